This design comes from an exercise in tuning for small area on the open sky130 flow, not from production work.
At most, simulation tests tie the RTL to the original design; equivalence was not proved.
The runs stand in the order in which they began. Some may have run side by side, so a run need not build on the results above it, and the first need not be the original design.
Some runs may be left out. An edit can pass the tests and still lose a function that they never use.
The RTL of runs 2, 3, 15 and 16 was laid out without a check of its function.

### design/flow/config.mk
export PLATFORM = sky130hd
export DESIGN_NAME = osc_phase_multi
export DESIGN_NICKNAME = osc_phase_multi
export VERILOG_FILES = /design/flow/design.v
export SDC_FILE = /design/flow/constraint.sdc
export NUM_CORES = 4
export LEC_CHECK = 0
export CAP_MARGIN = 20
export CORE_MARGIN = 2
export CORE_UTILIZATION = 40
export SLEW_MARGIN = 20
### design/flow/constraint.sdc
create_clock -name core_clock -period 8.0 [get_ports {clk}]
set_input_delay 1.6000 -clock core_clock [delete_from_list [all_inputs] [get_ports {clk}]]
set_output_delay 1.6000 -clock core_clock [all_outputs]
set_load 0.01 [all_outputs]
### design/flow/design.v
module osc_phase_multi #(
  parameter int ACC_W = 24,
  parameter int OUT_W = 16
) (
  input  logic             clk,
  input  logic             rst_n,
  input  logic             sample_en,
  input  logic [ACC_W-1:0] inc_in,
  input  logic             inc_load,
  input  logic             sync,
  input  logic [OUT_W-1:0] duty,
  input  logic [OUT_W-1:0] amp,
  output logic             inc_pending,
  output logic [OUT_W-1:0] saw,
  output logic [OUT_W-1:0] tri_o,
  output logic [OUT_W-1:0] sqr,
  output logic             out_valid,
  output logic             wrap
);
  localparam logic [OUT_W-1:0] POS_FULL = {1'b0, {(OUT_W-1){1'b1}}};
  localparam logic [OUT_W-1:0] NEG_FULL = {1'b1, {(OUT_W-2){1'b0}}, 1'b1};
  logic [ACC_W-1:0] phase_q, phase_d;
  logic [ACC_W-1:0] inc_act_q, inc_act_d;
  logic [ACC_W-1:0] inc_shd_q, inc_shd_d;
  logic             pending_q, pending_d;
  logic [ACC_W:0]   sum;
  logic             upd_wrap;
  logic             apply;
  logic [OUT_W-1:0] p, p_fold, t;
  logic [OUT_W-1:0] saw_raw_d, tri_raw_d, sqr_raw_d;
  logic [OUT_W-1:0] saw_raw_q, tri_raw_q, sqr_raw_q, amp_q;
  logic             v1_q, wrap1_q;
  logic [OUT_W-1:0] saw_q, tri_q, sqr_q;
  logic             valid_q, wrap_q;
  assign sum      = {1'b0, phase_q} + {1'b0, inc_act_q};
  assign upd_wrap = sync | sum[ACC_W];
  assign apply    = sample_en & (upd_wrap | (inc_act_q == '0));
  always_comb begin
    phase_d   = phase_q;
    inc_act_d = inc_act_q;
    inc_shd_d = inc_shd_q;
    pending_d = pending_q;
    if (sample_en) begin
      phase_d = sync ? '0 : sum[ACC_W-1:0];
    end
    if (apply) begin
      inc_act_d = inc_shd_q;
      pending_d = 1'b0;
    end
    if (inc_load) begin
      inc_shd_d = inc_in;
      pending_d = 1'b1;
    end
  end
  always_comb begin
    p         = phase_d[ACC_W-1 -: OUT_W];
    p_fold    = p[OUT_W-1] ? ~p : p;
    t         = {p_fold[OUT_W-2:0], 1'b0};
    saw_raw_d = {~p[OUT_W-1], p[OUT_W-2:0]};
    tri_raw_d = {~t[OUT_W-1], t[OUT_W-2:0]};
    sqr_raw_d = (p < duty) ? POS_FULL : NEG_FULL;
  end
  function automatic logic [OUT_W-1:0] scale(input logic [OUT_W-1:0] raw,
                                               input logic [OUT_W-1:0] gain);
    logic signed [2*OUT_W:0] a;
    logic signed [2*OUT_W:0] b;
    logic signed [2*OUT_W:0] prod;
    a    = {{(OUT_W+1){raw[OUT_W-1]}}, raw};
    b    = {{(OUT_W+1){1'b0}}, gain};
    prod = a * b;
    scale = prod[2*OUT_W-1:OUT_W];   
  endfunction
  always_ff @(posedge clk or negedge rst_n) begin
    if (!rst_n) begin
      phase_q   <= '0;
      inc_act_q <= '0;
      inc_shd_q <= '0;
      pending_q <= 1'b0;
    end else begin
      phase_q   <= phase_d;
      inc_act_q <= inc_act_d;
      inc_shd_q <= inc_shd_d;
      pending_q <= pending_d;
    end
  end
  always_ff @(posedge clk or negedge rst_n) begin
    if (!rst_n) begin
      saw_raw_q <= '0;
      tri_raw_q <= '0;
      sqr_raw_q <= '0;
      amp_q     <= '0;
      v1_q      <= 1'b0;
      wrap1_q   <= 1'b0;
    end else begin
      v1_q    <= sample_en;
      wrap1_q <= sample_en & upd_wrap;
      if (sample_en) begin
        saw_raw_q <= saw_raw_d;
        tri_raw_q <= tri_raw_d;
        sqr_raw_q <= sqr_raw_d;
        amp_q     <= amp;
      end
    end
  end
  always_ff @(posedge clk or negedge rst_n) begin
    if (!rst_n) begin
      saw_q   <= '0;
      tri_q   <= '0;
      sqr_q   <= '0;
      valid_q <= 1'b0;
      wrap_q  <= 1'b0;
    end else begin
      valid_q <= v1_q;
      wrap_q  <= wrap1_q;
      if (v1_q) begin
        saw_q <= scale(saw_raw_q, amp_q);
        tri_q <= scale(tri_raw_q, amp_q);
        sqr_q <= scale(sqr_raw_q, amp_q);
      end
    end
  end
  assign inc_pending = pending_q;
  assign saw         = saw_q;
  assign tri_o       = tri_q;
  assign sqr         = sqr_q;
  assign out_valid   = valid_q;
  assign wrap        = wrap_q;
endmodule
### design/flow/run.sh
#!/bin/bash
# synth_recipe.tcl (not shown) runs the flow's synth.tcl, then flattens the netlist and writes it again
# the make line also repeats each setting of config.mk as NAME=value (left out here)
make -C /OpenROAD-flow-scripts/flow DESIGN_CONFIG=/design/flow/config.mk WORK_HOME=/design/flow/orfs CLKGATE_MAP_FILE= SYNTH_SCRIPT=/design/flow/synth_recipe.tcl finish
==> reports/results.ini, run 1 <==
[run_status]
status = complete, no violations

[cts]
cts_resized = 0
postCtsHoldBufs = 0
cts_tree = built
cts_max_level = 4
clock_latency_ns = 0.48
clock_path_buffers = 2
numCtsBuffers = 17
clk_pin_slew_worst_paths_ns = 0.07
post_cts_buffers = 0
clk_root_buffer_cell = clkbuf_16
clock_sinks = 175

[worst_setup_path]
r2r-end = sqr_q[14]$_DFFE_PN0P_
reg2reg_depth = 23
r2r_slack_ns = 0.94
cp.arrival_ns = 7.42
setup.worst_path.start_class = flip-flop
crit_top_cell = fa_1
worstSetupEndpointType = flip-flop
r2r-start = sqr_raw_q[14]$_DFFE_PN0P_
cpMaxStageDelayCell = fa_1
path_cells = buf_4 -> nand2_1 -> fa_1 -> inv_1 -> fa_1 -> inv_1 -> fa_1 -> fa_1 -> inv_1 -> fa_1 -> inv_1 -> fa_1 -> inv_1 -> ha_1 -> o21ai_0 -> o21ai_0 -> or3b_2 -> o211ai_1 -> a211oi_1 -> o31ai_1 -> a21oi_1 -> xnor2_1 -> mux2_2
path_max_fanout = 26
path_class = flip-flop to flip-flop
critPathMaxStageDelay_ns = 0.70
critPathRequiredTime_ns = 8.36

[cells_and_area]
syn2layout_area_growth_pct = 8.63
n_antenna_cell = 0
final_nets = 4133
utilization = 0.437
finalNonFillerCells = 4179
drive_above_1_share = 0.0581

[timing]
report.final.setup_viol = 0
fin_tns_setup_ns = 0
max_freq_mhz = 142
min_period_ns = 7.06
slew-limit-headroom = 0.207
grt_setup_unrepaired = no
timing_hold_violations_final = 0
worstMarginPinSlew_ns = 1.18
drv_slew = 0
finalCritPeriodShare = 0.883
fin_worst_skew_ns = 0.0166

[yosys]
syn_area_per_cell_um2 = 9.62
synth_top_area_share = 0.337
synthesis.area_mm2 = 0.0304
synth_cell_types = 72
synth_enable_flop_cells = 0
synthesis.nets = 4105
ys.flop_type = dfrtp_1
async_flop_share = 1.00
netlist_top_cells_area = fa_1 (34%), ha_1 (15%), dfrtp_1 (14%)
seq_area_frac_synth = 0.144
yosysTopAreaCell = fa_1
synthesis.instances = 3160
ys_seq_elements = 175
yosys_warnings = 1

[routing]
vias = 20800
wire_per_inst_um = 17.2
post-route-drc-count = 0
antenna_left = 0
vias_per_cell = 4.98
first_pass_iters = 7
dr.first_iter.drc_count = 1106
drt_wl_total_mm = 71.8

[grt]
grt_pass1_vias = 22300
grt_max_degree = 112
grtUsageMet1 = 0.253
grt-busiest-layer = met2
grt_overflow = 0
gr-usage-all-layers = 0.195
antenna_found_initial = 0
grt_pass1_wl_mm = 120
met3_usage = 0.0204
grt_use_met2 = 0.341

[hold_path]
hold_end = wrap_q$_DFF_PN0_
min_from = wrap1_q$_DFF_PN0_
min_path_cells = 0
hold_path_class = flip-flop to flip-flop

[placement]
place.gp.congestion = 0.890
hpwlAfterDp_mm = 57.4
io_buffers = 111
place_inst = 4147

[floorplanning]
fp.coreArea_mm2 = 0.0756
start_util = 0.402
die_h_um = 280
die_w_um = 280
rows = 101
die_area_mm2 = 0.0782
ios = 112

[job]
drv_cap = 0

-- cells in the mapped netlist, drive strengths merged, types with 3 or more instances --
master / number
inv: 725
fa: 512
ha: 372
nand2: 300
and2: 245
dfrtp: 175
clkbuf: 117
mux2: 94
a21oi: 67
nor2: 66
o21ai: 66
a21o: 59
xnor2: 55
xor2: 41
nand2b: 24
nand3: 22
o21a: 18
buf: 17
nor3: 17
a22o: 14
nand4: 14
a31oi: 13
a211oi: 11
nor4: 9
o211ai: 9
and3: 8
o31ai: 8
a211o: 7
and4: 7
o21bai: 7
or3: 7
nor2b: 5
o2111ai: 5
a2111oi: 4
a21boi: 3
a221o: 3
a31o: 3
a41oi: 3
maj3: 3
nand3b: 3
o2bb2ai: 3
or2: 3
-- layout by cell type, fill, tap and decap left out, types with 9 or more instances in the layout --
cell type	n
o21a_1	18
mux2_4	18
nor2_1	65
nor4_1	9
buf_4	31
nand2_1	299
dfrtp_1	174
a22o_1	13
clkdlybuf4s50_1	108
o21ai_0	56
ha_1	372
nand3_1	22
xnor2_1	55
a211oi_1	10
mux2_2	76
a31oi_1	12
a21o_1	57
nand2b_1	24
nand4_1	13
xor2_1	41
and2_1	244
fa_1	512
clkbuf_16	17
inv_1	725
a21oi_1	67
nor3_1	17
-- worst max-delay path: cells and delay by family, from the launching register on --
family                     cells  cell delay [ns]
AOI/OAI and AO/OA              6             1.46
and+or+nand+nor                2             0.68
buffers and inverters          6             0.59
muxes                          1             0.26
DFF                            1             0.40
xor gates and xnor gates       1             0.15
adders and majority gates      7             3.42
-- metal layers --
metal / wire, µm / share of wire / up-vias
met5: 0 / 0 / -
met4: 2240 / 0.031 / 0
met3: 2180 / 0.030 / 77
met2: 36200 / 0.50 / 350
met1: 31200 / 0.43 / 10600
li1: - / - / 9775
-- metrics by stage --
step	cell area, µm²	setup slack [ns]	hold WS [ns]
floorplan	30400	1.39	0.331
global placement	32400	1.01	0.336
detailed placement	32400	0.922	0.352
CTS	33000	0.914	0.375
global route	33000	0.492	0.376
finish	33000	0.936	0.372
-- registers in the layout, summed over array words and instances, names as in the netlist --
| signal | flops |
|---|---|
| inc_act_q | 24 |
| pending_q | 1 |
| v1_q | 1 |
| inc_shd_q | 24 |
| amp_q | 16 |
| wrap1_q | 1 |
| tri_q | 16 |
| sqr_raw_q | 3 |
| saw_raw_q | 16 |
| valid_q | 1 |
| saw_q | 16 |
| sqr_q | 16 |
| phase_q | 24 |
| tri_raw_q | 15 |
| wrap_q | 1 |
-- cells by family (layout without fill, tap and decap cells) --
kind of cell	Yosys count	in the layout	share of synthesized area
fa+ha+maj	887	887	0.491
flops	175	175	0.144
compound gates	314	314	0.0713
mux	94	94	0.0370
buf+inv	859	900	0.107
simple gates	735	735	0.121
xor+xnor	96	96	0.0277
-- worst max path at each step --
| stage | start | endpoint | slack [ns] | cells after the start |
|---|---|---|---|---|
| 6_report | sqr_raw_q[14]$_DFFE_PN0P_ | sqr_q[14]$_DFFE_PN0P_ | 0.94 | 23 |
| 5_1_grt | sqr_raw_q[14]$_DFFE_PN0P_ | sqr_q[14]$_DFFE_PN0P_ | 0.49 | 23 |
| 4_1_cts | sqr_raw_q[14]$_DFFE_PN0P_ | sqr_q[14]$_DFFE_PN0P_ | 0.91 | 23 |
| 3_5_place_dp | sqr_raw_q[14]$_DFFE_PN0P_ | sqr_q[14]$_DFFE_PN0P_ | 0.92 | 23 |
| 3_3_place_gp | sqr_raw_q[14]$_DFFE_PN0P_ | sqr_q[14]$_DFFE_PN0P_ | 1.01 | 23 |
| 2_1_floorplan | sqr_raw_q[14]$_DFFE_PN0P_ | sqr_q[14]$_DFFE_PN0P_ | 1.39 | 24 |
-- final cells by class --
cell class,instances,area [µm²]
fillers,7332,42500
multi-input cells,2126,22800
flip-flops and latches,175,4380
inverters,725,2720
repair buffers,143,1360
well taps,978,1220
clock buffers,18,429
clock inverters,14,154
Power of run 1 is left out: the tool's default activity adds up to more than one toggle a clock period on the data nets, which glitch-free logic cannot reach.
==> inputs of run 2 (changes only) <==
==> design/flow/design.v (replaced) <==
module osc_phase_multi #(
  parameter int ACC_W = 24,
  parameter int OUT_W = 16
) (
  input  logic             clk,
  input  logic             rst_n,
  input  logic             sample_en,
  input  logic [ACC_W-1:0] inc_in,
  input  logic             inc_load,
  input  logic             sync,
  input  logic [OUT_W-1:0] duty,
  input  logic [OUT_W-1:0] amp,
  output logic             inc_pending,
  output logic [OUT_W-1:0] saw,
  output logic [OUT_W-1:0] tri_o,
  output logic [OUT_W-1:0] sqr,
  output logic             out_valid,
  output logic             wrap
);
  localparam int PW = 2*OUT_W;
  logic [ACC_W-1:0] phase_q, phase_d;
  logic [ACC_W-1:0] inc_act_q;
  logic [ACC_W-1:0] inc_shd_q;
  logic             pending_q;
  logic [ACC_W:0]   sum;
  logic             upd_wrap;
  logic             apply;
  logic [OUT_W-1:0] amp_q;
  logic             sq_q;
  logic             v1_q, wrap1_q;
  logic [OUT_W-1:0] saw_q, tri_q, sqr_q;
  logic             valid_q, wrap_q;
  assign sum      = {1'b0, phase_q} + {1'b0, inc_act_q};
  assign upd_wrap = sync | sum[ACC_W];
  assign apply    = sample_en & (upd_wrap | (inc_act_q == '0));
  assign phase_d  = sync ? '0 : sum[ACC_W-1:0];
  always_ff @(posedge clk or negedge rst_n) begin
    if (!rst_n) begin
      phase_q   <= '0;
      inc_act_q <= '0;
      inc_shd_q <= '0;
      pending_q <= 1'b0;
      v1_q      <= 1'b0;
      wrap1_q   <= 1'b0;
      valid_q   <= 1'b0;
      wrap_q    <= 1'b0;
    end else begin
      if (sample_en) phase_q <= phase_d;
      if (apply) inc_act_q <= inc_shd_q;
      if (inc_load) inc_shd_q <= inc_in;
      pending_q <= inc_load | (pending_q & ~apply);
      v1_q      <= sample_en;
      wrap1_q   <= sample_en & upd_wrap;
      valid_q   <= v1_q;
      wrap_q    <= wrap1_q;
    end
  end
  always_ff @(posedge clk) begin
    amp_q <= amp;
    sq_q  <= (phase_d[ACC_W-1 -: OUT_W] < duty);
  end
  logic             p15;
  logic [OUT_W-2:0] L;
  logic [PW-1:0]    a, m, a15, saw_f, tri_f, sqr_f;
  assign p15 = phase_q[ACC_W-1];
  assign L   = phase_q[ACC_W-2 -: OUT_W-1];
  assign a   = {{OUT_W{1'b0}}, amp_q};
  assign a15 = a << (OUT_W-1);
  assign m   = {{(OUT_W+1){1'b0}}, L} * a;
  assign saw_f = p15 ? m : m - a15;
  assign tri_f = p15 ? a15 - ((m + a) << 1) : (m << 1) - a15;
  assign sqr_f = sq_q ? a15 - a : a - a15;
  always_ff @(posedge clk) begin
    saw_q <= saw_f[PW-1:OUT_W];
    tri_q <= tri_f[PW-1:OUT_W];
    sqr_q <= sqr_f[PW-1:OUT_W];
  end
  assign inc_pending = pending_q;
  assign saw         = saw_q;
  assign tri_o       = tri_q;
  assign sqr         = sqr_q;
  assign out_valid   = valid_q;
  assign wrap        = wrap_q;
endmodule
==> reports/results.ini, run 2 <==
[run_status]
status = complete, but fails checks
violations = negative setup slack

[timing]
timing_hold_violations_final = 0
drv_slew = 0
max_freq_mhz = 122
finalCritPeriodShare = 1.03
worstMarginPinSlew_ns = 0.977
fin_worst_skew_ns = 0.0161
slew-limit-headroom = 0.349
report.final.setup_viol = 10
fin_ws_ns = -0.229
min_period_ns = 8.23
grt_setup_unrepaired = yes

[hold_path]
hold_path_class = flip-flop to flip-flop
min_path_cells = 0

[worst_setup_path]
cp_top_family = adder cells
critPathMaxStageDelay_ns = 0.54
setup.worst_path.start_class = flip-flop
critical_path_buf_inv_count = 7
cpMaxStageDelayCell = fa_1
cp.depth = 31
cp.arrival_ns = 8.58
worstSetupEndpointType = flip-flop
crit_top_cell = fa_1
path_class = flip-flop to flip-flop
reg2reg_depth = 31
path_max_fanout = 6
critPathRequiredTime_ns = 8.35

[grt]
gr-usage-all-layers = 0.219
grt_pass1_vias = 15800
antenna_found_initial = 1
grt_pass1_wl_mm = 81.0
grt_max_degree = 78
grt_overflow = 0

[cells_and_area]
n_fill_cell = 4093
final_nets = 2791
utilization = 0.522
syn2layout_area_growth_pct = 28.2
regArea_mm2 = 0.00324
reg_top3 = inc_act_q x24, inc_shd_q x24, phase_q x24
layout_commonest_cell = buf_4
multi_input_area_mm2 = 0.0142
mostFrequentLayoutCells = buf_4 (281), inv_1 (264), ha_1 (184)
drive_above_1_share = 0.227

[floorplanning]
fp.coreArea_mm2 = 0.0443
ios = 112
die_w_um = 216
die_h_um = 216
rows = 77
die_area_mm2 = 0.0468
start_util = 0.407

[yosys]
syn_area_per_cell_um2 = 9.00
seq_area_frac_synth = 0.179
yosysMostFrequentCell = inv_1
yosys_warnings = 1
synthesis.nets = 2446
yosysTopAreaCell = fa_1
synthesis.instances = 2003
netlist_top_cells_area = fa_1 (20%), ha_1 (14%), dfrtp_1 (11%)
async_flop_share = 0.542
ys_seq_elements = 142
synthesis.area_mm2 = 0.0180
ys_top_cells_by_count = inv_1 (269), ha_1 (198), fa_1 (184), nand2_1 (178), and2_1 (150)
ys.flop_type = dfrtp_1
synth_enable_flop_cells = 0
synth_cell_types = 92
synth_top_area_share = 0.204

[cts]
clock_path_buffers = 2
cts_max_level = 4
cts_tree = built
postCtsHoldBufs = 0
numCtsBuffers = 17
clock_sinks = 142
clock_latency_ns = 0.49
clk_root_buffer_cell = clkbuf_16
clk_pin_slew_worst_paths_ns = 0.08

[routing]
vias = 15200
dr.first_iter.drc_count = 709
vias_per_cell = 5.15
antenna_left = 0
wire_per_inst_um = 16.9
drt_wl_total_mm = 49.9
first_pass_iters = 5
post-route-drc-count = 0

[placement]
place.gp.congestion = 0.912
io_buffers = 111
hpwlAfterDp_mm = 41.1

[job]
drv_cap = 0

-- run 2: per-stage QoR --
step                      std cells  instance area (µm²)  worst slack [ns]  hold WS [ns]  setup TNS [ns]
final                          2954                23100            -0.229         0.354           -1.50
after global routing           2954                23100            -0.587         0.364           -6.71
after CTS                      2941                22700            -0.257         0.357           -1.97
after detailed placement       2896                21800            -0.472         0.339           -4.44
after global placement         2896                21800            -0.504         0.335           -5.33
after floorplan                2003                18400          -0.00815         0.331        -0.00815
-- run 2: logic make-up after synthesis --
kind of cell	after synthesis	synth area share
XOR/XNOR	102	0.0504
AND/OR/NAND/NOR	601	0.173
adder cells (fa/ha/maj)	382	0.342
multiplexers	76	0.0472
buffers and inverters	346	0.0749
AO/OA/AOI/OAI	354	0.134
flip-flops	142	0.179
-- run 2: layout make-up --
cell class,count,share of cell area
Multi-Input combinational cell,1515,0.613
Timing Repair Buffer,402,0.144
Sequential cell,142,0.140
Inverter,270,0.0438
Tap cell,592,0.0320
Clock buffer,18,0.0190
Clock inverter,14,0.00741
Antenna cell,1,0.000108
-- run 2: repair_timing --
action | 4_1_cts | 5_1_grt
resized for setup | 45 | 78
setup buffers | 13 | 13
pin swaps | 40 | 80
setup endpoints to repair | 17 | 22
-- run 2: worst paths after layout --
path                                    startpoint                        end  slack, ns
max                        phase_q[12]$_DFFE_PN0P_          tri_q[15]$_DFF_P_      -0.23
min                                 v1_q$_DFF_PN0_          valid_q$_DFF_PN0_       0.35
max reg2reg                phase_q[12]$_DFFE_PN0P_          tri_q[15]$_DFF_P_      -0.23
min reg2reg                         v1_q$_DFF_PN0_          valid_q$_DFF_PN0_       0.35
max in group asynchronous                    rst_n    phase_q[13]$_DFFE_PN0P_       6.03
min in group asynchronous                    rst_n  inc_act_q[20]$_DFFE_PN0P_       1.27
-- run 2: metal layers --
metal | track usage | wire length (µm) | up-vias
met5 | 0 | 0 | -
met4 | 0.0632 | 982 | 0
met3 | 0.0366 | 1870 | 61
met2 | 0.374 | 24200 | 300
met1 | 0.285 | 22800 | 7438
li1 | - | - | 7419
Power of run 2 is left out for the same reason.
==> inputs of run 3 (changes only) <==
==> design/flow/design.v (replaced) <==
module osc_phase_multi #(
  parameter int ACC_W = 24,
  parameter int OUT_W = 16
) (
  input  logic             clk,
  input  logic             rst_n,
  input  logic             sample_en,
  input  logic [ACC_W-1:0] inc_in,
  input  logic             inc_load,
  input  logic             sync,
  input  logic [OUT_W-1:0] duty,
  input  logic [OUT_W-1:0] amp,
  output logic             inc_pending,
  output logic [OUT_W-1:0] saw,
  output logic [OUT_W-1:0] tri_o,
  output logic [OUT_W-1:0] sqr,
  output logic             out_valid,
  output logic             wrap
);
  logic [ACC_W-1:0] phase_q, phase_d;
  logic [ACC_W-1:0] inc_act_q;
  logic [ACC_W-1:0] inc_shd_q;
  logic             pending_q;
  logic [ACC_W:0]   sum;
  logic             upd_wrap;
  logic             apply;
  logic [15:0]      amp_q;
  logic             sq_q;
  logic             v1_q, wrap1_q;
  logic [15:0]      saw_q, tri_q, sqr_q;
  logic             valid_q, wrap_q;
  assign sum      = {1'b0, phase_q} + {1'b0, inc_act_q};
  assign upd_wrap = sync | sum[ACC_W];
  assign apply    = sample_en & (upd_wrap | (inc_act_q == '0));
  assign phase_d  = sync ? '0 : sum[ACC_W-1:0];
  always_ff @(posedge clk or negedge rst_n) begin
    if (!rst_n) begin
      phase_q   <= '0;
      inc_act_q <= '0;
      inc_shd_q <= '0;
      pending_q <= 1'b0;
      v1_q      <= 1'b0;
      wrap1_q   <= 1'b0;
      valid_q   <= 1'b0;
      wrap_q    <= 1'b0;
    end else begin
      if (sample_en) phase_q <= phase_d;
      if (apply) inc_act_q <= inc_shd_q;
      if (inc_load) inc_shd_q <= inc_in;
      pending_q <= inc_load | (pending_q & ~apply);
      v1_q      <= sample_en;
      wrap1_q   <= sample_en & upd_wrap;
      valid_q   <= v1_q;
      wrap_q    <= wrap1_q;
    end
  end
  always_ff @(posedge clk) begin
    amp_q <= amp;
    sq_q  <= (phase_d[ACC_W-1 -: 16] < duty);
  end
  logic        p15;
  logic [14:0] L;
  logic [15:0] a;
  logic [30:0] r0, r1, w;
  assign p15 = phase_q[ACC_W-1];
  assign L   = phase_q[ACC_W-2 -: 15];
  assign a   = amp_q;
  logic pp1;
  logic pp2;
  logic pp3;
  logic pp4;
  logic pp5;
  logic pp6;
  logic pp7;
  logic pp8;
  logic pp9;
  logic pp10;
  logic pp11;
  logic pp12;
  logic pp13;
  logic pp14;
  logic pp15;
  logic pp16;
  logic pp17;
  logic pp18;
  logic pp19;
  logic pp20;
  logic pp21;
  logic pp22;
  logic pp23;
  logic pp24;
  logic pp25;
  logic pp26;
  logic pp27;
  logic pp28;
  logic pp29;
  logic pp30;
  logic pp31;
  logic pp32;
  logic pp33;
  logic pp34;
  logic pp35;
  logic pp36;
  logic pp37;
  logic pp38;
  logic pp39;
  logic pp40;
  logic pp41;
  logic pp42;
  logic pp43;
  logic pp44;
  logic pp45;
  logic pp46;
  logic pp47;
  logic pp48;
  logic pp49;
  logic pp50;
  logic pp51;
  logic pp52;
  logic pp53;
  logic pp54;
  logic pp55;
  logic pp56;
  logic pp57;
  logic pp58;
  logic pp59;
  logic pp60;
  logic pp61;
  logic pp62;
  logic pp63;
  logic pp64;
  logic pp65;
  logic pp66;
  logic pp67;
  logic pp68;
  logic pp69;
  logic pp70;
  logic pp71;
  logic pp72;
  logic pp73;
  logic pp74;
  logic pp75;
  logic pp76;
  logic pp77;
  logic pp78;
  logic pp79;
  logic pp80;
  logic pp81;
  logic pp82;
  logic pp83;
  logic pp84;
  logic pp85;
  logic pp86;
  logic pp87;
  logic pp88;
  logic pp89;
  logic pp90;
  logic pp91;
  logic pp92;
  logic pp93;
  logic pp94;
  logic pp95;
  logic pp96;
  logic pp97;
  logic pp98;
  logic pp99;
  logic pp100;
  logic pp101;
  logic pp102;
  logic pp103;
  logic pp104;
  logic pp105;
  logic pp106;
  logic pp107;
  logic pp108;
  logic pp109;
  logic pp110;
  logic pp111;
  logic pp112;
  logic pp113;
  logic pp114;
  logic pp115;
  logic pp116;
  logic pp117;
  logic pp118;
  logic pp119;
  logic pp120;
  logic pp121;
  logic pp122;
  logic pp123;
  logic pp124;
  logic pp125;
  logic pp126;
  logic pp127;
  logic pp128;
  logic pp129;
  logic pp130;
  logic pp131;
  logic pp132;
  logic pp133;
  logic pp134;
  logic pp135;
  logic pp136;
  logic pp137;
  logic pp138;
  logic pp139;
  logic pp140;
  logic pp141;
  logic pp142;
  logic pp143;
  logic pp144;
  logic pp145;
  logic pp146;
  logic pp147;
  logic pp148;
  logic pp149;
  logic pp150;
  logic pp151;
  logic pp152;
  logic pp153;
  logic pp154;
  logic pp155;
  logic pp156;
  logic pp157;
  logic pp158;
  logic pp159;
  logic pp160;
  logic pp161;
  logic pp162;
  logic pp163;
  logic pp164;
  logic pp165;
  logic pp166;
  logic pp167;
  logic pp168;
  logic pp169;
  logic pp170;
  logic pp171;
  logic pp172;
  logic pp173;
  logic pp174;
  logic pp175;
  logic pp176;
  logic pp177;
  logic pp178;
  logic pp179;
  logic pp180;
  logic pp181;
  logic pp182;
  logic pp183;
  logic pp184;
  logic pp185;
  logic pp186;
  logic pp187;
  logic pp188;
  logic pp189;
  logic pp190;
  logic pp191;
  logic pp192;
  logic pp193;
  logic pp194;
  logic pp195;
  logic pp196;
  logic pp197;
  logic pp198;
  logic pp199;
  logic pp200;
  logic pp201;
  logic pp202;
  logic pp203;
  logic pp204;
  logic pp205;
  logic pp206;
  logic pp207;
  logic pp208;
  logic pp209;
  logic pp210;
  logic pp211;
  logic pp212;
  logic pp213;
  logic pp214;
  logic pp215;
  logic pp216;
  logic pp217;
  logic pp218;
  logic pp219;
  logic pp220;
  logic pp221;
  logic pp222;
  logic pp223;
  logic pp224;
  logic pp225;
  logic pp226;
  logic pp227;
  logic pp228;
  logic pp229;
  logic pp230;
  logic pp231;
  logic pp232;
  logic pp233;
  logic pp234;
  logic pp235;
  logic pp236;
  logic pp237;
  logic pp238;
  logic pp239;
  logic pp240;
  logic pp241;
  logic pp242;
  logic pp243;
  logic pp244;
  logic pp245;
  logic pp246;
  logic pp247;
  logic pp248;
  logic pp249;
  logic pp250;
  logic pp251;
  logic pp252;
  logic pp253;
  logic pp254;
  logic pp255;
  logic pp256;
  logic s257;
  logic c258;
  logic s259;
  logic c260;
  logic s261;
  logic c262;
  logic s263;
  logic c264;
  logic s265;
  logic c266;
  logic s267;
  logic c268;
  logic s269;
  logic c270;
  logic s271;
  logic c272;
  logic s273;
  logic c274;
  logic s275;
  logic c276;
  logic s277;
  logic c278;
  logic s279;
  logic c280;
  logic s281;
  logic c282;
  logic s283;
  logic c284;
  logic s285;
  logic c286;
  logic s287;
  logic c288;
  logic s289;
  logic c290;
  logic s291;
  logic c292;
  logic s293;
  logic c294;
  logic s295;
  logic c296;
  logic s297;
  logic c298;
  logic s299;
  logic c300;
  logic s301;
  logic c302;
  logic s303;
  logic c304;
  logic s305;
  logic c306;
  logic s307;
  logic c308;
  logic s309;
  logic c310;
  logic s311;
  logic c312;
  logic s313;
  logic c314;
  logic s315;
  logic c316;
  logic s317;
  logic c318;
  logic s319;
  logic c320;
  logic s321;
  logic c322;
  logic s323;
  logic c324;
  logic s325;
  logic c326;
  logic s327;
  logic c328;
  logic s329;
  logic c330;
  logic s331;
  logic c332;
  logic s333;
  logic c334;
  logic s335;
  logic c336;
  logic s337;
  logic c338;
  logic s339;
  logic c340;
  logic s341;
  logic c342;
  logic s343;
  logic c344;
  logic s345;
  logic c346;
  logic s347;
  logic c348;
  logic s349;
  logic c350;
  logic s351;
  logic c352;
  logic s353;
  logic c354;
  logic s355;
  logic c356;
  logic s357;
  logic c358;
  logic s359;
  logic c360;
  logic s361;
  logic c362;
  logic s363;
  logic c364;
  logic s365;
  logic c366;
  logic s367;
  logic c368;
  logic s369;
  logic c370;
  logic s371;
  logic c372;
  logic s373;
  logic c374;
  logic s375;
  logic c376;
  logic s377;
  logic c378;
  logic s379;
  logic c380;
  logic s381;
  logic c382;
  logic s383;
  logic c384;
  logic s385;
  logic c386;
  logic s387;
  logic c388;
  logic s389;
  logic c390;
  logic s391;
  logic c392;
  logic s393;
  logic c394;
  logic s395;
  logic c396;
  logic s397;
  logic c398;
  logic s399;
  logic c400;
  logic s401;
  logic c402;
  logic s403;
  logic c404;
  logic s405;
  logic c406;
  logic s407;
  logic c408;
  logic s409;
  logic c410;
  logic s411;
  logic c412;
  logic s413;
  logic c414;
  logic s415;
  logic c416;
  logic s417;
  logic c418;
  logic s419;
  logic c420;
  logic s421;
  logic c422;
  logic s423;
  logic c424;
  logic s425;
  logic c426;
  logic s427;
  logic c428;
  logic s429;
  logic c430;
  logic s431;
  logic c432;
  logic s433;
  logic c434;
  logic s435;
  logic c436;
  logic s437;
  logic c438;
  logic s439;
  logic c440;
  logic s441;
  logic c442;
  logic s443;
  logic c444;
  logic s445;
  logic c446;
  logic s447;
  logic c448;
  logic s449;
  logic c450;
  logic s451;
  logic c452;
  logic s453;
  logic c454;
  logic s455;
  logic c456;
  logic s457;
  logic c458;
  logic s459;
  logic c460;
  logic s461;
  logic c462;
  logic s463;
  logic c464;
  logic s465;
  logic c466;
  logic s467;
  logic c468;
  logic s469;
  logic c470;
  logic s471;
  logic c472;
  logic s473;
  logic c474;
  logic s475;
  logic c476;
  logic s477;
  logic c478;
  logic s479;
  logic c480;
  logic s481;
  logic c482;
  logic s483;
  logic c484;
  logic s485;
  logic c486;
  logic s487;
  logic c488;
  logic s489;
  logic c490;
  logic s491;
  logic c492;
  logic s493;
  logic c494;
  logic s495;
  logic c496;
  logic s497;
  logic c498;
  logic s499;
  logic c500;
  logic s501;
  logic c502;
  logic s503;
  logic c504;
  logic s505;
  logic c506;
  logic s507;
  logic c508;
  logic s509;
  logic c510;
  logic s511;
  logic c512;
  logic s513;
  logic c514;
  logic s515;
  logic c516;
  logic s517;
  logic c518;
  logic s519;
  logic c520;
  logic s521;
  logic c522;
  logic s523;
  logic c524;
  logic s525;
  logic c526;
  logic s527;
  logic c528;
  logic s529;
  logic c530;
  logic s531;
  logic c532;
  logic s533;
  logic c534;
  logic s535;
  logic c536;
  logic s537;
  logic c538;
  logic s539;
  logic c540;
  logic s541;
  logic c542;
  logic s543;
  logic c544;
  logic s545;
  logic c546;
  logic s547;
  logic c548;
  logic s549;
  logic c550;
  logic s551;
  logic c552;
  logic s553;
  logic c554;
  logic s555;
  logic c556;
  logic s557;
  logic c558;
  logic s559;
  logic c560;
  logic s561;
  logic c562;
  logic s563;
  logic c564;
  logic s565;
  logic c566;
  logic s567;
  logic c568;
  logic s569;
  logic c570;
  logic s571;
  logic c572;
  logic s573;
  logic c574;
  logic s575;
  logic c576;
  logic s577;
  logic c578;
  logic s579;
  logic c580;
  logic s581;
  logic c582;
  logic s583;
  logic c584;
  logic s585;
  logic c586;
  logic s587;
  logic c588;
  logic s589;
  logic c590;
  logic s591;
  logic c592;
  logic s593;
  logic c594;
  logic s595;
  logic c596;
  logic s597;
  logic c598;
  logic s599;
  logic c600;
  logic s601;
  logic c602;
  logic s603;
  logic c604;
  logic s605;
  logic c606;
  logic s607;
  logic c608;
  logic s609;
  logic c610;
  logic s611;
  logic c612;
  logic s613;
  logic c614;
  logic s615;
  logic c616;
  logic s617;
  logic c618;
  logic s619;
  logic c620;
  logic s621;
  logic c622;
  logic s623;
  logic c624;
  logic s625;
  logic c626;
  logic s627;
  logic c628;
  logic s629;
  logic c630;
  logic s631;
  logic c632;
  logic s633;
  logic c634;
  logic s635;
  logic c636;
  logic s637;
  logic c638;
  logic s639;
  logic c640;
  logic s641;
  logic c642;
  logic s643;
  logic c644;
  logic s645;
  logic c646;
  logic s647;
  logic c648;
  logic s649;
  logic c650;
  logic s651;
  logic c652;
  logic s653;
  logic c654;
  logic s655;
  logic c656;
  logic s657;
  logic c658;
  logic s659;
  logic c660;
  logic s661;
  logic c662;
  logic s663;
  logic c664;
  logic s665;
  logic c666;
  logic s667;
  logic c668;
  logic s669;
  logic c670;
  logic s671;
  logic c672;
  logic s673;
  logic c674;
  logic s675;
  logic c676;
  assign pp1 = (L[0] & a[0]);
  assign pp2 = (p15 & a[0]);
  assign pp3 = (L[0] & a[1]);
  assign pp4 = (L[1] & a[0]);
  assign pp5 = (p15 & a[1]);
  assign pp6 = (L[0] & a[2]);
  assign pp7 = (L[1] & a[1]);
  assign pp8 = (L[2] & a[0]);
  assign pp9 = (p15 & a[2]);
  assign pp10 = (L[0] & a[3]);
  assign pp11 = (L[1] & a[2]);
  assign pp12 = (L[2] & a[1]);
  assign pp13 = (L[3] & a[0]);
  assign pp14 = (p15 & a[3]);
  assign pp15 = (L[0] & a[4]);
  assign pp16 = (L[1] & a[3]);
  assign pp17 = (L[2] & a[2]);
  assign pp18 = (L[3] & a[1]);
  assign pp19 = (L[4] & a[0]);
  assign pp20 = (p15 & a[4]);
  assign pp21 = (L[0] & a[5]);
  assign pp22 = (L[1] & a[4]);
  assign pp23 = (L[2] & a[3]);
  assign pp24 = (L[3] & a[2]);
  assign pp25 = (L[4] & a[1]);
  assign pp26 = (L[5] & a[0]);
  assign pp27 = (p15 & a[5]);
  assign pp28 = (L[0] & a[6]);
  assign pp29 = (L[1] & a[5]);
  assign pp30 = (L[2] & a[4]);
  assign pp31 = (L[3] & a[3]);
  assign pp32 = (L[4] & a[2]);
  assign pp33 = (L[5] & a[1]);
  assign pp34 = (L[6] & a[0]);
  assign pp35 = (p15 & a[6]);
  assign pp36 = (L[0] & a[7]);
  assign pp37 = (L[1] & a[6]);
  assign pp38 = (L[2] & a[5]);
  assign pp39 = (L[3] & a[4]);
  assign pp40 = (L[4] & a[3]);
  assign pp41 = (L[5] & a[2]);
  assign pp42 = (L[6] & a[1]);
  assign pp43 = (L[7] & a[0]);
  assign pp44 = (p15 & a[7]);
  assign pp45 = (L[0] & a[8]);
  assign pp46 = (L[1] & a[7]);
  assign pp47 = (L[2] & a[6]);
  assign pp48 = (L[3] & a[5]);
  assign pp49 = (L[4] & a[4]);
  assign pp50 = (L[5] & a[3]);
  assign pp51 = (L[6] & a[2]);
  assign pp52 = (L[7] & a[1]);
  assign pp53 = (L[8] & a[0]);
  assign pp54 = (p15 & a[8]);
  assign pp55 = (L[0] & a[9]);
  assign pp56 = (L[1] & a[8]);
  assign pp57 = (L[2] & a[7]);
  assign pp58 = (L[3] & a[6]);
  assign pp59 = (L[4] & a[5]);
  assign pp60 = (L[5] & a[4]);
  assign pp61 = (L[6] & a[3]);
  assign pp62 = (L[7] & a[2]);
  assign pp63 = (L[8] & a[1]);
  assign pp64 = (L[9] & a[0]);
  assign pp65 = (p15 & a[9]);
  assign pp66 = (L[0] & a[10]);
  assign pp67 = (L[1] & a[9]);
  assign pp68 = (L[2] & a[8]);
  assign pp69 = (L[3] & a[7]);
  assign pp70 = (L[4] & a[6]);
  assign pp71 = (L[5] & a[5]);
  assign pp72 = (L[6] & a[4]);
  assign pp73 = (L[7] & a[3]);
  assign pp74 = (L[8] & a[2]);
  assign pp75 = (L[9] & a[1]);
  assign pp76 = (L[10] & a[0]);
  assign pp77 = (p15 & a[10]);
  assign pp78 = (L[0] & a[11]);
  assign pp79 = (L[1] & a[10]);
  assign pp80 = (L[2] & a[9]);
  assign pp81 = (L[3] & a[8]);
  assign pp82 = (L[4] & a[7]);
  assign pp83 = (L[5] & a[6]);
  assign pp84 = (L[6] & a[5]);
  assign pp85 = (L[7] & a[4]);
  assign pp86 = (L[8] & a[3]);
  assign pp87 = (L[9] & a[2]);
  assign pp88 = (L[10] & a[1]);
  assign pp89 = (L[11] & a[0]);
  assign pp90 = (p15 & a[11]);
  assign pp91 = (L[0] & a[12]);
  assign pp92 = (L[1] & a[11]);
  assign pp93 = (L[2] & a[10]);
  assign pp94 = (L[3] & a[9]);
  assign pp95 = (L[4] & a[8]);
  assign pp96 = (L[5] & a[7]);
  assign pp97 = (L[6] & a[6]);
  assign pp98 = (L[7] & a[5]);
  assign pp99 = (L[8] & a[4]);
  assign pp100 = (L[9] & a[3]);
  assign pp101 = (L[10] & a[2]);
  assign pp102 = (L[11] & a[1]);
  assign pp103 = (L[12] & a[0]);
  assign pp104 = (p15 & a[12]);
  assign pp105 = (L[0] & a[13]);
  assign pp106 = (L[1] & a[12]);
  assign pp107 = (L[2] & a[11]);
  assign pp108 = (L[3] & a[10]);
  assign pp109 = (L[4] & a[9]);
  assign pp110 = (L[5] & a[8]);
  assign pp111 = (L[6] & a[7]);
  assign pp112 = (L[7] & a[6]);
  assign pp113 = (L[8] & a[5]);
  assign pp114 = (L[9] & a[4]);
  assign pp115 = (L[10] & a[3]);
  assign pp116 = (L[11] & a[2]);
  assign pp117 = (L[12] & a[1]);
  assign pp118 = (L[13] & a[0]);
  assign pp119 = (p15 & a[13]);
  assign pp120 = (L[0] & a[14]);
  assign pp121 = (L[1] & a[13]);
  assign pp122 = (L[2] & a[12]);
  assign pp123 = (L[3] & a[11]);
  assign pp124 = (L[4] & a[10]);
  assign pp125 = (L[5] & a[9]);
  assign pp126 = (L[6] & a[8]);
  assign pp127 = (L[7] & a[7]);
  assign pp128 = (L[8] & a[6]);
  assign pp129 = (L[9] & a[5]);
  assign pp130 = (L[10] & a[4]);
  assign pp131 = (L[11] & a[3]);
  assign pp132 = (L[12] & a[2]);
  assign pp133 = (L[13] & a[1]);
  assign pp134 = (L[14] & a[0]);
  assign pp135 = (p15 & a[14]);
  assign pp136 = (L[0] & a[15]);
  assign pp137 = (L[1] & a[14]);
  assign pp138 = (L[2] & a[13]);
  assign pp139 = (L[3] & a[12]);
  assign pp140 = (L[4] & a[11]);
  assign pp141 = (L[5] & a[10]);
  assign pp142 = (L[6] & a[9]);
  assign pp143 = (L[7] & a[8]);
  assign pp144 = (L[8] & a[7]);
  assign pp145 = (L[9] & a[6]);
  assign pp146 = (L[10] & a[5]);
  assign pp147 = (L[11] & a[4]);
  assign pp148 = (L[12] & a[3]);
  assign pp149 = (L[13] & a[2]);
  assign pp150 = (L[14] & a[1]);
  assign pp151 = (p15 & a[15]);
  assign pp152 = (L[1] & a[15]);
  assign pp153 = (L[2] & a[14]);
  assign pp154 = (L[3] & a[13]);
  assign pp155 = (L[4] & a[12]);
  assign pp156 = (L[5] & a[11]);
  assign pp157 = (L[6] & a[10]);
  assign pp158 = (L[7] & a[9]);
  assign pp159 = (L[8] & a[8]);
  assign pp160 = (L[9] & a[7]);
  assign pp161 = (L[10] & a[6]);
  assign pp162 = (L[11] & a[5]);
  assign pp163 = (L[12] & a[4]);
  assign pp164 = (L[13] & a[3]);
  assign pp165 = (L[14] & a[2]);
  assign pp166 = (L[2] & a[15]);
  assign pp167 = (L[3] & a[14]);
  assign pp168 = (L[4] & a[13]);
  assign pp169 = (L[5] & a[12]);
  assign pp170 = (L[6] & a[11]);
  assign pp171 = (L[7] & a[10]);
  assign pp172 = (L[8] & a[9]);
  assign pp173 = (L[9] & a[8]);
  assign pp174 = (L[10] & a[7]);
  assign pp175 = (L[11] & a[6]);
  assign pp176 = (L[12] & a[5]);
  assign pp177 = (L[13] & a[4]);
  assign pp178 = (L[14] & a[3]);
  assign pp179 = (L[3] & a[15]);
  assign pp180 = (L[4] & a[14]);
  assign pp181 = (L[5] & a[13]);
  assign pp182 = (L[6] & a[12]);
  assign pp183 = (L[7] & a[11]);
  assign pp184 = (L[8] & a[10]);
  assign pp185 = (L[9] & a[9]);
  assign pp186 = (L[10] & a[8]);
  assign pp187 = (L[11] & a[7]);
  assign pp188 = (L[12] & a[6]);
  assign pp189 = (L[13] & a[5]);
  assign pp190 = (L[14] & a[4]);
  assign pp191 = (L[4] & a[15]);
  assign pp192 = (L[5] & a[14]);
  assign pp193 = (L[6] & a[13]);
  assign pp194 = (L[7] & a[12]);
  assign pp195 = (L[8] & a[11]);
  assign pp196 = (L[9] & a[10]);
  assign pp197 = (L[10] & a[9]);
  assign pp198 = (L[11] & a[8]);
  assign pp199 = (L[12] & a[7]);
  assign pp200 = (L[13] & a[6]);
  assign pp201 = (L[14] & a[5]);
  assign pp202 = (L[5] & a[15]);
  assign pp203 = (L[6] & a[14]);
  assign pp204 = (L[7] & a[13]);
  assign pp205 = (L[8] & a[12]);
  assign pp206 = (L[9] & a[11]);
  assign pp207 = (L[10] & a[10]);
  assign pp208 = (L[11] & a[9]);
  assign pp209 = (L[12] & a[8]);
  assign pp210 = (L[13] & a[7]);
  assign pp211 = (L[14] & a[6]);
  assign pp212 = (L[6] & a[15]);
  assign pp213 = (L[7] & a[14]);
  assign pp214 = (L[8] & a[13]);
  assign pp215 = (L[9] & a[12]);
  assign pp216 = (L[10] & a[11]);
  assign pp217 = (L[11] & a[10]);
  assign pp218 = (L[12] & a[9]);
  assign pp219 = (L[13] & a[8]);
  assign pp220 = (L[14] & a[7]);
  assign pp221 = (L[7] & a[15]);
  assign pp222 = (L[8] & a[14]);
  assign pp223 = (L[9] & a[13]);
  assign pp224 = (L[10] & a[12]);
  assign pp225 = (L[11] & a[11]);
  assign pp226 = (L[12] & a[10]);
  assign pp227 = (L[13] & a[9]);
  assign pp228 = (L[14] & a[8]);
  assign pp229 = (L[8] & a[15]);
  assign pp230 = (L[9] & a[14]);
  assign pp231 = (L[10] & a[13]);
  assign pp232 = (L[11] & a[12]);
  assign pp233 = (L[12] & a[11]);
  assign pp234 = (L[13] & a[10]);
  assign pp235 = (L[14] & a[9]);
  assign pp236 = (L[9] & a[15]);
  assign pp237 = (L[10] & a[14]);
  assign pp238 = (L[11] & a[13]);
  assign pp239 = (L[12] & a[12]);
  assign pp240 = (L[13] & a[11]);
  assign pp241 = (L[14] & a[10]);
  assign pp242 = (L[10] & a[15]);
  assign pp243 = (L[11] & a[14]);
  assign pp244 = (L[12] & a[13]);
  assign pp245 = (L[13] & a[12]);
  assign pp246 = (L[14] & a[11]);
  assign pp247 = (L[11] & a[15]);
  assign pp248 = (L[12] & a[14]);
  assign pp249 = (L[13] & a[13]);
  assign pp250 = (L[14] & a[12]);
  assign pp251 = (L[12] & a[15]);
  assign pp252 = (L[13] & a[14]);
  assign pp253 = (L[14] & a[13]);
  assign pp254 = (L[13] & a[15]);
  assign pp255 = (L[14] & a[14]);
  assign pp256 = (L[14] & a[15]);
  assign s257 = pp91 ^ pp92;
  assign c258 = pp91 & pp92;
  assign s259 = pp105 ^ pp106 ^ pp107;
  assign c260 = (pp105 & pp106) | (pp105 & pp107) | (pp106 & pp107);
  assign s261 = pp108 ^ pp109;
  assign c262 = pp108 & pp109;
  assign s263 = pp120 ^ pp121 ^ pp122;
  assign c264 = (pp120 & pp121) | (pp120 & pp122) | (pp121 & pp122);
  assign s265 = pp123 ^ pp124 ^ pp125;
  assign c266 = (pp123 & pp124) | (pp123 & pp125) | (pp124 & pp125);
  assign s267 = pp126 ^ pp127;
  assign c268 = pp126 & pp127;
  assign s269 = pp136 ^ pp137 ^ pp138;
  assign c270 = (pp136 & pp137) | (pp136 & pp138) | (pp137 & pp138);
  assign s271 = pp139 ^ pp140 ^ pp141;
  assign c272 = (pp139 & pp140) | (pp139 & pp141) | (pp140 & pp141);
  assign s273 = pp142 ^ pp143 ^ pp144;
  assign c274 = (pp142 & pp143) | (pp142 & pp144) | (pp143 & pp144);
  assign s275 = pp152 ^ pp153 ^ pp154;
  assign c276 = (pp152 & pp153) | (pp152 & pp154) | (pp153 & pp154);
  assign s277 = pp155 ^ pp156 ^ pp157;
  assign c278 = (pp155 & pp156) | (pp155 & pp157) | (pp156 & pp157);
  assign s279 = pp166 ^ pp167 ^ pp168;
  assign c280 = (pp166 & pp167) | (pp166 & pp168) | (pp167 & pp168);
  assign s281 = pp45 ^ pp46;
  assign c282 = pp45 & pp46;
  assign s283 = pp55 ^ pp56 ^ pp57;
  assign c284 = (pp55 & pp56) | (pp55 & pp57) | (pp56 & pp57);
  assign s285 = pp58 ^ pp59;
  assign c286 = pp58 & pp59;
  assign s287 = pp66 ^ pp67 ^ pp68;
  assign c288 = (pp66 & pp67) | (pp66 & pp68) | (pp67 & pp68);
  assign s289 = pp69 ^ pp70 ^ pp71;
  assign c290 = (pp69 & pp70) | (pp69 & pp71) | (pp70 & pp71);
  assign s291 = pp72 ^ pp73;
  assign c292 = pp72 & pp73;
  assign s293 = pp78 ^ pp79 ^ pp80;
  assign c294 = (pp78 & pp79) | (pp78 & pp80) | (pp79 & pp80);
  assign s295 = pp81 ^ pp82 ^ pp83;
  assign c296 = (pp81 & pp82) | (pp81 & pp83) | (pp82 & pp83);
  assign s297 = pp84 ^ pp85 ^ pp86;
  assign c298 = (pp84 & pp85) | (pp84 & pp86) | (pp85 & pp86);
  assign s299 = pp87 ^ pp88;
  assign c300 = pp87 & pp88;
  assign s301 = pp93 ^ pp94 ^ pp95;
  assign c302 = (pp93 & pp94) | (pp93 & pp95) | (pp94 & pp95);
  assign s303 = pp96 ^ pp97 ^ pp98;
  assign c304 = (pp96 & pp97) | (pp96 & pp98) | (pp97 & pp98);
  assign s305 = pp99 ^ pp100 ^ pp101;
  assign c306 = (pp99 & pp100) | (pp99 & pp101) | (pp100 & pp101);
  assign s307 = pp102 ^ pp103 ^ pp104;
  assign c308 = (pp102 & pp103) | (pp102 & pp104) | (pp103 & pp104);
  assign s309 = pp110 ^ pp111 ^ pp112;
  assign c310 = (pp110 & pp111) | (pp110 & pp112) | (pp111 & pp112);
  assign s311 = pp113 ^ pp114 ^ pp115;
  assign c312 = (pp113 & pp114) | (pp113 & pp115) | (pp114 & pp115);
  assign s313 = pp116 ^ pp117 ^ pp118;
  assign c314 = (pp116 & pp117) | (pp116 & pp118) | (pp117 & pp118);
  assign s315 = pp119 ^ c258 ^ s259;
  assign c316 = (pp119 & c258) | (pp119 & s259) | (c258 & s259);
  assign s317 = pp128 ^ pp129 ^ pp130;
  assign c318 = (pp128 & pp129) | (pp128 & pp130) | (pp129 & pp130);
  assign s319 = pp131 ^ pp132 ^ pp133;
  assign c320 = (pp131 & pp132) | (pp131 & pp133) | (pp132 & pp133);
  assign s321 = pp134 ^ pp135 ^ c260;
  assign c322 = (pp134 & pp135) | (pp134 & c260) | (pp135 & c260);
  assign s323 = c262 ^ s263 ^ s265;
  assign c324 = (c262 & s263) | (c262 & s265) | (s263 & s265);
  assign s325 = pp145 ^ pp146 ^ pp147;
  assign c326 = (pp145 & pp146) | (pp145 & pp147) | (pp146 & pp147);
  assign s327 = pp148 ^ pp149 ^ pp150;
  assign c328 = (pp148 & pp149) | (pp148 & pp150) | (pp149 & pp150);
  assign s329 = pp151 ^ c264 ^ c266;
  assign c330 = (pp151 & c264) | (pp151 & c266) | (c264 & c266);
  assign s331 = c268 ^ s269 ^ s271;
  assign c332 = (c268 & s269) | (c268 & s271) | (s269 & s271);
  assign s333 = pp158 ^ pp159 ^ pp160;
  assign c334 = (pp158 & pp159) | (pp158 & pp160) | (pp159 & pp160);
  assign s335 = pp161 ^ pp162 ^ pp163;
  assign c336 = (pp161 & pp162) | (pp161 & pp163) | (pp162 & pp163);
  assign s337 = pp164 ^ pp165 ^ c270;
  assign c338 = (pp164 & pp165) | (pp164 & c270) | (pp165 & c270);
  assign s339 = c272 ^ c274 ^ s275;
  assign c340 = (c272 & c274) | (c272 & s275) | (c274 & s275);
  assign s341 = pp169 ^ pp170 ^ pp171;
  assign c342 = (pp169 & pp170) | (pp169 & pp171) | (pp170 & pp171);
  assign s343 = pp172 ^ pp173 ^ pp174;
  assign c344 = (pp172 & pp173) | (pp172 & pp174) | (pp173 & pp174);
  assign s345 = pp175 ^ pp176 ^ pp177;
  assign c346 = (pp175 & pp176) | (pp175 & pp177) | (pp176 & pp177);
  assign s347 = pp178 ^ c276 ^ c278;
  assign c348 = (pp178 & c276) | (pp178 & c278) | (c276 & c278);
  assign s349 = pp179 ^ pp180 ^ pp181;
  assign c350 = (pp179 & pp180) | (pp179 & pp181) | (pp180 & pp181);
  assign s351 = pp182 ^ pp183 ^ pp184;
  assign c352 = (pp182 & pp183) | (pp182 & pp184) | (pp183 & pp184);
  assign s353 = pp185 ^ pp186 ^ pp187;
  assign c354 = (pp185 & pp186) | (pp185 & pp187) | (pp186 & pp187);
  assign s355 = pp188 ^ pp189 ^ pp190;
  assign c356 = (pp188 & pp189) | (pp188 & pp190) | (pp189 & pp190);
  assign s357 = pp191 ^ pp192 ^ pp193;
  assign c358 = (pp191 & pp192) | (pp191 & pp193) | (pp192 & pp193);
  assign s359 = pp194 ^ pp195 ^ pp196;
  assign c360 = (pp194 & pp195) | (pp194 & pp196) | (pp195 & pp196);
  assign s361 = pp197 ^ pp198 ^ pp199;
  assign c362 = (pp197 & pp198) | (pp197 & pp199) | (pp198 & pp199);
  assign s363 = pp202 ^ pp203 ^ pp204;
  assign c364 = (pp202 & pp203) | (pp202 & pp204) | (pp203 & pp204);
  assign s365 = pp205 ^ pp206 ^ pp207;
  assign c366 = (pp205 & pp206) | (pp205 & pp207) | (pp206 & pp207);
  assign s367 = pp212 ^ pp213 ^ pp214;
  assign c368 = (pp212 & pp213) | (pp212 & pp214) | (pp213 & pp214);
  assign s369 = pp21 ^ pp22;
  assign c370 = pp21 & pp22;
  assign s371 = pp28 ^ pp29 ^ pp30;
  assign c372 = (pp28 & pp29) | (pp28 & pp30) | (pp29 & pp30);
  assign s373 = pp31 ^ pp32;
  assign c374 = pp31 & pp32;
  assign s375 = pp36 ^ pp37 ^ pp38;
  assign c376 = (pp36 & pp37) | (pp36 & pp38) | (pp37 & pp38);
  assign s377 = pp39 ^ pp40 ^ pp41;
  assign c378 = (pp39 & pp40) | (pp39 & pp41) | (pp40 & pp41);
  assign s379 = pp42 ^ pp43;
  assign c380 = pp42 & pp43;
  assign s381 = pp47 ^ pp48 ^ pp49;
  assign c382 = (pp47 & pp48) | (pp47 & pp49) | (pp48 & pp49);
  assign s383 = pp50 ^ pp51 ^ pp52;
  assign c384 = (pp50 & pp51) | (pp50 & pp52) | (pp51 & pp52);
  assign s385 = pp53 ^ pp54 ^ s281;
  assign c386 = (pp53 & pp54) | (pp53 & s281) | (pp54 & s281);
  assign s387 = pp60 ^ pp61 ^ pp62;
  assign c388 = (pp60 & pp61) | (pp60 & pp62) | (pp61 & pp62);
  assign s389 = pp63 ^ pp64 ^ pp65;
  assign c390 = (pp63 & pp64) | (pp63 & pp65) | (pp64 & pp65);
  assign s391 = c282 ^ s283 ^ s285;
  assign c392 = (c282 & s283) | (c282 & s285) | (s283 & s285);
  assign s393 = pp74 ^ pp75 ^ pp76;
  assign c394 = (pp74 & pp75) | (pp74 & pp76) | (pp75 & pp76);
  assign s395 = pp77 ^ c284 ^ c286;
  assign c396 = (pp77 & c284) | (pp77 & c286) | (c284 & c286);
  assign s397 = s287 ^ s289 ^ s291;
  assign c398 = (s287 & s289) | (s287 & s291) | (s289 & s291);
  assign s399 = pp89 ^ pp90 ^ c288;
  assign c400 = (pp89 & pp90) | (pp89 & c288) | (pp90 & c288);
  assign s401 = c290 ^ c292 ^ s293;
  assign c402 = (c290 & c292) | (c290 & s293) | (c292 & s293);
  assign s403 = s295 ^ s297 ^ s299;
  assign c404 = (s295 & s297) | (s295 & s299) | (s297 & s299);
  assign s405 = s257 ^ c294 ^ c296;
  assign c406 = (s257 & c294) | (s257 & c296) | (c294 & c296);
  assign s407 = c298 ^ c300 ^ s301;
  assign c408 = (c298 & c300) | (c298 & s301) | (c300 & s301);
  assign s409 = s303 ^ s305 ^ s307;
  assign c410 = (s303 & s305) | (s303 & s307) | (s305 & s307);
  assign s411 = s261 ^ c302 ^ c304;
  assign c412 = (s261 & c302) | (s261 & c304) | (c302 & c304);
  assign s413 = c306 ^ c308 ^ s309;
  assign c414 = (c306 & c308) | (c306 & s309) | (c308 & s309);
  assign s415 = s311 ^ s313 ^ s315;
  assign c416 = (s311 & s313) | (s311 & s315) | (s313 & s315);
  assign s417 = s267 ^ c310 ^ c312;
  assign c418 = (s267 & c310) | (s267 & c312) | (c310 & c312);
  assign s419 = c314 ^ c316 ^ s317;
  assign c420 = (c314 & c316) | (c314 & s317) | (c316 & s317);
  assign s421 = s319 ^ s321 ^ s323;
  assign c422 = (s319 & s321) | (s319 & s323) | (s321 & s323);
  assign s423 = s273 ^ c318 ^ c320;
  assign c424 = (s273 & c318) | (s273 & c320) | (c318 & c320);
  assign s425 = c322 ^ c324 ^ s325;
  assign c426 = (c322 & c324) | (c322 & s325) | (c324 & s325);
  assign s427 = s327 ^ s329 ^ s331;
  assign c428 = (s327 & s329) | (s327 & s331) | (s329 & s331);
  assign s429 = s277 ^ c326 ^ c328;
  assign c430 = (s277 & c326) | (s277 & c328) | (c326 & c328);
  assign s431 = c330 ^ c332 ^ s333;
  assign c432 = (c330 & c332) | (c330 & s333) | (c332 & s333);
  assign s433 = s335 ^ s337 ^ s339;
  assign c434 = (s335 & s337) | (s335 & s339) | (s337 & s339);
  assign s435 = s279 ^ c334 ^ c336;
  assign c436 = (s279 & c334) | (s279 & c336) | (c334 & c336);
  assign s437 = c338 ^ c340 ^ s341;
  assign c438 = (c338 & c340) | (c338 & s341) | (c340 & s341);
  assign s439 = s343 ^ s345 ^ s347;
  assign c440 = (s343 & s345) | (s343 & s347) | (s345 & s347);
  assign s441 = c280 ^ c342 ^ c344;
  assign c442 = (c280 & c342) | (c280 & c344) | (c342 & c344);
  assign s443 = c346 ^ c348 ^ s349;
  assign c444 = (c346 & c348) | (c346 & s349) | (c348 & s349);
  assign s445 = s351 ^ s353 ^ s355;
  assign c446 = (s351 & s353) | (s351 & s355) | (s353 & s355);
  assign s447 = pp200 ^ pp201 ^ c350;
  assign c448 = (pp200 & pp201) | (pp200 & c350) | (pp201 & c350);
  assign s449 = c352 ^ c354 ^ c356;
  assign c450 = (c352 & c354) | (c352 & c356) | (c354 & c356);
  assign s451 = s357 ^ s359 ^ s361;
  assign c452 = (s357 & s359) | (s357 & s361) | (s359 & s361);
  assign s453 = pp208 ^ pp209 ^ pp210;
  assign c454 = (pp208 & pp209) | (pp208 & pp210) | (pp209 & pp210);
  assign s455 = pp211 ^ c358 ^ c360;
  assign c456 = (pp211 & c358) | (pp211 & c360) | (c358 & c360);
  assign s457 = c362 ^ s363 ^ s365;
  assign c458 = (c362 & s363) | (c362 & s365) | (s363 & s365);
  assign s459 = pp215 ^ pp216 ^ pp217;
  assign c460 = (pp215 & pp216) | (pp215 & pp217) | (pp216 & pp217);
  assign s461 = pp218 ^ pp219 ^ pp220;
  assign c462 = (pp218 & pp219) | (pp218 & pp220) | (pp219 & pp220);
  assign s463 = c364 ^ c366 ^ s367;
  assign c464 = (c364 & c366) | (c364 & s367) | (c366 & s367);
  assign s465 = pp221 ^ pp222 ^ pp223;
  assign c466 = (pp221 & pp222) | (pp221 & pp223) | (pp222 & pp223);
  assign s467 = pp224 ^ pp225 ^ pp226;
  assign c468 = (pp224 & pp225) | (pp224 & pp226) | (pp225 & pp226);
  assign s469 = pp227 ^ pp228 ^ c368;
  assign c470 = (pp227 & pp228) | (pp227 & c368) | (pp228 & c368);
  assign s471 = pp229 ^ pp230 ^ pp231;
  assign c472 = (pp229 & pp230) | (pp229 & pp231) | (pp230 & pp231);
  assign s473 = pp232 ^ pp233 ^ pp234;
  assign c474 = (pp232 & pp233) | (pp232 & pp234) | (pp233 & pp234);
  assign s475 = pp236 ^ pp237 ^ pp238;
  assign c476 = (pp236 & pp237) | (pp236 & pp238) | (pp237 & pp238);
  assign s477 = pp10 ^ pp11;
  assign c478 = pp10 & pp11;
  assign s479 = pp15 ^ pp16 ^ pp17;
  assign c480 = (pp15 & pp16) | (pp15 & pp17) | (pp16 & pp17);
  assign s481 = pp18 ^ pp19;
  assign c482 = pp18 & pp19;
  assign s483 = pp23 ^ pp24 ^ pp25;
  assign c484 = (pp23 & pp24) | (pp23 & pp25) | (pp24 & pp25);
  assign s485 = pp26 ^ pp27 ^ s369;
  assign c486 = (pp26 & pp27) | (pp26 & s369) | (pp27 & s369);
  assign s487 = pp33 ^ pp34 ^ pp35;
  assign c488 = (pp33 & pp34) | (pp33 & pp35) | (pp34 & pp35);
  assign s489 = c370 ^ s371 ^ s373;
  assign c490 = (c370 & s371) | (c370 & s373) | (s371 & s373);
  assign s491 = pp44 ^ c372 ^ c374;
  assign c492 = (pp44 & c372) | (pp44 & c374) | (c372 & c374);
  assign s493 = s375 ^ s377 ^ s379;
  assign c494 = (s375 & s377) | (s375 & s379) | (s377 & s379);
  assign s495 = c376 ^ c378 ^ c380;
  assign c496 = (c376 & c378) | (c376 & c380) | (c378 & c380);
  assign s497 = s381 ^ s383 ^ s385;
  assign c498 = (s381 & s383) | (s381 & s385) | (s383 & s385);
  assign s499 = c382 ^ c384 ^ c386;
  assign c500 = (c382 & c384) | (c382 & c386) | (c384 & c386);
  assign s501 = s387 ^ s389 ^ s391;
  assign c502 = (s387 & s389) | (s387 & s391) | (s389 & s391);
  assign s503 = c388 ^ c390 ^ c392;
  assign c504 = (c388 & c390) | (c388 & c392) | (c390 & c392);
  assign s505 = s393 ^ s395 ^ s397;
  assign c506 = (s393 & s395) | (s393 & s397) | (s395 & s397);
  assign s507 = c394 ^ c396 ^ c398;
  assign c508 = (c394 & c396) | (c394 & c398) | (c396 & c398);
  assign s509 = s399 ^ s401 ^ s403;
  assign c510 = (s399 & s401) | (s399 & s403) | (s401 & s403);
  assign s511 = c400 ^ c402 ^ c404;
  assign c512 = (c400 & c402) | (c400 & c404) | (c402 & c404);
  assign s513 = s405 ^ s407 ^ s409;
  assign c514 = (s405 & s407) | (s405 & s409) | (s407 & s409);
  assign s515 = c406 ^ c408 ^ c410;
  assign c516 = (c406 & c408) | (c406 & c410) | (c408 & c410);
  assign s517 = s411 ^ s413 ^ s415;
  assign c518 = (s411 & s413) | (s411 & s415) | (s413 & s415);
  assign s519 = c412 ^ c414 ^ c416;
  assign c520 = (c412 & c414) | (c412 & c416) | (c414 & c416);
  assign s521 = s417 ^ s419 ^ s421;
  assign c522 = (s417 & s419) | (s417 & s421) | (s419 & s421);
  assign s523 = c418 ^ c420 ^ c422;
  assign c524 = (c418 & c420) | (c418 & c422) | (c420 & c422);
  assign s525 = s423 ^ s425 ^ s427;
  assign c526 = (s423 & s425) | (s423 & s427) | (s425 & s427);
  assign s527 = c424 ^ c426 ^ c428;
  assign c528 = (c424 & c426) | (c424 & c428) | (c426 & c428);
  assign s529 = s429 ^ s431 ^ s433;
  assign c530 = (s429 & s431) | (s429 & s433) | (s431 & s433);
  assign s531 = c430 ^ c432 ^ c434;
  assign c532 = (c430 & c432) | (c430 & c434) | (c432 & c434);
  assign s533 = s435 ^ s437 ^ s439;
  assign c534 = (s435 & s437) | (s435 & s439) | (s437 & s439);
  assign s535 = c436 ^ c438 ^ c440;
  assign c536 = (c436 & c438) | (c436 & c440) | (c438 & c440);
  assign s537 = s441 ^ s443 ^ s445;
  assign c538 = (s441 & s443) | (s441 & s445) | (s443 & s445);
  assign s539 = c442 ^ c444 ^ c446;
  assign c540 = (c442 & c444) | (c442 & c446) | (c444 & c446);
  assign s541 = s447 ^ s449 ^ s451;
  assign c542 = (s447 & s449) | (s447 & s451) | (s449 & s451);
  assign s543 = c448 ^ c450 ^ c452;
  assign c544 = (c448 & c450) | (c448 & c452) | (c450 & c452);
  assign s545 = s453 ^ s455 ^ s457;
  assign c546 = (s453 & s455) | (s453 & s457) | (s455 & s457);
  assign s547 = c454 ^ c456 ^ c458;
  assign c548 = (c454 & c456) | (c454 & c458) | (c456 & c458);
  assign s549 = s459 ^ s461 ^ s463;
  assign c550 = (s459 & s461) | (s459 & s463) | (s461 & s463);
  assign s551 = c460 ^ c462 ^ c464;
  assign c552 = (c460 & c462) | (c460 & c464) | (c462 & c464);
  assign s553 = s465 ^ s467 ^ s469;
  assign c554 = (s465 & s467) | (s465 & s469) | (s467 & s469);
  assign s555 = pp235 ^ c466 ^ c468;
  assign c556 = (pp235 & c466) | (pp235 & c468) | (c466 & c468);
  assign s557 = c470 ^ s471 ^ s473;
  assign c558 = (c470 & s471) | (c470 & s473) | (s471 & s473);
  assign s559 = pp239 ^ pp240 ^ pp241;
  assign c560 = (pp239 & pp240) | (pp239 & pp241) | (pp240 & pp241);
  assign s561 = c472 ^ c474 ^ s475;
  assign c562 = (c472 & c474) | (c472 & s475) | (c474 & s475);
  assign s563 = pp242 ^ pp243 ^ pp244;
  assign c564 = (pp242 & pp243) | (pp242 & pp244) | (pp243 & pp244);
  assign s565 = pp245 ^ pp246 ^ c476;
  assign c566 = (pp245 & pp246) | (pp245 & c476) | (pp246 & c476);
  assign s567 = pp247 ^ pp248 ^ pp249;
  assign c568 = (pp247 & pp248) | (pp247 & pp249) | (pp248 & pp249);
  assign s569 = pp6 ^ pp7;
  assign c570 = pp6 & pp7;
  assign s571 = pp12 ^ pp13 ^ pp14;
  assign c572 = (pp12 & pp13) | (pp12 & pp14) | (pp13 & pp14);
  assign s573 = pp20 ^ c478 ^ s479;
  assign c574 = (pp20 & c478) | (pp20 & s479) | (c478 & s479);
  assign s575 = c480 ^ c482 ^ s483;
  assign c576 = (c480 & c482) | (c480 & s483) | (c482 & s483);
  assign s577 = c484 ^ c486 ^ s487;
  assign c578 = (c484 & c486) | (c484 & s487) | (c486 & s487);
  assign s579 = c488 ^ c490 ^ s491;
  assign c580 = (c488 & c490) | (c488 & s491) | (c490 & s491);
  assign s581 = c492 ^ c494 ^ s495;
  assign c582 = (c492 & c494) | (c492 & s495) | (c494 & s495);
  assign s583 = c496 ^ c498 ^ s499;
  assign c584 = (c496 & c498) | (c496 & s499) | (c498 & s499);
  assign s585 = c500 ^ c502 ^ s503;
  assign c586 = (c500 & c502) | (c500 & s503) | (c502 & s503);
  assign s587 = c504 ^ c506 ^ s507;
  assign c588 = (c504 & c506) | (c504 & s507) | (c506 & s507);
  assign s589 = c508 ^ c510 ^ s511;
  assign c590 = (c508 & c510) | (c508 & s511) | (c510 & s511);
  assign s591 = c512 ^ c514 ^ s515;
  assign c592 = (c512 & c514) | (c512 & s515) | (c514 & s515);
  assign s593 = c516 ^ c518 ^ s519;
  assign c594 = (c516 & c518) | (c516 & s519) | (c518 & s519);
  assign s595 = c520 ^ c522 ^ s523;
  assign c596 = (c520 & c522) | (c520 & s523) | (c522 & s523);
  assign s597 = c524 ^ c526 ^ s527;
  assign c598 = (c524 & c526) | (c524 & s527) | (c526 & s527);
  assign s599 = c528 ^ c530 ^ s531;
  assign c600 = (c528 & c530) | (c528 & s531) | (c530 & s531);
  assign s601 = c532 ^ c534 ^ s535;
  assign c602 = (c532 & c534) | (c532 & s535) | (c534 & s535);
  assign s603 = c536 ^ c538 ^ s539;
  assign c604 = (c536 & c538) | (c536 & s539) | (c538 & s539);
  assign s605 = c540 ^ c542 ^ s543;
  assign c606 = (c540 & c542) | (c540 & s543) | (c542 & s543);
  assign s607 = c544 ^ c546 ^ s547;
  assign c608 = (c544 & c546) | (c544 & s547) | (c546 & s547);
  assign s609 = c548 ^ c550 ^ s551;
  assign c610 = (c548 & c550) | (c548 & s551) | (c550 & s551);
  assign s611 = c552 ^ c554 ^ s555;
  assign c612 = (c552 & c554) | (c552 & s555) | (c554 & s555);
  assign s613 = c556 ^ c558 ^ s559;
  assign c614 = (c556 & c558) | (c556 & s559) | (c558 & s559);
  assign s615 = c560 ^ c562 ^ s563;
  assign c616 = (c560 & c562) | (c560 & s563) | (c562 & s563);
  assign s617 = pp250 ^ c564 ^ c566;
  assign c618 = (pp250 & c564) | (pp250 & c566) | (c564 & c566);
  assign s619 = pp251 ^ pp252 ^ pp253;
  assign c620 = (pp251 & pp252) | (pp251 & pp253) | (pp252 & pp253);
  assign s621 = pp3 ^ pp4;
  assign c622 = pp3 & pp4;
  assign s623 = pp8 ^ pp9 ^ s569;
  assign c624 = (pp8 & pp9) | (pp8 & s569) | (pp9 & s569);
  assign s625 = s477 ^ c570 ^ s571;
  assign c626 = (s477 & c570) | (s477 & s571) | (c570 & s571);
  assign s627 = s481 ^ c572 ^ s573;
  assign c628 = (s481 & c572) | (s481 & s573) | (c572 & s573);
  assign s629 = s485 ^ c574 ^ s575;
  assign c630 = (s485 & c574) | (s485 & s575) | (c574 & s575);
  assign s631 = s489 ^ c576 ^ s577;
  assign c632 = (s489 & c576) | (s489 & s577) | (c576 & s577);
  assign s633 = s493 ^ c578 ^ s579;
  assign c634 = (s493 & c578) | (s493 & s579) | (c578 & s579);
  assign s635 = s497 ^ c580 ^ s581;
  assign c636 = (s497 & c580) | (s497 & s581) | (c580 & s581);
  assign s637 = s501 ^ c582 ^ s583;
  assign c638 = (s501 & c582) | (s501 & s583) | (c582 & s583);
  assign s639 = s505 ^ c584 ^ s585;
  assign c640 = (s505 & c584) | (s505 & s585) | (c584 & s585);
  assign s641 = s509 ^ c586 ^ s587;
  assign c642 = (s509 & c586) | (s509 & s587) | (c586 & s587);
  assign s643 = s513 ^ c588 ^ s589;
  assign c644 = (s513 & c588) | (s513 & s589) | (c588 & s589);
  assign s645 = s517 ^ c590 ^ s591;
  assign c646 = (s517 & c590) | (s517 & s591) | (c590 & s591);
  assign s647 = s521 ^ c592 ^ s593;
  assign c648 = (s521 & c592) | (s521 & s593) | (c592 & s593);
  assign s649 = s525 ^ c594 ^ s595;
  assign c650 = (s525 & c594) | (s525 & s595) | (c594 & s595);
  assign s651 = s529 ^ c596 ^ s597;
  assign c652 = (s529 & c596) | (s529 & s597) | (c596 & s597);
  assign s653 = s533 ^ c598 ^ s599;
  assign c654 = (s533 & c598) | (s533 & s599) | (c598 & s599);
  assign s655 = s537 ^ c600 ^ s601;
  assign c656 = (s537 & c600) | (s537 & s601) | (c600 & s601);
  assign s657 = s541 ^ c602 ^ s603;
  assign c658 = (s541 & c602) | (s541 & s603) | (c602 & s603);
  assign s659 = s545 ^ c604 ^ s605;
  assign c660 = (s545 & c604) | (s545 & s605) | (c604 & s605);
  assign s661 = s549 ^ c606 ^ s607;
  assign c662 = (s549 & c606) | (s549 & s607) | (c606 & s607);
  assign s663 = s553 ^ c608 ^ s609;
  assign c664 = (s553 & c608) | (s553 & s609) | (c608 & s609);
  assign s665 = s557 ^ c610 ^ s611;
  assign c666 = (s557 & c610) | (s557 & s611) | (c610 & s611);
  assign s667 = s561 ^ c612 ^ s613;
  assign c668 = (s561 & c612) | (s561 & s613) | (c612 & s613);
  assign s669 = s565 ^ c614 ^ s615;
  assign c670 = (s565 & c614) | (s565 & s615) | (c614 & s615);
  assign s671 = s567 ^ c616 ^ s617;
  assign c672 = (s567 & c616) | (s567 & s617) | (c616 & s617);
  assign s673 = c568 ^ c618 ^ s619;
  assign c674 = (c568 & c618) | (c568 & s619) | (c618 & s619);
  assign s675 = pp254 ^ pp255 ^ c620;
  assign c676 = (pp254 & pp255) | (pp254 & c620) | (pp255 & c620);
  assign r0 = {1'b0, pp256, c674, c672, c670, c668, c666, c664, c662, c660, c658, c656, c654, c652, c650, c648, c646, c644, c642, c640, c638, c636, c634, c632, c630, c628, c626, c624, c622, pp5, pp1};
  assign r1 = {1'b0, c676, s675, s673, s671, s669, s667, s665, s663, s661, s659, s657, s655, s653, s651, s649, s647, s645, s643, s641, s639, s637, s635, s633, s631, s629, s627, s625, s623, s621, pp2};
  assign w = r0 + r1;
  logic [15:0] x, nx, wh15, wh16, ys, tri_s, saw_s, v;
  logic        a0, w14, w15, nz14, b0, b1, c_lt, cin_t, cin_s, d;
  assign x     = {1'b0, a[15:1]};
  assign nx    = ~x;
  assign a0    = a[0];
  assign wh15  = w[30:15];
  assign wh16  = {1'b0, w[30:16]};
  assign w14   = w[14];
  assign w15   = w[15];
  assign nz14  = |w[13:0];
  assign b0    = a0 & ~w14;                           
  assign b1    = a0 ? (w14 & nz14) : (w14 | nz14);     
  assign c_lt  = (w[15:0] < a);                        
  assign cin_t = p15 ? b1 : ~b0;
  assign cin_s = p15 ? ~c_lt : ~(a0 & ~w15);
  assign ys    = p15 ? 16'hFFFF : nx;
  assign tri_s = wh15 + nx + {15'd0, cin_t};
  assign saw_s = wh16 + ys + {15'd0, cin_s};
  assign d = (a != 16'd0) & (~a0 | a[15]);
  assign v = x - {15'd0, d};
  always_ff @(posedge clk) begin
    saw_q <= saw_s;
    tri_q <= tri_s ^ {16{p15}};
    sqr_q <= sq_q ? v : ((a == 16'd0) ? 16'd0 : ~v);
  end
  assign inc_pending = pending_q;
  assign saw         = saw_q;
  assign tri_o       = tri_q;
  assign sqr         = sqr_q;
  assign out_valid   = valid_q;
  assign wrap        = wrap_q;
endmodule
==> reports/results.ini, run 3 <==
[cts]
cts_max_level = 4
numCtsBuffers = 17
clock_latency_ns = 0.46
postCtsHoldBufs = 0
clk_pin_slew_worst_paths_ns = 0.07
clock_sinks = 142
clock_path_buffers = 2
cts_tree = built
clk_root_buffer_cell = clkbuf_16

[timing]
min_period_ns = 7.71
slew-limit-headroom = 0.418
report.final.setup_viol = 0
timing_hold_violations_final = 0
grt_setup_unrepaired = yes
hold_ws_ns = 0.350
finalCritPeriodShare = 0.964
drv_slew = 0
worstMarginPinSlew_ns = 0.871
fin_worst_skew_ns = 0.0185
max_freq_mhz = 130

[run_status]
status = complete, no violations

[worst_setup_path]
reg2reg_depth = 28
cp_top_family = adder cells
r2r-start = phase_q[10]$_DFFE_PN0P_
crit_top_cell = fa_1
cpMaxStageDelayCell = fa_1
path_max_fanout = 5
r2r_slack_ns = 0.29
setup.worst_path.start_class = flip-flop
critical_path_buf_inv_count = 2
r2r-end = saw_q[14]$_DFF_P_
critPathMaxStageDelay_ns = 0.57
worstSetupEndpointType = flip-flop
cp.depth = 28
critPathRequiredTime_ns = 8.40
path_class = flip-flop to flip-flop
cp-endpoint = saw_q[14]$_DFF_P_
cp.arrival_ns = 8.11
critPathLaunch = phase_q[10]$_DFFE_PN0P_

[floorplanning]
fp.coreArea_mm2 = 0.0386
ios = 112
die_area_mm2 = 0.0408
die_h_um = 202
die_w_um = 202
start_util = 0.406
rows = 72

[routing]
drt_wl_total_mm = 44.8
first_pass_iters = 5
antenna_left = 0
vias_per_cell = 5.16
vias = 12400
dr.first_iter.drc_count = 802
post-route-drc-count = 0
wire_per_inst_um = 18.7

[yosys]
syn_area_per_cell_um2 = 9.34
ys.flop_type = dfrtp_1
synth_top_area_share = 0.258
yosys_warnings = 1
yosysMostFrequentCell = inv_1
async_flop_share = 0.542
synthesis.instances = 1681
yosysTopAreaCell = fa_1
synthesis.nets = 2072
netlist_top_cells_area = fa_1 (26%), dfrtp_1 (12%), ha_1 (10%)
ys_seq_elements = 142
synthesis.area_mm2 = 0.0157
synth_cell_types = 78
synth_enable_flop_cells = 0
seq_area_frac_synth = 0.206
ys_top_cells_by_count = inv_1 (224), fa_1 (202), nand2_1 (173), nor2_1 (137), ha_1 (128)

[cells_and_area]
design_area_mm2 = 0.0188
layout_commonest_cell = inv_1
n_fill_cell = 3608
n_antenna_cell = 0
reg_top3 = inc_act_q x24, inc_shd_q x24, phase_q x24
final_nets = 2262
syn2layout_area_growth_pct = 19.9
drive_above_1_share = 0.135
mostFrequentLayoutCells = inv_1 (224), fa_1 (200), nand2_1 (173)

[placement]
io_buffers = 111
place.gp.congestion = 0.958
hpwlAfterDp_mm = 35.9
placed_area_mm2 = 0.0181

[grt]
antenna_found_initial = 0
grt_pass1_wl_mm = 71.3
grt_pass1_vias = 13100
grt_overflow = 0
grt_max_degree = 78
gr-usage-all-layers = 0.227

[job]
drv_cap = 0

[hold_path]
min_from = wrap1_q$_DFF_PN0_
hold_path_class = flip-flop to flip-flop
min_path_cells = 0

## run 3: logic make-up after synthesis
kind of cell | count (synthesis) | synth area share
AO/OA/AOI/OAI | 229 | 0.0996
XOR/XNOR | 94 | 0.0525
adder cells (fa/ha/maj) | 331 | 0.360
buffers and inverters | 292 | 0.0713
flip-flops | 142 | 0.206
multiplexers | 70 | 0.0548
AND/OR/NAND/NOR | 523 | 0.156
## run 3: metrics by stage
stage,TNS [ns],std cells,util,setup slack [ns]
floorplan,0,1681,-,0.0376
global placement,-0.267,2363,0.467,-0.153
detailed placement,-0.125,2363,0.467,-0.0661
CTS,0,2395,0.483,0.0162
global route,-0.0359,2402,0.487,-0.0359
finish,0,2402,0.487,0.289
## run 3: worst reg2reg max path: cells and delay by family, from the launching register on
kind            cells  cell delay (ns)
compound gates     11             2.15
xor+xnor            1             0.17
buf+inv             2             0.20
flops               1             0.41
simple gates        5             0.92
fa+ha+maj           9             3.81
## run 3: metal layers
layer,GRT usage,share of wire
met2,0.367,0.46
met1,0.305,0.44
met5,0,0
met4,0.0863,0.036
met3,0.0421,0.066
## run 3: worst min path at each step
stage / end / slack [ns]
after detailed placement: valid_q$_DFF_PN0_ / 0.35
after floorplan: valid_q$_DFF_PN0_ / 0.33
after global placement: valid_q$_DFF_PN0_ / 0.33
after CTS: wrap_q$_DFF_PN0_ / 0.35
final: wrap_q$_DFF_PN0_ / 0.35
after global routing: wrap_q$_DFF_PN0_ / 0.36
## run 3: final cells by class
| cell class | count | area, µm² | area share |
|---|---|---|---|
| multi-input combinational | 1247 | 11400 | 0.608 |
| sequential | 142 | 3230 | 0.172 |
| clock inverter | 15 | 161 | 0.00857 |
| timing repair buffer | 230 | 2030 | 0.108 |
| tap | 518 | 648 | 0.0344 |
| inverter | 233 | 875 | 0.0465 |
| clock buffer | 17 | 425 | 0.0226 |
## run 3: timing repair
action | in CTS | in global routing
pin swaps | 0 | 5
setup buffers | 0 | 6
hold endpoints to repair | 0 | 0
setup endpoints to repair | 3 | 7
resized for setup | 6 | 23
Power of run 3 is left out for the same reason.
==> inputs of run 4 (changes only) <==
--- a/design/flow/design.v
+++ b/design/flow/design.v
@@ -29,3 +29,4 @@
   logic             v1_q, wrap1_q;
-  logic [15:0]      saw_q, tri_q, sqr_q;
+  logic [15:0]      wh_q, a2_q;
+  logic             cin_t_q, cin_s_q, p15_q, sq2_q;
   logic             valid_q, wrap_q;
@@ -1422,4 +1423,4 @@
   assign w = r0 + r1;
-  logic [15:0] x, nx, wh15, wh16, ys, tri_s, saw_s, v;
-  logic        a0, w14, w15, nz14, b0, b1, c_lt, cin_t, cin_s, d;
+  logic [15:0] x, nx, wh15, wh16;
+  logic        a0, w14, w15, nz14, b0, b1, c_lt, cin_t, cin_s;
   assign x     = {1'b0, a[15:1]};
@@ -1437,16 +1438,23 @@
   assign cin_s = p15 ? ~c_lt : ~(a0 & ~w15);
-  assign ys    = p15 ? 16'hFFFF : nx;
-  assign tri_s = wh15 + nx + {15'd0, cin_t};
-  assign saw_s = wh16 + ys + {15'd0, cin_s};
-  assign d = (a != 16'd0) & (~a0 | a[15]);
-  assign v = x - {15'd0, d};
   always_ff @(posedge clk) begin
-    saw_q <= saw_s;
-    tri_q <= tri_s ^ {16{p15}};
-    sqr_q <= sq_q ? v : ((a == 16'd0) ? 16'd0 : ~v);
+    wh_q    <= wh15;
+    a2_q    <= a;
+    cin_t_q <= cin_t;
+    cin_s_q <= cin_s;
+    p15_q   <= p15;
+    sq2_q   <= sq_q;
   end
+  logic [15:0] x2, nx2, ys2, tri_s, saw_s, v;
+  logic        d;
+  assign x2    = {1'b0, a2_q[15:1]};
+  assign nx2   = ~x2;
+  assign ys2   = p15_q ? 16'hFFFF : nx2;
+  assign tri_s = wh_q + nx2 + {15'd0, cin_t_q};
+  assign saw_s = {1'b0, wh_q[15:1]} + ys2 + {15'd0, cin_s_q};
+  assign d = (a2_q != 16'd0) & (~a2_q[0] | a2_q[15]);
+  assign v = x2 - {15'd0, d};
   assign inc_pending = pending_q;
-  assign saw         = saw_q;
-  assign tri_o       = tri_q;
-  assign sqr         = sqr_q;
+  assign saw         = saw_s;
+  assign tri_o       = tri_s ^ {16{p15_q}};
+  assign sqr         = sq2_q ? v : ((a2_q == 16'd0) ? 16'd0 : ~v);
   assign out_valid   = valid_q;
--- a/design/flow/config.mk
+++ b/design/flow/config.mk
@@ -10,2 +10,3 @@
 export CORE_UTILIZATION = 40
+export GPL_TIMING_DRIVEN = 0
 export SLEW_MARGIN = 20
==> reports/results.ini, run 4 <==
[run_status]
status = complete, no violations

[placement]
io_buffers = 110
hpwlAfterDp_mm = 34.2
place.gp.congestion = 0.890
placed_area_mm2 = 0.0171
pre_cts_ws_ns = 0.871

[cells_and_area]
regArea_mm2 = 0.00299
drive_above_1_share = 0.0589
layout_commonest_cell = inv_1
final_nets = 2145
syn2layout_area_growth_pct = 15.6
reg_top3 = inc_act_q x24, inc_shd_q x24, phase_q x24
n_fill_cell = 3647
multi_input_area_mm2 = 0.0112
design_area_mm2 = 0.0177
mostFrequentLayoutCells = inv_1 (236), fa_1 (202), nand2_1 (179)

[grt]
grt_pass1_wl_mm = 68.0
gr-usage-all-layers = 0.226
antenna_found_initial = 0
grt_overflow = 0
grt_pass1_vias = 12600
grt_max_degree = 50

[yosys]
synthesis.area_mm2 = 0.0153
synth_top_area_share = 0.264
synth_cell_types = 63
yosysMostFrequentCell = inv_1
synth_enable_flop_cells = 0
syn_area_per_cell_um2 = 9.42
synthesis.nets = 2015
ys_seq_elements = 130
yosysTopAreaCell = fa_1
seq_area_frac_synth = 0.195
ys_top_cells_by_count = inv_1 (236), fa_1 (202), nand2_1 (179), ha_1 (128), and2_1 (120)
async_flop_share = 0.592
synthesis.instances = 1624
netlist_top_cells_area = fa_1 (26%), dfrtp_1 (13%), ha_1 (10%)
ys.flop_type = dfrtp_1
yosys_warnings = 1

[worst_setup_path]
cp.arrival_ns = 7.67
setup.worst_path.start_class = flip-flop
r2r-start = amp_q[10]$_DFF_P_
critPathRequiredTime_ns = 8.38
path_max_fanout = 10
critPathLaunch = amp_q[10]$_DFF_P_
path_class = flip-flop to flip-flop
worstSetupEndpointType = flip-flop

[routing]
first_pass_iters = 5
dr.first_iter.drc_count = 599
wire_per_inst_um = 18.8
post-route-drc-count = 0
antenna_left = 0
vias_per_cell = 5.24
vias = 11900
drt_wl_total_mm = 42.7

[timing]
worstMarginPinSlew_ns = 0.800
slew-limit-headroom = 0.467
fin_tns_setup_ns = 0
report.final.setup_viol = 0
fin_ws_ns = 0.708
min_period_ns = 7.29
grt_setup_unrepaired = no
hold_ws_ns = 0.349
max_freq_mhz = 137
timing_hold_violations_final = 0
fin_worst_skew_ns = 0.0162
drv_slew = 0
finalCritPeriodShare = 0.911

[hold_path]
hold_path_class = flip-flop to flip-flop
min_from = wrap1_q$_DFF_PN0_

[floorplanning]
rows = 71
die_w_um = 200
start_util = 0.406
die_h_um = 200
die_area_mm2 = 0.0398
ios = 112
fp.coreArea_mm2 = 0.0377

[job]
drv_cap = 0

[cts]
cts_max_level = 4
cts_resized = 0
cts_tree = built
post_cts_buffers = 0
clk_pin_slew_worst_paths_ns = 0.07
clk_root_buffer_cell = clkbuf_16
clock_path_buffers = 2
clock_latency_ns = 0.45
clock_sinks = 130
postCtsHoldBufs = 0
numCtsBuffers = 17

run 4: cell families (layout without fill, tap and decap cells):
family / Yosys count / in the layout / synth area share
other: 0 / 1 / 0
XOR/XNOR: 95 / 95 / 0.0544
adder cells (fa/ha/maj): 331 / 331 / 0.370
AND/OR/NAND/NOR: 479 / 479 / 0.155
buffers and inverters: 289 / 432 / 0.0714
multiplexers: 74 / 74 / 0.0545
AO/OA/AOI/OAI: 226 / 226 / 0.0992
flip-flops: 130 / 130 / 0.195
run 4: final cells by class:
| cell class | count | share of cell area |
|---|---|---|
| plain buffers | 50 | 0.0110 |
| inverters | 239 | 0.0508 |
| flip-flops and latches | 130 | 0.169 |
| repair buffers | 111 | 0.0637 |
| well taps | 511 | 0.0362 |
| clock buffers | 17 | 0.0241 |
| clock inverters | 15 | 0.0105 |
| diodes | 1 | 0.000142 |
| multi-input cells | 1205 | 0.634 |
run 4: path summary, 6_finish.rpt:
kind                                      endpoint  slack [ns]  depth (start not counted)
min                               wrap_q$_DFF_PN0_        0.35                          0
min in group asynchronous      pending_q$_DFF_PN0_        1.06                          1
max                                cin_s_q$_DFF_P_        0.71                         21
max reg2reg                        cin_s_q$_DFF_P_        0.71                         21
min reg2reg                       wrap_q$_DFF_PN0_        0.35                          0
max in group asynchronous  phase_q[10]$_DFFE_PN0P_        6.34                          2
run 4: layer usage:
layer	share of wire	vias to the layer above	GRT usage
met5	0	-	0
met4	0.038	0	0.0911
met3	0.062	82	0.0361
met2	0.47	396	0.376
met1	0.43	5935	0.292
li1	-	5532	-
run 4: through the flow:
step	std cells	utilization
floorplan	1624	-
global placement	2245	0.452
detailed placement	2246	0.453
CTS	2278	0.469
global route	2278	0.469
finish	2279	0.469
run 4: critical path, cell delays in order (launching register included):
cell and delay [ns]:
dfxtp_1 0.67, clkbuf_1 0.58, nand2_1 0.18, fa_1 0.53
fa_1 0.54, inv_1 0.05, fa_1 0.39, fa_1 0.54
fa_1 0.43, ha_1 0.39, a21oi_1 0.12, a21boi_0 0.35
o31ai_1 0.13, a31oi_1 0.42, o21ai_0 0.16, nand2b_1 0.11
xor2_1 0.44, ha_1 0.23, nand3_1 0.11, or4_1 0.41
a21oi_1 0.20, o32a_1 0.24
Power of run 4 is left out for the same reason.
==> inputs of run 5 (changes only) <==
--- a/design/flow/config.mk
+++ b/design/flow/config.mk
@@ -10,3 +10,2 @@
 export CORE_UTILIZATION = 40
-export GPL_TIMING_DRIVEN = 0
 export SLEW_MARGIN = 20
==> reports/results.ini, run 5 <==
[run_status]
status = complete, no violations

[yosys]
synth_cell_types = 63
netlist_top_cells_area = fa_1 (26%), dfrtp_1 (13%), ha_1 (10%)
ys_seq_elements = 130
ys_top_cells_by_count = inv_1 (236), fa_1 (202), nand2_1 (179), ha_1 (128), and2_1 (120)
seq_area_frac_synth = 0.195
synthesis.nets = 2015
synthesis.area_mm2 = 0.0153
synthesis.instances = 1624
synth_top_area_share = 0.264
syn_area_per_cell_um2 = 9.42
yosys_warnings = 1
ys.flop_type = dfrtp_1
synth_enable_flop_cells = 0
yosysMostFrequentCell = inv_1
async_flop_share = 0.592
yosysTopAreaCell = fa_1

[worst_setup_path]
setup.worst_path.start_class = flip-flop
path_class = flip-flop to flip-flop
critPathRequiredTime_ns = 8.38
cp.arrival_ns = 6.73
worstSetupEndpointType = flip-flop
path_max_fanout = 18

[placement]
hpwlAfterDp_mm = 31.0
place_inst = 2205
place.gp.congestion = 0.845
pre_cts_ws_ns = 1.70
io_buffers = 111

[timing]
report.final.setup_viol = 0
grt_setup_unrepaired = no
slew-limit-headroom = 0.305
min_period_ns = 6.35
fin_worst_skew_ns = 0.0119
max_freq_mhz = 157
finalCritPeriodShare = 0.794
fin_tns_setup_ns = 0
fin_ws_ns = 1.65
timing_hold_violations_final = 0
worstMarginPinSlew_ns = 1.04
drv_slew = 0
hold_ws_ns = 0.356

[floorplanning]
start_util = 0.406
die_area_mm2 = 0.0398
die_h_um = 200
fp.coreArea_mm2 = 0.0377
rows = 71
die_w_um = 200
ios = 112

[cells_and_area]
n_fill_cell = 3676
mostFrequentLayoutCells = inv_1 (236), fa_1 (202), nand2_1 (179)
finalNonFillerCells = 2238
drive_above_1_share = 0.0643
syn2layout_area_growth_pct = 14.3
layout_commonest_cell = inv_1
regArea_mm2 = 0.00299
multi_input_area_mm2 = 0.0112
reg_top3 = inc_act_q x24, inc_shd_q x24, phase_q x24
final_nets = 2104

[routing]
vias_per_cell = 5.19
drt_wl_total_mm = 40.3
first_pass_iters = 5
post-route-drc-count = 0
wire_per_inst_um = 18.0
dr.first_iter.drc_count = 639
vias = 11600
antenna_left = 0

[cts]
cts_tree = built
numCtsBuffers = 17
post_cts_buffers = 0
cts_resized = 0
clk_pin_slew_worst_paths_ns = 0.07
clk_root_buffer_cell = clkbuf_16
clock_sinks = 130
clock_path_buffers = 2
cts_max_level = 4
clock_latency_ns = 0.44
postCtsHoldBufs = 0

[grt]
grt_pass1_wl_mm = 64.2
grt_overflow = 0
grt_max_degree = 78
grt_pass1_vias = 12200
antenna_found_initial = 0
gr-usage-all-layers = 0.209

[job]
drv_cap = 0

[hold_path]
hold_path_class = flip-flop to flip-flop

## run 5: final cells by class
| type | count | share of cell area |
|---|---|---|
| Multi-Input combinational cell | 1205 | 0.641 |
| Sequential cell | 130 | 0.171 |
| Clock buffer | 17 | 0.0243 |
| Antenna cell | 1 | 0.000143 |
| Inverter | 239 | 0.0513 |
| Timing Repair Buffer | 120 | 0.0670 |
| Tap cell | 511 | 0.0366 |
| Clock inverter | 15 | 0.00816 |
## run 5: cell families (layout without fill, tap and decap cells)
| logic type | Yosys count | count (layout) | share of synthesized area |
|---|---|---|---|
| and+or+nand+nor | 479 | 479 | 0.155 |
| adders and majority gates | 331 | 331 | 0.370 |
| buffers and inverters | 289 | 391 | 0.0714 |
| AOI/OAI and AO/OA | 226 | 226 | 0.0992 |
| DFF | 130 | 130 | 0.195 |
| xor gates and xnor gates | 95 | 95 | 0.0544 |
| muxes | 74 | 74 | 0.0545 |
| other | 0 | 1 | 0 |
## run 5: worst paths after layout
kind                                        start                   endpoint  slack [ns]  depth (start not counted)
max                        phase_q[8]$_DFFE_PN0P_            cin_s_q$_DFF_P_        1.65                         20
min                                v1_q$_DFF_PN0_          valid_q$_DFF_PN0_        0.36                          0
min in group asynchronous                   rst_n  inc_shd_q[12]$_DFFE_PN0P_        1.29                          1
max in group asynchronous                   rst_n    phase_q[15]$_DFFE_PN0P_        6.06                          1
max reg2reg                phase_q[8]$_DFFE_PN0P_            cin_s_q$_DFF_P_        1.65                         20
min reg2reg                        v1_q$_DFF_PN0_          valid_q$_DFF_PN0_        0.36                          0
## run 5: worst max-delay path, cell delays in order, from the launching register on
cell,delay [ns]
dfrtp_1,0.78
nand2_1,0.17
fa_1,0.54
fa_1,0.55
inv_1,0.05
fa_1,0.38
fa_1,0.54
fa_1,0.41
ha_1,0.40
a21oi_1,0.12
a21boi_0,0.37
o31ai_1,0.12
a31oi_1,0.34
o21ai_0,0.13
nand2b_1,0.10
xor2_1,0.27
ha_1,0.19
nand3_1,0.11
or4_1,0.40
a21oi_1,0.14
o32a_1,0.17
## run 5: per-layer routing
layer	vias up	share of wire	GRT usage
met5	-	0	0
met4	0	0.019	0.0576
met3	42	0.052	0.0273
met2	320	0.47	0.350
met1	5809	0.46	0.284
li1	5441	-	-
## run 5: through the flow
step | util | instance area (µm²)
2_1_floorplan | - | 15300
3_3_place_gp | 0.449 | 16900
3_5_place_dp | 0.449 | 16900
4_1_cts | 0.464 | 17500
5_1_grt | 0.464 | 17500
6_report | 0.464 | 17500
Power of run 5 is left out for the same reason.
## Run 6: large edit since run 5, in outline
design/flow/design.v: 1462 -> 2218 lines; modules unchanged: 0
  osc_phase_multi: edited, 1462 -> 2186 lines, shown in part
  osc_fa: new, 4 lines
  osc_ha: new, 4 lines
  osc_xor2: new, 3 lines
  osc_xnor2: new, 3 lines
  osc_a21oi: new, 3 lines
  osc_o21ai: new, 3 lines
  osc_nand2: new, 3 lines
  osc_nor2: new, 3 lines
  osc_or2: new, 3 lines
  osc_and2: new, 3 lines
==> module osc_phase_multi, changes in run 6, first 50 of 3550 lines <==
@@ -19,19 +19,15 @@
 );
-  logic [ACC_W-1:0] phase_q, phase_d;
-  logic [ACC_W-1:0] inc_act_q;
-  logic [ACC_W-1:0] inc_shd_q;
-  logic             pending_q;
-  logic [ACC_W:0]   sum;
-  logic             upd_wrap;
-  logic             apply;
-  logic [15:0]      amp_q;
-  logic             sq_q;
-  logic             v1_q, wrap1_q;
-  logic [15:0]      wh_q, a2_q;
-  logic             cin_t_q, cin_s_q, p15_q, sq2_q;
-  logic             valid_q, wrap_q;
-  assign sum      = {1'b0, phase_q} + {1'b0, inc_act_q};
-  assign upd_wrap = sync | sum[ACC_W];
-  assign apply    = sample_en & (upd_wrap | (inc_act_q == '0));
-  assign phase_d  = sync ? '0 : sum[ACC_W-1:0];
+  logic [23:0] phase_q, inc_act_q, inc_shd_q;
+  logic        pending_q;
+  logic [23:0] inc_g, sum_n, phase_d;
+  logic        carry24, sum_lt_duty, clr, upd_wrap, apply;
+  logic [15:0] amp_q;
+  logic        sq_q, v1_q, wrap1_q;
+  logic [15:0] wh_n_q, a2_q;
+  logic        cin_t_q, cin_s_q, p15_q, sq2_q, valid_q, wrap_q;
+  assign inc_g    = inc_act_q & {24{sample_en}};
+  assign clr      = sample_en & sync;
+  assign phase_d  = ~(sum_n | {24{clr}});         
+  assign upd_wrap = sync | carry24;
+  assign apply    = sample_en & (upd_wrap | (inc_act_q == 24'd0));
   always_ff @(posedge clk or negedge rst_n) begin
@@ -47,3 +43,3 @@
     end else begin
-      if (sample_en) phase_q <= phase_d;
+      phase_q   <= phase_d;
       if (apply) inc_act_q <= inc_shd_q;
@@ -59,3 +55,3 @@
     amp_q <= amp;
-    sq_q  <= (phase_d[ACC_W-1 -: 16] < duty);
+    sq_q  <= sync ? (duty != 16'd0) : sum_lt_duty;    
   end
@@ -63,1379 +59,2109 @@
   logic [14:0] L;
-  logic [15:0] a;
-  logic [30:0] r0, r1, w;
-  assign p15 = phase_q[ACC_W-1];
-  assign L   = phase_q[ACC_W-2 -: 15];
+  logic [15:0] a, w_n;
==> module osc_fa as of run 6 <==
module osc_fa (input logic a, input logic b, input logic ci, output logic s, output logic co);
  assign s  = a ^ b ^ ci;
  assign co = (a & b) | (a & ci) | (b & ci);
endmodule
==> module osc_ha as of run 6 <==
module osc_ha (input logic a, input logic b, output logic s, output logic co);
  assign s  = a ^ b;
  assign co = a & b;
endmodule
==> module osc_xor2 as of run 6 <==
module osc_xor2 (input logic a, input logic b, output logic y);
  assign y = a ^ b;
endmodule
==> module osc_xnor2 as of run 6 <==
module osc_xnor2 (input logic a, input logic b, output logic y);
  assign y = ~(a ^ b);
endmodule
==> module osc_a21oi as of run 6 <==
module osc_a21oi (input logic a1, input logic a2, input logic b1, output logic y);
  assign y = ~((a1 & a2) | b1);
endmodule
==> module osc_o21ai as of run 6 <==
module osc_o21ai (input logic a1, input logic a2, input logic b1, output logic y);
  assign y = ~((a1 | a2) & b1);
endmodule
==> module osc_nand2 as of run 6 <==
module osc_nand2 (input logic a, input logic b, output logic y);
  assign y = ~(a & b);
endmodule
==> module osc_nor2 as of run 6 <==
module osc_nor2 (input logic a, input logic b, output logic y);
  assign y = ~(a | b);
endmodule
==> module osc_or2 as of run 6 <==
module osc_or2 (input logic a, input logic b, output logic y);
  assign y = a | b;
endmodule
==> module osc_and2 as of run 6 <==
module osc_and2 (input logic a, input logic b, output logic y);
  assign y = a & b;
endmodule
--- a/design/flow/config.mk
+++ b/design/flow/config.mk
@@ -11 +11,3 @@
 export SLEW_MARGIN = 20
+export SYNTH_HIERARCHICAL = 1
+export SYNTH_MINIMUM_KEEP_SIZE = 0
==> reports/results.ini, run 6 <==
[timing]
report.final.setup_viol = 0
drv_slew = 0
finalCritPeriodShare = 0.895
worstMarginPinSlew_ns = 1.06
hold_ws_ns = 0.368
min_period_ns = 7.16
fin_worst_skew_ns = 0.0170
slew-limit-headroom = 0.293
max_freq_mhz = 140
timing_hold_violations_final = 0
grt_setup_unrepaired = no
fin_tns_setup_ns = 0

[cts]
clock_path_buffers = 2
cts_tree = built
post_cts_buffers = 0
cts_max_level = 4
cts_resized = 0
postCtsHoldBufs = 0
clock_latency_ns = 0.45
clock_sinks = 130
clk_root_buffer_cell = clkbuf_16
numCtsBuffers = 17
clk_pin_slew_worst_paths_ns = 0.06

[placement]
io_buffers = 111
place.gp.congestion = 0.817
hpwlAfterDp_mm = 23.1

[cells_and_area]
n_antenna_cell = 0
syn2layout_area_growth_pct = 16.4
mostFrequentLayoutCells = nand2_1 (288), fa_1 (196), clkdlybuf4s50_1 (109)
final_nets = 1695
reg_top3 = inc_act_q x24, inc_shd_q x24, phase_q x24
n_fill_cell = 3044
drive_above_1_share = 0.122
layout_commonest_cell = nand2_1

[floorplanning]
die_w_um = 185
fp.coreArea_mm2 = 0.0325
die_h_um = 185
start_util = 0.406
ios = 112
rows = 66
die_area_mm2 = 0.0344

[yosys]
synth_top_area_share = 0.298
ys_top_cells_by_count = nand2_1 (288), fa_1 (196), xor2_1 (105), xnor2_1 (102), nor2_1 (83)
seq_area_frac_synth = 0.227
yosys_warnings = 7
syn_area_per_cell_um2 = 10.1
ys_seq_elements = 130
async_flop_share = 0.592
synthesis.area_mm2 = 0.0132
synthesis.nets = 1582
synthesis.instances = 1307
synth_enable_flop_cells = 0
synth_cell_types = 40
yosysTopAreaCell = fa_1
yosysMostFrequentCell = nand2_1
netlist_top_cells_area = fa_1 (30%), dfrtp_1 (15%), nand2_1 (8.2%)
ys.flop_type = dfrtp_1

[routing]
wire_per_inst_um = 16.8
antenna_left = 0
post-route-drc-count = 0
dr.first_iter.drc_count = 438
vias_per_cell = 5.04
first_pass_iters = 5
vias = 9454
drt_wl_total_mm = 31.5

[grt]
antenna_found_initial = 1
grt_max_degree = 78
gr-usage-all-layers = 0.196
grt_overflow = 0
grt_pass1_vias = 10100
grt_pass1_wl_mm = 52.0

[worst_setup_path]
path_class = input port to flip-flop
r2r-start = phase_q[8]$_DFF_PN0_
critPathMaxStageDelay_ns = 0.55
cpMaxStageDelayCell = clkdlybuf4s50_1
r2r_slack_ns = 1.39
crit_top_cell = a21oi_2
critPathRequiredTime_ns = 8.32
cp.arrival_ns = 7.48
worstSetupEndpointType = flip-flop
r2r-end = wh_n_q[15]$_DFF_P_
path_max_fanout = 25
reg2reg_depth = 26
setup.worst_path.start_class = input port

[hold_path]
min_from = v1_q$_DFF_PN0_
hold_path_class = flip-flop to flip-flop
hold_end = valid_q$_DFF_PN0_
min_path_cells = 0

[run_status]
status = complete, no violations

[job]
drv_cap = 0

==> run 6: cell types whose count changed in the layout (fill, tap and decap cells not counted), sizes merged, moves of 16 or more <==
cell	delta
a21o	-36
and2	-75
ha	-110
inv	-227
nand2	+109
nand2b	-27
nor2	+23
nor3	-16
or2	+54
xnor2	+33
xor2	+79
==> run 6: worst max-delay path by stage <==
stage,from,end,slack (ns),depth (start not counted)
global route,sample_en,inc_act_q[2]$_DFFE_PN0P_,0.25,31
finish,sample_en,inc_act_q[4]$_DFFE_PN0P_,0.84,31
detailed placement,sample_en,inc_act_q[4]$_DFFE_PN0P_,0.35,31
CTS,sample_en,inc_act_q[2]$_DFFE_PN0P_,0.80,31
global placement,sample_en,inc_act_q[9]$_DFFE_PN0P_,0.52,31
floorplan,sample_en,inc_act_q[14]$_DFFE_PN0P_,1.55,30
==> run 6: worst max-delay path: cells and delay by family <==
family	cells	cell delay, ns
AO/OA/AOI/OAI	25	4.02
adder cells (fa/ha/maj)	1	0.32
buffers and inverters	3	0.91
multiplexers	1	0.38
AND/OR/NAND/NOR	1	0.21
==> run 6: Yosys stat by module (local to each module, per instance) <==
module / area (µm²) / cells / flops+latches
osc_nand2: 3.75 / 1 / 0
osc_a21oi: 8.76 / 1 / 0
osc_phase_multi: 5160 / 418 / 130
osc_nor2: 3.75 / 1 / 0
osc_xor2: 8.76 / 1 / 0
osc_and2: 6.26 / 1 / 0
osc_xnor2: 8.76 / 1 / 0
osc_ha: 12.5 / 1 / 0
osc_or2: 6.26 / 1 / 0
osc_fa: 20.0 / 1 / 0
osc_o21ai: 5.00 / 1 / 0
==> run 6: logic make-up after synthesis <==
group / synth area share
AOI/OAI and AO/OA: 0.0630
xor gates and xnor gates: 0.138
adders and majority gates: 0.316
buffers and inverters: 0.0185
DFF: 0.227
muxes: 0.0556
and+or+nand+nor: 0.182
==> run 6: metrics by stage <==
stage | instances | area (µm²) | setup slack (ns) | utilization
floorplan | 1307 | 13200 | 1.55 | -
global placement | 1843 | 14700 | 0.524 | 0.454
detailed placement | 1843 | 14700 | 0.346 | 0.454
CTS | 1875 | 15300 | 0.804 | 0.472
global route | 1875 | 15300 | 0.250 | 0.472
finish | 1875 | 15300 | 0.839 | 0.472
==> run 6: final cells by class <==
cell class / instances / area, µm² / share of cell area
Tap cell: 442 / 553 / 0.0361
Clock inverter: 13 / 150 / 0.00980
Inverter: 13 / 48.8 / 0.00318
Multi-Input combinational cell: 1133 / 9940 / 0.648
Clock buffer: 19 / 443 / 0.0289
Sequential cell: 130 / 2990 / 0.195
Timing Repair Buffer: 125 / 1210 / 0.0789
==> run 6: layer usage <==
metal,GRT usage,part of all wire
met3,0.0527,0.070
met2,0.322,0.47
met1,0.252,0.44
met5,0,0.00035
met4,0.0581,0.020
Power of run 6 is left out for the same reason.
==> inputs of run 7 (changes only) <==
==> design/flow/flow/run.sh (new file) <==
#!/bin/bash
set -euo pipefail
export BUFFER_PORTS_ARGS="-buffer_cell sky130_fd_sc_hd__buf_1"
export CTS_ARGS="-sink_clustering_enable -repair_clock_nets -dont_use_dummy_load"
bash standard.sh > flow.log 2>&1
==> design/flow/standard.sh (new file) <==
#!/bin/bash
# synth_recipe.tcl (not shown) runs the flow's synth.tcl, then flattens the netlist and writes it again
# the make line also repeats each setting of config.mk as NAME=value (left out here)
make -C /OpenROAD-flow-scripts/flow DESIGN_CONFIG=/design/flow/config.mk WORK_HOME=/design/flow/orfs CLKGATE_MAP_FILE= SYNTH_SCRIPT=/design/flow/synth_recipe.tcl "${@:-finish}"
removed: design/flow/run.sh
==> reports/results.ini, run 7 <==
[run_status]
status = complete, no violations

[cts]
clock_sinks = 130
post_cts_buffers = 0
cts_max_level = 4
clk_pin_slew_worst_paths_ns = 0.06
clk_root_buffer_cell = clkbuf_16
numCtsBuffers = 17
clock_latency_ns = 0.43
cts_tree = built
cts_resized = 0
postCtsHoldBufs = 0
clock_path_buffers = 2

[timing]
worstMarginPinSlew_ns = 1.02
timing_hold_violations_final = 0
finalCritPeriodShare = 0.855
max_freq_mhz = 146
min_period_ns = 6.84
fin_tns_setup_ns = 0
drv_slew = 0
fin_worst_skew_ns = 0.0168
grt_setup_unrepaired = no
slew-limit-headroom = 0.322
report.final.setup_viol = 0

[floorplanning]
ios = 112
rows = 66
fp.coreArea_mm2 = 0.0325
die_w_um = 185
start_util = 0.406
die_h_um = 185
die_area_mm2 = 0.0344

[routing]
post-route-drc-count = 0
drt_wl_total_mm = 30.9
vias_per_cell = 5.07
vias = 9442
antenna_left = 0
first_pass_iters = 5
dr.first_iter.drc_count = 444
wire_per_inst_um = 16.6

[yosys]
synth_enable_flop_cells = 0
synthesis.instances = 1307
yosysMostFrequentCell = nand2_1
synth_cell_types = 40
ys.flop_type = dfrtp_1
netlist_top_cells_area = fa_1 (30%), dfrtp_1 (15%), nand2_1 (8.2%)
synthesis.nets = 1582
yosys_warnings = 7
syn_area_per_cell_um2 = 10.1
seq_area_frac_synth = 0.227
synthesis.area_mm2 = 0.0132
ys_top_cells_by_count = nand2_1 (288), fa_1 (196), xor2_1 (105), xnor2_1 (102), nor2_1 (83)
ys_seq_elements = 130
async_flop_share = 0.592
synth_top_area_share = 0.298
yosysTopAreaCell = fa_1

[cells_and_area]
final_nets = 1696
drive_above_1_share = 0.114
layout_commonest_cell = nand2_1
n_antenna_cell = 0
syn2layout_area_growth_pct = 10.1
reg_top3 = inc_act_q x24, inc_shd_q x24, phase_q x24
mostFrequentLayoutCells = nand2_1 (288), fa_1 (196), buf_1 (110)

[worst_setup_path]
crit_top_cell = a21oi_2
critical_path_buf_inv_count = 2
setup.worst_path.start_class = input port
worstSetupEndpointType = flip-flop
cp.arrival_ns = 7.14
cp_top_family = compound AO/OA/AOI/OAI gates
critPathRequiredTime_ns = 8.30
path_max_fanout = 25
path_class = input port to flip-flop
critPathMaxStageDelay_ns = 0.41
cpMaxStageDelayCell = mux2_2

[grt]
gr-usage-all-layers = 0.193
grt_pass1_vias = 10200
grt_pass1_wl_mm = 51.9
antenna_found_initial = 1
grt_overflow = 0
grt_max_degree = 78

[job]
drv_cap = 0

[hold_path]
hold_path_class = flip-flop to flip-flop

[placement]
hpwlAfterDp_mm = 23.0
io_buffers = 111
place.gp.congestion = 0.824

run 7: cell counts after synthesis:
No cell type changed its count.
run 7: stage by stage:
stage	instances	hold slack [ns]	area (µm²)	util	worst slack [ns]
detailed placement	1844	0.345	14100	0.433	0.589
global placement	1844	0.351	14100	0.433	0.790
CTS	1861	0.350	14500	0.446	1.03
floorplan	1307	0.310	13200	-	1.55
finish	1861	0.349	14500	0.447	1.16
global route	1861	0.349	14500	0.447	0.613
run 7: area by class of cell:
| cell class | count | area, µm² |
|---|---|---|
| multi-input cells | 1133 | 9940 |
| fillers | 3110 | 18000 |
| well taps | 442 | 553 |
| inverters | 13 | 48.8 |
| clock buffers | 17 | 425 |
| repair buffers | 126 | 533 |
| flip-flops and latches | 130 | 2990 |
run 7: modules after synthesis, one instance, submodules excluded, excerpt:
module / times used / cells inside
osc_a21oi: 58 / 1
osc_fa: 196 / 1
osc_ha: 12 / 1
osc_nor2: 47 / 1
osc_o21ai: 52 / 1
osc_or2: 57 / 1
osc_xnor2: 93 / 1
osc_xor2: 74 / 1
run 7: metal layers:
| metal | track usage | share of wire | vias up |
|---|---|---|---|
| li1 | - | - | 4418 |
| met1 | 0.249 | 0.44 | 4672 |
| met2 | 0.317 | 0.47 | 290 |
| met3 | 0.0460 | 0.067 | 60 |
| met4 | 0.0683 | 0.024 | 2 |
| met5 | 0 | 0.00052 | - |
run 7: final timing paths:
path / start / endpoint / slack [ns] / cells after the start
max: sample_en / inc_act_q[9]$_DFFE_PN0P_ / 1.16 / 30
min: v1_q$_DFF_PN0_ / valid_q$_DFF_PN0_ / 0.35 / 0
max reg2reg: phase_q[8]$_DFF_PN0_ / wh_n_q[15]$_DFF_P_ / 1.46 / 24
min reg2reg: v1_q$_DFF_PN0_ / valid_q$_DFF_PN0_ / 0.35 / 0
max in group asynchronous: rst_n / phase_q[10]$_DFF_PN0_ / 6.06 / 1
min in group asynchronous: rst_n / inc_shd_q[15]$_DFFE_PN0P_ / 1.31 / 1
run 7: worst reg2reg max path, stage by stage, from the launching register on:
cell and delay (ns):
dfrtp_1 0.87, nand2_1 0.19, fa_1 0.54, fa_1 0.43
fa_1 0.48, fa_1 0.53, xor2_1 0.25, a21oi_2 0.11
o21ai_1 0.23, a21oi_2 0.10, o21ai_1 0.23, a21oi_2 0.10
o21ai_1 0.26, a21oi_2 0.11, o21ai_1 0.27, a21oi_2 0.10
nor2b_1 0.20, nand4_1 0.16, nor2_1 0.17, and2_1 0.16
ha_1 0.17, o2111a_1 0.26, and3_1 0.23, nand3_1 0.10
xor2_1 0.15
run 7: cell families (layout without fill, tap and decap cells):
group,count (synthesis),in the layout,synth area share
adder cells (fa/ha/maj),215,215,0.316
AND/OR/NAND/NOR,528,528,0.182
flip-flops,130,130,0.227
XOR/XNOR,207,207,0.138
buffers and inverters,44,156,0.0185
multiplexers,65,65,0.0556
AO/OA/AOI/OAI,118,118,0.0630
Power of run 7 is left out for the same reason.
==> inputs of run 8 (changes only) <==
--- a/design/flow/design.v
+++ b/design/flow/design.v
@@ -2178,3 +2178,8 @@
   assign d    = anz & (~a2_q[0] | a2_q[15]);
-  assign v    = {1'b0, a2_q[15:1]} - {15'd0, d};
+  logic [15:0] vb;
+  always_comb begin
+    vb[0] = d;
+    for (int k = 1; k < 16; k++) vb[k] = vb[k-1] & ~((k < 16) ? a2_q[k] : 1'b0);
+  end
+  assign v = {1'b0, a2_q[15:1]} ^ vb;
   assign inc_pending = pending_q;
==> design/flow/flow/run.sh (replaced) <==
#!/bin/bash
set -euo pipefail
export BUFFER_PORTS_ARGS="-buffer_cell sky130_fd_sc_hd__buf_1"
export CTS_ARGS="-sink_clustering_enable -repair_clock_nets -dont_use_dummy_load -buf_list sky130_fd_sc_hd__clkbuf_8 -root_buf sky130_fd_sc_hd__clkbuf_8"
bash standard.sh > flow.log 2>&1
==> reports/results.ini, run 8 <==
[worst_setup_path]
cpMaxStageDelayCell = mux2_2
cp.arrival_ns = 7.10
critPathMaxStageDelay_ns = 0.41
cp_top_family = compound AO/OA/AOI/OAI gates
r2r-end = wh_n_q[15]$_DFF_P_
critical_path_buf_inv_count = 2
path_class = input port to flip-flop
r2r-start = amp_q[9]$_DFF_P_
reg2reg_depth = 19
setup.worst_path.start_class = input port
r2r_slack_ns = 1.49
worstSetupEndpointType = flip-flop
crit_top_cell = a21oi_2
critPathRequiredTime_ns = 8.34
path_max_fanout = 25

[yosys]
synth_fa_ha_area_frac = 0.330
yosysTopAreaCell = fa_1
synth_enable_flop_cells = 0
async_flop_share = 0.592
yosys_warnings = 7
yosysMostFrequentCell = nand2_1
ys_top_cells_by_count = nand2_1 (286), fa_1 (196), xnor2_1 (99), xor2_1 (96), nor2_1 (91)
synth-compound-area-share = 0.0644
synthesis.area_mm2 = 0.0131
yosys.area_share.simple = 0.171
seq_area_frac_synth = 0.229
ys_seq_elements = 130
synthesis.instances = 1298
synthesis.nets = 1585
synth_cell_types = 36
syn_area_per_cell_um2 = 10.1
netlist_top_cells_area = fa_1 (30%), dfrtp_1 (15%), nand2_1 (8.2%)
ys.flop_type = dfrtp_1
synth_top_area_share = 0.300
synth_comb_area_leader = adder cells
yosys.area_share.xor_xnor = 0.131
synthMuxAreaShare = 0.0534

[job]
drv_cap = 0

[run_status]
status = complete, no violations

[cts]
clk_root_buffer_cell = clkbuf_8
clock_path_buffers = 2
cts_resized = 0
clock_latency_ns = 0.46
cts_max_level = 4
postCtsHoldBufs = 0
clock_sinks = 130
post_cts_buffers = 0
clk_pin_slew_worst_paths_ns = 0.07
numCtsBuffers = 17
cts_tree = built

[cells_and_area]
mostFrequentLayoutCells = nand2_1 (286), fa_1 (196), buf_1 (110)
syn2layout_area_growth_pct = 8.78
multi_input_area_mm2 = 0.00980
regArea_mm2 = 0.00299
utilization = 0.439
layout_commonest_cell = nand2_1
n_antenna_cell = 0
final_nets = 1700
n_fill_cell = 3197
drive_above_1_share = 0.115
reg_top3 = inc_act_q x24, inc_shd_q x24, phase_q x24

[routing]
first_pass_iters = 5
wire_per_inst_um = 17.0
drt_wl_total_mm = 31.5
vias = 9463
post-route-drc-count = 0
dr.first_iter.drc_count = 471
vias_per_cell = 5.11
antenna_left = 0

[placement]
place.gp.congestion = 0.817
hpwlAfterDp_mm = 23.4
io_buffers = 111
pre_cts_ws_ns = 0.623

[hold_path]
hold_path_class = flip-flop to flip-flop
min_path_cells = 0
hold_end = valid_q$_DFF_PN0_
min_from = v1_q$_DFF_PN0_

[timing]
max_freq_mhz = 148
fin_ws_ns = 1.23
grt_setup_unrepaired = no
fin_tns_setup_ns = 0
report.final.setup_viol = 0
timing_hold_violations_final = 0
worstMarginPinSlew_ns = 1.03
drv_slew = 0
finalCritPeriodShare = 0.846
fin_worst_skew_ns = 0.0331
min_period_ns = 6.77
slew-limit-headroom = 0.309
hold_ws_ns = 0.347

[floorplanning]
die_area_mm2 = 0.0341
die_h_um = 185
die_w_um = 185
ios = 112
rows = 66
fp.coreArea_mm2 = 0.0324
start_util = 0.404

[grt]
grt_pass1_vias = 10100
gr-usage-all-layers = 0.198
grt_pass1_wl_mm = 52.4
grt_max_degree = 78
grt_overflow = 0
antenna_found_initial = 0

-- run 8: per-module statistics from Yosys, one instance, submodules excluded, a selection --
module           times used  cells inside  flip-flops and latches
osc_xnor2                93             1                       0
osc_a21oi                58             1                       0
osc_phase_multi           1           409                     130
osc_and2                 19             1                       0
osc_or2                  57             1                       0
osc_nor2                 47             1                       0
osc_xor2                 74             1                       0
osc_ha                   12             1                       0
osc_o21ai                52             1                       0
osc_nand2               281             1                       0
-- run 8: per-stage QoR --
step / cells / area, µm²
after CTS: 1853 / 14200
after global routing: 1853 / 14200
final: 1853 / 14200
after global placement: 1836 / 14000
after floorplan: 1298 / 13100
after detailed placement: 1836 / 14000
-- run 8: worst register-to-register path, cell delays in order (launching register included) --
cell and delay [ns]:
dfxtp_1 1.00, nand2_1 0.22, fa_1 0.52, fa_1 0.56, fa_1 0.44, fa_1 0.40, fa_1 0.49, fa_1 0.54
xor2_1 0.28, a21oi_2 0.12, o21ai_1 0.25, a21oi_2 0.10, o21ai_1 0.23, xor2_1 0.25, and3_1 0.20, ha_1 0.19
o2111ai_1 0.18, nor2_1 0.21, nand2_1 0.09, xor2_1 0.14
-- run 8: worst max-delay path by stage --
stage               startpoint                         to  slack [ns]  cells after the start
floorplan            sample_en  inc_act_q[11]$_DFFE_PN0P_        1.46                     30
global placement     sample_en  inc_act_q[20]$_DFFE_PN0P_        0.81                     30
detailed placement   sample_en   inc_act_q[3]$_DFFE_PN0P_        0.62                     30
CTS                  sample_en   inc_act_q[6]$_DFFE_PN0P_        1.12                     30
global route         sample_en   inc_act_q[6]$_DFFE_PN0P_        0.61                     30
finish               sample_en   inc_act_q[5]$_DFFE_PN0P_        1.23                     30
-- run 8: cell families (layout without fill, tap and decap cells) --
group,count (synthesis),in the layout
and+or+nand+nor,507,507
muxes,62,62
buffers and inverters,57,170
xor gates and xnor gates,195,195
DFF,130,130
AOI/OAI and AO/OA,120,120
adders and majority gates,227,227
-- run 8: final cells by class --
class                           count  share of cell area
Clock buffer                       17              0.0165
Inverter                           25             0.00660
Multi-Input combinational cell   1111               0.689
Sequential cell                   130               0.210
Tap cell                          442              0.0389
Timing Repair Buffer              128              0.0385
-- run 8: layer usage --
| metal | GRT usage | vias up | part of all wire |
|---|---|---|---|
| li1 | - | 4372 | - |
| met1 | 0.262 | 4734 | 0.45 |
| met2 | 0.329 | 302 | 0.47 |
| met3 | 0.0330 | 55 | 0.057 |
| met4 | 0.0673 | 0 | 0.023 |
| met5 | 0 | - | 0 |
Power of run 8 is left out for the same reason.
==> inputs of run 9 (changes only) <==
--- a/design/flow/flow/run.sh
+++ b/design/flow/flow/run.sh
@@ -4,2 +4,5 @@
 export CTS_ARGS="-sink_clustering_enable -repair_clock_nets -dont_use_dummy_load -buf_list sky130_fd_sc_hd__clkbuf_8 -root_buf sky130_fd_sc_hd__clkbuf_8"
+R=orfs/results/sky130hd/osc_phase_multi/base
+bash standard.sh synth > synth.log 2>&1
+DS_ODB=$R/1_synth.odb openroad -no_init -exit flow/downsize.tcl > downsize.log 2>&1
 bash standard.sh > flow.log 2>&1
==> design/flow/flow/downsize.tcl (new file) <==
# Swap every combinational cell to the smallest-area cell of the same
# function family (same name up to the drive-strength suffix, same pins);
# the flow's later repair steps size cells up again where timing needs it.
set db [ord::get_db]
read_db $::env(DS_ODB)

set masters [dict create]
foreach lib [$db getLibs] { foreach m [$lib getMasters] {
  set n [$m getName]
  if {[regexp {^(sky130_fd_sc_hd__[a-z0-9]+)_([0-9]+)$} $n -> base sz]} {
    set area [expr {[$m getWidth] * [$m getHeight]}]
    # smallest area; among equal areas the strongest drive
    if {![dict exists $masters $base]} {
      dict set masters $base [list $m $area $sz]
    } else {
      lassign [dict get $masters $base] bm ba bs
      if {$area < $ba || ($area == $ba && $sz > $bs)} {
        dict set masters $base [list $m $area $sz]
      }
    }
  }
} }
set dont_use [expr {[info exists ::env(DONT_USE_CELLS)] ? [split $::env(DONT_USE_CELLS)] : {}}]
set n 0
set sw [dict create]
foreach inst [[[$db getChip] getBlock] getInsts] {
  set m [$inst getMaster]
  set name [$m getName]
  if {![regexp {^(sky130_fd_sc_hd__[a-z0-9]+)_([0-9]+)$} $name -> base sz]} continue
  if {[regexp {^sky130_fd_sc_hd__(df|sdf|edf|dl|clk|conb|tap|fill|decap)} $name]} continue
  if {![dict exists $masters $base]} continue
  set best [lindex [dict get $masters $base] 0]
  if {$best eq $m} continue
  if {[lsearch -exact $dont_use [$best getName]] >= 0} continue
  if {[$inst swapMaster $best]} { incr n; dict incr sw "$name->[$best getName]" }
}
puts "downsize: swapped $n instances: $sw"
write_db $::env(DS_ODB)
==> reports/results.ini, run 9 <==
[run_status]
status = complete, no violations

[worst_setup_path]
r2r_slack_ns = 1.37
path_class = input port to flip-flop
worstSetupEndpointType = flip-flop
cp.arrival_ns = 7.44
path_max_fanout = 26
critPathRequiredTime_ns = 8.32
setup.worst_path.start_class = input port
cpMaxStageDelayCell = o21ai_1
critPathMaxStageDelay_ns = 0.41

[floorplanning]
start_util = 0.406
die_h_um = 183
fp.coreArea_mm2 = 0.0315
ios = 112
rows = 65
die_w_um = 183
die_area_mm2 = 0.0334

[timing]
min_period_ns = 7.12
fin_worst_skew_ns = 0.0384
finalCritPeriodShare = 0.890
report.final.setup_viol = 0
drv_slew = 0
fin_tns_setup_ns = 0
worstMarginPinSlew_ns = 0.957
timing_hold_violations_final = 0
grt_setup_unrepaired = no
max_freq_mhz = 140
slew-limit-headroom = 0.361

[grt]
grt_pass1_vias = 9706
grt_max_degree = 78
gr-usage-all-layers = 0.194
grt_pass1_wl_mm = 50.7
antenna_found_initial = 0
grt_overflow = 0

[cts]
numCtsBuffers = 17
postCtsHoldBufs = 0
clock_latency_ns = 0.46
cts_max_level = 4
clk_pin_slew_worst_paths_ns = 0.06
cts_tree = built
clock_path_buffers = 2
post_cts_buffers = 0
cts_resized = 0
clock_sinks = 130
clk_root_buffer_cell = clkbuf_8

[cells_and_area]
reg_top3 = inc_act_q x24, inc_shd_q x24, phase_q x24
n_antenna_cell = 0
drive_above_1_share = 0.126
mostFrequentLayoutCells = nand2_1 (286), fa_1 (196), buf_1 (110)
final_nets = 1697
layout_commonest_cell = nand2_1
n_fill_cell = 2989
finalNonFillerCells = 1810
syn2layout_area_growth_pct = 9.04

[yosys]
synthesis.area_mm2 = 0.0128
synthesis.instances = 1298
syn_area_per_cell_um2 = 9.84
yosys_warnings = 7
synthesis.nets = 1585

[hold_path]
hold_path_class = flip-flop to flip-flop

[routing]
antenna_left = 0
post-route-drc-count = 0
vias_per_cell = 5.14
wire_per_inst_um = 17.1
dr.first_iter.drc_count = 553
drt_wl_total_mm = 30.9
first_pass_iters = 5
vias = 9307

[placement]
io_buffers = 111
place_inst = 1793
place.gp.congestion = 0.819
hpwlAfterDp_mm = 22.9

[job]
drv_cap = 0

[run 9: area by class of cell]
cell class | instances | area, µm² | area share
clock buffers | 17 | 234 | 0.0168
well taps | 402 | 503 | 0.0361
inverters | 25 | 93.8 | 0.00674
repair buffers | 125 | 526 | 0.0377
flip-flops and latches | 130 | 2990 | 0.215
multi-input cells | 1111 | 9580 | 0.688
[run 9: path summary, 6_finish.rpt]
path	startpoint	to	cells past startpoint
max in group asynchronous	rst_n	phase_q[6]$_DFF_PN0_	1
worst max register to register	amp_q[3]$_DFF_P_	wh_n_q[9]$_DFF_P_	24
worst min register to register	v1_q$_DFF_PN0_	valid_q$_DFF_PN0_	0
worst min-delay path	v1_q$_DFF_PN0_	valid_q$_DFF_PN0_	0
worst max-delay path	sample_en	inc_act_q[3]$_DFFE_PN0P_	31
min in group asynchronous	rst_n	pending_q$_DFF_PN0_	1
[run 9: through the flow]
step / utilization / hold slack [ns] / setup slack [ns] / cell area [µm²]
6_report: 0.442 / 0.367 / 0.878 / 13900
5_1_grt: 0.442 / 0.384 / 0.209 / 13900
4_1_cts: 0.442 / 0.370 / 0.827 / 13900
3_5_place_dp: 0.435 / 0.357 / 0.367 / 13700
3_3_place_gp: 0.435 / 0.337 / 0.512 / 13700
2_1_floorplan: - / 0.310 / 1.11 / 12800
[run 9: critical path: cells and delay by family]
kind | cells | cell delay, ns
buf+inv | 3 | 0.33
simple gates | 2 | 0.33
compound gates | 25 | 4.81
mux | 1 | 0.36
[run 9: routing by layer]
| metal | up-vias | global-route usage | share of wire |
|---|---|---|---|
| met3 | 31 | 0.0331 | 0.063 |
| met5 | - | 0 | 0 |
| met4 | 0 | 0.0565 | 0.015 |
| li1 | 4359 | - | - |
| met2 | 315 | 0.320 | 0.47 |
| met1 | 4602 | 0.265 | 0.45 |
Power of run 9 is left out for the same reason.
==> inputs of run 10 (changes only) <==
==> design/flow/flow/run.sh (replaced) <==
#!/bin/bash
set -euo pipefail
export BUFFER_PORTS_ARGS="-buffer_cell sky130_fd_sc_hd__buf_1"
export CTS_ARGS="-sink_clustering_enable -repair_clock_nets -dont_use_dummy_load -buf_list sky130_fd_sc_hd__clkbuf_8 -root_buf sky130_fd_sc_hd__clkbuf_8 -sink_clustering_size 32"
R=orfs/results/sky130hd/osc_phase_multi/base
bash standard.sh synth > synth.log 2>&1
DS_ODB=$R/1_synth.odb openroad -no_init -exit flow/downsize.tcl > downsize.log 2>&1
bash standard.sh > flow.log 2>&1
==> reports/results.ini, run 10 <==
[routing]
first_pass_iters = 5
antenna_left = 0
wire_per_inst_um = 17.1
vias_per_cell = 5.14
dr.first_iter.drc_count = 553
drt_wl_total_mm = 30.9
vias = 9307
post-route-drc-count = 0

[grt]
grt_overflow = 0
grtUsageMet1 = 0.265
gr-usage-all-layers = 0.194
grt_pass1_wl_mm = 50.7
grt_pass1_vias = 9706
grt-busiest-layer = met2
grt_max_degree = 78
antenna_found_initial = 0
met3_usage = 0.0331
grt_use_met2 = 0.320

[cells_and_area]
layout_commonest_cell = nand2_1
mostFrequentLayoutCells = nand2_1 (286), fa_1 (196), buf_1 (110)
final_nets = 1697
finalNonFillerCells = 1810
n_antenna_cell = 0
drive_above_1_share = 0.126
n_fill_cell = 2989
reg_top3 = inc_act_q x24, inc_shd_q x24, phase_q x24
syn2layout_area_growth_pct = 9.04

[timing]
max_freq_mhz = 140
report.final.setup_viol = 0
fin_ws_ns = 0.878
timing_hold_violations_final = 0
slew-limit-headroom = 0.361
grt_setup_unrepaired = no
min_period_ns = 7.12
drv_slew = 0
fin_worst_skew_ns = 0.0384
worstMarginPinSlew_ns = 0.957
fin_tns_setup_ns = 0
finalCritPeriodShare = 0.890

[worst_setup_path]
cp.arrival_ns = 7.44
cp_top_family = compound AO/OA/AOI/OAI gates
r2r-start = amp_q[3]$_DFF_P_
r2r-end = wh_n_q[9]$_DFF_P_
critical_path_buf_inv_count = 3
path_class = input port to flip-flop
setup.worst_path.start_class = input port
reg2reg_depth = 24
critPathRequiredTime_ns = 8.32
worstSetupEndpointType = flip-flop
critPathLaunch = sample_en
cpMaxStageDelayCell = o21ai_1
path_max_fanout = 26
critPathMaxStageDelay_ns = 0.41
r2r_slack_ns = 1.37

[placement]
pre_cts_ws_ns = 0.367
hpwlAfterDp_mm = 22.9
place.gp.congestion = 0.819
place_inst = 1793
io_buffers = 111

[cts]
clock_path_buffers = 2
clk_pin_slew_worst_paths_ns = 0.06
clock_latency_ns = 0.46
cts_tree = built
post_cts_buffers = 0
postCtsHoldBufs = 0
clk_root_buffer_cell = clkbuf_8
clock_sinks = 130
numCtsBuffers = 17
cts_resized = 0
cts_max_level = 4

[run_status]
status = complete, no violations

[floorplanning]
start_util = 0.406
fp.coreArea_mm2 = 0.0315
die_w_um = 183
ios = 112
die_area_mm2 = 0.0334
die_h_um = 183
rows = 65

[hold_path]
min_path_cells = 0
hold_end = valid_q$_DFF_PN0_
hold_path_class = flip-flop to flip-flop
min_from = v1_q$_DFF_PN0_

[yosys]
synthesis.area_mm2 = 0.0128
synthesis.instances = 1298
synthesis.nets = 1585
yosys_warnings = 7
syn_area_per_cell_um2 = 9.84

[job]
drv_cap = 0

-- run 10: worst max-delay path by stage --
| stage | endpoint | slack, ns | depth (start not counted) |
|---|---|---|---|
| global placement | inc_act_q[6]$_DFFE_PN0P_ | 0.51 | 31 |
| global route | inc_act_q[21]$_DFFE_PN0P_ | 0.21 | 31 |
| finish | inc_act_q[3]$_DFFE_PN0P_ | 0.88 | 31 |
| floorplan | inc_act_q[11]$_DFFE_PN0P_ | 1.11 | 30 |
| CTS | inc_act_q[4]$_DFFE_PN0P_ | 0.83 | 31 |
| detailed placement | inc_act_q[0]$_DFFE_PN0P_ | 0.37 | 31 |
-- run 10: per-stage QoR --
step           hold slack, ns  cell area, µm²   util
3_3_place_gp            0.337           13700  0.435
5_1_grt                 0.384           13900  0.442
3_5_place_dp            0.357           13700  0.435
2_1_floorplan           0.310           12800      -
6_report                0.367           13900  0.442
4_1_cts                 0.370           13900  0.442
-- run 10: cell type report --
cell class / count / area, µm² / area share
Clock buffer: 17 / 234 / 0.0168
Sequential cell: 130 / 2990 / 0.215
Tap cell: 402 / 503 / 0.0361
Inverter: 25 / 93.8 / 0.00674
Timing Repair Buffer: 125 / 526 / 0.0377
Multi-Input combinational cell: 1111 / 9580 / 0.688
-- run 10: metal layers --
layer  up-vias  wire (µm)
met4         0        449
met1      4602      13900
met3        31       1940
met5         -          0
met2       315      14600
li1       4359          -
-- run 10: worst reg2reg max path: cells and delay by family (launching register included) --
kind                       cells  cell delay (ns)
xor gates and xnor gates       2             0.37
DFF                            1             0.92
adders and majority gates      5             1.87
and+or+nand+nor                5             1.12
AOI/OAI and AO/OA             12             2.22
Power of run 10 is left out for the same reason.
==> inputs of run 11 (changes only) <==
==> design/flow/flow/run.sh (replaced) <==
#!/bin/bash
set -euo pipefail
export BUFFER_PORTS_ARGS="-buffer_cell sky130_fd_sc_hd__buf_1"
export CTS_ARGS="-sink_clustering_enable -repair_clock_nets -dont_use_dummy_load -buf_list sky130_fd_sc_hd__clkbuf_8 -root_buf sky130_fd_sc_hd__clkbuf_8 -sink_clustering_size 20"
R=orfs/results/sky130hd/osc_phase_multi/base
bash standard.sh synth > synth.log 2>&1
DS_ODB=$R/1_synth.odb openroad -no_init -exit flow/downsize.tcl > downsize.log 2>&1
bash standard.sh > flow.log 2>&1
==> reports/results.ini, run 11 <==
[run_status]
status = complete, no violations

[yosys]
synthesis.nets = 1585
synthesis.area_mm2 = 0.0128
yosys_warnings = 7
synthesis.instances = 1298
syn_area_per_cell_um2 = 9.84

[timing]
max_freq_mhz = 140
timing_hold_violations_final = 0
min_period_ns = 7.12
grt_setup_unrepaired = no
drv_slew = 0
worstMarginPinSlew_ns = 0.957
finalCritPeriodShare = 0.890
slew-limit-headroom = 0.361
report.final.setup_viol = 0
fin_tns_setup_ns = 0
fin_worst_skew_ns = 0.0384

[routing]
vias = 9307
dr.first_iter.drc_count = 553
vias_per_cell = 5.14
first_pass_iters = 5
post-route-drc-count = 0
wire_per_inst_um = 17.1
antenna_left = 0
drt_wl_total_mm = 30.9

[cells_and_area]
drive_above_1_share = 0.126
layout_commonest_cell = nand2_1
n_fill_cell = 2989
mostFrequentLayoutCells = nand2_1 (286), fa_1 (196), buf_1 (110)
syn2layout_area_growth_pct = 9.04
reg_top3 = inc_act_q x24, inc_shd_q x24, phase_q x24
n_antenna_cell = 0
final_nets = 1697

[floorplanning]
die_h_um = 183
rows = 65
die_w_um = 183
start_util = 0.406
die_area_mm2 = 0.0334
ios = 112
fp.coreArea_mm2 = 0.0315

[worst_setup_path]
r2r_slack_ns = 1.37
cpMaxStageDelayCell = o21ai_1
path_class = input port to flip-flop
critPathLaunch = sample_en
critical_path_buf_inv_count = 3
setup.worst_path.start_class = input port
r2r-end = wh_n_q[9]$_DFF_P_
cp.arrival_ns = 7.44
path_max_fanout = 26
worstSetupEndpointType = flip-flop
critPathMaxStageDelay_ns = 0.41
critPathRequiredTime_ns = 8.32
r2r-start = amp_q[3]$_DFF_P_
reg2reg_depth = 24
cp_top_family = compound AO/OA/AOI/OAI gates

[cts]
clock_latency_ns = 0.46
cts_max_level = 4
clock_path_buffers = 2
post_cts_buffers = 0
cts_resized = 0
cts_tree = built
clock_sinks = 130
numCtsBuffers = 17
postCtsHoldBufs = 0
clk_root_buffer_cell = clkbuf_8
clk_pin_slew_worst_paths_ns = 0.06

[placement]
place.gp.congestion = 0.819
io_buffers = 111
hpwlAfterDp_mm = 22.9

[hold_path]
hold_end = valid_q$_DFF_PN0_
min_path_cells = 0
min_from = v1_q$_DFF_PN0_
hold_path_class = flip-flop to flip-flop

[grt]
antenna_found_initial = 0
grt_overflow = 0
grt_pass1_wl_mm = 50.7
gr-usage-all-layers = 0.194
grt_max_degree = 78
grt_pass1_vias = 9706

[job]
drv_cap = 0

run 11: cell counts in the layout (fill, tap and decap cells not counted):
No cell type changed its count.
run 11: how the worst max path moves through the flow:
stage                                endpoint  slack, ns  cells after the start
floorplan           inc_act_q[11]$_DFFE_PN0P_       1.11                     30
global placement     inc_act_q[6]$_DFFE_PN0P_       0.51                     31
detailed placement   inc_act_q[0]$_DFFE_PN0P_       0.37                     31
CTS                  inc_act_q[4]$_DFFE_PN0P_       0.83                     31
global route        inc_act_q[21]$_DFFE_PN0P_       0.21                     31
finish               inc_act_q[3]$_DFFE_PN0P_       0.88                     31
run 11: final cells by class:
class	instances	area, µm²	share of cell area
tap	402	503	0.0361
timing repair buffer	125	526	0.0377
sequential	130	2990	0.215
clock buffer	17	234	0.0168
inverter	25	93.8	0.00674
multi-input combinational	1111	9580	0.688
run 11: per-stage QoR:
stage                     hold slack (ns)  std cells  setup WS [ns]  cell area, µm²  utilization
final                               0.367       1810          0.878           13900        0.442
after global routing                0.384       1810          0.209           13900        0.442
after CTS                           0.370       1810          0.827           13900        0.442
after detailed placement            0.357       1793          0.367           13700        0.435
after global placement              0.337       1793          0.512           13700        0.435
after floorplan                     0.310       1298           1.11           12800            -
run 11: routing by layer:
layer  GRT usage  routed length [µm]  vias to the layer above
met2       0.320               14600                      315
met4      0.0565                 449                        0
li1            -                   -                     4359
met1       0.265               13900                     4602
met3      0.0331                1940                       31
met5           0                   0                        -
Power of run 11 is left out for the same reason.
==> inputs of run 12 (changes only) <==
==> design/flow/flow/run.sh (replaced) <==
#!/bin/bash
set -euo pipefail
export BUFFER_PORTS_ARGS="-buffer_cell sky130_fd_sc_hd__buf_1"
export CTS_ARGS="-sink_clustering_enable -repair_clock_nets -dont_use_dummy_load -buf_list sky130_fd_sc_hd__clkbuf_8 -root_buf sky130_fd_sc_hd__clkbuf_8 -sink_clustering_size 30 -sink_clustering_max_diameter 150"
R=orfs/results/sky130hd/osc_phase_multi/base
bash standard.sh synth > synth.log 2>&1
DS_ODB=$R/1_synth.odb openroad -no_init -exit flow/downsize.tcl > downsize.log 2>&1
bash standard.sh > flow.log 2>&1
==> reports/results.ini, run 12 <==
[job]
drv_cap = 0

[placement]
io_buffers = 111
place.gp.congestion = 0.819
placed_area_mm2 = 0.0137
place_inst = 1793
hpwlAfterDp_mm = 22.9

[cts]
clock_path_buffers = 2
post_cts_buffers = 0
clock_latency_ns = 0.46
clk_root_buffer_cell = clkbuf_8
clock_sinks = 130
numCtsBuffers = 17
clk_pin_slew_worst_paths_ns = 0.06
postCtsHoldBufs = 0
cts_resized = 0
cts_tree = built
cts_max_level = 4

[routing]
wire_per_inst_um = 17.1
drt-met1-wl_mm = 13.9
vias = 9307
route.met2.wl_mm = 14.6
maxUsedRoutingLayer = met4
dr.first_iter.drc_count = 553
first_pass_iters = 5
post-route-drc-count = 0
drt_wl_total_mm = 30.9
vias_per_cell = 5.14
antenna_left = 0
met3WireLength_mm = 1.94

[timing]
slew-limit-headroom = 0.361
grt_setup_unrepaired = no
fin_worst_skew_ns = 0.0384
fin_tns_setup_ns = 0
max_freq_mhz = 140
min_period_ns = 7.12
finalCritPeriodShare = 0.890
worstMarginPinSlew_ns = 0.957
drv_slew = 0
timing_hold_violations_final = 0
report.final.setup_viol = 0

[floorplanning]
die_h_um = 183
rows = 65
ios = 112
die_w_um = 183
fp.coreArea_mm2 = 0.0315
start_util = 0.406
die_area_mm2 = 0.0334

[worst_setup_path]
worstSetupEndpointType = flip-flop
path_max_fanout = 26
critPathRequiredTime_ns = 8.32
critical_path_buf_inv_count = 3
cp.arrival_ns = 7.44
path_class = input port to flip-flop
setup.worst_path.start_class = input port
critPathMaxStageDelay_ns = 0.41
cp_top_family = compound AO/OA/AOI/OAI gates
cpMaxStageDelayCell = o21ai_1

[grt]
grt_overflow = 0
antenna_found_initial = 0
grt_max_degree = 78
grt_pass1_wl_mm = 50.7
grt_pass1_vias = 9706
gr-usage-all-layers = 0.194

[yosys]
synthesis.nets = 1585
synthesis.area_mm2 = 0.0128
synthesis.instances = 1298
yosys_warnings = 7
syn_area_per_cell_um2 = 9.84

[cells_and_area]
finalNonFillerCells = 1810
n_antenna_cell = 0
syn2layout_area_growth_pct = 9.04
drive_above_1_share = 0.126
design_area_mm2 = 0.0139
mostFrequentLayoutCells = nand2_1 (286), fa_1 (196), buf_1 (110)
utilization = 0.442
n_fill_cell = 2989
reg_top3 = inc_act_q x24, inc_shd_q x24, phase_q x24
final_nets = 1697
layout_commonest_cell = nand2_1

[run_status]
status = complete, no violations

[hold_path]
hold_path_class = flip-flop to flip-flop

run 12: per-stage QoR:
| step | setup WS (ns) | hold slack (ns) |
|---|---|---|
| 4_1_cts | 0.827 | 0.370 |
| 3_3_place_gp | 0.512 | 0.337 |
| 3_5_place_dp | 0.367 | 0.357 |
| 5_1_grt | 0.209 | 0.384 |
| 6_report | 0.878 | 0.367 |
| 2_1_floorplan | 1.11 | 0.310 |
run 12: layer usage:
layer / vias up / GRT usage
met4: 0 / 0.0565
met1: 4602 / 0.265
met3: 31 / 0.0331
met5: - / 0
met2: 315 / 0.320
li1: 4359 / -
run 12: cell type report:
class	count	area, µm²	area share
clock buffers	17	234	0.0168
inverters	25	93.8	0.00674
multi-input cells	1111	9580	0.688
flip-flops and latches	130	2990	0.215
well taps	402	503	0.0361
repair buffers	125	526	0.0377
run 12: worst reg2reg max path: stages (launching register included):
cell and delay [ns]:
dfxtp_1 0.92, nand2_1 0.17, fa_1 0.57, fa_1 0.43
fa_1 0.47, xnor2_1 0.25, o21ai_1 0.12, a21oi_1 0.21
o21ai_1 0.14, a21oi_1 0.21, o21ai_1 0.13, a21oi_1 0.22
o21ai_1 0.13, a21oi_1 0.24, o21ai_1 0.15, a21oi_1 0.28
o21ai_1 0.16, a21oi_1 0.23, and3b_1 0.24, and3_1 0.22
and3_1 0.19, ha_1 0.21, or2_2 0.30, ha_1 0.19
xnor2_1 0.12
run 12: final timing paths:
check	to	slack [ns]	cells past startpoint	startpoint
max	inc_act_q[3]$_DFFE_PN0P_	0.88	31	sample_en
min in group asynchronous	pending_q$_DFF_PN0_	1.27	1	rst_n
min reg2reg	valid_q$_DFF_PN0_	0.37	0	v1_q$_DFF_PN0_
max reg2reg	wh_n_q[9]$_DFF_P_	1.37	24	amp_q[3]$_DFF_P_
min	valid_q$_DFF_PN0_	0.37	0	v1_q$_DFF_PN0_
max in group asynchronous	phase_q[6]$_DFF_PN0_	6.06	1	rst_n
Power of run 12 is left out for the same reason.
==> inputs of run 13 (changes only) <==
==> design/flow/flow/run.sh (replaced) <==
#!/bin/bash
set -euo pipefail
export BUFFER_PORTS_ARGS="-buffer_cell sky130_fd_sc_hd__buf_1"
export CTS_ARGS="-repair_clock_nets -dont_use_dummy_load -buf_list sky130_fd_sc_hd__clkbuf_8 -root_buf sky130_fd_sc_hd__clkbuf_8"
R=orfs/results/sky130hd/osc_phase_multi/base
bash standard.sh synth > synth.log 2>&1
DS_ODB=$R/1_synth.odb openroad -no_init -exit flow/downsize.tcl > downsize.log 2>&1
bash standard.sh > flow.log 2>&1
==> reports/results.ini, run 13 <==
[cells_and_area]
n_antenna_cell = 0
drive_above_1_share = 0.126
layout_commonest_cell = nand2_1
reg_top3 = inc_act_q x24, inc_shd_q x24, phase_q x24
syn2layout_area_growth_pct = 9.04
mostFrequentLayoutCells = nand2_1 (286), fa_1 (196), buf_1 (110)
final_nets = 1697
design_area_mm2 = 0.0139

[yosys]
synthesis.instances = 1298
synthesis.nets = 1585
syn_area_per_cell_um2 = 9.84
yosys_warnings = 7
synthesis.area_mm2 = 0.0128

[worst_setup_path]
critical_path_buf_inv_count = 3
path_class = input port to flip-flop
cp_top_family = compound AO/OA/AOI/OAI gates
r2r-start = amp_q[3]$_DFF_P_
r2r-end = wh_n_q[9]$_DFF_P_
critPathMaxStageDelay_ns = 0.41
worstSetupEndpointType = flip-flop
cpMaxStageDelayCell = o21ai_1
setup.worst_path.start_class = input port
critPathRequiredTime_ns = 8.32
cp.arrival_ns = 7.44
reg2reg_depth = 24
path_max_fanout = 26
r2r_slack_ns = 1.37

[cts]
cts_resized = 0
post_cts_buffers = 0
postCtsHoldBufs = 0
clock_path_buffers = 2
cts_max_level = 4
clock_sinks = 130
clock_latency_ns = 0.46
numCtsBuffers = 17
clk_pin_slew_worst_paths_ns = 0.06
cts_tree = built
clk_root_buffer_cell = clkbuf_8

[timing]
slew-limit-headroom = 0.361
worstMarginPinSlew_ns = 0.957
report.final.setup_viol = 0
min_period_ns = 7.12
fin_worst_skew_ns = 0.0384
fin_tns_setup_ns = 0
drv_slew = 0
grt_setup_unrepaired = no
finalCritPeriodShare = 0.890
timing_hold_violations_final = 0
max_freq_mhz = 140

[run_status]
status = complete, no violations

[hold_path]
hold_path_class = flip-flop to flip-flop
hold_end = valid_q$_DFF_PN0_
min_path_cells = 0
min_from = v1_q$_DFF_PN0_

[floorplanning]
die_h_um = 183
start_util = 0.406
die_w_um = 183
fp.coreArea_mm2 = 0.0315
ios = 112
rows = 65
die_area_mm2 = 0.0334

[grt]
grt_pass1_vias = 9706
grt_overflow = 0
gr-usage-all-layers = 0.194
grt_max_degree = 78
grt_pass1_wl_mm = 50.7
antenna_found_initial = 0

[placement]
placed_area_mm2 = 0.0137
place.gp.congestion = 0.819
io_buffers = 111
hpwlAfterDp_mm = 22.9

[routing]
dr.first_iter.drc_count = 553
drt_wl_total_mm = 30.9
post-route-drc-count = 0
vias = 9307
antenna_left = 0
vias_per_cell = 5.14
wire_per_inst_um = 17.1
first_pass_iters = 5

[job]
drv_cap = 0

==> run 13: worst max path at each step <==
stage,start,endpoint,slack [ns],cells after the start
6_report,sample_en,inc_act_q[3]$_DFFE_PN0P_,0.88,31
5_1_grt,sample_en,inc_act_q[21]$_DFFE_PN0P_,0.21,31
4_1_cts,sample_en,inc_act_q[4]$_DFFE_PN0P_,0.83,31
3_5_place_dp,sample_en,inc_act_q[0]$_DFFE_PN0P_,0.37,31
3_3_place_gp,sample_en,inc_act_q[6]$_DFFE_PN0P_,0.51,31
2_1_floorplan,sample_en,inc_act_q[11]$_DFFE_PN0P_,1.11,30
==> run 13: worst reg2reg max path, cell delays in order (launching register included) <==
cell and delay, ns:
dfxtp_1 0.92, nand2_1 0.17, fa_1 0.57, fa_1 0.43, fa_1 0.47, xnor2_1 0.25
o21ai_1 0.12, a21oi_1 0.21, o21ai_1 0.14, a21oi_1 0.21, o21ai_1 0.13, a21oi_1 0.22
o21ai_1 0.13, a21oi_1 0.24, o21ai_1 0.15, a21oi_1 0.28, o21ai_1 0.16, a21oi_1 0.23
and3b_1 0.24, and3_1 0.22, and3_1 0.19, ha_1 0.21, or2_2 0.30, ha_1 0.19
xnor2_1 0.12
==> run 13: routing by layer <==
layer,part of all wire,vias to the layer above,routed length (µm),track usage
li1,-,4359,-,-
met1,0.45,4602,13900,0.265
met2,0.47,315,14600,0.320
met3,0.063,31,1940,0.0331
met4,0.015,0,449,0.0565
met5,0,-,0,0
==> run 13: final cells by class <==
type / count / area [µm²]
flip-flops and latches: 130 / 2990
repair buffers: 125 / 526
clock buffers: 17 / 234
inverters: 25 / 93.8
well taps: 402 / 503
fillers: 2989 / 17600
multi-input cells: 1111 / 9580
==> run 13: through the flow <==
| step | std cells | utilization | setup WS, ns | hold slack, ns |
|---|---|---|---|---|
| final | 1810 | 0.442 | 0.878 | 0.367 |
| after global routing | 1810 | 0.442 | 0.209 | 0.384 |
| after CTS | 1810 | 0.442 | 0.827 | 0.370 |
| after detailed placement | 1793 | 0.435 | 0.367 | 0.357 |
| after global placement | 1793 | 0.435 | 0.512 | 0.337 |
| after floorplan | 1298 | - | 1.11 | 0.310 |
Power of run 13 is left out for the same reason.
==> inputs of run 14 (changes only) <==
==> design/flow/flow/run.sh (replaced) <==
#!/bin/bash
set -euo pipefail
export BUFFER_PORTS_ARGS="-buffer_cell sky130_fd_sc_hd__buf_1"
export CTS_ARGS="-sink_clustering_enable -repair_clock_nets -dont_use_dummy_load -buf_list sky130_fd_sc_hd__clkbuf_8 -root_buf sky130_fd_sc_hd__clkbuf_8 -sink_clustering_levels 1 -sink_clustering_size 40 -sink_clustering_max_diameter 200"
R=orfs/results/sky130hd/osc_phase_multi/base
bash standard.sh synth > synth.log 2>&1
DS_ODB=$R/1_synth.odb openroad -no_init -exit flow/downsize.tcl > downsize.log 2>&1
bash standard.sh > flow.log 2>&1
==> reports/results.ini, run 14 <==
[run_status]
status = complete, no violations

[grt]
gr-usage-all-layers = 0.194
antenna_found_initial = 0
grt_overflow = 0
grt_pass1_vias = 9706
grt_max_degree = 78
grt_pass1_wl_mm = 50.7

[routing]
drt_wl_total_mm = 30.9
first_pass_iters = 5
wire_per_inst_um = 17.1
dr.first_iter.drc_count = 553
maxUsedRoutingLayer = met4
drt-met1-wl_mm = 13.9
vias = 9307
vias_per_cell = 5.14
met3WireLength_mm = 1.94
route.met2.wl_mm = 14.6
antenna_left = 0
post-route-drc-count = 0

[timing]
grt_setup_unrepaired = no
slew-limit-headroom = 0.361
max_freq_mhz = 140
fin_ws_ns = 0.878
report.final.setup_viol = 0
fin_tns_setup_ns = 0
worstMarginPinSlew_ns = 0.957
drv_slew = 0
min_period_ns = 7.12
timing_hold_violations_final = 0
fin_worst_skew_ns = 0.0384
finalCritPeriodShare = 0.890

[worst_setup_path]
r2r_slack_ns = 1.37
worstSetupEndpointType = flip-flop
critPathRequiredTime_ns = 8.32
r2r-start = amp_q[3]$_DFF_P_
setup.worst_path.start_class = input port
cp.arrival_ns = 7.44
path_class = input port to flip-flop
reg2reg_depth = 24
critPathMaxStageDelay_ns = 0.41
path_max_fanout = 26
cpMaxStageDelayCell = o21ai_1
r2r-end = wh_n_q[9]$_DFF_P_

[placement]
placed_area_mm2 = 0.0137
pre_cts_ws_ns = 0.367
hpwlAfterDp_mm = 22.9
io_buffers = 111
place.gp.congestion = 0.819

[hold_path]
min_from = v1_q$_DFF_PN0_
hold_end = valid_q$_DFF_PN0_
hold_path_class = flip-flop to flip-flop
min_path_cells = 0

[cts]
cts_max_level = 4
post_cts_buffers = 0
numCtsBuffers = 17
clk_pin_slew_worst_paths_ns = 0.06
cts_resized = 0
clock_latency_ns = 0.46
clk_root_buffer_cell = clkbuf_8
postCtsHoldBufs = 0
cts_tree = built
clock_path_buffers = 2
clock_sinks = 130

[floorplanning]
start_util = 0.406
fp.coreArea_mm2 = 0.0315
die_w_um = 183
die_h_um = 183
rows = 65
die_area_mm2 = 0.0334
ios = 112

[cells_and_area]
n_antenna_cell = 0
final_nets = 1697
reg_top3 = inc_act_q x24, inc_shd_q x24, phase_q x24
mostFrequentLayoutCells = nand2_1 (286), fa_1 (196), buf_1 (110)
syn2layout_area_growth_pct = 9.04
drive_above_1_share = 0.126
design_area_mm2 = 0.0139
n_fill_cell = 2989
layout_commonest_cell = nand2_1

[job]
drv_cap = 0

[yosys]
synthesis.instances = 1298
synthesis.area_mm2 = 0.0128
yosys_warnings = 7
syn_area_per_cell_um2 = 9.84
synthesis.nets = 1585

[run 14: worst max path at each step]
stage,from,end,slack (ns),cells past startpoint
2_1_floorplan,sample_en,inc_act_q[11]$_DFFE_PN0P_,1.11,30
3_3_place_gp,sample_en,inc_act_q[6]$_DFFE_PN0P_,0.51,31
3_5_place_dp,sample_en,inc_act_q[0]$_DFFE_PN0P_,0.37,31
4_1_cts,sample_en,inc_act_q[4]$_DFFE_PN0P_,0.83,31
5_1_grt,sample_en,inc_act_q[21]$_DFFE_PN0P_,0.21,31
6_report,sample_en,inc_act_q[3]$_DFFE_PN0P_,0.88,31
[run 14: critical path: cells and delay by family]
family,cells,cell delay [ns]
AOI/OAI and AO/OA,25,4.81
buffers and inverters,3,0.33
and+or+nand+nor,2,0.33
muxes,1,0.36
[run 14: stage by stage]
| step | hold WS, ns | std cells | util |
|---|---|---|---|
| after floorplan | 0.310 | 1298 | - |
| after global placement | 0.337 | 1793 | 0.435 |
| after detailed placement | 0.357 | 1793 | 0.435 |
| after CTS | 0.370 | 1810 | 0.442 |
| after global routing | 0.384 | 1810 | 0.442 |
| final | 0.367 | 1810 | 0.442 |
[run 14: layout make-up]
cell class,instances,area (µm²),area share
Inverter,25,93.8,0.00674
Multi-Input combinational cell,1111,9580,0.688
Timing Repair Buffer,125,526,0.0377
Clock buffer,17,234,0.0168
Sequential cell,130,2990,0.215
Tap cell,402,503,0.0361
[run 14: per-layer routing]
layer / global-route usage / up-vias
li1: - / 4359
met1: 0.265 / 4602
met2: 0.320 / 315
met3: 0.0331 / 31
met4: 0.0565 / 0
met5: 0 / -
Power of run 14 is left out for the same reason.
==> inputs of run 15 (changes only) <==
--- a/design/flow/design.v
+++ b/design/flow/design.v
@@ -26,3 +26,3 @@
   logic [15:0] wh_n_q, a2_q;
-  logic        cin_t_q, cin_s_q, p15_q, sq2_q, valid_q, wrap_q;
+  logic        cin_t_n_q, cin_s_n_q, p15_q, sq2_q, valid_q, wrap_q;
   assign inc_g    = inc_act_q & {24{sample_en}};
@@ -886,281 +886,243 @@
   logic g1427;
-  logic x1429;
-  logic g1431;
-  logic x1433;
-  logic c1435;
-  logic x1437;
-  logic x1439;
-  logic g1441;
-  logic c1443;
-  logic x1445;
-  logic g1447;
-  logic x1449;
-  logic c1451;
-  logic x1453;
-  logic x1455;
-  logic g1457;
-  logic c1459;
-  logic x1461;
-  logic g1463;
-  logic x1465;
-  logic c1467;
-  logic x1469;
-  logic x1471;
-  logic g1473;
-  logic c1475;
-  logic x1477;
-  logic g1479;
-  logic x1481;
-  logic c1483;
-  logic x1485;
-  logic x1487;
-  logic g1489;
-  logic c1491;
-  logic x1493;
-  logic g1495;
-  logic x1497;
-  logic c1499;
-  logic x1501;
-  logic x1503;
-  logic g1505;
-  logic c1507;
-  logic x1509;
-  logic g1511;
-  logic x1513;
-  logic c1515;
-  logic x1517;
-  logic x1519;
-  logic g1521;
-  logic c1523;
-  logic x1525;
-  logic g1527;
-  logic x1529;
-  logic c1531;
-  logic x1533;
-  logic x1535;
-  logic g1537;
-  logic c1539;
-  logic x1541;
-  logic g1543;
-  logic x1545;
-  logic c1547;
-  logic x1549;
-  logic g1551;
-  logic x1553;
-  logic g1555;
-  logic x1557;
-  logic c1559;
-  logic x1561;
-  logic x1563;
-  logic g1565;
-  logic c1567;
-  logic x1569;
-  logic g1571;
-  logic x1573;
-  logic c1575;
-  logic x1577;
-  logic x1579;
-  logic g1581;
-  logic c1583;
-  logic x1585;
-  logic g1587;
-  logic x1589;
-  logic c1591;
-  logic x1593;
-  logic x1595;
-  logic g1597;
-  logic c1599;
-  logic x1601;
-  logic g1603;
-  logic x1605;
-  logic g1607;
-  logic x1609;
-  logic c1611;
-  logic x1613;
-  logic x1615;
-  logic g1617;
-  logic c1619;
-  logic x1621;
-  logic g1623;
-  logic x1625;
-  logic c1627;
-  logic x1629;
-  logic x1631;
-  logic g1633;
-  logic c1635;
-  logic x1637;
-  logic g1639;
-  logic x1641;
-  logic c1643;
-  logic x1645;
-  logic x1647;
-  logic g1649;
-  logic c1651;
-  logic g1653;
-  logic g1655;
-  logic g1657;
-  logic l1659;
-  logic g1661;
-  logic g1663;
-  logic l1665;
-  logic g1667;
-  logic g1669;
-  logic l1671;
-  logic g1673;
-  logic g1675;
-  logic l1677;
-  logic g1679;
-  logic g1681;
-  logic l1683;
-  logic g1685;
-  logic g1687;
-  logic l1689;
-  logic g1691;
-  logic g1693;
-  logic l1695;
-  logic g1697;
-  logic g1699;
-  logic l1701;
-  logic g1703;
-  logic g1705;
-  logic l1707;
-  logic g1709;
-  logic g1711;
-  logic l1713;
-  logic g1715;
-  logic g1717;
-  logic l1719;
-  logic g1721;
-  logic g1723;
-  logic l1725;
-  logic g1727;
-  logic g1729;
-  logic l1731;
-  logic g1733;
-  logic g1735;
-  logic l1737;
-  logic g1739;
-  logic g1741;
-  logic l1743;
-  logic x1745;
-  logic g1747;
-  logic x1749;
-  logic c1751;
-  logic x1753;
-  logic x1755;
-  logic g1757;
-  logic c1759;
-  logic x1761;
-  logic g1763;
-  logic x1765;
-  logic c1767;
-  logic x1769;
-  logic x1771;
-  logic g1773;
-  logic c1775;
-  logic x1777;
-  logic g1779;
-  logic x1781;
-  logic c1783;
-  logic x1785;
-  logic x1787;
-  logic g1789;
-  logic c1791;
-  logic x1793;
-  logic g1795;
-  logic x1797;
-  logic c1799;
-  logic x1801;
-  logic x1803;
-  logic g1805;
-  logic c1807;
-  logic x1809;
-  logic g1811;
-  logic x1813;
-  logic c1815;
-  logic x1817;
-  logic x1819;
-  logic g1821;
-  logic c1823;
-  logic x1825;
-  logic g1827;
-  logic x1829;
-  logic c1831;
-  logic x1833;
-  logic x1835;
-  logic g1837;
-  logic c1839;
-  logic x1841;
-  logic g1843;
-  logic x1845;
-  logic c1847;
-  logic x1849;
-  logic x1851;
-  logic g1853;
-  logic c1855;
-  logic x1857;
-  logic g1859;
-  logic x1861;
-  logic c1863;
-  logic x1865;
-  logic x1867;
-  logic g1869;
-  logic x1871;
-  logic c1873;
-  logic x1875;
-  logic x1877;
-  logic g1879;
-  logic c1881;
-  logic x1883;
-  logic g1885;
-  logic x1887;
-  logic c1889;
-  logic x1891;
-  logic x1893;
-  logic g1895;
-  logic c1897;
-  logic x1899;
-  logic g1901;
-  logic x1903;
-  logic c1905;
-  logic x1907;
-  logic x1909;
-  logic g1911;
-  logic c1913;
-  logic x1915;
-  logic g1917;
-  logic x1919;
-  logic c1921;
-  logic x1923;
-  logic x1925;
-  logic g1927;
-  logic c1929;
-  logic x1931;
-  logic g1933;
-  logic x1935;
-  logic c1937;
-  logic x1939;
-  logic x1941;
-  logic g1943;
-  logic c1945;
-  logic x1947;
-  logic g1949;
-  logic x1951;
-  logic c1953;
-  logic x1955;
-  logic x1957;
-  logic g1959;
-  logic c1961;
-  logic x1963;
-  logic g1965;
-  logic x1967;
-  logic c1969;
-  logic x1971;
-  logic x1973;
-  logic g1975;
-  logic c1977;
-  logic x1979;
-  logic g1981;
-  logic x1983;
-  logic c1985;
+  logic s1429;
+  logic c1430;
+  logic s1432;
+  logic c1433;
+  logic s1435;
+  logic c1436;
+  logic s1438;
+  logic c1439;
+  logic s1441;
+  logic c1442;
+  logic s1444;
+  logic c1445;
+  logic s1447;
+  logic c1448;
+  logic x1450;
+  logic x1452;
+  logic g1454;
+  logic c1456;
+  logic x1458;
+  logic g1460;
+  logic x1462;
+  logic c1464;
+  logic x1466;
+  logic x1468;
+  logic g1470;
+  logic c1472;
+  logic x1474;
+  logic g1476;
+  logic x1478;
+  logic c1480;
+  logic x1482;
+  logic x1484;
+  logic g1486;
+  logic c1488;
+  logic x1490;
+  logic g1492;
+  logic x1494;
+  logic c1496;
+  logic x1498;
+  logic x1500;
+  logic g1502;
+  logic c1504;
+  logic x1506;
+  logic g1508;
+  logic x1510;
+  logic c1512;
+  logic x1514;
+  logic g1516;
+  logic x1518;
+  logic g1520;
+  logic x1522;
+  logic c1524;
+  logic x1526;
+  logic x1528;
+  logic g1530;
+  logic c1532;
+  logic x1534;
+  logic g1536;
+  logic x1538;
+  logic c1540;
+  logic x1542;
+  logic x1544;
+  logic g1546;
+  logic c1548;
+  logic x1550;
+  logic g1552;
+  logic x1554;
+  logic c1556;
+  logic x1558;
+  logic x1560;
+  logic g1562;
+  logic c1564;
+  logic x1566;
+  logic g1568;
+  logic x1570;
+  logic g1572;
+  logic x1574;
+  logic c1576;
+  logic x1578;
+  logic x1580;
+  logic g1582;
+  logic c1584;
+  logic x1586;
+  logic g1588;
+  logic x1590;
+  logic c1592;
+  logic x1594;
+  logic x1596;
+  logic g1598;
+  logic c1600;
+  logic x1602;
+  logic g1604;
+  logic x1606;
+  logic c1608;
+  logic x1610;
+  logic x1612;
+  logic g1614;
+  logic c1616;
+  logic g1618;
+  logic g1620;
+  logic g1622;
+  logic l1624;
+  logic g1626;
+  logic g1628;
+  logic l1630;
+  logic g1632;
+  logic g1634;
+  logic l1636;
+  logic g1638;
+  logic g1640;
+  logic l1642;
+  logic g1644;
+  logic g1646;
+  logic l1648;
+  logic g1650;
+  logic g1652;
+  logic l1654;
+  logic g1656;
+  logic g1658;
+  logic l1660;
+  logic g1662;
+  logic g1664;
+  logic l1666;
+  logic g1668;
+  logic g1670;
+  logic l1672;
+  logic g1674;
+  logic g1676;
+  logic l1678;
+  logic g1680;
+  logic g1682;
+  logic l1684;
+  logic g1686;
+  logic g1688;
+  logic l1690;
+  logic g1692;
+  logic g1694;
+  logic l1696;
+  logic g1698;
+  logic g1700;
+  logic l1702;
+  logic g1704;
+  logic g1706;
+  logic l1708;
+  logic s1710;
+  logic c1711;
+  logic s1713;
+  logic c1714;
+  logic s1716;
+  logic c1717;
+  logic s1719;
+  logic c1720;
+  logic s1722;
+  logic c1723;
+  logic s1725;
+  logic c1726;
+  logic s1728;
+  logic c1729;
+  logic s1731;
+  logic c1732;
+  logic x1734;
+  logic x1736;
+  logic g1738;
+  logic c1740;
+  logic x1742;
+  logic g1744;
+  logic x1746;
+  logic c1748;
+  logic x1750;
+  logic x1752;
+  logic g1754;
+  logic c1756;
+  logic x1758;
+  logic g1760;
+  logic x1762;
+  logic c1764;
+  logic x1766;
+  logic x1768;
+  logic g1770;
+  logic c1772;
+  logic x1774;
+  logic g1776;
+  logic x1778;
+  logic c1780;
+  logic x1782;
+  logic x1784;
+  logic g1786;
+  logic c1788;
+  logic x1790;
+  logic s1792;
+  logic c1793;
+  logic i1795;
+  logic s1796;
+  logic c1797;
+  logic i1799;
+  logic s1800;
+  logic c1801;
+  logic i1803;
+  logic s1804;
+  logic c1805;
+  logic i1807;
+  logic s1808;
+  logic c1809;
+  logic i1811;
+  logic s1812;
+  logic c1813;
+  logic i1815;
+  logic s1816;
+  logic c1817;
+  logic i1819;
+  logic s1820;
+  logic c1821;
+  logic i1823;
+  logic x1824;
+  logic x1826;
+  logic g1828;
+  logic c1830;
+  logic x1832;
+  logic g1834;
+  logic x1836;
+  logic c1838;
+  logic x1840;
+  logic x1842;
+  logic g1844;
+  logic c1846;
+  logic x1848;
+  logic g1850;
+  logic x1852;
+  logic c1854;
+  logic x1856;
+  logic x1858;
+  logic g1860;
+  logic c1862;
+  logic x1864;
+  logic g1866;
+  logic x1868;
+  logic c1870;
+  logic x1872;
+  logic x1874;
+  logic g1876;
+  logic c1878;
   osc_xnor2 u2 (.a(phase_q[0]), .b(inc_g[0]), .y(x1));
@@ -1800,348 +1762,287 @@
   osc_xnor2 u1426 (.a(g269), .b(g749), .y(x1425));
-  osc_nor2 u1428 (.a(g269), .b(g749), .y(g1427));
-  osc_xor2 u1430 (.a(g751), .b(x1340), .y(x1429));
-  osc_nor2 u1432 (.a(g751), .b(x1340), .y(g1431));
-  osc_xnor2 u1434 (.a(x1429), .b(g1427), .y(x1433));
-  osc_a21oi u1436 (.a1(x1429), .a2(g1427), .b1(g1431), .y(c1435));
-  osc_xnor2 u1438 (.a(g1342), .b(s1344), .y(x1437));
-  osc_xnor2 u1440 (.a(x1437), .b(c1435), .y(x1439));
-  osc_or2 u1442 (.a(g1342), .b(s1344), .y(g1441));
-  osc_o21ai u1444 (.a1(x1437), .a2(c1435), .b1(g1441), .y(c1443));
-  osc_xor2 u1446 (.a(c1345), .b(s1347), .y(x1445));
-  osc_nor2 u1448 (.a(c1345), .b(s1347), .y(g1447));
-  osc_xnor2 u1450 (.a(x1445), .b(c1443), .y(x1449));
-  osc_a21oi u1452 (.a1(x1445), .a2(c1443), .b1(g1447), .y(c1451));
-  osc_xnor2 u1454 (.a(c1348), .b(s1350), .y(x1453));
-  osc_xnor2 u1456 (.a(x1453), .b(c1451), .y(x1455));
-  osc_or2 u1458 (.a(c1348), .b(s1350), .y(g1457));
-  osc_o21ai u1460 (.a1(x1453), .a2(c1451), .b1(g1457), .y(c1459));
-  osc_xor2 u1462 (.a(c1351), .b(s1353), .y(x1461));
-  osc_nor2 u1464 (.a(c1351), .b(s1353), .y(g1463));
-  osc_xnor2 u1466 (.a(x1461), .b(c1459), .y(x1465));
-  osc_a21oi u1468 (.a1(x1461), .a2(c1459), .b1(g1463), .y(c1467));
-  osc_xnor2 u1470 (.a(c1354), .b(s1356), .y(x1469));
-  osc_xnor2 u1472 (.a(x1469), .b(c1467), .y(x1471));
-  osc_or2 u1474 (.a(c1354), .b(s1356), .y(g1473));
-  osc_o21ai u1476 (.a1(x1469), .a2(c1467), .b1(g1473), .y(c1475));
-  osc_xor2 u1478 (.a(c1357), .b(s1359), .y(x1477));
-  osc_nor2 u1480 (.a(c1357), .b(s1359), .y(g1479));
-  osc_xnor2 u1482 (.a(x1477), .b(c1475), .y(x1481));
-  osc_a21oi u1484 (.a1(x1477), .a2(c1475), .b1(g1479), .y(c1483));
-  osc_xnor2 u1486 (.a(c1360), .b(s1362), .y(x1485));
-  osc_xnor2 u1488 (.a(x1485), .b(c1483), .y(x1487));
-  osc_or2 u1490 (.a(c1360), .b(s1362), .y(g1489));
-  osc_o21ai u1492 (.a1(x1485), .a2(c1483), .b1(g1489), .y(c1491));
-  osc_xor2 u1494 (.a(c1363), .b(s1365), .y(x1493));
-  osc_nor2 u1496 (.a(c1363), .b(s1365), .y(g1495));
-  osc_xnor2 u1498 (.a(x1493), .b(c1491), .y(x1497));
-  osc_a21oi u1500 (.a1(x1493), .a2(c1491), .b1(g1495), .y(c1499));
-  osc_xnor2 u1502 (.a(c1366), .b(s1368), .y(x1501));
-  osc_xnor2 u1504 (.a(x1501), .b(c1499), .y(x1503));
-  osc_or2 u1506 (.a(c1366), .b(s1368), .y(g1505));
-  osc_o21ai u1508 (.a1(x1501), .a2(c1499), .b1(g1505), .y(c1507));
-  osc_xor2 u1510 (.a(c1369), .b(s1371), .y(x1509));
-  osc_nor2 u1512 (.a(c1369), .b(s1371), .y(g1511));
-  osc_xnor2 u1514 (.a(x1509), .b(c1507), .y(x1513));
-  osc_a21oi u1516 (.a1(x1509), .a2(c1507), .b1(g1511), .y(c1515));
-  osc_xnor2 u1518 (.a(c1372), .b(s1374), .y(x1517));
-  osc_xnor2 u1520 (.a(x1517), .b(c1515), .y(x1519));
-  osc_or2 u1522 (.a(c1372), .b(s1374), .y(g1521));
-  osc_o21ai u1524 (.a1(x1517), .a2(c1515), .b1(g1521), .y(c1523));
-  osc_xor2 u1526 (.a(c1375), .b(s1377), .y(x1525));
-  osc_nor2 u1528 (.a(c1375), .b(s1377), .y(g1527));
-  osc_xnor2 u1530 (.a(x1525), .b(c1523), .y(x1529));
-  osc_a21oi u1532 (.a1(x1525), .a2(c1523), .b1(g1527), .y(c1531));
-  osc_xnor2 u1534 (.a(c1378), .b(s1380), .y(x1533));
-  osc_xnor2 u1536 (.a(x1533), .b(c1531), .y(x1535));
-  osc_or2 u1538 (.a(c1378), .b(s1380), .y(g1537));
-  osc_o21ai u1540 (.a1(x1533), .a2(c1531), .b1(g1537), .y(c1539));
-  osc_xor2 u1542 (.a(c1381), .b(s1383), .y(x1541));
-  osc_nor2 u1544 (.a(c1381), .b(s1383), .y(g1543));
-  osc_xnor2 u1546 (.a(x1541), .b(c1539), .y(x1545));
-  osc_a21oi u1548 (.a1(x1541), .a2(c1539), .b1(g1543), .y(c1547));
+  osc_or2 u1428 (.a(g269), .b(g749), .y(g1427));
+  osc_fa u1431 (.a(g751), .b(x1340), .ci(g1427), .s(s1429), .co(c1430));
+  osc_fa u1434 (.a(g1342), .b(s1344), .ci(c1430), .s(s1432), .co(c1433));
+  osc_fa u1437 (.a(c1345), .b(s1347), .ci(c1433), .s(s1435), .co(c1436));
+  osc_fa u1440 (.a(c1348), .b(s1350), .ci(c1436), .s(s1438), .co(c1439));
+  osc_fa u1443 (.a(c1351), .b(s1353), .ci(c1439), .s(s1441), .co(c1442));
+  osc_fa u1446 (.a(c1354), .b(s1356), .ci(c1442), .s(s1444), .co(c1445));
+  osc_fa u1449 (.a(c1357), .b(s1359), .ci(c1445), .s(s1447), .co(c1448));
+  osc_xnor2 u1451 (.a(c1360), .b(s1362), .y(x1450));
+  osc_xnor2 u1453 (.a(x1450), .b(c1448), .y(x1452));
+  osc_or2 u1455 (.a(c1360), .b(s1362), .y(g1454));
+  osc_o21ai u1457 (.a1(x1450), .a2(c1448), .b1(g1454), .y(c1456));
+  osc_xor2 u1459 (.a(c1363), .b(s1365), .y(x1458));
+  osc_nor2 u1461 (.a(c1363), .b(s1365), .y(g1460));
+  osc_xnor2 u1463 (.a(x1458), .b(c1456), .y(x1462));
+  osc_a21oi u1465 (.a1(x1458), .a2(c1456), .b1(g1460), .y(c1464));
+  osc_xnor2 u1467 (.a(c1366), .b(s1368), .y(x1466));
+  osc_xnor2 u1469 (.a(x1466), .b(c1464), .y(x1468));
+  osc_or2 u1471 (.a(c1366), .b(s1368), .y(g1470));
+  osc_o21ai u1473 (.a1(x1466), .a2(c1464), .b1(g1470), .y(c1472));
+  osc_xor2 u1475 (.a(c1369), .b(s1371), .y(x1474));
+  osc_nor2 u1477 (.a(c1369), .b(s1371), .y(g1476));
+  osc_xnor2 u1479 (.a(x1474), .b(c1472), .y(x1478));
+  osc_a21oi u1481 (.a1(x1474), .a2(c1472), .b1(g1476), .y(c1480));
+  osc_xnor2 u1483 (.a(c1372), .b(s1374), .y(x1482));
+  osc_xnor2 u1485 (.a(x1482), .b(c1480), .y(x1484));
+  osc_or2 u1487 (.a(c1372), .b(s1374), .y(g1486));
+  osc_o21ai u1489 (.a1(x1482), .a2(c1480), .b1(g1486), .y(c1488));
+  osc_xor2 u1491 (.a(c1375), .b(s1377), .y(x1490));
+  osc_nor2 u1493 (.a(c1375), .b(s1377), .y(g1492));
+  osc_xnor2 u1495 (.a(x1490), .b(c1488), .y(x1494));
+  osc_a21oi u1497 (.a1(x1490), .a2(c1488), .b1(g1492), .y(c1496));
+  osc_xnor2 u1499 (.a(c1378), .b(s1380), .y(x1498));
+  osc_xnor2 u1501 (.a(x1498), .b(c1496), .y(x1500));
+  osc_or2 u1503 (.a(c1378), .b(s1380), .y(g1502));
+  osc_o21ai u1505 (.a1(x1498), .a2(c1496), .b1(g1502), .y(c1504));
+  osc_xor2 u1507 (.a(c1381), .b(s1383), .y(x1506));
+  osc_nor2 u1509 (.a(c1381), .b(s1383), .y(g1508));
+  osc_xnor2 u1511 (.a(x1506), .b(c1504), .y(x1510));
+  osc_a21oi u1513 (.a1(x1506), .a2(c1504), .b1(g1508), .y(c1512));
   assign w_n[0] = x1425;
-  assign w_n[1] = x1433;
-  assign w_n[2] = x1439;
-  assign w_n[3] = x1449;
-  assign w_n[4] = x1455;
-  assign w_n[5] = x1465;
-  assign w_n[6] = x1471;
-  assign w_n[7] = x1481;
-  assign w_n[8] = x1487;
-  assign w_n[9] = x1497;
-  assign w_n[10] = x1503;
-  assign w_n[11] = x1513;
-  assign w_n[12] = x1519;
-  assign w_n[13] = x1529;
-  assign w_n[14] = x1535;
-  assign w_n[15] = x1545;
-  assign c_lo = ~c1547;
-  osc_xor2 u1550 (.a(c1384), .b(s1386), .y(x1549));
-  osc_nor2 u1552 (.a(c1384), .b(s1386), .y(g1551));
-  osc_xor2 u1554 (.a(c1387), .b(s1389), .y(x1553));
-  osc_nor2 u1556 (.a(c1387), .b(s1389), .y(g1555));
-  osc_xor2 u1558 (.a(x1553), .b(g1551), .y(x1557));
-  osc_a21oi u1560 (.a1(x1553), .a2(g1551), .b1(g1555), .y(c1559));
-  osc_xnor2 u1562 (.a(c1390), .b(s1392), .y(x1561));
-  osc_xor2 u1564 (.a(x1561), .b(c1559), .y(x1563));
-  osc_or2 u1566 (.a(c1390), .b(s1392), .y(g1565));
-  osc_o21ai u1568 (.a1(x1561), .a2(c1559), .b1(g1565), .y(c1567));
-  osc_xor2 u1570 (.a(c1393), .b(s1395), .y(x1569));
-  osc_nor2 u1572 (.a(c1393), .b(s1395), .y(g1571));
-  osc_xor2 u1574 (.a(x1569), .b(c1567), .y(x1573));
-  osc_a21oi u1576 (.a1(x1569), .a2(c1567), .b1(g1571), .y(c1575));
-  osc_xnor2 u1578 (.a(c1396), .b(s1398), .y(x1577));
-  osc_xor2 u1580 (.a(x1577), .b(c1575), .y(x1579));
-  osc_or2 u1582 (.a(c1396), .b(s1398), .y(g1581));
-  osc_o21ai u1584 (.a1(x1577), .a2(c1575), .b1(g1581), .y(c1583));
-  osc_xor2 u1586 (.a(c1399), .b(s1401), .y(x1585));
-  osc_nor2 u1588 (.a(c1399), .b(s1401), .y(g1587));
-  osc_xor2 u1590 (.a(x1585), .b(c1583), .y(x1589));
-  osc_a21oi u1592 (.a1(x1585), .a2(c1583), .b1(g1587), .y(c1591));
-  osc_xnor2 u1594 (.a(c1402), .b(s1404), .y(x1593));
-  osc_xor2 u1596 (.a(x1593), .b(c1591), .y(x1595));
-  osc_or2 u1598 (.a(c1402), .b(s1404), .y(g1597));
-  osc_o21ai u1600 (.a1(x1593), .a2(c1591), .b1(g1597), .y(c1599));
-  assign u0[0] = x1549;
-  assign u0[1] = x1557;
-  assign u0[2] = x1563;
-  assign u0[3] = x1573;
-  assign u0[4] = x1579;
-  assign u0[5] = x1589;
-  assign u0[6] = x1595;
-  assign cu0 = c1599;
-  osc_xor2 u1602 (.a(c1405), .b(s1407), .y(x1601));
-  osc_nor2 u1604 (.a(c1405), .b(s1407), .y(g1603));
-  osc_xor2 u1606 (.a(c1408), .b(s1410), .y(x1605));
-  osc_nor2 u1608 (.a(c1408), .b(s1410), .y(g1607));
-  osc_xor2 u1610 (.a(x1605), .b(g1603), .y(x1609));
-  osc_a21oi u1612 (.a1(x1605), .a2(g1603), .b1(g1607), .y(c1611));
-  osc_xnor2 u1614 (.a(c1411), .b(s1413), .y(x1613));
-  osc_xor2 u1616 (.a(x1613), .b(c1611), .y(x1615));
-  osc_or2 u1618 (.a(c1411), .b(s1413), .y(g1617));
-  osc_o21ai u1620 (.a1(x1613), .a2(c1611), .b1(g1617), .y(c1619));
-  osc_xor2 u1622 (.a(c1414), .b(s1416), .y(x1621));
-  osc_nor2 u1624 (.a(c1414), .b(s1416), .y(g1623));
-  osc_xor2 u1626 (.a(x1621), .b(c1619), .y(x1625));
-  osc_a21oi u1628 (.a1(x1621), .a2(c1619), .b1(g1623), .y(c1627));
-  osc_xnor2 u1630 (.a(c1417), .b(s1419), .y(x1629));
-  osc_xor2 u1632 (.a(x1629), .b(c1627), .y(x1631));
-  osc_or2 u1634 (.a(c1417), .b(s1419), .y(g1633));
-  osc_o21ai u1636 (.a1(x1629), .a2(c1627), .b1(g1633), .y(c1635));
-  osc_xor2 u1638 (.a(c1420), .b(s1422), .y(x1637));
-  osc_nor2 u1640 (.a(c1420), .b(s1422), .y(g1639));
-  osc_xor2 u1642 (.a(x1637), .b(c1635), .y(x1641));
-  osc_a21oi u1644 (.a1(x1637), .a2(c1635), .b1(g1639), .y(c1643));
-  osc_xnor2 u1646 (.a(g747), .b(c1423), .y(x1645));
-  osc_xor2 u1648 (.a(x1645), .b(c1643), .y(x1647));
-  osc_or2 u1650 (.a(g747), .b(c1423), .y(g1649));
-  osc_o21ai u1652 (.a1(x1645), .a2(c1643), .b1(g1649), .y(c1651));
-  assign u1[0] = x1601;
-  assign u1[1] = x1609;
-  assign u1[2] = x1615;
-  assign u1[3] = x1625;
-  assign u1[4] = x1631;
-  assign u1[5] = x1641;
-  assign u1[6] = x1647;
-  assign u1[7] = c1651;
-  osc_and2 u1654 (.a(w_n[0]), .b(a[0]), .y(g1653));
-  osc_and2 u1656 (.a(w_n[1]), .b(a[1]), .y(g1655));
-  osc_or2 u1658 (.a(w_n[1]), .b(a[1]), .y(g1657));
-  osc_a21oi u1660 (.a1(g1657), .a2(g1653), .b1(g1655), .y(l1659));
-  osc_nand2 u1662 (.a(w_n[2]), .b(a[2]), .y(g1661));
-  osc_nor2 u1664 (.a(w_n[2]), .b(a[2]), .y(g1663));
-  osc_o21ai u1666 (.a1(g1663), .a2(l1659), .b1(g1661), .y(l1665));
-  osc_and2 u1668 (.a(w_n[3]), .b(a[3]), .y(g1667));
-  osc_or2 u1670 (.a(w_n[3]), .b(a[3]), .y(g1669));
-  osc_a21oi u1672 (.a1(g1669), .a2(l1665), .b1(g1667), .y(l1671));
-  osc_nand2 u1674 (.a(w_n[4]), .b(a[4]), .y(g1673));
-  osc_nor2 u1676 (.a(w_n[4]), .b(a[4]), .y(g1675));
-  osc_o21ai u1678 (.a1(g1675), .a2(l1671), .b1(g1673), .y(l1677));
-  osc_and2 u1680 (.a(w_n[5]), .b(a[5]), .y(g1679));
-  osc_or2 u1682 (.a(w_n[5]), .b(a[5]), .y(g1681));
-  osc_a21oi u1684 (.a1(g1681), .a2(l1677), .b1(g1679), .y(l1683));
-  osc_nand2 u1686 (.a(w_n[6]), .b(a[6]), .y(g1685));
-  osc_nor2 u1688 (.a(w_n[6]), .b(a[6]), .y(g1687));
-  osc_o21ai u1690 (.a1(g1687), .a2(l1683), .b1(g1685), .y(l1689));
-  osc_and2 u1692 (.a(w_n[7]), .b(a[7]), .y(g1691));
-  osc_or2 u1694 (.a(w_n[7]), .b(a[7]), .y(g1693));
-  osc_a21oi u1696 (.a1(g1693), .a2(l1689), .b1(g1691), .y(l1695));
-  osc_nand2 u1698 (.a(w_n[8]), .b(a[8]), .y(g1697));
-  osc_nor2 u1700 (.a(w_n[8]), .b(a[8]), .y(g1699));
-  osc_o21ai u1702 (.a1(g1699), .a2(l1695), .b1(g1697), .y(l1701));
-  osc_and2 u1704 (.a(w_n[9]), .b(a[9]), .y(g1703));
-  osc_or2 u1706 (.a(w_n[9]), .b(a[9]), .y(g1705));
-  osc_a21oi u1708 (.a1(g1705), .a2(l1701), .b1(g1703), .y(l1707));
-  osc_nand2 u1710 (.a(w_n[10]), .b(a[10]), .y(g1709));
-  osc_nor2 u1712 (.a(w_n[10]), .b(a[10]), .y(g1711));
-  osc_o21ai u1714 (.a1(g1711), .a2(l1707), .b1(g1709), .y(l1713));
-  osc_and2 u1716 (.a(w_n[11]), .b(a[11]), .y(g1715));
-  osc_or2 u1718 (.a(w_n[11]), .b(a[11]), .y(g1717));
-  osc_a21oi u1720 (.a1(g1717), .a2(l1713), .b1(g1715), .y(l1719));
-  osc_nand2 u1722 (.a(w_n[12]), .b(a[12]), .y(g1721));
-  osc_nor2 u1724 (.a(w_n[12]), .b(a[12]), .y(g1723));
-  osc_o21ai u1726 (.a1(g1723), .a2(l1719), .b1(g1721), .y(l1725));
-  osc_and2 u1728 (.a(w_n[13]), .b(a[13]), .y(g1727));
-  osc_or2 u1730 (.a(w_n[13]), .b(a[13]), .y(g1729));
-  osc_a21oi u1732 (.a1(g1729), .a2(l1725), .b1(g1727), .y(l1731));
-  osc_nand2 u1734 (.a(w_n[14]), .b(a[14]), .y(g1733));
-  osc_nor2 u1736 (.a(w_n[14]), .b(a[14]), .y(g1735));
-  osc_o21ai u1738 (.a1(g1735), .a2(l1731), .b1(g1733), .y(l1737));
-  osc_and2 u1740 (.a(w_n[15]), .b(a[15]), .y(g1739));
-  osc_or2 u1742 (.a(w_n[15]), .b(a[15]), .y(g1741));
-  osc_a21oi u1744 (.a1(g1741), .a2(l1737), .b1(g1739), .y(l1743));
-  assign c_lt = ~l1743;
-  osc_xor2 u1746 (.a(wh_n_q[0]), .b(a2_q[1]), .y(x1745));
-  osc_nor2 u1748 (.a(wh_n_q[0]), .b(a2_q[1]), .y(g1747));
-  osc_xor2 u1750 (.a(x1745), .b(cin_t_q), .y(x1749));
-  osc_a21oi u1752 (.a1(x1745), .a2(cin_t_q), .b1(g1747), .y(c1751));
-  osc_xnor2 u1754 (.a(wh_n_q[1]), .b(a2_q[2]), .y(x1753));
-  osc_xor2 u1756 (.a(x1753), .b(c1751), .y(x1755));
-  osc_or2 u1758 (.a(wh_n_q[1]), .b(a2_q[2]), .y(g1757));
-  osc_o21ai u1760 (.a1(x1753), .a2(c1751), .b1(g1757), .y(c1759));
-  osc_xor2 u1762 (.a(wh_n_q[2]), .b(a2_q[3]), .y(x1761));
-  osc_nor2 u1764 (.a(wh_n_q[2]), .b(a2_q[3]), .y(g1763));
-  osc_xor2 u1766 (.a(x1761), .b(c1759), .y(x1765));
-  osc_a21oi u1768 (.a1(x1761), .a2(c1759), .b1(g1763), .y(c1767));
-  osc_xnor2 u1770 (.a(wh_n_q[3]), .b(a2_q[4]), .y(x1769));
-  osc_xor2 u1772 (.a(x1769), .b(c1767), .y(x1771));
-  osc_or2 u1774 (.a(wh_n_q[3]), .b(a2_q[4]), .y(g1773));
-  osc_o21ai u1776 (.a1(x1769), .a2(c1767), .b1(g1773), .y(c1775));
-  osc_xor2 u1778 (.a(wh_n_q[4]), .b(a2_q[5]), .y(x1777));
-  osc_nor2 u1780 (.a(wh_n_q[4]), .b(a2_q[5]), .y(g1779));
-  osc_xor2 u1782 (.a(x1777), .b(c1775), .y(x1781));
-  osc_a21oi u1784 (.a1(x1777), .a2(c1775), .b1(g1779), .y(c1783));
-  osc_xnor2 u1786 (.a(wh_n_q[5]), .b(a2_q[6]), .y(x1785));
-  osc_xor2 u1788 (.a(x1785), .b(c1783), .y(x1787));
-  osc_or2 u1790 (.a(wh_n_q[5]), .b(a2_q[6]), .y(g1789));
-  osc_o21ai u1792 (.a1(x1785), .a2(c1783), .b1(g1789), .y(c1791));
-  osc_xor2 u1794 (.a(wh_n_q[6]), .b(a2_q[7]), .y(x1793));
-  osc_nor2 u1796 (.a(wh_n_q[6]), .b(a2_q[7]), .y(g1795));
-  osc_xor2 u1798 (.a(x1793), .b(c1791), .y(x1797));
-  osc_a21oi u1800 (.a1(x1793), .a2(c1791), .b1(g1795), .y(c1799));
-  osc_xnor2 u1802 (.a(wh_n_q[7]), .b(a2_q[8]), .y(x1801));
-  osc_xor2 u1804 (.a(x1801), .b(c1799), .y(x1803));
-  osc_or2 u1806 (.a(wh_n_q[7]), .b(a2_q[8]), .y(g1805));
-  osc_o21ai u1808 (.a1(x1801), .a2(c1799), .b1(g1805), .y(c1807));
-  osc_xor2 u1810 (.a(wh_n_q[8]), .b(a2_q[9]), .y(x1809));
-  osc_nor2 u1812 (.a(wh_n_q[8]), .b(a2_q[9]), .y(g1811));
-  osc_xor2 u1814 (.a(x1809), .b(c1807), .y(x1813));
-  osc_a21oi u1816 (.a1(x1809), .a2(c1807), .b1(g1811), .y(c1815));
-  osc_xnor2 u1818 (.a(wh_n_q[9]), .b(a2_q[10]), .y(x1817));
-  osc_xor2 u1820 (.a(x1817), .b(c1815), .y(x1819));
-  osc_or2 u1822 (.a(wh_n_q[9]), .b(a2_q[10]), .y(g1821));
-  osc_o21ai u1824 (.a1(x1817), .a2(c1815), .b1(g1821), .y(c1823));
-  osc_xor2 u1826 (.a(wh_n_q[10]), .b(a2_q[11]), .y(x1825));
-  osc_nor2 u1828 (.a(wh_n_q[10]), .b(a2_q[11]), .y(g1827));
-  osc_xor2 u1830 (.a(x1825), .b(c1823), .y(x1829));
-  osc_a21oi u1832 (.a1(x1825), .a2(c1823), .b1(g1827), .y(c1831));
-  osc_xnor2 u1834 (.a(wh_n_q[11]), .b(a2_q[12]), .y(x1833));
-  osc_xor2 u1836 (.a(x1833), .b(c1831), .y(x1835));
-  osc_or2 u1838 (.a(wh_n_q[11]), .b(a2_q[12]), .y(g1837));
-  osc_o21ai u1840 (.a1(x1833), .a2(c1831), .b1(g1837), .y(c1839));
-  osc_xor2 u1842 (.a(wh_n_q[12]), .b(a2_q[13]), .y(x1841));
-  osc_nor2 u1844 (.a(wh_n_q[12]), .b(a2_q[13]), .y(g1843));
-  osc_xor2 u1846 (.a(x1841), .b(c1839), .y(x1845));
-  osc_a21oi u1848 (.a1(x1841), .a2(c1839), .b1(g1843), .y(c1847));
-  osc_xnor2 u1850 (.a(wh_n_q[13]), .b(a2_q[14]), .y(x1849));
-  osc_xor2 u1852 (.a(x1849), .b(c1847), .y(x1851));
-  osc_or2 u1854 (.a(wh_n_q[13]), .b(a2_q[14]), .y(g1853));
-  osc_o21ai u1856 (.a1(x1849), .a2(c1847), .b1(g1853), .y(c1855));
-  osc_xor2 u1858 (.a(wh_n_q[14]), .b(a2_q[15]), .y(x1857));
-  osc_nor2 u1860 (.a(wh_n_q[14]), .b(a2_q[15]), .y(g1859));
-  osc_xor2 u1862 (.a(x1857), .b(c1855), .y(x1861));
-  osc_a21oi u1864 (.a1(x1857), .a2(c1855), .b1(g1859), .y(c1863));
-  osc_xnor2 u1866 (.a(wh_n_q[15]), .b(c1863), .y(x1865));
-  assign tri_s[0] = x1749;
-  assign tri_s[1] = x1755;
-  assign tri_s[2] = x1765;
-  assign tri_s[3] = x1771;
-  assign tri_s[4] = x1781;
-  assign tri_s[5] = x1787;
-  assign tri_s[6] = x1797;
-  assign tri_s[7] = x1803;
-  assign tri_s[8] = x1813;
-  assign tri_s[9] = x1819;
-  assign tri_s[10] = x1829;
-  assign tri_s[11] = x1835;
-  assign tri_s[12] = x1845;
-  assign tri_s[13] = x1851;
-  assign tri_s[14] = x1861;
-  assign tri_s[15] = x1865;
-  osc_xor2 u1868 (.a(wh_n_q[1]), .b(ys_n[0]), .y(x1867));
-  osc_nor2 u1870 (.a(wh_n_q[1]), .b(ys_n[0]), .y(g1869));
-  osc_xor2 u1872 (.a(x1867), .b(cin_s_q), .y(x1871));
-  osc_a21oi u1874 (.a1(x1867), .a2(cin_s_q), .b1(g1869), .y(c1873));
-  osc_xnor2 u1876 (.a(wh_n_q[2]), .b(ys_n[1]), .y(x1875));
-  osc_xor2 u1878 (.a(x1875), .b(c1873), .y(x1877));
-  osc_or2 u1880 (.a(wh_n_q[2]), .b(ys_n[1]), .y(g1879));
-  osc_o21ai u1882 (.a1(x1875), .a2(c1873), .b1(g1879), .y(c1881));
-  osc_xor2 u1884 (.a(wh_n_q[3]), .b(ys_n[2]), .y(x1883));
-  osc_nor2 u1886 (.a(wh_n_q[3]), .b(ys_n[2]), .y(g1885));
-  osc_xor2 u1888 (.a(x1883), .b(c1881), .y(x1887));
-  osc_a21oi u1890 (.a1(x1883), .a2(c1881), .b1(g1885), .y(c1889));
-  osc_xnor2 u1892 (.a(wh_n_q[4]), .b(ys_n[3]), .y(x1891));
-  osc_xor2 u1894 (.a(x1891), .b(c1889), .y(x1893));
-  osc_or2 u1896 (.a(wh_n_q[4]), .b(ys_n[3]), .y(g1895));
-  osc_o21ai u1898 (.a1(x1891), .a2(c1889), .b1(g1895), .y(c1897));
-  osc_xor2 u1900 (.a(wh_n_q[5]), .b(ys_n[4]), .y(x1899));
-  osc_nor2 u1902 (.a(wh_n_q[5]), .b(ys_n[4]), .y(g1901));
-  osc_xor2 u1904 (.a(x1899), .b(c1897), .y(x1903));
-  osc_a21oi u1906 (.a1(x1899), .a2(c1897), .b1(g1901), .y(c1905));
-  osc_xnor2 u1908 (.a(wh_n_q[6]), .b(ys_n[5]), .y(x1907));
-  osc_xor2 u1910 (.a(x1907), .b(c1905), .y(x1909));
-  osc_or2 u1912 (.a(wh_n_q[6]), .b(ys_n[5]), .y(g1911));
-  osc_o21ai u1914 (.a1(x1907), .a2(c1905), .b1(g1911), .y(c1913));
-  osc_xor2 u1916 (.a(wh_n_q[7]), .b(ys_n[6]), .y(x1915));
-  osc_nor2 u1918 (.a(wh_n_q[7]), .b(ys_n[6]), .y(g1917));
-  osc_xor2 u1920 (.a(x1915), .b(c1913), .y(x1919));
-  osc_a21oi u1922 (.a1(x1915), .a2(c1913), .b1(g1917), .y(c1921));
-  osc_xnor2 u1924 (.a(wh_n_q[8]), .b(ys_n[7]), .y(x1923));
-  osc_xor2 u1926 (.a(x1923), .b(c1921), .y(x1925));
-  osc_or2 u1928 (.a(wh_n_q[8]), .b(ys_n[7]), .y(g1927));
-  osc_o21ai u1930 (.a1(x1923), .a2(c1921), .b1(g1927), .y(c1929));
-  osc_xor2 u1932 (.a(wh_n_q[9]), .b(ys_n[8]), .y(x1931));
-  osc_nor2 u1934 (.a(wh_n_q[9]), .b(ys_n[8]), .y(g1933));
-  osc_xor2 u1936 (.a(x1931), .b(c1929), .y(x1935));
-  osc_a21oi u1938 (.a1(x1931), .a2(c1929), .b1(g1933), .y(c1937));
-  osc_xnor2 u1940 (.a(wh_n_q[10]), .b(ys_n[9]), .y(x1939));
-  osc_xor2 u1942 (.a(x1939), .b(c1937), .y(x1941));
-  osc_or2 u1944 (.a(wh_n_q[10]), .b(ys_n[9]), .y(g1943));
-  osc_o21ai u1946 (.a1(x1939), .a2(c1937), .b1(g1943), .y(c1945));
-  osc_xor2 u1948 (.a(wh_n_q[11]), .b(ys_n[10]), .y(x1947));
-  osc_nor2 u1950 (.a(wh_n_q[11]), .b(ys_n[10]), .y(g1949));
-  osc_xor2 u1952 (.a(x1947), .b(c1945), .y(x1951));
-  osc_a21oi u1954 (.a1(x1947), .a2(c1945), .b1(g1949), .y(c1953));
-  osc_xnor2 u1956 (.a(wh_n_q[12]), .b(ys_n[11]), .y(x1955));
-  osc_xor2 u1958 (.a(x1955), .b(c1953), .y(x1957));
-  osc_or2 u1960 (.a(wh_n_q[12]), .b(ys_n[11]), .y(g1959));
-  osc_o21ai u1962 (.a1(x1955), .a2(c1953), .b1(g1959), .y(c1961));
-  osc_xor2 u1964 (.a(wh_n_q[13]), .b(ys_n[12]), .y(x1963));
-  osc_nor2 u1966 (.a(wh_n_q[13]), .b(ys_n[12]), .y(g1965));
-  osc_xor2 u1968 (.a(x1963), .b(c1961), .y(x1967));
-  osc_a21oi u1970 (.a1(x1963), .a2(c1961), .b1(g1965), .y(c1969));
-  osc_xnor2 u1972 (.a(wh_n_q[14]), .b(ys_n[13]), .y(x1971));
-  osc_xor2 u1974 (.a(x1971), .b(c1969), .y(x1973));
-  osc_or2 u1976 (.a(wh_n_q[14]), .b(ys_n[13]), .y(g1975));
-  osc_o21ai u1978 (.a1(x1971), .a2(c1969), .b1(g1975), .y(c1977));
-  osc_xor2 u1980 (.a(wh_n_q[15]), .b(ys_n[14]), .y(x1979));
-  osc_nor2 u1982 (.a(wh_n_q[15]), .b(ys_n[14]), .y(g1981));
-  osc_xor2 u1984 (.a(x1979), .b(c1977), .y(x1983));
-  osc_a21oi u1986 (.a1(x1979), .a2(c1977), .b1(g1981), .y(c1985));
-  assign saw_s[0] = x1871;
-  assign saw_s[1] = x1877;
-  assign saw_s[2] = x1887;
-  assign saw_s[3] = x1893;
-  assign saw_s[4] = x1903;
-  assign saw_s[5] = x1909;
-  assign saw_s[6] = x1919;
-  assign saw_s[7] = x1925;
-  assign saw_s[8] = x1935;
-  assign saw_s[9] = x1941;
-  assign saw_s[10] = x1951;
-  assign saw_s[11] = x1957;
-  assign saw_s[12] = x1967;
-  assign saw_s[13] = x1973;
-  assign saw_s[14] = x1983;
-  assign saw_s[15] = c1985;
+  assign w_n[1] = s1429;
+  assign w_n[2] = s1432;
+  assign w_n[3] = s1435;
+  assign w_n[4] = s1438;
+  assign w_n[5] = s1441;
+  assign w_n[6] = s1444;
+  assign w_n[7] = s1447;
+  assign w_n[8] = x1452;
+  assign w_n[9] = x1462;
+  assign w_n[10] = x1468;
+  assign w_n[11] = x1478;
+  assign w_n[12] = x1484;
+  assign w_n[13] = x1494;
+  assign w_n[14] = x1500;
+  assign w_n[15] = x1510;
+  assign c_lo = ~c1512;
+  osc_xor2 u1515 (.a(c1384), .b(s1386), .y(x1514));
+  osc_nor2 u1517 (.a(c1384), .b(s1386), .y(g1516));
+  osc_xor2 u1519 (.a(c1387), .b(s1389), .y(x1518));
+  osc_nor2 u1521 (.a(c1387), .b(s1389), .y(g1520));
+  osc_xor2 u1523 (.a(x1518), .b(g1516), .y(x1522));
+  osc_a21oi u1525 (.a1(x1518), .a2(g1516), .b1(g1520), .y(c1524));
+  osc_xnor2 u1527 (.a(c1390), .b(s1392), .y(x1526));
+  osc_xor2 u1529 (.a(x1526), .b(c1524), .y(x1528));
+  osc_or2 u1531 (.a(c1390), .b(s1392), .y(g1530));
+  osc_o21ai u1533 (.a1(x1526), .a2(c1524), .b1(g1530), .y(c1532));
+  osc_xor2 u1535 (.a(c1393), .b(s1395), .y(x1534));
+  osc_nor2 u1537 (.a(c1393), .b(s1395), .y(g1536));
+  osc_xor2 u1539 (.a(x1534), .b(c1532), .y(x1538));
+  osc_a21oi u1541 (.a1(x1534), .a2(c1532), .b1(g1536), .y(c1540));
+  osc_xnor2 u1543 (.a(c1396), .b(s1398), .y(x1542));
+  osc_xor2 u1545 (.a(x1542), .b(c1540), .y(x1544));
+  osc_or2 u1547 (.a(c1396), .b(s1398), .y(g1546));
+  osc_o21ai u1549 (.a1(x1542), .a2(c1540), .b1(g1546), .y(c1548));
+  osc_xor2 u1551 (.a(c1399), .b(s1401), .y(x1550));
+  osc_nor2 u1553 (.a(c1399), .b(s1401), .y(g1552));
+  osc_xor2 u1555 (.a(x1550), .b(c1548), .y(x1554));
+  osc_a21oi u1557 (.a1(x1550), .a2(c1548), .b1(g1552), .y(c1556));
+  osc_xnor2 u1559 (.a(c1402), .b(s1404), .y(x1558));
+  osc_xor2 u1561 (.a(x1558), .b(c1556), .y(x1560));
+  osc_or2 u1563 (.a(c1402), .b(s1404), .y(g1562));
+  osc_o21ai u1565 (.a1(x1558), .a2(c1556), .b1(g1562), .y(c1564));
+  assign u0[0] = x1514;
+  assign u0[1] = x1522;
+  assign u0[2] = x1528;
+  assign u0[3] = x1538;
+  assign u0[4] = x1544;
+  assign u0[5] = x1554;
+  assign u0[6] = x1560;
+  assign cu0 = c1564;
+  osc_xor2 u1567 (.a(c1405), .b(s1407), .y(x1566));
+  osc_nor2 u1569 (.a(c1405), .b(s1407), .y(g1568));
+  osc_xor2 u1571 (.a(c1408), .b(s1410), .y(x1570));
+  osc_nor2 u1573 (.a(c1408), .b(s1410), .y(g1572));
+  osc_xor2 u1575 (.a(x1570), .b(g1568), .y(x1574));
+  osc_a21oi u1577 (.a1(x1570), .a2(g1568), .b1(g1572), .y(c1576));
+  osc_xnor2 u1579 (.a(c1411), .b(s1413), .y(x1578));
+  osc_xor2 u1581 (.a(x1578), .b(c1576), .y(x1580));
+  osc_or2 u1583 (.a(c1411), .b(s1413), .y(g1582));
+  osc_o21ai u1585 (.a1(x1578), .a2(c1576), .b1(g1582), .y(c1584));
+  osc_xor2 u1587 (.a(c1414), .b(s1416), .y(x1586));
+  osc_nor2 u1589 (.a(c1414), .b(s1416), .y(g1588));
+  osc_xor2 u1591 (.a(x1586), .b(c1584), .y(x1590));
+  osc_a21oi u1593 (.a1(x1586), .a2(c1584), .b1(g1588), .y(c1592));
+  osc_xnor2 u1595 (.a(c1417), .b(s1419), .y(x1594));
+  osc_xor2 u1597 (.a(x1594), .b(c1592), .y(x1596));
+  osc_or2 u1599 (.a(c1417), .b(s1419), .y(g1598));
+  osc_o21ai u1601 (.a1(x1594), .a2(c1592), .b1(g1598), .y(c1600));
+  osc_xor2 u1603 (.a(c1420), .b(s1422), .y(x1602));
+  osc_nor2 u1605 (.a(c1420), .b(s1422), .y(g1604));
+  osc_xor2 u1607 (.a(x1602), .b(c1600), .y(x1606));
+  osc_a21oi u1609 (.a1(x1602), .a2(c1600), .b1(g1604), .y(c1608));
+  osc_xnor2 u1611 (.a(g747), .b(c1423), .y(x1610));
+  osc_xor2 u1613 (.a(x1610), .b(c1608), .y(x1612));
+  osc_or2 u1615 (.a(g747), .b(c1423), .y(g1614));
+  osc_o21ai u1617 (.a1(x1610), .a2(c1608), .b1(g1614), .y(c1616));
+  assign u1[0] = x1566;
+  assign u1[1] = x1574;
+  assign u1[2] = x1580;
+  assign u1[3] = x1590;
+  assign u1[4] = x1596;
+  assign u1[5] = x1606;
+  assign u1[6] = x1612;
+  assign u1[7] = c1616;
+  osc_and2 u1619 (.a(w_n[0]), .b(a[0]), .y(g1618));
+  osc_and2 u1621 (.a(w_n[1]), .b(a[1]), .y(g1620));
+  osc_or2 u1623 (.a(w_n[1]), .b(a[1]), .y(g1622));
+  osc_a21oi u1625 (.a1(g1622), .a2(g1618), .b1(g1620), .y(l1624));
+  osc_nand2 u1627 (.a(w_n[2]), .b(a[2]), .y(g1626));
+  osc_nor2 u1629 (.a(w_n[2]), .b(a[2]), .y(g1628));
+  osc_o21ai u1631 (.a1(g1628), .a2(l1624), .b1(g1626), .y(l1630));
+  osc_and2 u1633 (.a(w_n[3]), .b(a[3]), .y(g1632));
+  osc_or2 u1635 (.a(w_n[3]), .b(a[3]), .y(g1634));
+  osc_a21oi u1637 (.a1(g1634), .a2(l1630), .b1(g1632), .y(l1636));
+  osc_nand2 u1639 (.a(w_n[4]), .b(a[4]), .y(g1638));
+  osc_nor2 u1641 (.a(w_n[4]), .b(a[4]), .y(g1640));
+  osc_o21ai u1643 (.a1(g1640), .a2(l1636), .b1(g1638), .y(l1642));
+  osc_and2 u1645 (.a(w_n[5]), .b(a[5]), .y(g1644));
+  osc_or2 u1647 (.a(w_n[5]), .b(a[5]), .y(g1646));
+  osc_a21oi u1649 (.a1(g1646), .a2(l1642), .b1(g1644), .y(l1648));
+  osc_nand2 u1651 (.a(w_n[6]), .b(a[6]), .y(g1650));
+  osc_nor2 u1653 (.a(w_n[6]), .b(a[6]), .y(g1652));
+  osc_o21ai u1655 (.a1(g1652), .a2(l1648), .b1(g1650), .y(l1654));
+  osc_and2 u1657 (.a(w_n[7]), .b(a[7]), .y(g1656));
+  osc_or2 u1659 (.a(w_n[7]), .b(a[7]), .y(g1658));
+  osc_a21oi u1661 (.a1(g1658), .a2(l1654), .b1(g1656), .y(l1660));
+  osc_nand2 u1663 (.a(w_n[8]), .b(a[8]), .y(g1662));
+  osc_nor2 u1665 (.a(w_n[8]), .b(a[8]), .y(g1664));
+  osc_o21ai u1667 (.a1(g1664), .a2(l1660), .b1(g1662), .y(l1666));
+  osc_and2 u1669 (.a(w_n[9]), .b(a[9]), .y(g1668));
+  osc_or2 u1671 (.a(w_n[9]), .b(a[9]), .y(g1670));
+  osc_a21oi u1673 (.a1(g1670), .a2(l1666), .b1(g1668), .y(l1672));
+  osc_nand2 u1675 (.a(w_n[10]), .b(a[10]), .y(g1674));
+  osc_nor2 u1677 (.a(w_n[10]), .b(a[10]), .y(g1676));
+  osc_o21ai u1679 (.a1(g1676), .a2(l1672), .b1(g1674), .y(l1678));
+  osc_and2 u1681 (.a(w_n[11]), .b(a[11]), .y(g1680));
+  osc_or2 u1683 (.a(w_n[11]), .b(a[11]), .y(g1682));
+  osc_a21oi u1685 (.a1(g1682), .a2(l1678), .b1(g1680), .y(l1684));
+  osc_nand2 u1687 (.a(w_n[12]), .b(a[12]), .y(g1686));
+  osc_nor2 u1689 (.a(w_n[12]), .b(a[12]), .y(g1688));
+  osc_o21ai u1691 (.a1(g1688), .a2(l1684), .b1(g1686), .y(l1690));
+  osc_and2 u1693 (.a(w_n[13]), .b(a[13]), .y(g1692));
+  osc_or2 u1695 (.a(w_n[13]), .b(a[13]), .y(g1694));
+  osc_a21oi u1697 (.a1(g1694), .a2(l1690), .b1(g1692), .y(l1696));
+  osc_nand2 u1699 (.a(w_n[14]), .b(a[14]), .y(g1698));
+  osc_nor2 u1701 (.a(w_n[14]), .b(a[14]), .y(g1700));
+  osc_o21ai u1703 (.a1(g1700), .a2(l1696), .b1(g1698), .y(l1702));
+  osc_and2 u1705 (.a(w_n[15]), .b(a[15]), .y(g1704));
+  osc_or2 u1707 (.a(w_n[15]), .b(a[15]), .y(g1706));
+  osc_a21oi u1709 (.a1(g1706), .a2(l1702), .b1(g1704), .y(l1708));
+  assign c_lt = ~l1708;
+  osc_fa u1712 (.a(wh_n_q[0]), .b(a2_q[1]), .ci(cin_t_n_q), .s(s1710), .co(c1711));
+  osc_fa u1715 (.a(wh_n_q[1]), .b(a2_q[2]), .ci(c1711), .s(s1713), .co(c1714));
+  osc_fa u1718 (.a(wh_n_q[2]), .b(a2_q[3]), .ci(c1714), .s(s1716), .co(c1717));
+  osc_fa u1721 (.a(wh_n_q[3]), .b(a2_q[4]), .ci(c1717), .s(s1719), .co(c1720));
+  osc_fa u1724 (.a(wh_n_q[4]), .b(a2_q[5]), .ci(c1720), .s(s1722), .co(c1723));
+  osc_fa u1727 (.a(wh_n_q[5]), .b(a2_q[6]), .ci(c1723), .s(s1725), .co(c1726));
+  osc_fa u1730 (.a(wh_n_q[6]), .b(a2_q[7]), .ci(c1726), .s(s1728), .co(c1729));
+  osc_fa u1733 (.a(wh_n_q[7]), .b(a2_q[8]), .ci(c1729), .s(s1731), .co(c1732));
+  osc_xnor2 u1735 (.a(wh_n_q[8]), .b(a2_q[9]), .y(x1734));
+  osc_xnor2 u1737 (.a(x1734), .b(c1732), .y(x1736));
+  osc_or2 u1739 (.a(wh_n_q[8]), .b(a2_q[9]), .y(g1738));
+  osc_o21ai u1741 (.a1(x1734), .a2(c1732), .b1(g1738), .y(c1740));
+  osc_xor2 u1743 (.a(wh_n_q[9]), .b(a2_q[10]), .y(x1742));
+  osc_nor2 u1745 (.a(wh_n_q[9]), .b(a2_q[10]), .y(g1744));
+  osc_xnor2 u1747 (.a(x1742), .b(c1740), .y(x1746));
+  osc_a21oi u1749 (.a1(x1742), .a2(c1740), .b1(g1744), .y(c1748));
+  osc_xnor2 u1751 (.a(wh_n_q[10]), .b(a2_q[11]), .y(x1750));
+  osc_xnor2 u1753 (.a(x1750), .b(c1748), .y(x1752));
+  osc_or2 u1755 (.a(wh_n_q[10]), .b(a2_q[11]), .y(g1754));
+  osc_o21ai u1757 (.a1(x1750), .a2(c1748), .b1(g1754), .y(c1756));
+  osc_xor2 u1759 (.a(wh_n_q[11]), .b(a2_q[12]), .y(x1758));
+  osc_nor2 u1761 (.a(wh_n_q[11]), .b(a2_q[12]), .y(g1760));
+  osc_xnor2 u1763 (.a(x1758), .b(c1756), .y(x1762));
+  osc_a21oi u1765 (.a1(x1758), .a2(c1756), .b1(g1760), .y(c1764));
+  osc_xnor2 u1767 (.a(wh_n_q[12]), .b(a2_q[13]), .y(x1766));
+  osc_xnor2 u1769 (.a(x1766), .b(c1764), .y(x1768));
+  osc_or2 u1771 (.a(wh_n_q[12]), .b(a2_q[13]), .y(g1770));
+  osc_o21ai u1773 (.a1(x1766), .a2(c1764), .b1(g1770), .y(c1772));
+  osc_xor2 u1775 (.a(wh_n_q[13]), .b(a2_q[14]), .y(x1774));
+  osc_nor2 u1777 (.a(wh_n_q[13]), .b(a2_q[14]), .y(g1776));
+  osc_xnor2 u1779 (.a(x1774), .b(c1772), .y(x1778));
+  osc_a21oi u1781 (.a1(x1774), .a2(c1772), .b1(g1776), .y(c1780));
+  osc_xnor2 u1783 (.a(wh_n_q[14]), .b(a2_q[15]), .y(x1782));
+  osc_xnor2 u1785 (.a(x1782), .b(c1780), .y(x1784));
+  osc_or2 u1787 (.a(wh_n_q[14]), .b(a2_q[15]), .y(g1786));
+  osc_o21ai u1789 (.a1(x1782), .a2(c1780), .b1(g1786), .y(c1788));
+  osc_xnor2 u1791 (.a(wh_n_q[15]), .b(c1788), .y(x1790));
+  assign tri_s[0] = ~s1710;
+  assign tri_s[1] = ~s1713;
+  assign tri_s[2] = ~s1716;
+  assign tri_s[3] = ~s1719;
+  assign tri_s[4] = ~s1722;
+  assign tri_s[5] = ~s1725;
+  assign tri_s[6] = ~s1728;
+  assign tri_s[7] = ~s1731;
+  assign tri_s[8] = ~x1736;
+  assign tri_s[9] = ~x1746;
+  assign tri_s[10] = ~x1752;
+  assign tri_s[11] = ~x1762;
+  assign tri_s[12] = ~x1768;
+  assign tri_s[13] = ~x1778;
+  assign tri_s[14] = ~x1784;
+  assign tri_s[15] = ~x1790;
+  osc_fa u1794 (.a(wh_n_q[1]), .b(ys_n[0]), .ci(cin_s_n_q), .s(s1792), .co(c1793));
+  assign i1795 = ~s1792;
+  osc_fa u1798 (.a(wh_n_q[2]), .b(ys_n[1]), .ci(c1793), .s(s1796), .co(c1797));
+  assign i1799 = ~s1796;
+  osc_fa u1802 (.a(wh_n_q[3]), .b(ys_n[2]), .ci(c1797), .s(s1800), .co(c1801));
+  assign i1803 = ~s1800;
+  osc_fa u1806 (.a(wh_n_q[4]), .b(ys_n[3]), .ci(c1801), .s(s1804), .co(c1805));
+  assign i1807 = ~s1804;
+  osc_fa u1810 (.a(wh_n_q[5]), .b(ys_n[4]), .ci(c1805), .s(s1808), .co(c1809));
+  assign i1811 = ~s1808;
+  osc_fa u1814 (.a(wh_n_q[6]), .b(ys_n[5]), .ci(c1809), .s(s1812), .co(c1813));
+  assign i1815 = ~s1812;
+  osc_fa u1818 (.a(wh_n_q[7]), .b(ys_n[6]), .ci(c1813), .s(s1816), .co(c1817));
+  assign i1819 = ~s1816;
+  osc_fa u1822 (.a(wh_n_q[8]), .b(ys_n[7]), .ci(c1817), .s(s1820), .co(c1821));
+  assign i1823 = ~s1820;
+  osc_xnor2 u1825 (.a(wh_n_q[9]), .b(ys_n[8]), .y(x1824));
+  osc_xor2 u1827 (.a(x1824), .b(c1821), .y(x1826));
+  osc_or2 u1829 (.a(wh_n_q[9]), .b(ys_n[8]), .y(g1828));
+  osc_o21ai u1831 (.a1(x1824), .a2(c1821), .b1(g1828), .y(c1830));
+  osc_xor2 u1833 (.a(wh_n_q[10]), .b(ys_n[9]), .y(x1832));
+  osc_nor2 u1835 (.a(wh_n_q[10]), .b(ys_n[9]), .y(g1834));
+  osc_xor2 u1837 (.a(x1832), .b(c1830), .y(x1836));
+  osc_a21oi u1839 (.a1(x1832), .a2(c1830), .b1(g1834), .y(c1838));
+  osc_xnor2 u1841 (.a(wh_n_q[11]), .b(ys_n[10]), .y(x1840));
+  osc_xor2 u1843 (.a(x1840), .b(c1838), .y(x1842));
+  osc_or2 u1845 (.a(wh_n_q[11]), .b(ys_n[10]), .y(g1844));
+  osc_o21ai u1847 (.a1(x1840), .a2(c1838), .b1(g1844), .y(c1846));
+  osc_xor2 u1849 (.a(wh_n_q[12]), .b(ys_n[11]), .y(x1848));
+  osc_nor2 u1851 (.a(wh_n_q[12]), .b(ys_n[11]), .y(g1850));
+  osc_xor2 u1853 (.a(x1848), .b(c1846), .y(x1852));
+  osc_a21oi u1855 (.a1(x1848), .a2(c1846), .b1(g1850), .y(c1854));
+  osc_xnor2 u1857 (.a(wh_n_q[13]), .b(ys_n[12]), .y(x1856));
+  osc_xor2 u1859 (.a(x1856), .b(c1854), .y(x1858));
+  osc_or2 u1861 (.a(wh_n_q[13]), .b(ys_n[12]), .y(g1860));
+  osc_o21ai u1863 (.a1(x1856), .a2(c1854), .b1(g1860), .y(c1862));
+  osc_xor2 u1865 (.a(wh_n_q[14]), .b(ys_n[13]), .y(x1864));
+  osc_nor2 u1867 (.a(wh_n_q[14]), .b(ys_n[13]), .y(g1866));
+  osc_xor2 u1869 (.a(x1864), .b(c1862), .y(x1868));
+  osc_a21oi u1871 (.a1(x1864), .a2(c1862), .b1(g1866), .y(c1870));
+  osc_xnor2 u1873 (.a(wh_n_q[15]), .b(ys_n[14]), .y(x1872));
+  osc_xor2 u1875 (.a(x1872), .b(c1870), .y(x1874));
+  osc_or2 u1877 (.a(wh_n_q[15]), .b(ys_n[14]), .y(g1876));
+  osc_o21ai u1879 (.a1(x1872), .a2(c1870), .b1(g1876), .y(c1878));
+  assign saw_s[0] = i1795;
+  assign saw_s[1] = i1799;
+  assign saw_s[2] = i1803;
+  assign saw_s[3] = i1807;
+  assign saw_s[4] = i1811;
+  assign saw_s[5] = i1815;
+  assign saw_s[6] = i1819;
+  assign saw_s[7] = i1823;
+  assign saw_s[8] = x1826;
+  assign saw_s[9] = x1836;
+  assign saw_s[10] = x1842;
+  assign saw_s[11] = x1852;
+  assign saw_s[12] = x1858;
+  assign saw_s[13] = x1868;
+  assign saw_s[14] = x1874;
+  assign saw_s[15] = ~c1878;
   always_comb begin
@@ -2167,4 +2068,4 @@
     a2_q    <= a;
-    cin_t_q <= cin_t;
-    cin_s_q <= cin_s;
+    cin_t_n_q <= ~cin_t;
+    cin_s_n_q <= ~cin_s;
     p15_q   <= p15;
@@ -2181,3 +2082,3 @@
     vb[0] = d;
-    for (int k = 1; k < 16; k++) vb[k] = vb[k-1] & ~((k < 16) ? a2_q[k] : 1'b0);
+    for (int k = 1; k < 16; k++) vb[k] = vb[k-1] & ~a2_q[k];
   end
==> design/flow/flow/run.sh (replaced) <==
#!/bin/bash
set -euo pipefail
export BUFFER_PORTS_ARGS="-buffer_cell sky130_fd_sc_hd__buf_1"
export CTS_ARGS="-sink_clustering_enable -repair_clock_nets -dont_use_dummy_load -buf_list sky130_fd_sc_hd__clkbuf_8 -root_buf sky130_fd_sc_hd__clkbuf_8"
R=orfs/results/sky130hd/osc_phase_multi/base
bash standard.sh synth > synth.log 2>&1
DS_ODB=$R/1_synth.odb openroad -no_init -exit flow/downsize.tcl > downsize.log 2>&1
bash standard.sh > flow.log 2>&1
==> reports/results.ini, run 15 <==
[routing]
vias = 8975
wire_per_inst_um = 17.4
vias_per_cell = 5.11
drt_wl_total_mm = 30.5
first_pass_iters = 5
post-route-drc-count = 0
dr.first_iter.drc_count = 541
antenna_left = 0

[cells_and_area]
mostFrequentLayoutCells = nand2_1 (286), fa_1 (219), buf_1 (110)
multi_input_area_mm2 = 0.00941
reg_top3 = inc_act_q x24, inc_shd_q x24, phase_q x24
n_fill_cell = 3023
syn2layout_area_growth_pct = 9.66
final_nets = 1667
layout_commonest_cell = nand2_1
regArea_mm2 = 0.00299
drive_above_1_share = 0.137
utilization = 0.442

[timing]
slew-limit-headroom = 0.326
report.final.setup_viol = 0
fin_worst_skew_ns = 0.0378
min_period_ns = 7.20
fin_tns_setup_ns = 0
finalCritPeriodShare = 0.900
max_freq_mhz = 139
grt_setup_unrepaired = no
worstMarginPinSlew_ns = 1.01
hold_ws_ns = 0.356
drv_slew = 0
timing_hold_violations_final = 0

[floorplanning]
fp.coreArea_mm2 = 0.0313
die_w_um = 182
die_h_um = 182
start_util = 0.403
die_area_mm2 = 0.0330
ios = 112
rows = 65

[hold_path]
min_from = wrap1_q$_DFF_PN0_
hold_end = wrap_q$_DFF_PN0_
hold_path_class = flip-flop to flip-flop
min_path_cells = 0

[grt]
grt_pass1_wl_mm = 50.6
antenna_found_initial = 1
grt_overflow = 0
grt_pass1_vias = 9689
gr-usage-all-layers = 0.196
grt_max_degree = 78

[cts]
clock_sinks = 130
cts_resized = 0
clock_path_buffers = 2
clock_latency_ns = 0.46
postCtsHoldBufs = 0
clk_pin_slew_worst_paths_ns = 0.06
cts_max_level = 4
cts_tree = built
clk_root_buffer_cell = clkbuf_8
post_cts_buffers = 0
numCtsBuffers = 17

[worst_setup_path]
critPathRequiredTime_ns = 6.40
r2r-start = amp_q[3]$_DFF_P_
r2r_slack_ns = 0.88
path_class = flip-flop to output port
setup.worst_path.start_class = flip-flop
cp.arrival_ns = 5.60
worstSetupEndpointType = output port
path_max_fanout = 3
r2r-end = wh_n_q[15]$_DFF_P_
reg2reg_depth = 24

[yosys]
synthesis.nets = 1546
syn_area_per_cell_um2 = 10.2
yosys_warnings = 7
synthesis.area_mm2 = 0.0126
synthesis.instances = 1236

[run_status]
status = complete, no violations

[job]
drv_cap = 0

[placement]
io_buffers = 111
hpwlAfterDp_mm = 22.7
place.gp.congestion = 0.829

-- run 15: worst max-delay path, stage by stage, from the launching register on --
cell	delay [ns]
dfxtp_1	0.35
fa_1	0.42
fa_1	0.39
fa_1	0.39
fa_1	0.39
fa_1	0.39
fa_1	0.39
fa_1	0.39
fa_1	0.41
o21ai_1	0.22
a21oi_1	0.13
o21ai_1	0.22
a21oi_1	0.13
o21ai_1	0.21
a21oi_1	0.13
o21ai_1	0.17
xnor2_1	0.15
xnor2_1	0.14
buf_1	0.16
-- run 15: area by class of cell --
class / count / area share
Multi-Input combinational cell: 1042 / 0.680
Sequential cell: 130 / 0.216
Timing Repair Buffer: 133 / 0.0423
Tap cell: 402 / 0.0363
Clock buffer: 17 / 0.0169
Inverter: 33 / 0.00894
Antenna cell: 1 / 0.000181
-- run 15: how the worst max path moves through the flow --
stage	end	start	slack [ns]
finish	tri_o[15]	a2_q[1]$_DFF_P_	0.80
global route	inc_act_q[7]$_DFFE_PN0P_	sample_en	0.29
CTS	tri_o[15]	a2_q[1]$_DFF_P_	0.73
detailed placement	inc_act_q[6]$_DFFE_PN0P_	sample_en	0.47
global placement	inc_act_q[20]$_DFFE_PN0P_	sample_en	0.63
floorplan	inc_act_q[11]$_DFFE_PN0P_	sample_en	1.11
-- run 15: routing by layer --
| layer | routed length [µm] | track usage |
|---|---|---|
| met5 | 0 | 0 |
| met4 | 696 | 0.0618 |
| met3 | 1970 | 0.0361 |
| met2 | 14200 | 0.317 |
| met1 | 13600 | 0.269 |
-- run 15: stage by stage --
step | worst slack (ns) | cell area, µm² | cells
global placement | 0.629 | 13600 | 1740
finish | 0.798 | 13800 | 1758
global route | 0.290 | 13800 | 1757
CTS | 0.733 | 13800 | 1757
detailed placement | 0.467 | 13600 | 1740
floorplan | 1.11 | 12600 | 1236
Power of run 15 is left out for the same reason.
==> inputs of run 16 (changes only) <==
--- a/design/flow/design.v
+++ b/design/flow/design.v
@@ -896,196 +896,189 @@
   logic c1442;
-  logic s1444;
-  logic c1445;
-  logic s1447;
-  logic c1448;
-  logic x1450;
+  logic x1444;
+  logic x1446;
+  logic g1448;
+  logic c1450;
   logic x1452;
   logic g1454;
-  logic c1456;
-  logic x1458;
-  logic g1460;
+  logic x1456;
+  logic c1458;
+  logic x1460;
   logic x1462;
-  logic c1464;
-  logic x1466;
+  logic g1464;
+  logic c1466;
   logic x1468;
   logic g1470;
-  logic c1472;
-  logic x1474;
-  logic g1476;
+  logic x1472;
+  logic c1474;
+  logic x1476;
   logic x1478;
-  logic c1480;
-  logic x1482;
+  logic g1480;
+  logic c1482;
   logic x1484;
   logic g1486;
-  logic c1488;
-  logic x1490;
-  logic g1492;
+  logic x1488;
+  logic c1490;
+  logic x1492;
   logic x1494;
-  logic c1496;
-  logic x1498;
+  logic g1496;
+  logic c1498;
   logic x1500;
   logic g1502;
-  logic c1504;
-  logic x1506;
-  logic g1508;
+  logic x1504;
+  logic c1506;
+  logic x1508;
   logic x1510;
-  logic c1512;
-  logic x1514;
-  logic g1516;
-  logic x1518;
-  logic g1520;
-  logic x1522;
-  logic c1524;
-  logic x1526;
+  logic g1512;
+  logic c1514;
+  logic x1516;
+  logic g1518;
+  logic x1520;
+  logic c1522;
+  logic x1524;
+  logic g1526;
   logic x1528;
   logic g1530;
-  logic c1532;
-  logic x1534;
-  logic g1536;
+  logic x1532;
+  logic c1534;
+  logic x1536;
   logic x1538;
-  logic c1540;
-  logic x1542;
+  logic g1540;
+  logic c1542;
   logic x1544;
   logic g1546;
-  logic c1548;
-  logic x1550;
-  logic g1552;
+  logic x1548;
+  logic c1550;
+  logic x1552;
   logic x1554;
-  logic c1556;
-  logic x1558;
+  logic g1556;
+  logic c1558;
   logic x1560;
   logic g1562;
-  logic c1564;
-  logic x1566;
-  logic g1568;
+  logic x1564;
+  logic c1566;
+  logic x1568;
   logic x1570;
   logic g1572;
-  logic x1574;
-  logic c1576;
-  logic x1578;
+  logic c1574;
+  logic x1576;
+  logic g1578;
   logic x1580;
   logic g1582;
-  logic c1584;
-  logic x1586;
-  logic g1588;
+  logic x1584;
+  logic c1586;
+  logic x1588;
   logic x1590;
-  logic c1592;
-  logic x1594;
+  logic g1592;
+  logic c1594;
   logic x1596;
   logic g1598;
-  logic c1600;
-  logic x1602;
-  logic g1604;
+  logic x1600;
+  logic c1602;
+  logic x1604;
   logic x1606;
-  logic c1608;
-  logic x1610;
+  logic g1608;
+  logic c1610;
   logic x1612;
   logic g1614;
-  logic c1616;
-  logic g1618;
-  logic g1620;
-  logic g1622;
-  logic l1624;
-  logic g1626;
+  logic x1616;
+  logic c1618;
+  logic x1620;
+  logic x1622;
+  logic g1624;
+  logic c1626;
   logic g1628;
-  logic l1630;
+  logic g1630;
   logic g1632;
-  logic g1634;
-  logic l1636;
+  logic l1634;
+  logic g1636;
   logic g1638;
-  logic g1640;
-  logic l1642;
+  logic l1640;
+  logic g1642;
   logic g1644;
-  logic g1646;
-  logic l1648;
+  logic l1646;
+  logic g1648;
   logic g1650;
-  logic g1652;
-  logic l1654;
+  logic l1652;
+  logic g1654;
   logic g1656;
-  logic g1658;
-  logic l1660;
+  logic l1658;
+  logic g1660;
   logic g1662;
-  logic g1664;
-  logic l1666;
+  logic l1664;
+  logic g1666;
   logic g1668;
-  logic g1670;
-  logic l1672;
+  logic l1670;
+  logic g1672;
   logic g1674;
-  logic g1676;
-  logic l1678;
+  logic l1676;
+  logic g1678;
   logic g1680;
-  logic g1682;
-  logic l1684;
+  logic l1682;
+  logic g1684;
   logic g1686;
-  logic g1688;
-  logic l1690;
+  logic l1688;
+  logic g1690;
   logic g1692;
-  logic g1694;
-  logic l1696;
+  logic l1694;
+  logic g1696;
   logic g1698;
-  logic g1700;
-  logic l1702;
+  logic l1700;
+  logic g1702;
   logic g1704;
-  logic g1706;
-  logic l1708;
-  logic s1710;
-  logic c1711;
-  logic s1713;
-  logic c1714;
-  logic s1716;
-  logic c1717;
-  logic s1719;
-  logic c1720;
-  logic s1722;
-  logic c1723;
-  logic s1725;
-  logic c1726;
-  logic s1728;
-  logic c1729;
-  logic s1731;
-  logic c1732;
-  logic x1734;
-  logic x1736;
-  logic g1738;
-  logic c1740;
-  logic x1742;
-  logic g1744;
+  logic l1706;
+  logic g1708;
+  logic g1710;
+  logic l1712;
+  logic g1714;
+  logic g1716;
+  logic l1718;
+  logic s1720;
+  logic c1721;
+  logic s1723;
+  logic c1724;
+  logic s1726;
+  logic c1727;
+  logic s1729;
+  logic c1730;
+  logic s1732;
+  logic c1733;
+  logic s1735;
+  logic c1736;
+  logic x1738;
+  logic x1740;
+  logic g1742;
+  logic c1744;
   logic x1746;
-  logic c1748;
+  logic g1748;
   logic x1750;
-  logic x1752;
-  logic g1754;
-  logic c1756;
-  logic x1758;
-  logic g1760;
+  logic c1752;
+  logic x1754;
+  logic x1756;
+  logic g1758;
+  logic c1760;
   logic x1762;
-  logic c1764;
+  logic g1764;
   logic x1766;
-  logic x1768;
-  logic g1770;
-  logic c1772;
-  logic x1774;
-  logic g1776;
+  logic c1768;
+  logic x1770;
+  logic x1772;
+  logic g1774;
+  logic c1776;
   logic x1778;
-  logic c1780;
+  logic g1780;
   logic x1782;
-  logic x1784;
-  logic g1786;
-  logic c1788;
-  logic x1790;
-  logic s1792;
-  logic c1793;
-  logic i1795;
-  logic s1796;
-  logic c1797;
-  logic i1799;
-  logic s1800;
-  logic c1801;
-  logic i1803;
-  logic s1804;
-  logic c1805;
-  logic i1807;
-  logic s1808;
-  logic c1809;
-  logic i1811;
+  logic c1784;
+  logic x1786;
+  logic x1788;
+  logic g1790;
+  logic c1792;
+  logic x1794;
+  logic g1796;
+  logic x1798;
+  logic c1800;
+  logic x1802;
+  logic x1804;
+  logic g1806;
+  logic c1808;
+  logic x1810;
   logic s1812;
@@ -1099,30 +1092,47 @@
   logic i1823;
-  logic x1824;
-  logic x1826;
-  logic g1828;
-  logic c1830;
-  logic x1832;
-  logic g1834;
+  logic s1824;
+  logic c1825;
+  logic i1827;
+  logic s1828;
+  logic c1829;
+  logic i1831;
+  logic s1832;
+  logic c1833;
+  logic i1835;
   logic x1836;
-  logic c1838;
-  logic x1840;
-  logic x1842;
-  logic g1844;
-  logic c1846;
+  logic x1838;
+  logic g1840;
+  logic c1842;
+  logic x1844;
+  logic g1846;
   logic x1848;
-  logic g1850;
+  logic c1850;
   logic x1852;
-  logic c1854;
-  logic x1856;
-  logic x1858;
-  logic g1860;
-  logic c1862;
+  logic x1854;
+  logic g1856;
+  logic c1858;
+  logic x1860;
+  logic g1862;
   logic x1864;
-  logic g1866;
+  logic c1866;
   logic x1868;
-  logic c1870;
-  logic x1872;
-  logic x1874;
-  logic g1876;
-  logic c1878;
+  logic x1870;
+  logic g1872;
+  logic c1874;
+  logic x1876;
+  logic g1878;
+  logic x1880;
+  logic c1882;
+  logic x1884;
+  logic x1886;
+  logic g1888;
+  logic c1890;
+  logic x1892;
+  logic g1894;
+  logic x1896;
+  logic c1898;
+  logic x1900;
+  logic x1902;
+  logic g1904;
+  logic c1906;
   osc_xnor2 u2 (.a(phase_q[0]), .b(inc_g[0]), .y(x1));
@@ -1768,36 +1778,42 @@
   osc_fa u1443 (.a(c1351), .b(s1353), .ci(c1439), .s(s1441), .co(c1442));
-  osc_fa u1446 (.a(c1354), .b(s1356), .ci(c1442), .s(s1444), .co(c1445));
-  osc_fa u1449 (.a(c1357), .b(s1359), .ci(c1445), .s(s1447), .co(c1448));
-  osc_xnor2 u1451 (.a(c1360), .b(s1362), .y(x1450));
-  osc_xnor2 u1453 (.a(x1450), .b(c1448), .y(x1452));
-  osc_or2 u1455 (.a(c1360), .b(s1362), .y(g1454));
-  osc_o21ai u1457 (.a1(x1450), .a2(c1448), .b1(g1454), .y(c1456));
-  osc_xor2 u1459 (.a(c1363), .b(s1365), .y(x1458));
-  osc_nor2 u1461 (.a(c1363), .b(s1365), .y(g1460));
-  osc_xnor2 u1463 (.a(x1458), .b(c1456), .y(x1462));
-  osc_a21oi u1465 (.a1(x1458), .a2(c1456), .b1(g1460), .y(c1464));
-  osc_xnor2 u1467 (.a(c1366), .b(s1368), .y(x1466));
-  osc_xnor2 u1469 (.a(x1466), .b(c1464), .y(x1468));
-  osc_or2 u1471 (.a(c1366), .b(s1368), .y(g1470));
-  osc_o21ai u1473 (.a1(x1466), .a2(c1464), .b1(g1470), .y(c1472));
-  osc_xor2 u1475 (.a(c1369), .b(s1371), .y(x1474));
-  osc_nor2 u1477 (.a(c1369), .b(s1371), .y(g1476));
-  osc_xnor2 u1479 (.a(x1474), .b(c1472), .y(x1478));
-  osc_a21oi u1481 (.a1(x1474), .a2(c1472), .b1(g1476), .y(c1480));
-  osc_xnor2 u1483 (.a(c1372), .b(s1374), .y(x1482));
-  osc_xnor2 u1485 (.a(x1482), .b(c1480), .y(x1484));
-  osc_or2 u1487 (.a(c1372), .b(s1374), .y(g1486));
-  osc_o21ai u1489 (.a1(x1482), .a2(c1480), .b1(g1486), .y(c1488));
-  osc_xor2 u1491 (.a(c1375), .b(s1377), .y(x1490));
-  osc_nor2 u1493 (.a(c1375), .b(s1377), .y(g1492));
-  osc_xnor2 u1495 (.a(x1490), .b(c1488), .y(x1494));
-  osc_a21oi u1497 (.a1(x1490), .a2(c1488), .b1(g1492), .y(c1496));
-  osc_xnor2 u1499 (.a(c1378), .b(s1380), .y(x1498));
-  osc_xnor2 u1501 (.a(x1498), .b(c1496), .y(x1500));
-  osc_or2 u1503 (.a(c1378), .b(s1380), .y(g1502));
-  osc_o21ai u1505 (.a1(x1498), .a2(c1496), .b1(g1502), .y(c1504));
-  osc_xor2 u1507 (.a(c1381), .b(s1383), .y(x1506));
-  osc_nor2 u1509 (.a(c1381), .b(s1383), .y(g1508));
-  osc_xnor2 u1511 (.a(x1506), .b(c1504), .y(x1510));
-  osc_a21oi u1513 (.a1(x1506), .a2(c1504), .b1(g1508), .y(c1512));
+  osc_xnor2 u1445 (.a(c1354), .b(s1356), .y(x1444));
+  osc_xnor2 u1447 (.a(x1444), .b(c1442), .y(x1446));
+  osc_or2 u1449 (.a(c1354), .b(s1356), .y(g1448));
+  osc_o21ai u1451 (.a1(x1444), .a2(c1442), .b1(g1448), .y(c1450));
+  osc_xor2 u1453 (.a(c1357), .b(s1359), .y(x1452));
+  osc_nor2 u1455 (.a(c1357), .b(s1359), .y(g1454));
+  osc_xnor2 u1457 (.a(x1452), .b(c1450), .y(x1456));
+  osc_a21oi u1459 (.a1(x1452), .a2(c1450), .b1(g1454), .y(c1458));
+  osc_xnor2 u1461 (.a(c1360), .b(s1362), .y(x1460));
+  osc_xnor2 u1463 (.a(x1460), .b(c1458), .y(x1462));
+  osc_or2 u1465 (.a(c1360), .b(s1362), .y(g1464));
+  osc_o21ai u1467 (.a1(x1460), .a2(c1458), .b1(g1464), .y(c1466));
+  osc_xor2 u1469 (.a(c1363), .b(s1365), .y(x1468));
+  osc_nor2 u1471 (.a(c1363), .b(s1365), .y(g1470));
+  osc_xnor2 u1473 (.a(x1468), .b(c1466), .y(x1472));
+  osc_a21oi u1475 (.a1(x1468), .a2(c1466), .b1(g1470), .y(c1474));
+  osc_xnor2 u1477 (.a(c1366), .b(s1368), .y(x1476));
+  osc_xnor2 u1479 (.a(x1476), .b(c1474), .y(x1478));
+  osc_or2 u1481 (.a(c1366), .b(s1368), .y(g1480));
+  osc_o21ai u1483 (.a1(x1476), .a2(c1474), .b1(g1480), .y(c1482));
+  osc_xor2 u1485 (.a(c1369), .b(s1371), .y(x1484));
+  osc_nor2 u1487 (.a(c1369), .b(s1371), .y(g1486));
+  osc_xnor2 u1489 (.a(x1484), .b(c1482), .y(x1488));
+  osc_a21oi u1491 (.a1(x1484), .a2(c1482), .b1(g1486), .y(c1490));
+  osc_xnor2 u1493 (.a(c1372), .b(s1374), .y(x1492));
+  osc_xnor2 u1495 (.a(x1492), .b(c1490), .y(x1494));
+  osc_or2 u1497 (.a(c1372), .b(s1374), .y(g1496));
+  osc_o21ai u1499 (.a1(x1492), .a2(c1490), .b1(g1496), .y(c1498));
+  osc_xor2 u1501 (.a(c1375), .b(s1377), .y(x1500));
+  osc_nor2 u1503 (.a(c1375), .b(s1377), .y(g1502));
+  osc_xnor2 u1505 (.a(x1500), .b(c1498), .y(x1504));
+  osc_a21oi u1507 (.a1(x1500), .a2(c1498), .b1(g1502), .y(c1506));
+  osc_xnor2 u1509 (.a(c1378), .b(s1380), .y(x1508));
+  osc_xnor2 u1511 (.a(x1508), .b(c1506), .y(x1510));
+  osc_or2 u1513 (.a(c1378), .b(s1380), .y(g1512));
+  osc_o21ai u1515 (.a1(x1508), .a2(c1506), .b1(g1512), .y(c1514));
+  osc_xor2 u1517 (.a(c1381), .b(s1383), .y(x1516));
+  osc_nor2 u1519 (.a(c1381), .b(s1383), .y(g1518));
+  osc_xnor2 u1521 (.a(x1516), .b(c1514), .y(x1520));
+  osc_a21oi u1523 (.a1(x1516), .a2(c1514), .b1(g1518), .y(c1522));
   assign w_n[0] = x1425;
@@ -1808,241 +1824,251 @@
   assign w_n[5] = s1441;
-  assign w_n[6] = s1444;
-  assign w_n[7] = s1447;
-  assign w_n[8] = x1452;
-  assign w_n[9] = x1462;
-  assign w_n[10] = x1468;
-  assign w_n[11] = x1478;
-  assign w_n[12] = x1484;
-  assign w_n[13] = x1494;
-  assign w_n[14] = x1500;
-  assign w_n[15] = x1510;
-  assign c_lo = ~c1512;
-  osc_xor2 u1515 (.a(c1384), .b(s1386), .y(x1514));
-  osc_nor2 u1517 (.a(c1384), .b(s1386), .y(g1516));
-  osc_xor2 u1519 (.a(c1387), .b(s1389), .y(x1518));
-  osc_nor2 u1521 (.a(c1387), .b(s1389), .y(g1520));
-  osc_xor2 u1523 (.a(x1518), .b(g1516), .y(x1522));
-  osc_a21oi u1525 (.a1(x1518), .a2(g1516), .b1(g1520), .y(c1524));
-  osc_xnor2 u1527 (.a(c1390), .b(s1392), .y(x1526));
-  osc_xor2 u1529 (.a(x1526), .b(c1524), .y(x1528));
-  osc_or2 u1531 (.a(c1390), .b(s1392), .y(g1530));
-  osc_o21ai u1533 (.a1(x1526), .a2(c1524), .b1(g1530), .y(c1532));
-  osc_xor2 u1535 (.a(c1393), .b(s1395), .y(x1534));
-  osc_nor2 u1537 (.a(c1393), .b(s1395), .y(g1536));
-  osc_xor2 u1539 (.a(x1534), .b(c1532), .y(x1538));
-  osc_a21oi u1541 (.a1(x1534), .a2(c1532), .b1(g1536), .y(c1540));
-  osc_xnor2 u1543 (.a(c1396), .b(s1398), .y(x1542));
-  osc_xor2 u1545 (.a(x1542), .b(c1540), .y(x1544));
-  osc_or2 u1547 (.a(c1396), .b(s1398), .y(g1546));
-  osc_o21ai u1549 (.a1(x1542), .a2(c1540), .b1(g1546), .y(c1548));
-  osc_xor2 u1551 (.a(c1399), .b(s1401), .y(x1550));
-  osc_nor2 u1553 (.a(c1399), .b(s1401), .y(g1552));
-  osc_xor2 u1555 (.a(x1550), .b(c1548), .y(x1554));
-  osc_a21oi u1557 (.a1(x1550), .a2(c1548), .b1(g1552), .y(c1556));
-  osc_xnor2 u1559 (.a(c1402), .b(s1404), .y(x1558));
-  osc_xor2 u1561 (.a(x1558), .b(c1556), .y(x1560));
-  osc_or2 u1563 (.a(c1402), .b(s1404), .y(g1562));
-  osc_o21ai u1565 (.a1(x1558), .a2(c1556), .b1(g1562), .y(c1564));
-  assign u0[0] = x1514;
-  assign u0[1] = x1522;
-  assign u0[2] = x1528;
-  assign u0[3] = x1538;
-  assign u0[4] = x1544;
-  assign u0[5] = x1554;
-  assign u0[6] = x1560;
-  assign cu0 = c1564;
-  osc_xor2 u1567 (.a(c1405), .b(s1407), .y(x1566));
-  osc_nor2 u1569 (.a(c1405), .b(s1407), .y(g1568));
-  osc_xor2 u1571 (.a(c1408), .b(s1410), .y(x1570));
-  osc_nor2 u1573 (.a(c1408), .b(s1410), .y(g1572));
-  osc_xor2 u1575 (.a(x1570), .b(g1568), .y(x1574));
-  osc_a21oi u1577 (.a1(x1570), .a2(g1568), .b1(g1572), .y(c1576));
-  osc_xnor2 u1579 (.a(c1411), .b(s1413), .y(x1578));
-  osc_xor2 u1581 (.a(x1578), .b(c1576), .y(x1580));
-  osc_or2 u1583 (.a(c1411), .b(s1413), .y(g1582));
-  osc_o21ai u1585 (.a1(x1578), .a2(c1576), .b1(g1582), .y(c1584));
-  osc_xor2 u1587 (.a(c1414), .b(s1416), .y(x1586));
-  osc_nor2 u1589 (.a(c1414), .b(s1416), .y(g1588));
-  osc_xor2 u1591 (.a(x1586), .b(c1584), .y(x1590));
-  osc_a21oi u1593 (.a1(x1586), .a2(c1584), .b1(g1588), .y(c1592));
-  osc_xnor2 u1595 (.a(c1417), .b(s1419), .y(x1594));
-  osc_xor2 u1597 (.a(x1594), .b(c1592), .y(x1596));
-  osc_or2 u1599 (.a(c1417), .b(s1419), .y(g1598));
-  osc_o21ai u1601 (.a1(x1594), .a2(c1592), .b1(g1598), .y(c1600));
-  osc_xor2 u1603 (.a(c1420), .b(s1422), .y(x1602));
-  osc_nor2 u1605 (.a(c1420), .b(s1422), .y(g1604));
-  osc_xor2 u1607 (.a(x1602), .b(c1600), .y(x1606));
-  osc_a21oi u1609 (.a1(x1602), .a2(c1600), .b1(g1604), .y(c1608));
-  osc_xnor2 u1611 (.a(g747), .b(c1423), .y(x1610));
-  osc_xor2 u1613 (.a(x1610), .b(c1608), .y(x1612));
-  osc_or2 u1615 (.a(g747), .b(c1423), .y(g1614));
-  osc_o21ai u1617 (.a1(x1610), .a2(c1608), .b1(g1614), .y(c1616));
-  assign u1[0] = x1566;
-  assign u1[1] = x1574;
-  assign u1[2] = x1580;
-  assign u1[3] = x1590;
-  assign u1[4] = x1596;
-  assign u1[5] = x1606;
-  assign u1[6] = x1612;
-  assign u1[7] = c1616;
-  osc_and2 u1619 (.a(w_n[0]), .b(a[0]), .y(g1618));
-  osc_and2 u1621 (.a(w_n[1]), .b(a[1]), .y(g1620));
-  osc_or2 u1623 (.a(w_n[1]), .b(a[1]), .y(g1622));
-  osc_a21oi u1625 (.a1(g1622), .a2(g1618), .b1(g1620), .y(l1624));
-  osc_nand2 u1627 (.a(w_n[2]), .b(a[2]), .y(g1626));
-  osc_nor2 u1629 (.a(w_n[2]), .b(a[2]), .y(g1628));
-  osc_o21ai u1631 (.a1(g1628), .a2(l1624), .b1(g1626), .y(l1630));
-  osc_and2 u1633 (.a(w_n[3]), .b(a[3]), .y(g1632));
-  osc_or2 u1635 (.a(w_n[3]), .b(a[3]), .y(g1634));
-  osc_a21oi u1637 (.a1(g1634), .a2(l1630), .b1(g1632), .y(l1636));
-  osc_nand2 u1639 (.a(w_n[4]), .b(a[4]), .y(g1638));
-  osc_nor2 u1641 (.a(w_n[4]), .b(a[4]), .y(g1640));
-  osc_o21ai u1643 (.a1(g1640), .a2(l1636), .b1(g1638), .y(l1642));
-  osc_and2 u1645 (.a(w_n[5]), .b(a[5]), .y(g1644));
-  osc_or2 u1647 (.a(w_n[5]), .b(a[5]), .y(g1646));
-  osc_a21oi u1649 (.a1(g1646), .a2(l1642), .b1(g1644), .y(l1648));
-  osc_nand2 u1651 (.a(w_n[6]), .b(a[6]), .y(g1650));
-  osc_nor2 u1653 (.a(w_n[6]), .b(a[6]), .y(g1652));
-  osc_o21ai u1655 (.a1(g1652), .a2(l1648), .b1(g1650), .y(l1654));
-  osc_and2 u1657 (.a(w_n[7]), .b(a[7]), .y(g1656));
-  osc_or2 u1659 (.a(w_n[7]), .b(a[7]), .y(g1658));
-  osc_a21oi u1661 (.a1(g1658), .a2(l1654), .b1(g1656), .y(l1660));
-  osc_nand2 u1663 (.a(w_n[8]), .b(a[8]), .y(g1662));
-  osc_nor2 u1665 (.a(w_n[8]), .b(a[8]), .y(g1664));
-  osc_o21ai u1667 (.a1(g1664), .a2(l1660), .b1(g1662), .y(l1666));
-  osc_and2 u1669 (.a(w_n[9]), .b(a[9]), .y(g1668));
-  osc_or2 u1671 (.a(w_n[9]), .b(a[9]), .y(g1670));
-  osc_a21oi u1673 (.a1(g1670), .a2(l1666), .b1(g1668), .y(l1672));
-  osc_nand2 u1675 (.a(w_n[10]), .b(a[10]), .y(g1674));
-  osc_nor2 u1677 (.a(w_n[10]), .b(a[10]), .y(g1676));
-  osc_o21ai u1679 (.a1(g1676), .a2(l1672), .b1(g1674), .y(l1678));
-  osc_and2 u1681 (.a(w_n[11]), .b(a[11]), .y(g1680));
-  osc_or2 u1683 (.a(w_n[11]), .b(a[11]), .y(g1682));
-  osc_a21oi u1685 (.a1(g1682), .a2(l1678), .b1(g1680), .y(l1684));
-  osc_nand2 u1687 (.a(w_n[12]), .b(a[12]), .y(g1686));
-  osc_nor2 u1689 (.a(w_n[12]), .b(a[12]), .y(g1688));
-  osc_o21ai u1691 (.a1(g1688), .a2(l1684), .b1(g1686), .y(l1690));
-  osc_and2 u1693 (.a(w_n[13]), .b(a[13]), .y(g1692));
-  osc_or2 u1695 (.a(w_n[13]), .b(a[13]), .y(g1694));
-  osc_a21oi u1697 (.a1(g1694), .a2(l1690), .b1(g1692), .y(l1696));
-  osc_nand2 u1699 (.a(w_n[14]), .b(a[14]), .y(g1698));
-  osc_nor2 u1701 (.a(w_n[14]), .b(a[14]), .y(g1700));
-  osc_o21ai u1703 (.a1(g1700), .a2(l1696), .b1(g1698), .y(l1702));
-  osc_and2 u1705 (.a(w_n[15]), .b(a[15]), .y(g1704));
-  osc_or2 u1707 (.a(w_n[15]), .b(a[15]), .y(g1706));
-  osc_a21oi u1709 (.a1(g1706), .a2(l1702), .b1(g1704), .y(l1708));
-  assign c_lt = ~l1708;
-  osc_fa u1712 (.a(wh_n_q[0]), .b(a2_q[1]), .ci(cin_t_n_q), .s(s1710), .co(c1711));
-  osc_fa u1715 (.a(wh_n_q[1]), .b(a2_q[2]), .ci(c1711), .s(s1713), .co(c1714));
-  osc_fa u1718 (.a(wh_n_q[2]), .b(a2_q[3]), .ci(c1714), .s(s1716), .co(c1717));
-  osc_fa u1721 (.a(wh_n_q[3]), .b(a2_q[4]), .ci(c1717), .s(s1719), .co(c1720));
-  osc_fa u1724 (.a(wh_n_q[4]), .b(a2_q[5]), .ci(c1720), .s(s1722), .co(c1723));
-  osc_fa u1727 (.a(wh_n_q[5]), .b(a2_q[6]), .ci(c1723), .s(s1725), .co(c1726));
-  osc_fa u1730 (.a(wh_n_q[6]), .b(a2_q[7]), .ci(c1726), .s(s1728), .co(c1729));
-  osc_fa u1733 (.a(wh_n_q[7]), .b(a2_q[8]), .ci(c1729), .s(s1731), .co(c1732));
-  osc_xnor2 u1735 (.a(wh_n_q[8]), .b(a2_q[9]), .y(x1734));
-  osc_xnor2 u1737 (.a(x1734), .b(c1732), .y(x1736));
-  osc_or2 u1739 (.a(wh_n_q[8]), .b(a2_q[9]), .y(g1738));
-  osc_o21ai u1741 (.a1(x1734), .a2(c1732), .b1(g1738), .y(c1740));
-  osc_xor2 u1743 (.a(wh_n_q[9]), .b(a2_q[10]), .y(x1742));
-  osc_nor2 u1745 (.a(wh_n_q[9]), .b(a2_q[10]), .y(g1744));
-  osc_xnor2 u1747 (.a(x1742), .b(c1740), .y(x1746));
-  osc_a21oi u1749 (.a1(x1742), .a2(c1740), .b1(g1744), .y(c1748));
-  osc_xnor2 u1751 (.a(wh_n_q[10]), .b(a2_q[11]), .y(x1750));
-  osc_xnor2 u1753 (.a(x1750), .b(c1748), .y(x1752));
-  osc_or2 u1755 (.a(wh_n_q[10]), .b(a2_q[11]), .y(g1754));
-  osc_o21ai u1757 (.a1(x1750), .a2(c1748), .b1(g1754), .y(c1756));
-  osc_xor2 u1759 (.a(wh_n_q[11]), .b(a2_q[12]), .y(x1758));
-  osc_nor2 u1761 (.a(wh_n_q[11]), .b(a2_q[12]), .y(g1760));
-  osc_xnor2 u1763 (.a(x1758), .b(c1756), .y(x1762));
-  osc_a21oi u1765 (.a1(x1758), .a2(c1756), .b1(g1760), .y(c1764));
-  osc_xnor2 u1767 (.a(wh_n_q[12]), .b(a2_q[13]), .y(x1766));
-  osc_xnor2 u1769 (.a(x1766), .b(c1764), .y(x1768));
-  osc_or2 u1771 (.a(wh_n_q[12]), .b(a2_q[13]), .y(g1770));
-  osc_o21ai u1773 (.a1(x1766), .a2(c1764), .b1(g1770), .y(c1772));
-  osc_xor2 u1775 (.a(wh_n_q[13]), .b(a2_q[14]), .y(x1774));
-  osc_nor2 u1777 (.a(wh_n_q[13]), .b(a2_q[14]), .y(g1776));
-  osc_xnor2 u1779 (.a(x1774), .b(c1772), .y(x1778));
-  osc_a21oi u1781 (.a1(x1774), .a2(c1772), .b1(g1776), .y(c1780));
-  osc_xnor2 u1783 (.a(wh_n_q[14]), .b(a2_q[15]), .y(x1782));
-  osc_xnor2 u1785 (.a(x1782), .b(c1780), .y(x1784));
-  osc_or2 u1787 (.a(wh_n_q[14]), .b(a2_q[15]), .y(g1786));
-  osc_o21ai u1789 (.a1(x1782), .a2(c1780), .b1(g1786), .y(c1788));
-  osc_xnor2 u1791 (.a(wh_n_q[15]), .b(c1788), .y(x1790));
-  assign tri_s[0] = ~s1710;
-  assign tri_s[1] = ~s1713;
-  assign tri_s[2] = ~s1716;
-  assign tri_s[3] = ~s1719;
-  assign tri_s[4] = ~s1722;
-  assign tri_s[5] = ~s1725;
-  assign tri_s[6] = ~s1728;
-  assign tri_s[7] = ~s1731;
-  assign tri_s[8] = ~x1736;
-  assign tri_s[9] = ~x1746;
-  assign tri_s[10] = ~x1752;
-  assign tri_s[11] = ~x1762;
-  assign tri_s[12] = ~x1768;
-  assign tri_s[13] = ~x1778;
-  assign tri_s[14] = ~x1784;
-  assign tri_s[15] = ~x1790;
-  osc_fa u1794 (.a(wh_n_q[1]), .b(ys_n[0]), .ci(cin_s_n_q), .s(s1792), .co(c1793));
-  assign i1795 = ~s1792;
-  osc_fa u1798 (.a(wh_n_q[2]), .b(ys_n[1]), .ci(c1793), .s(s1796), .co(c1797));
-  assign i1799 = ~s1796;
-  osc_fa u1802 (.a(wh_n_q[3]), .b(ys_n[2]), .ci(c1797), .s(s1800), .co(c1801));
-  assign i1803 = ~s1800;
-  osc_fa u1806 (.a(wh_n_q[4]), .b(ys_n[3]), .ci(c1801), .s(s1804), .co(c1805));
-  assign i1807 = ~s1804;
-  osc_fa u1810 (.a(wh_n_q[5]), .b(ys_n[4]), .ci(c1805), .s(s1808), .co(c1809));
-  assign i1811 = ~s1808;
-  osc_fa u1814 (.a(wh_n_q[6]), .b(ys_n[5]), .ci(c1809), .s(s1812), .co(c1813));
+  assign w_n[6] = x1446;
+  assign w_n[7] = x1456;
+  assign w_n[8] = x1462;
+  assign w_n[9] = x1472;
+  assign w_n[10] = x1478;
+  assign w_n[11] = x1488;
+  assign w_n[12] = x1494;
+  assign w_n[13] = x1504;
+  assign w_n[14] = x1510;
+  assign w_n[15] = x1520;
+  assign c_lo = ~c1522;
+  osc_xor2 u1525 (.a(c1384), .b(s1386), .y(x1524));
+  osc_nor2 u1527 (.a(c1384), .b(s1386), .y(g1526));
+  osc_xor2 u1529 (.a(c1387), .b(s1389), .y(x1528));
+  osc_nor2 u1531 (.a(c1387), .b(s1389), .y(g1530));
+  osc_xor2 u1533 (.a(x1528), .b(g1526), .y(x1532));
+  osc_a21oi u1535 (.a1(x1528), .a2(g1526), .b1(g1530), .y(c1534));
+  osc_xnor2 u1537 (.a(c1390), .b(s1392), .y(x1536));
+  osc_xor2 u1539 (.a(x1536), .b(c1534), .y(x1538));
+  osc_or2 u1541 (.a(c1390), .b(s1392), .y(g1540));
+  osc_o21ai u1543 (.a1(x1536), .a2(c1534), .b1(g1540), .y(c1542));
+  osc_xor2 u1545 (.a(c1393), .b(s1395), .y(x1544));
+  osc_nor2 u1547 (.a(c1393), .b(s1395), .y(g1546));
+  osc_xor2 u1549 (.a(x1544), .b(c1542), .y(x1548));
+  osc_a21oi u1551 (.a1(x1544), .a2(c1542), .b1(g1546), .y(c1550));
+  osc_xnor2 u1553 (.a(c1396), .b(s1398), .y(x1552));
+  osc_xor2 u1555 (.a(x1552), .b(c1550), .y(x1554));
+  osc_or2 u1557 (.a(c1396), .b(s1398), .y(g1556));
+  osc_o21ai u1559 (.a1(x1552), .a2(c1550), .b1(g1556), .y(c1558));
+  osc_xor2 u1561 (.a(c1399), .b(s1401), .y(x1560));
+  osc_nor2 u1563 (.a(c1399), .b(s1401), .y(g1562));
+  osc_xor2 u1565 (.a(x1560), .b(c1558), .y(x1564));
+  osc_a21oi u1567 (.a1(x1560), .a2(c1558), .b1(g1562), .y(c1566));
+  osc_xnor2 u1569 (.a(c1402), .b(s1404), .y(x1568));
+  osc_xor2 u1571 (.a(x1568), .b(c1566), .y(x1570));
+  osc_or2 u1573 (.a(c1402), .b(s1404), .y(g1572));
+  osc_o21ai u1575 (.a1(x1568), .a2(c1566), .b1(g1572), .y(c1574));
+  assign u0[0] = x1524;
+  assign u0[1] = x1532;
+  assign u0[2] = x1538;
+  assign u0[3] = x1548;
+  assign u0[4] = x1554;
+  assign u0[5] = x1564;
+  assign u0[6] = x1570;
+  assign cu0 = c1574;
+  osc_xor2 u1577 (.a(c1405), .b(s1407), .y(x1576));
+  osc_nor2 u1579 (.a(c1405), .b(s1407), .y(g1578));
+  osc_xor2 u1581 (.a(c1408), .b(s1410), .y(x1580));
+  osc_nor2 u1583 (.a(c1408), .b(s1410), .y(g1582));
+  osc_xor2 u1585 (.a(x1580), .b(g1578), .y(x1584));
+  osc_a21oi u1587 (.a1(x1580), .a2(g1578), .b1(g1582), .y(c1586));
+  osc_xnor2 u1589 (.a(c1411), .b(s1413), .y(x1588));
+  osc_xor2 u1591 (.a(x1588), .b(c1586), .y(x1590));
+  osc_or2 u1593 (.a(c1411), .b(s1413), .y(g1592));
+  osc_o21ai u1595 (.a1(x1588), .a2(c1586), .b1(g1592), .y(c1594));
+  osc_xor2 u1597 (.a(c1414), .b(s1416), .y(x1596));
+  osc_nor2 u1599 (.a(c1414), .b(s1416), .y(g1598));
+  osc_xor2 u1601 (.a(x1596), .b(c1594), .y(x1600));
+  osc_a21oi u1603 (.a1(x1596), .a2(c1594), .b1(g1598), .y(c1602));
+  osc_xnor2 u1605 (.a(c1417), .b(s1419), .y(x1604));
+  osc_xor2 u1607 (.a(x1604), .b(c1602), .y(x1606));
+  osc_or2 u1609 (.a(c1417), .b(s1419), .y(g1608));
+  osc_o21ai u1611 (.a1(x1604), .a2(c1602), .b1(g1608), .y(c1610));
+  osc_xor2 u1613 (.a(c1420), .b(s1422), .y(x1612));
+  osc_nor2 u1615 (.a(c1420), .b(s1422), .y(g1614));
+  osc_xor2 u1617 (.a(x1612), .b(c1610), .y(x1616));
+  osc_a21oi u1619 (.a1(x1612), .a2(c1610), .b1(g1614), .y(c1618));
+  osc_xnor2 u1621 (.a(g747), .b(c1423), .y(x1620));
+  osc_xor2 u1623 (.a(x1620), .b(c1618), .y(x1622));
+  osc_or2 u1625 (.a(g747), .b(c1423), .y(g1624));
+  osc_o21ai u1627 (.a1(x1620), .a2(c1618), .b1(g1624), .y(c1626));
+  assign u1[0] = x1576;
+  assign u1[1] = x1584;
+  assign u1[2] = x1590;
+  assign u1[3] = x1600;
+  assign u1[4] = x1606;
+  assign u1[5] = x1616;
+  assign u1[6] = x1622;
+  assign u1[7] = c1626;
+  osc_and2 u1629 (.a(w_n[0]), .b(a[0]), .y(g1628));
+  osc_and2 u1631 (.a(w_n[1]), .b(a[1]), .y(g1630));
+  osc_or2 u1633 (.a(w_n[1]), .b(a[1]), .y(g1632));
+  osc_a21oi u1635 (.a1(g1632), .a2(g1628), .b1(g1630), .y(l1634));
+  osc_nand2 u1637 (.a(w_n[2]), .b(a[2]), .y(g1636));
+  osc_nor2 u1639 (.a(w_n[2]), .b(a[2]), .y(g1638));
+  osc_o21ai u1641 (.a1(g1638), .a2(l1634), .b1(g1636), .y(l1640));
+  osc_and2 u1643 (.a(w_n[3]), .b(a[3]), .y(g1642));
+  osc_or2 u1645 (.a(w_n[3]), .b(a[3]), .y(g1644));
+  osc_a21oi u1647 (.a1(g1644), .a2(l1640), .b1(g1642), .y(l1646));
+  osc_nand2 u1649 (.a(w_n[4]), .b(a[4]), .y(g1648));
+  osc_nor2 u1651 (.a(w_n[4]), .b(a[4]), .y(g1650));
+  osc_o21ai u1653 (.a1(g1650), .a2(l1646), .b1(g1648), .y(l1652));
+  osc_and2 u1655 (.a(w_n[5]), .b(a[5]), .y(g1654));
+  osc_or2 u1657 (.a(w_n[5]), .b(a[5]), .y(g1656));
+  osc_a21oi u1659 (.a1(g1656), .a2(l1652), .b1(g1654), .y(l1658));
+  osc_nand2 u1661 (.a(w_n[6]), .b(a[6]), .y(g1660));
+  osc_nor2 u1663 (.a(w_n[6]), .b(a[6]), .y(g1662));
+  osc_o21ai u1665 (.a1(g1662), .a2(l1658), .b1(g1660), .y(l1664));
+  osc_and2 u1667 (.a(w_n[7]), .b(a[7]), .y(g1666));
+  osc_or2 u1669 (.a(w_n[7]), .b(a[7]), .y(g1668));
+  osc_a21oi u1671 (.a1(g1668), .a2(l1664), .b1(g1666), .y(l1670));
+  osc_nand2 u1673 (.a(w_n[8]), .b(a[8]), .y(g1672));
+  osc_nor2 u1675 (.a(w_n[8]), .b(a[8]), .y(g1674));
+  osc_o21ai u1677 (.a1(g1674), .a2(l1670), .b1(g1672), .y(l1676));
+  osc_and2 u1679 (.a(w_n[9]), .b(a[9]), .y(g1678));
+  osc_or2 u1681 (.a(w_n[9]), .b(a[9]), .y(g1680));
+  osc_a21oi u1683 (.a1(g1680), .a2(l1676), .b1(g1678), .y(l1682));
+  osc_nand2 u1685 (.a(w_n[10]), .b(a[10]), .y(g1684));
+  osc_nor2 u1687 (.a(w_n[10]), .b(a[10]), .y(g1686));
+  osc_o21ai u1689 (.a1(g1686), .a2(l1682), .b1(g1684), .y(l1688));
+  osc_and2 u1691 (.a(w_n[11]), .b(a[11]), .y(g1690));
+  osc_or2 u1693 (.a(w_n[11]), .b(a[11]), .y(g1692));
+  osc_a21oi u1695 (.a1(g1692), .a2(l1688), .b1(g1690), .y(l1694));
+  osc_nand2 u1697 (.a(w_n[12]), .b(a[12]), .y(g1696));
+  osc_nor2 u1699 (.a(w_n[12]), .b(a[12]), .y(g1698));
+  osc_o21ai u1701 (.a1(g1698), .a2(l1694), .b1(g1696), .y(l1700));
+  osc_and2 u1703 (.a(w_n[13]), .b(a[13]), .y(g1702));
+  osc_or2 u1705 (.a(w_n[13]), .b(a[13]), .y(g1704));
+  osc_a21oi u1707 (.a1(g1704), .a2(l1700), .b1(g1702), .y(l1706));
+  osc_nand2 u1709 (.a(w_n[14]), .b(a[14]), .y(g1708));
+  osc_nor2 u1711 (.a(w_n[14]), .b(a[14]), .y(g1710));
+  osc_o21ai u1713 (.a1(g1710), .a2(l1706), .b1(g1708), .y(l1712));
+  osc_and2 u1715 (.a(w_n[15]), .b(a[15]), .y(g1714));
+  osc_or2 u1717 (.a(w_n[15]), .b(a[15]), .y(g1716));
+  osc_a21oi u1719 (.a1(g1716), .a2(l1712), .b1(g1714), .y(l1718));
+  assign c_lt = ~l1718;
+  osc_fa u1722 (.a(wh_n_q[0]), .b(a2_q[1]), .ci(cin_t_n_q), .s(s1720), .co(c1721));
+  osc_fa u1725 (.a(wh_n_q[1]), .b(a2_q[2]), .ci(c1721), .s(s1723), .co(c1724));
+  osc_fa u1728 (.a(wh_n_q[2]), .b(a2_q[3]), .ci(c1724), .s(s1726), .co(c1727));
+  osc_fa u1731 (.a(wh_n_q[3]), .b(a2_q[4]), .ci(c1727), .s(s1729), .co(c1730));
+  osc_fa u1734 (.a(wh_n_q[4]), .b(a2_q[5]), .ci(c1730), .s(s1732), .co(c1733));
+  osc_fa u1737 (.a(wh_n_q[5]), .b(a2_q[6]), .ci(c1733), .s(s1735), .co(c1736));
+  osc_xnor2 u1739 (.a(wh_n_q[6]), .b(a2_q[7]), .y(x1738));
+  osc_xnor2 u1741 (.a(x1738), .b(c1736), .y(x1740));
+  osc_or2 u1743 (.a(wh_n_q[6]), .b(a2_q[7]), .y(g1742));
+  osc_o21ai u1745 (.a1(x1738), .a2(c1736), .b1(g1742), .y(c1744));
+  osc_xor2 u1747 (.a(wh_n_q[7]), .b(a2_q[8]), .y(x1746));
+  osc_nor2 u1749 (.a(wh_n_q[7]), .b(a2_q[8]), .y(g1748));
+  osc_xnor2 u1751 (.a(x1746), .b(c1744), .y(x1750));
+  osc_a21oi u1753 (.a1(x1746), .a2(c1744), .b1(g1748), .y(c1752));
+  osc_xnor2 u1755 (.a(wh_n_q[8]), .b(a2_q[9]), .y(x1754));
+  osc_xnor2 u1757 (.a(x1754), .b(c1752), .y(x1756));
+  osc_or2 u1759 (.a(wh_n_q[8]), .b(a2_q[9]), .y(g1758));
+  osc_o21ai u1761 (.a1(x1754), .a2(c1752), .b1(g1758), .y(c1760));
+  osc_xor2 u1763 (.a(wh_n_q[9]), .b(a2_q[10]), .y(x1762));
+  osc_nor2 u1765 (.a(wh_n_q[9]), .b(a2_q[10]), .y(g1764));
+  osc_xnor2 u1767 (.a(x1762), .b(c1760), .y(x1766));
+  osc_a21oi u1769 (.a1(x1762), .a2(c1760), .b1(g1764), .y(c1768));
+  osc_xnor2 u1771 (.a(wh_n_q[10]), .b(a2_q[11]), .y(x1770));
+  osc_xnor2 u1773 (.a(x1770), .b(c1768), .y(x1772));
+  osc_or2 u1775 (.a(wh_n_q[10]), .b(a2_q[11]), .y(g1774));
+  osc_o21ai u1777 (.a1(x1770), .a2(c1768), .b1(g1774), .y(c1776));
+  osc_xor2 u1779 (.a(wh_n_q[11]), .b(a2_q[12]), .y(x1778));
+  osc_nor2 u1781 (.a(wh_n_q[11]), .b(a2_q[12]), .y(g1780));
+  osc_xnor2 u1783 (.a(x1778), .b(c1776), .y(x1782));
+  osc_a21oi u1785 (.a1(x1778), .a2(c1776), .b1(g1780), .y(c1784));
+  osc_xnor2 u1787 (.a(wh_n_q[12]), .b(a2_q[13]), .y(x1786));
+  osc_xnor2 u1789 (.a(x1786), .b(c1784), .y(x1788));
+  osc_or2 u1791 (.a(wh_n_q[12]), .b(a2_q[13]), .y(g1790));
+  osc_o21ai u1793 (.a1(x1786), .a2(c1784), .b1(g1790), .y(c1792));
+  osc_xor2 u1795 (.a(wh_n_q[13]), .b(a2_q[14]), .y(x1794));
+  osc_nor2 u1797 (.a(wh_n_q[13]), .b(a2_q[14]), .y(g1796));
+  osc_xnor2 u1799 (.a(x1794), .b(c1792), .y(x1798));
+  osc_a21oi u1801 (.a1(x1794), .a2(c1792), .b1(g1796), .y(c1800));
+  osc_xnor2 u1803 (.a(wh_n_q[14]), .b(a2_q[15]), .y(x1802));
+  osc_xnor2 u1805 (.a(x1802), .b(c1800), .y(x1804));
+  osc_or2 u1807 (.a(wh_n_q[14]), .b(a2_q[15]), .y(g1806));
+  osc_o21ai u1809 (.a1(x1802), .a2(c1800), .b1(g1806), .y(c1808));
+  osc_xnor2 u1811 (.a(wh_n_q[15]), .b(c1808), .y(x1810));
+  assign tri_s[0] = ~s1720;
+  assign tri_s[1] = ~s1723;
+  assign tri_s[2] = ~s1726;
+  assign tri_s[3] = ~s1729;
+  assign tri_s[4] = ~s1732;
+  assign tri_s[5] = ~s1735;
+  assign tri_s[6] = ~x1740;
+  assign tri_s[7] = ~x1750;
+  assign tri_s[8] = ~x1756;
+  assign tri_s[9] = ~x1766;
+  assign tri_s[10] = ~x1772;
+  assign tri_s[11] = ~x1782;
+  assign tri_s[12] = ~x1788;
+  assign tri_s[13] = ~x1798;
+  assign tri_s[14] = ~x1804;
+  assign tri_s[15] = ~x1810;
+  osc_fa u1814 (.a(wh_n_q[1]), .b(ys_n[0]), .ci(cin_s_n_q), .s(s1812), .co(c1813));
   assign i1815 = ~s1812;
-  osc_fa u1818 (.a(wh_n_q[7]), .b(ys_n[6]), .ci(c1813), .s(s1816), .co(c1817));
+  osc_fa u1818 (.a(wh_n_q[2]), .b(ys_n[1]), .ci(c1813), .s(s1816), .co(c1817));
   assign i1819 = ~s1816;
-  osc_fa u1822 (.a(wh_n_q[8]), .b(ys_n[7]), .ci(c1817), .s(s1820), .co(c1821));
+  osc_fa u1822 (.a(wh_n_q[3]), .b(ys_n[2]), .ci(c1817), .s(s1820), .co(c1821));
   assign i1823 = ~s1820;
-  osc_xnor2 u1825 (.a(wh_n_q[9]), .b(ys_n[8]), .y(x1824));
-  osc_xor2 u1827 (.a(x1824), .b(c1821), .y(x1826));
-  osc_or2 u1829 (.a(wh_n_q[9]), .b(ys_n[8]), .y(g1828));
-  osc_o21ai u1831 (.a1(x1824), .a2(c1821), .b1(g1828), .y(c1830));
-  osc_xor2 u1833 (.a(wh_n_q[10]), .b(ys_n[9]), .y(x1832));
-  osc_nor2 u1835 (.a(wh_n_q[10]), .b(ys_n[9]), .y(g1834));
-  osc_xor2 u1837 (.a(x1832), .b(c1830), .y(x1836));
-  osc_a21oi u1839 (.a1(x1832), .a2(c1830), .b1(g1834), .y(c1838));
-  osc_xnor2 u1841 (.a(wh_n_q[11]), .b(ys_n[10]), .y(x1840));
-  osc_xor2 u1843 (.a(x1840), .b(c1838), .y(x1842));
-  osc_or2 u1845 (.a(wh_n_q[11]), .b(ys_n[10]), .y(g1844));
-  osc_o21ai u1847 (.a1(x1840), .a2(c1838), .b1(g1844), .y(c1846));
-  osc_xor2 u1849 (.a(wh_n_q[12]), .b(ys_n[11]), .y(x1848));
-  osc_nor2 u1851 (.a(wh_n_q[12]), .b(ys_n[11]), .y(g1850));
-  osc_xor2 u1853 (.a(x1848), .b(c1846), .y(x1852));
-  osc_a21oi u1855 (.a1(x1848), .a2(c1846), .b1(g1850), .y(c1854));
-  osc_xnor2 u1857 (.a(wh_n_q[13]), .b(ys_n[12]), .y(x1856));
-  osc_xor2 u1859 (.a(x1856), .b(c1854), .y(x1858));
-  osc_or2 u1861 (.a(wh_n_q[13]), .b(ys_n[12]), .y(g1860));
-  osc_o21ai u1863 (.a1(x1856), .a2(c1854), .b1(g1860), .y(c1862));
-  osc_xor2 u1865 (.a(wh_n_q[14]), .b(ys_n[13]), .y(x1864));
-  osc_nor2 u1867 (.a(wh_n_q[14]), .b(ys_n[13]), .y(g1866));
-  osc_xor2 u1869 (.a(x1864), .b(c1862), .y(x1868));
-  osc_a21oi u1871 (.a1(x1864), .a2(c1862), .b1(g1866), .y(c1870));
-  osc_xnor2 u1873 (.a(wh_n_q[15]), .b(ys_n[14]), .y(x1872));
-  osc_xor2 u1875 (.a(x1872), .b(c1870), .y(x1874));
-  osc_or2 u1877 (.a(wh_n_q[15]), .b(ys_n[14]), .y(g1876));
-  osc_o21ai u1879 (.a1(x1872), .a2(c1870), .b1(g1876), .y(c1878));
-  assign saw_s[0] = i1795;
-  assign saw_s[1] = i1799;
-  assign saw_s[2] = i1803;
-  assign saw_s[3] = i1807;
-  assign saw_s[4] = i1811;
-  assign saw_s[5] = i1815;
-  assign saw_s[6] = i1819;
-  assign saw_s[7] = i1823;
-  assign saw_s[8] = x1826;
-  assign saw_s[9] = x1836;
-  assign saw_s[10] = x1842;
-  assign saw_s[11] = x1852;
-  assign saw_s[12] = x1858;
-  assign saw_s[13] = x1868;
-  assign saw_s[14] = x1874;
-  assign saw_s[15] = ~c1878;
+  osc_fa u1826 (.a(wh_n_q[4]), .b(ys_n[3]), .ci(c1821), .s(s1824), .co(c1825));
+  assign i1827 = ~s1824;
+  osc_fa u1830 (.a(wh_n_q[5]), .b(ys_n[4]), .ci(c1825), .s(s1828), .co(c1829));
+  assign i1831 = ~s1828;
+  osc_fa u1834 (.a(wh_n_q[6]), .b(ys_n[5]), .ci(c1829), .s(s1832), .co(c1833));
+  assign i1835 = ~s1832;
+  osc_xnor2 u1837 (.a(wh_n_q[7]), .b(ys_n[6]), .y(x1836));
+  osc_xor2 u1839 (.a(x1836), .b(c1833), .y(x1838));
+  osc_or2 u1841 (.a(wh_n_q[7]), .b(ys_n[6]), .y(g1840));
+  osc_o21ai u1843 (.a1(x1836), .a2(c1833), .b1(g1840), .y(c1842));
+  osc_xor2 u1845 (.a(wh_n_q[8]), .b(ys_n[7]), .y(x1844));
+  osc_nor2 u1847 (.a(wh_n_q[8]), .b(ys_n[7]), .y(g1846));
+  osc_xor2 u1849 (.a(x1844), .b(c1842), .y(x1848));
+  osc_a21oi u1851 (.a1(x1844), .a2(c1842), .b1(g1846), .y(c1850));
+  osc_xnor2 u1853 (.a(wh_n_q[9]), .b(ys_n[8]), .y(x1852));
+  osc_xor2 u1855 (.a(x1852), .b(c1850), .y(x1854));
+  osc_or2 u1857 (.a(wh_n_q[9]), .b(ys_n[8]), .y(g1856));
+  osc_o21ai u1859 (.a1(x1852), .a2(c1850), .b1(g1856), .y(c1858));
+  osc_xor2 u1861 (.a(wh_n_q[10]), .b(ys_n[9]), .y(x1860));
+  osc_nor2 u1863 (.a(wh_n_q[10]), .b(ys_n[9]), .y(g1862));
+  osc_xor2 u1865 (.a(x1860), .b(c1858), .y(x1864));
+  osc_a21oi u1867 (.a1(x1860), .a2(c1858), .b1(g1862), .y(c1866));
+  osc_xnor2 u1869 (.a(wh_n_q[11]), .b(ys_n[10]), .y(x1868));
+  osc_xor2 u1871 (.a(x1868), .b(c1866), .y(x1870));
+  osc_or2 u1873 (.a(wh_n_q[11]), .b(ys_n[10]), .y(g1872));
+  osc_o21ai u1875 (.a1(x1868), .a2(c1866), .b1(g1872), .y(c1874));
+  osc_xor2 u1877 (.a(wh_n_q[12]), .b(ys_n[11]), .y(x1876));
+  osc_nor2 u1879 (.a(wh_n_q[12]), .b(ys_n[11]), .y(g1878));
+  osc_xor2 u1881 (.a(x1876), .b(c1874), .y(x1880));
+  osc_a21oi u1883 (.a1(x1876), .a2(c1874), .b1(g1878), .y(c1882));
+  osc_xnor2 u1885 (.a(wh_n_q[13]), .b(ys_n[12]), .y(x1884));
+  osc_xor2 u1887 (.a(x1884), .b(c1882), .y(x1886));
+  osc_or2 u1889 (.a(wh_n_q[13]), .b(ys_n[12]), .y(g1888));
+  osc_o21ai u1891 (.a1(x1884), .a2(c1882), .b1(g1888), .y(c1890));
+  osc_xor2 u1893 (.a(wh_n_q[14]), .b(ys_n[13]), .y(x1892));
+  osc_nor2 u1895 (.a(wh_n_q[14]), .b(ys_n[13]), .y(g1894));
+  osc_xor2 u1897 (.a(x1892), .b(c1890), .y(x1896));
+  osc_a21oi u1899 (.a1(x1892), .a2(c1890), .b1(g1894), .y(c1898));
+  osc_xnor2 u1901 (.a(wh_n_q[15]), .b(ys_n[14]), .y(x1900));
+  osc_xor2 u1903 (.a(x1900), .b(c1898), .y(x1902));
+  osc_or2 u1905 (.a(wh_n_q[15]), .b(ys_n[14]), .y(g1904));
+  osc_o21ai u1907 (.a1(x1900), .a2(c1898), .b1(g1904), .y(c1906));
+  assign saw_s[0] = i1815;
+  assign saw_s[1] = i1819;
+  assign saw_s[2] = i1823;
+  assign saw_s[3] = i1827;
+  assign saw_s[4] = i1831;
+  assign saw_s[5] = i1835;
+  assign saw_s[6] = x1838;
+  assign saw_s[7] = x1848;
+  assign saw_s[8] = x1854;
+  assign saw_s[9] = x1864;
+  assign saw_s[10] = x1870;
+  assign saw_s[11] = x1880;
+  assign saw_s[12] = x1886;
+  assign saw_s[13] = x1896;
+  assign saw_s[14] = x1902;
+  assign saw_s[15] = ~c1906;
   always_comb begin
==> reports/results.ini, run 16 <==
[cts]
numCtsBuffers = 17
post_cts_buffers = 0
cts_resized = 0
postCtsHoldBufs = 0
clock_latency_ns = 0.45
cts_max_level = 4
clk_root_buffer_cell = clkbuf_8
cts_tree = built
clock_path_buffers = 2
clk_pin_slew_worst_paths_ns = 0.07
clock_sinks = 130

[cells_and_area]
n_antenna_cell = 0
regArea_mm2 = 0.00299
n_fill_cell = 2994
utilization = 0.442
mostFrequentLayoutCells = nand2_1 (286), fa_1 (213), xnor2_1 (113)
multi_input_area_mm2 = 0.00946
syn2layout_area_growth_pct = 9.43
reg_top3 = inc_act_q x24, inc_shd_q x24, phase_q x24
layout_commonest_cell = nand2_1
drive_above_1_share = 0.134
final_nets = 1674

[yosys]
synthesis.instances = 1252
synthesis.nets = 1556
syn_area_per_cell_um2 = 10.1
yosys_warnings = 7
synthesis.area_mm2 = 0.0127

[floorplanning]
die_w_um = 182
rows = 65
die_h_um = 182
ios = 112
fp.coreArea_mm2 = 0.0314
start_util = 0.403
die_area_mm2 = 0.0331

[grt]
gr-usage-all-layers = 0.195
grt_overflow = 0
antenna_found_initial = 0
grt_pass1_wl_mm = 50.5
grt_max_degree = 78
grt_pass1_vias = 9604

[timing]
fin_tns_setup_ns = 0
finalCritPeriodShare = 0.891
drv_slew = 0
worstMarginPinSlew_ns = 0.979
fin_worst_skew_ns = 0.0275
fin_ws_ns = 0.874
timing_hold_violations_final = 0
report.final.setup_viol = 0
grt_setup_unrepaired = no
max_freq_mhz = 140
min_period_ns = 7.13
slew-limit-headroom = 0.346

[routing]
wire_per_inst_um = 17.3
maxUsedRoutingLayer = met4
drt-met1-wl_mm = 13.8
first_pass_iters = 5
dr.first_iter.drc_count = 472
met3WireLength_mm = 1.81
vias_per_cell = 5.10
route.met2.wl_mm = 14.3
drt_wl_total_mm = 30.6
vias = 9034
antenna_left = 0
post-route-drc-count = 0

[job]
drv_cap = 0

[worst_setup_path]
path_max_fanout = 25
worstSetupEndpointType = flip-flop
cp.arrival_ns = 7.45
path_class = input port to flip-flop
cpMaxStageDelayCell = o21ai_1
critPathRequiredTime_ns = 8.32
setup.worst_path.start_class = input port
critPathMaxStageDelay_ns = 0.40

[placement]
pre_cts_ws_ns = 0.352
place.gp.congestion = 0.809
io_buffers = 111
hpwlAfterDp_mm = 22.6

[hold_path]
hold_path_class = flip-flop to flip-flop

[run_status]
status = complete, no violations

## run 16: cell type report
| cell class | instances | share of cell area |
|---|---|---|
| Sequential cell | 130 | 0.216 |
| Multi-Input combinational cell | 1060 | 0.682 |
| Tap cell | 402 | 0.0363 |
| Timing Repair Buffer | 130 | 0.0406 |
| Inverter | 31 | 0.00840 |
| Clock buffer | 17 | 0.0169 |
## run 16: worst paths after layout
path / startpoint / slack [ns] / endpoint / depth (start not counted)
min reg2reg: v1_q$_DFF_PN0_ / 0.35 / valid_q$_DFF_PN0_ / 0
max in group asynchronous: rst_n / 6.09 / phase_q[13]$_DFF_PN0_ / 1
max reg2reg: amp_q[1]$_DFF_P_ / 1.21 / wh_n_q[15]$_DFF_P_ / 25
min: v1_q$_DFF_PN0_ / 0.35 / valid_q$_DFF_PN0_ / 0
min in group asynchronous: rst_n / 1.27 / inc_shd_q[20]$_DFFE_PN0P_ / 1
max: sample_en / 0.87 / inc_act_q[6]$_DFFE_PN0P_ / 31
## run 16: stage by stage
stage / cells / hold slack, ns / instance area, µm²
6_report: 1770 / 0.345 / 13900
5_1_grt: 1770 / 0.357 / 13900
4_1_cts: 1770 / 0.348 / 13900
3_5_place_dp: 1753 / 0.346 / 13600
3_3_place_gp: 1753 / 0.339 / 13600
2_1_floorplan: 1252 / 0.310 / 12700
## run 16: metal layers
metal  up-vias  global-route usage
met4         0              0.0603
met5         -                   0
met3        40              0.0377
li1       4214                   -
met1      4490               0.260
met2       290               0.323
## run 16: critical path, delay by kind of cell
| family | cells | cell delay [ns] |
|---|---|---|
| simple gates | 2 | 0.33 |
| buf+inv | 3 | 0.35 |
| compound gates | 25 | 4.80 |
| mux | 1 | 0.36 |
Power of run 16 is left out for the same reason.
==> inputs of run 17 (changes only) <==
--- a/design/flow/design.v
+++ b/design/flow/design.v
@@ -896,189 +896,196 @@
   logic c1442;
-  logic x1444;
-  logic x1446;
-  logic g1448;
-  logic c1450;
+  logic s1444;
+  logic c1445;
+  logic s1447;
+  logic c1448;
+  logic x1450;
   logic x1452;
   logic g1454;
-  logic x1456;
-  logic c1458;
-  logic x1460;
+  logic c1456;
+  logic x1458;
+  logic g1460;
   logic x1462;
-  logic g1464;
-  logic c1466;
+  logic c1464;
+  logic x1466;
   logic x1468;
   logic g1470;
-  logic x1472;
-  logic c1474;
-  logic x1476;
+  logic c1472;
+  logic x1474;
+  logic g1476;
   logic x1478;
-  logic g1480;
-  logic c1482;
+  logic c1480;
+  logic x1482;
   logic x1484;
   logic g1486;
-  logic x1488;
-  logic c1490;
-  logic x1492;
+  logic c1488;
+  logic x1490;
+  logic g1492;
   logic x1494;
-  logic g1496;
-  logic c1498;
+  logic c1496;
+  logic x1498;
   logic x1500;
   logic g1502;
-  logic x1504;
-  logic c1506;
-  logic x1508;
+  logic c1504;
+  logic x1506;
+  logic g1508;
   logic x1510;
-  logic g1512;
-  logic c1514;
-  logic x1516;
-  logic g1518;
-  logic x1520;
-  logic c1522;
-  logic x1524;
-  logic g1526;
+  logic c1512;
+  logic x1514;
+  logic g1516;
+  logic x1518;
+  logic g1520;
+  logic x1522;
+  logic c1524;
+  logic x1526;
   logic x1528;
   logic g1530;
-  logic x1532;
-  logic c1534;
-  logic x1536;
+  logic c1532;
+  logic x1534;
+  logic g1536;
   logic x1538;
-  logic g1540;
-  logic c1542;
+  logic c1540;
+  logic x1542;
   logic x1544;
   logic g1546;
-  logic x1548;
-  logic c1550;
-  logic x1552;
+  logic c1548;
+  logic x1550;
+  logic g1552;
   logic x1554;
-  logic g1556;
-  logic c1558;
+  logic c1556;
+  logic x1558;
   logic x1560;
   logic g1562;
-  logic x1564;
-  logic c1566;
-  logic x1568;
+  logic c1564;
+  logic x1566;
+  logic g1568;
   logic x1570;
   logic g1572;
-  logic c1574;
-  logic x1576;
-  logic g1578;
+  logic x1574;
+  logic c1576;
+  logic x1578;
   logic x1580;
   logic g1582;
-  logic x1584;
-  logic c1586;
-  logic x1588;
+  logic c1584;
+  logic x1586;
+  logic g1588;
   logic x1590;
-  logic g1592;
-  logic c1594;
+  logic c1592;
+  logic x1594;
   logic x1596;
   logic g1598;
-  logic x1600;
-  logic c1602;
-  logic x1604;
+  logic c1600;
+  logic x1602;
+  logic g1604;
   logic x1606;
-  logic g1608;
-  logic c1610;
+  logic c1608;
+  logic x1610;
   logic x1612;
   logic g1614;
-  logic x1616;
-  logic c1618;
-  logic x1620;
-  logic x1622;
-  logic g1624;
-  logic c1626;
+  logic c1616;
+  logic g1618;
+  logic g1620;
+  logic g1622;
+  logic l1624;
+  logic g1626;
   logic g1628;
-  logic g1630;
+  logic l1630;
   logic g1632;
-  logic l1634;
-  logic g1636;
+  logic g1634;
+  logic l1636;
   logic g1638;
-  logic l1640;
-  logic g1642;
+  logic g1640;
+  logic l1642;
   logic g1644;
-  logic l1646;
-  logic g1648;
+  logic g1646;
+  logic l1648;
   logic g1650;
-  logic l1652;
-  logic g1654;
+  logic g1652;
+  logic l1654;
   logic g1656;
-  logic l1658;
-  logic g1660;
+  logic g1658;
+  logic l1660;
   logic g1662;
-  logic l1664;
-  logic g1666;
+  logic g1664;
+  logic l1666;
   logic g1668;
-  logic l1670;
-  logic g1672;
+  logic g1670;
+  logic l1672;
   logic g1674;
-  logic l1676;
-  logic g1678;
+  logic g1676;
+  logic l1678;
   logic g1680;
-  logic l1682;
-  logic g1684;
+  logic g1682;
+  logic l1684;
   logic g1686;
-  logic l1688;
-  logic g1690;
+  logic g1688;
+  logic l1690;
   logic g1692;
-  logic l1694;
-  logic g1696;
+  logic g1694;
+  logic l1696;
   logic g1698;
-  logic l1700;
-  logic g1702;
+  logic g1700;
+  logic l1702;
   logic g1704;
-  logic l1706;
-  logic g1708;
-  logic g1710;
-  logic l1712;
-  logic g1714;
-  logic g1716;
-  logic l1718;
-  logic s1720;
-  logic c1721;
-  logic s1723;
-  logic c1724;
-  logic s1726;
-  logic c1727;
-  logic s1729;
-  logic c1730;
-  logic s1732;
-  logic c1733;
-  logic s1735;
-  logic c1736;
-  logic x1738;
-  logic x1740;
-  logic g1742;
-  logic c1744;
+  logic g1706;
+  logic l1708;
+  logic s1710;
+  logic c1711;
+  logic s1713;
+  logic c1714;
+  logic s1716;
+  logic c1717;
+  logic s1719;
+  logic c1720;
+  logic s1722;
+  logic c1723;
+  logic s1725;
+  logic c1726;
+  logic s1728;
+  logic c1729;
+  logic s1731;
+  logic c1732;
+  logic x1734;
+  logic x1736;
+  logic g1738;
+  logic c1740;
+  logic x1742;
+  logic g1744;
   logic x1746;
-  logic g1748;
+  logic c1748;
   logic x1750;
-  logic c1752;
-  logic x1754;
-  logic x1756;
-  logic g1758;
-  logic c1760;
+  logic x1752;
+  logic g1754;
+  logic c1756;
+  logic x1758;
+  logic g1760;
   logic x1762;
-  logic g1764;
+  logic c1764;
   logic x1766;
-  logic c1768;
-  logic x1770;
-  logic x1772;
-  logic g1774;
-  logic c1776;
+  logic x1768;
+  logic g1770;
+  logic c1772;
+  logic x1774;
+  logic g1776;
   logic x1778;
-  logic g1780;
+  logic c1780;
   logic x1782;
-  logic c1784;
-  logic x1786;
-  logic x1788;
-  logic g1790;
-  logic c1792;
-  logic x1794;
-  logic g1796;
-  logic x1798;
-  logic c1800;
-  logic x1802;
-  logic x1804;
-  logic g1806;
-  logic c1808;
-  logic x1810;
+  logic x1784;
+  logic g1786;
+  logic c1788;
+  logic x1790;
+  logic s1792;
+  logic c1793;
+  logic i1795;
+  logic s1796;
+  logic c1797;
+  logic i1799;
+  logic s1800;
+  logic c1801;
+  logic i1803;
+  logic s1804;
+  logic c1805;
+  logic i1807;
+  logic s1808;
+  logic c1809;
+  logic i1811;
   logic s1812;
@@ -1092,47 +1099,30 @@
   logic i1823;
-  logic s1824;
-  logic c1825;
-  logic i1827;
-  logic s1828;
-  logic c1829;
-  logic i1831;
-  logic s1832;
-  logic c1833;
-  logic i1835;
+  logic x1824;
+  logic x1826;
+  logic g1828;
+  logic c1830;
+  logic x1832;
+  logic g1834;
   logic x1836;
-  logic x1838;
-  logic g1840;
-  logic c1842;
-  logic x1844;
-  logic g1846;
+  logic c1838;
+  logic x1840;
+  logic x1842;
+  logic g1844;
+  logic c1846;
   logic x1848;
-  logic c1850;
+  logic g1850;
   logic x1852;
-  logic x1854;
-  logic g1856;
-  logic c1858;
-  logic x1860;
-  logic g1862;
+  logic c1854;
+  logic x1856;
+  logic x1858;
+  logic g1860;
+  logic c1862;
   logic x1864;
-  logic c1866;
+  logic g1866;
   logic x1868;
-  logic x1870;
-  logic g1872;
-  logic c1874;
-  logic x1876;
-  logic g1878;
-  logic x1880;
-  logic c1882;
-  logic x1884;
-  logic x1886;
-  logic g1888;
-  logic c1890;
-  logic x1892;
-  logic g1894;
-  logic x1896;
-  logic c1898;
-  logic x1900;
-  logic x1902;
-  logic g1904;
-  logic c1906;
+  logic c1870;
+  logic x1872;
+  logic x1874;
+  logic g1876;
+  logic c1878;
   osc_xnor2 u2 (.a(phase_q[0]), .b(inc_g[0]), .y(x1));
@@ -1778,42 +1768,36 @@
   osc_fa u1443 (.a(c1351), .b(s1353), .ci(c1439), .s(s1441), .co(c1442));
-  osc_xnor2 u1445 (.a(c1354), .b(s1356), .y(x1444));
-  osc_xnor2 u1447 (.a(x1444), .b(c1442), .y(x1446));
-  osc_or2 u1449 (.a(c1354), .b(s1356), .y(g1448));
-  osc_o21ai u1451 (.a1(x1444), .a2(c1442), .b1(g1448), .y(c1450));
-  osc_xor2 u1453 (.a(c1357), .b(s1359), .y(x1452));
-  osc_nor2 u1455 (.a(c1357), .b(s1359), .y(g1454));
-  osc_xnor2 u1457 (.a(x1452), .b(c1450), .y(x1456));
-  osc_a21oi u1459 (.a1(x1452), .a2(c1450), .b1(g1454), .y(c1458));
-  osc_xnor2 u1461 (.a(c1360), .b(s1362), .y(x1460));
-  osc_xnor2 u1463 (.a(x1460), .b(c1458), .y(x1462));
-  osc_or2 u1465 (.a(c1360), .b(s1362), .y(g1464));
-  osc_o21ai u1467 (.a1(x1460), .a2(c1458), .b1(g1464), .y(c1466));
-  osc_xor2 u1469 (.a(c1363), .b(s1365), .y(x1468));
-  osc_nor2 u1471 (.a(c1363), .b(s1365), .y(g1470));
-  osc_xnor2 u1473 (.a(x1468), .b(c1466), .y(x1472));
-  osc_a21oi u1475 (.a1(x1468), .a2(c1466), .b1(g1470), .y(c1474));
-  osc_xnor2 u1477 (.a(c1366), .b(s1368), .y(x1476));
-  osc_xnor2 u1479 (.a(x1476), .b(c1474), .y(x1478));
-  osc_or2 u1481 (.a(c1366), .b(s1368), .y(g1480));
-  osc_o21ai u1483 (.a1(x1476), .a2(c1474), .b1(g1480), .y(c1482));
-  osc_xor2 u1485 (.a(c1369), .b(s1371), .y(x1484));
-  osc_nor2 u1487 (.a(c1369), .b(s1371), .y(g1486));
-  osc_xnor2 u1489 (.a(x1484), .b(c1482), .y(x1488));
-  osc_a21oi u1491 (.a1(x1484), .a2(c1482), .b1(g1486), .y(c1490));
-  osc_xnor2 u1493 (.a(c1372), .b(s1374), .y(x1492));
-  osc_xnor2 u1495 (.a(x1492), .b(c1490), .y(x1494));
-  osc_or2 u1497 (.a(c1372), .b(s1374), .y(g1496));
-  osc_o21ai u1499 (.a1(x1492), .a2(c1490), .b1(g1496), .y(c1498));
-  osc_xor2 u1501 (.a(c1375), .b(s1377), .y(x1500));
-  osc_nor2 u1503 (.a(c1375), .b(s1377), .y(g1502));
-  osc_xnor2 u1505 (.a(x1500), .b(c1498), .y(x1504));
-  osc_a21oi u1507 (.a1(x1500), .a2(c1498), .b1(g1502), .y(c1506));
-  osc_xnor2 u1509 (.a(c1378), .b(s1380), .y(x1508));
-  osc_xnor2 u1511 (.a(x1508), .b(c1506), .y(x1510));
-  osc_or2 u1513 (.a(c1378), .b(s1380), .y(g1512));
-  osc_o21ai u1515 (.a1(x1508), .a2(c1506), .b1(g1512), .y(c1514));
-  osc_xor2 u1517 (.a(c1381), .b(s1383), .y(x1516));
-  osc_nor2 u1519 (.a(c1381), .b(s1383), .y(g1518));
-  osc_xnor2 u1521 (.a(x1516), .b(c1514), .y(x1520));
-  osc_a21oi u1523 (.a1(x1516), .a2(c1514), .b1(g1518), .y(c1522));
+  osc_fa u1446 (.a(c1354), .b(s1356), .ci(c1442), .s(s1444), .co(c1445));
+  osc_fa u1449 (.a(c1357), .b(s1359), .ci(c1445), .s(s1447), .co(c1448));
+  osc_xnor2 u1451 (.a(c1360), .b(s1362), .y(x1450));
+  osc_xnor2 u1453 (.a(x1450), .b(c1448), .y(x1452));
+  osc_or2 u1455 (.a(c1360), .b(s1362), .y(g1454));
+  osc_o21ai u1457 (.a1(x1450), .a2(c1448), .b1(g1454), .y(c1456));
+  osc_xor2 u1459 (.a(c1363), .b(s1365), .y(x1458));
+  osc_nor2 u1461 (.a(c1363), .b(s1365), .y(g1460));
+  osc_xnor2 u1463 (.a(x1458), .b(c1456), .y(x1462));
+  osc_a21oi u1465 (.a1(x1458), .a2(c1456), .b1(g1460), .y(c1464));
+  osc_xnor2 u1467 (.a(c1366), .b(s1368), .y(x1466));
+  osc_xnor2 u1469 (.a(x1466), .b(c1464), .y(x1468));
+  osc_or2 u1471 (.a(c1366), .b(s1368), .y(g1470));
+  osc_o21ai u1473 (.a1(x1466), .a2(c1464), .b1(g1470), .y(c1472));
+  osc_xor2 u1475 (.a(c1369), .b(s1371), .y(x1474));
+  osc_nor2 u1477 (.a(c1369), .b(s1371), .y(g1476));
+  osc_xnor2 u1479 (.a(x1474), .b(c1472), .y(x1478));
+  osc_a21oi u1481 (.a1(x1474), .a2(c1472), .b1(g1476), .y(c1480));
+  osc_xnor2 u1483 (.a(c1372), .b(s1374), .y(x1482));
+  osc_xnor2 u1485 (.a(x1482), .b(c1480), .y(x1484));
+  osc_or2 u1487 (.a(c1372), .b(s1374), .y(g1486));
+  osc_o21ai u1489 (.a1(x1482), .a2(c1480), .b1(g1486), .y(c1488));
+  osc_xor2 u1491 (.a(c1375), .b(s1377), .y(x1490));
+  osc_nor2 u1493 (.a(c1375), .b(s1377), .y(g1492));
+  osc_xnor2 u1495 (.a(x1490), .b(c1488), .y(x1494));
+  osc_a21oi u1497 (.a1(x1490), .a2(c1488), .b1(g1492), .y(c1496));
+  osc_xnor2 u1499 (.a(c1378), .b(s1380), .y(x1498));
+  osc_xnor2 u1501 (.a(x1498), .b(c1496), .y(x1500));
+  osc_or2 u1503 (.a(c1378), .b(s1380), .y(g1502));
+  osc_o21ai u1505 (.a1(x1498), .a2(c1496), .b1(g1502), .y(c1504));
+  osc_xor2 u1507 (.a(c1381), .b(s1383), .y(x1506));
+  osc_nor2 u1509 (.a(c1381), .b(s1383), .y(g1508));
+  osc_xnor2 u1511 (.a(x1506), .b(c1504), .y(x1510));
+  osc_a21oi u1513 (.a1(x1506), .a2(c1504), .b1(g1508), .y(c1512));
   assign w_n[0] = x1425;
@@ -1824,251 +1808,241 @@
   assign w_n[5] = s1441;
-  assign w_n[6] = x1446;
-  assign w_n[7] = x1456;
-  assign w_n[8] = x1462;
-  assign w_n[9] = x1472;
-  assign w_n[10] = x1478;
-  assign w_n[11] = x1488;
-  assign w_n[12] = x1494;
-  assign w_n[13] = x1504;
-  assign w_n[14] = x1510;
-  assign w_n[15] = x1520;
-  assign c_lo = ~c1522;
-  osc_xor2 u1525 (.a(c1384), .b(s1386), .y(x1524));
-  osc_nor2 u1527 (.a(c1384), .b(s1386), .y(g1526));
-  osc_xor2 u1529 (.a(c1387), .b(s1389), .y(x1528));
-  osc_nor2 u1531 (.a(c1387), .b(s1389), .y(g1530));
-  osc_xor2 u1533 (.a(x1528), .b(g1526), .y(x1532));
-  osc_a21oi u1535 (.a1(x1528), .a2(g1526), .b1(g1530), .y(c1534));
-  osc_xnor2 u1537 (.a(c1390), .b(s1392), .y(x1536));
-  osc_xor2 u1539 (.a(x1536), .b(c1534), .y(x1538));
-  osc_or2 u1541 (.a(c1390), .b(s1392), .y(g1540));
-  osc_o21ai u1543 (.a1(x1536), .a2(c1534), .b1(g1540), .y(c1542));
-  osc_xor2 u1545 (.a(c1393), .b(s1395), .y(x1544));
-  osc_nor2 u1547 (.a(c1393), .b(s1395), .y(g1546));
-  osc_xor2 u1549 (.a(x1544), .b(c1542), .y(x1548));
-  osc_a21oi u1551 (.a1(x1544), .a2(c1542), .b1(g1546), .y(c1550));
-  osc_xnor2 u1553 (.a(c1396), .b(s1398), .y(x1552));
-  osc_xor2 u1555 (.a(x1552), .b(c1550), .y(x1554));
-  osc_or2 u1557 (.a(c1396), .b(s1398), .y(g1556));
-  osc_o21ai u1559 (.a1(x1552), .a2(c1550), .b1(g1556), .y(c1558));
-  osc_xor2 u1561 (.a(c1399), .b(s1401), .y(x1560));
-  osc_nor2 u1563 (.a(c1399), .b(s1401), .y(g1562));
-  osc_xor2 u1565 (.a(x1560), .b(c1558), .y(x1564));
-  osc_a21oi u1567 (.a1(x1560), .a2(c1558), .b1(g1562), .y(c1566));
-  osc_xnor2 u1569 (.a(c1402), .b(s1404), .y(x1568));
-  osc_xor2 u1571 (.a(x1568), .b(c1566), .y(x1570));
-  osc_or2 u1573 (.a(c1402), .b(s1404), .y(g1572));
-  osc_o21ai u1575 (.a1(x1568), .a2(c1566), .b1(g1572), .y(c1574));
-  assign u0[0] = x1524;
-  assign u0[1] = x1532;
-  assign u0[2] = x1538;
-  assign u0[3] = x1548;
-  assign u0[4] = x1554;
-  assign u0[5] = x1564;
-  assign u0[6] = x1570;
-  assign cu0 = c1574;
-  osc_xor2 u1577 (.a(c1405), .b(s1407), .y(x1576));
-  osc_nor2 u1579 (.a(c1405), .b(s1407), .y(g1578));
-  osc_xor2 u1581 (.a(c1408), .b(s1410), .y(x1580));
-  osc_nor2 u1583 (.a(c1408), .b(s1410), .y(g1582));
-  osc_xor2 u1585 (.a(x1580), .b(g1578), .y(x1584));
-  osc_a21oi u1587 (.a1(x1580), .a2(g1578), .b1(g1582), .y(c1586));
-  osc_xnor2 u1589 (.a(c1411), .b(s1413), .y(x1588));
-  osc_xor2 u1591 (.a(x1588), .b(c1586), .y(x1590));
-  osc_or2 u1593 (.a(c1411), .b(s1413), .y(g1592));
-  osc_o21ai u1595 (.a1(x1588), .a2(c1586), .b1(g1592), .y(c1594));
-  osc_xor2 u1597 (.a(c1414), .b(s1416), .y(x1596));
-  osc_nor2 u1599 (.a(c1414), .b(s1416), .y(g1598));
-  osc_xor2 u1601 (.a(x1596), .b(c1594), .y(x1600));
-  osc_a21oi u1603 (.a1(x1596), .a2(c1594), .b1(g1598), .y(c1602));
-  osc_xnor2 u1605 (.a(c1417), .b(s1419), .y(x1604));
-  osc_xor2 u1607 (.a(x1604), .b(c1602), .y(x1606));
-  osc_or2 u1609 (.a(c1417), .b(s1419), .y(g1608));
-  osc_o21ai u1611 (.a1(x1604), .a2(c1602), .b1(g1608), .y(c1610));
-  osc_xor2 u1613 (.a(c1420), .b(s1422), .y(x1612));
-  osc_nor2 u1615 (.a(c1420), .b(s1422), .y(g1614));
-  osc_xor2 u1617 (.a(x1612), .b(c1610), .y(x1616));
-  osc_a21oi u1619 (.a1(x1612), .a2(c1610), .b1(g1614), .y(c1618));
-  osc_xnor2 u1621 (.a(g747), .b(c1423), .y(x1620));
-  osc_xor2 u1623 (.a(x1620), .b(c1618), .y(x1622));
-  osc_or2 u1625 (.a(g747), .b(c1423), .y(g1624));
-  osc_o21ai u1627 (.a1(x1620), .a2(c1618), .b1(g1624), .y(c1626));
-  assign u1[0] = x1576;
-  assign u1[1] = x1584;
-  assign u1[2] = x1590;
-  assign u1[3] = x1600;
-  assign u1[4] = x1606;
-  assign u1[5] = x1616;
-  assign u1[6] = x1622;
-  assign u1[7] = c1626;
-  osc_and2 u1629 (.a(w_n[0]), .b(a[0]), .y(g1628));
-  osc_and2 u1631 (.a(w_n[1]), .b(a[1]), .y(g1630));
-  osc_or2 u1633 (.a(w_n[1]), .b(a[1]), .y(g1632));
-  osc_a21oi u1635 (.a1(g1632), .a2(g1628), .b1(g1630), .y(l1634));
-  osc_nand2 u1637 (.a(w_n[2]), .b(a[2]), .y(g1636));
-  osc_nor2 u1639 (.a(w_n[2]), .b(a[2]), .y(g1638));
-  osc_o21ai u1641 (.a1(g1638), .a2(l1634), .b1(g1636), .y(l1640));
-  osc_and2 u1643 (.a(w_n[3]), .b(a[3]), .y(g1642));
-  osc_or2 u1645 (.a(w_n[3]), .b(a[3]), .y(g1644));
-  osc_a21oi u1647 (.a1(g1644), .a2(l1640), .b1(g1642), .y(l1646));
-  osc_nand2 u1649 (.a(w_n[4]), .b(a[4]), .y(g1648));
-  osc_nor2 u1651 (.a(w_n[4]), .b(a[4]), .y(g1650));
-  osc_o21ai u1653 (.a1(g1650), .a2(l1646), .b1(g1648), .y(l1652));
-  osc_and2 u1655 (.a(w_n[5]), .b(a[5]), .y(g1654));
-  osc_or2 u1657 (.a(w_n[5]), .b(a[5]), .y(g1656));
-  osc_a21oi u1659 (.a1(g1656), .a2(l1652), .b1(g1654), .y(l1658));
-  osc_nand2 u1661 (.a(w_n[6]), .b(a[6]), .y(g1660));
-  osc_nor2 u1663 (.a(w_n[6]), .b(a[6]), .y(g1662));
-  osc_o21ai u1665 (.a1(g1662), .a2(l1658), .b1(g1660), .y(l1664));
-  osc_and2 u1667 (.a(w_n[7]), .b(a[7]), .y(g1666));
-  osc_or2 u1669 (.a(w_n[7]), .b(a[7]), .y(g1668));
-  osc_a21oi u1671 (.a1(g1668), .a2(l1664), .b1(g1666), .y(l1670));
-  osc_nand2 u1673 (.a(w_n[8]), .b(a[8]), .y(g1672));
-  osc_nor2 u1675 (.a(w_n[8]), .b(a[8]), .y(g1674));
-  osc_o21ai u1677 (.a1(g1674), .a2(l1670), .b1(g1672), .y(l1676));
-  osc_and2 u1679 (.a(w_n[9]), .b(a[9]), .y(g1678));
-  osc_or2 u1681 (.a(w_n[9]), .b(a[9]), .y(g1680));
-  osc_a21oi u1683 (.a1(g1680), .a2(l1676), .b1(g1678), .y(l1682));
-  osc_nand2 u1685 (.a(w_n[10]), .b(a[10]), .y(g1684));
-  osc_nor2 u1687 (.a(w_n[10]), .b(a[10]), .y(g1686));
-  osc_o21ai u1689 (.a1(g1686), .a2(l1682), .b1(g1684), .y(l1688));
-  osc_and2 u1691 (.a(w_n[11]), .b(a[11]), .y(g1690));
-  osc_or2 u1693 (.a(w_n[11]), .b(a[11]), .y(g1692));
-  osc_a21oi u1695 (.a1(g1692), .a2(l1688), .b1(g1690), .y(l1694));
-  osc_nand2 u1697 (.a(w_n[12]), .b(a[12]), .y(g1696));
-  osc_nor2 u1699 (.a(w_n[12]), .b(a[12]), .y(g1698));
-  osc_o21ai u1701 (.a1(g1698), .a2(l1694), .b1(g1696), .y(l1700));
-  osc_and2 u1703 (.a(w_n[13]), .b(a[13]), .y(g1702));
-  osc_or2 u1705 (.a(w_n[13]), .b(a[13]), .y(g1704));
-  osc_a21oi u1707 (.a1(g1704), .a2(l1700), .b1(g1702), .y(l1706));
-  osc_nand2 u1709 (.a(w_n[14]), .b(a[14]), .y(g1708));
-  osc_nor2 u1711 (.a(w_n[14]), .b(a[14]), .y(g1710));
-  osc_o21ai u1713 (.a1(g1710), .a2(l1706), .b1(g1708), .y(l1712));
-  osc_and2 u1715 (.a(w_n[15]), .b(a[15]), .y(g1714));
-  osc_or2 u1717 (.a(w_n[15]), .b(a[15]), .y(g1716));
-  osc_a21oi u1719 (.a1(g1716), .a2(l1712), .b1(g1714), .y(l1718));
-  assign c_lt = ~l1718;
-  osc_fa u1722 (.a(wh_n_q[0]), .b(a2_q[1]), .ci(cin_t_n_q), .s(s1720), .co(c1721));
-  osc_fa u1725 (.a(wh_n_q[1]), .b(a2_q[2]), .ci(c1721), .s(s1723), .co(c1724));
-  osc_fa u1728 (.a(wh_n_q[2]), .b(a2_q[3]), .ci(c1724), .s(s1726), .co(c1727));
-  osc_fa u1731 (.a(wh_n_q[3]), .b(a2_q[4]), .ci(c1727), .s(s1729), .co(c1730));
-  osc_fa u1734 (.a(wh_n_q[4]), .b(a2_q[5]), .ci(c1730), .s(s1732), .co(c1733));
-  osc_fa u1737 (.a(wh_n_q[5]), .b(a2_q[6]), .ci(c1733), .s(s1735), .co(c1736));
-  osc_xnor2 u1739 (.a(wh_n_q[6]), .b(a2_q[7]), .y(x1738));
-  osc_xnor2 u1741 (.a(x1738), .b(c1736), .y(x1740));
-  osc_or2 u1743 (.a(wh_n_q[6]), .b(a2_q[7]), .y(g1742));
-  osc_o21ai u1745 (.a1(x1738), .a2(c1736), .b1(g1742), .y(c1744));
-  osc_xor2 u1747 (.a(wh_n_q[7]), .b(a2_q[8]), .y(x1746));
-  osc_nor2 u1749 (.a(wh_n_q[7]), .b(a2_q[8]), .y(g1748));
-  osc_xnor2 u1751 (.a(x1746), .b(c1744), .y(x1750));
-  osc_a21oi u1753 (.a1(x1746), .a2(c1744), .b1(g1748), .y(c1752));
-  osc_xnor2 u1755 (.a(wh_n_q[8]), .b(a2_q[9]), .y(x1754));
-  osc_xnor2 u1757 (.a(x1754), .b(c1752), .y(x1756));
-  osc_or2 u1759 (.a(wh_n_q[8]), .b(a2_q[9]), .y(g1758));
-  osc_o21ai u1761 (.a1(x1754), .a2(c1752), .b1(g1758), .y(c1760));
-  osc_xor2 u1763 (.a(wh_n_q[9]), .b(a2_q[10]), .y(x1762));
-  osc_nor2 u1765 (.a(wh_n_q[9]), .b(a2_q[10]), .y(g1764));
-  osc_xnor2 u1767 (.a(x1762), .b(c1760), .y(x1766));
-  osc_a21oi u1769 (.a1(x1762), .a2(c1760), .b1(g1764), .y(c1768));
-  osc_xnor2 u1771 (.a(wh_n_q[10]), .b(a2_q[11]), .y(x1770));
-  osc_xnor2 u1773 (.a(x1770), .b(c1768), .y(x1772));
-  osc_or2 u1775 (.a(wh_n_q[10]), .b(a2_q[11]), .y(g1774));
-  osc_o21ai u1777 (.a1(x1770), .a2(c1768), .b1(g1774), .y(c1776));
-  osc_xor2 u1779 (.a(wh_n_q[11]), .b(a2_q[12]), .y(x1778));
-  osc_nor2 u1781 (.a(wh_n_q[11]), .b(a2_q[12]), .y(g1780));
-  osc_xnor2 u1783 (.a(x1778), .b(c1776), .y(x1782));
-  osc_a21oi u1785 (.a1(x1778), .a2(c1776), .b1(g1780), .y(c1784));
-  osc_xnor2 u1787 (.a(wh_n_q[12]), .b(a2_q[13]), .y(x1786));
-  osc_xnor2 u1789 (.a(x1786), .b(c1784), .y(x1788));
-  osc_or2 u1791 (.a(wh_n_q[12]), .b(a2_q[13]), .y(g1790));
-  osc_o21ai u1793 (.a1(x1786), .a2(c1784), .b1(g1790), .y(c1792));
-  osc_xor2 u1795 (.a(wh_n_q[13]), .b(a2_q[14]), .y(x1794));
-  osc_nor2 u1797 (.a(wh_n_q[13]), .b(a2_q[14]), .y(g1796));
-  osc_xnor2 u1799 (.a(x1794), .b(c1792), .y(x1798));
-  osc_a21oi u1801 (.a1(x1794), .a2(c1792), .b1(g1796), .y(c1800));
-  osc_xnor2 u1803 (.a(wh_n_q[14]), .b(a2_q[15]), .y(x1802));
-  osc_xnor2 u1805 (.a(x1802), .b(c1800), .y(x1804));
-  osc_or2 u1807 (.a(wh_n_q[14]), .b(a2_q[15]), .y(g1806));
-  osc_o21ai u1809 (.a1(x1802), .a2(c1800), .b1(g1806), .y(c1808));
-  osc_xnor2 u1811 (.a(wh_n_q[15]), .b(c1808), .y(x1810));
-  assign tri_s[0] = ~s1720;
-  assign tri_s[1] = ~s1723;
-  assign tri_s[2] = ~s1726;
-  assign tri_s[3] = ~s1729;
-  assign tri_s[4] = ~s1732;
-  assign tri_s[5] = ~s1735;
-  assign tri_s[6] = ~x1740;
-  assign tri_s[7] = ~x1750;
-  assign tri_s[8] = ~x1756;
-  assign tri_s[9] = ~x1766;
-  assign tri_s[10] = ~x1772;
-  assign tri_s[11] = ~x1782;
-  assign tri_s[12] = ~x1788;
-  assign tri_s[13] = ~x1798;
-  assign tri_s[14] = ~x1804;
-  assign tri_s[15] = ~x1810;
-  osc_fa u1814 (.a(wh_n_q[1]), .b(ys_n[0]), .ci(cin_s_n_q), .s(s1812), .co(c1813));
+  assign w_n[6] = s1444;
+  assign w_n[7] = s1447;
+  assign w_n[8] = x1452;
+  assign w_n[9] = x1462;
+  assign w_n[10] = x1468;
+  assign w_n[11] = x1478;
+  assign w_n[12] = x1484;
+  assign w_n[13] = x1494;
+  assign w_n[14] = x1500;
+  assign w_n[15] = x1510;
+  assign c_lo = ~c1512;
+  osc_xor2 u1515 (.a(c1384), .b(s1386), .y(x1514));
+  osc_nor2 u1517 (.a(c1384), .b(s1386), .y(g1516));
+  osc_xor2 u1519 (.a(c1387), .b(s1389), .y(x1518));
+  osc_nor2 u1521 (.a(c1387), .b(s1389), .y(g1520));
+  osc_xor2 u1523 (.a(x1518), .b(g1516), .y(x1522));
+  osc_a21oi u1525 (.a1(x1518), .a2(g1516), .b1(g1520), .y(c1524));
+  osc_xnor2 u1527 (.a(c1390), .b(s1392), .y(x1526));
+  osc_xor2 u1529 (.a(x1526), .b(c1524), .y(x1528));
+  osc_or2 u1531 (.a(c1390), .b(s1392), .y(g1530));
+  osc_o21ai u1533 (.a1(x1526), .a2(c1524), .b1(g1530), .y(c1532));
+  osc_xor2 u1535 (.a(c1393), .b(s1395), .y(x1534));
+  osc_nor2 u1537 (.a(c1393), .b(s1395), .y(g1536));
+  osc_xor2 u1539 (.a(x1534), .b(c1532), .y(x1538));
+  osc_a21oi u1541 (.a1(x1534), .a2(c1532), .b1(g1536), .y(c1540));
+  osc_xnor2 u1543 (.a(c1396), .b(s1398), .y(x1542));
+  osc_xor2 u1545 (.a(x1542), .b(c1540), .y(x1544));
+  osc_or2 u1547 (.a(c1396), .b(s1398), .y(g1546));
+  osc_o21ai u1549 (.a1(x1542), .a2(c1540), .b1(g1546), .y(c1548));
+  osc_xor2 u1551 (.a(c1399), .b(s1401), .y(x1550));
+  osc_nor2 u1553 (.a(c1399), .b(s1401), .y(g1552));
+  osc_xor2 u1555 (.a(x1550), .b(c1548), .y(x1554));
+  osc_a21oi u1557 (.a1(x1550), .a2(c1548), .b1(g1552), .y(c1556));
+  osc_xnor2 u1559 (.a(c1402), .b(s1404), .y(x1558));
+  osc_xor2 u1561 (.a(x1558), .b(c1556), .y(x1560));
+  osc_or2 u1563 (.a(c1402), .b(s1404), .y(g1562));
+  osc_o21ai u1565 (.a1(x1558), .a2(c1556), .b1(g1562), .y(c1564));
+  assign u0[0] = x1514;
+  assign u0[1] = x1522;
+  assign u0[2] = x1528;
+  assign u0[3] = x1538;
+  assign u0[4] = x1544;
+  assign u0[5] = x1554;
+  assign u0[6] = x1560;
+  assign cu0 = c1564;
+  osc_xor2 u1567 (.a(c1405), .b(s1407), .y(x1566));
+  osc_nor2 u1569 (.a(c1405), .b(s1407), .y(g1568));
+  osc_xor2 u1571 (.a(c1408), .b(s1410), .y(x1570));
+  osc_nor2 u1573 (.a(c1408), .b(s1410), .y(g1572));
+  osc_xor2 u1575 (.a(x1570), .b(g1568), .y(x1574));
+  osc_a21oi u1577 (.a1(x1570), .a2(g1568), .b1(g1572), .y(c1576));
+  osc_xnor2 u1579 (.a(c1411), .b(s1413), .y(x1578));
+  osc_xor2 u1581 (.a(x1578), .b(c1576), .y(x1580));
+  osc_or2 u1583 (.a(c1411), .b(s1413), .y(g1582));
+  osc_o21ai u1585 (.a1(x1578), .a2(c1576), .b1(g1582), .y(c1584));
+  osc_xor2 u1587 (.a(c1414), .b(s1416), .y(x1586));
+  osc_nor2 u1589 (.a(c1414), .b(s1416), .y(g1588));
+  osc_xor2 u1591 (.a(x1586), .b(c1584), .y(x1590));
+  osc_a21oi u1593 (.a1(x1586), .a2(c1584), .b1(g1588), .y(c1592));
+  osc_xnor2 u1595 (.a(c1417), .b(s1419), .y(x1594));
+  osc_xor2 u1597 (.a(x1594), .b(c1592), .y(x1596));
+  osc_or2 u1599 (.a(c1417), .b(s1419), .y(g1598));
+  osc_o21ai u1601 (.a1(x1594), .a2(c1592), .b1(g1598), .y(c1600));
+  osc_xor2 u1603 (.a(c1420), .b(s1422), .y(x1602));
+  osc_nor2 u1605 (.a(c1420), .b(s1422), .y(g1604));
+  osc_xor2 u1607 (.a(x1602), .b(c1600), .y(x1606));
+  osc_a21oi u1609 (.a1(x1602), .a2(c1600), .b1(g1604), .y(c1608));
+  osc_xnor2 u1611 (.a(g747), .b(c1423), .y(x1610));
+  osc_xor2 u1613 (.a(x1610), .b(c1608), .y(x1612));
+  osc_or2 u1615 (.a(g747), .b(c1423), .y(g1614));
+  osc_o21ai u1617 (.a1(x1610), .a2(c1608), .b1(g1614), .y(c1616));
+  assign u1[0] = x1566;
+  assign u1[1] = x1574;
+  assign u1[2] = x1580;
+  assign u1[3] = x1590;
+  assign u1[4] = x1596;
+  assign u1[5] = x1606;
+  assign u1[6] = x1612;
+  assign u1[7] = c1616;
+  osc_and2 u1619 (.a(w_n[0]), .b(a[0]), .y(g1618));
+  osc_and2 u1621 (.a(w_n[1]), .b(a[1]), .y(g1620));
+  osc_or2 u1623 (.a(w_n[1]), .b(a[1]), .y(g1622));
+  osc_a21oi u1625 (.a1(g1622), .a2(g1618), .b1(g1620), .y(l1624));
+  osc_nand2 u1627 (.a(w_n[2]), .b(a[2]), .y(g1626));
+  osc_nor2 u1629 (.a(w_n[2]), .b(a[2]), .y(g1628));
+  osc_o21ai u1631 (.a1(g1628), .a2(l1624), .b1(g1626), .y(l1630));
+  osc_and2 u1633 (.a(w_n[3]), .b(a[3]), .y(g1632));
+  osc_or2 u1635 (.a(w_n[3]), .b(a[3]), .y(g1634));
+  osc_a21oi u1637 (.a1(g1634), .a2(l1630), .b1(g1632), .y(l1636));
+  osc_nand2 u1639 (.a(w_n[4]), .b(a[4]), .y(g1638));
+  osc_nor2 u1641 (.a(w_n[4]), .b(a[4]), .y(g1640));
+  osc_o21ai u1643 (.a1(g1640), .a2(l1636), .b1(g1638), .y(l1642));
+  osc_and2 u1645 (.a(w_n[5]), .b(a[5]), .y(g1644));
+  osc_or2 u1647 (.a(w_n[5]), .b(a[5]), .y(g1646));
+  osc_a21oi u1649 (.a1(g1646), .a2(l1642), .b1(g1644), .y(l1648));
+  osc_nand2 u1651 (.a(w_n[6]), .b(a[6]), .y(g1650));
+  osc_nor2 u1653 (.a(w_n[6]), .b(a[6]), .y(g1652));
+  osc_o21ai u1655 (.a1(g1652), .a2(l1648), .b1(g1650), .y(l1654));
+  osc_and2 u1657 (.a(w_n[7]), .b(a[7]), .y(g1656));
+  osc_or2 u1659 (.a(w_n[7]), .b(a[7]), .y(g1658));
+  osc_a21oi u1661 (.a1(g1658), .a2(l1654), .b1(g1656), .y(l1660));
+  osc_nand2 u1663 (.a(w_n[8]), .b(a[8]), .y(g1662));
+  osc_nor2 u1665 (.a(w_n[8]), .b(a[8]), .y(g1664));
+  osc_o21ai u1667 (.a1(g1664), .a2(l1660), .b1(g1662), .y(l1666));
+  osc_and2 u1669 (.a(w_n[9]), .b(a[9]), .y(g1668));
+  osc_or2 u1671 (.a(w_n[9]), .b(a[9]), .y(g1670));
+  osc_a21oi u1673 (.a1(g1670), .a2(l1666), .b1(g1668), .y(l1672));
+  osc_nand2 u1675 (.a(w_n[10]), .b(a[10]), .y(g1674));
+  osc_nor2 u1677 (.a(w_n[10]), .b(a[10]), .y(g1676));
+  osc_o21ai u1679 (.a1(g1676), .a2(l1672), .b1(g1674), .y(l1678));
+  osc_and2 u1681 (.a(w_n[11]), .b(a[11]), .y(g1680));
+  osc_or2 u1683 (.a(w_n[11]), .b(a[11]), .y(g1682));
+  osc_a21oi u1685 (.a1(g1682), .a2(l1678), .b1(g1680), .y(l1684));
+  osc_nand2 u1687 (.a(w_n[12]), .b(a[12]), .y(g1686));
+  osc_nor2 u1689 (.a(w_n[12]), .b(a[12]), .y(g1688));
+  osc_o21ai u1691 (.a1(g1688), .a2(l1684), .b1(g1686), .y(l1690));
+  osc_and2 u1693 (.a(w_n[13]), .b(a[13]), .y(g1692));
+  osc_or2 u1695 (.a(w_n[13]), .b(a[13]), .y(g1694));
+  osc_a21oi u1697 (.a1(g1694), .a2(l1690), .b1(g1692), .y(l1696));
+  osc_nand2 u1699 (.a(w_n[14]), .b(a[14]), .y(g1698));
+  osc_nor2 u1701 (.a(w_n[14]), .b(a[14]), .y(g1700));
+  osc_o21ai u1703 (.a1(g1700), .a2(l1696), .b1(g1698), .y(l1702));
+  osc_and2 u1705 (.a(w_n[15]), .b(a[15]), .y(g1704));
+  osc_or2 u1707 (.a(w_n[15]), .b(a[15]), .y(g1706));
+  osc_a21oi u1709 (.a1(g1706), .a2(l1702), .b1(g1704), .y(l1708));
+  assign c_lt = ~l1708;
+  osc_fa u1712 (.a(wh_n_q[0]), .b(a2_q[1]), .ci(cin_t_n_q), .s(s1710), .co(c1711));
+  osc_fa u1715 (.a(wh_n_q[1]), .b(a2_q[2]), .ci(c1711), .s(s1713), .co(c1714));
+  osc_fa u1718 (.a(wh_n_q[2]), .b(a2_q[3]), .ci(c1714), .s(s1716), .co(c1717));
+  osc_fa u1721 (.a(wh_n_q[3]), .b(a2_q[4]), .ci(c1717), .s(s1719), .co(c1720));
+  osc_fa u1724 (.a(wh_n_q[4]), .b(a2_q[5]), .ci(c1720), .s(s1722), .co(c1723));
+  osc_fa u1727 (.a(wh_n_q[5]), .b(a2_q[6]), .ci(c1723), .s(s1725), .co(c1726));
+  osc_fa u1730 (.a(wh_n_q[6]), .b(a2_q[7]), .ci(c1726), .s(s1728), .co(c1729));
+  osc_fa u1733 (.a(wh_n_q[7]), .b(a2_q[8]), .ci(c1729), .s(s1731), .co(c1732));
+  osc_xnor2 u1735 (.a(wh_n_q[8]), .b(a2_q[9]), .y(x1734));
+  osc_xnor2 u1737 (.a(x1734), .b(c1732), .y(x1736));
+  osc_or2 u1739 (.a(wh_n_q[8]), .b(a2_q[9]), .y(g1738));
+  osc_o21ai u1741 (.a1(x1734), .a2(c1732), .b1(g1738), .y(c1740));
+  osc_xor2 u1743 (.a(wh_n_q[9]), .b(a2_q[10]), .y(x1742));
+  osc_nor2 u1745 (.a(wh_n_q[9]), .b(a2_q[10]), .y(g1744));
+  osc_xnor2 u1747 (.a(x1742), .b(c1740), .y(x1746));
+  osc_a21oi u1749 (.a1(x1742), .a2(c1740), .b1(g1744), .y(c1748));
+  osc_xnor2 u1751 (.a(wh_n_q[10]), .b(a2_q[11]), .y(x1750));
+  osc_xnor2 u1753 (.a(x1750), .b(c1748), .y(x1752));
+  osc_or2 u1755 (.a(wh_n_q[10]), .b(a2_q[11]), .y(g1754));
+  osc_o21ai u1757 (.a1(x1750), .a2(c1748), .b1(g1754), .y(c1756));
+  osc_xor2 u1759 (.a(wh_n_q[11]), .b(a2_q[12]), .y(x1758));
+  osc_nor2 u1761 (.a(wh_n_q[11]), .b(a2_q[12]), .y(g1760));
+  osc_xnor2 u1763 (.a(x1758), .b(c1756), .y(x1762));
+  osc_a21oi u1765 (.a1(x1758), .a2(c1756), .b1(g1760), .y(c1764));
+  osc_xnor2 u1767 (.a(wh_n_q[12]), .b(a2_q[13]), .y(x1766));
+  osc_xnor2 u1769 (.a(x1766), .b(c1764), .y(x1768));
+  osc_or2 u1771 (.a(wh_n_q[12]), .b(a2_q[13]), .y(g1770));
+  osc_o21ai u1773 (.a1(x1766), .a2(c1764), .b1(g1770), .y(c1772));
+  osc_xor2 u1775 (.a(wh_n_q[13]), .b(a2_q[14]), .y(x1774));
+  osc_nor2 u1777 (.a(wh_n_q[13]), .b(a2_q[14]), .y(g1776));
+  osc_xnor2 u1779 (.a(x1774), .b(c1772), .y(x1778));
+  osc_a21oi u1781 (.a1(x1774), .a2(c1772), .b1(g1776), .y(c1780));
+  osc_xnor2 u1783 (.a(wh_n_q[14]), .b(a2_q[15]), .y(x1782));
+  osc_xnor2 u1785 (.a(x1782), .b(c1780), .y(x1784));
+  osc_or2 u1787 (.a(wh_n_q[14]), .b(a2_q[15]), .y(g1786));
+  osc_o21ai u1789 (.a1(x1782), .a2(c1780), .b1(g1786), .y(c1788));
+  osc_xnor2 u1791 (.a(wh_n_q[15]), .b(c1788), .y(x1790));
+  assign tri_s[0] = ~s1710;
+  assign tri_s[1] = ~s1713;
+  assign tri_s[2] = ~s1716;
+  assign tri_s[3] = ~s1719;
+  assign tri_s[4] = ~s1722;
+  assign tri_s[5] = ~s1725;
+  assign tri_s[6] = ~s1728;
+  assign tri_s[7] = ~s1731;
+  assign tri_s[8] = ~x1736;
+  assign tri_s[9] = ~x1746;
+  assign tri_s[10] = ~x1752;
+  assign tri_s[11] = ~x1762;
+  assign tri_s[12] = ~x1768;
+  assign tri_s[13] = ~x1778;
+  assign tri_s[14] = ~x1784;
+  assign tri_s[15] = ~x1790;
+  osc_fa u1794 (.a(wh_n_q[1]), .b(ys_n[0]), .ci(cin_s_n_q), .s(s1792), .co(c1793));
+  assign i1795 = ~s1792;
+  osc_fa u1798 (.a(wh_n_q[2]), .b(ys_n[1]), .ci(c1793), .s(s1796), .co(c1797));
+  assign i1799 = ~s1796;
+  osc_fa u1802 (.a(wh_n_q[3]), .b(ys_n[2]), .ci(c1797), .s(s1800), .co(c1801));
+  assign i1803 = ~s1800;
+  osc_fa u1806 (.a(wh_n_q[4]), .b(ys_n[3]), .ci(c1801), .s(s1804), .co(c1805));
+  assign i1807 = ~s1804;
+  osc_fa u1810 (.a(wh_n_q[5]), .b(ys_n[4]), .ci(c1805), .s(s1808), .co(c1809));
+  assign i1811 = ~s1808;
+  osc_fa u1814 (.a(wh_n_q[6]), .b(ys_n[5]), .ci(c1809), .s(s1812), .co(c1813));
   assign i1815 = ~s1812;
-  osc_fa u1818 (.a(wh_n_q[2]), .b(ys_n[1]), .ci(c1813), .s(s1816), .co(c1817));
+  osc_fa u1818 (.a(wh_n_q[7]), .b(ys_n[6]), .ci(c1813), .s(s1816), .co(c1817));
   assign i1819 = ~s1816;
-  osc_fa u1822 (.a(wh_n_q[3]), .b(ys_n[2]), .ci(c1817), .s(s1820), .co(c1821));
+  osc_fa u1822 (.a(wh_n_q[8]), .b(ys_n[7]), .ci(c1817), .s(s1820), .co(c1821));
   assign i1823 = ~s1820;
-  osc_fa u1826 (.a(wh_n_q[4]), .b(ys_n[3]), .ci(c1821), .s(s1824), .co(c1825));
-  assign i1827 = ~s1824;
-  osc_fa u1830 (.a(wh_n_q[5]), .b(ys_n[4]), .ci(c1825), .s(s1828), .co(c1829));
-  assign i1831 = ~s1828;
-  osc_fa u1834 (.a(wh_n_q[6]), .b(ys_n[5]), .ci(c1829), .s(s1832), .co(c1833));
-  assign i1835 = ~s1832;
-  osc_xnor2 u1837 (.a(wh_n_q[7]), .b(ys_n[6]), .y(x1836));
-  osc_xor2 u1839 (.a(x1836), .b(c1833), .y(x1838));
-  osc_or2 u1841 (.a(wh_n_q[7]), .b(ys_n[6]), .y(g1840));
-  osc_o21ai u1843 (.a1(x1836), .a2(c1833), .b1(g1840), .y(c1842));
-  osc_xor2 u1845 (.a(wh_n_q[8]), .b(ys_n[7]), .y(x1844));
-  osc_nor2 u1847 (.a(wh_n_q[8]), .b(ys_n[7]), .y(g1846));
-  osc_xor2 u1849 (.a(x1844), .b(c1842), .y(x1848));
-  osc_a21oi u1851 (.a1(x1844), .a2(c1842), .b1(g1846), .y(c1850));
-  osc_xnor2 u1853 (.a(wh_n_q[9]), .b(ys_n[8]), .y(x1852));
-  osc_xor2 u1855 (.a(x1852), .b(c1850), .y(x1854));
-  osc_or2 u1857 (.a(wh_n_q[9]), .b(ys_n[8]), .y(g1856));
-  osc_o21ai u1859 (.a1(x1852), .a2(c1850), .b1(g1856), .y(c1858));
-  osc_xor2 u1861 (.a(wh_n_q[10]), .b(ys_n[9]), .y(x1860));
-  osc_nor2 u1863 (.a(wh_n_q[10]), .b(ys_n[9]), .y(g1862));
-  osc_xor2 u1865 (.a(x1860), .b(c1858), .y(x1864));
-  osc_a21oi u1867 (.a1(x1860), .a2(c1858), .b1(g1862), .y(c1866));
-  osc_xnor2 u1869 (.a(wh_n_q[11]), .b(ys_n[10]), .y(x1868));
-  osc_xor2 u1871 (.a(x1868), .b(c1866), .y(x1870));
-  osc_or2 u1873 (.a(wh_n_q[11]), .b(ys_n[10]), .y(g1872));
-  osc_o21ai u1875 (.a1(x1868), .a2(c1866), .b1(g1872), .y(c1874));
-  osc_xor2 u1877 (.a(wh_n_q[12]), .b(ys_n[11]), .y(x1876));
-  osc_nor2 u1879 (.a(wh_n_q[12]), .b(ys_n[11]), .y(g1878));
-  osc_xor2 u1881 (.a(x1876), .b(c1874), .y(x1880));
-  osc_a21oi u1883 (.a1(x1876), .a2(c1874), .b1(g1878), .y(c1882));
-  osc_xnor2 u1885 (.a(wh_n_q[13]), .b(ys_n[12]), .y(x1884));
-  osc_xor2 u1887 (.a(x1884), .b(c1882), .y(x1886));
-  osc_or2 u1889 (.a(wh_n_q[13]), .b(ys_n[12]), .y(g1888));
-  osc_o21ai u1891 (.a1(x1884), .a2(c1882), .b1(g1888), .y(c1890));
-  osc_xor2 u1893 (.a(wh_n_q[14]), .b(ys_n[13]), .y(x1892));
-  osc_nor2 u1895 (.a(wh_n_q[14]), .b(ys_n[13]), .y(g1894));
-  osc_xor2 u1897 (.a(x1892), .b(c1890), .y(x1896));
-  osc_a21oi u1899 (.a1(x1892), .a2(c1890), .b1(g1894), .y(c1898));
-  osc_xnor2 u1901 (.a(wh_n_q[15]), .b(ys_n[14]), .y(x1900));
-  osc_xor2 u1903 (.a(x1900), .b(c1898), .y(x1902));
-  osc_or2 u1905 (.a(wh_n_q[15]), .b(ys_n[14]), .y(g1904));
-  osc_o21ai u1907 (.a1(x1900), .a2(c1898), .b1(g1904), .y(c1906));
-  assign saw_s[0] = i1815;
-  assign saw_s[1] = i1819;
-  assign saw_s[2] = i1823;
-  assign saw_s[3] = i1827;
-  assign saw_s[4] = i1831;
-  assign saw_s[5] = i1835;
-  assign saw_s[6] = x1838;
-  assign saw_s[7] = x1848;
-  assign saw_s[8] = x1854;
-  assign saw_s[9] = x1864;
-  assign saw_s[10] = x1870;
-  assign saw_s[11] = x1880;
-  assign saw_s[12] = x1886;
-  assign saw_s[13] = x1896;
-  assign saw_s[14] = x1902;
-  assign saw_s[15] = ~c1906;
+  osc_xnor2 u1825 (.a(wh_n_q[9]), .b(ys_n[8]), .y(x1824));
+  osc_xor2 u1827 (.a(x1824), .b(c1821), .y(x1826));
+  osc_or2 u1829 (.a(wh_n_q[9]), .b(ys_n[8]), .y(g1828));
+  osc_o21ai u1831 (.a1(x1824), .a2(c1821), .b1(g1828), .y(c1830));
+  osc_xor2 u1833 (.a(wh_n_q[10]), .b(ys_n[9]), .y(x1832));
+  osc_nor2 u1835 (.a(wh_n_q[10]), .b(ys_n[9]), .y(g1834));
+  osc_xor2 u1837 (.a(x1832), .b(c1830), .y(x1836));
+  osc_a21oi u1839 (.a1(x1832), .a2(c1830), .b1(g1834), .y(c1838));
+  osc_xnor2 u1841 (.a(wh_n_q[11]), .b(ys_n[10]), .y(x1840));
+  osc_xor2 u1843 (.a(x1840), .b(c1838), .y(x1842));
+  osc_or2 u1845 (.a(wh_n_q[11]), .b(ys_n[10]), .y(g1844));
+  osc_o21ai u1847 (.a1(x1840), .a2(c1838), .b1(g1844), .y(c1846));
+  osc_xor2 u1849 (.a(wh_n_q[12]), .b(ys_n[11]), .y(x1848));
+  osc_nor2 u1851 (.a(wh_n_q[12]), .b(ys_n[11]), .y(g1850));
+  osc_xor2 u1853 (.a(x1848), .b(c1846), .y(x1852));
+  osc_a21oi u1855 (.a1(x1848), .a2(c1846), .b1(g1850), .y(c1854));
+  osc_xnor2 u1857 (.a(wh_n_q[13]), .b(ys_n[12]), .y(x1856));
+  osc_xor2 u1859 (.a(x1856), .b(c1854), .y(x1858));
+  osc_or2 u1861 (.a(wh_n_q[13]), .b(ys_n[12]), .y(g1860));
+  osc_o21ai u1863 (.a1(x1856), .a2(c1854), .b1(g1860), .y(c1862));
+  osc_xor2 u1865 (.a(wh_n_q[14]), .b(ys_n[13]), .y(x1864));
+  osc_nor2 u1867 (.a(wh_n_q[14]), .b(ys_n[13]), .y(g1866));
+  osc_xor2 u1869 (.a(x1864), .b(c1862), .y(x1868));
+  osc_a21oi u1871 (.a1(x1864), .a2(c1862), .b1(g1866), .y(c1870));
+  osc_xnor2 u1873 (.a(wh_n_q[15]), .b(ys_n[14]), .y(x1872));
+  osc_xor2 u1875 (.a(x1872), .b(c1870), .y(x1874));
+  osc_or2 u1877 (.a(wh_n_q[15]), .b(ys_n[14]), .y(g1876));
+  osc_o21ai u1879 (.a1(x1872), .a2(c1870), .b1(g1876), .y(c1878));
+  assign saw_s[0] = i1795;
+  assign saw_s[1] = i1799;
+  assign saw_s[2] = i1803;
+  assign saw_s[3] = i1807;
+  assign saw_s[4] = i1811;
+  assign saw_s[5] = i1815;
+  assign saw_s[6] = i1819;
+  assign saw_s[7] = i1823;
+  assign saw_s[8] = x1826;
+  assign saw_s[9] = x1836;
+  assign saw_s[10] = x1842;
+  assign saw_s[11] = x1852;
+  assign saw_s[12] = x1858;
+  assign saw_s[13] = x1868;
+  assign saw_s[14] = x1874;
+  assign saw_s[15] = ~c1878;
   always_comb begin
@@ -2099,3 +2073,3 @@
   end
-  logic [15:0] tri_s, saw_s, v;
+  logic [15:0] tri_s, saw_s;
   logic [14:0] ys_n;
@@ -2105,8 +2079,11 @@
   assign d    = anz & (~a2_q[0] | a2_q[15]);
-  logic [15:0] vb;
+  logic [15:0] nxv, vc, v;
+  logic        e;
+  assign nxv = ~{1'b0, a2_q[15:1]};
+  assign e   = d | (~sq2_q & ~anz);
   always_comb begin
-    vb[0] = d;
-    for (int k = 1; k < 16; k++) vb[k] = vb[k-1] & ~a2_q[k];
+    vc[0] = e;
+    for (int k = 1; k < 16; k++) vc[k] = vc[k-1] & nxv[k-1];
   end
-  assign v = {1'b0, a2_q[15:1]} ^ vb;
+  assign v = nxv ^ vc;
   assign inc_pending = pending_q;
@@ -2114,3 +2091,3 @@
   assign tri_o       = tri_s ^ {16{p15_q}};
-  assign sqr         = sq2_q ? v : (anz ? ~v : 16'd0);
+  assign sqr         = v ^ {16{sq2_q}};
   assign out_valid   = valid_q;
==> reports/results.ini, run 17 <==
[cells_and_area]
drive_above_1_share = 0.127
mostFrequentLayoutCells = nand2_1 (287), fa_1 (219), buf_1 (110)
n_fill_cell = 2986
n_antenna_cell = 0
layout_commonest_cell = nand2_1
syn2layout_area_growth_pct = 9.79
final_nets = 1669
reg_top3 = inc_act_q x24, inc_shd_q x24, phase_q x24

[cts]
clock_sinks = 130
postCtsHoldBufs = 0
clk_root_buffer_cell = clkbuf_8
clock_latency_ns = 0.47
post_cts_buffers = 0
cts_resized = 0
clock_path_buffers = 2
numCtsBuffers = 17
cts_tree = built
clk_pin_slew_worst_paths_ns = 0.07
cts_max_level = 4

[timing]
max_freq_mhz = 136
finalCritPeriodShare = 0.917
grt_setup_unrepaired = no
slew-limit-headroom = 0.297
report.final.setup_viol = 0
worstMarginPinSlew_ns = 1.05
fin_worst_skew_ns = 0.0302
timing_hold_violations_final = 0
min_period_ns = 7.34
fin_tns_setup_ns = 0
drv_slew = 0

[routing]
post-route-drc-count = 0
maxUsedRoutingLayer = met5
route.met2.wl_mm = 14.6
vias = 9044
vias_per_cell = 5.16
dr.first_iter.drc_count = 497
wire_per_inst_um = 17.7
drt-met1-wl_mm = 13.5
first_pass_iters = 5
antenna_left = 0
met3WireLength_mm = 2.00
drt_wl_total_mm = 30.9

[worst_setup_path]
path_max_fanout = 3
setup.worst_path.start_class = flip-flop
critPathRequiredTime_ns = 6.40
cp.arrival_ns = 5.74
path_class = flip-flop to output port
worstSetupEndpointType = output port

[grt]
antenna_found_initial = 1
grt_pass1_wl_mm = 51.8
grt_overflow = 0
gr-usage-all-layers = 0.201
grt_pass1_vias = 9986
grt_max_degree = 78

[run_status]
status = complete, no violations

[yosys]
syn_area_per_cell_um2 = 10.2
synthesis.area_mm2 = 0.0126
synthesis.instances = 1235
yosys_warnings = 7
synthesis.nets = 1545

[hold_path]
hold_path_class = flip-flop to flip-flop

[floorplanning]
start_util = 0.409
die_w_um = 181
fp.coreArea_mm2 = 0.0307
ios = 112
rows = 64
die_h_um = 181
die_area_mm2 = 0.0329

[placement]
io_buffers = 111
place.gp.congestion = 0.847
hpwlAfterDp_mm = 23.2

[job]
drv_cap = 0

[run 17: changes by cell type in the layout (fill, tap and decap cells not counted), sizes merged, moves of 2 or more]
cell / delta
or2: -3
inv: +2
buf: +6
mux2: -16
nor4: -2
xor2: +10
a21oi: -4
o21ai: -3
xnor2: -6
nor2: -4
fa: +6
[run 17: area by class of cell]
type / instances / area (µm²) / area share
Timing Repair Buffer: 136 / 608 / 0.0440
Multi-Input combinational cell: 1041 / 9370 / 0.678
Sequential cell: 130 / 2990 / 0.216
Tap cell: 396 / 495 / 0.0359
Inverter: 33 / 124 / 0.00896
Clock buffer: 17 / 234 / 0.0169
[run 17: worst paths after layout]
| check | from | end | slack (ns) | depth (start not counted) |
|---|---|---|---|---|
| setup / recovery | a2_q[1]$_DFF_P_ | tri_o[15] | 0.66 | 18 |
| max in group asynchronous | rst_n | phase_q[23]$_DFF_PN0_ | 6.10 | 1 |
| min in group asynchronous | rst_n | inc_shd_q[19]$_DFFE_PN0P_ | 1.26 | 1 |
| hold / removal | v1_q$_DFF_PN0_ | valid_q$_DFF_PN0_ | 0.35 | 0 |
| setup reg to reg | amp_q[3]$_DFF_P_ | wh_n_q[15]$_DFF_P_ | 0.74 | 24 |
| hold reg to reg | v1_q$_DFF_PN0_ | valid_q$_DFF_PN0_ | 0.35 | 0 |
[run 17: through the flow]
| stage | util | cells | hold WS (ns) | worst slack, ns | cell area [µm²] |
|---|---|---|---|---|---|
| 3_5_place_dp | 0.442 | 1736 | 0.335 | 0.279 | 13600 |
| 4_1_cts | 0.449 | 1753 | 0.352 | 0.628 | 13800 |
| 2_1_floorplan | - | 1235 | 0.310 | 1.11 | 12600 |
| 3_3_place_gp | 0.442 | 1736 | 0.335 | 0.570 | 13600 |
| 5_1_grt | 0.449 | 1753 | 0.373 | 0.0574 | 13800 |
| 6_report | 0.449 | 1753 | 0.350 | 0.664 | 13800 |
[run 17: layer usage]
layer | up-vias | track usage
met2 | 306 | 0.335
met5 | - | 0
met3 | 62 | 0.0385
met1 | 4537 | 0.265
met4 | 2 | 0.0667
li1 | 4137 | -
[run 17: critical path, cell delays in order (launching register included)]
cell and delay, ns:
dfxtp_1 0.36, fa_1 0.42, fa_1 0.39, fa_1 0.38
fa_1 0.39, fa_1 0.39, fa_1 0.40, fa_1 0.39
fa_1 0.42, o21ai_1 0.24, a21oi_1 0.14, o21ai_1 0.24
a21oi_1 0.13, o21ai_1 0.22, a21oi_1 0.13, o21ai_1 0.18
xnor2_1 0.16, xnor2_1 0.14, buf_1 0.17
Power of run 17 is left out for the same reason.
==> inputs of run 18 (changes only) <==
--- a/design/flow/config.mk
+++ b/design/flow/config.mk
@@ -10,2 +10,3 @@
 export CORE_UTILIZATION = 40
+export GPL_TIMING_DRIVEN = 0
 export SLEW_MARGIN = 20
==> reports/results.ini, run 18 <==
[worst_setup_path]
setup.worst_path.start_class = flip-flop
path_max_fanout = 10
r2r_slack_ns = 0.66
critical_path_buf_inv_count = 4
r2r-start = amp_q[4]$_DFF_P_
reg2reg_depth = 24
critPathRequiredTime_ns = 6.40
critPathMaxStageDelay_ns = 0.42
worstSetupEndpointType = output port
r2r-end = wh_n_q[15]$_DFF_P_
cp.arrival_ns = 5.95
cpMaxStageDelayCell = fa_1
path_class = flip-flop to output port
crit_top_cell = fa_1
path_cells = clkbuf_1 -> clkbuf_4 -> nor2_1 -> fa_1 -> fa_1 -> fa_1 -> fa_1 -> fa_1 -> fa_1 -> fa_1 -> fa_1 -> o21ai_1 -> a21oi_1 -> o21ai_1 -> a21oi_1 -> o21ai_1 -> a21oi_1 -> xor2_1 -> buf_1 -> buf_1
cp_top_family = adder cells

[cts]
clk_pin_slew_worst_paths_ns = 0.07
numCtsBuffers = 17
cts_tree = built
clock_sinks = 130
cts_max_level = 4
clock_path_buffers = 2
post_cts_buffers = 0
clock_latency_ns = 0.48
clk_root_buffer_cell = clkbuf_8

[floorplanning]
start_util = 0.409
ios = 112
die_area_mm2 = 0.0329
rows = 64
fp.coreArea_mm2 = 0.0307
die_h_um = 181
die_w_um = 181

[hold_path]
min_path_cells = 0
hold_path_class = flip-flop to flip-flop
hold_end = sq2_q$_DFF_P_
min_from = sq_q$_DFF_P_

[placement]
hpwlAfterDp_mm = 22.7
place_inst = 1743
io_buffers = 110
pre_cts_ws_ns = -0.255
place.gp.congestion = 0.847

[routing]
vias = 9009
drt_wl_total_mm = 30.8
antenna_left = 0
wire_per_inst_um = 17.5
first_pass_iters = 5
dr.first_iter.drc_count = 431
vias_per_cell = 5.12
post-route-drc-count = 0

[grt]
grt_pass1_vias = 9746
grt_overflow = 0
grt_max_degree = 32
grt_pass1_wl_mm = 51.3
gr-usage-all-layers = 0.200
antenna_found_initial = 1

[cells_and_area]
layout_commonest_cell = nand2_1
reg_top3 = inc_act_q x24, inc_shd_q x24, phase_q x24
syn2layout_area_growth_pct = 9.57
multi_input_area_mm2 = 0.00936
n_fill_cell = 3027
utilization = 0.448
finalNonFillerCells = 1761
mostFrequentLayoutCells = nand2_1 (287), fa_1 (219), buf_1 (125)
drive_above_1_share = 0.112
final_nets = 1676
regArea_mm2 = 0.00299

[timing]
drv_slew = 0
worstMarginPinSlew_ns = 1.06
slew-limit-headroom = 0.293
fin_worst_skew_ns = 0.0337
timing_hold_violations_final = 0
fin_ws_ns = 0.452
grt_setup_unrepaired = no
finalCritPeriodShare = 0.943
report.final.setup_viol = 0
max_freq_mhz = 132
min_period_ns = 7.55

[run_status]
status = complete, no violations

[job]
drv_cap = 0

[yosys]
synthesis.nets = 1545
yosys_warnings = 7
synthesis.instances = 1235
synthesis.area_mm2 = 0.0126
syn_area_per_cell_um2 = 10.2

run 18: cell types whose count changed in the layout (fill, tap and decap cells not counted), moves of 3 or more:
| cell | delta |
|---|---|
| clkbuf_1 | +11 |
| buf_1 | +15 |
| clkbuf_2 | +3 |
| buf_4 | -26 |
run 18: final cells by class:
cell class,count,share of cell area
Inverter,33,0.00898
Antenna cell,1,0.000181
Multi-Input combinational cell,1041,0.679
Clock buffer,17,0.0170
Sequential cell,130,0.217
Timing Repair Buffer,112,0.0336
Buffer,31,0.00889
Tap cell,396,0.0359
run 18: how the worst max path moves through the flow:
stage                             start                        end  depth (start not counted)
final                     p15_q$_DFF_P_                    saw[14]                         20
after global routing          sample_en  inc_act_q[20]$_DFFE_PN0P_                         31
after CTS                 p15_q$_DFF_P_                    saw[14]                         20
after detailed placement      sample_en  inc_act_q[23]$_DFFE_PN0P_                         31
after global placement        sample_en  inc_act_q[22]$_DFFE_PN0P_                         31
after floorplan               sample_en  inc_act_q[11]$_DFFE_PN0P_                         30
run 18: metal layers:
| layer | global-route usage | wire (µm) | vias to the layer above |
|---|---|---|---|
| met4 | 0.0602 | 607 | 2 |
| met3 | 0.0375 | 1770 | 55 |
| li1 | - | - | 4168 |
| met2 | 0.333 | 14700 | 264 |
| met1 | 0.266 | 13700 | 4520 |
| met5 | 0 | 13 | - |
run 18: per-stage QoR:
stage	setup TNS [ns]	cell area, µm²	hold slack [ns]
after floorplan	0	12600	0.310
after global placement	-1.88	13500	0.314
after detailed placement	-4.28	13500	0.315
after CTS	0	13800	0.328
after global routing	0	13800	0.341
final	0	13800	0.328
run 18: what timing repair did:
item                                    CTS  global route
hold buffers                              0             0
hold endpoints to repair                  0             0
resized for setup                         0             7
endpoints found under the setup margin    0            23
Power of run 18 is left out for the same reason.
==> inputs of run 19 (changes only) <==
--- a/design/flow/config.mk
+++ b/design/flow/config.mk
@@ -9,4 +9,5 @@
 export CORE_MARGIN = 2
-export CORE_UTILIZATION = 40
+export CORE_UTILIZATION = 65
 export GPL_TIMING_DRIVEN = 0
+export PLACE_DENSITY = 0.8
 export SLEW_MARGIN = 20
==> reports/results.ini, run 19 <==
[routing]
post-route-drc-count = 0
vias_per_cell = 5.78
wire_per_inst_um = 18.3
vias = 9385
antenna_left = 0
dr.first_iter.drc_count = 591
drt_wl_total_mm = 29.7
first_pass_iters = 5

[timing]
finalCritPeriodShare = 0.957
min_period_ns = 7.65
fin_worst_skew_ns = 0.0404
timing_hold_violations_final = 0
drv_slew = 0
fin_ws_ns = 0.348
worstMarginPinSlew_ns = 1.05
slew-limit-headroom = 0.300
max_freq_mhz = 131
report.final.setup_viol = 0
grt_setup_unrepaired = no

[cells_and_area]
drive_above_1_share = 0.113
mostFrequentLayoutCells = nand2_1 (287), fa_1 (219), buf_1 (126)
regArea_mm2 = 0.00299
syn2layout_area_growth_pct = 8.19
layout_commonest_cell = nand2_1
n_fill_cell = 1363
reg_top3 = inc_act_q x24, inc_shd_q x24, phase_q x24
final_nets = 1676
n_antenna_cell = 0
multi_input_area_mm2 = 0.00937
design_area_mm2 = 0.0136

[worst_setup_path]
critPathRequiredTime_ns = 6.40
cp.arrival_ns = 6.05
cp_top_family = adder cells
reg2reg_depth = 24
r2r-end = wh_n_q[15]$_DFF_P_
r2r-start = amp_q[4]$_DFF_P_
cpMaxStageDelayCell = fa_1
critPathMaxStageDelay_ns = 0.42
critical_path_buf_inv_count = 4
path_class = flip-flop to output port
crit_top_cell = fa_1
path_max_fanout = 10
worstSetupEndpointType = output port
path_cells = clkbuf_1 -> clkbuf_4 -> nor2_1 -> fa_1 -> fa_1 -> fa_1 -> fa_1 -> fa_1 -> fa_1 -> fa_1 -> fa_1 -> o21ai_1 -> a21oi_1 -> o21ai_1 -> a21oi_1 -> o21ai_2 -> a21oi_1 -> xor2_1 -> buf_1 -> buf_1
r2r_slack_ns = 0.53
setup.worst_path.start_class = flip-flop

[cts]
clock_sinks = 130
clock_path_buffers = 2
cts_max_level = 4
numCtsBuffers = 17
post_cts_buffers = 0
clock_latency_ns = 0.46
cts_tree = built
postCtsHoldBufs = 0
clk_pin_slew_worst_paths_ns = 0.06
clk_root_buffer_cell = clkbuf_8

[placement]
pre_cts_ws_ns = -0.0185
hpwlAfterDp_mm = 22.1
place.gp.congestion = 0.847
io_buffers = 110
placed_area_mm2 = 0.0134

[grt]
grt_max_degree = 30
antenna_found_initial = 0
gr-usage-all-layers = 0.313
grt_pass1_wl_mm = 49.1
grt_pass1_vias = 10200
grt_overflow = 0

[yosys]
synthesis.nets = 1545
synthesis.area_mm2 = 0.0126
syn_area_per_cell_um2 = 10.2
synthesis.instances = 1235
yosys_warnings = 7

[floorplanning]
start_util = 0.668
fp.coreArea_mm2 = 0.0188
ios = 112
rows = 50
die_area_mm2 = 0.0205
die_h_um = 143
die_w_um = 143

[hold_path]
min_from = sq_q$_DFF_P_
min_path_cells = 0
hold_end = sq2_q$_DFF_P_
hold_path_class = flip-flop to flip-flop

[job]
drv_cap = 0

[run_status]
status = complete, no violations

## run 19: routing by layer
layer	up-vias	track usage	part of all wire
met5	-	0	0
met4	0	0.108	0.025
met3	75	0.0741	0.087
met2	465	0.529	0.49
met1	4680	0.397	0.39
li1	4165	-	-
## run 19: area by class of cell
type,instances,share of cell area
Multi-Input combinational cell,1041,0.688
Timing Repair Buffer,112,0.0334
Buffer,31,0.00900
Sequential cell,130,0.219
Inverter,33,0.00910
Clock buffer,17,0.0172
Tap cell,260,0.0239
## run 19: worst max path at each step
stage / endpoint / slack [ns] / cells past startpoint / start
floorplan: inc_act_q[11]$_DFFE_PN0P_ / 1.11 / 30 / sample_en
global placement: inc_act_q[5]$_DFFE_PN0P_ / 0.05 / 31 / sample_en
detailed placement: inc_act_q[12]$_DFFE_PN0P_ / -0.02 / 31 / sample_en
CTS: saw[14] / 0.28 / 20 / p15_q$_DFF_P_
global route: wh_n_q[15]$_DFF_P_ / 0.03 / 24 / amp_q[4]$_DFF_P_
finish: saw[14] / 0.35 / 20 / p15_q$_DFF_P_
## run 19: timing repair
action / 4_1_cts / 5_1_grt
setup endpoints to repair: 1 / 21
hold endpoints to repair: 0 / 0
gates resized for setup: 1 / 6
gates cloned: 0 / 0
## run 19: metrics by stage
stage          hold WS [ns]  cells  utilization  setup TNS, ns
2_1_floorplan         0.310   1235            -              0
3_3_place_gp          0.312   1605        0.708              0
3_5_place_dp          0.319   1607        0.710         -0.108
4_1_cts               0.328   1624        0.722              0
5_1_grt               0.335   1624        0.723              0
6_report              0.327   1624        0.723              0
Power of run 19 is left out for the same reason.

## static timing again, ports no longer ideal
No port has a modelled driver above. Below, the same layouts with a new extraction and two added sets of constraints.
Step 1 assumes that a clkbuf_16 drives the clock port and a buf_2 every other input.
Step 2 also shifts input and output timing later by t, the mid clock arrival at the registers, as if the neighbouring blocks saw the same clock.
Three values: ideal ports, drivers, drivers and shift; two values: the first two.
| run | t, ns | setup WS [ns] | latest minus earliest clock arrival (ns) | slew at the worst register clock pin (ns) |
|---|---|---|---|---|
| run 1 | 0.524 | 0.936 / 0.936 / 0.936 | 0.019 / 0.019 | 0.08 / 0.08 |
| run 2 | 0.535 | -0.229 / -0.229 / -0.229 | 0.016 / 0.016 | 0.08 / 0.08 |
| run 3 | 0.506 | 0.289 / 0.289 / 0.289 | 0.020 / 0.019 | 0.07 / 0.07 |
| run 4 | 0.494 | 0.708 / 0.708 / 0.708 | 0.017 / 0.017 | 0.08 / 0.08 |
| run 5 | 0.479 | 1.649 / 1.649 / 1.649 | 0.012 / 0.013 | 0.07 / 0.07 |
| run 6 | 0.486 | 0.839 / 0.852 / 0.366 | 0.018 / 0.018 | 0.08 / 0.08 |
| run 7 | 0.461 | 1.157 / 1.179 / 0.719 | 0.023 / 0.023 | 0.06 / 0.06 |
| run 8 | 0.491 | 1.233 / 1.253 / 0.762 | 0.033 / 0.033 | 0.09 / 0.09 |
| run 9 | 0.483 | 0.878 / 0.904 / 0.421 | 0.038 / 0.038 | 0.09 / 0.09 |
| run 10 | 0.483 | 0.878 / 0.904 / 0.421 | 0.038 / 0.038 | 0.09 / 0.09 |
| run 11 | 0.483 | 0.878 / 0.904 / 0.421 | 0.038 / 0.038 | 0.09 / 0.09 |
| run 12 | 0.483 | 0.878 / 0.904 / 0.421 | 0.038 / 0.038 | 0.09 / 0.09 |
| run 13 | 0.483 | 0.878 / 0.904 / 0.421 | 0.038 / 0.038 | 0.09 / 0.09 |
| run 14 | 0.483 | 0.878 / 0.904 / 0.421 | 0.038 / 0.038 | 0.09 / 0.09 |
| run 15 | 0.487 | 0.798 / 0.751 / 0.478 | 0.038 / 0.038 | 0.09 / 0.09 |
| run 16 | 0.484 | 0.874 / 0.898 / 0.414 | 0.035 / 0.034 | 0.09 / 0.09 |
| run 17 | 0.494 | 0.664 / 0.617 / 0.325 | 0.036 / 0.037 | 0.09 / 0.09 |
| run 18 | 0.502 | 0.452 / 0.408 / 0.207 | 0.035 / 0.035 | 0.09 / 0.09 |
| run 19 | 0.485 | 0.348 / 0.308 / 0.214 | 0.040 / 0.040 | 0.09 / 0.09 |
For run 6, which loses most, drivers alone change the setup slack by +0.013 ns; drivers and shift together by -0.473 ns.
